This is an optimization exercise on Yosys and OpenROAD, whose aim is small area, a short achievable clock period and few clock cycles per item, not a production implementation.
At most, simulation tests tie the RTL to the original design; equivalence was not proved.
Order is by start time. A run may have started before the one above it ended, and the first run may already hold edits.
Not every run is shown, and edits may drop behaviour that the tests do not exercise.
Only the layout flow was run in runs 1 to 3; the RTL was not checked for function there.

## design/flow/design.v

```verilog
module mul_share_arbiter #(
    parameter int DATAWIDTH = 64,
    parameter int LATENCY   = 3
) (
    input  logic                   Clk,
    input  logic                   Rst,
    input  logic [3:0]             Req,
    input  logic [4*DATAWIDTH-1:0] A,
    input  logic [4*DATAWIDTH-1:0] B,
    output logic [3:0]             Grant,
    output logic [3:0]             Done,
    output logic [DATAWIDTH-1:0]   Prod,
    output logic                   Busy
);
  logic [3:0] slot_r;
  logic [3:0] grant_r, tag1_r, tag2_r, done_r;
  logic       busy_r;
  wire  [3:0] acc = Req & slot_r;
  always_ff @(posedge Clk or negedge Rst) begin
    if (!Rst) begin
      slot_r  <= 4'b0001;
      grant_r <= '0;
      tag1_r  <= '0;
      tag2_r  <= '0;
      done_r  <= '0;
      busy_r  <= 1'b0;
    end else begin
      slot_r  <= {slot_r[2:0], slot_r[3]};
      grant_r <= acc;
      tag1_r  <= grant_r;
      tag2_r  <= tag1_r;
      done_r  <= tag2_r;
      busy_r  <= (|acc) | (|grant_r) | (|tag1_r) | (|tag2_r);
    end
  end
  assign Grant = grant_r;
  assign Done  = done_r;
  assign Busy  = busy_r;
  wire [63:0] a_sel = ({64{slot_r[0]}} & A[63:0])    | ({64{slot_r[1]}} & A[127:64]) |
                      ({64{slot_r[2]}} & A[191:128]) | ({64{slot_r[3]}} & A[255:192]);
  wire [63:0] b_sel = ({64{slot_r[0]}} & B[63:0])    | ({64{slot_r[1]}} & B[127:64]) |
                      ({64{slot_r[2]}} & B[191:128]) | ({64{slot_r[3]}} & B[255:192]);
  wire [64:0] bx = {b_sel, 1'b0};
  logic [63:0] opa_r, prod_r;
  logic [31:0] one_r, two_r, neg_r;
  logic [31:0] one_d, two_d, neg_d;
  always_comb begin
    for (int j = 0; j < 32; j++) begin
      one_d[j] = bx[2*j+1] ^ bx[2*j];
      two_d[j] = (bx[2*j+2] & ~bx[2*j+1] & ~bx[2*j]) | (~bx[2*j+2] & bx[2*j+1] & bx[2*j]);
      neg_d[j] = bx[2*j+2];
    end
  end
  wire p1, p2, p3, p4, p5, p6, p7, p8, p9, p10, p11, p12, p13, p14, p15, p16;
  wire p17, p18, p19, p20, p21, p22, p23, p24, p25, p26, p27, p28, p29, p30, p31, p32;
  wire p33, p34, p35, p36, p37, p38, p39, p40, p41, p42, p43, p44, p45, p46, p47, p48;
  wire p49, p50, p51, p52, p53, p54, p55, p56, p57, p58, p59, p60, p61, p62, p63, p64;
  wire p65, p66, p67, p68, p69, p70, p71, p72, p73, p74, p75, p76, p77, p78, p79, p80;
  wire p81, p82, p83, p84, p85, p86, p87, p88, p89, p90, p91, p92, p93, p94, p95, p96;
  wire p97, p98, p99, p100, p101, p102, p103, p104, p105, p106, p107, p108, p109, p110, p111, p112;
  wire p113, p114, p115, p116, p117, p118, p119, p120, p121, p122, p123, p124, p125, p126, p127, p128;
  wire p129, p130, p131, p132, p133, p134, p135, p136, p137, p138, p139, p140, p141, p142, p143, p144;
  wire p145, p146, p147, p148, p149, p150, p151, p152, p153, p154, p155, p156, p157, p158, p159, p160;
  wire p161, p162, p163, p164, p165, p166, p167, p168, p169, p170, p171, p172, p173, p174, p175, p176;
  wire p177, p178, p179, p180, p181, p182, p183, p184, p185, p186, p187, p188, p189, p190, p191, p192;
  wire p193, p194, p195, p196, p197, p198, p199, p200, p201, p202, p203, p204, p205, p206, p207, p208;
  wire p209, p210, p211, p212, p213, p214, p215, p216, p217, p218, p219, p220, p221, p222, p223, p224;
  wire p225, p226, p227, p228, p229, p230, p231, p232, p233, p234, p235, p236, p237, p238, p239, p240;
  wire p241, p242, p243, p244, p245, p246, p247, p248, p249, p250, p251, p252, p253, p254, p255, p256;
  wire p257, p258, p259, p260, p261, p262, p263, p264, p265, p266, p267, p268, p269, p270, p271, p272;
  wire p273, p274, p275, p276, p277, p278, p279, p280, p281, p282, p283, p284, p285, p286, p287, p288;
  wire p289, p290, p291, p292, p293, p294, p295, p296, p297, p298, p299, p300, p301, p302, p303, p304;
  wire p305, p306, p307, p308, p309, p310, p311, p312, p313, p314, p315, p316, p317, p318, p319, p320;
  wire p321, p322, p323, p324, p325, p326, p327, p328, p329, p330, p331, p332, p333, p334, p335, p336;
  wire p337, p338, p339, p340, p341, p342, p343, p344, p345, p346, p347, p348, p349, p350, p351, p352;
  wire p353, p354, p355, p356, p357, p358, p359, p360, p361, p362, p363, p364, p365, p366, p367, p368;
  wire p369, p370, p371, p372, p373, p374, p375, p376, p377, p378, p379, p380, p381, p382, p383, p384;
  wire p385, p386, p387, p388, p389, p390, p391, p392, p393, p394, p395, p396, p397, p398, p399, p400;
  wire p401, p402, p403, p404, p405, p406, p407, p408, p409, p410, p411, p412, p413, p414, p415, p416;
  wire p417, p418, p419, p420, p421, p422, p423, p424, p425, p426, p427, p428, p429, p430, p431, p432;
  wire p433, p434, p435, p436, p437, p438, p439, p440, p441, p442, p443, p444, p445, p446, p447, p448;
  wire p449, p450, p451, p452, p453, p454, p455, p456, p457, p458, p459, p460, p461, p462, p463, p464;
  wire p465, p466, p467, p468, p469, p470, p471, p472, p473, p474, p475, p476, p477, p478, p479, p480;
  wire p481, p482, p483, p484, p485, p486, p487, p488, p489, p490, p491, p492, p493, p494, p495, p496;
  wire p497, p498, p499, p500, p501, p502, p503, p504, p505, p506, p507, p508, p509, p510, p511, p512;
  wire p513, p514, p515, p516, p517, p518, p519, p520, p521, p522, p523, p524, p525, p526, p527, p528;
  wire p529, p530, p531, p532, p533, p534, p535, p536, p537, p538, p539, p540, p541, p542, p543, p544;
  wire p545, p546, p547, p548, p549, p550, p551, p552, p553, p554, p555, p556, p557, p558, p559, p560;
  wire p561, p562, p563, p564, p565, p566, p567, p568, p569, p570, p571, p572, p573, p574, p575, p576;
  wire p577, p578, p579, p580, p581, p582, p583, p584, p585, p586, p587, p588, p589, p590, p591, p592;
  wire p593, p594, p595, p596, p597, p598, p599, p600, p601, p602, p603, p604, p605, p606, p607, p608;
  wire p609, p610, p611, p612, p613, p614, p615, p616, p617, p618, p619, p620, p621, p622, p623, p624;
  wire p625, p626, p627, p628, p629, p630, p631, p632, p633, p634, p635, p636, p637, p638, p639, p640;
  wire p641, p642, p643, p644, p645, p646, p647, p648, p649, p650, p651, p652, p653, p654, p655, p656;
  wire p657, p658, p659, p660, p661, p662, p663, p664, p665, p666, p667, p668, p669, p670, p671, p672;
  wire p673, p674, p675, p676, p677, p678, p679, p680, p681, p682, p683, p684, p685, p686, p687, p688;
  wire p689, p690, p691, p692, p693, p694, p695, p696, p697, p698, p699, p700, p701, p702, p703, p704;
  wire p705, p706, p707, p708, p709, p710, p711, p712, p713, p714, p715, p716, p717, p718, p719, p720;
  wire p721, p722, p723, p724, p725, p726, p727, p728, p729, p730, p731, p732, p733, p734, p735, p736;
  wire p737, p738, p739, p740, p741, p742, p743, p744, p745, p746, p747, p748, p749, p750, p751, p752;
  wire p753, p754, p755, p756, p757, p758, p759, p760, p761, p762, p763, p764, p765, p766, p767, p768;
  wire p769, p770, p771, p772, p773, p774, p775, p776, p777, p778, p779, p780, p781, p782, p783, p784;
  wire p785, p786, p787, p788, p789, p790, p791, p792, p793, p794, p795, p796, p797, p798, p799, p800;
  wire p801, p802, p803, p804, p805, p806, p807, p808, p809, p810, p811, p812, p813, p814, p815, p816;
  wire p817, p818, p819, p820, p821, p822, p823, p824, p825, p826, p827, p828, p829, p830, p831, p832;
  wire p833, p834, p835, p836, p837, p838, p839, p840, p841, p842, p843, p844, p845, p846, p847, p848;
  wire p849, p850, p851, p852, p853, p854, p855, p856, p857, p858, p859, p860, p861, p862, p863, p864;
  wire p865, p866, p867, p868, p869, p870, p871, p872, p873, p874, p875, p876, p877, p878, p879, p880;
  wire p881, p882, p883, p884, p885, p886, p887, p888, p889, p890, p891, p892, p893, p894, p895, p896;
  wire p897, p898, p899, p900, s901, c902, s903, c904, s905, c906, s907, c908, s909, c910, s911, c912;
  wire s913, c914, s915, c916, s917, c918, s919, c920, s921, c922, s923, c924, s925, c926, s927, c928;
  wire s929, c930, s931, c932, s933, c934, s935, c936, s937, c938, s939, c940, s941, c942, s943, c944;
  wire s945, c946, s947, c948, s949, c950, s951, c952, s953, c954, s955, c956, s957, c958, s959, c960;
  wire s961, c962, s963, c964, s965, c966, s967, c968, s969, c970, s971, c972, s973, c974, s975, c976;
  wire s977, c978, s979, c980, s981, c982, s983, c984, s985, c986, s987, c988, s989, c990, s991, c992;
  wire s993, c994, s995, c996, s997, c998, s999, c1000, s1001, c1002, s1003, c1004, s1005, c1006, s1007, c1008;
  wire s1009, c1010, s1011, c1012, s1013, c1014, s1015, c1016, s1017, c1018, s1019, c1020, s1021, c1022, s1023, c1024;
  wire s1025, c1026, s1027, c1028, s1029, c1030, s1031, c1032, s1033, c1034, s1035, c1036, s1037, c1038, s1039, c1040;
  wire s1041, c1042, s1043, c1044, s1045, c1046, s1047, c1048, s1049, c1050, s1051, c1052, s1053, c1054, s1055, c1056;
  wire s1057, c1058, s1059, c1060, s1061, c1062, s1063, c1064, s1065, c1066, s1067, c1068, s1069, c1070, s1071, c1072;
  wire s1073, c1074, s1075, c1076, s1077, c1078, s1079, c1080, s1081, c1082, s1083, c1084, s1085, c1086, s1087, c1088;
  wire s1089, c1090, s1091, c1092, s1093, c1094, s1095, c1096, s1097, c1098, s1099, c1100, s1101, c1102, s1103, c1104;
  wire s1105, c1106, s1107, c1108, s1109, c1110, s1111, c1112, s1113, c1114, s1115, c1116, s1117, c1118, s1119, c1120;
  wire s1121, c1122, s1123, c1124, s1125, c1126, s1127, c1128, s1129, c1130, s1131, c1132, s1133, c1134, s1135, c1136;
  wire s1137, c1138, s1139, c1140, s1141, c1142, s1143, c1144, s1145, c1146, s1147, c1148, s1149, c1150, s1151, c1152;
  wire s1153, c1154, s1155, c1156, s1157, c1158, s1159, c1160, s1161, c1162, s1163, c1164, s1165, c1166, s1167, c1168;
  wire s1169, c1170, s1171, c1172, s1173, c1174, s1175, c1176, s1177, c1178, s1179, c1180, s1181, c1182, s1183, c1184;
  wire s1185, c1186, s1187, c1188, s1189, c1190, s1191, c1192, s1193, c1194, s1195, c1196, s1197, c1198, s1199, c1200;
  wire s1201, c1202, s1203, c1204, s1205, c1206, s1207, c1208, s1209, c1210, s1211, c1212, s1213, c1214, s1215, c1216;
  wire s1217, c1218, s1219, c1220, s1221, c1222, s1223, c1224, s1225, c1226, s1227, c1228, s1229, c1230, s1231, c1232;
  wire s1233, c1234, s1235, c1236, s1237, c1238, s1239, c1240, s1241, c1242, s1243, c1244, s1245, c1246, s1247, c1248;
  wire s1249, c1250, s1251, c1252, s1253, c1254, s1255, c1256, s1257, c1258, s1259, c1260, s1261, c1262, s1263, c1264;
  wire s1265, c1266, s1267, c1268, s1269, c1270, s1271, c1272, s1273, c1274, s1275, c1276, s1277, c1278, s1279, c1280;
  wire s1281, c1282, s1283, c1284, s1285, c1286, s1287, c1288, s1289, c1290, s1291, c1292, s1293, c1294, s1295, c1296;
  wire s1297, c1298, s1299, c1300, s1301, c1302, s1303, c1304, s1305, c1306, s1307, c1308, s1309, c1310, s1311, c1312;
  wire s1313, c1314, s1315, c1316, s1317, c1318, s1319, c1320, s1321, c1322, s1323, c1324, s1325, c1326, s1327, c1328;
  wire s1329, c1330, s1331, c1332, s1333, c1334, s1335, c1336, s1337, c1338, s1339, c1340, s1341, c1342, s1343, c1344;
  wire s1345, c1346, s1347, c1348, s1349, c1350, s1351, c1352, s1353, c1354, s1355, c1356, s1357, c1358, s1359, c1360;
  wire s1361, c1362, s1363, c1364, s1365, c1366, s1367, c1368, s1369, c1370, s1371, c1372, s1373, c1374, s1375, c1376;
  wire s1377, c1378, s1379, c1380, s1381, c1382, s1383, c1384, s1385, c1386, s1387, c1388, s1389, c1390, s1391, c1392;
  wire s1393, c1394, s1395, c1396, s1397, c1398, s1399, c1400, s1401, c1402, s1403, c1404, s1405, c1406, s1407, c1408;
  wire s1409, c1410, s1411, c1412, s1413, c1414, s1415, c1416, s1417, c1418, s1419, c1420, s1421, c1422, s1423, c1424;
  wire s1425, c1426, s1427, c1428, s1429, c1430, s1431, c1432, s1433, c1434, s1435, c1436, s1437, c1438, s1439, c1440;
  wire s1441, c1442, s1443, c1444, s1445, c1446, s1447, c1448, s1449, c1450, s1451, c1452, s1453, c1454, s1455, c1456;
  wire s1457, c1458, s1459, c1460, s1461, c1462, s1463, c1464, s1465, c1466, s1467, c1468, s1469, c1470, s1471, c1472;
  wire s1473, c1474, s1475, c1476, s1477, c1478, s1479, c1480, s1481, c1482, s1483, c1484, s1485, c1486, s1487, c1488;
  wire s1489, c1490, s1491, c1492, s1493, c1494, s1495, c1496, s1497, c1498, s1499, c1500, s1501, c1502, s1503, c1504;
  wire s1505, c1506, s1507, c1508, s1509, c1510, s1511, c1512, s1513, c1514, s1515, c1516, s1517, c1518, s1519, c1520;
  wire s1521, c1522, s1523, c1524, s1525, c1526, s1527, c1528, s1529, c1530, s1531, c1532, s1533, c1534, s1535, c1536;
  wire s1537, c1538, s1539, c1540, s1541, c1542, s1543, c1544, s1545, c1546, s1547, c1548, s1549, c1550, s1551, c1552;
  wire s1553, c1554, s1555, c1556, s1557, c1558, s1559, c1560, s1561, c1562, s1563, c1564, s1565, c1566, s1567, c1568;
  wire s1569, c1570, s1571, c1572, s1573, c1574, s1575, c1576, s1577, c1578, s1579, c1580, s1581, c1582, s1583, c1584;
  wire s1585, c1586, s1587, c1588, s1589, c1590, s1591, c1592, s1593, c1594, s1595, c1596, s1597, c1598, s1599, c1600;
  wire s1601, c1602, s1603, c1604, s1605, c1606, s1607, c1608, s1609, c1610, s1611, c1612, s1613, c1614, s1615, c1616;
  wire s1617, c1618, s1619, c1620, s1621, c1622, s1623, c1624, s1625, c1626, s1627, c1628, s1629, c1630, s1631, c1632;
  wire s1633, c1634, s1635, c1636, s1637, c1638, s1639, c1640, s1641, c1642, s1643, c1644, s1645, c1646, s1647, c1648;
  wire s1649, c1650, s1651, c1652, s1653, c1654, s1655, c1656, s1657, c1658, s1659, c1660, s1661, c1662, s1663, c1664;
  wire s1665, c1666, s1667, c1668, s1669, c1670, s1671, c1672, s1673, c1674, s1675, c1676, s1677, c1678, s1679, c1680;
  wire s1681, c1682, s1683, c1684, s1685, c1686, s1687, c1688, s1689, c1690, s1691, c1692, s1693, c1694, s1695, c1696;
  wire s1697, c1698, s1699, c1700, s1701, c1702, s1703, c1704, s1705, c1706, s1707, c1708, s1709, c1710, s1711, c1712;
  wire s1713, c1714, s1715, c1716, s1717, c1718, s1719, c1720, s1721, c1722, s1723, c1724, s1725, c1726, s1727, c1728;
  wire s1729, c1730, s1731, c1732, s1733, c1734, s1735, c1736, s1737, c1738, s1739, c1740, s1741, c1742, s1743, c1744;
  wire s1745, c1746, s1747, c1748, s1749, c1750, s1751, c1752, s1753, c1754, s1755, c1756, s1757, c1758, s1759, c1760;
  wire s1761, c1762, s1763, c1764, s1765, c1766, s1767, c1768, s1769, c1770, s1771, c1772, s1773, c1774, s1775, c1776;
  wire s1777, c1778, s1779, c1780, s1781, c1782, s1783, c1784, s1785, c1786, s1787, c1788, s1789, c1790, s1791, c1792;
  wire s1793, c1794, s1795, c1796, s1797, c1798, s1799, c1800, s1801, c1802, s1803, c1804, s1805, c1806, s1807, c1808;
  wire s1809, c1810, s1811, c1812, s1813, c1814, s1815, c1816, s1817, c1818, s1819, c1820, s1821, c1822, s1823, c1824;
  wire s1825, c1826, s1827, c1828, s1829, c1830, s1831, c1832, s1833, c1834, s1835, c1836, s1837, c1838, s1839, c1840;
  wire s1841, c1842, s1843, c1844, s1845, c1846, s1847, c1848, s1849, c1850, s1851, c1852, s1853, c1854, s1855, c1856;
  wire s1857, c1858, s1859, c1860, s1861, c1862, s1863, c1864, s1865, c1866, s1867, c1868, s1869, c1870, s1871, c1872;
  wire s1873, c1874, s1875, c1876, s1877, c1878, s1879, c1880, s1881, c1882, s1883, c1884, s1885, c1886, s1887, c1888;
  wire s1889, c1890, s1891, c1892, s1893, c1894, s1895, c1896, s1897, c1898, s1899, c1900, s1901, c1902, s1903, c1904;
  wire s1905, c1906, s1907, c1908, s1909, c1910, s1911, c1912, s1913, c1914, s1915, c1916, s1917, c1918, s1919, c1920;
  wire s1921, c1922, s1923, c1924, s1925, c1926, s1927, c1928, s1929, c1930, s1931, c1932, s1933, c1934, s1935, c1936;
  wire s1937, c1938, s1939, c1940, s1941, c1942, s1943, c1944, s1945, c1946, s1947, c1948, s1949, c1950, s1951, c1952;
  wire s1953, c1954, s1955, c1956, s1957, c1958, s1959, c1960, s1961, c1962, s1963, c1964, s1965, c1966, s1967, c1968;
  wire s1969, c1970, s1971, c1972, s1973, c1974, s1975, c1976, s1977, c1978, s1979, c1980, s1981, c1982, s1983, c1984;
  wire s1985, c1986, s1987, c1988, s1989, c1990, s1991, c1992, s1993, c1994, s1995, c1996, s1997, c1998, s1999, c2000;
  wire s2001, c2002, s2003, c2004, s2005, c2006, s2007, c2008, s2009, c2010, s2011, c2012, s2013, c2014, s2015, c2016;
  wire s2017, c2018, s2019, c2020, s2021, c2022, s2023, c2024, s2025, c2026, s2027, c2028, s2029, c2030, s2031, c2032;
  wire s2033, c2034, s2035, c2036, s2037, c2038, s2039, c2040, s2041, c2042, s2043, c2044, s2045, c2046, s2047, c2048;
  wire s2049, c2050, s2051, c2052, s2053, c2054, s2055, c2056, s2057, c2058, s2059, c2060, s2061, c2062, s2063, c2064;
  wire s2065, c2066, s2067, c2068, s2069, c2070, s2071, c2072, s2073, c2074, s2075, c2076, s2077, c2078, s2079, c2080;
  wire s2081, c2082, s2083, c2084, s2085, c2086, s2087, c2088, s2089, c2090, s2091, c2092, s2093, c2094, s2095, c2096;
  wire s2097, c2098, s2099, c2100, s2101, c2102, s2103, c2104, s2105, c2106, s2107, c2108, s2109, c2110, s2111, c2112;
  wire s2113, c2114, s2115, c2116, s2117, c2118, s2119, c2120, s2121, c2122, s2123, c2124, s2125, s2126, s2127, s2128;
  wire s2129, s2130, s2131, s2132, s2133, s2134, s2135, s2136, s2137, s2138, p2139, p2140, p2141, p2142, p2143, p2144;
  wire p2145, p2146, p2147, p2148, p2149, p2150, p2151, p2152, p2153, p2154, p2155, p2156, p2157, p2158, p2159, p2160;
  wire p2161, p2162, p2163, p2164, p2165, p2166, p2167, p2168, p2169, p2170, p2171, p2172, p2173, p2174, p2175, p2176;
  wire p2177, p2178, p2179, p2180, p2181, p2182, p2183, p2184, p2185, p2186, p2187, p2188, p2189, p2190, p2191, p2192;
  wire p2193, p2194, p2195, p2196, p2197, p2198, p2199, p2200, p2201, p2202, p2203, p2204, p2205, p2206, p2207, p2208;
  wire p2209, p2210, p2211, p2212, p2213, p2214, p2215, p2216, p2217, p2218, p2219, p2220, p2221, p2222, p2223, p2224;
  wire p2225, p2226, p2227, p2228, p2229, p2230, p2231, p2232, p2233, p2234, p2235, p2236, p2237, p2238, p2239, p2240;
  wire p2241, p2242, p2243, p2244, p2245, p2246, p2247, p2248, p2249, p2250, p2251, p2252, p2253, p2254, p2255, p2256;
  wire p2257, p2258, p2259, p2260, p2261, p2262, p2263, p2264, p2265, p2266, p2267, p2268, p2269, p2270, p2271, p2272;
  wire p2273, p2274, p2275, p2276, p2277, p2278, p2279, p2280, p2281, p2282, p2283, p2284, p2285, p2286, p2287, p2288;
  wire s2289, c2290, s2291, c2292, s2293, c2294, s2295, c2296, s2297, c2298, s2299, c2300, s2301, c2302, s2303, c2304;
  wire s2305, c2306, s2307, c2308, s2309, c2310, s2311, c2312, s2313, c2314, s2315, c2316, s2317, c2318, s2319, c2320;
  wire s2321, c2322, s2323, c2324, s2325, c2326, s2327, c2328, s2329, c2330, s2331, c2332, s2333, c2334, s2335, c2336;
  wire s2337, c2338, s2339, c2340, s2341, c2342, s2343, c2344, s2345, c2346, s2347, c2348, s2349, c2350, s2351, c2352;
  wire s2353, c2354, s2355, c2356, s2357, c2358, s2359, c2360, s2361, c2362, s2363, c2364, s2365, c2366, s2367, c2368;
  wire s2369, c2370, s2371, c2372, s2373, c2374, s2375, c2376, s2377, c2378, s2379, c2380, s2381, c2382, s2383, c2384;
  wire s2385, c2386, s2387, c2388, s2389, c2390, s2391, c2392, s2393, c2394, s2395, c2396, s2397, c2398, s2399, c2400;
  wire s2401, c2402, s2403, c2404, s2405, c2406, s2407, c2408, s2409, c2410, s2411, c2412, s2413, c2414, s2415, c2416;
  wire s2417, c2418, s2419, c2420, s2421, c2422, s2423, c2424, s2425, c2426, s2427, c2428, s2429, c2430, s2431, c2432;
  wire s2433, c2434, s2435, c2436, s2437, c2438, s2439, c2440, s2441, c2442, s2443, c2444, s2445, c2446, s2447, c2448;
  wire s2449, c2450, s2451, c2452, s2453, c2454, s2455, c2456, s2457, c2458, s2459, c2460, s2461, c2462, s2463, c2464;
  wire s2465, c2466, s2467, c2468, s2469, c2470, s2471, c2472, s2473, c2474, s2475, c2476, s2477, c2478, s2479, c2480;
  wire s2481, c2482, s2483, c2484, s2485, c2486, s2487, c2488, s2489, c2490, s2491, c2492, s2493, c2494, s2495, c2496;
  wire s2497, c2498, s2499, c2500, s2501, c2502, s2503, c2504, s2505, c2506, s2507, c2508, s2509, c2510, s2511, c2512;
  wire s2513, c2514, s2515, c2516, s2517, c2518, s2519, c2520, s2521, c2522, s2523, c2524, s2525, c2526, s2527, c2528;
  wire s2529, c2530, s2531, c2532, s2533, c2534, s2535, c2536, s2537, c2538, s2539, c2540, s2541, c2542, s2543, c2544;
  wire s2545, c2546, s2547, c2548, s2549, c2550, s2551, c2552, s2553, c2554, s2555, c2556, s2557, c2558, s2559, c2560;
  wire s2561, c2562, s2563, c2564, s2565, c2566, s2567, c2568, s2569, c2570, s2571, c2572, s2573, c2574, s2575, c2576;
  wire s2577, c2578, s2579, c2580, s2581, c2582, s2583, c2584, s2585, c2586, s2587, c2588, s2589, c2590, s2591, c2592;
  wire s2593, c2594, s2595, c2596, s2597, c2598, s2599, c2600, s2601, c2602, s2603, c2604, s2605, c2606, s2607, c2608;
  wire s2609, c2610, s2611, c2612, s2613, c2614, s2615, c2616, s2617, c2618, s2619, c2620, s2621, c2622, s2623, c2624;
  wire s2625, c2626, s2627, c2628, s2629, c2630, s2631, c2632, s2633, c2634, s2635, c2636, s2637, c2638, s2639, c2640;
  wire s2641, c2642, s2643, c2644, s2645, c2646, s2647, c2648, s2649, c2650, s2651, c2652, s2653, c2654, s2655, c2656;
  wire s2657, c2658, s2659, c2660, s2661, c2662, s2663, c2664, s2665, c2666, s2667, c2668, s2669, c2670, s2671, c2672;
  wire s2673, c2674, s2675, c2676, s2677, c2678, s2679, c2680, s2681, c2682, s2683, c2684, s2685, c2686, s2687, c2688;
  wire s2689, c2690, s2691, c2692, s2693, c2694, s2695, c2696, s2697, c2698, s2699, c2700, s2701, c2702, s2703, c2704;
  wire s2705, c2706, s2707, c2708, s2709, c2710, s2711, c2712, s2713, c2714, s2715, c2716, s2717, c2718, s2719, c2720;
  wire s2721, c2722, s2723, c2724, s2725, c2726, s2727, c2728, s2729, c2730, s2731, c2732, s2733, c2734, s2735, c2736;
  wire s2737, c2738, s2739, c2740, s2741, c2742, s2743, c2744, s2745, c2746, s2747, c2748, s2749, c2750, s2751, c2752;
  wire s2753, c2754, s2755, c2756, s2757, c2758, s2759, c2760, s2761, c2762, s2763, c2764, s2765, c2766, s2767, c2768;
  wire s2769, c2770, s2771, c2772, s2773, c2774, s2775, c2776, s2777, c2778, s2779, c2780, s2781, c2782, s2783, c2784;
  wire s2785, c2786, s2787, c2788, s2789, c2790, s2791, c2792, s2793, c2794, s2795, c2796, s2797, c2798, s2799, c2800;
  wire s2801, c2802, s2803, c2804, s2805, c2806, s2807, c2808, s2809, c2810, s2811, c2812, s2813, c2814, s2815, c2816;
  wire s2817, c2818, s2819, c2820, s2821, c2822, s2823, c2824, s2825, c2826, s2827, c2828, s2829, c2830, s2831, c2832;
  wire s2833, c2834, s2835, s2836, s2837, s2838, s2839, s2840, s2841, s2842, s2843, s2844, s2845, s2846, p2847, p2848;
  wire p2849, p2850, p2851, p2852, s2853, c2854, s2855, c2856, s2857, c2858, s2859, c2860, s2861, c2862, s2863, c2864;
  wire s2865, c2866, s2867, c2868, s2869, c2870, s2871, c2872, s2873, c2874, s2875, c2876, s2877, c2878, s2879, c2880;
  wire s2881, c2882, s2883, c2884, s2885, c2886, s2887, c2888, s2889, c2890, s2891, c2892, s2893, c2894, s2895, c2896;
  wire s2897, c2898, s2899, s2900, s2901, c2902, s2903, s2904, c2905, s2906, c2907, s2908, c2909, s2910, s2911, c2912;
  wire s2913, c2914, s2915, c2916, s2917, c2918, s2919, c2920, s2921, c2922, s2923, c2924, s2925, c2926, s2927, c2928;
  wire s2929, c2930, s2931, c2932, s2933, c2934, s2935, c2936, s2937, c2938, s2939, c2940, s2941, c2942, s2943, c2944;
  wire s2945, c2946, s2947, c2948, s2949, c2950, s2951, c2952, s2953, c2954, s2955, c2956, s2957, c2958, s2959, c2960;
  wire s2961, c2962, s2963, c2964, s2965, c2966, s2967, c2968, s2969, c2970, s2971, c2972, s2973, c2974, s2975, c2976;
  wire s2977, c2978, s2979, c2980, s2981, c2982, s2983, c2984, s2985, c2986, s2987, c2988, s2989, c2990, s2991, c2992;
  wire s2993, c2994, s2995, c2996, s2997, c2998, s2999, c3000, s3001, c3002, s3003, c3004, s3005, c3006, s3007, c3008;
  wire s3009;
  logic q1_0_0;
  logic q1_0_1;
  logic q1_1_0;
  logic q1_2_0;
  logic q1_3_0;
  logic q1_4_0;
  logic q1_5_0;
  logic q1_6_0;
  logic q1_6_1;
  logic q1_6_2;
  logic q1_7_0;
  logic q1_7_1;
  logic q1_8_0;
  logic q1_8_1;
  logic q1_9_0;
  logic q1_9_1;
  logic q1_10_0;
  logic q1_10_1;
  logic q1_11_0;
  logic q1_11_1;
  logic q1_12_0;
  logic q1_12_1;
  logic q1_13_0;
  logic q1_13_1;
  logic q1_14_0;
  logic q1_14_1;
  logic q1_15_0;
  logic q1_15_1;
  logic q1_15_2;
  logic q1_15_3;
  logic q1_16_0;
  logic q1_16_1;
  logic q1_16_2;
  logic q1_17_0;
  logic q1_17_1;
  logic q1_17_2;
  logic q1_18_0;
  logic q1_18_1;
  logic q1_18_2;
  logic q1_19_0;
  logic q1_19_1;
  logic q1_19_2;
  logic q1_20_0;
  logic q1_20_1;
  logic q1_20_2;
  logic q1_21_0;
  logic q1_21_1;
  logic q1_21_2;
  logic q1_22_0;
  logic q1_22_1;
  logic q1_22_2;
  logic q1_22_3;
  logic q1_22_4;
  logic q1_23_0;
  logic q1_23_1;
  logic q1_23_2;
  logic q1_23_3;
  logic q1_24_0;
  logic q1_24_1;
  logic q1_24_2;
  logic q1_24_3;
  logic q1_25_0;
  logic q1_25_1;
  logic q1_25_2;
  logic q1_25_3;
  logic q1_26_0;
  logic q1_26_1;
  logic q1_26_2;
  logic q1_26_3;
  logic q1_27_0;
  logic q1_27_1;
  logic q1_27_2;
  logic q1_27_3;
  logic q1_28_0;
  logic q1_28_1;
  logic q1_28_2;
  logic q1_28_3;
  logic q1_29_0;
  logic q1_29_1;
  logic q1_29_2;
  logic q1_29_3;
  logic q1_29_4;
  logic q1_29_5;
  logic q1_30_0;
  logic q1_30_1;
  logic q1_30_2;
  logic q1_30_3;
  logic q1_30_4;
  logic q1_31_0;
  logic q1_31_1;
  logic q1_31_2;
  logic q1_31_3;
  logic q1_31_4;
  logic q1_32_0;
  logic q1_32_1;
  logic q1_32_2;
  logic q1_32_3;
  logic q1_32_4;
  logic q1_33_0;
  logic q1_33_1;
  logic q1_33_2;
  logic q1_33_3;
  logic q1_33_4;
  logic q1_34_0;
  logic q1_34_1;
  logic q1_34_2;
  logic q1_34_3;
  logic q1_34_4;
  logic q1_35_0;
  logic q1_35_1;
  logic q1_35_2;
  logic q1_35_3;
  logic q1_35_4;
  logic q1_36_0;
  logic q1_36_1;
  logic q1_36_2;
  logic q1_36_3;
  logic q1_36_4;
  logic q1_37_0;
  logic q1_37_1;
  logic q1_37_2;
  logic q1_37_3;
  logic q1_37_4;
  logic q1_38_0;
  logic q1_38_1;
  logic q1_38_2;
  logic q1_38_3;
  logic q1_38_4;
  logic q1_38_5;
  logic q1_38_6;
  logic q1_39_0;
  logic q1_39_1;
  logic q1_39_2;
  logic q1_39_3;
  logic q1_39_4;
  logic q1_39_5;
  logic q1_40_0;
  logic q1_40_1;
  logic q1_40_2;
  logic q1_40_3;
  logic q1_40_4;
  logic q1_40_5;
  logic q1_41_0;
  logic q1_41_1;
  logic q1_41_2;
  logic q1_41_3;
  logic q1_41_4;
  logic q1_41_5;
  logic q1_42_0;
  logic q1_42_1;
  logic q1_42_2;
  logic q1_42_3;
  logic q1_42_4;
  logic q1_42_5;
  logic q1_43_0;
  logic q1_43_1;
  logic q1_43_2;
  logic q1_43_3;
  logic q1_43_4;
  logic q1_43_5;
  logic q1_44_0;
  logic q1_44_1;
  logic q1_44_2;
  logic q1_44_3;
  logic q1_44_4;
  logic q1_44_5;
  logic q1_45_0;
  logic q1_45_1;
  logic q1_45_2;
  logic q1_45_3;
  logic q1_45_4;
  logic q1_45_5;
  logic q1_46_0;
  logic q1_46_1;
  logic q1_46_2;
  logic q1_46_3;
  logic q1_46_4;
  logic q1_46_5;
  logic q1_47_0;
  logic q1_47_1;
  logic q1_47_2;
  logic q1_47_3;
  logic q1_47_4;
  logic q1_47_5;
  logic q1_48_0;
  logic q1_48_1;
  logic q1_48_2;
  logic q1_48_3;
  logic q1_48_4;
  logic q1_48_5;
  logic q1_49_0;
  logic q1_49_1;
  logic q1_49_2;
  logic q1_49_3;
  logic q1_49_4;
  logic q1_49_5;
  logic q1_50_0;
  logic q1_50_1;
  logic q1_50_2;
  logic q1_50_3;
  logic q1_50_4;
  logic q1_50_5;
  logic q1_51_0;
  logic q1_51_1;
  logic q1_51_2;
  logic q1_51_3;
  logic q1_51_4;
  logic q1_51_5;
  logic q1_52_0;
  logic q1_52_1;
  logic q1_52_2;
  logic q1_52_3;
  logic q1_52_4;
  logic q1_52_5;
  logic q1_53_0;
  logic q1_53_1;
  logic q1_53_2;
  logic q1_53_3;
  logic q1_53_4;
  logic q1_53_5;
  logic q1_54_0;
  logic q1_54_1;
  logic q1_54_2;
  logic q1_54_3;
  logic q1_54_4;
  logic q1_54_5;
  logic q1_55_0;
  logic q1_55_1;
  logic q1_55_2;
  logic q1_55_3;
  logic q1_55_4;
  logic q1_55_5;
  logic q1_56_0;
  logic q1_56_1;
  logic q1_56_2;
  logic q1_56_3;
  logic q1_56_4;
  logic q1_56_5;
  logic q1_57_0;
  logic q1_57_1;
  logic q1_57_2;
  logic q1_57_3;
  logic q1_57_4;
  logic q1_57_5;
  logic q1_58_0;
  logic q1_58_1;
  logic q1_58_2;
  logic q1_58_3;
  logic q1_58_4;
  logic q1_58_5;
  logic q1_59_0;
  logic q1_59_1;
  logic q1_59_2;
  logic q1_59_3;
  logic q1_59_4;
  logic q1_59_5;
  logic q1_60_0;
  logic q1_60_1;
  logic q1_60_2;
  logic q1_60_3;
  logic q1_60_4;
  logic q1_60_5;
  logic q1_61_0;
  logic q1_61_1;
  logic q1_61_2;
  logic q1_61_3;
  logic q1_61_4;
  logic q1_61_5;
  logic q1_62_0;
  logic q1_62_1;
  logic q1_62_2;
  logic q1_62_3;
  logic q1_62_4;
  logic q1_62_5;
  logic q1_63_0;
  logic q1_63_1;
  logic q1_63_2;
  logic q1_63_3;
  logic q1_63_4;
  logic q1_63_5;
  logic [23:0] a1_r;
  logic [31:20] one1_r;
  logic [31:20] two1_r;
  logic [31:20] neg1_r;
  logic q2_0_0;
  logic q2_0_1;
  logic q2_1_0;
  logic q2_2_0;
  logic q2_3_0;
  logic q2_4_0;
  logic q2_5_0;
  logic q2_6_0;
  logic q2_7_0;
  logic q2_8_0;
  logic q2_9_0;
  logic q2_10_0;
  logic q2_11_0;
  logic q2_12_0;
  logic q2_12_1;
  logic q2_12_2;
  logic q2_13_0;
  logic q2_13_1;
  logic q2_14_0;
  logic q2_14_1;
  logic q2_15_0;
  logic q2_15_1;
  logic q2_16_0;
  logic q2_16_1;
  logic q2_17_0;
  logic q2_17_1;
  logic q2_18_0;
  logic q2_18_1;
  logic q2_19_0;
  logic q2_19_1;
  logic q2_20_0;
  logic q2_20_1;
  logic q2_21_0;
  logic q2_21_1;
  logic q2_22_0;
  logic q2_22_1;
  logic q2_23_0;
  logic q2_23_1;
  logic q2_24_0;
  logic q2_24_1;
  logic q2_25_0;
  logic q2_25_1;
  logic q2_26_0;
  logic q2_26_1;
  logic q2_27_0;
  logic q2_27_1;
  logic q2_28_0;
  logic q2_28_1;
  logic q2_29_0;
  logic q2_29_1;
  logic q2_30_0;
  logic q2_30_1;
  logic q2_31_0;
  logic q2_31_1;
  logic q2_32_0;
  logic q2_32_1;
  logic q2_33_0;
  logic q2_33_1;
  logic q2_34_0;
  logic q2_34_1;
  logic q2_35_0;
  logic q2_35_1;
  logic q2_36_0;
  logic q2_36_1;
  logic q2_37_0;
  logic q2_37_1;
  logic q2_38_0;
  logic q2_38_1;
  logic q2_39_0;
  logic q2_39_1;
  logic q2_40_0;
  logic q2_40_1;
  logic q2_41_0;
  logic q2_41_1;
  logic q2_42_0;
  logic q2_42_1;
  logic q2_43_0;
  logic q2_43_1;
  logic q2_44_0;
  logic q2_44_1;
  logic q2_45_0;
  logic q2_45_1;
  logic q2_46_0;
  logic q2_46_1;
  logic q2_47_0;
  logic q2_47_1;
  logic q2_48_0;
  logic q2_48_1;
  logic q2_49_0;
  logic q2_49_1;
  logic q2_49_2;
  logic q2_49_3;
  logic q2_50_0;
  logic q2_50_1;
  logic q2_50_2;
  logic q2_51_0;
  logic q2_51_1;
  logic q2_51_2;
  logic q2_52_0;
  logic q2_52_1;
  logic q2_52_2;
  logic q2_53_0;
  logic q2_53_1;
  logic q2_53_2;
  logic q2_54_0;
  logic q2_54_1;
  logic q2_54_2;
  logic q2_55_0;
  logic q2_55_1;
  logic q2_55_2;
  logic q2_56_0;
  logic q2_56_1;
  logic q2_56_2;
  logic q2_56_3;
  logic q2_56_4;
  logic q2_57_0;
  logic q2_57_1;
  logic q2_57_2;
  logic q2_57_3;
  logic q2_58_0;
  logic q2_58_1;
  logic q2_58_2;
  logic q2_58_3;
  logic q2_59_0;
  logic q2_59_1;
  logic q2_59_2;
  logic q2_59_3;
  logic q2_60_0;
  logic q2_60_1;
  logic q2_60_2;
  logic q2_60_3;
  logic q2_61_0;
  logic q2_61_1;
  logic q2_61_2;
  logic q2_61_3;
  logic q2_62_0;
  logic q2_62_1;
  logic q2_62_2;
  logic q2_62_3;
  logic q2_63_0;
  logic q2_63_1;
  logic q2_63_2;
  logic q2_63_3;
  logic [3:0] a2_r;
  logic [31:30] one2_r;
  logic [31:30] two2_r;
  logic [31:30] neg2_r;
  assign p1 = (one_r[0] & opa_r[0]) ^ neg_r[0];
  assign p2 = ((one_r[0] & opa_r[1]) | (two_r[0] & opa_r[0])) ^ neg_r[0];
  assign p3 = ((one_r[0] & opa_r[2]) | (two_r[0] & opa_r[1])) ^ neg_r[0];
  assign p4 = ((one_r[0] & opa_r[3]) | (two_r[0] & opa_r[2])) ^ neg_r[0];
  assign p5 = ((one_r[0] & opa_r[4]) | (two_r[0] & opa_r[3])) ^ neg_r[0];
  assign p6 = ((one_r[0] & opa_r[5]) | (two_r[0] & opa_r[4])) ^ neg_r[0];
  assign p7 = ((one_r[0] & opa_r[6]) | (two_r[0] & opa_r[5])) ^ neg_r[0];
  assign p8 = ((one_r[0] & opa_r[7]) | (two_r[0] & opa_r[6])) ^ neg_r[0];
  assign p9 = ((one_r[0] & opa_r[8]) | (two_r[0] & opa_r[7])) ^ neg_r[0];
  assign p10 = ((one_r[0] & opa_r[9]) | (two_r[0] & opa_r[8])) ^ neg_r[0];
  assign p11 = ((one_r[0] & opa_r[10]) | (two_r[0] & opa_r[9])) ^ neg_r[0];
  assign p12 = ((one_r[0] & opa_r[11]) | (two_r[0] & opa_r[10])) ^ neg_r[0];
  assign p13 = ((one_r[0] & opa_r[12]) | (two_r[0] & opa_r[11])) ^ neg_r[0];
  assign p14 = ((one_r[0] & opa_r[13]) | (two_r[0] & opa_r[12])) ^ neg_r[0];
  assign p15 = ((one_r[0] & opa_r[14]) | (two_r[0] & opa_r[13])) ^ neg_r[0];
  assign p16 = ((one_r[0] & opa_r[15]) | (two_r[0] & opa_r[14])) ^ neg_r[0];
  assign p17 = ((one_r[0] & opa_r[16]) | (two_r[0] & opa_r[15])) ^ neg_r[0];
  assign p18 = ((one_r[0] & opa_r[17]) | (two_r[0] & opa_r[16])) ^ neg_r[0];
  assign p19 = ((one_r[0] & opa_r[18]) | (two_r[0] & opa_r[17])) ^ neg_r[0];
  assign p20 = ((one_r[0] & opa_r[19]) | (two_r[0] & opa_r[18])) ^ neg_r[0];
  assign p21 = ((one_r[0] & opa_r[20]) | (two_r[0] & opa_r[19])) ^ neg_r[0];
  assign p22 = ((one_r[0] & opa_r[21]) | (two_r[0] & opa_r[20])) ^ neg_r[0];
  assign p23 = ((one_r[0] & opa_r[22]) | (two_r[0] & opa_r[21])) ^ neg_r[0];
  assign p24 = ((one_r[0] & opa_r[23]) | (two_r[0] & opa_r[22])) ^ neg_r[0];
  assign p25 = ((one_r[0] & opa_r[24]) | (two_r[0] & opa_r[23])) ^ neg_r[0];
  assign p26 = ((one_r[0] & opa_r[25]) | (two_r[0] & opa_r[24])) ^ neg_r[0];
  assign p27 = ((one_r[0] & opa_r[26]) | (two_r[0] & opa_r[25])) ^ neg_r[0];
  assign p28 = ((one_r[0] & opa_r[27]) | (two_r[0] & opa_r[26])) ^ neg_r[0];
  assign p29 = ((one_r[0] & opa_r[28]) | (two_r[0] & opa_r[27])) ^ neg_r[0];
  assign p30 = ((one_r[0] & opa_r[29]) | (two_r[0] & opa_r[28])) ^ neg_r[0];
  assign p31 = ((one_r[0] & opa_r[30]) | (two_r[0] & opa_r[29])) ^ neg_r[0];
  assign p32 = ((one_r[0] & opa_r[31]) | (two_r[0] & opa_r[30])) ^ neg_r[0];
  assign p33 = ((one_r[0] & opa_r[32]) | (two_r[0] & opa_r[31])) ^ neg_r[0];
  assign p34 = ((one_r[0] & opa_r[33]) | (two_r[0] & opa_r[32])) ^ neg_r[0];
  assign p35 = ((one_r[0] & opa_r[34]) | (two_r[0] & opa_r[33])) ^ neg_r[0];
  assign p36 = ((one_r[0] & opa_r[35]) | (two_r[0] & opa_r[34])) ^ neg_r[0];
  assign p37 = ((one_r[0] & opa_r[36]) | (two_r[0] & opa_r[35])) ^ neg_r[0];
  assign p38 = ((one_r[0] & opa_r[37]) | (two_r[0] & opa_r[36])) ^ neg_r[0];
  assign p39 = ((one_r[0] & opa_r[38]) | (two_r[0] & opa_r[37])) ^ neg_r[0];
  assign p40 = ((one_r[0] & opa_r[39]) | (two_r[0] & opa_r[38])) ^ neg_r[0];
  assign p41 = ((one_r[0] & opa_r[40]) | (two_r[0] & opa_r[39])) ^ neg_r[0];
  assign p42 = ((one_r[0] & opa_r[41]) | (two_r[0] & opa_r[40])) ^ neg_r[0];
  assign p43 = ((one_r[0] & opa_r[42]) | (two_r[0] & opa_r[41])) ^ neg_r[0];
  assign p44 = ((one_r[0] & opa_r[43]) | (two_r[0] & opa_r[42])) ^ neg_r[0];
  assign p45 = ((one_r[0] & opa_r[44]) | (two_r[0] & opa_r[43])) ^ neg_r[0];
  assign p46 = ((one_r[0] & opa_r[45]) | (two_r[0] & opa_r[44])) ^ neg_r[0];
  assign p47 = ((one_r[0] & opa_r[46]) | (two_r[0] & opa_r[45])) ^ neg_r[0];
  assign p48 = ((one_r[0] & opa_r[47]) | (two_r[0] & opa_r[46])) ^ neg_r[0];
  assign p49 = ((one_r[0] & opa_r[48]) | (two_r[0] & opa_r[47])) ^ neg_r[0];
  assign p50 = ((one_r[0] & opa_r[49]) | (two_r[0] & opa_r[48])) ^ neg_r[0];
  assign p51 = ((one_r[0] & opa_r[50]) | (two_r[0] & opa_r[49])) ^ neg_r[0];
  assign p52 = ((one_r[0] & opa_r[51]) | (two_r[0] & opa_r[50])) ^ neg_r[0];
  assign p53 = ((one_r[0] & opa_r[52]) | (two_r[0] & opa_r[51])) ^ neg_r[0];
  assign p54 = ((one_r[0] & opa_r[53]) | (two_r[0] & opa_r[52])) ^ neg_r[0];
  assign p55 = ((one_r[0] & opa_r[54]) | (two_r[0] & opa_r[53])) ^ neg_r[0];
  assign p56 = ((one_r[0] & opa_r[55]) | (two_r[0] & opa_r[54])) ^ neg_r[0];
  assign p57 = ((one_r[0] & opa_r[56]) | (two_r[0] & opa_r[55])) ^ neg_r[0];
  assign p58 = ((one_r[0] & opa_r[57]) | (two_r[0] & opa_r[56])) ^ neg_r[0];
  assign p59 = ((one_r[0] & opa_r[58]) | (two_r[0] & opa_r[57])) ^ neg_r[0];
  assign p60 = ((one_r[0] & opa_r[59]) | (two_r[0] & opa_r[58])) ^ neg_r[0];
  assign p61 = ((one_r[0] & opa_r[60]) | (two_r[0] & opa_r[59])) ^ neg_r[0];
  assign p62 = ((one_r[0] & opa_r[61]) | (two_r[0] & opa_r[60])) ^ neg_r[0];
  assign p63 = ((one_r[0] & opa_r[62]) | (two_r[0] & opa_r[61])) ^ neg_r[0];
  assign p64 = ((one_r[0] & opa_r[63]) | (two_r[0] & opa_r[62])) ^ neg_r[0];
  assign p65 = (one_r[1] & opa_r[0]) ^ neg_r[1];
  assign p66 = ((one_r[1] & opa_r[1]) | (two_r[1] & opa_r[0])) ^ neg_r[1];
  assign p67 = ((one_r[1] & opa_r[2]) | (two_r[1] & opa_r[1])) ^ neg_r[1];
  assign p68 = ((one_r[1] & opa_r[3]) | (two_r[1] & opa_r[2])) ^ neg_r[1];
  assign p69 = ((one_r[1] & opa_r[4]) | (two_r[1] & opa_r[3])) ^ neg_r[1];
  assign p70 = ((one_r[1] & opa_r[5]) | (two_r[1] & opa_r[4])) ^ neg_r[1];
  assign p71 = ((one_r[1] & opa_r[6]) | (two_r[1] & opa_r[5])) ^ neg_r[1];
  assign p72 = ((one_r[1] & opa_r[7]) | (two_r[1] & opa_r[6])) ^ neg_r[1];
  assign p73 = ((one_r[1] & opa_r[8]) | (two_r[1] & opa_r[7])) ^ neg_r[1];
  assign p74 = ((one_r[1] & opa_r[9]) | (two_r[1] & opa_r[8])) ^ neg_r[1];
  assign p75 = ((one_r[1] & opa_r[10]) | (two_r[1] & opa_r[9])) ^ neg_r[1];
  assign p76 = ((one_r[1] & opa_r[11]) | (two_r[1] & opa_r[10])) ^ neg_r[1];
  assign p77 = ((one_r[1] & opa_r[12]) | (two_r[1] & opa_r[11])) ^ neg_r[1];
  assign p78 = ((one_r[1] & opa_r[13]) | (two_r[1] & opa_r[12])) ^ neg_r[1];
  assign p79 = ((one_r[1] & opa_r[14]) | (two_r[1] & opa_r[13])) ^ neg_r[1];
  assign p80 = ((one_r[1] & opa_r[15]) | (two_r[1] & opa_r[14])) ^ neg_r[1];
  assign p81 = ((one_r[1] & opa_r[16]) | (two_r[1] & opa_r[15])) ^ neg_r[1];
  assign p82 = ((one_r[1] & opa_r[17]) | (two_r[1] & opa_r[16])) ^ neg_r[1];
  assign p83 = ((one_r[1] & opa_r[18]) | (two_r[1] & opa_r[17])) ^ neg_r[1];
  assign p84 = ((one_r[1] & opa_r[19]) | (two_r[1] & opa_r[18])) ^ neg_r[1];
  assign p85 = ((one_r[1] & opa_r[20]) | (two_r[1] & opa_r[19])) ^ neg_r[1];
  assign p86 = ((one_r[1] & opa_r[21]) | (two_r[1] & opa_r[20])) ^ neg_r[1];
  assign p87 = ((one_r[1] & opa_r[22]) | (two_r[1] & opa_r[21])) ^ neg_r[1];
  assign p88 = ((one_r[1] & opa_r[23]) | (two_r[1] & opa_r[22])) ^ neg_r[1];
  assign p89 = ((one_r[1] & opa_r[24]) | (two_r[1] & opa_r[23])) ^ neg_r[1];
  assign p90 = ((one_r[1] & opa_r[25]) | (two_r[1] & opa_r[24])) ^ neg_r[1];
  assign p91 = ((one_r[1] & opa_r[26]) | (two_r[1] & opa_r[25])) ^ neg_r[1];
  assign p92 = ((one_r[1] & opa_r[27]) | (two_r[1] & opa_r[26])) ^ neg_r[1];
  assign p93 = ((one_r[1] & opa_r[28]) | (two_r[1] & opa_r[27])) ^ neg_r[1];
  assign p94 = ((one_r[1] & opa_r[29]) | (two_r[1] & opa_r[28])) ^ neg_r[1];
  assign p95 = ((one_r[1] & opa_r[30]) | (two_r[1] & opa_r[29])) ^ neg_r[1];
  assign p96 = ((one_r[1] & opa_r[31]) | (two_r[1] & opa_r[30])) ^ neg_r[1];
  assign p97 = ((one_r[1] & opa_r[32]) | (two_r[1] & opa_r[31])) ^ neg_r[1];
  assign p98 = ((one_r[1] & opa_r[33]) | (two_r[1] & opa_r[32])) ^ neg_r[1];
  assign p99 = ((one_r[1] & opa_r[34]) | (two_r[1] & opa_r[33])) ^ neg_r[1];
  assign p100 = ((one_r[1] & opa_r[35]) | (two_r[1] & opa_r[34])) ^ neg_r[1];
  assign p101 = ((one_r[1] & opa_r[36]) | (two_r[1] & opa_r[35])) ^ neg_r[1];
  assign p102 = ((one_r[1] & opa_r[37]) | (two_r[1] & opa_r[36])) ^ neg_r[1];
  assign p103 = ((one_r[1] & opa_r[38]) | (two_r[1] & opa_r[37])) ^ neg_r[1];
  assign p104 = ((one_r[1] & opa_r[39]) | (two_r[1] & opa_r[38])) ^ neg_r[1];
  assign p105 = ((one_r[1] & opa_r[40]) | (two_r[1] & opa_r[39])) ^ neg_r[1];
  assign p106 = ((one_r[1] & opa_r[41]) | (two_r[1] & opa_r[40])) ^ neg_r[1];
  assign p107 = ((one_r[1] & opa_r[42]) | (two_r[1] & opa_r[41])) ^ neg_r[1];
  assign p108 = ((one_r[1] & opa_r[43]) | (two_r[1] & opa_r[42])) ^ neg_r[1];
  assign p109 = ((one_r[1] & opa_r[44]) | (two_r[1] & opa_r[43])) ^ neg_r[1];
  assign p110 = ((one_r[1] & opa_r[45]) | (two_r[1] & opa_r[44])) ^ neg_r[1];
  assign p111 = ((one_r[1] & opa_r[46]) | (two_r[1] & opa_r[45])) ^ neg_r[1];
  assign p112 = ((one_r[1] & opa_r[47]) | (two_r[1] & opa_r[46])) ^ neg_r[1];
  assign p113 = ((one_r[1] & opa_r[48]) | (two_r[1] & opa_r[47])) ^ neg_r[1];
  assign p114 = ((one_r[1] & opa_r[49]) | (two_r[1] & opa_r[48])) ^ neg_r[1];
  assign p115 = ((one_r[1] & opa_r[50]) | (two_r[1] & opa_r[49])) ^ neg_r[1];
  assign p116 = ((one_r[1] & opa_r[51]) | (two_r[1] & opa_r[50])) ^ neg_r[1];
  assign p117 = ((one_r[1] & opa_r[52]) | (two_r[1] & opa_r[51])) ^ neg_r[1];
  assign p118 = ((one_r[1] & opa_r[53]) | (two_r[1] & opa_r[52])) ^ neg_r[1];
  assign p119 = ((one_r[1] & opa_r[54]) | (two_r[1] & opa_r[53])) ^ neg_r[1];
  assign p120 = ((one_r[1] & opa_r[55]) | (two_r[1] & opa_r[54])) ^ neg_r[1];
  assign p121 = ((one_r[1] & opa_r[56]) | (two_r[1] & opa_r[55])) ^ neg_r[1];
  assign p122 = ((one_r[1] & opa_r[57]) | (two_r[1] & opa_r[56])) ^ neg_r[1];
  assign p123 = ((one_r[1] & opa_r[58]) | (two_r[1] & opa_r[57])) ^ neg_r[1];
  assign p124 = ((one_r[1] & opa_r[59]) | (two_r[1] & opa_r[58])) ^ neg_r[1];
  assign p125 = ((one_r[1] & opa_r[60]) | (two_r[1] & opa_r[59])) ^ neg_r[1];
  assign p126 = ((one_r[1] & opa_r[61]) | (two_r[1] & opa_r[60])) ^ neg_r[1];
  assign p127 = (one_r[2] & opa_r[0]) ^ neg_r[2];
  assign p128 = ((one_r[2] & opa_r[1]) | (two_r[2] & opa_r[0])) ^ neg_r[2];
  assign p129 = ((one_r[2] & opa_r[2]) | (two_r[2] & opa_r[1])) ^ neg_r[2];
  assign p130 = ((one_r[2] & opa_r[3]) | (two_r[2] & opa_r[2])) ^ neg_r[2];
  assign p131 = ((one_r[2] & opa_r[4]) | (two_r[2] & opa_r[3])) ^ neg_r[2];
  assign p132 = ((one_r[2] & opa_r[5]) | (two_r[2] & opa_r[4])) ^ neg_r[2];
  assign p133 = ((one_r[2] & opa_r[6]) | (two_r[2] & opa_r[5])) ^ neg_r[2];
  assign p134 = ((one_r[2] & opa_r[7]) | (two_r[2] & opa_r[6])) ^ neg_r[2];
  assign p135 = ((one_r[2] & opa_r[8]) | (two_r[2] & opa_r[7])) ^ neg_r[2];
  assign p136 = ((one_r[2] & opa_r[9]) | (two_r[2] & opa_r[8])) ^ neg_r[2];
  assign p137 = ((one_r[2] & opa_r[10]) | (two_r[2] & opa_r[9])) ^ neg_r[2];
  assign p138 = ((one_r[2] & opa_r[11]) | (two_r[2] & opa_r[10])) ^ neg_r[2];
  assign p139 = ((one_r[2] & opa_r[12]) | (two_r[2] & opa_r[11])) ^ neg_r[2];
  assign p140 = ((one_r[2] & opa_r[13]) | (two_r[2] & opa_r[12])) ^ neg_r[2];
  assign p141 = ((one_r[2] & opa_r[14]) | (two_r[2] & opa_r[13])) ^ neg_r[2];
  assign p142 = ((one_r[2] & opa_r[15]) | (two_r[2] & opa_r[14])) ^ neg_r[2];
  assign p143 = ((one_r[2] & opa_r[16]) | (two_r[2] & opa_r[15])) ^ neg_r[2];
  assign p144 = ((one_r[2] & opa_r[17]) | (two_r[2] & opa_r[16])) ^ neg_r[2];
  assign p145 = ((one_r[2] & opa_r[18]) | (two_r[2] & opa_r[17])) ^ neg_r[2];
  assign p146 = ((one_r[2] & opa_r[19]) | (two_r[2] & opa_r[18])) ^ neg_r[2];
  assign p147 = ((one_r[2] & opa_r[20]) | (two_r[2] & opa_r[19])) ^ neg_r[2];
  assign p148 = ((one_r[2] & opa_r[21]) | (two_r[2] & opa_r[20])) ^ neg_r[2];
  assign p149 = ((one_r[2] & opa_r[22]) | (two_r[2] & opa_r[21])) ^ neg_r[2];
  assign p150 = ((one_r[2] & opa_r[23]) | (two_r[2] & opa_r[22])) ^ neg_r[2];
  assign p151 = ((one_r[2] & opa_r[24]) | (two_r[2] & opa_r[23])) ^ neg_r[2];
  assign p152 = ((one_r[2] & opa_r[25]) | (two_r[2] & opa_r[24])) ^ neg_r[2];
  assign p153 = ((one_r[2] & opa_r[26]) | (two_r[2] & opa_r[25])) ^ neg_r[2];
  assign p154 = ((one_r[2] & opa_r[27]) | (two_r[2] & opa_r[26])) ^ neg_r[2];
  assign p155 = ((one_r[2] & opa_r[28]) | (two_r[2] & opa_r[27])) ^ neg_r[2];
  assign p156 = ((one_r[2] & opa_r[29]) | (two_r[2] & opa_r[28])) ^ neg_r[2];
  assign p157 = ((one_r[2] & opa_r[30]) | (two_r[2] & opa_r[29])) ^ neg_r[2];
  assign p158 = ((one_r[2] & opa_r[31]) | (two_r[2] & opa_r[30])) ^ neg_r[2];
  assign p159 = ((one_r[2] & opa_r[32]) | (two_r[2] & opa_r[31])) ^ neg_r[2];
  assign p160 = ((one_r[2] & opa_r[33]) | (two_r[2] & opa_r[32])) ^ neg_r[2];
  assign p161 = ((one_r[2] & opa_r[34]) | (two_r[2] & opa_r[33])) ^ neg_r[2];
  assign p162 = ((one_r[2] & opa_r[35]) | (two_r[2] & opa_r[34])) ^ neg_r[2];
  assign p163 = ((one_r[2] & opa_r[36]) | (two_r[2] & opa_r[35])) ^ neg_r[2];
  assign p164 = ((one_r[2] & opa_r[37]) | (two_r[2] & opa_r[36])) ^ neg_r[2];
  assign p165 = ((one_r[2] & opa_r[38]) | (two_r[2] & opa_r[37])) ^ neg_r[2];
  assign p166 = ((one_r[2] & opa_r[39]) | (two_r[2] & opa_r[38])) ^ neg_r[2];
  assign p167 = ((one_r[2] & opa_r[40]) | (two_r[2] & opa_r[39])) ^ neg_r[2];
  assign p168 = ((one_r[2] & opa_r[41]) | (two_r[2] & opa_r[40])) ^ neg_r[2];
  assign p169 = ((one_r[2] & opa_r[42]) | (two_r[2] & opa_r[41])) ^ neg_r[2];
  assign p170 = ((one_r[2] & opa_r[43]) | (two_r[2] & opa_r[42])) ^ neg_r[2];
  assign p171 = ((one_r[2] & opa_r[44]) | (two_r[2] & opa_r[43])) ^ neg_r[2];
  assign p172 = ((one_r[2] & opa_r[45]) | (two_r[2] & opa_r[44])) ^ neg_r[2];
  assign p173 = ((one_r[2] & opa_r[46]) | (two_r[2] & opa_r[45])) ^ neg_r[2];
  assign p174 = ((one_r[2] & opa_r[47]) | (two_r[2] & opa_r[46])) ^ neg_r[2];
  assign p175 = ((one_r[2] & opa_r[48]) | (two_r[2] & opa_r[47])) ^ neg_r[2];
  assign p176 = ((one_r[2] & opa_r[49]) | (two_r[2] & opa_r[48])) ^ neg_r[2];
  assign p177 = ((one_r[2] & opa_r[50]) | (two_r[2] & opa_r[49])) ^ neg_r[2];
  assign p178 = ((one_r[2] & opa_r[51]) | (two_r[2] & opa_r[50])) ^ neg_r[2];
  assign p179 = ((one_r[2] & opa_r[52]) | (two_r[2] & opa_r[51])) ^ neg_r[2];
  assign p180 = ((one_r[2] & opa_r[53]) | (two_r[2] & opa_r[52])) ^ neg_r[2];
  assign p181 = ((one_r[2] & opa_r[54]) | (two_r[2] & opa_r[53])) ^ neg_r[2];
  assign p182 = ((one_r[2] & opa_r[55]) | (two_r[2] & opa_r[54])) ^ neg_r[2];
  assign p183 = ((one_r[2] & opa_r[56]) | (two_r[2] & opa_r[55])) ^ neg_r[2];
  assign p184 = ((one_r[2] & opa_r[57]) | (two_r[2] & opa_r[56])) ^ neg_r[2];
  assign p185 = ((one_r[2] & opa_r[58]) | (two_r[2] & opa_r[57])) ^ neg_r[2];
  assign p186 = ((one_r[2] & opa_r[59]) | (two_r[2] & opa_r[58])) ^ neg_r[2];
  assign p187 = (one_r[3] & opa_r[0]) ^ neg_r[3];
  assign p188 = ((one_r[3] & opa_r[1]) | (two_r[3] & opa_r[0])) ^ neg_r[3];
  assign p189 = ((one_r[3] & opa_r[2]) | (two_r[3] & opa_r[1])) ^ neg_r[3];
  assign p190 = ((one_r[3] & opa_r[3]) | (two_r[3] & opa_r[2])) ^ neg_r[3];
  assign p191 = ((one_r[3] & opa_r[4]) | (two_r[3] & opa_r[3])) ^ neg_r[3];
  assign p192 = ((one_r[3] & opa_r[5]) | (two_r[3] & opa_r[4])) ^ neg_r[3];
  assign p193 = ((one_r[3] & opa_r[6]) | (two_r[3] & opa_r[5])) ^ neg_r[3];
  assign p194 = ((one_r[3] & opa_r[7]) | (two_r[3] & opa_r[6])) ^ neg_r[3];
  assign p195 = ((one_r[3] & opa_r[8]) | (two_r[3] & opa_r[7])) ^ neg_r[3];
  assign p196 = ((one_r[3] & opa_r[9]) | (two_r[3] & opa_r[8])) ^ neg_r[3];
  assign p197 = ((one_r[3] & opa_r[10]) | (two_r[3] & opa_r[9])) ^ neg_r[3];
  assign p198 = ((one_r[3] & opa_r[11]) | (two_r[3] & opa_r[10])) ^ neg_r[3];
  assign p199 = ((one_r[3] & opa_r[12]) | (two_r[3] & opa_r[11])) ^ neg_r[3];
  assign p200 = ((one_r[3] & opa_r[13]) | (two_r[3] & opa_r[12])) ^ neg_r[3];
  assign p201 = ((one_r[3] & opa_r[14]) | (two_r[3] & opa_r[13])) ^ neg_r[3];
  assign p202 = ((one_r[3] & opa_r[15]) | (two_r[3] & opa_r[14])) ^ neg_r[3];
  assign p203 = ((one_r[3] & opa_r[16]) | (two_r[3] & opa_r[15])) ^ neg_r[3];
  assign p204 = ((one_r[3] & opa_r[17]) | (two_r[3] & opa_r[16])) ^ neg_r[3];
  assign p205 = ((one_r[3] & opa_r[18]) | (two_r[3] & opa_r[17])) ^ neg_r[3];
  assign p206 = ((one_r[3] & opa_r[19]) | (two_r[3] & opa_r[18])) ^ neg_r[3];
  assign p207 = ((one_r[3] & opa_r[20]) | (two_r[3] & opa_r[19])) ^ neg_r[3];
  assign p208 = ((one_r[3] & opa_r[21]) | (two_r[3] & opa_r[20])) ^ neg_r[3];
  assign p209 = ((one_r[3] & opa_r[22]) | (two_r[3] & opa_r[21])) ^ neg_r[3];
  assign p210 = ((one_r[3] & opa_r[23]) | (two_r[3] & opa_r[22])) ^ neg_r[3];
  assign p211 = ((one_r[3] & opa_r[24]) | (two_r[3] & opa_r[23])) ^ neg_r[3];
  assign p212 = ((one_r[3] & opa_r[25]) | (two_r[3] & opa_r[24])) ^ neg_r[3];
  assign p213 = ((one_r[3] & opa_r[26]) | (two_r[3] & opa_r[25])) ^ neg_r[3];
  assign p214 = ((one_r[3] & opa_r[27]) | (two_r[3] & opa_r[26])) ^ neg_r[3];
  assign p215 = ((one_r[3] & opa_r[28]) | (two_r[3] & opa_r[27])) ^ neg_r[3];
  assign p216 = ((one_r[3] & opa_r[29]) | (two_r[3] & opa_r[28])) ^ neg_r[3];
  assign p217 = ((one_r[3] & opa_r[30]) | (two_r[3] & opa_r[29])) ^ neg_r[3];
  assign p218 = ((one_r[3] & opa_r[31]) | (two_r[3] & opa_r[30])) ^ neg_r[3];
  assign p219 = ((one_r[3] & opa_r[32]) | (two_r[3] & opa_r[31])) ^ neg_r[3];
  assign p220 = ((one_r[3] & opa_r[33]) | (two_r[3] & opa_r[32])) ^ neg_r[3];
  assign p221 = ((one_r[3] & opa_r[34]) | (two_r[3] & opa_r[33])) ^ neg_r[3];
  assign p222 = ((one_r[3] & opa_r[35]) | (two_r[3] & opa_r[34])) ^ neg_r[3];
  assign p223 = ((one_r[3] & opa_r[36]) | (two_r[3] & opa_r[35])) ^ neg_r[3];
  assign p224 = ((one_r[3] & opa_r[37]) | (two_r[3] & opa_r[36])) ^ neg_r[3];
  assign p225 = ((one_r[3] & opa_r[38]) | (two_r[3] & opa_r[37])) ^ neg_r[3];
  assign p226 = ((one_r[3] & opa_r[39]) | (two_r[3] & opa_r[38])) ^ neg_r[3];
  assign p227 = ((one_r[3] & opa_r[40]) | (two_r[3] & opa_r[39])) ^ neg_r[3];
  assign p228 = ((one_r[3] & opa_r[41]) | (two_r[3] & opa_r[40])) ^ neg_r[3];
  assign p229 = ((one_r[3] & opa_r[42]) | (two_r[3] & opa_r[41])) ^ neg_r[3];
  assign p230 = ((one_r[3] & opa_r[43]) | (two_r[3] & opa_r[42])) ^ neg_r[3];
  assign p231 = ((one_r[3] & opa_r[44]) | (two_r[3] & opa_r[43])) ^ neg_r[3];
  assign p232 = ((one_r[3] & opa_r[45]) | (two_r[3] & opa_r[44])) ^ neg_r[3];
  assign p233 = ((one_r[3] & opa_r[46]) | (two_r[3] & opa_r[45])) ^ neg_r[3];
  assign p234 = ((one_r[3] & opa_r[47]) | (two_r[3] & opa_r[46])) ^ neg_r[3];
  assign p235 = ((one_r[3] & opa_r[48]) | (two_r[3] & opa_r[47])) ^ neg_r[3];
  assign p236 = ((one_r[3] & opa_r[49]) | (two_r[3] & opa_r[48])) ^ neg_r[3];
  assign p237 = ((one_r[3] & opa_r[50]) | (two_r[3] & opa_r[49])) ^ neg_r[3];
  assign p238 = ((one_r[3] & opa_r[51]) | (two_r[3] & opa_r[50])) ^ neg_r[3];
  assign p239 = ((one_r[3] & opa_r[52]) | (two_r[3] & opa_r[51])) ^ neg_r[3];
  assign p240 = ((one_r[3] & opa_r[53]) | (two_r[3] & opa_r[52])) ^ neg_r[3];
  assign p241 = ((one_r[3] & opa_r[54]) | (two_r[3] & opa_r[53])) ^ neg_r[3];
  assign p242 = ((one_r[3] & opa_r[55]) | (two_r[3] & opa_r[54])) ^ neg_r[3];
  assign p243 = ((one_r[3] & opa_r[56]) | (two_r[3] & opa_r[55])) ^ neg_r[3];
  assign p244 = ((one_r[3] & opa_r[57]) | (two_r[3] & opa_r[56])) ^ neg_r[3];
  assign p245 = (one_r[4] & opa_r[0]) ^ neg_r[4];
  assign p246 = ((one_r[4] & opa_r[1]) | (two_r[4] & opa_r[0])) ^ neg_r[4];
  assign p247 = ((one_r[4] & opa_r[2]) | (two_r[4] & opa_r[1])) ^ neg_r[4];
  assign p248 = ((one_r[4] & opa_r[3]) | (two_r[4] & opa_r[2])) ^ neg_r[4];
  assign p249 = ((one_r[4] & opa_r[4]) | (two_r[4] & opa_r[3])) ^ neg_r[4];
  assign p250 = ((one_r[4] & opa_r[5]) | (two_r[4] & opa_r[4])) ^ neg_r[4];
  assign p251 = ((one_r[4] & opa_r[6]) | (two_r[4] & opa_r[5])) ^ neg_r[4];
  assign p252 = ((one_r[4] & opa_r[7]) | (two_r[4] & opa_r[6])) ^ neg_r[4];
  assign p253 = ((one_r[4] & opa_r[8]) | (two_r[4] & opa_r[7])) ^ neg_r[4];
  assign p254 = ((one_r[4] & opa_r[9]) | (two_r[4] & opa_r[8])) ^ neg_r[4];
  assign p255 = ((one_r[4] & opa_r[10]) | (two_r[4] & opa_r[9])) ^ neg_r[4];
  assign p256 = ((one_r[4] & opa_r[11]) | (two_r[4] & opa_r[10])) ^ neg_r[4];
  assign p257 = ((one_r[4] & opa_r[12]) | (two_r[4] & opa_r[11])) ^ neg_r[4];
  assign p258 = ((one_r[4] & opa_r[13]) | (two_r[4] & opa_r[12])) ^ neg_r[4];
  assign p259 = ((one_r[4] & opa_r[14]) | (two_r[4] & opa_r[13])) ^ neg_r[4];
  assign p260 = ((one_r[4] & opa_r[15]) | (two_r[4] & opa_r[14])) ^ neg_r[4];
  assign p261 = ((one_r[4] & opa_r[16]) | (two_r[4] & opa_r[15])) ^ neg_r[4];
  assign p262 = ((one_r[4] & opa_r[17]) | (two_r[4] & opa_r[16])) ^ neg_r[4];
  assign p263 = ((one_r[4] & opa_r[18]) | (two_r[4] & opa_r[17])) ^ neg_r[4];
  assign p264 = ((one_r[4] & opa_r[19]) | (two_r[4] & opa_r[18])) ^ neg_r[4];
  assign p265 = ((one_r[4] & opa_r[20]) | (two_r[4] & opa_r[19])) ^ neg_r[4];
  assign p266 = ((one_r[4] & opa_r[21]) | (two_r[4] & opa_r[20])) ^ neg_r[4];
  assign p267 = ((one_r[4] & opa_r[22]) | (two_r[4] & opa_r[21])) ^ neg_r[4];
  assign p268 = ((one_r[4] & opa_r[23]) | (two_r[4] & opa_r[22])) ^ neg_r[4];
  assign p269 = ((one_r[4] & opa_r[24]) | (two_r[4] & opa_r[23])) ^ neg_r[4];
  assign p270 = ((one_r[4] & opa_r[25]) | (two_r[4] & opa_r[24])) ^ neg_r[4];
  assign p271 = ((one_r[4] & opa_r[26]) | (two_r[4] & opa_r[25])) ^ neg_r[4];
  assign p272 = ((one_r[4] & opa_r[27]) | (two_r[4] & opa_r[26])) ^ neg_r[4];
  assign p273 = ((one_r[4] & opa_r[28]) | (two_r[4] & opa_r[27])) ^ neg_r[4];
  assign p274 = ((one_r[4] & opa_r[29]) | (two_r[4] & opa_r[28])) ^ neg_r[4];
  assign p275 = ((one_r[4] & opa_r[30]) | (two_r[4] & opa_r[29])) ^ neg_r[4];
  assign p276 = ((one_r[4] & opa_r[31]) | (two_r[4] & opa_r[30])) ^ neg_r[4];
  assign p277 = ((one_r[4] & opa_r[32]) | (two_r[4] & opa_r[31])) ^ neg_r[4];
  assign p278 = ((one_r[4] & opa_r[33]) | (two_r[4] & opa_r[32])) ^ neg_r[4];
  assign p279 = ((one_r[4] & opa_r[34]) | (two_r[4] & opa_r[33])) ^ neg_r[4];
  assign p280 = ((one_r[4] & opa_r[35]) | (two_r[4] & opa_r[34])) ^ neg_r[4];
  assign p281 = ((one_r[4] & opa_r[36]) | (two_r[4] & opa_r[35])) ^ neg_r[4];
  assign p282 = ((one_r[4] & opa_r[37]) | (two_r[4] & opa_r[36])) ^ neg_r[4];
  assign p283 = ((one_r[4] & opa_r[38]) | (two_r[4] & opa_r[37])) ^ neg_r[4];
  assign p284 = ((one_r[4] & opa_r[39]) | (two_r[4] & opa_r[38])) ^ neg_r[4];
  assign p285 = ((one_r[4] & opa_r[40]) | (two_r[4] & opa_r[39])) ^ neg_r[4];
  assign p286 = ((one_r[4] & opa_r[41]) | (two_r[4] & opa_r[40])) ^ neg_r[4];
  assign p287 = ((one_r[4] & opa_r[42]) | (two_r[4] & opa_r[41])) ^ neg_r[4];
  assign p288 = ((one_r[4] & opa_r[43]) | (two_r[4] & opa_r[42])) ^ neg_r[4];
  assign p289 = ((one_r[4] & opa_r[44]) | (two_r[4] & opa_r[43])) ^ neg_r[4];
  assign p290 = ((one_r[4] & opa_r[45]) | (two_r[4] & opa_r[44])) ^ neg_r[4];
  assign p291 = ((one_r[4] & opa_r[46]) | (two_r[4] & opa_r[45])) ^ neg_r[4];
  assign p292 = ((one_r[4] & opa_r[47]) | (two_r[4] & opa_r[46])) ^ neg_r[4];
  assign p293 = ((one_r[4] & opa_r[48]) | (two_r[4] & opa_r[47])) ^ neg_r[4];
  assign p294 = ((one_r[4] & opa_r[49]) | (two_r[4] & opa_r[48])) ^ neg_r[4];
  assign p295 = ((one_r[4] & opa_r[50]) | (two_r[4] & opa_r[49])) ^ neg_r[4];
  assign p296 = ((one_r[4] & opa_r[51]) | (two_r[4] & opa_r[50])) ^ neg_r[4];
  assign p297 = ((one_r[4] & opa_r[52]) | (two_r[4] & opa_r[51])) ^ neg_r[4];
  assign p298 = ((one_r[4] & opa_r[53]) | (two_r[4] & opa_r[52])) ^ neg_r[4];
  assign p299 = ((one_r[4] & opa_r[54]) | (two_r[4] & opa_r[53])) ^ neg_r[4];
  assign p300 = ((one_r[4] & opa_r[55]) | (two_r[4] & opa_r[54])) ^ neg_r[4];
  assign p301 = (one_r[5] & opa_r[0]) ^ neg_r[5];
  assign p302 = ((one_r[5] & opa_r[1]) | (two_r[5] & opa_r[0])) ^ neg_r[5];
  assign p303 = ((one_r[5] & opa_r[2]) | (two_r[5] & opa_r[1])) ^ neg_r[5];
  assign p304 = ((one_r[5] & opa_r[3]) | (two_r[5] & opa_r[2])) ^ neg_r[5];
  assign p305 = ((one_r[5] & opa_r[4]) | (two_r[5] & opa_r[3])) ^ neg_r[5];
  assign p306 = ((one_r[5] & opa_r[5]) | (two_r[5] & opa_r[4])) ^ neg_r[5];
  assign p307 = ((one_r[5] & opa_r[6]) | (two_r[5] & opa_r[5])) ^ neg_r[5];
  assign p308 = ((one_r[5] & opa_r[7]) | (two_r[5] & opa_r[6])) ^ neg_r[5];
  assign p309 = ((one_r[5] & opa_r[8]) | (two_r[5] & opa_r[7])) ^ neg_r[5];
  assign p310 = ((one_r[5] & opa_r[9]) | (two_r[5] & opa_r[8])) ^ neg_r[5];
  assign p311 = ((one_r[5] & opa_r[10]) | (two_r[5] & opa_r[9])) ^ neg_r[5];
  assign p312 = ((one_r[5] & opa_r[11]) | (two_r[5] & opa_r[10])) ^ neg_r[5];
  assign p313 = ((one_r[5] & opa_r[12]) | (two_r[5] & opa_r[11])) ^ neg_r[5];
  assign p314 = ((one_r[5] & opa_r[13]) | (two_r[5] & opa_r[12])) ^ neg_r[5];
  assign p315 = ((one_r[5] & opa_r[14]) | (two_r[5] & opa_r[13])) ^ neg_r[5];
  assign p316 = ((one_r[5] & opa_r[15]) | (two_r[5] & opa_r[14])) ^ neg_r[5];
  assign p317 = ((one_r[5] & opa_r[16]) | (two_r[5] & opa_r[15])) ^ neg_r[5];
  assign p318 = ((one_r[5] & opa_r[17]) | (two_r[5] & opa_r[16])) ^ neg_r[5];
  assign p319 = ((one_r[5] & opa_r[18]) | (two_r[5] & opa_r[17])) ^ neg_r[5];
  assign p320 = ((one_r[5] & opa_r[19]) | (two_r[5] & opa_r[18])) ^ neg_r[5];
  assign p321 = ((one_r[5] & opa_r[20]) | (two_r[5] & opa_r[19])) ^ neg_r[5];
  assign p322 = ((one_r[5] & opa_r[21]) | (two_r[5] & opa_r[20])) ^ neg_r[5];
  assign p323 = ((one_r[5] & opa_r[22]) | (two_r[5] & opa_r[21])) ^ neg_r[5];
  assign p324 = ((one_r[5] & opa_r[23]) | (two_r[5] & opa_r[22])) ^ neg_r[5];
  assign p325 = ((one_r[5] & opa_r[24]) | (two_r[5] & opa_r[23])) ^ neg_r[5];
  assign p326 = ((one_r[5] & opa_r[25]) | (two_r[5] & opa_r[24])) ^ neg_r[5];
  assign p327 = ((one_r[5] & opa_r[26]) | (two_r[5] & opa_r[25])) ^ neg_r[5];
  assign p328 = ((one_r[5] & opa_r[27]) | (two_r[5] & opa_r[26])) ^ neg_r[5];
  assign p329 = ((one_r[5] & opa_r[28]) | (two_r[5] & opa_r[27])) ^ neg_r[5];
  assign p330 = ((one_r[5] & opa_r[29]) | (two_r[5] & opa_r[28])) ^ neg_r[5];
  assign p331 = ((one_r[5] & opa_r[30]) | (two_r[5] & opa_r[29])) ^ neg_r[5];
  assign p332 = ((one_r[5] & opa_r[31]) | (two_r[5] & opa_r[30])) ^ neg_r[5];
  assign p333 = ((one_r[5] & opa_r[32]) | (two_r[5] & opa_r[31])) ^ neg_r[5];
  assign p334 = ((one_r[5] & opa_r[33]) | (two_r[5] & opa_r[32])) ^ neg_r[5];
  assign p335 = ((one_r[5] & opa_r[34]) | (two_r[5] & opa_r[33])) ^ neg_r[5];
  assign p336 = ((one_r[5] & opa_r[35]) | (two_r[5] & opa_r[34])) ^ neg_r[5];
  assign p337 = ((one_r[5] & opa_r[36]) | (two_r[5] & opa_r[35])) ^ neg_r[5];
  assign p338 = ((one_r[5] & opa_r[37]) | (two_r[5] & opa_r[36])) ^ neg_r[5];
  assign p339 = ((one_r[5] & opa_r[38]) | (two_r[5] & opa_r[37])) ^ neg_r[5];
  assign p340 = ((one_r[5] & opa_r[39]) | (two_r[5] & opa_r[38])) ^ neg_r[5];
  assign p341 = ((one_r[5] & opa_r[40]) | (two_r[5] & opa_r[39])) ^ neg_r[5];
  assign p342 = ((one_r[5] & opa_r[41]) | (two_r[5] & opa_r[40])) ^ neg_r[5];
  assign p343 = ((one_r[5] & opa_r[42]) | (two_r[5] & opa_r[41])) ^ neg_r[5];
  assign p344 = ((one_r[5] & opa_r[43]) | (two_r[5] & opa_r[42])) ^ neg_r[5];
  assign p345 = ((one_r[5] & opa_r[44]) | (two_r[5] & opa_r[43])) ^ neg_r[5];
  assign p346 = ((one_r[5] & opa_r[45]) | (two_r[5] & opa_r[44])) ^ neg_r[5];
  assign p347 = ((one_r[5] & opa_r[46]) | (two_r[5] & opa_r[45])) ^ neg_r[5];
  assign p348 = ((one_r[5] & opa_r[47]) | (two_r[5] & opa_r[46])) ^ neg_r[5];
  assign p349 = ((one_r[5] & opa_r[48]) | (two_r[5] & opa_r[47])) ^ neg_r[5];
  assign p350 = ((one_r[5] & opa_r[49]) | (two_r[5] & opa_r[48])) ^ neg_r[5];
  assign p351 = ((one_r[5] & opa_r[50]) | (two_r[5] & opa_r[49])) ^ neg_r[5];
  assign p352 = ((one_r[5] & opa_r[51]) | (two_r[5] & opa_r[50])) ^ neg_r[5];
  assign p353 = ((one_r[5] & opa_r[52]) | (two_r[5] & opa_r[51])) ^ neg_r[5];
  assign p354 = ((one_r[5] & opa_r[53]) | (two_r[5] & opa_r[52])) ^ neg_r[5];
  assign p355 = (one_r[6] & opa_r[0]) ^ neg_r[6];
  assign p356 = ((one_r[6] & opa_r[1]) | (two_r[6] & opa_r[0])) ^ neg_r[6];
  assign p357 = ((one_r[6] & opa_r[2]) | (two_r[6] & opa_r[1])) ^ neg_r[6];
  assign p358 = ((one_r[6] & opa_r[3]) | (two_r[6] & opa_r[2])) ^ neg_r[6];
  assign p359 = ((one_r[6] & opa_r[4]) | (two_r[6] & opa_r[3])) ^ neg_r[6];
  assign p360 = ((one_r[6] & opa_r[5]) | (two_r[6] & opa_r[4])) ^ neg_r[6];
  assign p361 = ((one_r[6] & opa_r[6]) | (two_r[6] & opa_r[5])) ^ neg_r[6];
  assign p362 = ((one_r[6] & opa_r[7]) | (two_r[6] & opa_r[6])) ^ neg_r[6];
  assign p363 = ((one_r[6] & opa_r[8]) | (two_r[6] & opa_r[7])) ^ neg_r[6];
  assign p364 = ((one_r[6] & opa_r[9]) | (two_r[6] & opa_r[8])) ^ neg_r[6];
  assign p365 = ((one_r[6] & opa_r[10]) | (two_r[6] & opa_r[9])) ^ neg_r[6];
  assign p366 = ((one_r[6] & opa_r[11]) | (two_r[6] & opa_r[10])) ^ neg_r[6];
  assign p367 = ((one_r[6] & opa_r[12]) | (two_r[6] & opa_r[11])) ^ neg_r[6];
  assign p368 = ((one_r[6] & opa_r[13]) | (two_r[6] & opa_r[12])) ^ neg_r[6];
  assign p369 = ((one_r[6] & opa_r[14]) | (two_r[6] & opa_r[13])) ^ neg_r[6];
  assign p370 = ((one_r[6] & opa_r[15]) | (two_r[6] & opa_r[14])) ^ neg_r[6];
  assign p371 = ((one_r[6] & opa_r[16]) | (two_r[6] & opa_r[15])) ^ neg_r[6];
  assign p372 = ((one_r[6] & opa_r[17]) | (two_r[6] & opa_r[16])) ^ neg_r[6];
  assign p373 = ((one_r[6] & opa_r[18]) | (two_r[6] & opa_r[17])) ^ neg_r[6];
  assign p374 = ((one_r[6] & opa_r[19]) | (two_r[6] & opa_r[18])) ^ neg_r[6];
  assign p375 = ((one_r[6] & opa_r[20]) | (two_r[6] & opa_r[19])) ^ neg_r[6];
  assign p376 = ((one_r[6] & opa_r[21]) | (two_r[6] & opa_r[20])) ^ neg_r[6];
  assign p377 = ((one_r[6] & opa_r[22]) | (two_r[6] & opa_r[21])) ^ neg_r[6];
  assign p378 = ((one_r[6] & opa_r[23]) | (two_r[6] & opa_r[22])) ^ neg_r[6];
  assign p379 = ((one_r[6] & opa_r[24]) | (two_r[6] & opa_r[23])) ^ neg_r[6];
  assign p380 = ((one_r[6] & opa_r[25]) | (two_r[6] & opa_r[24])) ^ neg_r[6];
  assign p381 = ((one_r[6] & opa_r[26]) | (two_r[6] & opa_r[25])) ^ neg_r[6];
  assign p382 = ((one_r[6] & opa_r[27]) | (two_r[6] & opa_r[26])) ^ neg_r[6];
  assign p383 = ((one_r[6] & opa_r[28]) | (two_r[6] & opa_r[27])) ^ neg_r[6];
  assign p384 = ((one_r[6] & opa_r[29]) | (two_r[6] & opa_r[28])) ^ neg_r[6];
  assign p385 = ((one_r[6] & opa_r[30]) | (two_r[6] & opa_r[29])) ^ neg_r[6];
  assign p386 = ((one_r[6] & opa_r[31]) | (two_r[6] & opa_r[30])) ^ neg_r[6];
  assign p387 = ((one_r[6] & opa_r[32]) | (two_r[6] & opa_r[31])) ^ neg_r[6];
  assign p388 = ((one_r[6] & opa_r[33]) | (two_r[6] & opa_r[32])) ^ neg_r[6];
  assign p389 = ((one_r[6] & opa_r[34]) | (two_r[6] & opa_r[33])) ^ neg_r[6];
  assign p390 = ((one_r[6] & opa_r[35]) | (two_r[6] & opa_r[34])) ^ neg_r[6];
  assign p391 = ((one_r[6] & opa_r[36]) | (two_r[6] & opa_r[35])) ^ neg_r[6];
  assign p392 = ((one_r[6] & opa_r[37]) | (two_r[6] & opa_r[36])) ^ neg_r[6];
  assign p393 = ((one_r[6] & opa_r[38]) | (two_r[6] & opa_r[37])) ^ neg_r[6];
  assign p394 = ((one_r[6] & opa_r[39]) | (two_r[6] & opa_r[38])) ^ neg_r[6];
  assign p395 = ((one_r[6] & opa_r[40]) | (two_r[6] & opa_r[39])) ^ neg_r[6];
  assign p396 = ((one_r[6] & opa_r[41]) | (two_r[6] & opa_r[40])) ^ neg_r[6];
  assign p397 = ((one_r[6] & opa_r[42]) | (two_r[6] & opa_r[41])) ^ neg_r[6];
  assign p398 = ((one_r[6] & opa_r[43]) | (two_r[6] & opa_r[42])) ^ neg_r[6];
  assign p399 = ((one_r[6] & opa_r[44]) | (two_r[6] & opa_r[43])) ^ neg_r[6];
  assign p400 = ((one_r[6] & opa_r[45]) | (two_r[6] & opa_r[44])) ^ neg_r[6];
  assign p401 = ((one_r[6] & opa_r[46]) | (two_r[6] & opa_r[45])) ^ neg_r[6];
  assign p402 = ((one_r[6] & opa_r[47]) | (two_r[6] & opa_r[46])) ^ neg_r[6];
  assign p403 = ((one_r[6] & opa_r[48]) | (two_r[6] & opa_r[47])) ^ neg_r[6];
  assign p404 = ((one_r[6] & opa_r[49]) | (two_r[6] & opa_r[48])) ^ neg_r[6];
  assign p405 = ((one_r[6] & opa_r[50]) | (two_r[6] & opa_r[49])) ^ neg_r[6];
  assign p406 = ((one_r[6] & opa_r[51]) | (two_r[6] & opa_r[50])) ^ neg_r[6];
  assign p407 = (one_r[7] & opa_r[0]) ^ neg_r[7];
  assign p408 = ((one_r[7] & opa_r[1]) | (two_r[7] & opa_r[0])) ^ neg_r[7];
  assign p409 = ((one_r[7] & opa_r[2]) | (two_r[7] & opa_r[1])) ^ neg_r[7];
  assign p410 = ((one_r[7] & opa_r[3]) | (two_r[7] & opa_r[2])) ^ neg_r[7];
  assign p411 = ((one_r[7] & opa_r[4]) | (two_r[7] & opa_r[3])) ^ neg_r[7];
  assign p412 = ((one_r[7] & opa_r[5]) | (two_r[7] & opa_r[4])) ^ neg_r[7];
  assign p413 = ((one_r[7] & opa_r[6]) | (two_r[7] & opa_r[5])) ^ neg_r[7];
  assign p414 = ((one_r[7] & opa_r[7]) | (two_r[7] & opa_r[6])) ^ neg_r[7];
  assign p415 = ((one_r[7] & opa_r[8]) | (two_r[7] & opa_r[7])) ^ neg_r[7];
  assign p416 = ((one_r[7] & opa_r[9]) | (two_r[7] & opa_r[8])) ^ neg_r[7];
  assign p417 = ((one_r[7] & opa_r[10]) | (two_r[7] & opa_r[9])) ^ neg_r[7];
  assign p418 = ((one_r[7] & opa_r[11]) | (two_r[7] & opa_r[10])) ^ neg_r[7];
  assign p419 = ((one_r[7] & opa_r[12]) | (two_r[7] & opa_r[11])) ^ neg_r[7];
  assign p420 = ((one_r[7] & opa_r[13]) | (two_r[7] & opa_r[12])) ^ neg_r[7];
  assign p421 = ((one_r[7] & opa_r[14]) | (two_r[7] & opa_r[13])) ^ neg_r[7];
  assign p422 = ((one_r[7] & opa_r[15]) | (two_r[7] & opa_r[14])) ^ neg_r[7];
  assign p423 = ((one_r[7] & opa_r[16]) | (two_r[7] & opa_r[15])) ^ neg_r[7];
  assign p424 = ((one_r[7] & opa_r[17]) | (two_r[7] & opa_r[16])) ^ neg_r[7];
  assign p425 = ((one_r[7] & opa_r[18]) | (two_r[7] & opa_r[17])) ^ neg_r[7];
  assign p426 = ((one_r[7] & opa_r[19]) | (two_r[7] & opa_r[18])) ^ neg_r[7];
  assign p427 = ((one_r[7] & opa_r[20]) | (two_r[7] & opa_r[19])) ^ neg_r[7];
  assign p428 = ((one_r[7] & opa_r[21]) | (two_r[7] & opa_r[20])) ^ neg_r[7];
  assign p429 = ((one_r[7] & opa_r[22]) | (two_r[7] & opa_r[21])) ^ neg_r[7];
  assign p430 = ((one_r[7] & opa_r[23]) | (two_r[7] & opa_r[22])) ^ neg_r[7];
  assign p431 = ((one_r[7] & opa_r[24]) | (two_r[7] & opa_r[23])) ^ neg_r[7];
  assign p432 = ((one_r[7] & opa_r[25]) | (two_r[7] & opa_r[24])) ^ neg_r[7];
  assign p433 = ((one_r[7] & opa_r[26]) | (two_r[7] & opa_r[25])) ^ neg_r[7];
  assign p434 = ((one_r[7] & opa_r[27]) | (two_r[7] & opa_r[26])) ^ neg_r[7];
  assign p435 = ((one_r[7] & opa_r[28]) | (two_r[7] & opa_r[27])) ^ neg_r[7];
  assign p436 = ((one_r[7] & opa_r[29]) | (two_r[7] & opa_r[28])) ^ neg_r[7];
  assign p437 = ((one_r[7] & opa_r[30]) | (two_r[7] & opa_r[29])) ^ neg_r[7];
  assign p438 = ((one_r[7] & opa_r[31]) | (two_r[7] & opa_r[30])) ^ neg_r[7];
  assign p439 = ((one_r[7] & opa_r[32]) | (two_r[7] & opa_r[31])) ^ neg_r[7];
  assign p440 = ((one_r[7] & opa_r[33]) | (two_r[7] & opa_r[32])) ^ neg_r[7];
  assign p441 = ((one_r[7] & opa_r[34]) | (two_r[7] & opa_r[33])) ^ neg_r[7];
  assign p442 = ((one_r[7] & opa_r[35]) | (two_r[7] & opa_r[34])) ^ neg_r[7];
  assign p443 = ((one_r[7] & opa_r[36]) | (two_r[7] & opa_r[35])) ^ neg_r[7];
  assign p444 = ((one_r[7] & opa_r[37]) | (two_r[7] & opa_r[36])) ^ neg_r[7];
  assign p445 = ((one_r[7] & opa_r[38]) | (two_r[7] & opa_r[37])) ^ neg_r[7];
  assign p446 = ((one_r[7] & opa_r[39]) | (two_r[7] & opa_r[38])) ^ neg_r[7];
  assign p447 = ((one_r[7] & opa_r[40]) | (two_r[7] & opa_r[39])) ^ neg_r[7];
  assign p448 = ((one_r[7] & opa_r[41]) | (two_r[7] & opa_r[40])) ^ neg_r[7];
  assign p449 = ((one_r[7] & opa_r[42]) | (two_r[7] & opa_r[41])) ^ neg_r[7];
  assign p450 = ((one_r[7] & opa_r[43]) | (two_r[7] & opa_r[42])) ^ neg_r[7];
  assign p451 = ((one_r[7] & opa_r[44]) | (two_r[7] & opa_r[43])) ^ neg_r[7];
  assign p452 = ((one_r[7] & opa_r[45]) | (two_r[7] & opa_r[44])) ^ neg_r[7];
  assign p453 = ((one_r[7] & opa_r[46]) | (two_r[7] & opa_r[45])) ^ neg_r[7];
  assign p454 = ((one_r[7] & opa_r[47]) | (two_r[7] & opa_r[46])) ^ neg_r[7];
  assign p455 = ((one_r[7] & opa_r[48]) | (two_r[7] & opa_r[47])) ^ neg_r[7];
  assign p456 = ((one_r[7] & opa_r[49]) | (two_r[7] & opa_r[48])) ^ neg_r[7];
  assign p457 = (one_r[8] & opa_r[0]) ^ neg_r[8];
  assign p458 = ((one_r[8] & opa_r[1]) | (two_r[8] & opa_r[0])) ^ neg_r[8];
  assign p459 = ((one_r[8] & opa_r[2]) | (two_r[8] & opa_r[1])) ^ neg_r[8];
  assign p460 = ((one_r[8] & opa_r[3]) | (two_r[8] & opa_r[2])) ^ neg_r[8];
  assign p461 = ((one_r[8] & opa_r[4]) | (two_r[8] & opa_r[3])) ^ neg_r[8];
  assign p462 = ((one_r[8] & opa_r[5]) | (two_r[8] & opa_r[4])) ^ neg_r[8];
  assign p463 = ((one_r[8] & opa_r[6]) | (two_r[8] & opa_r[5])) ^ neg_r[8];
  assign p464 = ((one_r[8] & opa_r[7]) | (two_r[8] & opa_r[6])) ^ neg_r[8];
  assign p465 = ((one_r[8] & opa_r[8]) | (two_r[8] & opa_r[7])) ^ neg_r[8];
  assign p466 = ((one_r[8] & opa_r[9]) | (two_r[8] & opa_r[8])) ^ neg_r[8];
  assign p467 = ((one_r[8] & opa_r[10]) | (two_r[8] & opa_r[9])) ^ neg_r[8];
  assign p468 = ((one_r[8] & opa_r[11]) | (two_r[8] & opa_r[10])) ^ neg_r[8];
  assign p469 = ((one_r[8] & opa_r[12]) | (two_r[8] & opa_r[11])) ^ neg_r[8];
  assign p470 = ((one_r[8] & opa_r[13]) | (two_r[8] & opa_r[12])) ^ neg_r[8];
  assign p471 = ((one_r[8] & opa_r[14]) | (two_r[8] & opa_r[13])) ^ neg_r[8];
  assign p472 = ((one_r[8] & opa_r[15]) | (two_r[8] & opa_r[14])) ^ neg_r[8];
  assign p473 = ((one_r[8] & opa_r[16]) | (two_r[8] & opa_r[15])) ^ neg_r[8];
  assign p474 = ((one_r[8] & opa_r[17]) | (two_r[8] & opa_r[16])) ^ neg_r[8];
  assign p475 = ((one_r[8] & opa_r[18]) | (two_r[8] & opa_r[17])) ^ neg_r[8];
  assign p476 = ((one_r[8] & opa_r[19]) | (two_r[8] & opa_r[18])) ^ neg_r[8];
  assign p477 = ((one_r[8] & opa_r[20]) | (two_r[8] & opa_r[19])) ^ neg_r[8];
  assign p478 = ((one_r[8] & opa_r[21]) | (two_r[8] & opa_r[20])) ^ neg_r[8];
  assign p479 = ((one_r[8] & opa_r[22]) | (two_r[8] & opa_r[21])) ^ neg_r[8];
  assign p480 = ((one_r[8] & opa_r[23]) | (two_r[8] & opa_r[22])) ^ neg_r[8];
  assign p481 = ((one_r[8] & opa_r[24]) | (two_r[8] & opa_r[23])) ^ neg_r[8];
  assign p482 = ((one_r[8] & opa_r[25]) | (two_r[8] & opa_r[24])) ^ neg_r[8];
  assign p483 = ((one_r[8] & opa_r[26]) | (two_r[8] & opa_r[25])) ^ neg_r[8];
  assign p484 = ((one_r[8] & opa_r[27]) | (two_r[8] & opa_r[26])) ^ neg_r[8];
  assign p485 = ((one_r[8] & opa_r[28]) | (two_r[8] & opa_r[27])) ^ neg_r[8];
  assign p486 = ((one_r[8] & opa_r[29]) | (two_r[8] & opa_r[28])) ^ neg_r[8];
  assign p487 = ((one_r[8] & opa_r[30]) | (two_r[8] & opa_r[29])) ^ neg_r[8];
  assign p488 = ((one_r[8] & opa_r[31]) | (two_r[8] & opa_r[30])) ^ neg_r[8];
  assign p489 = ((one_r[8] & opa_r[32]) | (two_r[8] & opa_r[31])) ^ neg_r[8];
  assign p490 = ((one_r[8] & opa_r[33]) | (two_r[8] & opa_r[32])) ^ neg_r[8];
  assign p491 = ((one_r[8] & opa_r[34]) | (two_r[8] & opa_r[33])) ^ neg_r[8];
  assign p492 = ((one_r[8] & opa_r[35]) | (two_r[8] & opa_r[34])) ^ neg_r[8];
  assign p493 = ((one_r[8] & opa_r[36]) | (two_r[8] & opa_r[35])) ^ neg_r[8];
  assign p494 = ((one_r[8] & opa_r[37]) | (two_r[8] & opa_r[36])) ^ neg_r[8];
  assign p495 = ((one_r[8] & opa_r[38]) | (two_r[8] & opa_r[37])) ^ neg_r[8];
  assign p496 = ((one_r[8] & opa_r[39]) | (two_r[8] & opa_r[38])) ^ neg_r[8];
  assign p497 = ((one_r[8] & opa_r[40]) | (two_r[8] & opa_r[39])) ^ neg_r[8];
  assign p498 = ((one_r[8] & opa_r[41]) | (two_r[8] & opa_r[40])) ^ neg_r[8];
  assign p499 = ((one_r[8] & opa_r[42]) | (two_r[8] & opa_r[41])) ^ neg_r[8];
  assign p500 = ((one_r[8] & opa_r[43]) | (two_r[8] & opa_r[42])) ^ neg_r[8];
  assign p501 = ((one_r[8] & opa_r[44]) | (two_r[8] & opa_r[43])) ^ neg_r[8];
  assign p502 = ((one_r[8] & opa_r[45]) | (two_r[8] & opa_r[44])) ^ neg_r[8];
  assign p503 = ((one_r[8] & opa_r[46]) | (two_r[8] & opa_r[45])) ^ neg_r[8];
  assign p504 = ((one_r[8] & opa_r[47]) | (two_r[8] & opa_r[46])) ^ neg_r[8];
  assign p505 = (one_r[9] & opa_r[0]) ^ neg_r[9];
  assign p506 = ((one_r[9] & opa_r[1]) | (two_r[9] & opa_r[0])) ^ neg_r[9];
  assign p507 = ((one_r[9] & opa_r[2]) | (two_r[9] & opa_r[1])) ^ neg_r[9];
  assign p508 = ((one_r[9] & opa_r[3]) | (two_r[9] & opa_r[2])) ^ neg_r[9];
  assign p509 = ((one_r[9] & opa_r[4]) | (two_r[9] & opa_r[3])) ^ neg_r[9];
  assign p510 = ((one_r[9] & opa_r[5]) | (two_r[9] & opa_r[4])) ^ neg_r[9];
  assign p511 = ((one_r[9] & opa_r[6]) | (two_r[9] & opa_r[5])) ^ neg_r[9];
  assign p512 = ((one_r[9] & opa_r[7]) | (two_r[9] & opa_r[6])) ^ neg_r[9];
  assign p513 = ((one_r[9] & opa_r[8]) | (two_r[9] & opa_r[7])) ^ neg_r[9];
  assign p514 = ((one_r[9] & opa_r[9]) | (two_r[9] & opa_r[8])) ^ neg_r[9];
  assign p515 = ((one_r[9] & opa_r[10]) | (two_r[9] & opa_r[9])) ^ neg_r[9];
  assign p516 = ((one_r[9] & opa_r[11]) | (two_r[9] & opa_r[10])) ^ neg_r[9];
  assign p517 = ((one_r[9] & opa_r[12]) | (two_r[9] & opa_r[11])) ^ neg_r[9];
  assign p518 = ((one_r[9] & opa_r[13]) | (two_r[9] & opa_r[12])) ^ neg_r[9];
  assign p519 = ((one_r[9] & opa_r[14]) | (two_r[9] & opa_r[13])) ^ neg_r[9];
  assign p520 = ((one_r[9] & opa_r[15]) | (two_r[9] & opa_r[14])) ^ neg_r[9];
  assign p521 = ((one_r[9] & opa_r[16]) | (two_r[9] & opa_r[15])) ^ neg_r[9];
  assign p522 = ((one_r[9] & opa_r[17]) | (two_r[9] & opa_r[16])) ^ neg_r[9];
  assign p523 = ((one_r[9] & opa_r[18]) | (two_r[9] & opa_r[17])) ^ neg_r[9];
  assign p524 = ((one_r[9] & opa_r[19]) | (two_r[9] & opa_r[18])) ^ neg_r[9];
  assign p525 = ((one_r[9] & opa_r[20]) | (two_r[9] & opa_r[19])) ^ neg_r[9];
  assign p526 = ((one_r[9] & opa_r[21]) | (two_r[9] & opa_r[20])) ^ neg_r[9];
  assign p527 = ((one_r[9] & opa_r[22]) | (two_r[9] & opa_r[21])) ^ neg_r[9];
  assign p528 = ((one_r[9] & opa_r[23]) | (two_r[9] & opa_r[22])) ^ neg_r[9];
  assign p529 = ((one_r[9] & opa_r[24]) | (two_r[9] & opa_r[23])) ^ neg_r[9];
  assign p530 = ((one_r[9] & opa_r[25]) | (two_r[9] & opa_r[24])) ^ neg_r[9];
  assign p531 = ((one_r[9] & opa_r[26]) | (two_r[9] & opa_r[25])) ^ neg_r[9];
  assign p532 = ((one_r[9] & opa_r[27]) | (two_r[9] & opa_r[26])) ^ neg_r[9];
  assign p533 = ((one_r[9] & opa_r[28]) | (two_r[9] & opa_r[27])) ^ neg_r[9];
  assign p534 = ((one_r[9] & opa_r[29]) | (two_r[9] & opa_r[28])) ^ neg_r[9];
  assign p535 = ((one_r[9] & opa_r[30]) | (two_r[9] & opa_r[29])) ^ neg_r[9];
  assign p536 = ((one_r[9] & opa_r[31]) | (two_r[9] & opa_r[30])) ^ neg_r[9];
  assign p537 = ((one_r[9] & opa_r[32]) | (two_r[9] & opa_r[31])) ^ neg_r[9];
  assign p538 = ((one_r[9] & opa_r[33]) | (two_r[9] & opa_r[32])) ^ neg_r[9];
  assign p539 = ((one_r[9] & opa_r[34]) | (two_r[9] & opa_r[33])) ^ neg_r[9];
  assign p540 = ((one_r[9] & opa_r[35]) | (two_r[9] & opa_r[34])) ^ neg_r[9];
  assign p541 = ((one_r[9] & opa_r[36]) | (two_r[9] & opa_r[35])) ^ neg_r[9];
  assign p542 = ((one_r[9] & opa_r[37]) | (two_r[9] & opa_r[36])) ^ neg_r[9];
  assign p543 = ((one_r[9] & opa_r[38]) | (two_r[9] & opa_r[37])) ^ neg_r[9];
  assign p544 = ((one_r[9] & opa_r[39]) | (two_r[9] & opa_r[38])) ^ neg_r[9];
  assign p545 = ((one_r[9] & opa_r[40]) | (two_r[9] & opa_r[39])) ^ neg_r[9];
  assign p546 = ((one_r[9] & opa_r[41]) | (two_r[9] & opa_r[40])) ^ neg_r[9];
  assign p547 = ((one_r[9] & opa_r[42]) | (two_r[9] & opa_r[41])) ^ neg_r[9];
  assign p548 = ((one_r[9] & opa_r[43]) | (two_r[9] & opa_r[42])) ^ neg_r[9];
  assign p549 = ((one_r[9] & opa_r[44]) | (two_r[9] & opa_r[43])) ^ neg_r[9];
  assign p550 = ((one_r[9] & opa_r[45]) | (two_r[9] & opa_r[44])) ^ neg_r[9];
  assign p551 = (one_r[10] & opa_r[0]) ^ neg_r[10];
  assign p552 = ((one_r[10] & opa_r[1]) | (two_r[10] & opa_r[0])) ^ neg_r[10];
  assign p553 = ((one_r[10] & opa_r[2]) | (two_r[10] & opa_r[1])) ^ neg_r[10];
  assign p554 = ((one_r[10] & opa_r[3]) | (two_r[10] & opa_r[2])) ^ neg_r[10];
  assign p555 = ((one_r[10] & opa_r[4]) | (two_r[10] & opa_r[3])) ^ neg_r[10];
  assign p556 = ((one_r[10] & opa_r[5]) | (two_r[10] & opa_r[4])) ^ neg_r[10];
  assign p557 = ((one_r[10] & opa_r[6]) | (two_r[10] & opa_r[5])) ^ neg_r[10];
  assign p558 = ((one_r[10] & opa_r[7]) | (two_r[10] & opa_r[6])) ^ neg_r[10];
  assign p559 = ((one_r[10] & opa_r[8]) | (two_r[10] & opa_r[7])) ^ neg_r[10];
  assign p560 = ((one_r[10] & opa_r[9]) | (two_r[10] & opa_r[8])) ^ neg_r[10];
  assign p561 = ((one_r[10] & opa_r[10]) | (two_r[10] & opa_r[9])) ^ neg_r[10];
  assign p562 = ((one_r[10] & opa_r[11]) | (two_r[10] & opa_r[10])) ^ neg_r[10];
  assign p563 = ((one_r[10] & opa_r[12]) | (two_r[10] & opa_r[11])) ^ neg_r[10];
  assign p564 = ((one_r[10] & opa_r[13]) | (two_r[10] & opa_r[12])) ^ neg_r[10];
  assign p565 = ((one_r[10] & opa_r[14]) | (two_r[10] & opa_r[13])) ^ neg_r[10];
  assign p566 = ((one_r[10] & opa_r[15]) | (two_r[10] & opa_r[14])) ^ neg_r[10];
  assign p567 = ((one_r[10] & opa_r[16]) | (two_r[10] & opa_r[15])) ^ neg_r[10];
  assign p568 = ((one_r[10] & opa_r[17]) | (two_r[10] & opa_r[16])) ^ neg_r[10];
  assign p569 = ((one_r[10] & opa_r[18]) | (two_r[10] & opa_r[17])) ^ neg_r[10];
  assign p570 = ((one_r[10] & opa_r[19]) | (two_r[10] & opa_r[18])) ^ neg_r[10];
  assign p571 = ((one_r[10] & opa_r[20]) | (two_r[10] & opa_r[19])) ^ neg_r[10];
  assign p572 = ((one_r[10] & opa_r[21]) | (two_r[10] & opa_r[20])) ^ neg_r[10];
  assign p573 = ((one_r[10] & opa_r[22]) | (two_r[10] & opa_r[21])) ^ neg_r[10];
  assign p574 = ((one_r[10] & opa_r[23]) | (two_r[10] & opa_r[22])) ^ neg_r[10];
  assign p575 = ((one_r[10] & opa_r[24]) | (two_r[10] & opa_r[23])) ^ neg_r[10];
  assign p576 = ((one_r[10] & opa_r[25]) | (two_r[10] & opa_r[24])) ^ neg_r[10];
  assign p577 = ((one_r[10] & opa_r[26]) | (two_r[10] & opa_r[25])) ^ neg_r[10];
  assign p578 = ((one_r[10] & opa_r[27]) | (two_r[10] & opa_r[26])) ^ neg_r[10];
  assign p579 = ((one_r[10] & opa_r[28]) | (two_r[10] & opa_r[27])) ^ neg_r[10];
  assign p580 = ((one_r[10] & opa_r[29]) | (two_r[10] & opa_r[28])) ^ neg_r[10];
  assign p581 = ((one_r[10] & opa_r[30]) | (two_r[10] & opa_r[29])) ^ neg_r[10];
  assign p582 = ((one_r[10] & opa_r[31]) | (two_r[10] & opa_r[30])) ^ neg_r[10];
  assign p583 = ((one_r[10] & opa_r[32]) | (two_r[10] & opa_r[31])) ^ neg_r[10];
  assign p584 = ((one_r[10] & opa_r[33]) | (two_r[10] & opa_r[32])) ^ neg_r[10];
  assign p585 = ((one_r[10] & opa_r[34]) | (two_r[10] & opa_r[33])) ^ neg_r[10];
  assign p586 = ((one_r[10] & opa_r[35]) | (two_r[10] & opa_r[34])) ^ neg_r[10];
  assign p587 = ((one_r[10] & opa_r[36]) | (two_r[10] & opa_r[35])) ^ neg_r[10];
  assign p588 = ((one_r[10] & opa_r[37]) | (two_r[10] & opa_r[36])) ^ neg_r[10];
  assign p589 = ((one_r[10] & opa_r[38]) | (two_r[10] & opa_r[37])) ^ neg_r[10];
  assign p590 = ((one_r[10] & opa_r[39]) | (two_r[10] & opa_r[38])) ^ neg_r[10];
  assign p591 = ((one_r[10] & opa_r[40]) | (two_r[10] & opa_r[39])) ^ neg_r[10];
  assign p592 = ((one_r[10] & opa_r[41]) | (two_r[10] & opa_r[40])) ^ neg_r[10];
  assign p593 = ((one_r[10] & opa_r[42]) | (two_r[10] & opa_r[41])) ^ neg_r[10];
  assign p594 = ((one_r[10] & opa_r[43]) | (two_r[10] & opa_r[42])) ^ neg_r[10];
  assign p595 = (one_r[11] & opa_r[0]) ^ neg_r[11];
  assign p596 = ((one_r[11] & opa_r[1]) | (two_r[11] & opa_r[0])) ^ neg_r[11];
  assign p597 = ((one_r[11] & opa_r[2]) | (two_r[11] & opa_r[1])) ^ neg_r[11];
  assign p598 = ((one_r[11] & opa_r[3]) | (two_r[11] & opa_r[2])) ^ neg_r[11];
  assign p599 = ((one_r[11] & opa_r[4]) | (two_r[11] & opa_r[3])) ^ neg_r[11];
  assign p600 = ((one_r[11] & opa_r[5]) | (two_r[11] & opa_r[4])) ^ neg_r[11];
  assign p601 = ((one_r[11] & opa_r[6]) | (two_r[11] & opa_r[5])) ^ neg_r[11];
  assign p602 = ((one_r[11] & opa_r[7]) | (two_r[11] & opa_r[6])) ^ neg_r[11];
  assign p603 = ((one_r[11] & opa_r[8]) | (two_r[11] & opa_r[7])) ^ neg_r[11];
  assign p604 = ((one_r[11] & opa_r[9]) | (two_r[11] & opa_r[8])) ^ neg_r[11];
  assign p605 = ((one_r[11] & opa_r[10]) | (two_r[11] & opa_r[9])) ^ neg_r[11];
  assign p606 = ((one_r[11] & opa_r[11]) | (two_r[11] & opa_r[10])) ^ neg_r[11];
  assign p607 = ((one_r[11] & opa_r[12]) | (two_r[11] & opa_r[11])) ^ neg_r[11];
  assign p608 = ((one_r[11] & opa_r[13]) | (two_r[11] & opa_r[12])) ^ neg_r[11];
  assign p609 = ((one_r[11] & opa_r[14]) | (two_r[11] & opa_r[13])) ^ neg_r[11];
  assign p610 = ((one_r[11] & opa_r[15]) | (two_r[11] & opa_r[14])) ^ neg_r[11];
  assign p611 = ((one_r[11] & opa_r[16]) | (two_r[11] & opa_r[15])) ^ neg_r[11];
  assign p612 = ((one_r[11] & opa_r[17]) | (two_r[11] & opa_r[16])) ^ neg_r[11];
  assign p613 = ((one_r[11] & opa_r[18]) | (two_r[11] & opa_r[17])) ^ neg_r[11];
  assign p614 = ((one_r[11] & opa_r[19]) | (two_r[11] & opa_r[18])) ^ neg_r[11];
  assign p615 = ((one_r[11] & opa_r[20]) | (two_r[11] & opa_r[19])) ^ neg_r[11];
  assign p616 = ((one_r[11] & opa_r[21]) | (two_r[11] & opa_r[20])) ^ neg_r[11];
  assign p617 = ((one_r[11] & opa_r[22]) | (two_r[11] & opa_r[21])) ^ neg_r[11];
  assign p618 = ((one_r[11] & opa_r[23]) | (two_r[11] & opa_r[22])) ^ neg_r[11];
  assign p619 = ((one_r[11] & opa_r[24]) | (two_r[11] & opa_r[23])) ^ neg_r[11];
  assign p620 = ((one_r[11] & opa_r[25]) | (two_r[11] & opa_r[24])) ^ neg_r[11];
  assign p621 = ((one_r[11] & opa_r[26]) | (two_r[11] & opa_r[25])) ^ neg_r[11];
  assign p622 = ((one_r[11] & opa_r[27]) | (two_r[11] & opa_r[26])) ^ neg_r[11];
  assign p623 = ((one_r[11] & opa_r[28]) | (two_r[11] & opa_r[27])) ^ neg_r[11];
  assign p624 = ((one_r[11] & opa_r[29]) | (two_r[11] & opa_r[28])) ^ neg_r[11];
  assign p625 = ((one_r[11] & opa_r[30]) | (two_r[11] & opa_r[29])) ^ neg_r[11];
  assign p626 = ((one_r[11] & opa_r[31]) | (two_r[11] & opa_r[30])) ^ neg_r[11];
  assign p627 = ((one_r[11] & opa_r[32]) | (two_r[11] & opa_r[31])) ^ neg_r[11];
  assign p628 = ((one_r[11] & opa_r[33]) | (two_r[11] & opa_r[32])) ^ neg_r[11];
  assign p629 = ((one_r[11] & opa_r[34]) | (two_r[11] & opa_r[33])) ^ neg_r[11];
  assign p630 = ((one_r[11] & opa_r[35]) | (two_r[11] & opa_r[34])) ^ neg_r[11];
  assign p631 = ((one_r[11] & opa_r[36]) | (two_r[11] & opa_r[35])) ^ neg_r[11];
  assign p632 = ((one_r[11] & opa_r[37]) | (two_r[11] & opa_r[36])) ^ neg_r[11];
  assign p633 = ((one_r[11] & opa_r[38]) | (two_r[11] & opa_r[37])) ^ neg_r[11];
  assign p634 = ((one_r[11] & opa_r[39]) | (two_r[11] & opa_r[38])) ^ neg_r[11];
  assign p635 = ((one_r[11] & opa_r[40]) | (two_r[11] & opa_r[39])) ^ neg_r[11];
  assign p636 = ((one_r[11] & opa_r[41]) | (two_r[11] & opa_r[40])) ^ neg_r[11];
  assign p637 = (one_r[12] & opa_r[0]) ^ neg_r[12];
  assign p638 = ((one_r[12] & opa_r[1]) | (two_r[12] & opa_r[0])) ^ neg_r[12];
  assign p639 = ((one_r[12] & opa_r[2]) | (two_r[12] & opa_r[1])) ^ neg_r[12];
  assign p640 = ((one_r[12] & opa_r[3]) | (two_r[12] & opa_r[2])) ^ neg_r[12];
  assign p641 = ((one_r[12] & opa_r[4]) | (two_r[12] & opa_r[3])) ^ neg_r[12];
  assign p642 = ((one_r[12] & opa_r[5]) | (two_r[12] & opa_r[4])) ^ neg_r[12];
  assign p643 = ((one_r[12] & opa_r[6]) | (two_r[12] & opa_r[5])) ^ neg_r[12];
  assign p644 = ((one_r[12] & opa_r[7]) | (two_r[12] & opa_r[6])) ^ neg_r[12];
  assign p645 = ((one_r[12] & opa_r[8]) | (two_r[12] & opa_r[7])) ^ neg_r[12];
  assign p646 = ((one_r[12] & opa_r[9]) | (two_r[12] & opa_r[8])) ^ neg_r[12];
  assign p647 = ((one_r[12] & opa_r[10]) | (two_r[12] & opa_r[9])) ^ neg_r[12];
  assign p648 = ((one_r[12] & opa_r[11]) | (two_r[12] & opa_r[10])) ^ neg_r[12];
  assign p649 = ((one_r[12] & opa_r[12]) | (two_r[12] & opa_r[11])) ^ neg_r[12];
  assign p650 = ((one_r[12] & opa_r[13]) | (two_r[12] & opa_r[12])) ^ neg_r[12];
  assign p651 = ((one_r[12] & opa_r[14]) | (two_r[12] & opa_r[13])) ^ neg_r[12];
  assign p652 = ((one_r[12] & opa_r[15]) | (two_r[12] & opa_r[14])) ^ neg_r[12];
  assign p653 = ((one_r[12] & opa_r[16]) | (two_r[12] & opa_r[15])) ^ neg_r[12];
  assign p654 = ((one_r[12] & opa_r[17]) | (two_r[12] & opa_r[16])) ^ neg_r[12];
  assign p655 = ((one_r[12] & opa_r[18]) | (two_r[12] & opa_r[17])) ^ neg_r[12];
  assign p656 = ((one_r[12] & opa_r[19]) | (two_r[12] & opa_r[18])) ^ neg_r[12];
  assign p657 = ((one_r[12] & opa_r[20]) | (two_r[12] & opa_r[19])) ^ neg_r[12];
  assign p658 = ((one_r[12] & opa_r[21]) | (two_r[12] & opa_r[20])) ^ neg_r[12];
  assign p659 = ((one_r[12] & opa_r[22]) | (two_r[12] & opa_r[21])) ^ neg_r[12];
  assign p660 = ((one_r[12] & opa_r[23]) | (two_r[12] & opa_r[22])) ^ neg_r[12];
  assign p661 = ((one_r[12] & opa_r[24]) | (two_r[12] & opa_r[23])) ^ neg_r[12];
  assign p662 = ((one_r[12] & opa_r[25]) | (two_r[12] & opa_r[24])) ^ neg_r[12];
  assign p663 = ((one_r[12] & opa_r[26]) | (two_r[12] & opa_r[25])) ^ neg_r[12];
  assign p664 = ((one_r[12] & opa_r[27]) | (two_r[12] & opa_r[26])) ^ neg_r[12];
  assign p665 = ((one_r[12] & opa_r[28]) | (two_r[12] & opa_r[27])) ^ neg_r[12];
  assign p666 = ((one_r[12] & opa_r[29]) | (two_r[12] & opa_r[28])) ^ neg_r[12];
  assign p667 = ((one_r[12] & opa_r[30]) | (two_r[12] & opa_r[29])) ^ neg_r[12];
  assign p668 = ((one_r[12] & opa_r[31]) | (two_r[12] & opa_r[30])) ^ neg_r[12];
  assign p669 = ((one_r[12] & opa_r[32]) | (two_r[12] & opa_r[31])) ^ neg_r[12];
  assign p670 = ((one_r[12] & opa_r[33]) | (two_r[12] & opa_r[32])) ^ neg_r[12];
  assign p671 = ((one_r[12] & opa_r[34]) | (two_r[12] & opa_r[33])) ^ neg_r[12];
  assign p672 = ((one_r[12] & opa_r[35]) | (two_r[12] & opa_r[34])) ^ neg_r[12];
  assign p673 = ((one_r[12] & opa_r[36]) | (two_r[12] & opa_r[35])) ^ neg_r[12];
  assign p674 = ((one_r[12] & opa_r[37]) | (two_r[12] & opa_r[36])) ^ neg_r[12];
  assign p675 = ((one_r[12] & opa_r[38]) | (two_r[12] & opa_r[37])) ^ neg_r[12];
  assign p676 = ((one_r[12] & opa_r[39]) | (two_r[12] & opa_r[38])) ^ neg_r[12];
  assign p677 = (one_r[13] & opa_r[0]) ^ neg_r[13];
  assign p678 = ((one_r[13] & opa_r[1]) | (two_r[13] & opa_r[0])) ^ neg_r[13];
  assign p679 = ((one_r[13] & opa_r[2]) | (two_r[13] & opa_r[1])) ^ neg_r[13];
  assign p680 = ((one_r[13] & opa_r[3]) | (two_r[13] & opa_r[2])) ^ neg_r[13];
  assign p681 = ((one_r[13] & opa_r[4]) | (two_r[13] & opa_r[3])) ^ neg_r[13];
  assign p682 = ((one_r[13] & opa_r[5]) | (two_r[13] & opa_r[4])) ^ neg_r[13];
  assign p683 = ((one_r[13] & opa_r[6]) | (two_r[13] & opa_r[5])) ^ neg_r[13];
  assign p684 = ((one_r[13] & opa_r[7]) | (two_r[13] & opa_r[6])) ^ neg_r[13];
  assign p685 = ((one_r[13] & opa_r[8]) | (two_r[13] & opa_r[7])) ^ neg_r[13];
  assign p686 = ((one_r[13] & opa_r[9]) | (two_r[13] & opa_r[8])) ^ neg_r[13];
  assign p687 = ((one_r[13] & opa_r[10]) | (two_r[13] & opa_r[9])) ^ neg_r[13];
  assign p688 = ((one_r[13] & opa_r[11]) | (two_r[13] & opa_r[10])) ^ neg_r[13];
  assign p689 = ((one_r[13] & opa_r[12]) | (two_r[13] & opa_r[11])) ^ neg_r[13];
  assign p690 = ((one_r[13] & opa_r[13]) | (two_r[13] & opa_r[12])) ^ neg_r[13];
  assign p691 = ((one_r[13] & opa_r[14]) | (two_r[13] & opa_r[13])) ^ neg_r[13];
  assign p692 = ((one_r[13] & opa_r[15]) | (two_r[13] & opa_r[14])) ^ neg_r[13];
  assign p693 = ((one_r[13] & opa_r[16]) | (two_r[13] & opa_r[15])) ^ neg_r[13];
  assign p694 = ((one_r[13] & opa_r[17]) | (two_r[13] & opa_r[16])) ^ neg_r[13];
  assign p695 = ((one_r[13] & opa_r[18]) | (two_r[13] & opa_r[17])) ^ neg_r[13];
  assign p696 = ((one_r[13] & opa_r[19]) | (two_r[13] & opa_r[18])) ^ neg_r[13];
  assign p697 = ((one_r[13] & opa_r[20]) | (two_r[13] & opa_r[19])) ^ neg_r[13];
  assign p698 = ((one_r[13] & opa_r[21]) | (two_r[13] & opa_r[20])) ^ neg_r[13];
  assign p699 = ((one_r[13] & opa_r[22]) | (two_r[13] & opa_r[21])) ^ neg_r[13];
  assign p700 = ((one_r[13] & opa_r[23]) | (two_r[13] & opa_r[22])) ^ neg_r[13];
  assign p701 = ((one_r[13] & opa_r[24]) | (two_r[13] & opa_r[23])) ^ neg_r[13];
  assign p702 = ((one_r[13] & opa_r[25]) | (two_r[13] & opa_r[24])) ^ neg_r[13];
  assign p703 = ((one_r[13] & opa_r[26]) | (two_r[13] & opa_r[25])) ^ neg_r[13];
  assign p704 = ((one_r[13] & opa_r[27]) | (two_r[13] & opa_r[26])) ^ neg_r[13];
  assign p705 = ((one_r[13] & opa_r[28]) | (two_r[13] & opa_r[27])) ^ neg_r[13];
  assign p706 = ((one_r[13] & opa_r[29]) | (two_r[13] & opa_r[28])) ^ neg_r[13];
  assign p707 = ((one_r[13] & opa_r[30]) | (two_r[13] & opa_r[29])) ^ neg_r[13];
  assign p708 = ((one_r[13] & opa_r[31]) | (two_r[13] & opa_r[30])) ^ neg_r[13];
  assign p709 = ((one_r[13] & opa_r[32]) | (two_r[13] & opa_r[31])) ^ neg_r[13];
  assign p710 = ((one_r[13] & opa_r[33]) | (two_r[13] & opa_r[32])) ^ neg_r[13];
  assign p711 = ((one_r[13] & opa_r[34]) | (two_r[13] & opa_r[33])) ^ neg_r[13];
  assign p712 = ((one_r[13] & opa_r[35]) | (two_r[13] & opa_r[34])) ^ neg_r[13];
  assign p713 = ((one_r[13] & opa_r[36]) | (two_r[13] & opa_r[35])) ^ neg_r[13];
  assign p714 = ((one_r[13] & opa_r[37]) | (two_r[13] & opa_r[36])) ^ neg_r[13];
  assign p715 = (one_r[14] & opa_r[0]) ^ neg_r[14];
  assign p716 = ((one_r[14] & opa_r[1]) | (two_r[14] & opa_r[0])) ^ neg_r[14];
  assign p717 = ((one_r[14] & opa_r[2]) | (two_r[14] & opa_r[1])) ^ neg_r[14];
  assign p718 = ((one_r[14] & opa_r[3]) | (two_r[14] & opa_r[2])) ^ neg_r[14];
  assign p719 = ((one_r[14] & opa_r[4]) | (two_r[14] & opa_r[3])) ^ neg_r[14];
  assign p720 = ((one_r[14] & opa_r[5]) | (two_r[14] & opa_r[4])) ^ neg_r[14];
  assign p721 = ((one_r[14] & opa_r[6]) | (two_r[14] & opa_r[5])) ^ neg_r[14];
  assign p722 = ((one_r[14] & opa_r[7]) | (two_r[14] & opa_r[6])) ^ neg_r[14];
  assign p723 = ((one_r[14] & opa_r[8]) | (two_r[14] & opa_r[7])) ^ neg_r[14];
  assign p724 = ((one_r[14] & opa_r[9]) | (two_r[14] & opa_r[8])) ^ neg_r[14];
  assign p725 = ((one_r[14] & opa_r[10]) | (two_r[14] & opa_r[9])) ^ neg_r[14];
  assign p726 = ((one_r[14] & opa_r[11]) | (two_r[14] & opa_r[10])) ^ neg_r[14];
  assign p727 = ((one_r[14] & opa_r[12]) | (two_r[14] & opa_r[11])) ^ neg_r[14];
  assign p728 = ((one_r[14] & opa_r[13]) | (two_r[14] & opa_r[12])) ^ neg_r[14];
  assign p729 = ((one_r[14] & opa_r[14]) | (two_r[14] & opa_r[13])) ^ neg_r[14];
  assign p730 = ((one_r[14] & opa_r[15]) | (two_r[14] & opa_r[14])) ^ neg_r[14];
  assign p731 = ((one_r[14] & opa_r[16]) | (two_r[14] & opa_r[15])) ^ neg_r[14];
  assign p732 = ((one_r[14] & opa_r[17]) | (two_r[14] & opa_r[16])) ^ neg_r[14];
  assign p733 = ((one_r[14] & opa_r[18]) | (two_r[14] & opa_r[17])) ^ neg_r[14];
  assign p734 = ((one_r[14] & opa_r[19]) | (two_r[14] & opa_r[18])) ^ neg_r[14];
  assign p735 = ((one_r[14] & opa_r[20]) | (two_r[14] & opa_r[19])) ^ neg_r[14];
  assign p736 = ((one_r[14] & opa_r[21]) | (two_r[14] & opa_r[20])) ^ neg_r[14];
  assign p737 = ((one_r[14] & opa_r[22]) | (two_r[14] & opa_r[21])) ^ neg_r[14];
  assign p738 = ((one_r[14] & opa_r[23]) | (two_r[14] & opa_r[22])) ^ neg_r[14];
  assign p739 = ((one_r[14] & opa_r[24]) | (two_r[14] & opa_r[23])) ^ neg_r[14];
  assign p740 = ((one_r[14] & opa_r[25]) | (two_r[14] & opa_r[24])) ^ neg_r[14];
  assign p741 = ((one_r[14] & opa_r[26]) | (two_r[14] & opa_r[25])) ^ neg_r[14];
  assign p742 = ((one_r[14] & opa_r[27]) | (two_r[14] & opa_r[26])) ^ neg_r[14];
  assign p743 = ((one_r[14] & opa_r[28]) | (two_r[14] & opa_r[27])) ^ neg_r[14];
  assign p744 = ((one_r[14] & opa_r[29]) | (two_r[14] & opa_r[28])) ^ neg_r[14];
  assign p745 = ((one_r[14] & opa_r[30]) | (two_r[14] & opa_r[29])) ^ neg_r[14];
  assign p746 = ((one_r[14] & opa_r[31]) | (two_r[14] & opa_r[30])) ^ neg_r[14];
  assign p747 = ((one_r[14] & opa_r[32]) | (two_r[14] & opa_r[31])) ^ neg_r[14];
  assign p748 = ((one_r[14] & opa_r[33]) | (two_r[14] & opa_r[32])) ^ neg_r[14];
  assign p749 = ((one_r[14] & opa_r[34]) | (two_r[14] & opa_r[33])) ^ neg_r[14];
  assign p750 = ((one_r[14] & opa_r[35]) | (two_r[14] & opa_r[34])) ^ neg_r[14];
  assign p751 = (one_r[15] & opa_r[0]) ^ neg_r[15];
  assign p752 = ((one_r[15] & opa_r[1]) | (two_r[15] & opa_r[0])) ^ neg_r[15];
  assign p753 = ((one_r[15] & opa_r[2]) | (two_r[15] & opa_r[1])) ^ neg_r[15];
  assign p754 = ((one_r[15] & opa_r[3]) | (two_r[15] & opa_r[2])) ^ neg_r[15];
  assign p755 = ((one_r[15] & opa_r[4]) | (two_r[15] & opa_r[3])) ^ neg_r[15];
  assign p756 = ((one_r[15] & opa_r[5]) | (two_r[15] & opa_r[4])) ^ neg_r[15];
  assign p757 = ((one_r[15] & opa_r[6]) | (two_r[15] & opa_r[5])) ^ neg_r[15];
  assign p758 = ((one_r[15] & opa_r[7]) | (two_r[15] & opa_r[6])) ^ neg_r[15];
  assign p759 = ((one_r[15] & opa_r[8]) | (two_r[15] & opa_r[7])) ^ neg_r[15];
  assign p760 = ((one_r[15] & opa_r[9]) | (two_r[15] & opa_r[8])) ^ neg_r[15];
  assign p761 = ((one_r[15] & opa_r[10]) | (two_r[15] & opa_r[9])) ^ neg_r[15];
  assign p762 = ((one_r[15] & opa_r[11]) | (two_r[15] & opa_r[10])) ^ neg_r[15];
  assign p763 = ((one_r[15] & opa_r[12]) | (two_r[15] & opa_r[11])) ^ neg_r[15];
  assign p764 = ((one_r[15] & opa_r[13]) | (two_r[15] & opa_r[12])) ^ neg_r[15];
  assign p765 = ((one_r[15] & opa_r[14]) | (two_r[15] & opa_r[13])) ^ neg_r[15];
  assign p766 = ((one_r[15] & opa_r[15]) | (two_r[15] & opa_r[14])) ^ neg_r[15];
  assign p767 = ((one_r[15] & opa_r[16]) | (two_r[15] & opa_r[15])) ^ neg_r[15];
  assign p768 = ((one_r[15] & opa_r[17]) | (two_r[15] & opa_r[16])) ^ neg_r[15];
  assign p769 = ((one_r[15] & opa_r[18]) | (two_r[15] & opa_r[17])) ^ neg_r[15];
  assign p770 = ((one_r[15] & opa_r[19]) | (two_r[15] & opa_r[18])) ^ neg_r[15];
  assign p771 = ((one_r[15] & opa_r[20]) | (two_r[15] & opa_r[19])) ^ neg_r[15];
  assign p772 = ((one_r[15] & opa_r[21]) | (two_r[15] & opa_r[20])) ^ neg_r[15];
  assign p773 = ((one_r[15] & opa_r[22]) | (two_r[15] & opa_r[21])) ^ neg_r[15];
  assign p774 = ((one_r[15] & opa_r[23]) | (two_r[15] & opa_r[22])) ^ neg_r[15];
  assign p775 = ((one_r[15] & opa_r[24]) | (two_r[15] & opa_r[23])) ^ neg_r[15];
  assign p776 = ((one_r[15] & opa_r[25]) | (two_r[15] & opa_r[24])) ^ neg_r[15];
  assign p777 = ((one_r[15] & opa_r[26]) | (two_r[15] & opa_r[25])) ^ neg_r[15];
  assign p778 = ((one_r[15] & opa_r[27]) | (two_r[15] & opa_r[26])) ^ neg_r[15];
  assign p779 = ((one_r[15] & opa_r[28]) | (two_r[15] & opa_r[27])) ^ neg_r[15];
  assign p780 = ((one_r[15] & opa_r[29]) | (two_r[15] & opa_r[28])) ^ neg_r[15];
  assign p781 = ((one_r[15] & opa_r[30]) | (two_r[15] & opa_r[29])) ^ neg_r[15];
  assign p782 = ((one_r[15] & opa_r[31]) | (two_r[15] & opa_r[30])) ^ neg_r[15];
  assign p783 = ((one_r[15] & opa_r[32]) | (two_r[15] & opa_r[31])) ^ neg_r[15];
  assign p784 = ((one_r[15] & opa_r[33]) | (two_r[15] & opa_r[32])) ^ neg_r[15];
  assign p785 = (one_r[16] & opa_r[0]) ^ neg_r[16];
  assign p786 = ((one_r[16] & opa_r[1]) | (two_r[16] & opa_r[0])) ^ neg_r[16];
  assign p787 = ((one_r[16] & opa_r[2]) | (two_r[16] & opa_r[1])) ^ neg_r[16];
  assign p788 = ((one_r[16] & opa_r[3]) | (two_r[16] & opa_r[2])) ^ neg_r[16];
  assign p789 = ((one_r[16] & opa_r[4]) | (two_r[16] & opa_r[3])) ^ neg_r[16];
  assign p790 = ((one_r[16] & opa_r[5]) | (two_r[16] & opa_r[4])) ^ neg_r[16];
  assign p791 = ((one_r[16] & opa_r[6]) | (two_r[16] & opa_r[5])) ^ neg_r[16];
  assign p792 = ((one_r[16] & opa_r[7]) | (two_r[16] & opa_r[6])) ^ neg_r[16];
  assign p793 = ((one_r[16] & opa_r[8]) | (two_r[16] & opa_r[7])) ^ neg_r[16];
  assign p794 = ((one_r[16] & opa_r[9]) | (two_r[16] & opa_r[8])) ^ neg_r[16];
  assign p795 = ((one_r[16] & opa_r[10]) | (two_r[16] & opa_r[9])) ^ neg_r[16];
  assign p796 = ((one_r[16] & opa_r[11]) | (two_r[16] & opa_r[10])) ^ neg_r[16];
  assign p797 = ((one_r[16] & opa_r[12]) | (two_r[16] & opa_r[11])) ^ neg_r[16];
  assign p798 = ((one_r[16] & opa_r[13]) | (two_r[16] & opa_r[12])) ^ neg_r[16];
  assign p799 = ((one_r[16] & opa_r[14]) | (two_r[16] & opa_r[13])) ^ neg_r[16];
  assign p800 = ((one_r[16] & opa_r[15]) | (two_r[16] & opa_r[14])) ^ neg_r[16];
  assign p801 = ((one_r[16] & opa_r[16]) | (two_r[16] & opa_r[15])) ^ neg_r[16];
  assign p802 = ((one_r[16] & opa_r[17]) | (two_r[16] & opa_r[16])) ^ neg_r[16];
  assign p803 = ((one_r[16] & opa_r[18]) | (two_r[16] & opa_r[17])) ^ neg_r[16];
  assign p804 = ((one_r[16] & opa_r[19]) | (two_r[16] & opa_r[18])) ^ neg_r[16];
  assign p805 = ((one_r[16] & opa_r[20]) | (two_r[16] & opa_r[19])) ^ neg_r[16];
  assign p806 = ((one_r[16] & opa_r[21]) | (two_r[16] & opa_r[20])) ^ neg_r[16];
  assign p807 = ((one_r[16] & opa_r[22]) | (two_r[16] & opa_r[21])) ^ neg_r[16];
  assign p808 = ((one_r[16] & opa_r[23]) | (two_r[16] & opa_r[22])) ^ neg_r[16];
  assign p809 = ((one_r[16] & opa_r[24]) | (two_r[16] & opa_r[23])) ^ neg_r[16];
  assign p810 = ((one_r[16] & opa_r[25]) | (two_r[16] & opa_r[24])) ^ neg_r[16];
  assign p811 = ((one_r[16] & opa_r[26]) | (two_r[16] & opa_r[25])) ^ neg_r[16];
  assign p812 = ((one_r[16] & opa_r[27]) | (two_r[16] & opa_r[26])) ^ neg_r[16];
  assign p813 = ((one_r[16] & opa_r[28]) | (two_r[16] & opa_r[27])) ^ neg_r[16];
  assign p814 = ((one_r[16] & opa_r[29]) | (two_r[16] & opa_r[28])) ^ neg_r[16];
  assign p815 = ((one_r[16] & opa_r[30]) | (two_r[16] & opa_r[29])) ^ neg_r[16];
  assign p816 = ((one_r[16] & opa_r[31]) | (two_r[16] & opa_r[30])) ^ neg_r[16];
  assign p817 = (one_r[17] & opa_r[0]) ^ neg_r[17];
  assign p818 = ((one_r[17] & opa_r[1]) | (two_r[17] & opa_r[0])) ^ neg_r[17];
  assign p819 = ((one_r[17] & opa_r[2]) | (two_r[17] & opa_r[1])) ^ neg_r[17];
  assign p820 = ((one_r[17] & opa_r[3]) | (two_r[17] & opa_r[2])) ^ neg_r[17];
  assign p821 = ((one_r[17] & opa_r[4]) | (two_r[17] & opa_r[3])) ^ neg_r[17];
  assign p822 = ((one_r[17] & opa_r[5]) | (two_r[17] & opa_r[4])) ^ neg_r[17];
  assign p823 = ((one_r[17] & opa_r[6]) | (two_r[17] & opa_r[5])) ^ neg_r[17];
  assign p824 = ((one_r[17] & opa_r[7]) | (two_r[17] & opa_r[6])) ^ neg_r[17];
  assign p825 = ((one_r[17] & opa_r[8]) | (two_r[17] & opa_r[7])) ^ neg_r[17];
  assign p826 = ((one_r[17] & opa_r[9]) | (two_r[17] & opa_r[8])) ^ neg_r[17];
  assign p827 = ((one_r[17] & opa_r[10]) | (two_r[17] & opa_r[9])) ^ neg_r[17];
  assign p828 = ((one_r[17] & opa_r[11]) | (two_r[17] & opa_r[10])) ^ neg_r[17];
  assign p829 = ((one_r[17] & opa_r[12]) | (two_r[17] & opa_r[11])) ^ neg_r[17];
  assign p830 = ((one_r[17] & opa_r[13]) | (two_r[17] & opa_r[12])) ^ neg_r[17];
  assign p831 = ((one_r[17] & opa_r[14]) | (two_r[17] & opa_r[13])) ^ neg_r[17];
  assign p832 = ((one_r[17] & opa_r[15]) | (two_r[17] & opa_r[14])) ^ neg_r[17];
  assign p833 = ((one_r[17] & opa_r[16]) | (two_r[17] & opa_r[15])) ^ neg_r[17];
  assign p834 = ((one_r[17] & opa_r[17]) | (two_r[17] & opa_r[16])) ^ neg_r[17];
  assign p835 = ((one_r[17] & opa_r[18]) | (two_r[17] & opa_r[17])) ^ neg_r[17];
  assign p836 = ((one_r[17] & opa_r[19]) | (two_r[17] & opa_r[18])) ^ neg_r[17];
  assign p837 = ((one_r[17] & opa_r[20]) | (two_r[17] & opa_r[19])) ^ neg_r[17];
  assign p838 = ((one_r[17] & opa_r[21]) | (two_r[17] & opa_r[20])) ^ neg_r[17];
  assign p839 = ((one_r[17] & opa_r[22]) | (two_r[17] & opa_r[21])) ^ neg_r[17];
  assign p840 = ((one_r[17] & opa_r[23]) | (two_r[17] & opa_r[22])) ^ neg_r[17];
  assign p841 = ((one_r[17] & opa_r[24]) | (two_r[17] & opa_r[23])) ^ neg_r[17];
  assign p842 = ((one_r[17] & opa_r[25]) | (two_r[17] & opa_r[24])) ^ neg_r[17];
  assign p843 = ((one_r[17] & opa_r[26]) | (two_r[17] & opa_r[25])) ^ neg_r[17];
  assign p844 = ((one_r[17] & opa_r[27]) | (two_r[17] & opa_r[26])) ^ neg_r[17];
  assign p845 = ((one_r[17] & opa_r[28]) | (two_r[17] & opa_r[27])) ^ neg_r[17];
  assign p846 = ((one_r[17] & opa_r[29]) | (two_r[17] & opa_r[28])) ^ neg_r[17];
  assign p847 = (one_r[18] & opa_r[0]) ^ neg_r[18];
  assign p848 = ((one_r[18] & opa_r[1]) | (two_r[18] & opa_r[0])) ^ neg_r[18];
  assign p849 = ((one_r[18] & opa_r[2]) | (two_r[18] & opa_r[1])) ^ neg_r[18];
  assign p850 = ((one_r[18] & opa_r[3]) | (two_r[18] & opa_r[2])) ^ neg_r[18];
  assign p851 = ((one_r[18] & opa_r[4]) | (two_r[18] & opa_r[3])) ^ neg_r[18];
  assign p852 = ((one_r[18] & opa_r[5]) | (two_r[18] & opa_r[4])) ^ neg_r[18];
  assign p853 = ((one_r[18] & opa_r[6]) | (two_r[18] & opa_r[5])) ^ neg_r[18];
  assign p854 = ((one_r[18] & opa_r[7]) | (two_r[18] & opa_r[6])) ^ neg_r[18];
  assign p855 = ((one_r[18] & opa_r[8]) | (two_r[18] & opa_r[7])) ^ neg_r[18];
  assign p856 = ((one_r[18] & opa_r[9]) | (two_r[18] & opa_r[8])) ^ neg_r[18];
  assign p857 = ((one_r[18] & opa_r[10]) | (two_r[18] & opa_r[9])) ^ neg_r[18];
  assign p858 = ((one_r[18] & opa_r[11]) | (two_r[18] & opa_r[10])) ^ neg_r[18];
  assign p859 = ((one_r[18] & opa_r[12]) | (two_r[18] & opa_r[11])) ^ neg_r[18];
  assign p860 = ((one_r[18] & opa_r[13]) | (two_r[18] & opa_r[12])) ^ neg_r[18];
  assign p861 = ((one_r[18] & opa_r[14]) | (two_r[18] & opa_r[13])) ^ neg_r[18];
  assign p862 = ((one_r[18] & opa_r[15]) | (two_r[18] & opa_r[14])) ^ neg_r[18];
  assign p863 = ((one_r[18] & opa_r[16]) | (two_r[18] & opa_r[15])) ^ neg_r[18];
  assign p864 = ((one_r[18] & opa_r[17]) | (two_r[18] & opa_r[16])) ^ neg_r[18];
  assign p865 = ((one_r[18] & opa_r[18]) | (two_r[18] & opa_r[17])) ^ neg_r[18];
  assign p866 = ((one_r[18] & opa_r[19]) | (two_r[18] & opa_r[18])) ^ neg_r[18];
  assign p867 = ((one_r[18] & opa_r[20]) | (two_r[18] & opa_r[19])) ^ neg_r[18];
  assign p868 = ((one_r[18] & opa_r[21]) | (two_r[18] & opa_r[20])) ^ neg_r[18];
  assign p869 = ((one_r[18] & opa_r[22]) | (two_r[18] & opa_r[21])) ^ neg_r[18];
  assign p870 = ((one_r[18] & opa_r[23]) | (two_r[18] & opa_r[22])) ^ neg_r[18];
  assign p871 = ((one_r[18] & opa_r[24]) | (two_r[18] & opa_r[23])) ^ neg_r[18];
  assign p872 = ((one_r[18] & opa_r[25]) | (two_r[18] & opa_r[24])) ^ neg_r[18];
  assign p873 = ((one_r[18] & opa_r[26]) | (two_r[18] & opa_r[25])) ^ neg_r[18];
  assign p874 = ((one_r[18] & opa_r[27]) | (two_r[18] & opa_r[26])) ^ neg_r[18];
  assign p875 = (one_r[19] & opa_r[0]) ^ neg_r[19];
  assign p876 = ((one_r[19] & opa_r[1]) | (two_r[19] & opa_r[0])) ^ neg_r[19];
  assign p877 = ((one_r[19] & opa_r[2]) | (two_r[19] & opa_r[1])) ^ neg_r[19];
  assign p878 = ((one_r[19] & opa_r[3]) | (two_r[19] & opa_r[2])) ^ neg_r[19];
  assign p879 = ((one_r[19] & opa_r[4]) | (two_r[19] & opa_r[3])) ^ neg_r[19];
  assign p880 = ((one_r[19] & opa_r[5]) | (two_r[19] & opa_r[4])) ^ neg_r[19];
  assign p881 = ((one_r[19] & opa_r[6]) | (two_r[19] & opa_r[5])) ^ neg_r[19];
  assign p882 = ((one_r[19] & opa_r[7]) | (two_r[19] & opa_r[6])) ^ neg_r[19];
  assign p883 = ((one_r[19] & opa_r[8]) | (two_r[19] & opa_r[7])) ^ neg_r[19];
  assign p884 = ((one_r[19] & opa_r[9]) | (two_r[19] & opa_r[8])) ^ neg_r[19];
  assign p885 = ((one_r[19] & opa_r[10]) | (two_r[19] & opa_r[9])) ^ neg_r[19];
  assign p886 = ((one_r[19] & opa_r[11]) | (two_r[19] & opa_r[10])) ^ neg_r[19];
  assign p887 = ((one_r[19] & opa_r[12]) | (two_r[19] & opa_r[11])) ^ neg_r[19];
  assign p888 = ((one_r[19] & opa_r[13]) | (two_r[19] & opa_r[12])) ^ neg_r[19];
  assign p889 = ((one_r[19] & opa_r[14]) | (two_r[19] & opa_r[13])) ^ neg_r[19];
  assign p890 = ((one_r[19] & opa_r[15]) | (two_r[19] & opa_r[14])) ^ neg_r[19];
  assign p891 = ((one_r[19] & opa_r[16]) | (two_r[19] & opa_r[15])) ^ neg_r[19];
  assign p892 = ((one_r[19] & opa_r[17]) | (two_r[19] & opa_r[16])) ^ neg_r[19];
  assign p893 = ((one_r[19] & opa_r[18]) | (two_r[19] & opa_r[17])) ^ neg_r[19];
  assign p894 = ((one_r[19] & opa_r[19]) | (two_r[19] & opa_r[18])) ^ neg_r[19];
  assign p895 = ((one_r[19] & opa_r[20]) | (two_r[19] & opa_r[19])) ^ neg_r[19];
  assign p896 = ((one_r[19] & opa_r[21]) | (two_r[19] & opa_r[20])) ^ neg_r[19];
  assign p897 = ((one_r[19] & opa_r[22]) | (two_r[19] & opa_r[21])) ^ neg_r[19];
  assign p898 = ((one_r[19] & opa_r[23]) | (two_r[19] & opa_r[22])) ^ neg_r[19];
  assign p899 = ((one_r[19] & opa_r[24]) | (two_r[19] & opa_r[23])) ^ neg_r[19];
  assign p900 = ((one_r[19] & opa_r[25]) | (two_r[19] & opa_r[24])) ^ neg_r[19];
  fa_cell us901 (neg_r[1], p3, p65, s901, c902);
  fa_cell us903 (p4, p66, c902, s903, c904);
  fa_cell us905 (neg_r[2], p5, p67, s905, c906);
  fa_cell us907 (p127, s905, c904, s907, c908);
  fa_cell us909 (p6, p68, p128, s909, c910);
  fa_cell us911 (c906, s909, c908, s911, c912);
  fa_cell us913 (neg_r[3], p7, p69, s913, c914);
  fa_cell us915 (p129, p187, c910, s915, c916);
  fa_cell us917 (p8, p70, p130, s917, c918);
  fa_cell us919 (p188, c914, s917, s919, c920);
  fa_cell us921 (neg_r[4], p9, p71, s921, c922);
  fa_cell us923 (p131, p189, p245, s923, c924);
  fa_cell us925 (c918, s921, s923, s925, c926);
  fa_cell us927 (p10, p72, p132, s927, c928);
  fa_cell us929 (p190, p246, c922, s929, c930);
  fa_cell us931 (c924, s927, c926, s931, c932);
  fa_cell us933 (neg_r[5], p11, p73, s933, c934);
  fa_cell us935 (p133, p191, p247, s935, c936);
  fa_cell us937 (p301, c928, s933, s937, c938);
  fa_cell us939 (s935, c930, s937, s939, c940);
  fa_cell us941 (p12, p74, p134, s941, c942);
  fa_cell us943 (p192, p248, p302, s943, c944);
  fa_cell us945 (c934, c936, s941, s945, c946);
  fa_cell us947 (s943, c938, s945, s947, c948);
  fa_cell us949 (neg_r[6], p13, p75, s949, c950);
  fa_cell us951 (p135, p193, p249, s951, c952);
  fa_cell us953 (p303, p355, c942, s953, c954);
  fa_cell us955 (c944, s949, s951, s955, c956);
  fa_cell us957 (c946, s953, s955, s957, c958);
  fa_cell us959 (p14, p76, p136, s959, c960);
  fa_cell us961 (p194, p250, p304, s961, c962);
  fa_cell us963 (p356, c950, c952, s963, c964);
  fa_cell us965 (s959, s961, c954, s965, c966);
  fa_cell us967 (c956, s963, s965, s967, c968);
  fa_cell us969 (neg_r[7], p15, p77, s969, c970);
  fa_cell us971 (p137, p195, p251, s971, c972);
  fa_cell us973 (p305, p357, p407, s973, c974);
  fa_cell us975 (c960, c962, s969, s975, c976);
  fa_cell us977 (s971, s973, c964, s977, c978);
  fa_cell us979 (s975, c966, s977, s979, c980);
  fa_cell us981 (p16, p78, p138, s981, c982);
  fa_cell us983 (p196, p252, p306, s983, c984);
  fa_cell us985 (p358, p408, c970, s985, c986);
  fa_cell us987 (c972, c974, s981, s987, c988);
  fa_cell us989 (s983, c976, s985, s989, c990);
  fa_cell us991 (neg_r[8], p17, p79, s991, c992);
  fa_cell us993 (p139, p197, p253, s993, c994);
  fa_cell us995 (p307, p359, p409, s995, c996);
  fa_cell us997 (p457, c982, c984, s997, c998);
  fa_cell us999 (s991, s993, s995, s999, c1000);
  fa_cell us1001 (c986, c988, s997, s1001, c1002);
  fa_cell us1003 (p18, p80, p140, s1003, c1004);
  fa_cell us1005 (p198, p254, p308, s1005, c1006);
  fa_cell us1007 (p360, p410, p458, s1007, c1008);
  fa_cell us1009 (c992, c994, c996, s1009, c1010);
  fa_cell us1011 (s1003, s1005, s1007, s1011, c1012);
  fa_cell us1013 (c998, c1000, s1009, s1013, c1014);
  fa_cell us1015 (neg_r[9], p19, p81, s1015, c1016);
  fa_cell us1017 (p141, p199, p255, s1017, c1018);
  fa_cell us1019 (p309, p361, p411, s1019, c1020);
  fa_cell us1021 (p459, p505, c1004, s1021, c1022);
  fa_cell us1023 (c1006, c1008, s1015, s1023, c1024);
  fa_cell us1025 (s1017, s1019, c1010, s1025, c1026);
  fa_cell us1027 (c1012, s1021, s1023, s1027, c1028);
  fa_cell us1029 (p20, p82, p142, s1029, c1030);
  fa_cell us1031 (p200, p256, p310, s1031, c1032);
  fa_cell us1033 (p362, p412, p460, s1033, c1034);
  fa_cell us1035 (p506, c1016, c1018, s1035, c1036);
  fa_cell us1037 (c1020, s1029, s1031, s1037, c1038);
  fa_cell us1039 (s1033, c1022, c1024, s1039, c1040);
  fa_cell us1041 (s1035, s1037, c1026, s1041, c1042);
  fa_cell us1043 (neg_r[10], p21, p83, s1043, c1044);
  fa_cell us1045 (p143, p201, p257, s1045, c1046);
  fa_cell us1047 (p311, p363, p413, s1047, c1048);
  fa_cell us1049 (p461, p507, p551, s1049, c1050);
  fa_cell us1051 (c1030, c1032, c1034, s1051, c1052);
  fa_cell us1053 (s1043, s1045, s1047, s1053, c1054);
  fa_cell us1055 (s1049, c1036, c1038, s1055, c1056);
  fa_cell us1057 (s1051, s1053, c1040, s1057, c1058);
  fa_cell us1059 (p22, p84, p144, s1059, c1060);
  fa_cell us1061 (p202, p258, p312, s1061, c1062);
  fa_cell us1063 (p364, p414, p462, s1063, c1064);
  fa_cell us1065 (p508, p552, c1044, s1065, c1066);
  fa_cell us1067 (c1046, c1048, c1050, s1067, c1068);
  fa_cell us1069 (s1059, s1061, s1063, s1069, c1070);
  fa_cell us1071 (c1052, c1054, s1065, s1071, c1072);
  fa_cell us1073 (s1067, s1069, c1056, s1073, c1074);
  fa_cell us1075 (neg_r[11], p23, p85, s1075, c1076);
  fa_cell us1077 (p145, p203, p259, s1077, c1078);
  fa_cell us1079 (p313, p365, p415, s1079, c1080);
  fa_cell us1081 (p463, p509, p553, s1081, c1082);
  fa_cell us1083 (p595, c1060, c1062, s1083, c1084);
  fa_cell us1085 (c1064, s1075, s1077, s1085, c1086);
  fa_cell us1087 (s1079, s1081, c1066, s1087, c1088);
  fa_cell us1089 (c1068, c1070, s1083, s1089, c1090);
  fa_cell us1091 (p24, p86, p146, s1091, c1092);
  fa_cell us1093 (p204, p260, p314, s1093, c1094);
  fa_cell us1095 (p366, p416, p464, s1095, c1096);
  fa_cell us1097 (p510, p554, p596, s1097, c1098);
  fa_cell us1099 (c1076, c1078, c1080, s1099, c1100);
  fa_cell us1101 (c1082, s1091, s1093, s1101, c1102);
  fa_cell us1103 (s1095, s1097, c1084, s1103, c1104);
  fa_cell us1105 (c1086, s1099, s1101, s1105, c1106);
  fa_cell us1107 (neg_r[12], p25, p87, s1107, c1108);
  fa_cell us1109 (p147, p205, p261, s1109, c1110);
  fa_cell us1111 (p315, p367, p417, s1111, c1112);
  fa_cell us1113 (p465, p511, p555, s1113, c1114);
  fa_cell us1115 (p597, p637, c1092, s1115, c1116);
  fa_cell us1117 (c1094, c1096, c1098, s1117, c1118);
  fa_cell us1119 (s1107, s1109, s1111, s1119, c1120);
  fa_cell us1121 (s1113, c1100, c1102, s1121, c1122);
  fa_cell us1123 (s1115, s1117, s1119, s1123, c1124);
  fa_cell us1125 (p26, p88, p148, s1125, c1126);
  fa_cell us1127 (p206, p262, p316, s1127, c1128);
  fa_cell us1129 (p368, p418, p466, s1129, c1130);
  fa_cell us1131 (p512, p556, p598, s1131, c1132);
  fa_cell us1133 (p638, c1108, c1110, s1133, c1134);
  fa_cell us1135 (c1112, c1114, s1125, s1135, c1136);
  fa_cell us1137 (s1127, s1129, s1131, s1137, c1138);
  fa_cell us1139 (c1116, c1118, c1120, s1139, c1140);
  fa_cell us1141 (s1133, s1135, s1137, s1141, c1142);
  fa_cell us1143 (neg_r[13], p27, p89, s1143, c1144);
  fa_cell us1145 (p149, p207, p263, s1145, c1146);
  fa_cell us1147 (p317, p369, p419, s1147, c1148);
  fa_cell us1149 (p467, p513, p557, s1149, c1150);
  fa_cell us1151 (p599, p639, p677, s1151, c1152);
  fa_cell us1153 (c1126, c1128, c1130, s1153, c1154);
  fa_cell us1155 (c1132, s1143, s1145, s1155, c1156);
  fa_cell us1157 (s1147, s1149, s1151, s1157, c1158);
  fa_cell us1159 (c1134, c1136, c1138, s1159, c1160);
  fa_cell us1161 (s1153, s1155, s1157, s1161, c1162);
  fa_cell us1163 (p28, p90, p150, s1163, c1164);
  fa_cell us1165 (p208, p264, p318, s1165, c1166);
  fa_cell us1167 (p370, p420, p468, s1167, c1168);
  fa_cell us1169 (p514, p558, p600, s1169, c1170);
  fa_cell us1171 (p640, p678, c1144, s1171, c1172);
  fa_cell us1173 (c1146, c1148, c1150, s1173, c1174);
  fa_cell us1175 (c1152, s1163, s1165, s1175, c1176);
  fa_cell us1177 (s1167, s1169, c1154, s1177, c1178);
  fa_cell us1179 (c1156, c1158, s1171, s1179, c1180);
  fa_cell us1181 (s1173, s1175, c1160, s1181, c1182);
  fa_cell us1183 (neg_r[14], p29, p91, s1183, c1184);
  fa_cell us1185 (p151, p209, p265, s1185, c1186);
  fa_cell us1187 (p319, p371, p421, s1187, c1188);
  fa_cell us1189 (p469, p515, p559, s1189, c1190);
  fa_cell us1191 (p601, p641, p679, s1191, c1192);
  fa_cell us1193 (p715, c1164, c1166, s1193, c1194);
  fa_cell us1195 (c1168, c1170, s1183, s1195, c1196);
  fa_cell us1197 (s1185, s1187, s1189, s1197, c1198);
  fa_cell us1199 (s1191, c1172, c1174, s1199, c1200);
  fa_cell us1201 (c1176, s1193, s1195, s1201, c1202);
  fa_cell us1203 (s1197, c1178, s1199, s1203, c1204);
  fa_cell us1205 (p30, p92, p152, s1205, c1206);
  fa_cell us1207 (p210, p266, p320, s1207, c1208);
  fa_cell us1209 (p372, p422, p470, s1209, c1210);
  fa_cell us1211 (p516, p560, p602, s1211, c1212);
  fa_cell us1213 (p642, p680, p716, s1213, c1214);
  fa_cell us1215 (c1184, c1186, c1188, s1215, c1216);
  fa_cell us1217 (c1190, c1192, s1205, s1217, c1218);
  fa_cell us1219 (s1207, s1209, s1211, s1219, c1220);
  fa_cell us1221 (s1213, c1194, c1196, s1221, c1222);
  fa_cell us1223 (c1198, s1215, s1217, s1223, c1224);
  fa_cell us1225 (neg_r[15], p31, p93, s1225, c1226);
  fa_cell us1227 (p153, p211, p267, s1227, c1228);
  fa_cell us1229 (p321, p373, p423, s1229, c1230);
  fa_cell us1231 (p471, p517, p561, s1231, c1232);
  fa_cell us1233 (p603, p643, p681, s1233, c1234);
  fa_cell us1235 (p717, p751, c1206, s1235, c1236);
  fa_cell us1237 (c1208, c1210, c1212, s1237, c1238);
  fa_cell us1239 (c1214, s1225, s1227, s1239, c1240);
  fa_cell us1241 (s1229, s1231, s1233, s1241, c1242);
  fa_cell us1243 (c1216, c1218, c1220, s1243, c1244);
  fa_cell us1245 (s1235, s1237, s1239, s1245, c1246);
  fa_cell us1247 (p32, p94, p154, s1247, c1248);
  fa_cell us1249 (p212, p268, p322, s1249, c1250);
  fa_cell us1251 (p374, p424, p472, s1251, c1252);
  fa_cell us1253 (p518, p562, p604, s1253, c1254);
  fa_cell us1255 (p644, p682, p718, s1255, c1256);
  fa_cell us1257 (p752, c1226, c1228, s1257, c1258);
  fa_cell us1259 (c1230, c1232, c1234, s1259, c1260);
  fa_cell us1261 (s1247, s1249, s1251, s1261, c1262);
  fa_cell us1263 (s1253, s1255, c1236, s1263, c1264);
  fa_cell us1265 (c1238, c1240, c1242, s1265, c1266);
  fa_cell us1267 (s1257, s1259, s1261, s1267, c1268);
  fa_cell us1269 (neg_r[16], p33, p95, s1269, c1270);
  fa_cell us1271 (p155, p213, p269, s1271, c1272);
  fa_cell us1273 (p323, p375, p425, s1273, c1274);
  fa_cell us1275 (p473, p519, p563, s1275, c1276);
  fa_cell us1277 (p605, p645, p683, s1277, c1278);
  fa_cell us1279 (p719, p753, p785, s1279, c1280);
  fa_cell us1281 (c1248, c1250, c1252, s1281, c1282);
  fa_cell us1283 (c1254, c1256, s1269, s1283, c1284);
  fa_cell us1285 (s1271, s1273, s1275, s1285, c1286);
  fa_cell us1287 (s1277, s1279, c1258, s1287, c1288);
  fa_cell us1289 (c1260, c1262, s1281, s1289, c1290);
  fa_cell us1291 (s1283, s1285, c1264, s1291, c1292);
  fa_cell us1293 (p34, p96, p156, s1293, c1294);
  fa_cell us1295 (p214, p270, p324, s1295, c1296);
  fa_cell us1297 (p376, p426, p474, s1297, c1298);
  fa_cell us1299 (p520, p564, p606, s1299, c1300);
  fa_cell us1301 (p646, p684, p720, s1301, c1302);
  fa_cell us1303 (p754, p786, c1270, s1303, c1304);
  fa_cell us1305 (c1272, c1274, c1276, s1305, c1306);
  fa_cell us1307 (c1278, c1280, s1293, s1307, c1308);
  fa_cell us1309 (s1295, s1297, s1299, s1309, c1310);
  fa_cell us1311 (s1301, c1282, c1284, s1311, c1312);
  fa_cell us1313 (c1286, s1303, s1305, s1313, c1314);
  fa_cell us1315 (s1307, s1309, c1288, s1315, c1316);
  fa_cell us1317 (neg_r[17], p35, p97, s1317, c1318);
  fa_cell us1319 (p157, p215, p271, s1319, c1320);
  fa_cell us1321 (p325, p377, p427, s1321, c1322);
  fa_cell us1323 (p475, p521, p565, s1323, c1324);
  fa_cell us1325 (p607, p647, p685, s1325, c1326);
  fa_cell us1327 (p721, p755, p787, s1327, c1328);
  fa_cell us1329 (p817, c1294, c1296, s1329, c1330);
  fa_cell us1331 (c1298, c1300, c1302, s1331, c1332);
  fa_cell us1333 (s1317, s1319, s1321, s1333, c1334);
  fa_cell us1335 (s1323, s1325, s1327, s1335, c1336);
  fa_cell us1337 (c1304, c1306, c1308, s1337, c1338);
  fa_cell us1339 (c1310, s1329, s1331, s1339, c1340);
  fa_cell us1341 (s1333, s1335, c1312, s1341, c1342);
  fa_cell us1343 (p36, p98, p158, s1343, c1344);
  fa_cell us1345 (p216, p272, p326, s1345, c1346);
  fa_cell us1347 (p378, p428, p476, s1347, c1348);
  fa_cell us1349 (p522, p566, p608, s1349, c1350);
  fa_cell us1351 (p648, p686, p722, s1351, c1352);
  fa_cell us1353 (p756, p788, p818, s1353, c1354);
  fa_cell us1355 (c1318, c1320, c1322, s1355, c1356);
  fa_cell us1357 (c1324, c1326, c1328, s1357, c1358);
  fa_cell us1359 (s1343, s1345, s1347, s1359, c1360);
  fa_cell us1361 (s1349, s1351, s1353, s1361, c1362);
  fa_cell us1363 (c1330, c1332, c1334, s1363, c1364);
  fa_cell us1365 (c1336, s1355, s1357, s1365, c1366);
  fa_cell us1367 (s1359, s1361, c1338, s1367, c1368);
  fa_cell us1369 (neg_r[18], p37, p99, s1369, c1370);
  fa_cell us1371 (p159, p217, p273, s1371, c1372);
  fa_cell us1373 (p327, p379, p429, s1373, c1374);
  fa_cell us1375 (p477, p523, p567, s1375, c1376);
  fa_cell us1377 (p609, p649, p687, s1377, c1378);
  fa_cell us1379 (p723, p757, p789, s1379, c1380);
  fa_cell us1381 (p819, p847, c1344, s1381, c1382);
  fa_cell us1383 (c1346, c1348, c1350, s1383, c1384);
  fa_cell us1385 (c1352, c1354, s1369, s1385, c1386);
  fa_cell us1387 (s1371, s1373, s1375, s1387, c1388);
  fa_cell us1389 (s1377, s1379, c1356, s1389, c1390);
  fa_cell us1391 (c1358, c1360, c1362, s1391, c1392);
  fa_cell us1393 (s1381, s1383, s1385, s1393, c1394);
  fa_cell us1395 (s1387, c1364, s1389, s1395, c1396);
  fa_cell us1397 (p38, p100, p160, s1397, c1398);
  fa_cell us1399 (p218, p274, p328, s1399, c1400);
  fa_cell us1401 (p380, p430, p478, s1401, c1402);
  fa_cell us1403 (p524, p568, p610, s1403, c1404);
  fa_cell us1405 (p650, p688, p724, s1405, c1406);
  fa_cell us1407 (p758, p790, p820, s1407, c1408);
  fa_cell us1409 (p848, c1370, c1372, s1409, c1410);
  fa_cell us1411 (c1374, c1376, c1378, s1411, c1412);
  fa_cell us1413 (c1380, s1397, s1399, s1413, c1414);
  fa_cell us1415 (s1401, s1403, s1405, s1415, c1416);
  fa_cell us1417 (s1407, c1382, c1384, s1417, c1418);
  fa_cell us1419 (c1386, c1388, s1409, s1419, c1420);
  fa_cell us1421 (s1411, s1413, s1415, s1421, c1422);
  fa_cell us1423 (c1390, c1392, s1417, s1423, c1424);
  fa_cell us1425 (neg_r[19], p39, p101, s1425, c1426);
  fa_cell us1427 (p161, p219, p275, s1427, c1428);
  fa_cell us1429 (p329, p381, p431, s1429, c1430);
  fa_cell us1431 (p479, p525, p569, s1431, c1432);
  fa_cell us1433 (p611, p651, p689, s1433, c1434);
  fa_cell us1435 (p725, p759, p791, s1435, c1436);
  fa_cell us1437 (p821, p849, p875, s1437, c1438);
  fa_cell us1439 (c1398, c1400, c1402, s1439, c1440);
  fa_cell us1441 (c1404, c1406, c1408, s1441, c1442);
  fa_cell us1443 (s1425, s1427, s1429, s1443, c1444);
  fa_cell us1445 (s1431, s1433, s1435, s1445, c1446);
  fa_cell us1447 (s1437, c1410, c1412, s1447, c1448);
  fa_cell us1449 (c1414, c1416, s1439, s1449, c1450);
  fa_cell us1451 (s1441, s1443, s1445, s1451, c1452);
  fa_cell us1453 (p40, p102, p162, s1453, c1454);
  fa_cell us1455 (p220, p276, p330, s1455, c1456);
  fa_cell us1457 (p382, p432, p480, s1457, c1458);
  fa_cell us1459 (p526, p570, p612, s1459, c1460);
  fa_cell us1461 (p652, p690, p726, s1461, c1462);
  fa_cell us1463 (p760, p792, p822, s1463, c1464);
  fa_cell us1465 (p850, p876, c1426, s1465, c1466);
  fa_cell us1467 (c1428, c1430, c1432, s1467, c1468);
  fa_cell us1469 (c1434, c1436, c1438, s1469, c1470);
  fa_cell us1471 (s1453, s1455, s1457, s1471, c1472);
  fa_cell us1473 (s1459, s1461, s1463, s1473, c1474);
  fa_cell us1475 (c1440, c1442, c1444, s1475, c1476);
  fa_cell us1477 (c1446, s1465, s1467, s1477, c1478);
  fa_cell us1479 (s1469, s1471, s1473, s1479, c1480);
  fa_cell us1481 (p41, p103, p163, s1481, c1482);
  fa_cell us1483 (p221, p277, p331, s1483, c1484);
  fa_cell us1485 (p383, p433, p481, s1485, c1486);
  fa_cell us1487 (p527, p571, p613, s1487, c1488);
  fa_cell us1489 (p653, p691, p727, s1489, c1490);
  fa_cell us1491 (p761, p793, p823, s1491, c1492);
  fa_cell us1493 (p851, p877, c1454, s1493, c1494);
  fa_cell us1495 (c1456, c1458, c1460, s1495, c1496);
  fa_cell us1497 (c1462, c1464, s1481, s1497, c1498);
  fa_cell us1499 (s1483, s1485, s1487, s1499, c1500);
  fa_cell us1501 (s1489, s1491, c1466, s1501, c1502);
  fa_cell us1503 (c1468, c1470, c1472, s1503, c1504);
  fa_cell us1505 (c1474, s1493, s1495, s1505, c1506);
  fa_cell us1507 (s1497, s1499, c1476, s1507, c1508);
  fa_cell us1509 (p42, p104, p164, s1509, c1510);
  fa_cell us1511 (p222, p278, p332, s1511, c1512);
  fa_cell us1513 (p384, p434, p482, s1513, c1514);
  fa_cell us1515 (p528, p572, p614, s1515, c1516);
  fa_cell us1517 (p654, p692, p728, s1517, c1518);
  fa_cell us1519 (p762, p794, p824, s1519, c1520);
  fa_cell us1521 (p852, p878, c1482, s1521, c1522);
  fa_cell us1523 (c1484, c1486, c1488, s1523, c1524);
  fa_cell us1525 (c1490, c1492, s1509, s1525, c1526);
  fa_cell us1527 (s1511, s1513, s1515, s1527, c1528);
  fa_cell us1529 (s1517, s1519, c1494, s1529, c1530);
  fa_cell us1531 (c1496, c1498, c1500, s1531, c1532);
  fa_cell us1533 (s1521, s1523, s1525, s1533, c1534);
  fa_cell us1535 (s1527, c1502, c1504, s1535, c1536);
  fa_cell us1537 (p43, p105, p165, s1537, c1538);
  fa_cell us1539 (p223, p279, p333, s1539, c1540);
  fa_cell us1541 (p385, p435, p483, s1541, c1542);
  fa_cell us1543 (p529, p573, p615, s1543, c1544);
  fa_cell us1545 (p655, p693, p729, s1545, c1546);
  fa_cell us1547 (p763, p795, p825, s1547, c1548);
  fa_cell us1549 (p853, p879, c1510, s1549, c1550);
  fa_cell us1551 (c1512, c1514, c1516, s1551, c1552);
  fa_cell us1553 (c1518, c1520, s1537, s1553, c1554);
  fa_cell us1555 (s1539, s1541, s1543, s1555, c1556);
  fa_cell us1557 (s1545, s1547, c1522, s1557, c1558);
  fa_cell us1559 (c1524, c1526, c1528, s1559, c1560);
  fa_cell us1561 (s1549, s1551, s1553, s1561, c1562);
  fa_cell us1563 (s1555, c1530, c1532, s1563, c1564);
  fa_cell us1565 (p44, p106, p166, s1565, c1566);
  fa_cell us1567 (p224, p280, p334, s1567, c1568);
  fa_cell us1569 (p386, p436, p484, s1569, c1570);
  fa_cell us1571 (p530, p574, p616, s1571, c1572);
  fa_cell us1573 (p656, p694, p730, s1573, c1574);
  fa_cell us1575 (p764, p796, p826, s1575, c1576);
  fa_cell us1577 (p854, p880, c1538, s1577, c1578);
  fa_cell us1579 (c1540, c1542, c1544, s1579, c1580);
  fa_cell us1581 (c1546, c1548, s1565, s1581, c1582);
  fa_cell us1583 (s1567, s1569, s1571, s1583, c1584);
  fa_cell us1585 (s1573, s1575, c1550, s1585, c1586);
  fa_cell us1587 (c1552, c1554, c1556, s1587, c1588);
  fa_cell us1589 (s1577, s1579, s1581, s1589, c1590);
  fa_cell us1591 (s1583, c1558, c1560, s1591, c1592);
  fa_cell us1593 (p45, p107, p167, s1593, c1594);
  fa_cell us1595 (p225, p281, p335, s1595, c1596);
  fa_cell us1597 (p387, p437, p485, s1597, c1598);
  fa_cell us1599 (p531, p575, p617, s1599, c1600);
  fa_cell us1601 (p657, p695, p731, s1601, c1602);
  fa_cell us1603 (p765, p797, p827, s1603, c1604);
  fa_cell us1605 (p855, p881, c1566, s1605, c1606);
  fa_cell us1607 (c1568, c1570, c1572, s1607, c1608);
  fa_cell us1609 (c1574, c1576, s1593, s1609, c1610);
  fa_cell us1611 (s1595, s1597, s1599, s1611, c1612);
  fa_cell us1613 (s1601, s1603, c1578, s1613, c1614);
  fa_cell us1615 (c1580, c1582, c1584, s1615, c1616);
  fa_cell us1617 (s1605, s1607, s1609, s1617, c1618);
  fa_cell us1619 (s1611, c1586, c1588, s1619, c1620);
  fa_cell us1621 (p46, p108, p168, s1621, c1622);
  fa_cell us1623 (p226, p282, p336, s1623, c1624);
  fa_cell us1625 (p388, p438, p486, s1625, c1626);
  fa_cell us1627 (p532, p576, p618, s1627, c1628);
  fa_cell us1629 (p658, p696, p732, s1629, c1630);
  fa_cell us1631 (p766, p798, p828, s1631, c1632);
  fa_cell us1633 (p856, p882, c1594, s1633, c1634);
  fa_cell us1635 (c1596, c1598, c1600, s1635, c1636);
  fa_cell us1637 (c1602, c1604, s1621, s1637, c1638);
  fa_cell us1639 (s1623, s1625, s1627, s1639, c1640);
  fa_cell us1641 (s1629, s1631, c1606, s1641, c1642);
  fa_cell us1643 (c1608, c1610, c1612, s1643, c1644);
  fa_cell us1645 (s1633, s1635, s1637, s1645, c1646);
  fa_cell us1647 (s1639, c1614, c1616, s1647, c1648);
  fa_cell us1649 (p47, p109, p169, s1649, c1650);
  fa_cell us1651 (p227, p283, p337, s1651, c1652);
  fa_cell us1653 (p389, p439, p487, s1653, c1654);
  fa_cell us1655 (p533, p577, p619, s1655, c1656);
  fa_cell us1657 (p659, p697, p733, s1657, c1658);
  fa_cell us1659 (p767, p799, p829, s1659, c1660);
  fa_cell us1661 (p857, p883, c1622, s1661, c1662);
  fa_cell us1663 (c1624, c1626, c1628, s1663, c1664);
  fa_cell us1665 (c1630, c1632, s1649, s1665, c1666);
  fa_cell us1667 (s1651, s1653, s1655, s1667, c1668);
  fa_cell us1669 (s1657, s1659, c1634, s1669, c1670);
  fa_cell us1671 (c1636, c1638, c1640, s1671, c1672);
  fa_cell us1673 (s1661, s1663, s1665, s1673, c1674);
  fa_cell us1675 (s1667, c1642, c1644, s1675, c1676);
  fa_cell us1677 (p48, p110, p170, s1677, c1678);
  fa_cell us1679 (p228, p284, p338, s1679, c1680);
  fa_cell us1681 (p390, p440, p488, s1681, c1682);
  fa_cell us1683 (p534, p578, p620, s1683, c1684);
  fa_cell us1685 (p660, p698, p734, s1685, c1686);
  fa_cell us1687 (p768, p800, p830, s1687, c1688);
  fa_cell us1689 (p858, p884, c1650, s1689, c1690);
  fa_cell us1691 (c1652, c1654, c1656, s1691, c1692);
  fa_cell us1693 (c1658, c1660, s1677, s1693, c1694);
  fa_cell us1695 (s1679, s1681, s1683, s1695, c1696);
  fa_cell us1697 (s1685, s1687, c1662, s1697, c1698);
  fa_cell us1699 (c1664, c1666, c1668, s1699, c1700);
  fa_cell us1701 (s1689, s1691, s1693, s1701, c1702);
  fa_cell us1703 (s1695, c1670, c1672, s1703, c1704);
  fa_cell us1705 (p49, p111, p171, s1705, c1706);
  fa_cell us1707 (p229, p285, p339, s1707, c1708);
  fa_cell us1709 (p391, p441, p489, s1709, c1710);
  fa_cell us1711 (p535, p579, p621, s1711, c1712);
  fa_cell us1713 (p661, p699, p735, s1713, c1714);
  fa_cell us1715 (p769, p801, p831, s1715, c1716);
  fa_cell us1717 (p859, p885, c1678, s1717, c1718);
  fa_cell us1719 (c1680, c1682, c1684, s1719, c1720);
  fa_cell us1721 (c1686, c1688, s1705, s1721, c1722);
  fa_cell us1723 (s1707, s1709, s1711, s1723, c1724);
  fa_cell us1725 (s1713, s1715, c1690, s1725, c1726);
  fa_cell us1727 (c1692, c1694, c1696, s1727, c1728);
  fa_cell us1729 (s1717, s1719, s1721, s1729, c1730);
  fa_cell us1731 (s1723, c1698, c1700, s1731, c1732);
  fa_cell us1733 (p50, p112, p172, s1733, c1734);
  fa_cell us1735 (p230, p286, p340, s1735, c1736);
  fa_cell us1737 (p392, p442, p490, s1737, c1738);
  fa_cell us1739 (p536, p580, p622, s1739, c1740);
  fa_cell us1741 (p662, p700, p736, s1741, c1742);
  fa_cell us1743 (p770, p802, p832, s1743, c1744);
  fa_cell us1745 (p860, p886, c1706, s1745, c1746);
  fa_cell us1747 (c1708, c1710, c1712, s1747, c1748);
  fa_cell us1749 (c1714, c1716, s1733, s1749, c1750);
  fa_cell us1751 (s1735, s1737, s1739, s1751, c1752);
  fa_cell us1753 (s1741, s1743, c1718, s1753, c1754);
  fa_cell us1755 (c1720, c1722, c1724, s1755, c1756);
  fa_cell us1757 (s1745, s1747, s1749, s1757, c1758);
  fa_cell us1759 (s1751, c1726, c1728, s1759, c1760);
  fa_cell us1761 (p51, p113, p173, s1761, c1762);
  fa_cell us1763 (p231, p287, p341, s1763, c1764);
  fa_cell us1765 (p393, p443, p491, s1765, c1766);
  fa_cell us1767 (p537, p581, p623, s1767, c1768);
  fa_cell us1769 (p663, p701, p737, s1769, c1770);
  fa_cell us1771 (p771, p803, p833, s1771, c1772);
  fa_cell us1773 (p861, p887, c1734, s1773, c1774);
  fa_cell us1775 (c1736, c1738, c1740, s1775, c1776);
  fa_cell us1777 (c1742, c1744, s1761, s1777, c1778);
  fa_cell us1779 (s1763, s1765, s1767, s1779, c1780);
  fa_cell us1781 (s1769, s1771, c1746, s1781, c1782);
  fa_cell us1783 (c1748, c1750, c1752, s1783, c1784);
  fa_cell us1785 (s1773, s1775, s1777, s1785, c1786);
  fa_cell us1787 (s1779, c1754, c1756, s1787, c1788);
  fa_cell us1789 (p52, p114, p174, s1789, c1790);
  fa_cell us1791 (p232, p288, p342, s1791, c1792);
  fa_cell us1793 (p394, p444, p492, s1793, c1794);
  fa_cell us1795 (p538, p582, p624, s1795, c1796);
  fa_cell us1797 (p664, p702, p738, s1797, c1798);
  fa_cell us1799 (p772, p804, p834, s1799, c1800);
  fa_cell us1801 (p862, p888, c1762, s1801, c1802);
  fa_cell us1803 (c1764, c1766, c1768, s1803, c1804);
  fa_cell us1805 (c1770, c1772, s1789, s1805, c1806);
  fa_cell us1807 (s1791, s1793, s1795, s1807, c1808);
  fa_cell us1809 (s1797, s1799, c1774, s1809, c1810);
  fa_cell us1811 (c1776, c1778, c1780, s1811, c1812);
  fa_cell us1813 (s1801, s1803, s1805, s1813, c1814);
  fa_cell us1815 (s1807, c1782, c1784, s1815, c1816);
  fa_cell us1817 (p53, p115, p175, s1817, c1818);
  fa_cell us1819 (p233, p289, p343, s1819, c1820);
  fa_cell us1821 (p395, p445, p493, s1821, c1822);
  fa_cell us1823 (p539, p583, p625, s1823, c1824);
  fa_cell us1825 (p665, p703, p739, s1825, c1826);
  fa_cell us1827 (p773, p805, p835, s1827, c1828);
  fa_cell us1829 (p863, p889, c1790, s1829, c1830);
  fa_cell us1831 (c1792, c1794, c1796, s1831, c1832);
  fa_cell us1833 (c1798, c1800, s1817, s1833, c1834);
  fa_cell us1835 (s1819, s1821, s1823, s1835, c1836);
  fa_cell us1837 (s1825, s1827, c1802, s1837, c1838);
  fa_cell us1839 (c1804, c1806, c1808, s1839, c1840);
  fa_cell us1841 (s1829, s1831, s1833, s1841, c1842);
  fa_cell us1843 (s1835, c1810, c1812, s1843, c1844);
  fa_cell us1845 (p54, p116, p176, s1845, c1846);
  fa_cell us1847 (p234, p290, p344, s1847, c1848);
  fa_cell us1849 (p396, p446, p494, s1849, c1850);
  fa_cell us1851 (p540, p584, p626, s1851, c1852);
  fa_cell us1853 (p666, p704, p740, s1853, c1854);
  fa_cell us1855 (p774, p806, p836, s1855, c1856);
  fa_cell us1857 (p864, p890, c1818, s1857, c1858);
  fa_cell us1859 (c1820, c1822, c1824, s1859, c1860);
  fa_cell us1861 (c1826, c1828, s1845, s1861, c1862);
  fa_cell us1863 (s1847, s1849, s1851, s1863, c1864);
  fa_cell us1865 (s1853, s1855, c1830, s1865, c1866);
  fa_cell us1867 (c1832, c1834, c1836, s1867, c1868);
  fa_cell us1869 (s1857, s1859, s1861, s1869, c1870);
  fa_cell us1871 (s1863, c1838, c1840, s1871, c1872);
  fa_cell us1873 (p55, p117, p177, s1873, c1874);
  fa_cell us1875 (p235, p291, p345, s1875, c1876);
  fa_cell us1877 (p397, p447, p495, s1877, c1878);
  fa_cell us1879 (p541, p585, p627, s1879, c1880);
  fa_cell us1881 (p667, p705, p741, s1881, c1882);
  fa_cell us1883 (p775, p807, p837, s1883, c1884);
  fa_cell us1885 (p865, p891, c1846, s1885, c1886);
  fa_cell us1887 (c1848, c1850, c1852, s1887, c1888);
  fa_cell us1889 (c1854, c1856, s1873, s1889, c1890);
  fa_cell us1891 (s1875, s1877, s1879, s1891, c1892);
  fa_cell us1893 (s1881, s1883, c1858, s1893, c1894);
  fa_cell us1895 (c1860, c1862, c1864, s1895, c1896);
  fa_cell us1897 (s1885, s1887, s1889, s1897, c1898);
  fa_cell us1899 (s1891, c1866, c1868, s1899, c1900);
  fa_cell us1901 (p56, p118, p178, s1901, c1902);
  fa_cell us1903 (p236, p292, p346, s1903, c1904);
  fa_cell us1905 (p398, p448, p496, s1905, c1906);
  fa_cell us1907 (p542, p586, p628, s1907, c1908);
  fa_cell us1909 (p668, p706, p742, s1909, c1910);
  fa_cell us1911 (p776, p808, p838, s1911, c1912);
  fa_cell us1913 (p866, p892, c1874, s1913, c1914);
  fa_cell us1915 (c1876, c1878, c1880, s1915, c1916);
  fa_cell us1917 (c1882, c1884, s1901, s1917, c1918);
  fa_cell us1919 (s1903, s1905, s1907, s1919, c1920);
  fa_cell us1921 (s1909, s1911, c1886, s1921, c1922);
  fa_cell us1923 (c1888, c1890, c1892, s1923, c1924);
  fa_cell us1925 (s1913, s1915, s1917, s1925, c1926);
  fa_cell us1927 (s1919, c1894, c1896, s1927, c1928);
  fa_cell us1929 (p57, p119, p179, s1929, c1930);
  fa_cell us1931 (p237, p293, p347, s1931, c1932);
  fa_cell us1933 (p399, p449, p497, s1933, c1934);
  fa_cell us1935 (p543, p587, p629, s1935, c1936);
  fa_cell us1937 (p669, p707, p743, s1937, c1938);
  fa_cell us1939 (p777, p809, p839, s1939, c1940);
  fa_cell us1941 (p867, p893, c1902, s1941, c1942);
  fa_cell us1943 (c1904, c1906, c1908, s1943, c1944);
  fa_cell us1945 (c1910, c1912, s1929, s1945, c1946);
  fa_cell us1947 (s1931, s1933, s1935, s1947, c1948);
  fa_cell us1949 (s1937, s1939, c1914, s1949, c1950);
  fa_cell us1951 (c1916, c1918, c1920, s1951, c1952);
  fa_cell us1953 (s1941, s1943, s1945, s1953, c1954);
  fa_cell us1955 (s1947, c1922, c1924, s1955, c1956);
  fa_cell us1957 (p58, p120, p180, s1957, c1958);
  fa_cell us1959 (p238, p294, p348, s1959, c1960);
  fa_cell us1961 (p400, p450, p498, s1961, c1962);
  fa_cell us1963 (p544, p588, p630, s1963, c1964);
  fa_cell us1965 (p670, p708, p744, s1965, c1966);
  fa_cell us1967 (p778, p810, p840, s1967, c1968);
  fa_cell us1969 (p868, p894, c1930, s1969, c1970);
  fa_cell us1971 (c1932, c1934, c1936, s1971, c1972);
  fa_cell us1973 (c1938, c1940, s1957, s1973, c1974);
  fa_cell us1975 (s1959, s1961, s1963, s1975, c1976);
  fa_cell us1977 (s1965, s1967, c1942, s1977, c1978);
  fa_cell us1979 (c1944, c1946, c1948, s1979, c1980);
  fa_cell us1981 (s1969, s1971, s1973, s1981, c1982);
  fa_cell us1983 (s1975, c1950, c1952, s1983, c1984);
  fa_cell us1985 (p59, p121, p181, s1985, c1986);
  fa_cell us1987 (p239, p295, p349, s1987, c1988);
  fa_cell us1989 (p401, p451, p499, s1989, c1990);
  fa_cell us1991 (p545, p589, p631, s1991, c1992);
  fa_cell us1993 (p671, p709, p745, s1993, c1994);
  fa_cell us1995 (p779, p811, p841, s1995, c1996);
  fa_cell us1997 (p869, p895, c1958, s1997, c1998);
  fa_cell us1999 (c1960, c1962, c1964, s1999, c2000);
  fa_cell us2001 (c1966, c1968, s1985, s2001, c2002);
  fa_cell us2003 (s1987, s1989, s1991, s2003, c2004);
  fa_cell us2005 (s1993, s1995, c1970, s2005, c2006);
  fa_cell us2007 (c1972, c1974, c1976, s2007, c2008);
  fa_cell us2009 (s1997, s1999, s2001, s2009, c2010);
  fa_cell us2011 (s2003, c1978, c1980, s2011, c2012);
  fa_cell us2013 (p60, p122, p182, s2013, c2014);
  fa_cell us2015 (p240, p296, p350, s2015, c2016);
  fa_cell us2017 (p402, p452, p500, s2017, c2018);
  fa_cell us2019 (p546, p590, p632, s2019, c2020);
  fa_cell us2021 (p672, p710, p746, s2021, c2022);
  fa_cell us2023 (p780, p812, p842, s2023, c2024);
  fa_cell us2025 (p870, p896, c1986, s2025, c2026);
  fa_cell us2027 (c1988, c1990, c1992, s2027, c2028);
  fa_cell us2029 (c1994, c1996, s2013, s2029, c2030);
  fa_cell us2031 (s2015, s2017, s2019, s2031, c2032);
  fa_cell us2033 (s2021, s2023, c1998, s2033, c2034);
  fa_cell us2035 (c2000, c2002, c2004, s2035, c2036);
  fa_cell us2037 (s2025, s2027, s2029, s2037, c2038);
  fa_cell us2039 (s2031, c2006, c2008, s2039, c2040);
  fa_cell us2041 (p61, p123, p183, s2041, c2042);
  fa_cell us2043 (p241, p297, p351, s2043, c2044);
  fa_cell us2045 (p403, p453, p501, s2045, c2046);
  fa_cell us2047 (p547, p591, p633, s2047, c2048);
  fa_cell us2049 (p673, p711, p747, s2049, c2050);
  fa_cell us2051 (p781, p813, p843, s2051, c2052);
  fa_cell us2053 (p871, p897, c2014, s2053, c2054);
  fa_cell us2055 (c2016, c2018, c2020, s2055, c2056);
  fa_cell us2057 (c2022, c2024, s2041, s2057, c2058);
  fa_cell us2059 (s2043, s2045, s2047, s2059, c2060);
  fa_cell us2061 (s2049, s2051, c2026, s2061, c2062);
  fa_cell us2063 (c2028, c2030, c2032, s2063, c2064);
  fa_cell us2065 (s2053, s2055, s2057, s2065, c2066);
  fa_cell us2067 (s2059, c2034, c2036, s2067, c2068);
  fa_cell us2069 (p62, p124, p184, s2069, c2070);
  fa_cell us2071 (p242, p298, p352, s2071, c2072);
  fa_cell us2073 (p404, p454, p502, s2073, c2074);
  fa_cell us2075 (p548, p592, p634, s2075, c2076);
  fa_cell us2077 (p674, p712, p748, s2077, c2078);
  fa_cell us2079 (p782, p814, p844, s2079, c2080);
  fa_cell us2081 (p872, p898, c2042, s2081, c2082);
  fa_cell us2083 (c2044, c2046, c2048, s2083, c2084);
  fa_cell us2085 (c2050, c2052, s2069, s2085, c2086);
  fa_cell us2087 (s2071, s2073, s2075, s2087, c2088);
  fa_cell us2089 (s2077, s2079, c2054, s2089, c2090);
  fa_cell us2091 (c2056, c2058, c2060, s2091, c2092);
  fa_cell us2093 (s2081, s2083, s2085, s2093, c2094);
  fa_cell us2095 (s2087, c2062, c2064, s2095, c2096);
  fa_cell us2097 (p63, p125, p185, s2097, c2098);
  fa_cell us2099 (p243, p299, p353, s2099, c2100);
  fa_cell us2101 (p405, p455, p503, s2101, c2102);
  fa_cell us2103 (p549, p593, p635, s2103, c2104);
  fa_cell us2105 (p675, p713, p749, s2105, c2106);
  fa_cell us2107 (p783, p815, p845, s2107, c2108);
  fa_cell us2109 (p873, p899, c2070, s2109, c2110);
  fa_cell us2111 (c2072, c2074, c2076, s2111, c2112);
  fa_cell us2113 (c2078, c2080, s2097, s2113, c2114);
  fa_cell us2115 (s2099, s2101, s2103, s2115, c2116);
  fa_cell us2117 (s2105, s2107, c2082, s2117, c2118);
  fa_cell us2119 (c2084, c2086, c2088, s2119, c2120);
  fa_cell us2121 (s2109, s2111, s2113, s2121, c2122);
  fa_cell us2123 (s2115, c2090, c2092, s2123, c2124);
  assign s2125 = p64 ^ p126 ^ p186;
  assign s2126 = p244 ^ p300 ^ p354;
  assign s2127 = p406 ^ p456 ^ p504;
  assign s2128 = p550 ^ p594 ^ p636;
  assign s2129 = p676 ^ p714 ^ p750;
  assign s2130 = p784 ^ p816 ^ p846;
  assign s2131 = p874 ^ p900 ^ c2098;
  assign s2132 = c2100 ^ c2102 ^ c2104;
  assign s2133 = c2106 ^ c2108 ^ s2125;
  assign s2134 = s2126 ^ s2127 ^ s2128;
  assign s2135 = s2129 ^ s2130 ^ c2110;
  assign s2136 = c2112 ^ c2114 ^ c2116;
  assign s2137 = s2131 ^ s2132 ^ s2133;
  assign s2138 = s2134 ^ c2118 ^ c2120;
  assign p2139 = (one1_r[20] & a1_r[0]) ^ neg1_r[20];
  assign p2140 = ((one1_r[20] & a1_r[1]) | (two1_r[20] & a1_r[0])) ^ neg1_r[20];
  assign p2141 = ((one1_r[20] & a1_r[2]) | (two1_r[20] & a1_r[1])) ^ neg1_r[20];
  assign p2142 = ((one1_r[20] & a1_r[3]) | (two1_r[20] & a1_r[2])) ^ neg1_r[20];
  assign p2143 = ((one1_r[20] & a1_r[4]) | (two1_r[20] & a1_r[3])) ^ neg1_r[20];
  assign p2144 = ((one1_r[20] & a1_r[5]) | (two1_r[20] & a1_r[4])) ^ neg1_r[20];
  assign p2145 = ((one1_r[20] & a1_r[6]) | (two1_r[20] & a1_r[5])) ^ neg1_r[20];
  assign p2146 = ((one1_r[20] & a1_r[7]) | (two1_r[20] & a1_r[6])) ^ neg1_r[20];
  assign p2147 = ((one1_r[20] & a1_r[8]) | (two1_r[20] & a1_r[7])) ^ neg1_r[20];
  assign p2148 = ((one1_r[20] & a1_r[9]) | (two1_r[20] & a1_r[8])) ^ neg1_r[20];
  assign p2149 = ((one1_r[20] & a1_r[10]) | (two1_r[20] & a1_r[9])) ^ neg1_r[20];
  assign p2150 = ((one1_r[20] & a1_r[11]) | (two1_r[20] & a1_r[10])) ^ neg1_r[20];
  assign p2151 = ((one1_r[20] & a1_r[12]) | (two1_r[20] & a1_r[11])) ^ neg1_r[20];
  assign p2152 = ((one1_r[20] & a1_r[13]) | (two1_r[20] & a1_r[12])) ^ neg1_r[20];
  assign p2153 = ((one1_r[20] & a1_r[14]) | (two1_r[20] & a1_r[13])) ^ neg1_r[20];
  assign p2154 = ((one1_r[20] & a1_r[15]) | (two1_r[20] & a1_r[14])) ^ neg1_r[20];
  assign p2155 = ((one1_r[20] & a1_r[16]) | (two1_r[20] & a1_r[15])) ^ neg1_r[20];
  assign p2156 = ((one1_r[20] & a1_r[17]) | (two1_r[20] & a1_r[16])) ^ neg1_r[20];
  assign p2157 = ((one1_r[20] & a1_r[18]) | (two1_r[20] & a1_r[17])) ^ neg1_r[20];
  assign p2158 = ((one1_r[20] & a1_r[19]) | (two1_r[20] & a1_r[18])) ^ neg1_r[20];
  assign p2159 = ((one1_r[20] & a1_r[20]) | (two1_r[20] & a1_r[19])) ^ neg1_r[20];
  assign p2160 = ((one1_r[20] & a1_r[21]) | (two1_r[20] & a1_r[20])) ^ neg1_r[20];
  assign p2161 = ((one1_r[20] & a1_r[22]) | (two1_r[20] & a1_r[21])) ^ neg1_r[20];
  assign p2162 = ((one1_r[20] & a1_r[23]) | (two1_r[20] & a1_r[22])) ^ neg1_r[20];
  assign p2163 = (one1_r[21] & a1_r[0]) ^ neg1_r[21];
  assign p2164 = ((one1_r[21] & a1_r[1]) | (two1_r[21] & a1_r[0])) ^ neg1_r[21];
  assign p2165 = ((one1_r[21] & a1_r[2]) | (two1_r[21] & a1_r[1])) ^ neg1_r[21];
  assign p2166 = ((one1_r[21] & a1_r[3]) | (two1_r[21] & a1_r[2])) ^ neg1_r[21];
  assign p2167 = ((one1_r[21] & a1_r[4]) | (two1_r[21] & a1_r[3])) ^ neg1_r[21];
  assign p2168 = ((one1_r[21] & a1_r[5]) | (two1_r[21] & a1_r[4])) ^ neg1_r[21];
  assign p2169 = ((one1_r[21] & a1_r[6]) | (two1_r[21] & a1_r[5])) ^ neg1_r[21];
  assign p2170 = ((one1_r[21] & a1_r[7]) | (two1_r[21] & a1_r[6])) ^ neg1_r[21];
  assign p2171 = ((one1_r[21] & a1_r[8]) | (two1_r[21] & a1_r[7])) ^ neg1_r[21];
  assign p2172 = ((one1_r[21] & a1_r[9]) | (two1_r[21] & a1_r[8])) ^ neg1_r[21];
  assign p2173 = ((one1_r[21] & a1_r[10]) | (two1_r[21] & a1_r[9])) ^ neg1_r[21];
  assign p2174 = ((one1_r[21] & a1_r[11]) | (two1_r[21] & a1_r[10])) ^ neg1_r[21];
  assign p2175 = ((one1_r[21] & a1_r[12]) | (two1_r[21] & a1_r[11])) ^ neg1_r[21];
  assign p2176 = ((one1_r[21] & a1_r[13]) | (two1_r[21] & a1_r[12])) ^ neg1_r[21];
  assign p2177 = ((one1_r[21] & a1_r[14]) | (two1_r[21] & a1_r[13])) ^ neg1_r[21];
  assign p2178 = ((one1_r[21] & a1_r[15]) | (two1_r[21] & a1_r[14])) ^ neg1_r[21];
  assign p2179 = ((one1_r[21] & a1_r[16]) | (two1_r[21] & a1_r[15])) ^ neg1_r[21];
  assign p2180 = ((one1_r[21] & a1_r[17]) | (two1_r[21] & a1_r[16])) ^ neg1_r[21];
  assign p2181 = ((one1_r[21] & a1_r[18]) | (two1_r[21] & a1_r[17])) ^ neg1_r[21];
  assign p2182 = ((one1_r[21] & a1_r[19]) | (two1_r[21] & a1_r[18])) ^ neg1_r[21];
  assign p2183 = ((one1_r[21] & a1_r[20]) | (two1_r[21] & a1_r[19])) ^ neg1_r[21];
  assign p2184 = ((one1_r[21] & a1_r[21]) | (two1_r[21] & a1_r[20])) ^ neg1_r[21];
  assign p2185 = (one1_r[22] & a1_r[0]) ^ neg1_r[22];
  assign p2186 = ((one1_r[22] & a1_r[1]) | (two1_r[22] & a1_r[0])) ^ neg1_r[22];
  assign p2187 = ((one1_r[22] & a1_r[2]) | (two1_r[22] & a1_r[1])) ^ neg1_r[22];
  assign p2188 = ((one1_r[22] & a1_r[3]) | (two1_r[22] & a1_r[2])) ^ neg1_r[22];
  assign p2189 = ((one1_r[22] & a1_r[4]) | (two1_r[22] & a1_r[3])) ^ neg1_r[22];
  assign p2190 = ((one1_r[22] & a1_r[5]) | (two1_r[22] & a1_r[4])) ^ neg1_r[22];
  assign p2191 = ((one1_r[22] & a1_r[6]) | (two1_r[22] & a1_r[5])) ^ neg1_r[22];
  assign p2192 = ((one1_r[22] & a1_r[7]) | (two1_r[22] & a1_r[6])) ^ neg1_r[22];
  assign p2193 = ((one1_r[22] & a1_r[8]) | (two1_r[22] & a1_r[7])) ^ neg1_r[22];
  assign p2194 = ((one1_r[22] & a1_r[9]) | (two1_r[22] & a1_r[8])) ^ neg1_r[22];
  assign p2195 = ((one1_r[22] & a1_r[10]) | (two1_r[22] & a1_r[9])) ^ neg1_r[22];
  assign p2196 = ((one1_r[22] & a1_r[11]) | (two1_r[22] & a1_r[10])) ^ neg1_r[22];
  assign p2197 = ((one1_r[22] & a1_r[12]) | (two1_r[22] & a1_r[11])) ^ neg1_r[22];
  assign p2198 = ((one1_r[22] & a1_r[13]) | (two1_r[22] & a1_r[12])) ^ neg1_r[22];
  assign p2199 = ((one1_r[22] & a1_r[14]) | (two1_r[22] & a1_r[13])) ^ neg1_r[22];
  assign p2200 = ((one1_r[22] & a1_r[15]) | (two1_r[22] & a1_r[14])) ^ neg1_r[22];
  assign p2201 = ((one1_r[22] & a1_r[16]) | (two1_r[22] & a1_r[15])) ^ neg1_r[22];
  assign p2202 = ((one1_r[22] & a1_r[17]) | (two1_r[22] & a1_r[16])) ^ neg1_r[22];
  assign p2203 = ((one1_r[22] & a1_r[18]) | (two1_r[22] & a1_r[17])) ^ neg1_r[22];
  assign p2204 = ((one1_r[22] & a1_r[19]) | (two1_r[22] & a1_r[18])) ^ neg1_r[22];
  assign p2205 = (one1_r[23] & a1_r[0]) ^ neg1_r[23];
  assign p2206 = ((one1_r[23] & a1_r[1]) | (two1_r[23] & a1_r[0])) ^ neg1_r[23];
  assign p2207 = ((one1_r[23] & a1_r[2]) | (two1_r[23] & a1_r[1])) ^ neg1_r[23];
  assign p2208 = ((one1_r[23] & a1_r[3]) | (two1_r[23] & a1_r[2])) ^ neg1_r[23];
  assign p2209 = ((one1_r[23] & a1_r[4]) | (two1_r[23] & a1_r[3])) ^ neg1_r[23];
  assign p2210 = ((one1_r[23] & a1_r[5]) | (two1_r[23] & a1_r[4])) ^ neg1_r[23];
  assign p2211 = ((one1_r[23] & a1_r[6]) | (two1_r[23] & a1_r[5])) ^ neg1_r[23];
  assign p2212 = ((one1_r[23] & a1_r[7]) | (two1_r[23] & a1_r[6])) ^ neg1_r[23];
  assign p2213 = ((one1_r[23] & a1_r[8]) | (two1_r[23] & a1_r[7])) ^ neg1_r[23];
  assign p2214 = ((one1_r[23] & a1_r[9]) | (two1_r[23] & a1_r[8])) ^ neg1_r[23];
  assign p2215 = ((one1_r[23] & a1_r[10]) | (two1_r[23] & a1_r[9])) ^ neg1_r[23];
  assign p2216 = ((one1_r[23] & a1_r[11]) | (two1_r[23] & a1_r[10])) ^ neg1_r[23];
  assign p2217 = ((one1_r[23] & a1_r[12]) | (two1_r[23] & a1_r[11])) ^ neg1_r[23];
  assign p2218 = ((one1_r[23] & a1_r[13]) | (two1_r[23] & a1_r[12])) ^ neg1_r[23];
  assign p2219 = ((one1_r[23] & a1_r[14]) | (two1_r[23] & a1_r[13])) ^ neg1_r[23];
  assign p2220 = ((one1_r[23] & a1_r[15]) | (two1_r[23] & a1_r[14])) ^ neg1_r[23];
  assign p2221 = ((one1_r[23] & a1_r[16]) | (two1_r[23] & a1_r[15])) ^ neg1_r[23];
  assign p2222 = ((one1_r[23] & a1_r[17]) | (two1_r[23] & a1_r[16])) ^ neg1_r[23];
  assign p2223 = (one1_r[24] & a1_r[0]) ^ neg1_r[24];
  assign p2224 = ((one1_r[24] & a1_r[1]) | (two1_r[24] & a1_r[0])) ^ neg1_r[24];
  assign p2225 = ((one1_r[24] & a1_r[2]) | (two1_r[24] & a1_r[1])) ^ neg1_r[24];
  assign p2226 = ((one1_r[24] & a1_r[3]) | (two1_r[24] & a1_r[2])) ^ neg1_r[24];
  assign p2227 = ((one1_r[24] & a1_r[4]) | (two1_r[24] & a1_r[3])) ^ neg1_r[24];
  assign p2228 = ((one1_r[24] & a1_r[5]) | (two1_r[24] & a1_r[4])) ^ neg1_r[24];
  assign p2229 = ((one1_r[24] & a1_r[6]) | (two1_r[24] & a1_r[5])) ^ neg1_r[24];
  assign p2230 = ((one1_r[24] & a1_r[7]) | (two1_r[24] & a1_r[6])) ^ neg1_r[24];
  assign p2231 = ((one1_r[24] & a1_r[8]) | (two1_r[24] & a1_r[7])) ^ neg1_r[24];
  assign p2232 = ((one1_r[24] & a1_r[9]) | (two1_r[24] & a1_r[8])) ^ neg1_r[24];
  assign p2233 = ((one1_r[24] & a1_r[10]) | (two1_r[24] & a1_r[9])) ^ neg1_r[24];
  assign p2234 = ((one1_r[24] & a1_r[11]) | (two1_r[24] & a1_r[10])) ^ neg1_r[24];
  assign p2235 = ((one1_r[24] & a1_r[12]) | (two1_r[24] & a1_r[11])) ^ neg1_r[24];
  assign p2236 = ((one1_r[24] & a1_r[13]) | (two1_r[24] & a1_r[12])) ^ neg1_r[24];
  assign p2237 = ((one1_r[24] & a1_r[14]) | (two1_r[24] & a1_r[13])) ^ neg1_r[24];
  assign p2238 = ((one1_r[24] & a1_r[15]) | (two1_r[24] & a1_r[14])) ^ neg1_r[24];
  assign p2239 = (one1_r[25] & a1_r[0]) ^ neg1_r[25];
  assign p2240 = ((one1_r[25] & a1_r[1]) | (two1_r[25] & a1_r[0])) ^ neg1_r[25];
  assign p2241 = ((one1_r[25] & a1_r[2]) | (two1_r[25] & a1_r[1])) ^ neg1_r[25];
  assign p2242 = ((one1_r[25] & a1_r[3]) | (two1_r[25] & a1_r[2])) ^ neg1_r[25];
  assign p2243 = ((one1_r[25] & a1_r[4]) | (two1_r[25] & a1_r[3])) ^ neg1_r[25];
  assign p2244 = ((one1_r[25] & a1_r[5]) | (two1_r[25] & a1_r[4])) ^ neg1_r[25];
  assign p2245 = ((one1_r[25] & a1_r[6]) | (two1_r[25] & a1_r[5])) ^ neg1_r[25];
  assign p2246 = ((one1_r[25] & a1_r[7]) | (two1_r[25] & a1_r[6])) ^ neg1_r[25];
  assign p2247 = ((one1_r[25] & a1_r[8]) | (two1_r[25] & a1_r[7])) ^ neg1_r[25];
  assign p2248 = ((one1_r[25] & a1_r[9]) | (two1_r[25] & a1_r[8])) ^ neg1_r[25];
  assign p2249 = ((one1_r[25] & a1_r[10]) | (two1_r[25] & a1_r[9])) ^ neg1_r[25];
  assign p2250 = ((one1_r[25] & a1_r[11]) | (two1_r[25] & a1_r[10])) ^ neg1_r[25];
  assign p2251 = ((one1_r[25] & a1_r[12]) | (two1_r[25] & a1_r[11])) ^ neg1_r[25];
  assign p2252 = ((one1_r[25] & a1_r[13]) | (two1_r[25] & a1_r[12])) ^ neg1_r[25];
  assign p2253 = (one1_r[26] & a1_r[0]) ^ neg1_r[26];
  assign p2254 = ((one1_r[26] & a1_r[1]) | (two1_r[26] & a1_r[0])) ^ neg1_r[26];
  assign p2255 = ((one1_r[26] & a1_r[2]) | (two1_r[26] & a1_r[1])) ^ neg1_r[26];
  assign p2256 = ((one1_r[26] & a1_r[3]) | (two1_r[26] & a1_r[2])) ^ neg1_r[26];
  assign p2257 = ((one1_r[26] & a1_r[4]) | (two1_r[26] & a1_r[3])) ^ neg1_r[26];
  assign p2258 = ((one1_r[26] & a1_r[5]) | (two1_r[26] & a1_r[4])) ^ neg1_r[26];
  assign p2259 = ((one1_r[26] & a1_r[6]) | (two1_r[26] & a1_r[5])) ^ neg1_r[26];
  assign p2260 = ((one1_r[26] & a1_r[7]) | (two1_r[26] & a1_r[6])) ^ neg1_r[26];
  assign p2261 = ((one1_r[26] & a1_r[8]) | (two1_r[26] & a1_r[7])) ^ neg1_r[26];
  assign p2262 = ((one1_r[26] & a1_r[9]) | (two1_r[26] & a1_r[8])) ^ neg1_r[26];
  assign p2263 = ((one1_r[26] & a1_r[10]) | (two1_r[26] & a1_r[9])) ^ neg1_r[26];
  assign p2264 = ((one1_r[26] & a1_r[11]) | (two1_r[26] & a1_r[10])) ^ neg1_r[26];
  assign p2265 = (one1_r[27] & a1_r[0]) ^ neg1_r[27];
  assign p2266 = ((one1_r[27] & a1_r[1]) | (two1_r[27] & a1_r[0])) ^ neg1_r[27];
  assign p2267 = ((one1_r[27] & a1_r[2]) | (two1_r[27] & a1_r[1])) ^ neg1_r[27];
  assign p2268 = ((one1_r[27] & a1_r[3]) | (two1_r[27] & a1_r[2])) ^ neg1_r[27];
  assign p2269 = ((one1_r[27] & a1_r[4]) | (two1_r[27] & a1_r[3])) ^ neg1_r[27];
  assign p2270 = ((one1_r[27] & a1_r[5]) | (two1_r[27] & a1_r[4])) ^ neg1_r[27];
  assign p2271 = ((one1_r[27] & a1_r[6]) | (two1_r[27] & a1_r[5])) ^ neg1_r[27];
  assign p2272 = ((one1_r[27] & a1_r[7]) | (two1_r[27] & a1_r[6])) ^ neg1_r[27];
  assign p2273 = ((one1_r[27] & a1_r[8]) | (two1_r[27] & a1_r[7])) ^ neg1_r[27];
  assign p2274 = ((one1_r[27] & a1_r[9]) | (two1_r[27] & a1_r[8])) ^ neg1_r[27];
  assign p2275 = (one1_r[28] & a1_r[0]) ^ neg1_r[28];
  assign p2276 = ((one1_r[28] & a1_r[1]) | (two1_r[28] & a1_r[0])) ^ neg1_r[28];
  assign p2277 = ((one1_r[28] & a1_r[2]) | (two1_r[28] & a1_r[1])) ^ neg1_r[28];
  assign p2278 = ((one1_r[28] & a1_r[3]) | (two1_r[28] & a1_r[2])) ^ neg1_r[28];
  assign p2279 = ((one1_r[28] & a1_r[4]) | (two1_r[28] & a1_r[3])) ^ neg1_r[28];
  assign p2280 = ((one1_r[28] & a1_r[5]) | (two1_r[28] & a1_r[4])) ^ neg1_r[28];
  assign p2281 = ((one1_r[28] & a1_r[6]) | (two1_r[28] & a1_r[5])) ^ neg1_r[28];
  assign p2282 = ((one1_r[28] & a1_r[7]) | (two1_r[28] & a1_r[6])) ^ neg1_r[28];
  assign p2283 = (one1_r[29] & a1_r[0]) ^ neg1_r[29];
  assign p2284 = ((one1_r[29] & a1_r[1]) | (two1_r[29] & a1_r[0])) ^ neg1_r[29];
  assign p2285 = ((one1_r[29] & a1_r[2]) | (two1_r[29] & a1_r[1])) ^ neg1_r[29];
  assign p2286 = ((one1_r[29] & a1_r[3]) | (two1_r[29] & a1_r[2])) ^ neg1_r[29];
  assign p2287 = ((one1_r[29] & a1_r[4]) | (two1_r[29] & a1_r[3])) ^ neg1_r[29];
  assign p2288 = ((one1_r[29] & a1_r[5]) | (two1_r[29] & a1_r[4])) ^ neg1_r[29];
  fa_cell us2289 (q1_6_0, q1_6_1, q1_6_2, s2289, c2290);
  fa_cell us2291 (q1_7_0, q1_7_1, c2290, s2291, c2292);
  fa_cell us2293 (q1_8_0, q1_8_1, c2292, s2293, c2294);
  fa_cell us2295 (q1_9_0, q1_9_1, c2294, s2295, c2296);
  fa_cell us2297 (q1_10_0, q1_10_1, c2296, s2297, c2298);
  fa_cell us2299 (q1_11_0, q1_11_1, c2298, s2299, c2300);
  fa_cell us2301 (q1_15_0, q1_15_1, q1_15_2, s2301, c2302);
  fa_cell us2303 (q1_16_0, q1_16_1, q1_16_2, s2303, c2304);
  fa_cell us2305 (q1_17_0, q1_17_1, q1_17_2, s2305, c2306);
  fa_cell us2307 (q1_18_0, q1_18_1, q1_18_2, s2307, c2308);
  fa_cell us2309 (q1_19_0, q1_19_1, q1_19_2, s2309, c2310);
  fa_cell us2311 (q1_20_0, q1_20_1, q1_20_2, s2311, c2312);
  fa_cell us2313 (q1_21_0, q1_21_1, q1_21_2, s2313, c2314);
  fa_cell us2315 (q1_22_0, q1_22_1, q1_22_2, s2315, c2316);
  fa_cell us2317 (q1_22_3, q1_22_4, c2314, s2317, c2318);
  fa_cell us2319 (q1_23_0, q1_23_1, q1_23_2, s2319, c2320);
  fa_cell us2321 (q1_23_3, c2316, s2319, s2321, c2322);
  fa_cell us2323 (q1_24_0, q1_24_1, q1_24_2, s2323, c2324);
  fa_cell us2325 (q1_24_3, c2320, s2323, s2325, c2326);
  fa_cell us2327 (q1_25_0, q1_25_1, q1_25_2, s2327, c2328);
  fa_cell us2329 (q1_25_3, c2324, s2327, s2329, c2330);
  fa_cell us2331 (q1_26_0, q1_26_1, q1_26_2, s2331, c2332);
  fa_cell us2333 (q1_26_3, c2328, s2331, s2333, c2334);
  fa_cell us2335 (q1_27_0, q1_27_1, q1_27_2, s2335, c2336);
  fa_cell us2337 (q1_27_3, c2332, s2335, s2337, c2338);
  fa_cell us2339 (q1_28_0, q1_28_1, q1_28_2, s2339, c2340);
  fa_cell us2341 (q1_28_3, c2336, s2339, s2341, c2342);
  fa_cell us2343 (q1_29_0, q1_29_1, q1_29_2, s2343, c2344);
  fa_cell us2345 (q1_29_3, q1_29_4, q1_29_5, s2345, c2346);
  fa_cell us2347 (c2340, s2343, s2345, s2347, c2348);
  fa_cell us2349 (q1_30_0, q1_30_1, q1_30_2, s2349, c2350);
  fa_cell us2351 (q1_30_3, q1_30_4, c2344, s2351, c2352);
  fa_cell us2353 (c2346, s2349, c2348, s2353, c2354);
  fa_cell us2355 (q1_31_0, q1_31_1, q1_31_2, s2355, c2356);
  fa_cell us2357 (q1_31_3, q1_31_4, c2350, s2357, c2358);
  fa_cell us2359 (s2355, c2352, s2357, s2359, c2360);
  fa_cell us2361 (q1_32_0, q1_32_1, q1_32_2, s2361, c2362);
  fa_cell us2363 (q1_32_3, q1_32_4, c2356, s2363, c2364);
  fa_cell us2365 (s2361, c2358, s2363, s2365, c2366);
  fa_cell us2367 (q1_33_0, q1_33_1, q1_33_2, s2367, c2368);
  fa_cell us2369 (q1_33_3, q1_33_4, c2362, s2369, c2370);
  fa_cell us2371 (s2367, c2364, s2369, s2371, c2372);
  fa_cell us2373 (q1_34_0, q1_34_1, q1_34_2, s2373, c2374);
  fa_cell us2375 (q1_34_3, q1_34_4, c2368, s2375, c2376);
  fa_cell us2377 (s2373, c2370, s2375, s2377, c2378);
  fa_cell us2379 (q1_35_0, q1_35_1, q1_35_2, s2379, c2380);
  fa_cell us2381 (q1_35_3, q1_35_4, c2374, s2381, c2382);
  fa_cell us2383 (s2379, c2376, s2381, s2383, c2384);
  fa_cell us2385 (q1_36_0, q1_36_1, q1_36_2, s2385, c2386);
  fa_cell us2387 (q1_36_3, q1_36_4, c2380, s2387, c2388);
  fa_cell us2389 (s2385, c2382, s2387, s2389, c2390);
  fa_cell us2391 (q1_37_0, q1_37_1, q1_37_2, s2391, c2392);
  fa_cell us2393 (q1_37_3, q1_37_4, c2386, s2393, c2394);
  fa_cell us2395 (s2391, c2388, s2393, s2395, c2396);
  fa_cell us2397 (q1_38_0, q1_38_1, q1_38_2, s2397, c2398);
  fa_cell us2399 (q1_38_3, q1_38_4, q1_38_5, s2399, c2400);
  fa_cell us2401 (q1_38_6, c2392, s2397, s2401, c2402);
  fa_cell us2403 (s2399, c2394, s2401, s2403, c2404);
  fa_cell us2405 (q1_39_0, q1_39_1, q1_39_2, s2405, c2406);
  fa_cell us2407 (q1_39_3, q1_39_4, q1_39_5, s2407, c2408);
  fa_cell us2409 (c2398, c2400, s2405, s2409, c2410);
  fa_cell us2411 (s2407, c2402, s2409, s2411, c2412);
  fa_cell us2413 (q1_40_0, q1_40_1, q1_40_2, s2413, c2414);
  fa_cell us2415 (q1_40_3, q1_40_4, q1_40_5, s2415, c2416);
  fa_cell us2417 (c2406, c2408, neg1_r[20], s2417, c2418);
  fa_cell us2419 (s2413, s2415, p2139, s2419, c2420);
  fa_cell us2421 (c2410, s2417, s2419, s2421, c2422);
  fa_cell us2423 (q1_41_0, q1_41_1, q1_41_2, s2423, c2424);
  fa_cell us2425 (q1_41_3, q1_41_4, q1_41_5, s2425, c2426);
  fa_cell us2427 (c2414, c2416, s2423, s2427, c2428);
  fa_cell us2429 (s2425, p2140, c2418, s2429, c2430);
  fa_cell us2431 (s2427, c2420, s2429, s2431, c2432);
  fa_cell us2433 (q1_42_0, q1_42_1, q1_42_2, s2433, c2434);
  fa_cell us2435 (q1_42_3, q1_42_4, q1_42_5, s2435, c2436);
  fa_cell us2437 (c2424, c2426, neg1_r[21], s2437, c2438);
  fa_cell us2439 (s2433, s2435, p2141, s2439, c2440);
  fa_cell us2441 (p2163, c2428, s2437, s2441, c2442);
  fa_cell us2443 (c2430, s2439, s2441, s2443, c2444);
  fa_cell us2445 (q1_43_0, q1_43_1, q1_43_2, s2445, c2446);
  fa_cell us2447 (q1_43_3, q1_43_4, q1_43_5, s2447, c2448);
  fa_cell us2449 (c2434, c2436, s2445, s2449, c2450);
  fa_cell us2451 (s2447, p2142, p2164, s2451, c2452);
  fa_cell us2453 (c2438, s2449, c2440, s2453, c2454);
  fa_cell us2455 (s2451, c2442, s2453, s2455, c2456);
  fa_cell us2457 (q1_44_0, q1_44_1, q1_44_2, s2457, c2458);
  fa_cell us2459 (q1_44_3, q1_44_4, q1_44_5, s2459, c2460);
  fa_cell us2461 (c2446, c2448, neg1_r[22], s2461, c2462);
  fa_cell us2463 (s2457, s2459, p2143, s2463, c2464);
  fa_cell us2465 (p2165, p2185, c2450, s2465, c2466);
  fa_cell us2467 (s2461, c2452, s2463, s2467, c2468);
  fa_cell us2469 (s2465, c2454, s2467, s2469, c2470);
  fa_cell us2471 (q1_45_0, q1_45_1, q1_45_2, s2471, c2472);
  fa_cell us2473 (q1_45_3, q1_45_4, q1_45_5, s2473, c2474);
  fa_cell us2475 (c2458, c2460, s2471, s2475, c2476);
  fa_cell us2477 (s2473, p2144, p2166, s2477, c2478);
  fa_cell us2479 (p2186, c2462, s2475, s2479, c2480);
  fa_cell us2481 (c2464, c2466, s2477, s2481, c2482);
  fa_cell us2483 (s2479, c2468, s2481, s2483, c2484);
  fa_cell us2485 (q1_46_0, q1_46_1, q1_46_2, s2485, c2486);
  fa_cell us2487 (q1_46_3, q1_46_4, q1_46_5, s2487, c2488);
  fa_cell us2489 (c2472, c2474, neg1_r[23], s2489, c2490);
  fa_cell us2491 (s2485, s2487, p2145, s2491, c2492);
  fa_cell us2493 (p2167, p2187, p2205, s2493, c2494);
  fa_cell us2495 (c2476, s2489, c2478, s2495, c2496);
  fa_cell us2497 (s2491, s2493, c2480, s2497, c2498);
  fa_cell us2499 (c2482, s2495, s2497, s2499, c2500);
  fa_cell us2501 (q1_47_0, q1_47_1, q1_47_2, s2501, c2502);
  fa_cell us2503 (q1_47_3, q1_47_4, q1_47_5, s2503, c2504);
  fa_cell us2505 (c2486, c2488, s2501, s2505, c2506);
  fa_cell us2507 (s2503, p2146, p2168, s2507, c2508);
  fa_cell us2509 (p2188, p2206, c2490, s2509, c2510);
  fa_cell us2511 (s2505, c2492, c2494, s2511, c2512);
  fa_cell us2513 (s2507, s2509, c2496, s2513, c2514);
  fa_cell us2515 (s2511, c2498, s2513, s2515, c2516);
  fa_cell us2517 (q1_48_0, q1_48_1, q1_48_2, s2517, c2518);
  fa_cell us2519 (q1_48_3, q1_48_4, q1_48_5, s2519, c2520);
  fa_cell us2521 (c2502, c2504, neg1_r[24], s2521, c2522);
  fa_cell us2523 (s2517, s2519, p2147, s2523, c2524);
  fa_cell us2525 (p2169, p2189, p2207, s2525, c2526);
  fa_cell us2527 (p2223, c2506, s2521, s2527, c2528);
  fa_cell us2529 (c2508, c2510, s2523, s2529, c2530);
  fa_cell us2531 (s2525, s2527, c2512, s2531, c2532);
  fa_cell us2533 (s2529, c2514, s2531, s2533, c2534);
  fa_cell us2535 (q1_49_0, q1_49_1, q1_49_2, s2535, c2536);
  fa_cell us2537 (q1_49_3, q1_49_4, q1_49_5, s2537, c2538);
  fa_cell us2539 (c2518, c2520, s2535, s2539, c2540);
  fa_cell us2541 (s2537, p2148, p2170, s2541, c2542);
  fa_cell us2543 (p2190, p2208, p2224, s2543, c2544);
  fa_cell us2545 (c2522, s2539, c2524, s2545, c2546);
  fa_cell us2547 (c2526, s2541, s2543, s2547, c2548);
  fa_cell us2549 (c2528, c2530, s2545, s2549, c2550);
  fa_cell us2551 (q1_50_0, q1_50_1, q1_50_2, s2551, c2552);
  fa_cell us2553 (q1_50_3, q1_50_4, q1_50_5, s2553, c2554);
  fa_cell us2555 (c2536, c2538, neg1_r[25], s2555, c2556);
  fa_cell us2557 (s2551, s2553, p2149, s2557, c2558);
  fa_cell us2559 (p2171, p2191, p2209, s2559, c2560);
  fa_cell us2561 (p2225, p2239, c2540, s2561, c2562);
  fa_cell us2563 (s2555, c2542, c2544, s2563, c2564);
  fa_cell us2565 (s2557, s2559, s2561, s2565, c2566);
  fa_cell us2567 (c2546, c2548, s2563, s2567, c2568);
  fa_cell us2569 (q1_51_0, q1_51_1, q1_51_2, s2569, c2570);
  fa_cell us2571 (q1_51_3, q1_51_4, q1_51_5, s2571, c2572);
  fa_cell us2573 (c2552, c2554, s2569, s2573, c2574);
  fa_cell us2575 (s2571, p2150, p2172, s2575, c2576);
  fa_cell us2577 (p2192, p2210, p2226, s2577, c2578);
  fa_cell us2579 (p2240, c2556, s2573, s2579, c2580);
  fa_cell us2581 (c2558, c2560, c2562, s2581, c2582);
  fa_cell us2583 (s2575, s2577, s2579, s2583, c2584);
  fa_cell us2585 (c2564, c2566, s2581, s2585, c2586);
  fa_cell us2587 (q1_52_0, q1_52_1, q1_52_2, s2587, c2588);
  fa_cell us2589 (q1_52_3, q1_52_4, q1_52_5, s2589, c2590);
  fa_cell us2591 (c2570, c2572, neg1_r[26], s2591, c2592);
  fa_cell us2593 (s2587, s2589, p2151, s2593, c2594);
  fa_cell us2595 (p2173, p2193, p2211, s2595, c2596);
  fa_cell us2597 (p2227, p2241, p2253, s2597, c2598);
  fa_cell us2599 (c2574, s2591, c2576, s2599, c2600);
  fa_cell us2601 (c2578, s2593, s2595, s2601, c2602);
  fa_cell us2603 (s2597, c2580, c2582, s2603, c2604);
  fa_cell us2605 (s2599, s2601, c2584, s2605, c2606);
  fa_cell us2607 (q1_53_0, q1_53_1, q1_53_2, s2607, c2608);
  fa_cell us2609 (q1_53_3, q1_53_4, q1_53_5, s2609, c2610);
  fa_cell us2611 (c2588, c2590, s2607, s2611, c2612);
  fa_cell us2613 (s2609, p2152, p2174, s2613, c2614);
  fa_cell us2615 (p2194, p2212, p2228, s2615, c2616);
  fa_cell us2617 (p2242, p2254, c2592, s2617, c2618);
  fa_cell us2619 (s2611, c2594, c2596, s2619, c2620);
  fa_cell us2621 (c2598, s2613, s2615, s2621, c2622);
  fa_cell us2623 (s2617, c2600, c2602, s2623, c2624);
  fa_cell us2625 (s2619, s2621, c2604, s2625, c2626);
  fa_cell us2627 (q1_54_0, q1_54_1, q1_54_2, s2627, c2628);
  fa_cell us2629 (q1_54_3, q1_54_4, q1_54_5, s2629, c2630);
  fa_cell us2631 (c2608, c2610, neg1_r[27], s2631, c2632);
  fa_cell us2633 (s2627, s2629, p2153, s2633, c2634);
  fa_cell us2635 (p2175, p2195, p2213, s2635, c2636);
  fa_cell us2637 (p2229, p2243, p2255, s2637, c2638);
  fa_cell us2639 (p2265, c2612, s2631, s2639, c2640);
  fa_cell us2641 (c2614, c2616, c2618, s2641, c2642);
  fa_cell us2643 (s2633, s2635, s2637, s2643, c2644);
  fa_cell us2645 (s2639, c2620, c2622, s2645, c2646);
  fa_cell us2647 (s2641, s2643, c2624, s2647, c2648);
  fa_cell us2649 (q1_55_0, q1_55_1, q1_55_2, s2649, c2650);
  fa_cell us2651 (q1_55_3, q1_55_4, q1_55_5, s2651, c2652);
  fa_cell us2653 (c2628, c2630, s2649, s2653, c2654);
  fa_cell us2655 (s2651, p2154, p2176, s2655, c2656);
  fa_cell us2657 (p2196, p2214, p2230, s2657, c2658);
  fa_cell us2659 (p2244, p2256, p2266, s2659, c2660);
  fa_cell us2661 (c2632, s2653, c2634, s2661, c2662);
  fa_cell us2663 (c2636, c2638, s2655, s2663, c2664);
  fa_cell us2665 (s2657, s2659, c2640, s2665, c2666);
  fa_cell us2667 (c2642, c2644, s2661, s2667, c2668);
  fa_cell us2669 (s2663, s2665, c2646, s2669, c2670);
  fa_cell us2671 (q1_56_0, q1_56_1, q1_56_2, s2671, c2672);
  fa_cell us2673 (q1_56_3, q1_56_4, q1_56_5, s2673, c2674);
  fa_cell us2675 (c2650, c2652, neg1_r[28], s2675, c2676);
  fa_cell us2677 (s2671, s2673, p2155, s2677, c2678);
  fa_cell us2679 (p2177, p2197, p2215, s2679, c2680);
  fa_cell us2681 (p2231, p2245, p2257, s2681, c2682);
  fa_cell us2683 (p2267, p2275, c2654, s2683, c2684);
  fa_cell us2685 (s2675, c2656, c2658, s2685, c2686);
  fa_cell us2687 (c2660, s2677, s2679, s2687, c2688);
  fa_cell us2689 (s2681, s2683, c2662, s2689, c2690);
  fa_cell us2691 (c2664, s2685, c2666, s2691, c2692);
  fa_cell us2693 (q1_57_0, q1_57_1, q1_57_2, s2693, c2694);
  fa_cell us2695 (q1_57_3, q1_57_4, q1_57_5, s2695, c2696);
  fa_cell us2697 (c2672, c2674, s2693, s2697, c2698);
  fa_cell us2699 (s2695, p2156, p2178, s2699, c2700);
  fa_cell us2701 (p2198, p2216, p2232, s2701, c2702);
  fa_cell us2703 (p2246, p2258, p2268, s2703, c2704);
  fa_cell us2705 (p2276, c2676, s2697, s2705, c2706);
  fa_cell us2707 (c2678, c2680, c2682, s2707, c2708);
  fa_cell us2709 (c2684, s2699, s2701, s2709, c2710);
  fa_cell us2711 (s2703, s2705, c2686, s2711, c2712);
  fa_cell us2713 (c2688, s2707, s2709, s2713, c2714);
  fa_cell us2715 (q1_58_0, q1_58_1, q1_58_2, s2715, c2716);
  fa_cell us2717 (q1_58_3, q1_58_4, q1_58_5, s2717, c2718);
  fa_cell us2719 (c2694, c2696, neg1_r[29], s2719, c2720);
  fa_cell us2721 (s2715, s2717, p2157, s2721, c2722);
  fa_cell us2723 (p2179, p2199, p2217, s2723, c2724);
  fa_cell us2725 (p2233, p2247, p2259, s2725, c2726);
  fa_cell us2727 (p2269, p2277, p2283, s2727, c2728);
  fa_cell us2729 (c2698, s2719, c2700, s2729, c2730);
  fa_cell us2731 (c2702, c2704, s2721, s2731, c2732);
  fa_cell us2733 (s2723, s2725, s2727, s2733, c2734);
  fa_cell us2735 (c2706, c2708, c2710, s2735, c2736);
  fa_cell us2737 (s2729, s2731, s2733, s2737, c2738);
  fa_cell us2739 (q1_59_0, q1_59_1, q1_59_2, s2739, c2740);
  fa_cell us2741 (q1_59_3, q1_59_4, q1_59_5, s2741, c2742);
  fa_cell us2743 (c2716, c2718, s2739, s2743, c2744);
  fa_cell us2745 (s2741, p2158, p2180, s2745, c2746);
  fa_cell us2747 (p2200, p2218, p2234, s2747, c2748);
  fa_cell us2749 (p2248, p2260, p2270, s2749, c2750);
  fa_cell us2751 (p2278, p2284, c2720, s2751, c2752);
  fa_cell us2753 (s2743, c2722, c2724, s2753, c2754);
  fa_cell us2755 (c2726, c2728, s2745, s2755, c2756);
  fa_cell us2757 (s2747, s2749, s2751, s2757, c2758);
  fa_cell us2759 (c2730, c2732, c2734, s2759, c2760);
  fa_cell us2761 (s2753, s2755, s2757, s2761, c2762);
  fa_cell us2763 (q1_60_0, q1_60_1, q1_60_2, s2763, c2764);
  fa_cell us2765 (q1_60_3, q1_60_4, q1_60_5, s2765, c2766);
  fa_cell us2767 (c2740, c2742, s2763, s2767, c2768);
  fa_cell us2769 (s2765, p2159, p2181, s2769, c2770);
  fa_cell us2771 (p2201, p2219, p2235, s2771, c2772);
  fa_cell us2773 (p2249, p2261, p2271, s2773, c2774);
  fa_cell us2775 (p2279, p2285, c2744, s2775, c2776);
  fa_cell us2777 (s2767, c2746, c2748, s2777, c2778);
  fa_cell us2779 (c2750, c2752, s2769, s2779, c2780);
  fa_cell us2781 (s2771, s2773, s2775, s2781, c2782);
  fa_cell us2783 (c2754, c2756, s2777, s2783, c2784);
  fa_cell us2785 (c2758, s2779, s2781, s2785, c2786);
  fa_cell us2787 (q1_61_0, q1_61_1, q1_61_2, s2787, c2788);
  fa_cell us2789 (q1_61_3, q1_61_4, q1_61_5, s2789, c2790);
  fa_cell us2791 (c2764, c2766, s2787, s2791, c2792);
  fa_cell us2793 (s2789, p2160, p2182, s2793, c2794);
  fa_cell us2795 (p2202, p2220, p2236, s2795, c2796);
  fa_cell us2797 (p2250, p2262, p2272, s2797, c2798);
  fa_cell us2799 (p2280, p2286, c2768, s2799, c2800);
  fa_cell us2801 (s2791, c2770, c2772, s2801, c2802);
  fa_cell us2803 (c2774, c2776, s2793, s2803, c2804);
  fa_cell us2805 (s2795, s2797, s2799, s2805, c2806);
  fa_cell us2807 (c2778, c2780, s2801, s2807, c2808);
  fa_cell us2809 (c2782, s2803, s2805, s2809, c2810);
  fa_cell us2811 (q1_62_0, q1_62_1, q1_62_2, s2811, c2812);
  fa_cell us2813 (q1_62_3, q1_62_4, q1_62_5, s2813, c2814);
  fa_cell us2815 (c2788, c2790, s2811, s2815, c2816);
  fa_cell us2817 (s2813, p2161, p2183, s2817, c2818);
  fa_cell us2819 (p2203, p2221, p2237, s2819, c2820);
  fa_cell us2821 (p2251, p2263, p2273, s2821, c2822);
  fa_cell us2823 (p2281, p2287, c2792, s2823, c2824);
  fa_cell us2825 (s2815, c2794, c2796, s2825, c2826);
  fa_cell us2827 (c2798, c2800, s2817, s2827, c2828);
  fa_cell us2829 (s2819, s2821, s2823, s2829, c2830);
  fa_cell us2831 (c2802, c2804, s2825, s2831, c2832);
  fa_cell us2833 (c2806, s2827, s2829, s2833, c2834);
  assign s2835 = q1_63_0 ^ q1_63_1 ^ q1_63_2;
  assign s2836 = q1_63_3 ^ q1_63_4 ^ q1_63_5;
  assign s2837 = c2812 ^ c2814 ^ s2835;
  assign s2838 = s2836 ^ p2162 ^ p2184;
  assign s2839 = p2204 ^ p2222 ^ p2238;
  assign s2840 = p2252 ^ p2264 ^ p2274;
  assign s2841 = p2282 ^ p2288 ^ c2816;
  assign s2842 = s2837 ^ c2818 ^ c2820;
  assign s2843 = c2822 ^ c2824 ^ s2838;
  assign s2844 = s2839 ^ s2840 ^ s2841;
  assign s2845 = c2826 ^ c2828 ^ s2842;
  assign s2846 = c2830 ^ s2843 ^ s2844;
  assign p2847 = (one2_r[30] & a2_r[0]) ^ neg2_r[30];
  assign p2848 = ((one2_r[30] & a2_r[1]) | (two2_r[30] & a2_r[0])) ^ neg2_r[30];
  assign p2849 = ((one2_r[30] & a2_r[2]) | (two2_r[30] & a2_r[1])) ^ neg2_r[30];
  assign p2850 = ((one2_r[30] & a2_r[3]) | (two2_r[30] & a2_r[2])) ^ neg2_r[30];
  assign p2851 = (one2_r[31] & a2_r[0]) ^ neg2_r[31];
  assign p2852 = ((one2_r[31] & a2_r[1]) | (two2_r[31] & a2_r[0])) ^ neg2_r[31];
  fa_cell us2853 (q2_12_0, q2_12_1, q2_12_2, s2853, c2854);
  fa_cell us2855 (q2_13_0, q2_13_1, c2854, s2855, c2856);
  fa_cell us2857 (q2_49_0, q2_49_1, q2_49_2, s2857, c2858);
  fa_cell us2859 (q2_50_0, q2_50_1, q2_50_2, s2859, c2860);
  fa_cell us2861 (q2_51_0, q2_51_1, q2_51_2, s2861, c2862);
  fa_cell us2863 (q2_52_0, q2_52_1, q2_52_2, s2863, c2864);
  fa_cell us2865 (q2_53_0, q2_53_1, q2_53_2, s2865, c2866);
  fa_cell us2867 (q2_54_0, q2_54_1, q2_54_2, s2867, c2868);
  fa_cell us2869 (q2_55_0, q2_55_1, q2_55_2, s2869, c2870);
  fa_cell us2871 (q2_56_0, q2_56_1, q2_56_2, s2871, c2872);
  fa_cell us2873 (q2_56_3, q2_56_4, c2870, s2873, c2874);
  fa_cell us2875 (q2_57_0, q2_57_1, q2_57_2, s2875, c2876);
  fa_cell us2877 (q2_57_3, c2872, s2875, s2877, c2878);
  fa_cell us2879 (q2_58_0, q2_58_1, q2_58_2, s2879, c2880);
  fa_cell us2881 (q2_58_3, c2876, s2879, s2881, c2882);
  fa_cell us2883 (q2_59_0, q2_59_1, q2_59_2, s2883, c2884);
  fa_cell us2885 (q2_59_3, c2880, s2883, s2885, c2886);
  fa_cell us2887 (q2_60_0, q2_60_1, q2_60_2, s2887, c2888);
  fa_cell us2889 (q2_60_3, c2884, neg2_r[30], s2889, c2890);
  fa_cell us2891 (q2_61_0, q2_61_1, q2_61_2, s2891, c2892);
  fa_cell us2893 (q2_61_3, c2888, s2891, s2893, c2894);
  fa_cell us2895 (q2_62_0, q2_62_1, q2_62_2, s2895, c2896);
  fa_cell us2897 (q2_62_3, c2892, neg2_r[31], s2897, c2898);
  assign s2899 = q2_63_0 ^ q2_63_1 ^ q2_63_2;
  assign s2900 = q2_63_3 ^ c2896 ^ s2899;
  assign c2902 = s2895 & p2849;
  assign s2901 = s2895 ^ p2849;
  assign s2903 = p2850 ^ p2852;
  assign c2905 = s2887 & p2847;
  assign s2904 = s2887 ^ p2847;
  assign c2907 = p2848 & c2890;
  assign s2906 = p2848 ^ c2890;
  fa_cell us2908 (p2851, c2894, s2897, s2908, c2909);
  assign s2910 = c2898 ^ s2900 ^ c2902;
  assign c2912 = q2_14_0 & q2_14_1;
  assign s2911 = q2_14_0 ^ q2_14_1;
  assign c2914 = q2_15_0 & q2_15_1;
  assign s2913 = q2_15_0 ^ q2_15_1;
  assign c2916 = q2_16_0 & q2_16_1;
  assign s2915 = q2_16_0 ^ q2_16_1;
  assign c2918 = q2_17_0 & q2_17_1;
  assign s2917 = q2_17_0 ^ q2_17_1;
  assign c2920 = q2_18_0 & q2_18_1;
  assign s2919 = q2_18_0 ^ q2_18_1;
  assign c2922 = q2_19_0 & q2_19_1;
  assign s2921 = q2_19_0 ^ q2_19_1;
  assign c2924 = q2_20_0 & q2_20_1;
  assign s2923 = q2_20_0 ^ q2_20_1;
  assign c2926 = q2_21_0 & q2_21_1;
  assign s2925 = q2_21_0 ^ q2_21_1;
  assign c2928 = q2_22_0 & q2_22_1;
  assign s2927 = q2_22_0 ^ q2_22_1;
  assign c2930 = q2_23_0 & q2_23_1;
  assign s2929 = q2_23_0 ^ q2_23_1;
  assign c2932 = q2_24_0 & q2_24_1;
  assign s2931 = q2_24_0 ^ q2_24_1;
  assign c2934 = q2_25_0 & q2_25_1;
  assign s2933 = q2_25_0 ^ q2_25_1;
  assign c2936 = q2_26_0 & q2_26_1;
  assign s2935 = q2_26_0 ^ q2_26_1;
  assign c2938 = q2_27_0 & q2_27_1;
  assign s2937 = q2_27_0 ^ q2_27_1;
  assign c2940 = q2_28_0 & q2_28_1;
  assign s2939 = q2_28_0 ^ q2_28_1;
  assign c2942 = q2_29_0 & q2_29_1;
  assign s2941 = q2_29_0 ^ q2_29_1;
  assign c2944 = q2_30_0 & q2_30_1;
  assign s2943 = q2_30_0 ^ q2_30_1;
  assign c2946 = q2_31_0 & q2_31_1;
  assign s2945 = q2_31_0 ^ q2_31_1;
  assign c2948 = q2_32_0 & q2_32_1;
  assign s2947 = q2_32_0 ^ q2_32_1;
  assign c2950 = q2_33_0 & q2_33_1;
  assign s2949 = q2_33_0 ^ q2_33_1;
  assign c2952 = q2_34_0 & q2_34_1;
  assign s2951 = q2_34_0 ^ q2_34_1;
  assign c2954 = q2_35_0 & q2_35_1;
  assign s2953 = q2_35_0 ^ q2_35_1;
  assign c2956 = q2_36_0 & q2_36_1;
  assign s2955 = q2_36_0 ^ q2_36_1;
  assign c2958 = q2_37_0 & q2_37_1;
  assign s2957 = q2_37_0 ^ q2_37_1;
  assign c2960 = q2_38_0 & q2_38_1;
  assign s2959 = q2_38_0 ^ q2_38_1;
  assign c2962 = q2_39_0 & q2_39_1;
  assign s2961 = q2_39_0 ^ q2_39_1;
  assign c2964 = q2_40_0 & q2_40_1;
  assign s2963 = q2_40_0 ^ q2_40_1;
  assign c2966 = q2_41_0 & q2_41_1;
  assign s2965 = q2_41_0 ^ q2_41_1;
  assign c2968 = q2_42_0 & q2_42_1;
  assign s2967 = q2_42_0 ^ q2_42_1;
  assign c2970 = q2_43_0 & q2_43_1;
  assign s2969 = q2_43_0 ^ q2_43_1;
  assign c2972 = q2_44_0 & q2_44_1;
  assign s2971 = q2_44_0 ^ q2_44_1;
  assign c2974 = q2_45_0 & q2_45_1;
  assign s2973 = q2_45_0 ^ q2_45_1;
  assign c2976 = q2_46_0 & q2_46_1;
  assign s2975 = q2_46_0 ^ q2_46_1;
  assign c2978 = q2_47_0 & q2_47_1;
  assign s2977 = q2_47_0 ^ q2_47_1;
  assign c2980 = q2_48_0 & q2_48_1;
  assign s2979 = q2_48_0 ^ q2_48_1;
  assign c2982 = q2_49_3 & s2857;
  assign s2981 = q2_49_3 ^ s2857;
  assign c2984 = c2858 & s2859;
  assign s2983 = c2858 ^ s2859;
  assign c2986 = c2860 & s2861;
  assign s2985 = c2860 ^ s2861;
  assign c2988 = c2862 & s2863;
  assign s2987 = c2862 ^ s2863;
  assign c2990 = c2864 & s2865;
  assign s2989 = c2864 ^ s2865;
  assign c2992 = c2866 & s2867;
  assign s2991 = c2866 ^ s2867;
  assign c2994 = c2868 & s2869;
  assign s2993 = c2868 ^ s2869;
  assign c2996 = s2871 & s2873;
  assign s2995 = s2871 ^ s2873;
  assign c2998 = c2874 & s2877;
  assign s2997 = c2874 ^ s2877;
  assign c3000 = c2878 & s2881;
  assign s2999 = c2878 ^ s2881;
  assign c3002 = c2882 & s2885;
  assign s3001 = c2882 ^ s2885;
  fa_cell us3003 (c2886, s2889, s2904, s3003, c3004);
  fa_cell us3005 (s2893, c2905, s2906, s3005, c3006);
  fa_cell us3007 (c2907, s2901, s2908, s3007, c3008);
  assign s3009 = s2903 ^ c2909 ^ s2910;
  wire [63:0] fx, fy;
  assign fx[0] = q2_0_0;
  assign fy[0] = q2_0_1;
  assign fx[1] = q2_1_0;
  assign fy[1] = 1'b0;
  assign fx[2] = q2_2_0;
  assign fy[2] = 1'b0;
  assign fx[3] = q2_3_0;
  assign fy[3] = 1'b0;
  assign fx[4] = q2_4_0;
  assign fy[4] = 1'b0;
  assign fx[5] = q2_5_0;
  assign fy[5] = 1'b0;
  assign fx[6] = q2_6_0;
  assign fy[6] = 1'b0;
  assign fx[7] = q2_7_0;
  assign fy[7] = 1'b0;
  assign fx[8] = q2_8_0;
  assign fy[8] = 1'b0;
  assign fx[9] = q2_9_0;
  assign fy[9] = 1'b0;
  assign fx[10] = q2_10_0;
  assign fy[10] = 1'b0;
  assign fx[11] = q2_11_0;
  assign fy[11] = 1'b0;
  assign fx[12] = s2853;
  assign fy[12] = 1'b0;
  assign fx[13] = s2855;
  assign fy[13] = 1'b0;
  assign fx[14] = s2911;
  assign fy[14] = c2856;
  assign fx[15] = c2912;
  assign fy[15] = s2913;
  assign fx[16] = c2914;
  assign fy[16] = s2915;
  assign fx[17] = c2916;
  assign fy[17] = s2917;
  assign fx[18] = c2918;
  assign fy[18] = s2919;
  assign fx[19] = c2920;
  assign fy[19] = s2921;
  assign fx[20] = c2922;
  assign fy[20] = s2923;
  assign fx[21] = c2924;
  assign fy[21] = s2925;
  assign fx[22] = c2926;
  assign fy[22] = s2927;
  assign fx[23] = c2928;
  assign fy[23] = s2929;
  assign fx[24] = c2930;
  assign fy[24] = s2931;
  assign fx[25] = c2932;
  assign fy[25] = s2933;
  assign fx[26] = c2934;
  assign fy[26] = s2935;
  assign fx[27] = c2936;
  assign fy[27] = s2937;
  assign fx[28] = c2938;
  assign fy[28] = s2939;
  assign fx[29] = c2940;
  assign fy[29] = s2941;
  assign fx[30] = c2942;
  assign fy[30] = s2943;
  assign fx[31] = c2944;
  assign fy[31] = s2945;
  assign fx[32] = c2946;
  assign fy[32] = s2947;
  assign fx[33] = c2948;
  assign fy[33] = s2949;
  assign fx[34] = c2950;
  assign fy[34] = s2951;
  assign fx[35] = c2952;
  assign fy[35] = s2953;
  assign fx[36] = c2954;
  assign fy[36] = s2955;
  assign fx[37] = c2956;
  assign fy[37] = s2957;
  assign fx[38] = c2958;
  assign fy[38] = s2959;
  assign fx[39] = c2960;
  assign fy[39] = s2961;
  assign fx[40] = c2962;
  assign fy[40] = s2963;
  assign fx[41] = c2964;
  assign fy[41] = s2965;
  assign fx[42] = c2966;
  assign fy[42] = s2967;
  assign fx[43] = c2968;
  assign fy[43] = s2969;
  assign fx[44] = c2970;
  assign fy[44] = s2971;
  assign fx[45] = c2972;
  assign fy[45] = s2973;
  assign fx[46] = c2974;
  assign fy[46] = s2975;
  assign fx[47] = c2976;
  assign fy[47] = s2977;
  assign fx[48] = c2978;
  assign fy[48] = s2979;
  assign fx[49] = c2980;
  assign fy[49] = s2981;
  assign fx[50] = c2982;
  assign fy[50] = s2983;
  assign fx[51] = c2984;
  assign fy[51] = s2985;
  assign fx[52] = c2986;
  assign fy[52] = s2987;
  assign fx[53] = c2988;
  assign fy[53] = s2989;
  assign fx[54] = c2990;
  assign fy[54] = s2991;
  assign fx[55] = c2992;
  assign fy[55] = s2993;
  assign fx[56] = c2994;
  assign fy[56] = s2995;
  assign fx[57] = c2996;
  assign fy[57] = s2997;
  assign fx[58] = c2998;
  assign fy[58] = s2999;
  assign fx[59] = c3000;
  assign fy[59] = s3001;
  assign fx[60] = c3002;
  assign fy[60] = s3003;
  assign fx[61] = c3004;
  assign fy[61] = s3005;
  assign fx[62] = c3006;
  assign fy[62] = s3007;
  assign fx[63] = c3008;
  assign fy[63] = s3009;
  wire [63:0] prod_d = fx + fy;
  always_ff @(posedge Clk) begin
    opa_r  <= a_sel;
    one_r  <= one_d;
    two_r  <= two_d;
    neg_r  <= neg_d;
    q1_0_0 <= p1;
    q1_0_1 <= neg_r[0];
    q1_1_0 <= p2;
    q1_2_0 <= s901;
    q1_3_0 <= s903;
    q1_4_0 <= s907;
    q1_5_0 <= s911;
    q1_6_0 <= s913;
    q1_6_1 <= s915;
    q1_6_2 <= c912;
    q1_7_0 <= c916;
    q1_7_1 <= s919;
    q1_8_0 <= c920;
    q1_8_1 <= s925;
    q1_9_0 <= s929;
    q1_9_1 <= s931;
    q1_10_0 <= c932;
    q1_10_1 <= s939;
    q1_11_0 <= c940;
    q1_11_1 <= s947;
    q1_12_0 <= c948;
    q1_12_1 <= s957;
    q1_13_0 <= c958;
    q1_13_1 <= s967;
    q1_14_0 <= c968;
    q1_14_1 <= s979;
    q1_15_0 <= s987;
    q1_15_1 <= c978;
    q1_15_2 <= s989;
    q1_15_3 <= c980;
    q1_16_0 <= s999;
    q1_16_1 <= c990;
    q1_16_2 <= s1001;
    q1_17_0 <= s1011;
    q1_17_1 <= c1002;
    q1_17_2 <= s1013;
    q1_18_0 <= s1025;
    q1_18_1 <= c1014;
    q1_18_2 <= s1027;
    q1_19_0 <= s1039;
    q1_19_1 <= c1028;
    q1_19_2 <= s1041;
    q1_20_0 <= s1055;
    q1_20_1 <= c1042;
    q1_20_2 <= s1057;
    q1_21_0 <= s1071;
    q1_21_1 <= c1058;
    q1_21_2 <= s1073;
    q1_22_0 <= s1085;
    q1_22_1 <= s1087;
    q1_22_2 <= c1072;
    q1_22_3 <= s1089;
    q1_22_4 <= c1074;
    q1_23_0 <= c1088;
    q1_23_1 <= s1103;
    q1_23_2 <= c1090;
    q1_23_3 <= s1105;
    q1_24_0 <= c1104;
    q1_24_1 <= s1121;
    q1_24_2 <= c1106;
    q1_24_3 <= s1123;
    q1_25_0 <= c1122;
    q1_25_1 <= s1139;
    q1_25_2 <= c1124;
    q1_25_3 <= s1141;
    q1_26_0 <= c1140;
    q1_26_1 <= s1159;
    q1_26_2 <= c1142;
    q1_26_3 <= s1161;
    q1_27_0 <= s1177;
    q1_27_1 <= c1162;
    q1_27_2 <= s1179;
    q1_27_3 <= s1181;
    q1_28_0 <= c1180;
    q1_28_1 <= s1201;
    q1_28_2 <= c1182;
    q1_28_3 <= s1203;
    q1_29_0 <= s1219;
    q1_29_1 <= c1200;
    q1_29_2 <= s1221;
    q1_29_3 <= c1202;
    q1_29_4 <= s1223;
    q1_29_5 <= c1204;
    q1_30_0 <= s1241;
    q1_30_1 <= c1222;
    q1_30_2 <= s1243;
    q1_30_3 <= c1224;
    q1_30_4 <= s1245;
    q1_31_0 <= c1244;
    q1_31_1 <= s1263;
    q1_31_2 <= s1265;
    q1_31_3 <= c1246;
    q1_31_4 <= s1267;
    q1_32_0 <= c1266;
    q1_32_1 <= s1287;
    q1_32_2 <= c1268;
    q1_32_3 <= s1289;
    q1_32_4 <= s1291;
    q1_33_0 <= c1290;
    q1_33_1 <= s1311;
    q1_33_2 <= s1313;
    q1_33_3 <= c1292;
    q1_33_4 <= s1315;
    q1_34_0 <= c1314;
    q1_34_1 <= s1337;
    q1_34_2 <= s1339;
    q1_34_3 <= c1316;
    q1_34_4 <= s1341;
    q1_35_0 <= c1340;
    q1_35_1 <= s1363;
    q1_35_2 <= s1365;
    q1_35_3 <= c1342;
    q1_35_4 <= s1367;
    q1_36_0 <= c1366;
    q1_36_1 <= s1391;
    q1_36_2 <= s1393;
    q1_36_3 <= c1368;
    q1_36_4 <= s1395;
    q1_37_0 <= c1394;
    q1_37_1 <= s1419;
    q1_37_2 <= s1421;
    q1_37_3 <= c1396;
    q1_37_4 <= s1423;
    q1_38_0 <= c1418;
    q1_38_1 <= s1447;
    q1_38_2 <= c1420;
    q1_38_3 <= c1422;
    q1_38_4 <= s1449;
    q1_38_5 <= s1451;
    q1_38_6 <= c1424;
    q1_39_0 <= c1448;
    q1_39_1 <= c1450;
    q1_39_2 <= s1475;
    q1_39_3 <= c1452;
    q1_39_4 <= s1477;
    q1_39_5 <= s1479;
    q1_40_0 <= s1501;
    q1_40_1 <= c1478;
    q1_40_2 <= s1503;
    q1_40_3 <= c1480;
    q1_40_4 <= s1505;
    q1_40_5 <= s1507;
    q1_41_0 <= s1529;
    q1_41_1 <= c1506;
    q1_41_2 <= s1531;
    q1_41_3 <= s1533;
    q1_41_4 <= c1508;
    q1_41_5 <= s1535;
    q1_42_0 <= s1557;
    q1_42_1 <= s1559;
    q1_42_2 <= c1534;
    q1_42_3 <= s1561;
    q1_42_4 <= c1536;
    q1_42_5 <= s1563;
    q1_43_0 <= s1585;
    q1_43_1 <= s1587;
    q1_43_2 <= c1562;
    q1_43_3 <= s1589;
    q1_43_4 <= c1564;
    q1_43_5 <= s1591;
    q1_44_0 <= s1613;
    q1_44_1 <= s1615;
    q1_44_2 <= c1590;
    q1_44_3 <= s1617;
    q1_44_4 <= c1592;
    q1_44_5 <= s1619;
    q1_45_0 <= s1641;
    q1_45_1 <= s1643;
    q1_45_2 <= c1618;
    q1_45_3 <= s1645;
    q1_45_4 <= c1620;
    q1_45_5 <= s1647;
    q1_46_0 <= s1669;
    q1_46_1 <= s1671;
    q1_46_2 <= c1646;
    q1_46_3 <= s1673;
    q1_46_4 <= c1648;
    q1_46_5 <= s1675;
    q1_47_0 <= s1697;
    q1_47_1 <= s1699;
    q1_47_2 <= c1674;
    q1_47_3 <= s1701;
    q1_47_4 <= c1676;
    q1_47_5 <= s1703;
    q1_48_0 <= s1725;
    q1_48_1 <= s1727;
    q1_48_2 <= c1702;
    q1_48_3 <= s1729;
    q1_48_4 <= c1704;
    q1_48_5 <= s1731;
    q1_49_0 <= s1753;
    q1_49_1 <= s1755;
    q1_49_2 <= c1730;
    q1_49_3 <= s1757;
    q1_49_4 <= c1732;
    q1_49_5 <= s1759;
    q1_50_0 <= s1781;
    q1_50_1 <= s1783;
    q1_50_2 <= c1758;
    q1_50_3 <= s1785;
    q1_50_4 <= c1760;
    q1_50_5 <= s1787;
    q1_51_0 <= s1809;
    q1_51_1 <= s1811;
    q1_51_2 <= c1786;
    q1_51_3 <= s1813;
    q1_51_4 <= c1788;
    q1_51_5 <= s1815;
    q1_52_0 <= s1837;
    q1_52_1 <= s1839;
    q1_52_2 <= c1814;
    q1_52_3 <= s1841;
    q1_52_4 <= c1816;
    q1_52_5 <= s1843;
    q1_53_0 <= s1865;
    q1_53_1 <= s1867;
    q1_53_2 <= c1842;
    q1_53_3 <= s1869;
    q1_53_4 <= c1844;
    q1_53_5 <= s1871;
    q1_54_0 <= s1893;
    q1_54_1 <= s1895;
    q1_54_2 <= c1870;
    q1_54_3 <= s1897;
    q1_54_4 <= c1872;
    q1_54_5 <= s1899;
    q1_55_0 <= s1921;
    q1_55_1 <= s1923;
    q1_55_2 <= c1898;
    q1_55_3 <= s1925;
    q1_55_4 <= c1900;
    q1_55_5 <= s1927;
    q1_56_0 <= s1949;
    q1_56_1 <= s1951;
    q1_56_2 <= c1926;
    q1_56_3 <= s1953;
    q1_56_4 <= c1928;
    q1_56_5 <= s1955;
    q1_57_0 <= s1977;
    q1_57_1 <= s1979;
    q1_57_2 <= c1954;
    q1_57_3 <= s1981;
    q1_57_4 <= c1956;
    q1_57_5 <= s1983;
    q1_58_0 <= s2005;
    q1_58_1 <= s2007;
    q1_58_2 <= c1982;
    q1_58_3 <= s2009;
    q1_58_4 <= c1984;
    q1_58_5 <= s2011;
    q1_59_0 <= s2033;
    q1_59_1 <= s2035;
    q1_59_2 <= c2010;
    q1_59_3 <= s2037;
    q1_59_4 <= c2012;
    q1_59_5 <= s2039;
    q1_60_0 <= s2061;
    q1_60_1 <= s2063;
    q1_60_2 <= c2038;
    q1_60_3 <= s2065;
    q1_60_4 <= c2040;
    q1_60_5 <= s2067;
    q1_61_0 <= s2089;
    q1_61_1 <= s2091;
    q1_61_2 <= c2066;
    q1_61_3 <= s2093;
    q1_61_4 <= c2068;
    q1_61_5 <= s2095;
    q1_62_0 <= s2117;
    q1_62_1 <= s2119;
    q1_62_2 <= c2094;
    q1_62_3 <= s2121;
    q1_62_4 <= c2096;
    q1_62_5 <= s2123;
    q1_63_0 <= s2135;
    q1_63_1 <= s2136;
    q1_63_2 <= c2122;
    q1_63_3 <= s2137;
    q1_63_4 <= c2124;
    q1_63_5 <= s2138;
    a1_r <= opa_r[23:0];
    one1_r <= one_r[31:20];
    two1_r <= two_r[31:20];
    neg1_r <= neg_r[31:20];
    q2_0_0 <= q1_0_0;
    q2_0_1 <= q1_0_1;
    q2_1_0 <= q1_1_0;
    q2_2_0 <= q1_2_0;
    q2_3_0 <= q1_3_0;
    q2_4_0 <= q1_4_0;
    q2_5_0 <= q1_5_0;
    q2_6_0 <= s2289;
    q2_7_0 <= s2291;
    q2_8_0 <= s2293;
    q2_9_0 <= s2295;
    q2_10_0 <= s2297;
    q2_11_0 <= s2299;
    q2_12_0 <= q1_12_0;
    q2_12_1 <= q1_12_1;
    q2_12_2 <= c2300;
    q2_13_0 <= q1_13_0;
    q2_13_1 <= q1_13_1;
    q2_14_0 <= q1_14_0;
    q2_14_1 <= q1_14_1;
    q2_15_0 <= q1_15_3;
    q2_15_1 <= s2301;
    q2_16_0 <= c2302;
    q2_16_1 <= s2303;
    q2_17_0 <= c2304;
    q2_17_1 <= s2305;
    q2_18_0 <= c2306;
    q2_18_1 <= s2307;
    q2_19_0 <= c2308;
    q2_19_1 <= s2309;
    q2_20_0 <= c2310;
    q2_20_1 <= s2311;
    q2_21_0 <= c2312;
    q2_21_1 <= s2313;
    q2_22_0 <= s2315;
    q2_22_1 <= s2317;
    q2_23_0 <= c2318;
    q2_23_1 <= s2321;
    q2_24_0 <= c2322;
    q2_24_1 <= s2325;
    q2_25_0 <= c2326;
    q2_25_1 <= s2329;
    q2_26_0 <= c2330;
    q2_26_1 <= s2333;
    q2_27_0 <= c2334;
    q2_27_1 <= s2337;
    q2_28_0 <= c2338;
    q2_28_1 <= s2341;
    q2_29_0 <= c2342;
    q2_29_1 <= s2347;
    q2_30_0 <= s2351;
    q2_30_1 <= s2353;
    q2_31_0 <= c2354;
    q2_31_1 <= s2359;
    q2_32_0 <= c2360;
    q2_32_1 <= s2365;
    q2_33_0 <= c2366;
    q2_33_1 <= s2371;
    q2_34_0 <= c2372;
    q2_34_1 <= s2377;
    q2_35_0 <= c2378;
    q2_35_1 <= s2383;
    q2_36_0 <= c2384;
    q2_36_1 <= s2389;
    q2_37_0 <= c2390;
    q2_37_1 <= s2395;
    q2_38_0 <= c2396;
    q2_38_1 <= s2403;
    q2_39_0 <= c2404;
    q2_39_1 <= s2411;
    q2_40_0 <= c2412;
    q2_40_1 <= s2421;
    q2_41_0 <= c2422;
    q2_41_1 <= s2431;
    q2_42_0 <= c2432;
    q2_42_1 <= s2443;
    q2_43_0 <= c2444;
    q2_43_1 <= s2455;
    q2_44_0 <= c2456;
    q2_44_1 <= s2469;
    q2_45_0 <= c2470;
    q2_45_1 <= s2483;
    q2_46_0 <= c2484;
    q2_46_1 <= s2499;
    q2_47_0 <= c2500;
    q2_47_1 <= s2515;
    q2_48_0 <= c2516;
    q2_48_1 <= s2533;
    q2_49_0 <= s2547;
    q2_49_1 <= c2532;
    q2_49_2 <= s2549;
    q2_49_3 <= c2534;
    q2_50_0 <= s2565;
    q2_50_1 <= c2550;
    q2_50_2 <= s2567;
    q2_51_0 <= s2583;
    q2_51_1 <= c2568;
    q2_51_2 <= s2585;
    q2_52_0 <= s2603;
    q2_52_1 <= c2586;
    q2_52_2 <= s2605;
    q2_53_0 <= s2623;
    q2_53_1 <= c2606;
    q2_53_2 <= s2625;
    q2_54_0 <= s2645;
    q2_54_1 <= c2626;
    q2_54_2 <= s2647;
    q2_55_0 <= s2667;
    q2_55_1 <= c2648;
    q2_55_2 <= s2669;
    q2_56_0 <= s2687;
    q2_56_1 <= s2689;
    q2_56_2 <= c2668;
    q2_56_3 <= s2691;
    q2_56_4 <= c2670;
    q2_57_0 <= c2690;
    q2_57_1 <= s2711;
    q2_57_2 <= c2692;
    q2_57_3 <= s2713;
    q2_58_0 <= c2712;
    q2_58_1 <= s2735;
    q2_58_2 <= c2714;
    q2_58_3 <= s2737;
    q2_59_0 <= c2736;
    q2_59_1 <= s2759;
    q2_59_2 <= c2738;
    q2_59_3 <= s2761;
    q2_60_0 <= c2760;
    q2_60_1 <= s2783;
    q2_60_2 <= c2762;
    q2_60_3 <= s2785;
    q2_61_0 <= c2784;
    q2_61_1 <= s2807;
    q2_61_2 <= c2786;
    q2_61_3 <= s2809;
    q2_62_0 <= c2808;
    q2_62_1 <= s2831;
    q2_62_2 <= c2810;
    q2_62_3 <= s2833;
    q2_63_0 <= c2832;
    q2_63_1 <= s2845;
    q2_63_2 <= c2834;
    q2_63_3 <= s2846;
    a2_r <= a1_r[3:0];
    one2_r <= one1_r[31:30];
    two2_r <= two1_r[31:30];
    neg2_r <= neg1_r[31:30];
    prod_r <= prod_d;
  end
  assign Prod = prod_r;
endmodule
module fa_cell (input logic a, input logic b, input logic c,
                output logic s, output logic co);
  assign s  = a ^ b ^ c;
  assign co = (a & b) | (a & c) | (b & c);
endmodule
```

## design/flow/run.sh

```bash
#!/bin/bash
# synth_recipe.tcl (not shown) runs the flow's synth.tcl, then flattens the netlist and writes it again
# the make line also repeats each setting of config.mk as NAME=value (left out here)
make -C /OpenROAD-flow-scripts/flow DESIGN_CONFIG=/design/flow/config.mk WORK_HOME=/design/flow/orfs CLKGATE_MAP_FILE= SYNTH_SCRIPT=/design/flow/synth_recipe.tcl finish
```

## design/flow/config.mk

```make
export PLATFORM = sky130hd
export DESIGN_NAME = mul_share_arbiter
export DESIGN_NICKNAME = mul_share_arbiter
export VERILOG_FILES = /design/flow/design.v
export SDC_FILE = /design/flow/constraint.sdc
export NUM_CORES = 4
export LEC_CHECK = 0
export ABC_AREA = 1
export CAP_MARGIN = 20
export CORE_MARGIN = 2
export CORE_UTILIZATION = 40
export SETUP_SLACK_MARGIN = 5
export SLEW_MARGIN = 20
export SYNTH_HIERARCHICAL = 1
```

## design/flow/constraint.sdc

```tcl
create_clock -name core_clock -period 8.5 [get_ports {Clk}]
set_input_delay 1.7000 -clock core_clock [delete_from_list [all_inputs] [get_ports {Clk}]]
set_output_delay 1.7000 -clock core_clock [all_outputs]
set_load 0.01 [all_outputs]
```

==> flow_summary.toml, run 1 <==
[sta]
timing.hold.ws_ns = 0.3097
rsz0062_at_grt = "true"
maxSlewViolCount = 0
skew_ns = 0.05596
setup_viol_count_final = 0
hold_viol = 0
timing.slew.headroom = 0.2477
period_share = 0.4169
period_needed_ns = 3.544
worst_slew_pin_slew_ns = 1.128
max_freq_mhz = 282.2
setup_tns_ns = 0

[setup_path]
cp-start-kind = "flop"
worstReg2RegStart = "neg_r[10]"
crit_family = "adder cells"
path_depth = 15
slowest_delay_ns = 0.84
cp-startpoint = "neg_r[10]"
reg2reg_setup_slack_ns = 4.96
cpMostUsedCell = "nand2_1"
crit_end = "q1_63_5"
r2r-end = "q1_63_5"
slowest_stage = "buf_4"
arrival_ns = 4.15
path_cells = "buf_4, xor2_1, fa_1, fa_1, fa_1, xnor2_2, inv_1, nand2_1, nand2_1, inv_1, nand2_1, nand2_1, inv_1, nand2_1, nand2_1"
r2r_cells = 15
path_buf_inv = 4
cp_max_fo = 45
worst_setup_path_end_kind = "flop"
required_ns = 9.10
crit_type = "flop to flop"

[layout]
drive_gt1_frac = 0.06248
area_growth_pct = 17.36
seq_area_um2 = 14950
fin_util = 0.4726
finalInstanceArea_um2 = 72800
multi_input_area_um2 = 43400
finalNetCount = 8293
n_fill_cell = 14503

[die]
die_w_um = 397.8
coreArea_um2 = 154000
initial_core_util = 0.4027
die_h_um = 397.8
die-area_um2 = 158300
rows = 144
io_pins = 591

[synthesis]
synth.distinct_cells = 44
async_reset_ff_frac = 0.02846
yosys.area_share.xor_xnor = 0.1571
synth_compound_area_frac = 0.1329
synthCells = 6505
synth.avg_cell_area_um2 = 9.537
netlist_area_um2 = 62040
synth_seq_area_share = 0.2399
synth_warnings = 7
ys_ff_latch = 738
ys.flop_type = "dfxtp_1"
synth_comb_area_leader = "adder cells"
synth_fa_ha_area_frac = 0.3145
yosys.area_share.simple = 0.09282
synthMuxAreaShare = 0
syn-num-nets = 8035
synth_edf_count = 0

[clock_network]
numCtsBuffers = 85
postCtsHoldBufs = 0
insertion_delay_ns = 0.75
cts_root_buf = "clkbuf_16"
cts.sinks = 738
cts_tree = "done"
htree_levels = 3
clockBufferDepth = 3
clk_pin_slew_worst_paths_ns = 0.06

[route]
wl_per_cell_um = 29.30
first_pass_iters = 6
vias_per_cell = 5.923
vias = 52622
ant_nets = 0
wirelength_um = 260300
drt_iter0_markers = 6216
drc = 0

[min_path]
hold_path_depth = 0
min_path_type = "flop to flop"

[global_routing]
grt_pass1_wl_um = 369500
antenna_found_initial = 11
grtUsageTotal = 0.3197
first_global_vias = 53225
grt_max_degree = 81
grt-ovfl-total = 0

[placed_design]
dpl.hpwl_um = 187200
numPortBuffers = 590
place.gp.congestion = 0.9564
placedInstanceArea_um2 = 69010

[run]
maxCapViolCount = 0

[outcome]
status = "no timing/DRC/antenna violations"
-- per-stage QoR --
step                std cells  setup slack [ns]
floorplan                6505             5.251
global placement         8692             4.589
detailed placement       8692             4.594
CTS                      8857             4.907
global route             8881             4.838
finish                   8885             4.956
-- flip-flops by register name, indices dropped and copies added, names as in the netlist, 4 cells and up --
| register | cells |
|---|---|
| a2_r | 4 |
| two1_r | 12 |
| tag2_r | 4 |
| neg1_r | 12 |
| slot_r | 4 |
| grant_r | 4 |
| one1_r | 12 |
| done_r | 4 |
| one_r | 32 |
| neg_r | 32 |
| two_r | 32 |
| prod_r | 64 |
| a1_r | 24 |
| tag1_r | 4 |
| opa_r | 64 |
-- worst reg2reg max path: stages, from the launching register on --
cell and delay, ns:
dfxtp_2 0.31, buf_4 0.84, xor2_1 0.22, fa_1 0.47, fa_1 0.41, fa_1 0.48
xnor2_2 0.20, inv_1 0.07, nand2_1 0.06, nand2_1 0.07, inv_1 0.05, nand2_1 0.05
nand2_1 0.08, inv_1 0.05, nand2_1 0.05, nand2_1 0.05
-- placed cells by master (no fill, tap or decap), types with 6 or more instances in the layout --
cell type        instances
clkinv_2                16
xnor2_1                 45
diode_2                  7
dfxtp_2                 12
nand3_1                106
inv_2                   28
nor2_2                  10
clkbuf_1                14
ha_4                     6
fa_1                   907
nand3_2                  8
nor2_1                 156
ha_1                    94
o21bai_1                13
o22ai_1                992
buf_6                   26
nor3_2                   6
nand2_1                929
clkinv_1                14
nand4_1                 94
clkbuf_8                16
buf_12                   6
dfxtp_4                 10
bufinv_16               11
a22o_1                 126
nor3_1                  10
xor2_1                1067
dfxtp_1                695
nand3b_1                 6
inv_4                   21
clkbuf_16               85
nand2_2                 14
a21oi_1                 58
dfrtp_1                 17
clkinvlp_4              32
o21ai_0                 93
buf_4                   70
inv_1                  365
clkdlybuf4s50_1        590
-- metal layers --
metal	GRT usage	up-vias	wire, um
met1	0.4038	25748	96690
met4	0.1592	8	15880
met5	0	-	103
li1	-	22148	-
met3	0.1008	769	33180
met2	0.4929	3949	114500
-- per-module statistics from Yosys (local to each module, per instance) --
| module | cell area, um2 | copies in the design |
|---|---|---|
| mul_share_arbiter | 43780 | 1 |
| fa_cell | 20.02 | 912 |
-- cells in the mapped netlist (all sizes together) (30+ instances only) --
master	instances	area (um2)
xnor2	46	402.9
nand2	945	3590
fa	912	18260
ha	100	1251
o22ai	992	6206
a21oi	60	300.3
clkbuf	340	1276
inv	422	1584
dfxtp	717	14350
o21ai	97	493.0
nand3	115	628.1
nor2	170	699.4
buf	195	924.6
nand4	94	588.1
xor2	1067	9345
a22o	126	1104
clkinv	30	112.6
-- repair_timing --
item | CTS | global route
cloned | 3 | 3
setup buffers | 4 | 18
pin swaps | 1 | 5
endpoints found under the setup margin | 135 | 58
resized for setup | 63 | 81
-- layout make-up --
class / instances / area share
well taps: 2044 / 0.03513
multi-input cells: 4780 / 0.5962
flip-flops and latches: 738 / 0.2053
diodes: 7 / 0.0002406
clock inverters: 47 / 0.009246
repair buffers: 700 / 0.09593
clock buffers: 111 / 0.03221
repair inverters: 6 / 0.0005499
inverters: 452 / 0.02521
-- logic make-up after synthesis --
family | after synthesis
DFF | 738
AOI/OAI and AO/OA | 1294
buffers and inverters | 987
adders and majority gates | 1012
xor gates and xnor gates | 1113
and+or+nand+nor | 1361
-- worst min-delay path by stage --
stage                   start          to
floorplan           neg_r[20]  neg1_r[20]
global placement       q1_0_1      q2_0_1
detailed placement  neg_r[24]  neg1_r[24]
CTS                    q1_0_1      q2_0_1
global route           q1_0_1      q2_0_1
finish                 q1_0_1      q2_0_1
Power of run 1 is not shown: the default activity estimate is doubtful for this run.
--- run 2: outline of the changes from run 1 ---
design/flow/design.v: 3345 -> 3368 lines; modules unchanged: 1
  mul_share_arbiter: edited, 3340 -> 3363 lines, shown in part
==> module mul_share_arbiter, changes in run 2, first 18 of 3464 lines <==
@@ -107,10 +107,10 @@
   wire p849, p850, p851, p852, p853, p854, p855, p856, p857, p858, p859, p860, p861, p862, p863, p864;
   wire p865, p866, p867, p868, p869, p870, p871, p872, p873, p874, p875, p876, p877, p878, p879, p880;
   wire p881, p882, p883, p884, p885, p886, p887, p888, p889, p890, p891, p892, p893, p894, p895, p896;
-  wire p897, p898, p899, p900, s901, c902, s903, c904, s905, c906, s907, c908, s909, c910, s911, c912;
-  wire s913, c914, s915, c916, s917, c918, s919, c920, s921, c922, s923, c924, s925, c926, s927, c928;
-  wire s929, c930, s931, c932, s933, c934, s935, c936, s937, c938, s939, c940, s941, c942, s943, c944;
-  wire s945, c946, s947, c948, s949, c950, s951, c952, s953, c954, s955, c956, s957, c958, s959, c960;
+  wire p897, p898, p899, p900, p901, p902, p903, p904, p905, p906, p907, p908, p909, p910, p911, p912;
+  wire p913, p914, p915, p916, p917, p918, p919, p920, p921, p922, p923, p924, p925, p926, p927, p928;
+  wire p929, p930, p931, p932, p933, p934, p935, p936, p937, p938, p939, p940, p941, p942, p943, p944;
+  wire p945, p946, s947, c948, s949, c950, s951, c952, s953, c954, s955, c956, s957, c958, s959, c960;
   wire s961, c962, s963, c964, s965, c966, s967, c968, s969, c970, s971, c972, s973, c974, s975, c976;
   wire s977, c978, s979, c980, s981, c982, s983, c984, s985, c986, s987, c988, s989, c990, s991, c992;
   wire s993, c994, s995, c996, s997, c998, s999, c1000, s1001, c1002, s1003, c1004, s1005, c1006, s1007, c1008;
@@ -183,56 +183,56 @@
   wire s2065, c2066, s2067, c2068, s2069, c2070, s2071, c2072, s2073, c2074, s2075, c2076, s2077, c2078, s2079, c2080;
   wire s2081, c2082, s2083, c2084, s2085, c2086, s2087, c2088, s2089, c2090, s2091, c2092, s2093, c2094, s2095, c2096;
==> flow_summary.toml, run 2 <==
[layout]
drive_gt1_frac = 0.05770
n_fill_cell = 14274
finalNetCount = 8083
reg_top3 = "opa_r: 64 flops, prod_r: 64 flops"
area_growth_pct = 18.26
final_cell_mix = "xor2_1, o22ai_1, fa_1, nand2_1, dfxtp_1"
layout_commonest_cell = "xor2_1"

[synthesis]
synth.top_cell.area_share = 0.2992
async_reset_ff_frac = 0.02865
ys_ff_latch = 733
yosysMostFrequentCell = "xor2_1"
netlist_top_cells_area = "fa_1, dfxtp_1, xor2_1"
synth_fa_ha_area_frac = 0.3202
synthCells = 6261
ys.flop_type = "dfxtp_1"
synth.distinct_cells = 41
synth_edf_count = 0
syn-num-nets = 7792
yosys.area_share.xor_xnor = 0.1624
synth_compound_area_frac = 0.1415
synth_comb_area_leader = "adder cells"
yosys.area_share.simple = 0.07803
synthTopCellsByCount = "xor2_1, o22ai_1, fa_1"
synth_warnings = 7
synth_seq_area_share = 0.2425
synth.avg_cell_area_um2 = 9.735
synthMuxAreaShare = 0
netlist_area_um2 = 60950
synth.largest_area_cell = "fa_1"

[sta]
setup_tns_ns = 0
worst_slew_pin_slew_ns = 1.259
hold_viol = 0
period_share = 0.4164
max_freq_mhz = 282.6
period_needed_ns = 3.539
rsz0062_at_grt = "false"
setup_viol_count_final = 0
timing.slew.headroom = 0.1578
maxSlewViolCount = 0
skew_ns = 0.04437

[setup_path]
path_cells = "inv_2, buf_4, o22ai_1, xor2_1, fa_1, fa_1, fa_1, fa_1"
crit_type = "flop to flop"
path_depth = 8
r2r_cells = 8
path_buf_inv = 2
crit_family = "adder cells"
cp_max_fo = 31
arrival_ns = 4.11
slowest_stage = "buf_4"
required_ns = 9.07
slowest_delay_ns = 0.53
worstReg2RegStart = "opa_r[32]"
reg2reg_setup_slack_ns = 4.96
r2r-end = "q1_40_5"
cp-start-kind = "flop"
worst_setup_path_end_kind = "flop"
cpMostUsedCell = "fa_1"

[clock_network]
insertion_delay_ns = 0.73
cts.sinks = 733
cts_tree = "done"
numCtsBuffers = 85
clk_pin_slew_worst_paths_ns = 0.06
clockBufferDepth = 3
htree_levels = 3
cts_root_buf = "clkbuf_16"

[global_routing]
grt_pass1_wl_um = 388900
grt-ovfl-total = 0
use_met2 = 0.5234
antenna_found_initial = 21
grt_max_degree = 75
gr-usage-met1 = 0.3976
grt.busiest_layer = "met2"
grtUsageTotal = 0.3450
first_global_vias = 55903
use_met3 = 0.1586

[route]
ant_nets = 0
drc = 0
drt_iter0_markers = 6392
wl_per_cell_um = 31.82
vias = 53445
first_pass_iters = 13
vias_per_cell = 6.171
wirelength_um = 275600

[die]
die_w_um = 394.4
rows = 143
die_h_um = 394.4
initial_core_util = 0.4022
coreArea_um2 = 151500
die-area_um2 = 155500
io_pins = 591

[placed_design]
dpl.hpwl_um = 189300
place.gp.congestion = 0.9662
numPortBuffers = 590

[min_path]
hp-start = "neg_r[26]"
hold_path_depth = 0
min_to = "neg1_r[26]"
min_path_type = "flop to flop"

[run]
maxCapViolCount = 0

[outcome]
status = "no timing/DRC/antenna violations"
-- run 2: per-stage QoR --
step | instance area (um2) | cells | utilization | worst slack [ns] | hold slack, ns
after floorplan | 60950 | 6261 | - | 5.355 | 0.3096
after global placement | 68380 | 8487 | 0.4512 | 4.625 | 0.3117
after global routing | 72070 | 8654 | 0.4755 | 5.002 | 0.3315
after CTS | 71650 | 8644 | 0.4728 | 4.945 | 0.3182
final | 72080 | 8661 | 0.4756 | 4.961 | 0.3167
after detailed placement | 68380 | 8487 | 0.4512 | 4.586 | 0.3121
-- run 2: worst max path at each step --
| stage | start | endpoint | slack, ns |
|---|---|---|---|
| after floorplan | opa_r[35] | q1_37_4 | 5.36 |
| after global placement | one_r[0] | q1_40_5 | 4.63 |
| after detailed placement | one_r[0] | q1_40_5 | 4.59 |
| after CTS | neg_r[6] | q1_37_4 | 4.94 |
| after global routing | opa_r[20] | q1_36_4 | 5.00 |
| final | opa_r[32] | q1_40_5 | 4.96 |
-- run 2: modules after synthesis (local to each module, per instance) --
module	flops+latches	cells inside	times used	cell area [um2]
mul_share_arbiter	733	5350	1	42710
fa_cell	0	1	911	20.02
-- run 2: timing repair --
| item | 4_1_cts | 5_1_grt |
|---|---|---|
| hold buffers | 0 | 0 |
| hold endpoints to repair | 0 | 0 |
| setup buffers | 1 | 6 |
| setup endpoints to repair | 136 | 32 |
| resized for setup | 61 | 97 |
-- run 2: cell families after synthesis --
logic type,count (synthesis)
buf+inv,876
simple gates,1146
flops,733
fa+ha+maj,1013
xor+xnor,1130
compound gates,1363
-- run 2: metal layers --
| layer | wire (um) | part of all wire | vias up |
|---|---|---|---|
| met5 | 299 | 0.0011 | - |
| met3 | 40620 | 0.15 | 1293 |
| li1 | - | - | 21625 |
| met4 | 20340 | 0.074 | 20 |
| met1 | 96080 | 0.35 | 25997 |
| met2 | 118200 | 0.43 | 4510 |
-- run 2: area by class of cell --
cell class / instances / area, um2 / share of cell area
clock buffers: 110 / 2332 / 0.03235
flip-flops and latches: 733 / 14860 / 0.2061
multi-input cells: 4652 / 42820 / 0.5941
diodes: 10 / 25.02 / 0.0003472
inverters: 350 / 1383 / 0.01918
well taps: 2030 / 2540 / 0.03524
repair buffers: 730 / 7403 / 0.1027
clock inverters: 46 / 718.2 / 0.009963
-- run 2: worst register-to-register path: cells and delay by family (launching register included) --
kind                       cells  cell delay, ns
AOI/OAI and AO/OA              1            0.31
xor gates and xnor gates       1            0.31
adders and majority gates      4            1.86
buffers and inverters          2            0.58
DFF                            1            0.33
Power of run 2 is not shown: the default activity estimate is doubtful for this run.
--- run 3: outline of the changes from run 2 ---
design/flow/design.v: 3368 -> 3006 lines; modules unchanged: 1
  mul_share_arbiter: edited, 3363 -> 3001 lines, shown in part
==> module mul_share_arbiter, changes in run 3, first 44 of 3588 lines <==
@@ -13,24 +13,29 @@
     output logic                   Busy
 );
   logic [3:0] slot_r;
-  logic [3:0] grant_r, tag1_r, tag2_r, done_r;
+  logic [3:0] grant_r, done_r;
+  logic [3:0] tag_r [1:1];
   logic       busy_r;
   wire  [3:0] acc = Req & slot_r;
+  logic       tags_any;
+  always_comb begin
+    tags_any = |grant_r;
+    for (int k = 1; k <= 1; k++) tags_any = tags_any | (|tag_r[k]);
+  end
   always_ff @(posedge Clk or negedge Rst) begin
     if (!Rst) begin
       slot_r  <= 4'b0001;
       grant_r <= '0;
-      tag1_r  <= '0;
-      tag2_r  <= '0;
+      for (int k = 1; k <= 1; k++) tag_r[k] <= '0;
       done_r  <= '0;
       busy_r  <= 1'b0;
     end else begin
       slot_r  <= {slot_r[2:0], slot_r[3]};
       grant_r <= acc;
-      tag1_r  <= grant_r;
-      tag2_r  <= tag1_r;
-      done_r  <= tag2_r;
-      busy_r  <= (|acc) | (|grant_r) | (|tag1_r) | (|tag2_r);
+      tag_r[1] <= grant_r;
+      for (int k = 2; k <= 1; k++) tag_r[k] <= tag_r[k-1];
+      done_r  <= tag_r[1];
+      busy_r  <= (|acc) | tags_any;
     end
   end
   assign Grant = grant_r;
@@ -110,13 +115,13 @@
   wire p897, p898, p899, p900, p901, p902, p903, p904, p905, p906, p907, p908, p909, p910, p911, p912;
   wire p913, p914, p915, p916, p917, p918, p919, p920, p921, p922, p923, p924, p925, p926, p927, p928;
   wire p929, p930, p931, p932, p933, p934, p935, p936, p937, p938, p939, p940, p941, p942, p943, p944;
-  wire p945, p946, s947, c948, s949, c950, s951, c952, s953, c954, s955, c956, s957, c958, s959, c960;
-  wire s961, c962, s963, c964, s965, c966, s967, c968, s969, c970, s971, c972, s973, c974, s975, c976;
-  wire s977, c978, s979, c980, s981, c982, s983, c984, s985, c986, s987, c988, s989, c990, s991, c992;
==> flow_summary.toml, run 3 <==
[layout]
layout_commonest_cell = "xor2_1"
fin_util = 0.5020
drive_gt1_frac = 0.1244
final_cell_mix = "xor2_1, o22ai_1, nand2_1, fa_1, clkdlybuf4s50_1"
area_growth_pct = 24.52
reg_top3 = "opa_r: 64 flops, prod_r: 64 flops"
finalNetCount = 8127
layoutNonFillerInstCount = 8563
finalInstanceArea_um2 = 71080

[clock_network]
cts_tree = "done"
clockBufferDepth = 3
cts.sinks = 497
cts_root_buf = "clkbuf_16"
htree_levels = 2
numCtsBuffers = 60
insertion_delay_ns = 0.71
clk_pin_slew_worst_paths_ns = 0.06

[global_routing]
first_global_vias = 56194
grt_max_degree = 91
grt-ovfl-total = 0
antenna_found_initial = 29
grt_pass1_wl_um = 399000
grtUsageTotal = 0.3796

[setup_path]
path_cells = "clkinvlp_4, buf_4, buf_8, o22ai_1, xor2_1, fa_1, fa_1, fa_1, fa_1"
crit_type = "flop to flop"
required_ns = 9.08
cp_max_fo = 24
worst_setup_path_end_kind = "flop"
path_buf_inv = 3
slowest_delay_ns = 0.53
slowest_stage = "fa_1"
crit_family = "adder cells"
cp-start-kind = "flop"
arrival_ns = 4.20
cpMostUsedCell = "fa_1"

[route]
ant_nets = 0
drc = 0
first_pass_iters = 17
wl_per_cell_um = 36.00
wirelength_um = 308300
vias_per_cell = 6.665
vias = 57071
drt_iter0_markers = 9869

[synthesis]
netlist_area_um2 = 57080
synth.largest_area_cell = "fa_1"
synthCells = 6235
synth_warnings = 8
ys_ff_latch = 497
async_reset_ff_frac = 0.03421
synth.top_cell.area_share = 0.3177
syn-num-nets = 7771
synth.distinct_cells = 40
ys.flop_type = "dfxtp_1"
netlist_top_cells_area = "fa_1, dfxtp_1, xor2_1"
synth.avg_cell_area_um2 = 9.155
synthTopCellsByCount = "xor2_1, o22ai_1, fa_1"
yosysMostFrequentCell = "xor2_1"
synth_seq_area_share = 0.1758
synth_edf_count = 0

[sta]
max_freq_mhz = 276.8
setup_tns_ns = 0
hold_viol = 0
setup_viol_count_final = 0
rsz0062_at_grt = "true"
timing.slew.headroom = 0.1995
worst_slew_pin_slew_ns = 1.192
period_share = 0.4251
skew_ns = 0.03476
maxSlewViolCount = 0
period_needed_ns = 3.613

[placed_design]
dpl.hpwl_um = 187700
numPlacedInstances = 8267
placedInstanceArea_um2 = 63930
place.gp.congestion = 0.9950
numPortBuffers = 590

[run]
maxCapViolCount = 0

[die]
coreArea_um2 = 141600
io_pins = 591
die_w_um = 381.8
die_h_um = 381.8
die-area_um2 = 145700
rows = 138
initial_core_util = 0.4032

[outcome]
status = "no timing/DRC/antenna violations"

[min_path]
min_path_type = "flop to flop"
==> run 3: changes by cell type in the layout (fill, tap and decap cells not counted), moves of 42 or more <==
cell     before  now
a21oi_1      94   52
dfxtp_1     691  412
fa_2          3   55
fa_1        908  851
nand2_1     699  854
buf_12        9   51
nor2_1      226  145
==> run 3: final cells by class <==
cell class	instances	area (um2)
fillers	13193	70510
multi-input cells	4813	44980
flip-flops and latches	497	10200
repair buffers	832	9443
well taps	1890	2365
inverters	382	1814
clock buffers	74	1667
clock inverters	38	499.2
diodes	32	80.08
repair inverters	5	33.78
==> run 3: metal layers <==
layer | vias up | GRT usage | share of wire
li1 | 21673 | - | -
met1 | 27293 | 0.4260 | 0.32
met2 | 5985 | 0.5541 | 0.40
met3 | 2080 | 0.1959 | 0.17
met4 | 40 | 0.2649 | 0.11
met5 | - | 0.01257 | 0.0032
==> run 3: final timing paths <==
path                            cells past startpoint   startpoint  slack, ns   endpoint
worst max register to register                      9    opa_r[16]       4.89    q1_58_5
worst min-delay path                                0  tag_r[1][1]       0.37  done_r[1]
worst max-delay path                                9    opa_r[16]       4.89    q1_58_5
worst min register to register                      0  tag_r[1][1]       0.37  done_r[1]
max in group asynchronous                           1          Rst       7.16  slot_r[3]
min in group asynchronous                           1          Rst       0.96  slot_r[1]
==> run 3: cells by family (layout without fill, tap and decap cells) <==
family                     count (synthesis)  in the layout  synth area share
buffers and inverters                    925           1331           0.06416
adders and majority gates               1018           1018            0.3423
xor gates and xnor gates                1116           1116            0.1712
and+or+nand+nor                         1340           1340           0.09807
DFF                                      497            497            0.1758
AOI/OAI and AO/OA                       1339           1339            0.1484
other                                      0             32                 0
==> run 3: timing repair <==
action | 4_1_cts | 5_1_grt
hold buffers | 0 | 0
cloned | 3 | 36
endpoints found under the setup margin | 229 | 82
setup buffers | 44 | 69
pin swaps | 43 | 86
resized for setup | 372 | 460
==> run 3: Yosys stat by module (local to each module, per instance) <==
module	cells	flip-flops and latches	cell area, um2
mul_share_arbiter	5329	497	38940
fa_cell	1	0	20.02
==> run 3: per-stage QoR <==
step,hold WS (ns),setup slack [ns]
after global routing,0.3844,4.831
after detailed placement,0.3643,4.402
final,0.3741,4.887
after global placement,0.3635,4.383
after CTS,0.3753,4.945
after floorplan,0.3258,5.169
Power of run 3 is not shown: the default activity estimate is doubtful for this run.
--- run 4: outline of the changes from run 3 ---
design/flow/design.v: 3006 -> 3373 lines; modules unchanged: 1
  mul_share_arbiter: edited, 3001 -> 3368 lines, shown in part
==> module mul_share_arbiter, changes in run 4, first 41 of 3584 lines <==
@@ -14,27 +14,27 @@
 );
   logic [3:0] slot_r;
   logic [3:0] grant_r, done_r;
-  logic [3:0] tag_r [1:1];
+  logic [3:0] tag_r [1:2];
   logic       busy_r;
   wire  [3:0] acc = Req & slot_r;
   logic       tags_any;
   always_comb begin
     tags_any = |grant_r;
-    for (int k = 1; k <= 1; k++) tags_any = tags_any | (|tag_r[k]);
+    for (int k = 1; k <= 2; k++) tags_any = tags_any | (|tag_r[k]);
   end
   always_ff @(posedge Clk or negedge Rst) begin
     if (!Rst) begin
       slot_r  <= 4'b0001;
       grant_r <= '0;
-      for (int k = 1; k <= 1; k++) tag_r[k] <= '0;
+      for (int k = 1; k <= 2; k++) tag_r[k] <= '0;
       done_r  <= '0;
       busy_r  <= 1'b0;
     end else begin
       slot_r  <= {slot_r[2:0], slot_r[3]};
       grant_r <= acc;
       tag_r[1] <= grant_r;
-      for (int k = 2; k <= 1; k++) tag_r[k] <= tag_r[k-1];
-      done_r  <= tag_r[1];
+      for (int k = 2; k <= 2; k++) tag_r[k] <= tag_r[k-1];
+      done_r  <= tag_r[2];
       busy_r  <= (|acc) | tags_any;
     end
   end
@@ -115,13 +115,13 @@
   wire p897, p898, p899, p900, p901, p902, p903, p904, p905, p906, p907, p908, p909, p910, p911, p912;
   wire p913, p914, p915, p916, p917, p918, p919, p920, p921, p922, p923, p924, p925, p926, p927, p928;
   wire p929, p930, p931, p932, p933, p934, p935, p936, p937, p938, p939, p940, p941, p942, p943, p944;
-  wire p945, p946, p947, p948, p949, p950, p951, p952, p953, p954, p955, p956, p957, p958, p959, p960;
-  wire p961, p962, p963, p964, p965, p966, p967, p968, p969, p970, p971, p972, p973, p974, p975, p976;
-  wire p977, p978, p979, p980, p981, p982, p983, p984, p985, p986, p987, p988, p989, p990, p991, p992;
-  wire p993, p994, p995, p996, p997, p998, p999, p1000, p1001, p1002, p1003, p1004, p1005, p1006, p1007, p1008;
==> flow_summary.toml, run 4 <==
[synthesis]
ys.flop_type = "dfxtp_1"
yosysMostFrequentCell = "xor2_1"
syn-num-nets = 7845
synthCells = 6314
synth_edf_count = 0
netlist_area_um2 = 61120
synth.distinct_cells = 41
async_reset_ff_frac = 0.02865
synth.largest_area_cell = "fa_1"
netlist_top_cells_area = "fa_1, dfxtp_1, xor2_1"
ys_ff_latch = 733
synth.top_cell.area_share = 0.2984
synth_seq_area_share = 0.2418
synth_warnings = 8
synth.avg_cell_area_um2 = 9.681
synthTopCellsByCount = "xor2_1, o22ai_1, fa_1"

[setup_path]
cp_max_fo = 12
arrival_ns = 4.14
r2r-end = "q2_59_4"
r2r_cells = 8
cp-start-kind = "flop"
worst_setup_path_end_kind = "flop"
required_ns = 9.08
crit_type = "flop to flop"
worstReg2RegStart = "a1_r[0]"
reg2reg_setup_slack_ns = 4.94

[clock_network]
htree_levels = 3
insertion_delay_ns = 0.73
clockBufferDepth = 3
cts_root_buf = "clkbuf_16"
numCtsBuffers = 85
clk_pin_slew_worst_paths_ns = 0.07
cts_tree = "done"
cts.sinks = 733

[placed_design]
numPortBuffers = 590
numPlacedInstances = 8530
dp_slack_ns = 4.431
dpl.hpwl_um = 213500
place.gp.congestion = 1.036

[sta]
skew_ns = 0.03421
rsz0062_at_grt = "false"
period_needed_ns = 3.564
maxSlewViolCount = 0
period_share = 0.4193
setup_viol_count_final = 0
setup_tns_ns = 0
hold_viol = 0
worst_slew_pin_slew_ns = 1.243
timing.slew.headroom = 0.1624
max_freq_mhz = 280.6
fin_ws_ns = 4.936

[layout]
finalNetCount = 8139
fin_util = 0.4771
multi_input_area_um2 = 42980
n_fill_cell = 14216
area_growth_pct = 18.56
seq_area_um2 = 14860
reg_top3 = "opa_r: 64 flops, prod_r: 64 flops"
final_cell_mix = "xor2_1, o22ai_1, fa_1, nand2_1, dfxtp_1"
layoutNonFillerInstCount = 8721
layout_commonest_cell = "xor2_1"
drive_gt1_frac = 0.06080

[min_path]
hp-start = "neg_r[29]"
hold_path_depth = 0
min_path_type = "flop to flop"
min_to = "neg1_r[29]"

[route]
ant_nets = 0
wl_per_cell_um = 34.59
vias = 54999
drc = 0
first_pass_iters = 10
wirelength_um = 301700
vias_per_cell = 6.307
drt_iter0_markers = 7451

[outcome]
status = "no timing/DRC/antenna violations"

[global_routing]
grt_max_degree = 120
grtUsageTotal = 0.3760
first_global_vias = 56345
antenna_found_initial = 21
grt-ovfl-total = 0
grt_pass1_wl_um = 416400

[run]
maxCapViolCount = 0

[die]
die-area_um2 = 156000
initial_core_util = 0.4024
die_w_um = 394.9
die_h_um = 394.9
rows = 143
io_pins = 591
coreArea_um2 = 151900
==> run 4: kinds of logic (layout without fill, tap and decap cells) <==
kind of cell	after synthesis	in the layout	share of synthesized area
AOI/OAI and AO/OA	1355	1355	0.1403
xor gates and xnor gates	1122	1122	0.1608
other	0	13	0
buffers and inverters	887	1251	0.05644
and+or+nand+nor	1204	1204	0.08141
adders and majority gates	1013	1013	0.3192
DFF	733	733	0.2418
==> run 4: cell type report <==
cell class	instances	share of cell area
repair inverters	2	0.0002245
diodes	13	0.0004489
flip-flops and latches	733	0.2050
inverters	362	0.02165
well taps	2030	0.03505
repair buffers	730	0.1031
clock inverters	44	0.008874
multi-input cells	4694	0.5931
clock buffers	113	0.03261
==> run 4: critical path, stage by stage (launching register included) <==
cell      delay, ns
dfxtp_1        0.30
buf_4          0.24
clkinv_1       0.49
o22ai_1        0.40
xor2_1         0.17
fa_1           0.50
fa_1           0.46
fa_1           0.43
fa_1           0.44
==> run 4: per-layer routing <==
metal,up-vias,part of all wire,global-route usage,wire length [um]
met5,-,0.0013,0.008621,395
met4,14,0.091,0.2586,27480
met3,1518,0.14,0.1596,41210
met2,4863,0.42,0.5602,127000
met1,26836,0.35,0.4370,105600
li1,21768,-,-,-
==> run 4: modules after synthesis, one instance, submodules excluded <==
module / flops+latches / cells
mul_share_arbiter: 733 / 5403
fa_cell: 0 / 1
==> run 4: per-stage QoR <==
stage               hold WS (ns)  instance area [um2]
global route              0.3179                72450
global placement          0.3097                68460
finish                    0.3134                72470
floorplan                 0.3096                61120
CTS                       0.3113                71970
detailed placement        0.3121                68550
==> run 4: how the worst max path moves through the flow <==
stage                        start        end  slack [ns]  cells after the start
after global routing      two_r[2]    q1_37_4        5.00                      8
final                      a1_r[0]    q2_59_4        4.94                      8
after CTS                 two_r[2]    q1_40_5        5.00                      8
after global placement      B[187]  two_r[29]        4.50                      5
after detailed placement    B[187]  two_r[29]        4.43                      5
after floorplan           one_r[2]    q1_28_3        5.36                      9
==> run 4: what timing repair did <==
action                     in CTS  in global routing
cloned                          1                  1
setup endpoints to repair     248                 41
setup buffers                   8                 11
pin swaps                       0                  3
hold buffers                    0                  0
gates resized for setup        98                113
Testbench counts for the RTL of run 4, summed over its fixed seeds: cycles 1,568, items 1,536.
Power of run 4 is not shown: the default activity estimate is doubtful for this run.
==> run 5: changes to the inputs <==
--- a/design/flow/config.mk
+++ b/design/flow/config.mk
@@ -8,7 +8,8 @@
 export ABC_AREA = 1
 export CAP_MARGIN = 20
 export CORE_MARGIN = 2
-export CORE_UTILIZATION = 40
+export CORE_UTILIZATION = 60
+export PLACE_DENSITY = 0.7
 export SETUP_SLACK_MARGIN = 5
 export SLEW_MARGIN = 20
 export SYNTH_HIERARCHICAL = 1
==> flow_summary.toml, run 5 <==
[sta]
setup_tns_ns = 0
worst_slew_pin_slew_ns = 1.304
hold_viol = 0
rsz0062_at_grt = "true"
setup_viol_count_final = 0
period_needed_ns = 3.604
maxSlewViolCount = 0
max_freq_mhz = 277.5
period_share = 0.4240
timing.slew.headroom = 0.1280
fin_ws_ns = 4.896
skew_ns = 0.05954
timing.hold.ws_ns = 0.3203

[min_path]
min_to = "a1_r[17]"
hp-start = "opa_r[17]"
min_path_type = "flop to flop"
hold_path_depth = 0

[route]
vias = 55978
vias_per_cell = 6.975
wirelength_um = 266300
drt_iter0_markers = 10014
drc = 0
first_pass_iters = 15
ant_nets = 0
wl_per_cell_um = 33.19

[die]
die_w_um = 323.2
die-area_um2 = 104400
rows = 117
coreArea_um2 = 101400
io_pins = 591
die_h_um = 323.2
initial_core_util = 0.6025

[global_routing]
first_global_vias = 56669
grt_pass1_wl_um = 377800
antenna_found_initial = 26
grtUsageTotal = 0.5068
grt_max_degree = 65
grt-ovfl-total = 0

[placed_design]
dp_slack_ns = 4.817
numPortBuffers = 590
place.gp.congestion = 1.011
placedInstanceArea_um2 = 67550
dpl.hpwl_um = 181100

[clock_network]
numCtsBuffers = 79
clockBufferDepth = 3
htree_levels = 3
cts_tree = "done"
clk_pin_slew_worst_paths_ns = 0.06
cts.sinks = 733
cts_root_buf = "clkbuf_16"
insertion_delay_ns = 0.74

[setup_path]
cp-start-kind = "flop"
crit_type = "flop to flop"
arrival_ns = 4.16
worst_setup_path_end_kind = "flop"
reg2reg_setup_slack_ns = 4.90
r2r_cells = 6
required_ns = 9.06
r2r-end = "q1_43_2"
worstReg2RegStart = "opa_r[42]"
cp_max_fo = 21

[outcome]
status = "no timing/DRC/antenna violations"

[layout]
area_growth_pct = 15.59
final_cell_mix = "xor2_1, o22ai_1, fa_1, nand2_1, dfxtp_1"
drive_gt1_frac = 0.05076
finalInstanceArea_um2 = 70660
finalNetCount = 8108
layout_commonest_cell = "xor2_1"
reg_top3 = "opa_r: 64 flops, prod_r: 64 flops"

[synthesis]
synth.largest_area_cell = "fa_1"
synthCells = 6314
yosysMostFrequentCell = "xor2_1"
syn-num-nets = 7845
synthTopCellsByCount = "xor2_1, o22ai_1, fa_1"
synth.avg_cell_area_um2 = 9.681
synth_edf_count = 0
synth_warnings = 8
netlist_top_cells_area = "fa_1, dfxtp_1, xor2_1"
netlist_area_um2 = 61120
async_reset_ff_frac = 0.02865
ys.flop_type = "dfxtp_1"
ys_ff_latch = 733
synth.distinct_cells = 41
synth.top_cell.area_share = 0.2984
synth_seq_area_share = 0.2418

[run]
maxCapViolCount = 0
## run 5: what timing repair did
| action | 4_1_cts | 5_1_grt |
|---|---|---|
| endpoints found under the setup margin | 33 | 68 |
| gates resized for setup | 28 | 69 |
| pin swaps | 0 | 0 |
| setup buffers | 1 | 2 |
| hold buffers | 0 | 0 |
## run 5: final cells by class
type | instances | area (um2)
multi-input cells | 4694 | 42910
fillers | 7861 | 30790
flip-flops and latches | 733 | 14840
repair buffers | 707 | 6992
clock buffers | 98 | 2180
well taps | 1368 | 1712
inverters | 362 | 1414
clock inverters | 45 | 556.8
diodes | 18 | 45.04
## run 5: worst max-delay path by stage
stage | from | end | slack [ns]
2_1_floorplan | one_r[2] | q1_28_3 | 5.36
3_3_place_gp | two_r[0] | q1_40_5 | 4.89
3_5_place_dp | neg_r[7] | q1_42_5 | 4.82
4_1_cts | opa_r[21] | q1_42_5 | 4.98
5_1_grt | two_r[1] | q1_42_5 | 5.00
6_report | opa_r[42] | q1_43_2 | 4.90
## run 5: critical path, cell delays in order (launching register included)
cell	delay, ns
dfxtp_1	0.33
inv_1	0.68
o22ai_1	0.25
xor2_1	0.60
fa_1	0.57
fa_1	0.50
fa_1	0.50
## run 5: through the flow
stage                     instances  utilization
final                          8025       0.6965
after global routing           8021       0.6964
after CTS                      8005       0.6940
after detailed placement       7861       0.6659
after global placement         7861       0.6659
after floorplan                6314            -
## run 5: cell families (layout without fill, tap and decap cells)
logic type	Yosys count	count (layout)	synth area share
other	0	18	0
and+or+nand+nor	1204	1204	0.08141
xor gates and xnor gates	1122	1122	0.1608
AOI/OAI and AO/OA	1355	1355	0.1403
adders and majority gates	1013	1013	0.3192
buffers and inverters	887	1212	0.05644
DFF	733	733	0.2418
## run 5: modules after synthesis (local to each module, per instance)
module,times used,flops+latches
fa_cell,911,0
mul_share_arbiter,1,733
## run 5: per-layer routing
metal,GRT usage,part of all wire,up-vias
li1,-,-,21723
met1,0.5601,0.32,26539
met2,0.7253,0.41,5606
met3,0.2784,0.17,2068
met4,0.3781,0.10,42
met5,0.05833,0.0038,-
Power of run 5 is not shown: the default activity estimate is doubtful for this run.
## Run 6: large edit since run 5, in outline
design/flow/design.v: 3373 -> 3424 lines; modules unchanged: 1
  mul_share_arbiter: edited, 3368 -> 3419 lines, shown in part
==> module mul_share_arbiter, changes in run 6, first 15 of 3309 lines <==
@@ -192,17 +192,17 @@
   wire s2129, c2130, s2131, c2132, s2133, c2134, s2135, c2136, s2137, c2138, s2139, c2140, s2141, c2142, s2143, c2144;
   wire s2145, c2146, s2147, c2148, s2149, c2150, s2151, c2152, s2153, c2154, s2155, c2156, s2157, c2158, s2159, c2160;
   wire s2161, c2162, s2163, c2164, s2165, c2166, s2167, c2168, s2169, c2170, s2171, c2172, s2173, c2174, s2175, c2176;
-  wire s2177, c2178, s2179, c2180, s2181, c2182, s2183, c2184, s2185, c2186, s2187, c2188, s2189, c2190, s2191, c2192;
-  wire s2193, c2194, s2195, c2196, s2197, c2198, s2199, c2200, s2201, c2202, s2203, c2204, s2205, c2206, s2207, c2208;
-  wire s2209, c2210, s2211, c2212, s2213, c2214, s2215, c2216, s2217, c2218, s2219, c2220, s2221, s2222, s2223, s2224;
-  wire s2225, s2226, s2227, s2228, s2229, s2230, s2231, s2232, s2233, s2234, s2235, p2236, p2237, p2238, p2239, p2240;
+  wire s2177, c2178, s2179, c2180, s2181, c2182, s2183, c2184, s2185, s2186, s2187, s2188, s2189, s2190, s2191, s2192;
+  wire s2193, s2194, s2195, s2196, s2197, s2198, s2199, p2200, p2201, p2202, p2203, p2204, p2205, p2206, p2207, p2208;
+  wire p2209, p2210, p2211, p2212, p2213, p2214, p2215, p2216, p2217, p2218, p2219, p2220, p2221, p2222, p2223, p2224;
+  wire p2225, p2226, p2227, p2228, p2229, p2230, p2231, p2232, p2233, p2234, p2235, p2236, p2237, p2238, p2239, p2240;
   wire p2241, p2242, p2243, p2244, p2245, p2246, p2247, p2248, p2249, p2250, p2251, p2252, p2253, p2254, p2255, p2256;
   wire p2257, p2258, p2259, p2260, p2261, p2262, p2263, p2264, p2265, p2266, p2267, p2268, p2269, p2270, p2271, p2272;
   wire p2273, p2274, p2275, p2276, p2277, p2278, p2279, p2280, p2281, p2282, p2283, p2284, p2285, p2286, p2287, p2288;
removed: design/flow/run.sh
==> design/flow/flow/run.sh (new file) <==
#!/bin/bash
set -euo pipefail
cd "$(dirname "$0")/.."
bash standard.sh "BUFFER_PORTS_ARGS=-buffer_cell sky130_fd_sc_hd__buf_1" \
    SETUP_SLACK_MARGIN=5.6 finish > standard.log 2>&1
==> design/flow/standard.sh (new file) <==
#!/bin/bash
# synth_recipe.tcl (not shown) runs the flow's synth.tcl, then flattens the netlist and writes it again
# the make line also repeats each setting of config.mk as NAME=value (left out here)
make -C /OpenROAD-flow-scripts/flow DESIGN_CONFIG=/design/flow/config.mk WORK_HOME=/design/flow/orfs CLKGATE_MAP_FILE= SYNTH_SCRIPT=/design/flow/synth_recipe.tcl "${@:-finish}"
--- a/design/flow/config.mk
+++ b/design/flow/config.mk
@@ -8,8 +8,7 @@
 export ABC_AREA = 1
 export CAP_MARGIN = 20
 export CORE_MARGIN = 2
-export CORE_UTILIZATION = 60
-export PLACE_DENSITY = 0.7
+export CORE_UTILIZATION = 40
 export SETUP_SLACK_MARGIN = 5
 export SLEW_MARGIN = 20
 export SYNTH_HIERARCHICAL = 1
==> flow_summary.toml, run 6 <==
[outcome]
status = "finished with violations"
checkFailReasons = "capacitance limit, slew limit"

[synthesis]
synth_warnings = 8
synthTopCellsByCount = "xor2_1, o22ai_1, fa_1"
netlist_area_um2 = 62050
ys_ff_latch = 758
yosysMostFrequentCell = "xor2_1"
synth.top_cell.area_share = 0.2936
synth.distinct_cells = 41
netlist_top_cells_area = "fa_1, dfxtp_1, xor2_1"
ys.flop_type = "dfxtp_1"
syn-num-nets = 7939
synthCells = 6407
async_reset_ff_frac = 0.02770
synth_seq_area_share = 0.2463
synth.largest_area_cell = "fa_1"
synth.avg_cell_area_um2 = 9.685
synth_edf_count = 0

[layout]
n_fill_cell = 14335
drive_gt1_frac = 0.1360
reg_top3 = "opa_r: 64 flops, prod_r: 64 flops"
final_cell_mix = "xor2_1, o22ai_1, fa_1, nand2_1, dfxtp_1"
area_growth_pct = 18.85
layout_commonest_cell = "xor2_1"
finalNetCount = 8315
fin_util = 0.4787

[die]
io_pins = 591
rows = 144
die-area_um2 = 158300
coreArea_um2 = 154000
initial_core_util = 0.4028
die_w_um = 397.9
die_h_um = 397.9

[clock_network]
clockBufferDepth = 3
cts_tree = "done"
cts.sinks = 758
numCtsBuffers = 88
insertion_delay_ns = 0.75
clk_pin_slew_worst_paths_ns = 0.07
htree_levels = 3
cts_root_buf = "clkbuf_16"

[sta]
hold_viol = 0
setup_viol_count_final = 0
period_share = 0.3619
worst_slew_pin_slew_ns = 1.630
period_needed_ns = 3.076
setup_tns_ns = 0
timing.hold.ws_ns = 0.3183
timing.slew.headroom = -0.09066
rsz0062_at_grt = "true"
max_freq_mhz = 325.1
skew_ns = 0.04484
maxSlewViolCount = 12

[placed_design]
place.gp.congestion = 0.9802
numPortBuffers = 590
dpl.hpwl_um = 188100

[setup_path]
cp_max_fo = 5
crit_family = "adder cells"
slowest_delay_ns = 0.70
crit_type = "flop to flop"
slowest_stage = "fa_2"
arrival_ns = 3.70
worst_setup_path_end_kind = "flop"
path_buf_inv = 1
cpMostUsedCell = "nand2_1"
required_ns = 9.12
path_cells = "fa_1, fa_2, ha_4, ha_4, nand2_4, inv_2, nand3_2, nor2_2, nand2_1, nor3_1, nand2_1, nand3_1, nand2_1"
cp-start-kind = "flop"

[route]
vias_per_cell = 6.452
wl_per_cell_um = 34.34
drt_iter0_markers = 9222
drc = 0
vias = 57625
first_pass_iters = 14
wirelength_um = 306700
ant_nets = 0

[global_routing]
first_global_vias = 57923
grt_pass1_wl_um = 412700
grt-ovfl-total = 0
grtUsageTotal = 0.3652
grt_max_degree = 70
antenna_found_initial = 22

[min_path]
min_path_type = "flop to flop"

[run]
maxCapViolCount = 1
==> run 6: final cells by class <==
class	instances	area [um2]	area share
timing repair inverter	3	22.52	0.0003054
timing repair buffer	807	5807	0.07874
multi-input combinational	4742	45040	0.6107
clock buffer	117	2462	0.03339
antenna	33	82.58	0.001120
sequential	758	15440	0.2094
inverter	383	1674	0.02270
tap	2044	2557	0.03468
clock inverter	45	658.1	0.008924
==> run 6: modules after synthesis, one instance, submodules excluded <==
module,flops+latches,copies in the design
fa_cell,0,910
mul_share_arbiter,758,1
==> run 6: what timing repair did <==
| item | in CTS | in global routing |
|---|---|---|
| resized for setup | 413 | 479 |
| cloned | 7 | 14 |
| endpoints found under the setup margin | 409 | 214 |
| setup buffers | 41 | 55 |
| hold buffers | 0 | 0 |
| pin swaps | 32 | 108 |
==> run 6: kinds of logic after synthesis <==
logic type,count (synthesis),synth area share
flip-flops,758,0.2463
AO/OA/AOI/OAI,1342,0.1370
XOR/XNOR,1128,0.1592
AND/OR/NAND/NOR,1258,0.08556
adder cells (fa/ha/maj),1014,0.3146
buffers and inverters,907,0.05741
==> run 6: layer usage <==
layer / routed length, um / GRT usage
met1: 103000 / 0.4149
met2: 126400 / 0.5358
met3: 47660 / 0.1797
met4: 28770 / 0.2455
met5: 820 / 0.03844
==> run 6: per-stage QoR <==
| stage | area [um2] | worst slack (ns) | cells |
|---|---|---|---|
| floorplan | 62050 | 5.644 | 6407 |
| global placement | 65540 | 4.942 | 8619 |
| detailed placement | 65560 | 4.912 | 8620 |
| CTS | 70710 | 5.433 | 8830 |
| global route | 73680 | 5.279 | 8904 |
| finish | 73750 | 5.424 | 8932 |
==> run 6: final timing paths <==
kind                            cells past startpoint         end  slack [ns]      start
worst min-delay path                                0  two1_r[24]        0.32  two_r[24]
max in group asynchronous                           2   slot_r[1]        7.15        Rst
worst max register to register                     13  prod_r[63]        5.42    q2_59_2
min in group asynchronous                           2   done_r[2]        1.01        Rst
worst min register to register                      0  two1_r[24]        0.32  two_r[24]
worst max-delay path                               13  prod_r[63]        5.42    q2_59_2
Testbench counts for the RTL of run 6, summed over its fixed seeds: cycles 1,568, items 1,536.
Power of run 6 is not shown: the default activity estimate is doubtful for this run.
==> run 7: changes to the inputs <==
==> design/flow/run.sh (new file) <==
#!/bin/bash
# synth_recipe.tcl (not shown) runs the flow's synth.tcl, then flattens the netlist and writes it again
# the make line also repeats each setting of config.mk as NAME=value (left out here)
make -C /OpenROAD-flow-scripts/flow DESIGN_CONFIG=/design/flow/config.mk WORK_HOME=/design/flow/orfs CLKGATE_MAP_FILE= SYNTH_SCRIPT=/design/flow/synth_recipe.tcl finish
removed: design/flow/flow/run.sh
removed: design/flow/standard.sh
==> flow_summary.toml, run 7 <==
[route]
first_pass_iters = 8
ant_nets = 0
wirelength_um = 283000
vias_per_cell = 6.257
vias = 55090
drt_iter0_markers = 7216
drc = 0
wl_per_cell_um = 32.14

[synthesis]
synthTopCellsByCount = "xor2_1, o22ai_1, fa_1"
synth.largest_area_cell = "fa_1"
synth_warnings = 8
ys.flop_type = "dfxtp_1"
synthCells = 6407
synth.avg_cell_area_um2 = 9.685
synth.top_cell.area_share = 0.2936
synth.distinct_cells = 41
ys_ff_latch = 758
synth_seq_area_share = 0.2463
async_reset_ff_frac = 0.02770
synth_edf_count = 0
syn-num-nets = 7939
yosysMostFrequentCell = "xor2_1"
netlist_area_um2 = 62050
netlist_top_cells_area = "fa_1, dfxtp_1, xor2_1"

[setup_path]
worst_setup_path_end_kind = "flop"
crit_end = "q1_46_6"
crit_type = "flop to flop"
cp-startpoint = "opa_r[45]"
reg2reg_setup_slack_ns = 4.93
required_ns = 9.06
arrival_ns = 4.13
worstReg2RegStart = "opa_r[45]"
r2r_cells = 6
cp_max_fo = 18
r2r-end = "q1_46_6"
cp-start-kind = "flop"

[sta]
period_needed_ns = 3.569
rsz0062_at_grt = "true"
maxSlewViolCount = 0
max_freq_mhz = 280.2
setup_tns_ns = 0
period_share = 0.4199
timing.slew.headroom = 0.1272
hold_viol = 0
setup_viol_count_final = 0
worst_slew_pin_slew_ns = 1.309
skew_ns = 0.05007

[layout]
reg_top3 = "opa_r: 64 flops, prod_r: 64 flops"
final_cell_mix = "xor2_1, o22ai_1, fa_1, nand2_1, dfxtp_1"
layout_commonest_cell = "xor2_1"
area_growth_pct = 17.09
layoutNonFillerInstCount = 8804
finalNetCount = 8196
drive_gt1_frac = 0.05833

[clock_network]
numCtsBuffers = 89
insertion_delay_ns = 0.73
cts_tree = "done"
cts.sinks = 758
htree_levels = 3
clk_pin_slew_worst_paths_ns = 0.06
cts_root_buf = "clkbuf_16"
clockBufferDepth = 3

[die]
coreArea_um2 = 154000
die_h_um = 397.9
die_w_um = 397.9
die-area_um2 = 158300
io_pins = 591
rows = 144
initial_core_util = 0.4028

[placed_design]
dpl.hpwl_um = 187500
numPlacedInstances = 8613
numPortBuffers = 590
place.gp.congestion = 0.9526

[global_routing]
grtUsageTotal = 0.3496
grt_max_degree = 82
grt_pass1_wl_um = 398900
first_global_vias = 57318
antenna_found_initial = 31
grt-ovfl-total = 0

[min_path]
min_path_type = "flop to flop"

[run]
maxCapViolCount = 0

[outcome]
status = "no timing/DRC/antenna violations"
[run 7: changes by cell type in the layout (fill, tap and decap cells not counted), sizes merged, moves of 3 or more]
| cell | change |
|---|---|
| diode | -11 |
| clkinv | +4 |
| clkbuf | -11 |
| inv | +11 |
| clkdlybuf4s50 | +587 |
| clkinvlp | -19 |
| dlygate4sd2 | +3 |
| buf | -689 |
[run 7: repair_timing]
item | 4_1_cts | 5_1_grt
endpoints found under the hold margin | 0 | 0
setup buffers | 0 | 0
setup endpoints to repair | 108 | 148
resized for setup | 8 | 20
hold buffers | 0 | 0
[run 7: area by class of cell]
| class | count | area (um2) |
|---|---|---|
| Fill cell | 14614 | 81390 |
| Antenna cell | 22 | 55.05 |
| Clock inverter | 43 | 593.1 |
| Multi-Input combinational cell | 4742 | 43260 |
| Inverter | 383 | 1473 |
| Sequential cell | 758 | 15350 |
| Clock buffer | 122 | 2636 |
| Tap cell | 2044 | 2557 |
| Timing Repair Buffer | 690 | 6740 |
[run 7: modules after synthesis, one instance, submodules excluded]
module             flip-flops and latches  copies in the design
fa_cell                                 0                   910
mul_share_arbiter                     758                     1
[run 7: worst min-delay path by stage]
| stage | start | cells past startpoint | to |
|---|---|---|---|
| 2_1_floorplan | neg_r[22] | 0 | neg1_r[22] |
| 3_3_place_gp | neg_r[23] | 0 | neg1_r[23] |
| 3_5_place_dp | one_r[28] | 0 | one1_r[28] |
| 4_1_cts | neg_r[28] | 0 | neg1_r[28] |
| 5_1_grt | neg_r[28] | 0 | neg1_r[28] |
| 6_report | neg_r[28] | 0 | neg1_r[28] |
[run 7: per-stage QoR]
| step | setup slack, ns | cell area, um2 | utilization | hold WS, ns |
|---|---|---|---|---|
| after floorplan | 5.644 | 62050 | - | 0.3096 |
| after global placement | 4.807 | 69170 | 0.4490 | 0.3110 |
| after detailed placement | 4.770 | 69180 | 0.4491 | 0.3121 |
| after CTS | 5.015 | 72410 | 0.4701 | 0.3169 |
| after global routing | 4.959 | 72630 | 0.4715 | 0.3228 |
| final | 4.931 | 72660 | 0.4717 | 0.3195 |
[run 7: worst max-delay path, stage by stage (launching register included)]
cell and delay [ns]:
dfxtp_1 0.43, clkinv_1 0.75, o22ai_1 0.48, xor2_1 0.15, fa_1 0.66, fa_1 0.47
fa_1 0.46
[run 7: logic make-up (layout without fill, tap and decap cells)]
family / Yosys count / after routing / share of synthesized area
other: 0 / 22 / 0
AO/OA/AOI/OAI: 1342 / 1342 / 0.1370
flip-flops: 758 / 758 / 0.2463
buffers and inverters: 907 / 1238 / 0.05741
adder cells (fa/ha/maj): 1014 / 1014 / 0.3146
XOR/XNOR: 1128 / 1128 / 0.1592
AND/OR/NAND/NOR: 1258 / 1258 / 0.08556
[run 7: routing by layer]
layer,track usage,wire [um],share of wire
met2,0.5273,121400,0.43
met4,0.2220,22400,0.079
met1,0.4064,99120,0.35
met3,0.1501,39850,0.14
met5,0.01029,234,0.00083
Power of run 7 is not shown: the default activity estimate is doubtful for this run.
==> run 8: changes to the inputs <==
==> design/flow/flow/run.sh (new file) <==
#!/bin/bash
set -euo pipefail
cd "$(dirname "$0")/.."
bash standard.sh "BUFFER_PORTS_ARGS=-buffer_cell sky130_fd_sc_hd__buf_1" \
    SETUP_SLACK_MARGIN=5.6 finish > standard.log 2>&1
==> design/flow/standard.sh (new file) <==
#!/bin/bash
# synth_recipe.tcl (not shown) runs the flow's synth.tcl, then flattens the netlist and writes it again
# the make line also repeats each setting of config.mk as NAME=value (left out here)
make -C /OpenROAD-flow-scripts/flow DESIGN_CONFIG=/design/flow/config.mk WORK_HOME=/design/flow/orfs CLKGATE_MAP_FILE= SYNTH_SCRIPT=/design/flow/synth_recipe.tcl "${@:-finish}"
--- a/design/flow/config.mk
+++ b/design/flow/config.mk
@@ -6,9 +6,9 @@
 export NUM_CORES = 4
 export LEC_CHECK = 0
 export ABC_AREA = 1
-export CAP_MARGIN = 20
+export CAP_MARGIN = 30
 export CORE_MARGIN = 2
 export CORE_UTILIZATION = 40
 export SETUP_SLACK_MARGIN = 5
-export SLEW_MARGIN = 20
+export SLEW_MARGIN = 30
 export SYNTH_HIERARCHICAL = 1
removed: design/flow/run.sh
==> flow_summary.toml, run 8 <==
[global_routing]
grt_pass1_wl_um = 412700
first_global_vias = 58275
grt-ovfl-total = 0
grtUsageTotal = 0.3648
antenna_found_initial = 22
grt_max_degree = 70

[route]
vias = 57660
first_pass_iters = 11
wl_per_cell_um = 34.58
wirelength_um = 308700
vias_per_cell = 6.458
drt_iter0_markers = 8616
ant_nets = 0
drc = 0

[setup_path]
cp_max_fo = 3
crit_type = "flop to primary output"
slowest_stage = "dfrtp_1"
required_ns = 6.80
path_cells = "buf_6"
worst_setup_path_end_kind = "primary output"
slowest_delay_ns = 0.43
cp-start-kind = "flop"
arrival_ns = 1.36
crit_family = "flip-flops"
path_buf_inv = 1

[sta]
period_share = 0.3598
timing.slew.headroom = -0.03714
setup_viol_count_final = 0
max_freq_mhz = 327.0
hold_viol = 0
worst_slew_pin_slew_ns = 1.550
maxSlewViolCount = 5
rsz0062_at_grt = "true"
skew_ns = 0.07890
setup_tns_ns = 0
period_needed_ns = 3.058

[die]
die-area_um2 = 158300
die_w_um = 397.9
die_h_um = 397.9
io_pins = 591
coreArea_um2 = 154000
rows = 144
initial_core_util = 0.4028

[layout]
drive_gt1_frac = 0.1392
reg_top3 = "opa_r: 64 flops, prod_r: 64 flops"
area_growth_pct = 19.42
finalNetCount = 8312
layout_commonest_cell = "xor2_1"
fin_util = 0.4810
finalInstanceArea_um2 = 74100
n_fill_cell = 14318
layoutNonFillerInstCount = 8928
final_cell_mix = "xor2_1, o22ai_1, fa_1, nand2_1, dfxtp_1"

[placed_design]
numPortBuffers = 590
dpl.hpwl_um = 187900
place.gp.congestion = 0.9802
numPlacedInstances = 8620
placedInstanceArea_um2 = 65590

[clock_network]
cts.sinks = 758
clk_pin_slew_worst_paths_ns = 0.06
cts_root_buf = "clkbuf_16"
numCtsBuffers = 89
cts_tree = "done"
htree_levels = 3
clockBufferDepth = 3
insertion_delay_ns = 0.78

[synthesis]
ys.flop_type = "dfxtp_1"
yosysMostFrequentCell = "xor2_1"
syn-num-nets = 7939
synthTopCellsByCount = "xor2_1, o22ai_1, fa_1"
synth_edf_count = 0
synth.largest_area_cell = "fa_1"
ys_ff_latch = 758
synth.avg_cell_area_um2 = 9.685
synthCells = 6407
synth_seq_area_share = 0.2463
synth_warnings = 8
netlist_area_um2 = 62050
synth.top_cell.area_share = 0.2936
netlist_top_cells_area = "fa_1, dfxtp_1, xor2_1"
async_reset_ff_frac = 0.02770
synth.distinct_cells = 41

[outcome]
checkFailReasons = "capacitance limit, slew limit"
status = "finished with violations"

[run]
maxCapViolCount = 1

[min_path]
min_path_type = "flop to flop"
-- run 8: cell counts after synthesis --
Identical to the previous run, type by type.
-- run 8: cell type report --
cell class / count / area [um2] / area share
diodes: 31 / 77.57 / 0.001047
clock buffers: 119 / 2501 / 0.03375
well taps: 2044 / 2557 / 0.03451
flip-flops and latches: 758 / 15450 / 0.2084
inverters: 383 / 1678 / 0.02264
clock inverters: 45 / 664.4 / 0.008966
multi-input cells: 4742 / 45160 / 0.6094
repair buffers: 806 / 6020 / 0.08123
-- run 8: metal layers --
layer | share of wire | up-vias | global-route usage
li1 | - | 22208 | -
met1 | 0.33 | 27898 | 0.4148
met3 | 0.16 | 1905 | 0.1756
met5 | 0.0047 | - | 0.06477
met4 | 0.099 | 41 | 0.2490
met2 | 0.41 | 5608 | 0.5331
-- run 8: modules after synthesis, one instance, submodules excluded --
module,flip-flops and latches,copies in the design
mul_share_arbiter,758,1
fa_cell,0,910
-- run 8: final timing paths --
| kind | start | endpoint | slack (ns) | cells past startpoint |
|---|---|---|---|---|
| setup reg to reg | one_r[5] | q1_48_6 | 5.48 | 8 |
| min in group asynchronous | Rst | done_r[2] | 0.96 | 2 |
| max in group asynchronous | Rst | slot_r[2] | 7.20 | 2 |
| hold reg to reg | q1_12_0 | q2_12_0 | 0.32 | 0 |
| hold / removal | q1_12_0 | q2_12_0 | 0.32 | 0 |
| setup / recovery | grant_r[2] | Grant[2] | 5.44 | 1 |
-- run 8: cell families after synthesis --
group / Yosys count / synth area share
DFF: 758 / 0.2463
adders and majority gates: 1014 / 0.3146
buffers and inverters: 907 / 0.05741
and+or+nand+nor: 1258 / 0.08556
AOI/OAI and AO/OA: 1342 / 0.1370
xor gates and xnor gates: 1128 / 0.1592
-- run 8: what timing repair did --
action / CTS / global route
setup buffers: 46 / 41
endpoints found under the setup margin: 391 / 223
gates cloned: 4 / 22
resized for setup: 407 / 519
hold buffers: 0 / 0
pin swaps: 38 / 134
-- run 8: stage by stage --
stage / setup slack (ns) / hold slack, ns
after floorplan: 5.644 / 0.3096
after global placement: 4.942 / 0.3108
after detailed placement: 4.896 / 0.3121
after CTS: 5.432 / 0.3187
after global routing: 5.379 / 0.3289
final: 5.442 / 0.3205
Power of run 8 is not shown: the default activity estimate is doubtful for this run.
==> run 9: changes to the inputs <==
==> design/flow/design.v: back to that of run 4 <==
==> design/flow/flow/run.sh (replaced) <==
#!/bin/bash
set -euo pipefail
cd "$(dirname "$0")/.."
bash standard.sh "BUFFER_PORTS_ARGS=-buffer_cell sky130_fd_sc_hd__buf_1" \
    SETUP_SLACK_MARGIN=5.3 finish > standard.log 2>&1
--- a/design/flow/config.mk
+++ b/design/flow/config.mk
@@ -6,9 +6,9 @@
 export NUM_CORES = 4
 export LEC_CHECK = 0
 export ABC_AREA = 1
-export CAP_MARGIN = 30
+export CAP_MARGIN = 20
 export CORE_MARGIN = 2
 export CORE_UTILIZATION = 40
 export SETUP_SLACK_MARGIN = 5
-export SLEW_MARGIN = 30
+export SLEW_MARGIN = 20
 export SYNTH_HIERARCHICAL = 1
==> flow_summary.toml, run 9 <==
[outcome]
status = "no timing/DRC/antenna violations"

[clock_network]
cts_tree = "done"
clk_pin_slew_worst_paths_ns = 0.06
cts.sinks = 733
numCtsBuffers = 86
cts_root_buf = "clkbuf_16"
clockBufferDepth = 3
htree_levels = 3
insertion_delay_ns = 0.71
postCtsHoldBufs = 0

[setup_path]
required_ns = 9.05
r2r_cells = 9
reg2reg_setup_slack_ns = 5.20
crit_type = "flop to flop"
cp_max_fo = 30
worst_setup_path_end_kind = "flop"
cp-startpoint = "two_r[5]"
arrival_ns = 3.85
cp-start-kind = "flop"
worstReg2RegStart = "two_r[5]"
r2r-end = "q1_36_4"

[route]
wl_per_cell_um = 34.98
vias = 55912
drt_iter0_markers = 8133
wirelength_um = 308500
ant_nets = 0
drc = 0
first_pass_iters = 11
vias_per_cell = 6.341

[layout]
seq_area_um2 = 14920
finalNetCount = 8240
area_growth_pct = 16.76
drive_gt1_frac = 0.08989
layout_commonest_cell = "xor2_1"
n_fill_cell = 14341
reg_top3 = "opa_r: 64 flops, prod_r: 64 flops"
final_cell_mix = "xor2_1, o22ai_1, fa_1, nand2_1, dfxtp_1"
multi_input_area_um2 = 43340

[sta]
max_freq_mhz = 302.7
rsz0062_at_grt = "true"
maxSlewViolCount = 0
setup_viol_count_final = 0
worst_slew_pin_slew_ns = 1.182
setup_tns_ns = 0
hold_viol = 0
timing.slew.headroom = 0.2093
fin_ws_ns = 5.197
skew_ns = 0.04174
period_share = 0.3886
period_needed_ns = 3.303

[synthesis]
synth.avg_cell_area_um2 = 9.681
synth_warnings = 8
syn-num-nets = 7845
synth_edf_count = 0
synthTopCellsByCount = "xor2_1, o22ai_1, fa_1"
synthCells = 6314
synth.distinct_cells = 41
ys.flop_type = "dfxtp_1"
synth_seq_area_share = 0.2418
synth.top_cell.area_share = 0.2984
ys_ff_latch = 733
yosysMostFrequentCell = "xor2_1"
synth.largest_area_cell = "fa_1"
async_reset_ff_frac = 0.02865
netlist_area_um2 = 61120
netlist_top_cells_area = "fa_1, dfxtp_1, xor2_1"

[global_routing]
antenna_found_initial = 16
grtUsageTotal = 0.3778
grt_max_degree = 119
grt-ovfl-total = 0
grt_pass1_wl_um = 418400
first_global_vias = 56831

[min_path]
hold_path_depth = 0
hp-start = "neg_r[24]"
min_to = "neg1_r[24]"
min_path_type = "flop to flop"

[die]
coreArea_um2 = 151900
initial_core_util = 0.4024
io_pins = 591
die-area_um2 = 156000
rows = 143
die_w_um = 394.9
die_h_um = 394.9

[placed_design]
dp_slack_ns = 4.424
dpl.hpwl_um = 204900
place.gp.congestion = 0.9962
numPortBuffers = 590

[run]
maxCapViolCount = 0
==> run 9: cell count changes in the layout (fill, tap and decap cells not counted), sizes merged, moves of 8 or more <==
cell / previous run / this run
inv: 347 / 301
nand2: 806 / 756
o21ai: 111 / 120
clkbuf: 144 / 123
nand3: 116 / 104
xor2: 1086 / 1068
dfxtp: 737 / 712
xnor2: 42 / 54
clkinv: 43 / 73
diode: 31 / 13
bufinv: 10 / 18
buf: 779 / 800
==> run 9: how the worst max path moves through the flow <==
stage / cells past startpoint / endpoint / slack, ns
finish: 9 / q1_36_4 / 5.20
global route: 12 / q2_63_3 / 5.21
CTS: 8 / q1_27_3 / 5.21
detailed placement: 8 / q1_27_3 / 4.42
global placement: 8 / q1_27_3 / 4.43
floorplan: 9 / q1_28_3 / 5.36
==> run 9: Yosys stat by module (local to each module, per instance) <==
module	times used	flops+latches	area [um2]
mul_share_arbiter	1	733	42890
fa_cell	911	0	20.02
==> run 9: area by class of cell <==
type,count,share of cell area
Clock inverter,46,0.01033
Timing Repair inverter,10,0.001104
Clock buffer,108,0.03389
Tap cell,2030,0.03559
Sequential cell,733,0.2091
Inverter,362,0.02381
Antenna cell,13,0.0004558
Multi-Input combinational cell,4694,0.6073
Timing Repair Buffer,822,0.07851
==> run 9: logic make-up (layout without fill, tap and decap cells) <==
logic type / after synthesis / count (layout) / share of synthesized area
fa+ha+maj: 1013 / 1013 / 0.3192
compound gates: 1355 / 1355 / 0.1403
buf+inv: 887 / 1348 / 0.05644
xor+xnor: 1122 / 1122 / 0.1608
simple gates: 1204 / 1204 / 0.08141
flops: 733 / 733 / 0.2418
other cells: 0 / 13 / 0
==> run 9: repair_timing <==
item	CTS	global route
endpoints found under the hold margin	0	0
setup buffers	33	62
pin swaps	6	19
endpoints found under the setup margin	313	149
resized for setup	302	171
cloned	14	14
==> run 9: through the flow <==
| step | utilization | cell area (um2) | cells | hold slack (ns) |
|---|---|---|---|---|
| after floorplan | - | 61120 | 6314 | 0.3096 |
| after detailed placement | 0.4264 | 64770 | 8528 | 0.3121 |
| after CTS | 0.4587 | 69680 | 8729 | 0.3244 |
| after global placement | 0.4264 | 64770 | 8528 | 0.3117 |
| after global routing | 0.4697 | 71340 | 8808 | 0.3296 |
| final | 0.4698 | 71370 | 8818 | 0.3250 |
==> run 9: worst max-delay path: stages (launching register included) <==
cell and delay (ns):
dfxtp_1 0.32, clkinv_1 0.10, buf_12 0.18, buf_16 0.26
o22ai_1 0.19, xor2_1 0.12, fa_1 0.46, fa_1 0.40
fa_1 0.53, fa_1 0.43
==> run 9: layer usage <==
metal	vias to the layer above	global-route usage	wire length (um)
met1	27104	0.4327	104000
met5	-	0.006466	327
met3	1613	0.1780	46670
met2	5177	0.5508	126800
met4	18	0.2741	30650
li1	22000	-	-
Testbench counts for the RTL of run 9, summed over its fixed seeds: cycles 1,568, items 1,536.
Power of run 9 is not shown: the default activity estimate is doubtful for this run.
==> run 10: changes to the inputs <==
==> design/flow/design.v: back to that of run 6 <==
==> design/flow/flow/run.sh (replaced) <==
#!/bin/bash
set -euo pipefail
cd "$(dirname "$0")/.."
bash standard.sh "BUFFER_PORTS_ARGS=-buffer_cell sky130_fd_sc_hd__buf_1" \
    SETUP_SLACK_MARGIN=5.6 finish > standard.log 2>&1
--- a/design/flow/config.mk
+++ b/design/flow/config.mk
@@ -6,9 +6,10 @@
 export NUM_CORES = 4
 export LEC_CHECK = 0
 export ABC_AREA = 1
-export CAP_MARGIN = 20
+export CAP_MARGIN = 60
 export CORE_MARGIN = 2
 export CORE_UTILIZATION = 40
+export CTS_BUF_LIST = sky130_fd_sc_hd__clkbuf_8
 export SETUP_SLACK_MARGIN = 5
-export SLEW_MARGIN = 20
+export SLEW_MARGIN = 60
 export SYNTH_HIERARCHICAL = 1
==> flow_summary.toml, run 10 <==
[global_routing]
grtUsageTotal = 0.3608
first_global_vias = 58380
grt-ovfl-total = 0
grt_max_degree = 70
antenna_found_initial = 31
grt_pass1_wl_um = 409100

[setup_path]
slowest_stage = "dfrtp_2"
worst_setup_path_end_kind = "primary output"
crit_family = "flip-flops"
cp-start-kind = "flop"
path_buf_inv = 1
required_ns = 6.80
crit_type = "flop to primary output"
path_cells = "buf_6"
cp_max_fo = 3
arrival_ns = 1.50
slowest_delay_ns = 0.44

[sta]
setup_viol_count_final = 0
period_share = 0.3759
worst_slew_pin_slew_ns = 0.6273
skew_ns = 0.08583
fin_ws_ns = 5.305
rsz0062_at_grt = "true"
maxSlewViolCount = 0
max_freq_mhz = 313.0
timing.slew.headroom = 0.5814
hold_viol = 0
period_needed_ns = 3.195
setup_tns_ns = 0

[synthesis]
synth.avg_cell_area_um2 = 9.685
ys_ff_latch = 758
yosysMostFrequentCell = "xor2_1"
async_reset_ff_frac = 0.02770
synth.largest_area_cell = "fa_1"
synth.top_cell.area_share = 0.2936
synth.distinct_cells = 41
synth_warnings = 8
synth_seq_area_share = 0.2463
synthCells = 6407
synthTopCellsByCount = "xor2_1, o22ai_1, fa_1"
netlist_area_um2 = 62050
syn-num-nets = 7939
netlist_top_cells_area = "fa_1, dfxtp_1, xor2_1"
ys.flop_type = "dfxtp_1"
synth_edf_count = 0

[route]
vias_per_cell = 6.468
drc = 0
drt_iter0_markers = 8919
wl_per_cell_um = 34.33
ant_nets = 0
vias = 58305
wirelength_um = 309400
first_pass_iters = 14

[layout]
drive_gt1_frac = 0.1478
final_cell_mix = "xor2_1, o22ai_1, fa_1, nand2_1, dfxtp_1"
fin_util = 0.4822
layout_commonest_cell = "xor2_1"
reg_top3 = "opa_r: 64 flops, prod_r: 64 flops"
finalNetCount = 8374
multi_input_area_um2 = 45060
area_growth_pct = 19.71
seq_area_um2 = 15450
finalInstanceArea_um2 = 74280
n_fill_cell = 14345

[outcome]
status = "no timing/DRC/antenna violations"

[die]
initial_core_util = 0.4028
die-area_um2 = 158300
die_w_um = 397.9
rows = 144
io_pins = 591
coreArea_um2 = 154000
die_h_um = 397.9

[clock_network]
cts_tree = "done"
clk_pin_slew_worst_paths_ns = 0.06
htree_levels = 4
cts_root_buf = "clkbuf_8"
cts.sinks = 758
clockBufferDepth = 3
postCtsHoldBufs = 0
numCtsBuffers = 137
insertion_delay_ns = 0.93

[placed_design]
placedInstanceArea_um2 = 66690
dpl.hpwl_um = 191200
numPortBuffers = 590
place.gp.congestion = 0.9802
dp_slack_ns = 5.190

[run]
maxCapViolCount = 0

[min_path]
min_path_type = "flop to flop"
run 10: cell count changes after synthesis, moves of 5 or more:
cell      delta
nand2_1     +45
dfxtp_1     +25
inv_1       +19
buf_2       +18
xor2_1      +18
clkbuf_1    -16
nor2_1      -16
o21ai_0     -12
xnor2_1     -12
nor2_2       +9
buf_1        -7
nand3_2      +7
nand2_2      +5
run 10: path summary, 6_finish.rpt:
kind | to | startpoint | depth (start not counted) | slack [ns]
setup / recovery | Grant[3] | grant_r[3] | 1 | 5.30
hold / removal | two1_r[29] | two_r[29] | 0 | 0.32
setup reg to reg | prod_r[62] | q2_60_0 | 11 | 5.46
hold reg to reg | two1_r[29] | two_r[29] | 0 | 0.32
max in group asynchronous | slot_r[0] | Rst | 2 | 7.32
min in group asynchronous | slot_r[2] | Rst | 2 | 0.85
run 10: final cells by class:
| type | instances | share of cell area |
|---|---|---|
| multi-input combinational | 4742 | 0.6066 |
| sequential | 758 | 0.2080 |
| timing repair buffer | 820 | 0.08784 |
| tap | 2044 | 0.03443 |
| clock buffer | 165 | 0.03057 |
| inverter | 383 | 0.02274 |
| clock inverter | 79 | 0.009011 |
| antenna | 23 | 0.0007748 |
run 10: routing by layer:
| layer | part of all wire | wire, um | global-route usage | vias up |
|---|---|---|---|---|
| li1 | - | - | - | 22337 |
| met1 | 0.33 | 101600 | 0.4081 | 28130 |
| met2 | 0.41 | 126200 | 0.5266 | 5803 |
| met3 | 0.16 | 49950 | 0.1778 | 1991 |
| met4 | 0.099 | 30490 | 0.2522 | 44 |
| met5 | 0.0036 | 1105 | 0.03935 | - |
run 10: timing repair:
action / in CTS / in global routing
pin swaps: 48 / 137
setup endpoints to repair: 355 / 242
setup buffers: 18 / 42
cloned: 3 / 35
resized for setup: 298 / 439
run 10: cell families after synthesis:
logic type | Yosys count | synth area share
AND/OR/NAND/NOR | 1258 | 0.08556
buffers and inverters | 907 | 0.05741
XOR/XNOR | 1128 | 0.1592
flip-flops | 758 | 0.2463
AO/OA/AOI/OAI | 1342 | 0.1370
adder cells (fa/ha/maj) | 1014 | 0.3146
run 10: per-module statistics from Yosys (local to each module, per instance):
| module | copies in the design | flip-flops and latches |
|---|---|---|
| fa_cell | 910 | 0 |
| mul_share_arbiter | 1 | 758 |
run 10: metrics by stage:
| stage | hold slack [ns] | instances |
|---|---|---|
| floorplan | 0.3096 | 6407 |
| global placement | 0.3108 | 8619 |
| detailed placement | 0.3121 | 8641 |
| CTS | 0.3210 | 8906 |
| global route | 0.3282 | 9000 |
| finish | 0.3172 | 9014 |
Testbench counts for the RTL of run 10, summed over its fixed seeds: cycles 1,568, items 1,536.
Power of run 10 is not shown: the default activity estimate is doubtful for this run.
==> run 11: changes to the inputs <==
--- a/design/flow/config.mk
+++ b/design/flow/config.mk
@@ -9,7 +9,6 @@
 export CAP_MARGIN = 60
 export CORE_MARGIN = 2
 export CORE_UTILIZATION = 40
-export CTS_BUF_LIST = sky130_fd_sc_hd__clkbuf_8
 export SETUP_SLACK_MARGIN = 5
 export SLEW_MARGIN = 60
 export SYNTH_HIERARCHICAL = 1
==> flow_summary.toml, run 11 <==
[outcome]
status = "no timing/DRC/antenna violations"

[setup_path]
cpMostUsedCell = "nand2_2"
worst_setup_path_end_kind = "flop"
crit_family = "adder cells"
r2r_cells = 14
required_ns = 9.13
slowest_stage = "fa_1"
crit_type = "flop to flop"
cp_max_fo = 2
arrival_ns = 3.67
path_cells = "fa_2, fa_1, fa_1, fa_2, xor2_1, nand2_1, nand2_2, inv_2, nand2_2, nand2_2, inv_2, nand2_2, nand2_2, xnor2_1"
path_buf_inv = 2
slowest_delay_ns = 0.54
path_depth = 14
cp-start-kind = "flop"

[global_routing]
grt_pass1_wl_um = 409700
grt-ovfl-total = 0
grt_max_degree = 70
antenna_found_initial = 28
grtUsageTotal = 0.3614
first_global_vias = 58027

[route]
first_pass_iters = 14
ant_nets = 0
drc = 0
drt_iter0_markers = 9299
vias_per_cell = 6.441
wirelength_um = 306100
vias = 57490
wl_per_cell_um = 34.30

[clock_network]
clk_pin_slew_worst_paths_ns = 0.07
cts_root_buf = "clkbuf_16"
insertion_delay_ns = 0.77
cts_tree = "done"
htree_levels = 3
cts.sinks = 758
postCtsHoldBufs = 0
clockBufferDepth = 3
numCtsBuffers = 89

[synthesis]
ys_ff_latch = 758
ys.flop_type = "dfxtp_1"
synth.distinct_cells = 41
async_reset_ff_frac = 0.02770
synthCells = 6407
synth.largest_area_cell = "fa_1"
synth_edf_count = 0
synth_warnings = 8
yosysMostFrequentCell = "xor2_1"
synth.avg_cell_area_um2 = 9.685
syn-num-nets = 7939
synthTopCellsByCount = "xor2_1, o22ai_1, fa_1"
netlist_top_cells_area = "fa_1, dfxtp_1, xor2_1"
synth.top_cell.area_share = 0.2936
synth_seq_area_share = 0.2463
netlist_area_um2 = 62050

[sta]
setup_tns_ns = 0
hold_viol = 0
skew_ns = 0.09835
setup_viol_count_final = 0
period_share = 0.3580
maxSlewViolCount = 0
period_needed_ns = 3.043
rsz0062_at_grt = "true"
worst_slew_pin_slew_ns = 0.6657
timing.slew.headroom = 0.5562
max_freq_mhz = 328.6
timing.hold.ws_ns = 0.3193

[layout]
finalNetCount = 8321
multi_input_area_um2 = 44970
seq_area_um2 = 15450
layout_commonest_cell = "xor2_1"
final_cell_mix = "xor2_1, o22ai_1, fa_1, nand2_1, dfxtp_1"
n_fill_cell = 14296
drive_gt1_frac = 0.1399
area_growth_pct = 19.70
reg_top3 = "opa_r: 64 flops, prod_r: 64 flops"

[run]
maxCapViolCount = 0

[placed_design]
dpl.hpwl_um = 191200
numPortBuffers = 590
place.gp.congestion = 0.9802

[die]
die_h_um = 397.9
rows = 144
initial_core_util = 0.4028
die-area_um2 = 158300
die_w_um = 397.9
io_pins = 591
coreArea_um2 = 154000

[min_path]
hold_path_depth = 0
min_path_type = "flop to flop"
==> run 11: cell counts after synthesis <==
No cell type changed its count.
==> run 11: Yosys stat by module (local to each module, per instance) <==
module             copies in the design  cells inside  flops+latches
fa_cell                             910             1              0
mul_share_arbiter                     1          5497            758
==> run 11: final timing paths <==
| check | from | end | slack (ns) |
|---|---|---|---|
| hold / removal | q1_12_0 | q2_12_0 | 0.32 |
| setup reg to reg | q1_61_5 | q2_63_3 | 5.46 |
| max in group asynchronous | Rst | slot_r[2] | 7.15 |
| min in group asynchronous | Rst | slot_r[1] | 1.00 |
| hold reg to reg | q1_12_0 | q2_12_0 | 0.32 |
| setup / recovery | q1_61_5 | q2_63_3 | 5.46 |
==> run 11: kinds of logic after synthesis <==
logic type               after synthesis  share of synthesized area
flip-flops                           758                     0.2463
adder cells (fa/ha/maj)             1014                     0.3146
AND/OR/NAND/NOR                     1258                    0.08556
AO/OA/AOI/OAI                       1342                     0.1370
buffers and inverters                907                    0.05741
XOR/XNOR                            1128                     0.1592
==> run 11: timing repair <==
| action | 4_1_cts | 5_1_grt |
|---|---|---|
| pin swaps | 42 | 113 |
| gates cloned | 4 | 31 |
| setup buffers | 19 | 41 |
| resized for setup | 295 | 414 |
| endpoints found under the setup margin | 357 | 212 |
==> run 11: per-stage QoR <==
| stage | area (um2) | setup WS (ns) | util | instances |
|---|---|---|---|---|
| after floorplan | 62050 | 5.644 | - | 6407 |
| after global placement | 65540 | 4.942 | 0.4254 | 8619 |
| after detailed placement | 66690 | 5.190 | 0.4329 | 8641 |
| after CTS | 71150 | 5.422 | 0.4619 | 8829 |
| after global routing | 74250 | 5.366 | 0.4820 | 8914 |
| final | 74280 | 5.457 | 0.4822 | 8926 |
==> run 11: metal layers <==
| layer | wire length, um | track usage | up-vias |
|---|---|---|---|
| li1 | - | - | 22214 |
| met1 | 101600 | 0.4134 | 27806 |
| met2 | 126100 | 0.5309 | 5566 |
| met3 | 47930 | 0.1673 | 1857 |
| met4 | 29430 | 0.2514 | 47 |
| met5 | 1168 | 0.03753 | - |
==> run 11: cell type report <==
class                           instances  share of cell area
Clock inverter                         51            0.008877
Multi-Input combinational cell       4742              0.6054
Tap cell                             2044             0.03443
Clock buffer                          114             0.03340
Timing Repair Buffer                  815             0.08692
Sequential cell                       758              0.2080
Inverter                              383             0.02232
Antenna cell                           19           0.0006401
Power of run 11 is not shown: the default activity estimate is doubtful for this run.
==> run 12: changes to the inputs <==
--- a/design/flow/design.v
+++ b/design/flow/design.v
@@ -204,47 +204,47 @@
   wire c2321, s2322, c2323, s2324, c2325, s2326, c2327, s2328, c2329, s2330, c2331, s2332, c2333, s2334, c2335, s2336;
   wire c2337, s2338, c2339, s2340, c2341, s2342, c2343, s2344, c2345, s2346, c2347, s2348, c2349, s2350, c2351, s2352;
   wire c2353, s2354, c2355, s2356, c2357, s2358, c2359, s2360, c2361, s2362, c2363, s2364, c2365, s2366, c2367, s2368;
-  wire c2369, s2370, c2371, s2372, c2373, s2374, c2375, s2376, c2377, s2378, c2379, s2380, c2381, s2382, c2383, s2384;
-  wire c2385, s2386, c2387, s2388, c2389, s2390, c2391, s2392, c2393, s2394, c2395, s2396, c2397, s2398, c2399, s2400;
-  wire c2401, s2402, c2403, s2404, c2405, s2406, c2407, s2408, c2409, s2410, c2411, s2412, c2413, s2414, c2415, s2416;
-  wire c2417, s2418, c2419, s2420, c2421, s2422, c2423, s2424, c2425, s2426, c2427, s2428, c2429, s2430, c2431, s2432;
-  wire c2433, s2434, c2435, s2436, c2437, s2438, c2439, s2440, c2441, s2442, c2443, s2444, c2445, s2446, c2447, s2448;
-  wire c2449, s2450, c2451, s2452, c2453, s2454, c2455, s2456, c2457, s2458, c2459, s2460, c2461, s2462, c2463, s2464;
-  wire c2465, s2466, c2467, s2468, c2469, s2470, c2471, s2472, c2473, s2474, c2475, s2476, c2477, s2478, c2479, s2480;
-  wire c2481, s2482, c2483, s2484, c2485, s2486, c2487, s2488, c2489, s2490, c2491, s2492, c2493, s2494, c2495, s2496;
-  wire c2497, s2498, c2499, s2500, c2501, s2502, c2503, s2504, c2505, s2506, c2507, s2508, c2509, s2510, c2511, s2512;
-  wire c2513, s2514, c2515, s2516, c2517, s2518, c2519, s2520, c2521, s2522, c2523, s2524, c2525, s2526, c2527, s2528;
-  wire c2529, s2530, c2531, s2532, c2533, s2534, c2535, s2536, c2537, s2538, c2539, s2540, c2541, s2542, c2543, s2544;
-  wire c2545, s2546, c2547, s2548, c2549, s2550, c2551, s2552, c2553, s2554, c2555, s2556, c2557, s2558, c2559, s2560;
-  wire c2561, s2562, c2563, s2564, c2565, s2566, c2567, s2568, c2569, s2570, c2571, s2572, c2573, s2574, c2575, s2576;
-  wire c2577, s2578, c2579, s2580, c2581, s2582, c2583, s2584, c2585, s2586, c2587, s2588, c2589, s2590, c2591, s2592;
-  wire c2593, s2594, c2595, s2596, c2597, s2598, c2599, s2600, c2601, s2602, c2603, s2604, c2605, s2606, c2607, s2608;
-  wire c2609, s2610, c2611, s2612, c2613, s2614, c2615, s2616, c2617, s2618, c2619, s2620, c2621, s2622, c2623, s2624;
-  wire c2625, s2626, c2627, s2628, c2629, s2630, c2631, s2632, c2633, s2634, c2635, s2636, c2637, s2638, c2639, s2640;
-  wire c2641, s2642, c2643, s2644, c2645, s2646, c2647, s2648, c2649, s2650, c2651, s2652, c2653, s2654, c2655, s2656;
-  wire c2657, s2658, c2659, s2660, c2661, s2662, c2663, s2664, c2665, s2666, c2667, s2668, c2669, s2670, c2671, s2672;
-  wire c2673, s2674, c2675, s2676, c2677, s2678, c2679, s2680, c2681, s2682, c2683, s2684, c2685, s2686, c2687, s2688;
-  wire c2689, s2690, c2691, s2692, c2693, s2694, c2695, s2696, c2697, s2698, c2699, s2700, c2701, s2702, c2703, s2704;
-  wire c2705, s2706, c2707, s2708, c2709, s2710, c2711, s2712, c2713, s2714, c2715, s2716, c2717, s2718, c2719, s2720;
-  wire c2721, s2722, c2723, s2724, c2725, s2726, c2727, s2728, c2729, s2730, c2731, s2732, c2733, s2734, c2735, s2736;
-  wire c2737, s2738, c2739, s2740, c2741, s2742, c2743, s2744, c2745, s2746, c2747, s2748, c2749, s2750, c2751, s2752;
-  wire c2753, s2754, c2755, s2756, c2757, s2758, c2759, s2760, c2761, s2762, c2763, s2764, c2765, s2766, c2767, s2768;
-  wire c2769, s2770, c2771, s2772, c2773, s2774, c2775, s2776, c2777, s2778, c2779, s2780, c2781, s2782, c2783, s2784;
-  wire c2785, s2786, c2787, s2788, c2789, s2790, c2791, s2792, c2793, s2794, c2795, s2796, c2797, s2798, c2799, s2800;
-  wire c2801, s2802, c2803, s2804, c2805, s2806, c2807, s2808, c2809, s2810, c2811, s2812, c2813, s2814, c2815, s2816;
-  wire c2817, s2818, c2819, s2820, c2821, s2822, c2823, s2824, c2825, s2826, c2827, s2828, c2829, s2830, c2831, s2832;
-  wire c2833, s2834, c2835, s2836, c2837, s2838, c2839, s2840, c2841, s2842, c2843, s2844, c2845, s2846, c2847, s2848;
-  wire s2849, s2850, s2851, s2852, s2853, s2854, s2855, s2856, s2857, s2858, s2859, s2860, s2861, c2862, s2863, c2864;
-  wire s2865, c2866, s2867, c2868, s2869, c2870, s2871, c2872, s2873, c2874, s2875, c2876, s2877, c2878, s2879, c2880;
-  wire s2881, c2882, s2883, c2884, s2885, c2886, s2887, c2888, s2889, c2890, s2891, c2892, s2893, c2894, s2895, c2896;
-  wire s2897, c2898, s2899, c2900, s2901, c2902, s2903, c2904, s2905, s2906, s2907, c2908, s2909, c2910, s2911, c2912;
-  wire s2913, c2914, s2915, c2916, s2917, c2918, s2919, c2920, s2921, c2922, s2923, c2924, s2925, c2926, s2927, c2928;
-  wire s2929, c2930, s2931, c2932, s2933, c2934, s2935, c2936, s2937, c2938, s2939, c2940, s2941, c2942, s2943, c2944;
-  wire s2945, c2946, s2947, c2948, s2949, c2950, s2951, c2952, s2953, c2954, s2955, c2956, s2957, c2958, s2959, c2960;
-  wire s2961, c2962, s2963, c2964, s2965, c2966, s2967, c2968, s2969, c2970, s2971, c2972, s2973, c2974, s2975, c2976;
-  wire s2977, c2978, s2979, c2980, s2981, c2982, s2983, c2984, s2985, c2986, s2987, c2988, s2989, c2990, s2991, c2992;
-  wire s2993, c2994, s2995, c2996, s2997, c2998, s2999, c3000, s3001, c3002, s3003, c3004, s3005, c3006, s3007, c3008;
-  wire s3009;
+  wire c2369, s2370, c2371, s2372, c2373, s2374, c2375, s2376, c2377, s2378, c2379, s2383, c2384, s2385, c2386, s2387;
+  wire c2388, s2389, c2390, s2391, c2392, s2393, c2394, s2395, c2396, s2397, c2398, s2399, c2400, s2401, c2402, s2403;
+  wire c2404, s2405, c2406, s2407, c2408, s2409, c2410, s2411, c2412, s2413, c2414, s2415, c2416, s2417, c2418, s2419;
+  wire c2420, s2421, c2422, s2423, c2424, s2425, c2426, s2427, c2428, s2429, c2430, s2431, c2432, s2433, c2434, s2435;
+  wire c2436, s2437, c2438, s2439, c2440, s2441, c2442, s2443, c2444, s2445, c2446, s2447, c2448, s2449, c2450, s2451;
+  wire c2452, s2453, c2454, s2455, c2456, s2457, c2458, s2459, c2460, s2461, c2462, s2463, c2464, s2465, c2466, s2467;
+  wire c2468, s2469, c2470, s2471, c2472, s2473, c2474, s2475, c2476, s2477, c2478, s2479, c2480, s2481, c2482, s2483;
+  wire c2484, s2485, c2486, s2487, c2488, s2489, c2490, s2491, c2492, s2493, c2494, s2495, c2496, s2497, c2498, s2499;
+  wire c2500, s2501, c2502, s2503, c2504, s2505, c2506, s2507, c2508, s2509, c2510, s2511, c2512, s2513, c2514, s2515;
+  wire c2516, s2517, c2518, s2519, c2520, s2521, c2522, s2523, c2524, s2525, c2526, s2527, c2528, s2529, c2530, s2531;
+  wire c2532, s2533, c2534, s2535, c2536, s2537, c2538, s2539, c2540, s2541, c2542, s2543, c2544, s2545, c2546, s2547;
+  wire c2548, s2549, c2550, s2551, c2552, s2553, c2554, s2555, c2556, s2557, c2558, s2559, c2560, s2561, c2562, s2563;
+  wire c2564, s2565, c2566, s2567, c2568, s2569, c2570, s2571, c2572, s2573, c2574, s2575, c2576, s2577, c2578, s2579;
+  wire c2580, s2581, c2582, s2583, c2584, s2585, c2586, s2587, c2588, s2589, c2590, s2591, c2592, s2593, c2594, s2595;
+  wire c2596, s2597, c2598, s2599, c2600, s2601, c2602, s2603, c2604, s2605, c2606, s2607, c2608, s2609, c2610, s2611;
+  wire c2612, s2613, c2614, s2615, c2616, s2617, c2618, s2619, c2620, s2621, c2622, s2623, c2624, s2625, c2626, s2627;
+  wire c2628, s2629, c2630, s2631, c2632, s2633, c2634, s2635, c2636, s2637, c2638, s2639, c2640, s2641, c2642, s2643;
+  wire c2644, s2645, c2646, s2647, c2648, s2649, c2650, s2651, c2652, s2653, c2654, s2655, c2656, s2657, c2658, s2659;
+  wire c2660, s2661, c2662, s2663, c2664, s2665, c2666, s2667, c2668, s2669, c2670, s2671, c2672, s2673, c2674, s2675;
+  wire c2676, s2677, c2678, s2679, c2680, s2681, c2682, s2683, c2684, s2685, c2686, s2687, c2688, s2689, c2690, s2691;
+  wire c2692, s2693, c2694, s2695, c2696, s2697, c2698, s2699, c2700, s2701, c2702, s2703, c2704, s2705, c2706, s2707;
+  wire c2708, s2709, c2710, s2711, c2712, s2713, c2714, s2715, c2716, s2717, c2718, s2719, c2720, s2721, c2722, s2723;
+  wire c2724, s2725, c2726, s2727, c2728, s2729, c2730, s2731, c2732, s2733, c2734, s2735, c2736, s2737, c2738, s2739;
+  wire c2740, s2741, c2742, s2743, c2744, s2745, c2746, s2747, c2748, s2749, c2750, s2751, c2752, s2753, c2754, s2755;
+  wire c2756, s2757, c2758, s2759, c2760, s2761, c2762, s2763, c2764, s2765, c2766, s2767, c2768, s2769, c2770, s2771;
+  wire c2772, s2773, c2774, s2775, c2776, s2777, c2778, s2779, c2780, s2781, c2782, s2783, c2784, s2785, c2786, s2787;
+  wire c2788, s2789, c2790, s2791, c2792, s2793, c2794, s2795, c2796, s2797, c2798, s2799, c2800, s2801, c2802, s2803;
+  wire c2804, s2805, c2806, s2807, c2808, s2809, c2810, s2811, c2812, s2813, c2814, s2815, c2816, s2817, c2818, s2819;
+  wire c2820, s2821, c2822, s2823, c2824, s2825, c2826, s2827, c2828, s2829, c2830, s2831, c2832, s2833, c2834, s2835;
+  wire c2836, s2837, c2838, s2839, c2840, s2841, c2842, s2843, c2844, s2845, c2846, s2847, c2848, s2849, c2850, s2851;
+  wire c2852, s2853, c2854, s2855, c2856, s2857, c2858, s2859, c2860, s2861, c2862, s2863, c2864, s2865, c2866, s2867;
+  wire c2868, s2869, c2870, s2871, c2872, s2873, c2874, s2875, c2876, s2877, c2878, s2879, c2880, s2881, c2882, s2883;
+  wire s2884, s2885, s2886, s2887, s2888, s2889, s2890, s2891, s2892, s2893, s2894, s2895, s2896, c2897, s2898, c2899;
+  wire s2900, c2901, s2902, c2903, s2904, c2905, s2906, c2907, s2908, c2909, s2910, c2911, s2912, c2913, s2914, c2915;
+  wire s2916, c2917, s2918, c2919, s2920, c2921, s2922, c2923, s2924, c2925, s2926, c2927, s2928, c2929, s2930, c2931;
+  wire s2932, c2933, s2934, c2935, s2936, c2937, s2938, c2939, s2940, s2941, s2942, c2943, s2944, c2945, s2946, c2947;
+  wire s2948, c2949, s2950, c2951, s2952, c2953, s2954, c2955, s2956, c2957, s2958, c2959, s2960, c2961, s2962, c2963;
+  wire s2964, c2965, s2966, c2967, s2968, c2969, s2970, c2971, s2972, c2973, s2974, c2975, s2976, c2977, s2978, c2979;
+  wire s2980, c2981, s2982, c2983, s2984, c2985, s2986, c2987, s2988, c2989, s2990, c2991, s2992, c2993, s2994, c2995;
+  wire s2996, c2997, s2998, c2999, s3000, c3001, s3002, c3003, s3004, c3005, s3006, c3007, s3008, c3009, s3010, c3011;
+  wire s3012;
   logic q1_0_0;
   logic q1_0_1;
   logic q1_1_0;
@@ -568,52 +568,13 @@
   logic [31:22] one1_r;
   logic [31:22] two1_r;
   logic [31:22] neg1_r;
-  logic q2_0_0;
-  logic q2_0_1;
-  logic q2_1_0;
-  logic q2_2_0;
-  logic q2_3_0;
-  logic q2_4_0;
-  logic q2_5_0;
-  logic q2_6_0;
-  logic q2_7_0;
-  logic q2_8_0;
-  logic q2_9_0;
-  logic q2_10_0;
-  logic q2_10_1;
-  logic q2_10_2;
-  logic q2_11_0;
-  logic q2_11_1;
-  logic q2_12_0;
-  logic q2_12_1;
-  logic q2_13_0;
-  logic q2_13_1;
-  logic q2_14_0;
-  logic q2_14_1;
-  logic q2_15_0;
-  logic q2_15_1;
-  logic q2_16_0;
-  logic q2_16_1;
-  logic q2_17_0;
-  logic q2_17_1;
-  logic q2_18_0;
-  logic q2_18_1;
-  logic q2_19_0;
-  logic q2_19_1;
-  logic q2_20_0;
-  logic q2_20_1;
-  logic q2_21_0;
-  logic q2_21_1;
-  logic q2_22_0;
-  logic q2_22_1;
-  logic q2_23_0;
-  logic q2_23_1;
-  logic q2_24_0;
+  logic [23:0] lo2_r;
+  logic loc2_r;
   logic q2_24_1;
   logic q2_25_0;
-  logic q2_25_1;
   logic q2_26_0;
   logic q2_26_1;
+  logic q2_26_2;
   logic q2_27_0;
   logic q2_27_1;
   logic q2_28_0;
@@ -2402,544 +2363,598 @@
   assign p2307 = ((one1_r[30] & a1_r[3]) | (two1_r[30] & a1_r[2])) ^ neg1_r[30];
   assign p2308 = (one1_r[31] & a1_r[0]) ^ neg1_r[31];
   assign p2309 = ((one1_r[31] & a1_r[1]) | (two1_r[31] & a1_r[0])) ^ neg1_r[31];
-  fa_cell us2310 (q1_5_0, q1_5_1, q1_5_2, s2310, c2311);
-  fa_cell us2312 (q1_6_0, q1_6_1, c2311, s2312, c2313);
-  fa_cell us2314 (q1_7_0, q1_7_1, c2313, s2314, c2315);
-  fa_cell us2316 (q1_8_0, q1_8_1, c2315, s2316, c2317);
-  fa_cell us2318 (q1_9_0, q1_9_1, c2317, s2318, c2319);
-  fa_cell us2320 (q1_13_0, q1_13_1, q1_13_2, s2320, c2321);
-  fa_cell us2322 (q1_14_0, q1_14_1, q1_14_2, s2322, c2323);
-  fa_cell us2324 (q1_15_0, q1_15_1, q1_15_2, s2324, c2325);
-  fa_cell us2326 (q1_16_0, q1_16_1, q1_16_2, s2326, c2327);
-  fa_cell us2328 (q1_17_0, q1_17_1, q1_17_2, s2328, c2329);
-  fa_cell us2330 (q1_18_0, q1_18_1, q1_18_2, s2330, c2331);
-  fa_cell us2332 (q1_19_0, q1_19_1, q1_19_2, s2332, c2333);
-  fa_cell us2334 (q1_19_3, q1_19_4, c2331, s2334, c2335);
-  fa_cell us2336 (q1_20_0, q1_20_1, q1_20_2, s2336, c2337);
-  fa_cell us2338 (q1_20_3, c2333, s2336, s2338, c2339);
-  fa_cell us2340 (q1_21_0, q1_21_1, q1_21_2, s2340, c2341);
-  fa_cell us2342 (q1_21_3, c2337, s2340, s2342, c2343);
-  fa_cell us2344 (q1_22_0, q1_22_1, q1_22_2, s2344, c2345);
-  fa_cell us2346 (q1_22_3, c2341, s2344, s2346, c2347);
-  fa_cell us2348 (q1_23_0, q1_23_1, q1_23_2, s2348, c2349);
-  fa_cell us2350 (q1_23_3, c2345, s2348, s2350, c2351);
-  fa_cell us2352 (q1_24_0, q1_24_1, q1_24_2, s2352, c2353);
-  fa_cell us2354 (q1_24_3, c2349, s2352, s2354, c2355);
-  fa_cell us2356 (q1_25_0, q1_25_1, q1_25_2, s2356, c2357);
-  fa_cell us2358 (q1_25_3, c2353, s2356, s2358, c2359);
-  fa_cell us2360 (q1_26_0, q1_26_1, q1_26_2, s2360, c2361);
-  fa_cell us2362 (q1_26_3, c2357, s2360, s2362, c2363);
-  fa_cell us2364 (q1_27_0, q1_27_1, q1_27_2, s2364, c2365);
-  fa_cell us2366 (q1_27_3, q1_27_4, q1_27_5, s2366, c2367);
-  fa_cell us2368 (c2361, s2364, s2366, s2368, c2369);
-  fa_cell us2370 (q1_28_0, q1_28_1, q1_28_2, s2370, c2371);
-  fa_cell us2372 (q1_28_3, q1_28_4, c2365, s2372, c2373);
-  fa_cell us2374 (c2367, s2370, c2369, s2374, c2375);
-  fa_cell us2376 (q1_29_0, q1_29_1, q1_29_2, s2376, c2377);
-  fa_cell us2378 (q1_29_3, q1_29_4, c2371, s2378, c2379);
-  fa_cell us2380 (s2376, c2373, s2378, s2380, c2381);
-  fa_cell us2382 (q1_30_0, q1_30_1, q1_30_2, s2382, c2383);
-  fa_cell us2384 (q1_30_3, q1_30_4, c2377, s2384, c2385);
-  fa_cell us2386 (s2382, c2379, s2384, s2386, c2387);
-  fa_cell us2388 (q1_31_0, q1_31_1, q1_31_2, s2388, c2389);
-  fa_cell us2390 (q1_31_3, q1_31_4, c2383, s2390, c2391);
-  fa_cell us2392 (s2388, c2385, s2390, s2392, c2393);
-  fa_cell us2394 (q1_32_0, q1_32_1, q1_32_2, s2394, c2395);
-  fa_cell us2396 (q1_32_3, q1_32_4, q1_32_5, s2396, c2397);
-  fa_cell us2398 (q1_32_6, c2389, s2394, s2398, c2399);
-  fa_cell us2400 (s2396, c2391, s2398, s2400, c2401);
-  fa_cell us2402 (q1_33_0, q1_33_1, q1_33_2, s2402, c2403);
-  fa_cell us2404 (q1_33_3, q1_33_4, q1_33_5, s2404, c2405);
-  fa_cell us2406 (c2395, c2397, s2402, s2406, c2407);
-  fa_cell us2408 (s2404, c2399, s2406, s2408, c2409);
-  fa_cell us2410 (q1_34_0, q1_34_1, q1_34_2, s2410, c2411);
-  fa_cell us2412 (q1_34_3, q1_34_4, q1_34_5, s2412, c2413);
-  fa_cell us2414 (c2403, c2405, s2410, s2414, c2415);
-  fa_cell us2416 (s2412, c2407, s2414, s2416, c2417);
-  fa_cell us2418 (q1_35_0, q1_35_1, q1_35_2, s2418, c2419);
-  fa_cell us2420 (q1_35_3, q1_35_4, q1_35_5, s2420, c2421);
-  fa_cell us2422 (c2411, c2413, s2418, s2422, c2423);
-  fa_cell us2424 (s2420, c2415, s2422, s2424, c2425);
-  fa_cell us2426 (q1_36_0, q1_36_1, q1_36_2, s2426, c2427);
-  fa_cell us2428 (q1_36_3, q1_36_4, q1_36_5, s2428, c2429);
-  fa_cell us2430 (c2419, c2421, s2426, s2430, c2431);
-  fa_cell us2432 (s2428, c2423, s2430, s2432, c2433);
-  fa_cell us2434 (q1_37_0, q1_37_1, q1_37_2, s2434, c2435);
-  fa_cell us2436 (q1_37_3, q1_37_4, q1_37_5, s2436, c2437);
-  fa_cell us2438 (c2427, c2429, s2434, s2438, c2439);
-  fa_cell us2440 (s2436, c2431, s2438, s2440, c2441);
-  fa_cell us2442 (q1_38_0, q1_38_1, q1_38_2, s2442, c2443);
-  fa_cell us2444 (q1_38_3, q1_38_4, q1_38_5, s2444, c2445);
-  fa_cell us2446 (c2435, c2437, s2442, s2446, c2447);
-  fa_cell us2448 (s2444, c2439, s2446, s2448, c2449);
-  fa_cell us2450 (q1_39_0, q1_39_1, q1_39_2, s2450, c2451);
-  fa_cell us2452 (q1_39_3, q1_39_4, q1_39_5, s2452, c2453);
-  fa_cell us2454 (c2443, c2445, s2450, s2454, c2455);
-  fa_cell us2456 (s2452, c2447, s2454, s2456, c2457);
-  fa_cell us2458 (q1_40_0, q1_40_1, q1_40_2, s2458, c2459);
-  fa_cell us2460 (q1_40_3, q1_40_4, q1_40_5, s2460, c2461);
-  fa_cell us2462 (q1_40_6, q1_40_7, c2451, s2462, c2463);
-  fa_cell us2464 (c2453, s2458, s2460, s2464, c2465);
-  fa_cell us2466 (c2455, s2462, s2464, s2466, c2467);
-  fa_cell us2468 (q1_41_0, q1_41_1, q1_41_2, s2468, c2469);
-  fa_cell us2470 (q1_41_3, q1_41_4, q1_41_5, s2470, c2471);
-  fa_cell us2472 (q1_41_6, c2459, c2461, s2472, c2473);
-  fa_cell us2474 (s2468, s2470, c2463, s2474, c2475);
-  fa_cell us2476 (c2465, s2472, s2474, s2476, c2477);
-  fa_cell us2478 (q1_42_0, q1_42_1, q1_42_2, s2478, c2479);
-  fa_cell us2480 (q1_42_3, q1_42_4, q1_42_5, s2480, c2481);
-  fa_cell us2482 (q1_42_6, c2469, c2471, s2482, c2483);
-  fa_cell us2484 (s2478, s2480, c2473, s2484, c2485);
-  fa_cell us2486 (s2482, c2475, s2484, s2486, c2487);
-  fa_cell us2488 (q1_43_0, q1_43_1, q1_43_2, s2488, c2489);
-  fa_cell us2490 (q1_43_3, q1_43_4, q1_43_5, s2490, c2491);
-  fa_cell us2492 (q1_43_6, c2479, c2481, s2492, c2493);
-  fa_cell us2494 (s2488, s2490, c2483, s2494, c2495);
-  fa_cell us2496 (s2492, c2485, s2494, s2496, c2497);
-  fa_cell us2498 (q1_44_0, q1_44_1, q1_44_2, s2498, c2499);
-  fa_cell us2500 (q1_44_3, q1_44_4, q1_44_5, s2500, c2501);
-  fa_cell us2502 (q1_44_6, c2489, c2491, s2502, c2503);
-  fa_cell us2504 (neg1_r[22], s2498, s2500, s2504, c2505);
-  fa_cell us2506 (p2200, c2493, s2502, s2506, c2507);
-  fa_cell us2508 (s2504, c2495, s2506, s2508, c2509);
-  fa_cell us2510 (q1_45_0, q1_45_1, q1_45_2, s2510, c2511);
-  fa_cell us2512 (q1_45_3, q1_45_4, q1_45_5, s2512, c2513);
-  fa_cell us2514 (q1_45_6, c2499, c2501, s2514, c2515);
-  fa_cell us2516 (s2510, s2512, p2201, s2516, c2517);
-  fa_cell us2518 (c2503, c2505, s2514, s2518, c2519);
-  fa_cell us2520 (c2507, s2516, s2518, s2520, c2521);
-  fa_cell us2522 (q1_46_0, q1_46_1, q1_46_2, s2522, c2523);
-  fa_cell us2524 (q1_46_3, q1_46_4, q1_46_5, s2524, c2525);
-  fa_cell us2526 (q1_46_6, c2511, c2513, s2526, c2527);
-  fa_cell us2528 (neg1_r[23], s2522, s2524, s2528, c2529);
-  fa_cell us2530 (p2202, p2220, c2515, s2530, c2531);
-  fa_cell us2532 (s2526, s2528, c2517, s2532, c2533);
-  fa_cell us2534 (c2519, s2530, s2532, s2534, c2535);
-  fa_cell us2536 (q1_47_0, q1_47_1, q1_47_2, s2536, c2537);
-  fa_cell us2538 (q1_47_3, q1_47_4, q1_47_5, s2538, c2539);
-  fa_cell us2540 (q1_47_6, c2523, c2525, s2540, c2541);
-  fa_cell us2542 (s2536, s2538, p2203, s2542, c2543);
-  fa_cell us2544 (p2221, c2527, c2529, s2544, c2545);
-  fa_cell us2546 (s2540, c2531, s2542, s2546, c2547);
-  fa_cell us2548 (s2544, c2533, s2546, s2548, c2549);
-  fa_cell us2550 (q1_48_0, q1_48_1, q1_48_2, s2550, c2551);
-  fa_cell us2552 (q1_48_3, q1_48_4, q1_48_5, s2552, c2553);
-  fa_cell us2554 (q1_48_6, c2537, c2539, s2554, c2555);
-  fa_cell us2556 (neg1_r[24], s2550, s2552, s2556, c2557);
-  fa_cell us2558 (p2204, p2222, p2238, s2558, c2559);
-  fa_cell us2560 (c2541, s2554, s2556, s2560, c2561);
-  fa_cell us2562 (c2543, c2545, s2558, s2562, c2563);
-  fa_cell us2564 (s2560, c2547, s2562, s2564, c2565);
-  fa_cell us2566 (q1_49_0, q1_49_1, q1_49_2, s2566, c2567);
-  fa_cell us2568 (q1_49_3, q1_49_4, q1_49_5, s2568, c2569);
-  fa_cell us2570 (q1_49_6, c2551, c2553, s2570, c2571);
-  fa_cell us2572 (s2566, s2568, p2205, s2572, c2573);
-  fa_cell us2574 (p2223, p2239, c2555, s2574, c2575);
-  fa_cell us2576 (c2557, s2570, c2559, s2576, c2577);
-  fa_cell us2578 (s2572, s2574, c2561, s2578, c2579);
-  fa_cell us2580 (c2563, s2576, s2578, s2580, c2581);
-  fa_cell us2582 (q1_50_0, q1_50_1, q1_50_2, s2582, c2583);
-  fa_cell us2584 (q1_50_3, q1_50_4, q1_50_5, s2584, c2585);
-  fa_cell us2586 (q1_50_6, c2567, c2569, s2586, c2587);
-  fa_cell us2588 (neg1_r[25], s2582, s2584, s2588, c2589);
-  fa_cell us2590 (p2206, p2224, p2240, s2590, c2591);
-  fa_cell us2592 (p2254, c2571, s2586, s2592, c2593);
-  fa_cell us2594 (s2588, c2573, c2575, s2594, c2595);
-  fa_cell us2596 (s2590, s2592, c2577, s2596, c2597);
-  fa_cell us2598 (q1_51_0, q1_51_1, q1_51_2, s2598, c2599);
-  fa_cell us2600 (q1_51_3, q1_51_4, q1_51_5, s2600, c2601);
-  fa_cell us2602 (q1_51_6, c2583, c2585, s2602, c2603);
-  fa_cell us2604 (s2598, s2600, p2207, s2604, c2605);
-  fa_cell us2606 (p2225, p2241, p2255, s2606, c2607);
-  fa_cell us2608 (c2587, c2589, s2602, s2608, c2609);
-  fa_cell us2610 (c2591, c2593, s2604, s2610, c2611);
-  fa_cell us2612 (s2606, s2608, c2595, s2612, c2613);
-  fa_cell us2614 (q1_52_0, q1_52_1, q1_52_2, s2614, c2615);
-  fa_cell us2616 (q1_52_3, q1_52_4, q1_52_5, s2616, c2617);
-  fa_cell us2618 (q1_52_6, c2599, c2601, s2618, c2619);
-  fa_cell us2620 (neg1_r[26], s2614, s2616, s2620, c2621);
-  fa_cell us2622 (p2208, p2226, p2242, s2622, c2623);
-  fa_cell us2624 (p2256, p2268, c2603, s2624, c2625);
-  fa_cell us2626 (s2618, s2620, c2605, s2626, c2627);
-  fa_cell us2628 (c2607, c2609, s2622, s2628, c2629);
-  fa_cell us2630 (s2624, c2611, s2626, s2630, c2631);
-  fa_cell us2632 (q1_53_0, q1_53_1, q1_53_2, s2632, c2633);
-  fa_cell us2634 (q1_53_3, q1_53_4, q1_53_5, s2634, c2635);
-  fa_cell us2636 (q1_53_6, c2615, c2617, s2636, c2637);
-  fa_cell us2638 (s2632, s2634, p2209, s2638, c2639);
-  fa_cell us2640 (p2227, p2243, p2257, s2640, c2641);
-  fa_cell us2642 (p2269, c2619, c2621, s2642, c2643);
-  fa_cell us2644 (s2636, c2623, c2625, s2644, c2645);
-  fa_cell us2646 (s2638, s2640, s2642, s2646, c2647);
-  fa_cell us2648 (c2627, c2629, s2644, s2648, c2649);
-  fa_cell us2650 (q1_54_0, q1_54_1, q1_54_2, s2650, c2651);
-  fa_cell us2652 (q1_54_3, q1_54_4, q1_54_5, s2652, c2653);
-  fa_cell us2654 (q1_54_6, c2633, c2635, s2654, c2655);
-  fa_cell us2656 (neg1_r[27], s2650, s2652, s2656, c2657);
-  fa_cell us2658 (p2210, p2228, p2244, s2658, c2659);
-  fa_cell us2660 (p2258, p2270, p2280, s2660, c2661);
-  fa_cell us2662 (c2637, s2654, s2656, s2662, c2663);
-  fa_cell us2664 (c2639, c2641, c2643, s2664, c2665);
-  fa_cell us2666 (s2658, s2660, s2662, s2666, c2667);
-  fa_cell us2668 (c2645, c2647, s2664, s2668, c2669);
-  fa_cell us2670 (q1_55_0, q1_55_1, q1_55_2, s2670, c2671);
-  fa_cell us2672 (q1_55_3, q1_55_4, q1_55_5, s2672, c2673);
-  fa_cell us2674 (q1_55_6, c2651, c2653, s2674, c2675);
-  fa_cell us2676 (s2670, s2672, p2211, s2676, c2677);
-  fa_cell us2678 (p2229, p2245, p2259, s2678, c2679);
-  fa_cell us2680 (p2271, p2281, c2655, s2680, c2681);
-  fa_cell us2682 (c2657, s2674, c2659, s2682, c2683);
-  fa_cell us2684 (c2661, s2676, s2678, s2684, c2685);
-  fa_cell us2686 (s2680, c2663, c2665, s2686, c2687);
-  fa_cell us2688 (s2682, s2684, c2667, s2688, c2689);
-  fa_cell us2690 (q1_56_0, q1_56_1, q1_56_2, s2690, c2691);
-  fa_cell us2692 (q1_56_3, q1_56_4, q1_56_5, s2692, c2693);
-  fa_cell us2694 (q1_56_6, c2671, c2673, s2694, c2695);
-  fa_cell us2696 (neg1_r[28], s2690, s2692, s2696, c2697);
-  fa_cell us2698 (p2212, p2230, p2246, s2698, c2699);
-  fa_cell us2700 (p2260, p2272, p2282, s2700, c2701);
-  fa_cell us2702 (p2290, c2675, s2694, s2702, c2703);
-  fa_cell us2704 (s2696, c2677, c2679, s2704, c2705);
-  fa_cell us2706 (c2681, s2698, s2700, s2706, c2707);
-  fa_cell us2708 (s2702, c2683, c2685, s2708, c2709);
-  fa_cell us2710 (q1_57_0, q1_57_1, q1_57_2, s2710, c2711);
-  fa_cell us2712 (q1_57_3, q1_57_4, q1_57_5, s2712, c2713);
-  fa_cell us2714 (q1_57_6, c2691, c2693, s2714, c2715);
-  fa_cell us2716 (s2710, s2712, p2213, s2716, c2717);
-  fa_cell us2718 (p2231, p2247, p2261, s2718, c2719);
-  fa_cell us2720 (p2273, p2283, p2291, s2720, c2721);
-  fa_cell us2722 (c2695, c2697, s2714, s2722, c2723);
-  fa_cell us2724 (c2699, c2701, c2703, s2724, c2725);
-  fa_cell us2726 (s2716, s2718, s2720, s2726, c2727);
-  fa_cell us2728 (s2722, c2705, c2707, s2728, c2729);
-  fa_cell us2730 (q1_58_0, q1_58_1, q1_58_2, s2730, c2731);
-  fa_cell us2732 (q1_58_3, q1_58_4, q1_58_5, s2732, c2733);
-  fa_cell us2734 (q1_58_6, c2711, c2713, s2734, c2735);
-  fa_cell us2736 (neg1_r[29], s2730, s2732, s2736, c2737);
-  fa_cell us2738 (p2214, p2232, p2248, s2738, c2739);
-  fa_cell us2740 (p2262, p2274, p2284, s2740, c2741);
-  fa_cell us2742 (p2292, p2298, c2715, s2742, c2743);
-  fa_cell us2744 (s2734, s2736, c2717, s2744, c2745);
-  fa_cell us2746 (c2719, c2721, c2723, s2746, c2747);
-  fa_cell us2748 (s2738, s2740, s2742, s2748, c2749);
-  fa_cell us2750 (c2725, c2727, s2744, s2750, c2751);
-  fa_cell us2752 (q1_59_0, q1_59_1, q1_59_2, s2752, c2753);
-  fa_cell us2754 (q1_59_3, q1_59_4, q1_59_5, s2754, c2755);
-  fa_cell us2756 (q1_59_6, c2731, c2733, s2756, c2757);
-  fa_cell us2758 (s2752, s2754, p2215, s2758, c2759);
-  fa_cell us2760 (p2233, p2249, p2263, s2760, c2761);
-  fa_cell us2762 (p2275, p2285, p2293, s2762, c2763);
-  fa_cell us2764 (p2299, c2735, c2737, s2764, c2765);
-  fa_cell us2766 (s2756, c2739, c2741, s2766, c2767);
-  fa_cell us2768 (c2743, s2758, s2760, s2768, c2769);
-  fa_cell us2770 (s2762, s2764, c2745, s2770, c2771);
-  fa_cell us2772 (c2747, c2749, s2766, s2772, c2773);
-  fa_cell us2774 (q1_60_0, q1_60_1, q1_60_2, s2774, c2775);
-  fa_cell us2776 (q1_60_3, q1_60_4, q1_60_5, s2776, c2777);
-  fa_cell us2778 (q1_60_6, c2753, c2755, s2778, c2779);
-  fa_cell us2780 (neg1_r[30], s2774, s2776, s2780, c2781);
-  fa_cell us2782 (p2216, p2234, p2250, s2782, c2783);
-  fa_cell us2784 (p2264, p2276, p2286, s2784, c2785);
-  fa_cell us2786 (p2294, p2300, p2304, s2786, c2787);
-  fa_cell us2788 (c2757, s2778, s2780, s2788, c2789);
-  fa_cell us2790 (c2759, c2761, c2763, s2790, c2791);
-  fa_cell us2792 (c2765, s2782, s2784, s2792, c2793);
-  fa_cell us2794 (s2786, s2788, c2767, s2794, c2795);
-  fa_cell us2796 (c2769, s2790, s2792, s2796, c2797);
-  fa_cell us2798 (q1_61_0, q1_61_1, q1_61_2, s2798, c2799);
-  fa_cell us2800 (q1_61_3, q1_61_4, q1_61_5, s2800, c2801);
-  fa_cell us2802 (q1_61_6, c2775, c2777, s2802, c2803);
-  fa_cell us2804 (s2798, s2800, p2217, s2804, c2805);
-  fa_cell us2806 (p2235, p2251, p2265, s2806, c2807);
-  fa_cell us2808 (p2277, p2287, p2295, s2808, c2809);
-  fa_cell us2810 (p2301, p2305, c2779, s2810, c2811);
-  fa_cell us2812 (c2781, s2802, c2783, s2812, c2813);
-  fa_cell us2814 (c2785, c2787, s2804, s2814, c2815);
-  fa_cell us2816 (s2806, s2808, s2810, s2816, c2817);
-  fa_cell us2818 (c2789, c2791, c2793, s2818, c2819);
-  fa_cell us2820 (s2812, s2814, s2816, s2820, c2821);
-  fa_cell us2822 (q1_62_0, q1_62_1, q1_62_2, s2822, c2823);
-  fa_cell us2824 (q1_62_3, q1_62_4, q1_62_5, s2824, c2825);
-  fa_cell us2826 (q1_62_6, c2799, c2801, s2826, c2827);
-  fa_cell us2828 (neg1_r[31], s2822, s2824, s2828, c2829);
-  fa_cell us2830 (p2218, p2236, p2252, s2830, c2831);
-  fa_cell us2832 (p2266, p2278, p2288, s2832, c2833);
-  fa_cell us2834 (p2296, p2302, p2306, s2834, c2835);
-  fa_cell us2836 (p2308, c2803, s2826, s2836, c2837);
-  fa_cell us2838 (s2828, c2805, c2807, s2838, c2839);
-  fa_cell us2840 (c2809, c2811, s2830, s2840, c2841);
-  fa_cell us2842 (s2832, s2834, s2836, s2842, c2843);
-  fa_cell us2844 (c2813, c2815, c2817, s2844, c2845);
-  fa_cell us2846 (s2838, s2840, s2842, s2846, c2847);
-  assign s2848 = q1_63_0 ^ q1_63_1 ^ q1_63_2;
-  assign s2849 = q1_63_3 ^ q1_63_4 ^ q1_63_5;
-  assign s2850 = q1_63_6 ^ c2823 ^ c2825;
-  assign s2851 = s2848 ^ s2849 ^ p2219;
-  assign s2852 = p2237 ^ p2253 ^ p2267;
-  assign s2853 = p2279 ^ p2289 ^ p2297;
-  assign s2854 = p2303 ^ p2307 ^ p2309;
-  assign s2855 = c2827 ^ c2829 ^ s2850;
-  assign s2856 = c2831 ^ c2833 ^ c2835;
-  assign s2857 = c2837 ^ s2851 ^ s2852;
-  assign s2858 = s2853 ^ s2854 ^ s2855;
-  assign s2859 = c2839 ^ c2841 ^ s2856;
-  assign s2860 = c2843 ^ s2857 ^ s2858;
-  fa_cell us2861 (q2_10_0, q2_10_1, q2_10_2, s2861, c2862);
-  fa_cell us2863 (q2_11_0, q2_11_1, c2862, s2863, c2864);
-  fa_cell us2865 (q2_50_0, q2_50_1, q2_50_2, s2865, c2866);
-  fa_cell us2867 (q2_51_0, q2_51_1, q2_51_2, s2867, c2868);
-  fa_cell us2869 (q2_52_0, q2_52_1, q2_52_2, s2869, c2870);
-  fa_cell us2871 (q2_53_0, q2_53_1, q2_53_2, s2871, c2872);
-  fa_cell us2873 (q2_54_0, q2_54_1, q2_54_2, s2873, c2874);
-  fa_cell us2875 (q2_55_0, q2_55_1, q2_55_2, s2875, c2876);
-  fa_cell us2877 (q2_56_0, q2_56_1, q2_56_2, s2877, c2878);
-  fa_cell us2879 (q2_56_3, q2_56_4, c2876, s2879, c2880);
-  fa_cell us2881 (q2_57_0, q2_57_1, q2_57_2, s2881, c2882);
-  fa_cell us2883 (q2_57_3, c2878, s2881, s2883, c2884);
-  fa_cell us2885 (q2_58_0, q2_58_1, q2_58_2, s2885, c2886);
-  fa_cell us2887 (q2_58_3, c2882, s2885, s2887, c2888);
-  fa_cell us2889 (q2_59_0, q2_59_1, q2_59_2, s2889, c2890);
-  fa_cell us2891 (q2_59_3, c2886, s2889, s2891, c2892);
-  fa_cell us2893 (q2_60_0, q2_60_1, q2_60_2, s2893, c2894);
-  fa_cell us2895 (q2_60_3, c2890, s2893, s2895, c2896);
-  fa_cell us2897 (q2_61_0, q2_61_1, q2_61_2, s2897, c2898);
-  fa_cell us2899 (q2_61_3, c2894, s2897, s2899, c2900);
-  fa_cell us2901 (q2_62_0, q2_62_1, q2_62_2, s2901, c2902);
-  fa_cell us2903 (q2_62_3, c2898, s2901, s2903, c2904);
-  assign s2905 = q2_63_0 ^ q2_63_1 ^ q2_63_2;
-  assign s2906 = q2_63_3 ^ c2902 ^ s2905;
-  assign c2908 = q2_12_0 & q2_12_1;
-  assign s2907 = q2_12_0 ^ q2_12_1;
-  assign c2910 = q2_13_0 & q2_13_1;
-  assign s2909 = q2_13_0 ^ q2_13_1;
-  assign c2912 = q2_14_0 & q2_14_1;
-  assign s2911 = q2_14_0 ^ q2_14_1;
-  assign c2914 = q2_15_0 & q2_15_1;
-  assign s2913 = q2_15_0 ^ q2_15_1;
-  assign c2916 = q2_16_0 & q2_16_1;
-  assign s2915 = q2_16_0 ^ q2_16_1;
-  assign c2918 = q2_17_0 & q2_17_1;
-  assign s2917 = q2_17_0 ^ q2_17_1;
-  assign c2920 = q2_18_0 & q2_18_1;
-  assign s2919 = q2_18_0 ^ q2_18_1;
-  assign c2922 = q2_19_0 & q2_19_1;
-  assign s2921 = q2_19_0 ^ q2_19_1;
-  assign c2924 = q2_20_0 & q2_20_1;
-  assign s2923 = q2_20_0 ^ q2_20_1;
-  assign c2926 = q2_21_0 & q2_21_1;
-  assign s2925 = q2_21_0 ^ q2_21_1;
-  assign c2928 = q2_22_0 & q2_22_1;
-  assign s2927 = q2_22_0 ^ q2_22_1;
-  assign c2930 = q2_23_0 & q2_23_1;
-  assign s2929 = q2_23_0 ^ q2_23_1;
-  assign c2932 = q2_24_0 & q2_24_1;
-  assign s2931 = q2_24_0 ^ q2_24_1;
-  assign c2934 = q2_25_0 & q2_25_1;
-  assign s2933 = q2_25_0 ^ q2_25_1;
-  assign c2936 = q2_26_0 & q2_26_1;
-  assign s2935 = q2_26_0 ^ q2_26_1;
-  assign c2938 = q2_27_0 & q2_27_1;
-  assign s2937 = q2_27_0 ^ q2_27_1;
-  assign c2940 = q2_28_0 & q2_28_1;
-  assign s2939 = q2_28_0 ^ q2_28_1;
-  assign c2942 = q2_29_0 & q2_29_1;
-  assign s2941 = q2_29_0 ^ q2_29_1;
-  assign c2944 = q2_30_0 & q2_30_1;
-  assign s2943 = q2_30_0 ^ q2_30_1;
-  assign c2946 = q2_31_0 & q2_31_1;
-  assign s2945 = q2_31_0 ^ q2_31_1;
-  assign c2948 = q2_32_0 & q2_32_1;
-  assign s2947 = q2_32_0 ^ q2_32_1;
-  assign c2950 = q2_33_0 & q2_33_1;
-  assign s2949 = q2_33_0 ^ q2_33_1;
-  assign c2952 = q2_34_0 & q2_34_1;
-  assign s2951 = q2_34_0 ^ q2_34_1;
-  assign c2954 = q2_35_0 & q2_35_1;
-  assign s2953 = q2_35_0 ^ q2_35_1;
-  assign c2956 = q2_36_0 & q2_36_1;
-  assign s2955 = q2_36_0 ^ q2_36_1;
-  assign c2958 = q2_37_0 & q2_37_1;
-  assign s2957 = q2_37_0 ^ q2_37_1;
-  assign c2960 = q2_38_0 & q2_38_1;
-  assign s2959 = q2_38_0 ^ q2_38_1;
-  assign c2962 = q2_39_0 & q2_39_1;
-  assign s2961 = q2_39_0 ^ q2_39_1;
-  assign c2964 = q2_40_0 & q2_40_1;
-  assign s2963 = q2_40_0 ^ q2_40_1;
-  assign c2966 = q2_41_0 & q2_41_1;
-  assign s2965 = q2_41_0 ^ q2_41_1;
-  assign c2968 = q2_42_0 & q2_42_1;
-  assign s2967 = q2_42_0 ^ q2_42_1;
-  assign c2970 = q2_43_0 & q2_43_1;
-  assign s2969 = q2_43_0 ^ q2_43_1;
-  assign c2972 = q2_44_0 & q2_44_1;
-  assign s2971 = q2_44_0 ^ q2_44_1;
-  assign c2974 = q2_45_0 & q2_45_1;
-  assign s2973 = q2_45_0 ^ q2_45_1;
-  assign c2976 = q2_46_0 & q2_46_1;
-  assign s2975 = q2_46_0 ^ q2_46_1;
-  assign c2978 = q2_47_0 & q2_47_1;
-  assign s2977 = q2_47_0 ^ q2_47_1;
-  assign c2980 = q2_48_0 & q2_48_1;
-  assign s2979 = q2_48_0 ^ q2_48_1;
-  assign c2982 = q2_49_0 & q2_49_1;
-  assign s2981 = q2_49_0 ^ q2_49_1;
-  assign c2984 = q2_50_3 & s2865;
-  assign s2983 = q2_50_3 ^ s2865;
-  assign c2986 = c2866 & s2867;
-  assign s2985 = c2866 ^ s2867;
-  assign c2988 = c2868 & s2869;
-  assign s2987 = c2868 ^ s2869;
-  assign c2990 = c2870 & s2871;
-  assign s2989 = c2870 ^ s2871;
-  assign c2992 = c2872 & s2873;
-  assign s2991 = c2872 ^ s2873;
-  assign c2994 = c2874 & s2875;
-  assign s2993 = c2874 ^ s2875;
-  assign c2996 = s2877 & s2879;
-  assign s2995 = s2877 ^ s2879;
-  assign c2998 = c2880 & s2883;
-  assign s2997 = c2880 ^ s2883;
-  assign c3000 = c2884 & s2887;
-  assign s2999 = c2884 ^ s2887;
-  assign c3002 = c2888 & s2891;
-  assign s3001 = c2888 ^ s2891;
-  assign c3004 = c2892 & s2895;
-  assign s3003 = c2892 ^ s2895;
-  assign c3006 = c2896 & s2899;
-  assign s3005 = c2896 ^ s2899;
-  assign c3008 = c2900 & s2903;
-  assign s3007 = c2900 ^ s2903;
-  assign s3009 = c2904 ^ s2906;
+  assign c2311 = q1_5_0 & q1_5_1;
+  assign s2310 = q1_5_0 ^ q1_5_1;
+  assign c2313 = q1_6_0 & q1_6_1;
+  assign s2312 = q1_6_0 ^ q1_6_1;
+  assign c2315 = q1_7_0 & q1_7_1;
+  assign s2314 = q1_7_0 ^ q1_7_1;
+  assign c2317 = q1_8_0 & q1_8_1;
+  assign s2316 = q1_8_0 ^ q1_8_1;
+  assign c2319 = q1_9_0 & q1_9_1;
+  assign s2318 = q1_9_0 ^ q1_9_1;
+  assign c2321 = q1_10_0 & q1_10_1;
+  assign s2320 = q1_10_0 ^ q1_10_1;
+  assign c2323 = q1_11_0 & q1_11_1;
+  assign s2322 = q1_11_0 ^ q1_11_1;
+  assign c2325 = q1_12_0 & q1_12_1;
+  assign s2324 = q1_12_0 ^ q1_12_1;
+  fa_cell us2326 (q1_13_0, q1_13_1, q1_13_2, s2326, c2327);
+  assign c2329 = q1_13_3 & c2325;
+  assign s2328 = q1_13_3 ^ c2325;
+  fa_cell us2330 (q1_14_0, q1_14_1, q1_14_2, s2330, c2331);
+  assign c2333 = c2327 & c2329;
+  assign s2332 = c2327 ^ c2329;
+  fa_cell us2334 (q1_15_0, q1_15_1, q1_15_2, s2334, c2335);
+  assign c2337 = c2331 & s2334;
+  assign s2336 = c2331 ^ s2334;
+  fa_cell us2338 (q1_16_0, q1_16_1, q1_16_2, s2338, c2339);
+  assign c2341 = c2335 & s2338;
+  assign s2340 = c2335 ^ s2338;
+  fa_cell us2342 (q1_17_0, q1_17_1, q1_17_2, s2342, c2343);
+  assign c2345 = c2339 & s2342;
+  assign s2344 = c2339 ^ s2342;
+  fa_cell us2346 (q1_18_0, q1_18_1, q1_18_2, s2346, c2347);
+  assign c2349 = c2343 & s2346;
+  assign s2348 = c2343 ^ s2346;
+  fa_cell us2350 (q1_19_0, q1_19_1, q1_19_2, s2350, c2351);
+  fa_cell us2352 (q1_19_3, q1_19_4, c2347, s2352, c2353);
+  assign c2355 = s2350 & c2349;
+  assign s2354 = s2350 ^ c2349;
+  fa_cell us2356 (q1_20_0, q1_20_1, q1_20_2, s2356, c2357);
+  fa_cell us2358 (q1_20_3, c2351, s2356, s2358, c2359);
+  assign c2361 = c2353 & c2355;
+  assign s2360 = c2353 ^ c2355;
+  fa_cell us2362 (q1_21_0, q1_21_1, q1_21_2, s2362, c2363);
+  fa_cell us2364 (q1_21_3, c2357, s2362, s2364, c2365);
+  assign c2367 = c2359 & s2364;
+  assign s2366 = c2359 ^ s2364;
+  fa_cell us2368 (q1_22_0, q1_22_1, q1_22_2, s2368, c2369);
+  fa_cell us2370 (q1_22_3, c2363, s2368, s2370, c2371);
+  assign c2373 = c2365 & s2370;
+  assign s2372 = c2365 ^ s2370;
+  fa_cell us2374 (q1_23_0, q1_23_1, q1_23_2, s2374, c2375);
+  fa_cell us2376 (q1_23_3, c2369, s2374, s2376, c2377);
+  assign c2379 = c2371 & s2376;
+  assign s2378 = c2371 ^ s2376;
+  wire [23:0] lx2380, ly2381;
+  wire [24:0] ls2382;
+  assign lx2380[0] = q1_0_0;
+  assign ly2381[0] = q1_0_1;
+  assign lx2380[1] = q1_1_0;
+  assign ly2381[1] = 1'b0;
+  assign lx2380[2] = q1_2_0;
+  assign ly2381[2] = 1'b0;
+  assign lx2380[3] = q1_3_0;
+  assign ly2381[3] = 1'b0;
+  assign lx2380[4] = q1_4_0;
+  assign ly2381[4] = 1'b0;
+  assign lx2380[5] = q1_5_2;
+  assign ly2381[5] = s2310;
+  assign lx2380[6] = c2311;
+  assign ly2381[6] = s2312;
+  assign lx2380[7] = c2313;
+  assign ly2381[7] = s2314;
+  assign lx2380[8] = c2315;
+  assign ly2381[8] = s2316;
+  assign lx2380[9] = c2317;
+  assign ly2381[9] = s2318;
+  assign lx2380[10] = c2319;
+  assign ly2381[10] = s2320;
+  assign lx2380[11] = c2321;
+  assign ly2381[11] = s2322;
+  assign lx2380[12] = c2323;
+  assign ly2381[12] = s2324;
+  assign lx2380[13] = s2326;
+  assign ly2381[13] = s2328;
+  assign lx2380[14] = s2330;
+  assign ly2381[14] = s2332;
+  assign lx2380[15] = c2333;
+  assign ly2381[15] = s2336;
+  assign lx2380[16] = c2337;
+  assign ly2381[16] = s2340;
+  assign lx2380[17] = c2341;
+  assign ly2381[17] = s2344;
+  assign lx2380[18] = c2345;
+  assign ly2381[18] = s2348;
+  assign lx2380[19] = s2352;
+  assign ly2381[19] = s2354;
+  assign lx2380[20] = s2358;
+  assign ly2381[20] = s2360;
+  assign lx2380[21] = c2361;
+  assign ly2381[21] = s2366;
+  assign lx2380[22] = c2367;
+  assign ly2381[22] = s2372;
+  assign lx2380[23] = c2373;
+  assign ly2381[23] = s2378;
+  assign ls2382 = lx2380 + ly2381;
+  fa_cell us2383 (q1_24_0, q1_24_1, q1_24_2, s2383, c2384);
+  fa_cell us2385 (q1_24_3, c2375, s2383, s2385, c2386);
+  fa_cell us2387 (c2377, s2385, c2379, s2387, c2388);
+  fa_cell us2389 (q1_25_0, q1_25_1, q1_25_2, s2389, c2390);
+  fa_cell us2391 (q1_25_3, c2384, s2389, s2391, c2392);
+  fa_cell us2393 (c2386, s2391, c2388, s2393, c2394);
+  fa_cell us2395 (q1_26_0, q1_26_1, q1_26_2, s2395, c2396);
+  fa_cell us2397 (q1_26_3, c2390, s2395, s2397, c2398);
+  fa_cell us2399 (q1_27_0, q1_27_1, q1_27_2, s2399, c2400);
+  fa_cell us2401 (q1_27_3, q1_27_4, q1_27_5, s2401, c2402);
+  fa_cell us2403 (c2396, s2399, s2401, s2403, c2404);
+  fa_cell us2405 (q1_28_0, q1_28_1, q1_28_2, s2405, c2406);
+  fa_cell us2407 (q1_28_3, q1_28_4, c2400, s2407, c2408);
+  fa_cell us2409 (c2402, s2405, c2404, s2409, c2410);
+  fa_cell us2411 (q1_29_0, q1_29_1, q1_29_2, s2411, c2412);
+  fa_cell us2413 (q1_29_3, q1_29_4, c2406, s2413, c2414);
+  fa_cell us2415 (s2411, c2408, s2413, s2415, c2416);
+  fa_cell us2417 (q1_30_0, q1_30_1, q1_30_2, s2417, c2418);
+  fa_cell us2419 (q1_30_3, q1_30_4, c2412, s2419, c2420);
+  fa_cell us2421 (s2417, c2414, s2419, s2421, c2422);
+  fa_cell us2423 (q1_31_0, q1_31_1, q1_31_2, s2423, c2424);
+  fa_cell us2425 (q1_31_3, q1_31_4, c2418, s2425, c2426);
+  fa_cell us2427 (s2423, c2420, s2425, s2427, c2428);
+  fa_cell us2429 (q1_32_0, q1_32_1, q1_32_2, s2429, c2430);
+  fa_cell us2431 (q1_32_3, q1_32_4, q1_32_5, s2431, c2432);
+  fa_cell us2433 (q1_32_6, c2424, s2429, s2433, c2434);
+  fa_cell us2435 (s2431, c2426, s2433, s2435, c2436);
+  fa_cell us2437 (q1_33_0, q1_33_1, q1_33_2, s2437, c2438);
+  fa_cell us2439 (q1_33_3, q1_33_4, q1_33_5, s2439, c2440);
+  fa_cell us2441 (c2430, c2432, s2437, s2441, c2442);
+  fa_cell us2443 (s2439, c2434, s2441, s2443, c2444);
+  fa_cell us2445 (q1_34_0, q1_34_1, q1_34_2, s2445, c2446);
+  fa_cell us2447 (q1_34_3, q1_34_4, q1_34_5, s2447, c2448);
+  fa_cell us2449 (c2438, c2440, s2445, s2449, c2450);
+  fa_cell us2451 (s2447, c2442, s2449, s2451, c2452);
+  fa_cell us2453 (q1_35_0, q1_35_1, q1_35_2, s2453, c2454);
+  fa_cell us2455 (q1_35_3, q1_35_4, q1_35_5, s2455, c2456);
+  fa_cell us2457 (c2446, c2448, s2453, s2457, c2458);
+  fa_cell us2459 (s2455, c2450, s2457, s2459, c2460);
+  fa_cell us2461 (q1_36_0, q1_36_1, q1_36_2, s2461, c2462);
+  fa_cell us2463 (q1_36_3, q1_36_4, q1_36_5, s2463, c2464);
+  fa_cell us2465 (c2454, c2456, s2461, s2465, c2466);
+  fa_cell us2467 (s2463, c2458, s2465, s2467, c2468);
+  fa_cell us2469 (q1_37_0, q1_37_1, q1_37_2, s2469, c2470);
+  fa_cell us2471 (q1_37_3, q1_37_4, q1_37_5, s2471, c2472);
+  fa_cell us2473 (c2462, c2464, s2469, s2473, c2474);
+  fa_cell us2475 (s2471, c2466, s2473, s2475, c2476);
+  fa_cell us2477 (q1_38_0, q1_38_1, q1_38_2, s2477, c2478);
+  fa_cell us2479 (q1_38_3, q1_38_4, q1_38_5, s2479, c2480);
+  fa_cell us2481 (c2470, c2472, s2477, s2481, c2482);
+  fa_cell us2483 (s2479, c2474, s2481, s2483, c2484);
+  fa_cell us2485 (q1_39_0, q1_39_1, q1_39_2, s2485, c2486);
+  fa_cell us2487 (q1_39_3, q1_39_4, q1_39_5, s2487, c2488);
+  fa_cell us2489 (c2478, c2480, s2485, s2489, c2490);
+  fa_cell us2491 (s2487, c2482, s2489, s2491, c2492);
+  fa_cell us2493 (q1_40_0, q1_40_1, q1_40_2, s2493, c2494);
+  fa_cell us2495 (q1_40_3, q1_40_4, q1_40_5, s2495, c2496);
+  fa_cell us2497 (q1_40_6, q1_40_7, c2486, s2497, c2498);
+  fa_cell us2499 (c2488, s2493, s2495, s2499, c2500);
+  fa_cell us2501 (c2490, s2497, s2499, s2501, c2502);
+  fa_cell us2503 (q1_41_0, q1_41_1, q1_41_2, s2503, c2504);
+  fa_cell us2505 (q1_41_3, q1_41_4, q1_41_5, s2505, c2506);
+  fa_cell us2507 (q1_41_6, c2494, c2496, s2507, c2508);
+  fa_cell us2509 (s2503, s2505, c2498, s2509, c2510);
+  fa_cell us2511 (c2500, s2507, s2509, s2511, c2512);
+  fa_cell us2513 (q1_42_0, q1_42_1, q1_42_2, s2513, c2514);
+  fa_cell us2515 (q1_42_3, q1_42_4, q1_42_5, s2515, c2516);
+  fa_cell us2517 (q1_42_6, c2504, c2506, s2517, c2518);
+  fa_cell us2519 (s2513, s2515, c2508, s2519, c2520);
+  fa_cell us2521 (s2517, c2510, s2519, s2521, c2522);
+  fa_cell us2523 (q1_43_0, q1_43_1, q1_43_2, s2523, c2524);
+  fa_cell us2525 (q1_43_3, q1_43_4, q1_43_5, s2525, c2526);
+  fa_cell us2527 (q1_43_6, c2514, c2516, s2527, c2528);
+  fa_cell us2529 (s2523, s2525, c2518, s2529, c2530);
+  fa_cell us2531 (s2527, c2520, s2529, s2531, c2532);
+  fa_cell us2533 (q1_44_0, q1_44_1, q1_44_2, s2533, c2534);
+  fa_cell us2535 (q1_44_3, q1_44_4, q1_44_5, s2535, c2536);
+  fa_cell us2537 (q1_44_6, c2524, c2526, s2537, c2538);
+  fa_cell us2539 (neg1_r[22], s2533, s2535, s2539, c2540);
+  fa_cell us2541 (p2200, c2528, s2537, s2541, c2542);
+  fa_cell us2543 (s2539, c2530, s2541, s2543, c2544);
+  fa_cell us2545 (q1_45_0, q1_45_1, q1_45_2, s2545, c2546);
+  fa_cell us2547 (q1_45_3, q1_45_4, q1_45_5, s2547, c2548);
+  fa_cell us2549 (q1_45_6, c2534, c2536, s2549, c2550);
+  fa_cell us2551 (s2545, s2547, p2201, s2551, c2552);
+  fa_cell us2553 (c2538, c2540, s2549, s2553, c2554);
+  fa_cell us2555 (c2542, s2551, s2553, s2555, c2556);
+  fa_cell us2557 (q1_46_0, q1_46_1, q1_46_2, s2557, c2558);
+  fa_cell us2559 (q1_46_3, q1_46_4, q1_46_5, s2559, c2560);
+  fa_cell us2561 (q1_46_6, c2546, c2548, s2561, c2562);
+  fa_cell us2563 (neg1_r[23], s2557, s2559, s2563, c2564);
+  fa_cell us2565 (p2202, p2220, c2550, s2565, c2566);
+  fa_cell us2567 (s2561, s2563, c2552, s2567, c2568);
+  fa_cell us2569 (c2554, s2565, s2567, s2569, c2570);
+  fa_cell us2571 (q1_47_0, q1_47_1, q1_47_2, s2571, c2572);
+  fa_cell us2573 (q1_47_3, q1_47_4, q1_47_5, s2573, c2574);
+  fa_cell us2575 (q1_47_6, c2558, c2560, s2575, c2576);
+  fa_cell us2577 (s2571, s2573, p2203, s2577, c2578);
+  fa_cell us2579 (p2221, c2562, c2564, s2579, c2580);
+  fa_cell us2581 (s2575, c2566, s2577, s2581, c2582);
+  fa_cell us2583 (s2579, c2568, s2581, s2583, c2584);
+  fa_cell us2585 (q1_48_0, q1_48_1, q1_48_2, s2585, c2586);
+  fa_cell us2587 (q1_48_3, q1_48_4, q1_48_5, s2587, c2588);
+  fa_cell us2589 (q1_48_6, c2572, c2574, s2589, c2590);
+  fa_cell us2591 (neg1_r[24], s2585, s2587, s2591, c2592);
+  fa_cell us2593 (p2204, p2222, p2238, s2593, c2594);
+  fa_cell us2595 (c2576, s2589, s2591, s2595, c2596);
+  fa_cell us2597 (c2578, c2580, s2593, s2597, c2598);
+  fa_cell us2599 (s2595, c2582, s2597, s2599, c2600);
+  fa_cell us2601 (q1_49_0, q1_49_1, q1_49_2, s2601, c2602);
+  fa_cell us2603 (q1_49_3, q1_49_4, q1_49_5, s2603, c2604);
+  fa_cell us2605 (q1_49_6, c2586, c2588, s2605, c2606);
+  fa_cell us2607 (s2601, s2603, p2205, s2607, c2608);
+  fa_cell us2609 (p2223, p2239, c2590, s2609, c2610);
+  fa_cell us2611 (c2592, s2605, c2594, s2611, c2612);
+  fa_cell us2613 (s2607, s2609, c2596, s2613, c2614);
+  fa_cell us2615 (c2598, s2611, s2613, s2615, c2616);
+  fa_cell us2617 (q1_50_0, q1_50_1, q1_50_2, s2617, c2618);
+  fa_cell us2619 (q1_50_3, q1_50_4, q1_50_5, s2619, c2620);
+  fa_cell us2621 (q1_50_6, c2602, c2604, s2621, c2622);
+  fa_cell us2623 (neg1_r[25], s2617, s2619, s2623, c2624);
+  fa_cell us2625 (p2206, p2224, p2240, s2625, c2626);
+  fa_cell us2627 (p2254, c2606, s2621, s2627, c2628);
+  fa_cell us2629 (s2623, c2608, c2610, s2629, c2630);
+  fa_cell us2631 (s2625, s2627, c2612, s2631, c2632);
+  fa_cell us2633 (q1_51_0, q1_51_1, q1_51_2, s2633, c2634);
+  fa_cell us2635 (q1_51_3, q1_51_4, q1_51_5, s2635, c2636);
+  fa_cell us2637 (q1_51_6, c2618, c2620, s2637, c2638);
+  fa_cell us2639 (s2633, s2635, p2207, s2639, c2640);
+  fa_cell us2641 (p2225, p2241, p2255, s2641, c2642);
+  fa_cell us2643 (c2622, c2624, s2637, s2643, c2644);
+  fa_cell us2645 (c2626, c2628, s2639, s2645, c2646);
+  fa_cell us2647 (s2641, s2643, c2630, s2647, c2648);
+  fa_cell us2649 (q1_52_0, q1_52_1, q1_52_2, s2649, c2650);
+  fa_cell us2651 (q1_52_3, q1_52_4, q1_52_5, s2651, c2652);
+  fa_cell us2653 (q1_52_6, c2634, c2636, s2653, c2654);
+  fa_cell us2655 (neg1_r[26], s2649, s2651, s2655, c2656);
+  fa_cell us2657 (p2208, p2226, p2242, s2657, c2658);
+  fa_cell us2659 (p2256, p2268, c2638, s2659, c2660);
+  fa_cell us2661 (s2653, s2655, c2640, s2661, c2662);
+  fa_cell us2663 (c2642, c2644, s2657, s2663, c2664);
+  fa_cell us2665 (s2659, c2646, s2661, s2665, c2666);
+  fa_cell us2667 (q1_53_0, q1_53_1, q1_53_2, s2667, c2668);
+  fa_cell us2669 (q1_53_3, q1_53_4, q1_53_5, s2669, c2670);
+  fa_cell us2671 (q1_53_6, c2650, c2652, s2671, c2672);
+  fa_cell us2673 (s2667, s2669, p2209, s2673, c2674);
+  fa_cell us2675 (p2227, p2243, p2257, s2675, c2676);
+  fa_cell us2677 (p2269, c2654, c2656, s2677, c2678);
+  fa_cell us2679 (s2671, c2658, c2660, s2679, c2680);
+  fa_cell us2681 (s2673, s2675, s2677, s2681, c2682);
+  fa_cell us2683 (c2662, c2664, s2679, s2683, c2684);
+  fa_cell us2685 (q1_54_0, q1_54_1, q1_54_2, s2685, c2686);
+  fa_cell us2687 (q1_54_3, q1_54_4, q1_54_5, s2687, c2688);
+  fa_cell us2689 (q1_54_6, c2668, c2670, s2689, c2690);
+  fa_cell us2691 (neg1_r[27], s2685, s2687, s2691, c2692);
+  fa_cell us2693 (p2210, p2228, p2244, s2693, c2694);
+  fa_cell us2695 (p2258, p2270, p2280, s2695, c2696);
+  fa_cell us2697 (c2672, s2689, s2691, s2697, c2698);
+  fa_cell us2699 (c2674, c2676, c2678, s2699, c2700);
+  fa_cell us2701 (s2693, s2695, s2697, s2701, c2702);
+  fa_cell us2703 (c2680, c2682, s2699, s2703, c2704);
+  fa_cell us2705 (q1_55_0, q1_55_1, q1_55_2, s2705, c2706);
+  fa_cell us2707 (q1_55_3, q1_55_4, q1_55_5, s2707, c2708);
+  fa_cell us2709 (q1_55_6, c2686, c2688, s2709, c2710);
+  fa_cell us2711 (s2705, s2707, p2211, s2711, c2712);
+  fa_cell us2713 (p2229, p2245, p2259, s2713, c2714);
+  fa_cell us2715 (p2271, p2281, c2690, s2715, c2716);
+  fa_cell us2717 (c2692, s2709, c2694, s2717, c2718);
+  fa_cell us2719 (c2696, s2711, s2713, s2719, c2720);
+  fa_cell us2721 (s2715, c2698, c2700, s2721, c2722);
+  fa_cell us2723 (s2717, s2719, c2702, s2723, c2724);
+  fa_cell us2725 (q1_56_0, q1_56_1, q1_56_2, s2725, c2726);
+  fa_cell us2727 (q1_56_3, q1_56_4, q1_56_5, s2727, c2728);
+  fa_cell us2729 (q1_56_6, c2706, c2708, s2729, c2730);
+  fa_cell us2731 (neg1_r[28], s2725, s2727, s2731, c2732);
+  fa_cell us2733 (p2212, p2230, p2246, s2733, c2734);
+  fa_cell us2735 (p2260, p2272, p2282, s2735, c2736);
+  fa_cell us2737 (p2290, c2710, s2729, s2737, c2738);
+  fa_cell us2739 (s2731, c2712, c2714, s2739, c2740);
+  fa_cell us2741 (c2716, s2733, s2735, s2741, c2742);
+  fa_cell us2743 (s2737, c2718, c2720, s2743, c2744);
+  fa_cell us2745 (q1_57_0, q1_57_1, q1_57_2, s2745, c2746);
+  fa_cell us2747 (q1_57_3, q1_57_4, q1_57_5, s2747, c2748);
+  fa_cell us2749 (q1_57_6, c2726, c2728, s2749, c2750);
+  fa_cell us2751 (s2745, s2747, p2213, s2751, c2752);
+  fa_cell us2753 (p2231, p2247, p2261, s2753, c2754);
+  fa_cell us2755 (p2273, p2283, p2291, s2755, c2756);
+  fa_cell us2757 (c2730, c2732, s2749, s2757, c2758);
+  fa_cell us2759 (c2734, c2736, c2738, s2759, c2760);
+  fa_cell us2761 (s2751, s2753, s2755, s2761, c2762);
+  fa_cell us2763 (s2757, c2740, c2742, s2763, c2764);
+  fa_cell us2765 (q1_58_0, q1_58_1, q1_58_2, s2765, c2766);
+  fa_cell us2767 (q1_58_3, q1_58_4, q1_58_5, s2767, c2768);
+  fa_cell us2769 (q1_58_6, c2746, c2748, s2769, c2770);
+  fa_cell us2771 (neg1_r[29], s2765, s2767, s2771, c2772);
+  fa_cell us2773 (p2214, p2232, p2248, s2773, c2774);
+  fa_cell us2775 (p2262, p2274, p2284, s2775, c2776);
+  fa_cell us2777 (p2292, p2298, c2750, s2777, c2778);
+  fa_cell us2779 (s2769, s2771, c2752, s2779, c2780);
+  fa_cell us2781 (c2754, c2756, c2758, s2781, c2782);
+  fa_cell us2783 (s2773, s2775, s2777, s2783, c2784);
+  fa_cell us2785 (c2760, c2762, s2779, s2785, c2786);
+  fa_cell us2787 (q1_59_0, q1_59_1, q1_59_2, s2787, c2788);
+  fa_cell us2789 (q1_59_3, q1_59_4, q1_59_5, s2789, c2790);
+  fa_cell us2791 (q1_59_6, c2766, c2768, s2791, c2792);
+  fa_cell us2793 (s2787, s2789, p2215, s2793, c2794);
+  fa_cell us2795 (p2233, p2249, p2263, s2795, c2796);
+  fa_cell us2797 (p2275, p2285, p2293, s2797, c2798);
+  fa_cell us2799 (p2299, c2770, c2772, s2799, c2800);
+  fa_cell us2801 (s2791, c2774, c2776, s2801, c2802);
+  fa_cell us2803 (c2778, s2793, s2795, s2803, c2804);
+  fa_cell us2805 (s2797, s2799, c2780, s2805, c2806);
+  fa_cell us2807 (c2782, c2784, s2801, s2807, c2808);
+  fa_cell us2809 (q1_60_0, q1_60_1, q1_60_2, s2809, c2810);
+  fa_cell us2811 (q1_60_3, q1_60_4, q1_60_5, s2811, c2812);
+  fa_cell us2813 (q1_60_6, c2788, c2790, s2813, c2814);
+  fa_cell us2815 (neg1_r[30], s2809, s2811, s2815, c2816);
+  fa_cell us2817 (p2216, p2234, p2250, s2817, c2818);
+  fa_cell us2819 (p2264, p2276, p2286, s2819, c2820);
+  fa_cell us2821 (p2294, p2300, p2304, s2821, c2822);
+  fa_cell us2823 (c2792, s2813, s2815, s2823, c2824);
+  fa_cell us2825 (c2794, c2796, c2798, s2825, c2826);
+  fa_cell us2827 (c2800, s2817, s2819, s2827, c2828);
+  fa_cell us2829 (s2821, s2823, c2802, s2829, c2830);
+  fa_cell us2831 (c2804, s2825, s2827, s2831, c2832);
+  fa_cell us2833 (q1_61_0, q1_61_1, q1_61_2, s2833, c2834);
+  fa_cell us2835 (q1_61_3, q1_61_4, q1_61_5, s2835, c2836);
+  fa_cell us2837 (q1_61_6, c2810, c2812, s2837, c2838);
+  fa_cell us2839 (s2833, s2835, p2217, s2839, c2840);
+  fa_cell us2841 (p2235, p2251, p2265, s2841, c2842);
+  fa_cell us2843 (p2277, p2287, p2295, s2843, c2844);
+  fa_cell us2845 (p2301, p2305, c2814, s2845, c2846);
+  fa_cell us2847 (c2816, s2837, c2818, s2847, c2848);
+  fa_cell us2849 (c2820, c2822, s2839, s2849, c2850);
+  fa_cell us2851 (s2841, s2843, s2845, s2851, c2852);
+  fa_cell us2853 (c2824, c2826, c2828, s2853, c2854);
+  fa_cell us2855 (s2847, s2849, s2851, s2855, c2856);
+  fa_cell us2857 (q1_62_0, q1_62_1, q1_62_2, s2857, c2858);
+  fa_cell us2859 (q1_62_3, q1_62_4, q1_62_5, s2859, c2860);
+  fa_cell us2861 (q1_62_6, c2834, c2836, s2861, c2862);
+  fa_cell us2863 (neg1_r[31], s2857, s2859, s2863, c2864);
+  fa_cell us2865 (p2218, p2236, p2252, s2865, c2866);
+  fa_cell us2867 (p2266, p2278, p2288, s2867, c2868);
+  fa_cell us2869 (p2296, p2302, p2306, s2869, c2870);
+  fa_cell us2871 (p2308, c2838, s2861, s2871, c2872);
+  fa_cell us2873 (s2863, c2840, c2842, s2873, c2874);
+  fa_cell us2875 (c2844, c2846, s2865, s2875, c2876);
+  fa_cell us2877 (s2867, s2869, s2871, s2877, c2878);
+  fa_cell us2879 (c2848, c2850, c2852, s2879, c2880);
+  fa_cell us2881 (s2873, s2875, s2877, s2881, c2882);
+  assign s2883 = q1_63_0 ^ q1_63_1 ^ q1_63_2;
+  assign s2884 = q1_63_3 ^ q1_63_4 ^ q1_63_5;
+  assign s2885 = q1_63_6 ^ c2858 ^ c2860;
+  assign s2886 = s2883 ^ s2884 ^ p2219;
+  assign s2887 = p2237 ^ p2253 ^ p2267;
+  assign s2888 = p2279 ^ p2289 ^ p2297;
+  assign s2889 = p2303 ^ p2307 ^ p2309;
+  assign s2890 = c2862 ^ c2864 ^ s2885;
+  assign s2891 = c2866 ^ c2868 ^ c2870;
+  assign s2892 = c2872 ^ s2886 ^ s2887;
+  assign s2893 = s2888 ^ s2889 ^ s2890;
+  assign s2894 = c2874 ^ c2876 ^ s2891;
+  assign s2895 = c2878 ^ s2892 ^ s2893;
+  fa_cell us2896 (q2_26_0, q2_26_1, q2_26_2, s2896, c2897);
+  fa_cell us2898 (q2_27_0, q2_27_1, c2897, s2898, c2899);
+  fa_cell us2900 (q2_50_0, q2_50_1, q2_50_2, s2900, c2901);
+  fa_cell us2902 (q2_51_0, q2_51_1, q2_51_2, s2902, c2903);
+  fa_cell us2904 (q2_52_0, q2_52_1, q2_52_2, s2904, c2905);
+  fa_cell us2906 (q2_53_0, q2_53_1, q2_53_2, s2906, c2907);
+  fa_cell us2908 (q2_54_0, q2_54_1, q2_54_2, s2908, c2909);
+  fa_cell us2910 (q2_55_0, q2_55_1, q2_55_2, s2910, c2911);
+  fa_cell us2912 (q2_56_0, q2_56_1, q2_56_2, s2912, c2913);
+  fa_cell us2914 (q2_56_3, q2_56_4, c2911, s2914, c2915);
+  fa_cell us2916 (q2_57_0, q2_57_1, q2_57_2, s2916, c2917);
+  fa_cell us2918 (q2_57_3, c2913, s2916, s2918, c2919);
+  fa_cell us2920 (q2_58_0, q2_58_1, q2_58_2, s2920, c2921);
+  fa_cell us2922 (q2_58_3, c2917, s2920, s2922, c2923);
+  fa_cell us2924 (q2_59_0, q2_59_1, q2_59_2, s2924, c2925);
+  fa_cell us2926 (q2_59_3, c2921, s2924, s2926, c2927);
+  fa_cell us2928 (q2_60_0, q2_60_1, q2_60_2, s2928, c2929);
+  fa_cell us2930 (q2_60_3, c2925, s2928, s2930, c2931);
+  fa_cell us2932 (q2_61_0, q2_61_1, q2_61_2, s2932, c2933);
+  fa_cell us2934 (q2_61_3, c2929, s2932, s2934, c2935);
+  fa_cell us2936 (q2_62_0, q2_62_1, q2_62_2, s2936, c2937);
+  fa_cell us2938 (q2_62_3, c2933, s2936, s2938, c2939);
+  assign s2940 = q2_63_0 ^ q2_63_1 ^ q2_63_2;
+  assign s2941 = q2_63_3 ^ c2937 ^ s2940;
+  assign c2943 = q2_28_0 & q2_28_1;
+  assign s2942 = q2_28_0 ^ q2_28_1;
+  assign c2945 = q2_29_0 & q2_29_1;
+  assign s2944 = q2_29_0 ^ q2_29_1;
+  assign c2947 = q2_30_0 & q2_30_1;
+  assign s2946 = q2_30_0 ^ q2_30_1;
+  assign c2949 = q2_31_0 & q2_31_1;
+  assign s2948 = q2_31_0 ^ q2_31_1;
+  assign c2951 = q2_32_0 & q2_32_1;
+  assign s2950 = q2_32_0 ^ q2_32_1;
+  assign c2953 = q2_33_0 & q2_33_1;
+  assign s2952 = q2_33_0 ^ q2_33_1;
+  assign c2955 = q2_34_0 & q2_34_1;
+  assign s2954 = q2_34_0 ^ q2_34_1;
+  assign c2957 = q2_35_0 & q2_35_1;
+  assign s2956 = q2_35_0 ^ q2_35_1;
+  assign c2959 = q2_36_0 & q2_36_1;
+  assign s2958 = q2_36_0 ^ q2_36_1;
+  assign c2961 = q2_37_0 & q2_37_1;
+  assign s2960 = q2_37_0 ^ q2_37_1;
+  assign c2963 = q2_38_0 & q2_38_1;
+  assign s2962 = q2_38_0 ^ q2_38_1;
+  assign c2965 = q2_39_0 & q2_39_1;
+  assign s2964 = q2_39_0 ^ q2_39_1;
+  assign c2967 = q2_40_0 & q2_40_1;
+  assign s2966 = q2_40_0 ^ q2_40_1;
+  assign c2969 = q2_41_0 & q2_41_1;
+  assign s2968 = q2_41_0 ^ q2_41_1;
+  assign c2971 = q2_42_0 & q2_42_1;
+  assign s2970 = q2_42_0 ^ q2_42_1;
+  assign c2973 = q2_43_0 & q2_43_1;
+  assign s2972 = q2_43_0 ^ q2_43_1;
+  assign c2975 = q2_44_0 & q2_44_1;
+  assign s2974 = q2_44_0 ^ q2_44_1;
+  assign c2977 = q2_45_0 & q2_45_1;
+  assign s2976 = q2_45_0 ^ q2_45_1;
+  assign c2979 = q2_46_0 & q2_46_1;
+  assign s2978 = q2_46_0 ^ q2_46_1;
+  assign c2981 = q2_47_0 & q2_47_1;
+  assign s2980 = q2_47_0 ^ q2_47_1;
+  assign c2983 = q2_48_0 & q2_48_1;
+  assign s2982 = q2_48_0 ^ q2_48_1;
+  assign c2985 = q2_49_0 & q2_49_1;
+  assign s2984 = q2_49_0 ^ q2_49_1;
+  assign c2987 = q2_50_3 & s2900;
+  assign s2986 = q2_50_3 ^ s2900;
+  assign c2989 = c2901 & s2902;
+  assign s2988 = c2901 ^ s2902;
+  assign c2991 = c2903 & s2904;
+  assign s2990 = c2903 ^ s2904;
+  assign c2993 = c2905 & s2906;
+  assign s2992 = c2905 ^ s2906;
+  assign c2995 = c2907 & s2908;
+  assign s2994 = c2907 ^ s2908;
+  assign c2997 = c2909 & s2910;
+  assign s2996 = c2909 ^ s2910;
+  assign c2999 = s2912 & s2914;
+  assign s2998 = s2912 ^ s2914;
+  assign c3001 = c2915 & s2918;
+  assign s3000 = c2915 ^ s2918;
+  assign c3003 = c2919 & s2922;
+  assign s3002 = c2919 ^ s2922;
+  assign c3005 = c2923 & s2926;
+  assign s3004 = c2923 ^ s2926;
+  assign c3007 = c2927 & s2930;
+  assign s3006 = c2927 ^ s2930;
+  assign c3009 = c2931 & s2934;
+  assign s3008 = c2931 ^ s2934;
+  assign c3011 = c2935 & s2938;
+  assign s3010 = c2935 ^ s2938;
+  assign s3012 = c2939 ^ s2941;
   wire [63:0] fx, fy;
-  assign fx[0] = q2_0_0;
-  assign fy[0] = q2_0_1;
-  assign fx[1] = q2_1_0;
+  assign fx[0] = lo2_r[0];
+  assign fy[0] = 1'b0;
+  assign fx[1] = lo2_r[1];
   assign fy[1] = 1'b0;
-  assign fx[2] = q2_2_0;
+  assign fx[2] = lo2_r[2];
   assign fy[2] = 1'b0;
-  assign fx[3] = q2_3_0;
+  assign fx[3] = lo2_r[3];
   assign fy[3] = 1'b0;
-  assign fx[4] = q2_4_0;
+  assign fx[4] = lo2_r[4];
   assign fy[4] = 1'b0;
-  assign fx[5] = q2_5_0;
+  assign fx[5] = lo2_r[5];
   assign fy[5] = 1'b0;
-  assign fx[6] = q2_6_0;
+  assign fx[6] = lo2_r[6];
   assign fy[6] = 1'b0;
-  assign fx[7] = q2_7_0;
+  assign fx[7] = lo2_r[7];
   assign fy[7] = 1'b0;
-  assign fx[8] = q2_8_0;
+  assign fx[8] = lo2_r[8];
   assign fy[8] = 1'b0;
-  assign fx[9] = q2_9_0;
+  assign fx[9] = lo2_r[9];
   assign fy[9] = 1'b0;
-  assign fx[10] = s2861;
+  assign fx[10] = lo2_r[10];
   assign fy[10] = 1'b0;
-  assign fx[11] = s2863;
+  assign fx[11] = lo2_r[11];
   assign fy[11] = 1'b0;
-  assign fx[12] = s2907;
-  assign fy[12] = c2864;
-  assign fx[13] = c2908;
-  assign fy[13] = s2909;
-  assign fx[14] = c2910;
-  assign fy[14] = s2911;
-  assign fx[15] = c2912;
-  assign fy[15] = s2913;
-  assign fx[16] = c2914;
-  assign fy[16] = s2915;
-  assign fx[17] = c2916;
-  assign fy[17] = s2917;
-  assign fx[18] = c2918;
-  assign fy[18] = s2919;
-  assign fx[19] = c2920;
-  assign fy[19] = s2921;
-  assign fx[20] = c2922;
-  assign fy[20] = s2923;
-  assign fx[21] = c2924;
-  assign fy[21] = s2925;
-  assign fx[22] = c2926;
-  assign fy[22] = s2927;
-  assign fx[23] = c2928;
-  assign fy[23] = s2929;
-  assign fx[24] = c2930;
-  assign fy[24] = s2931;
-  assign fx[25] = c2932;
-  assign fy[25] = s2933;
-  assign fx[26] = c2934;
-  assign fy[26] = s2935;
-  assign fx[27] = c2936;
-  assign fy[27] = s2937;
-  assign fx[28] = c2938;
-  assign fy[28] = s2939;
-  assign fx[29] = c2940;
-  assign fy[29] = s2941;
-  assign fx[30] = c2942;
-  assign fy[30] = s2943;
-  assign fx[31] = c2944;
-  assign fy[31] = s2945;
-  assign fx[32] = c2946;
-  assign fy[32] = s2947;
-  assign fx[33] = c2948;
-  assign fy[33] = s2949;
-  assign fx[34] = c2950;
-  assign fy[34] = s2951;
-  assign fx[35] = c2952;
-  assign fy[35] = s2953;
-  assign fx[36] = c2954;
-  assign fy[36] = s2955;
-  assign fx[37] = c2956;
-  assign fy[37] = s2957;
-  assign fx[38] = c2958;
-  assign fy[38] = s2959;
-  assign fx[39] = c2960;
-  assign fy[39] = s2961;
-  assign fx[40] = c2962;
-  assign fy[40] = s2963;
-  assign fx[41] = c2964;
-  assign fy[41] = s2965;
-  assign fx[42] = c2966;
-  assign fy[42] = s2967;
-  assign fx[43] = c2968;
-  assign fy[43] = s2969;
-  assign fx[44] = c2970;
-  assign fy[44] = s2971;
-  assign fx[45] = c2972;
-  assign fy[45] = s2973;
-  assign fx[46] = c2974;
-  assign fy[46] = s2975;
-  assign fx[47] = c2976;
-  assign fy[47] = s2977;
-  assign fx[48] = c2978;
-  assign fy[48] = s2979;
-  assign fx[49] = c2980;
-  assign fy[49] = s2981;
-  assign fx[50] = c2982;
-  assign fy[50] = s2983;
-  assign fx[51] = c2984;
-  assign fy[51] = s2985;
-  assign fx[52] = c2986;
-  assign fy[52] = s2987;
-  assign fx[53] = c2988;
-  assign fy[53] = s2989;
-  assign fx[54] = c2990;
-  assign fy[54] = s2991;
-  assign fx[55] = c2992;
-  assign fy[55] = s2993;
-  assign fx[56] = c2994;
-  assign fy[56] = s2995;
-  assign fx[57] = c2996;
-  assign fy[57] = s2997;
-  assign fx[58] = c2998;
-  assign fy[58] = s2999;
-  assign fx[59] = c3000;
-  assign fy[59] = s3001;
-  assign fx[60] = c3002;
-  assign fy[60] = s3003;
-  assign fx[61] = c3004;
-  assign fy[61] = s3005;
-  assign fx[62] = c3006;
-  assign fy[62] = s3007;
-  assign fx[63] = c3008;
-  assign fy[63] = s3009;
+  assign fx[12] = lo2_r[12];
+  assign fy[12] = 1'b0;
+  assign fx[13] = lo2_r[13];
+  assign fy[13] = 1'b0;
+  assign fx[14] = lo2_r[14];
+  assign fy[14] = 1'b0;
+  assign fx[15] = lo2_r[15];
+  assign fy[15] = 1'b0;
+  assign fx[16] = lo2_r[16];
+  assign fy[16] = 1'b0;
+  assign fx[17] = lo2_r[17];
+  assign fy[17] = 1'b0;
+  assign fx[18] = lo2_r[18];
+  assign fy[18] = 1'b0;
+  assign fx[19] = lo2_r[19];
+  assign fy[19] = 1'b0;
+  assign fx[20] = lo2_r[20];
+  assign fy[20] = 1'b0;
+  assign fx[21] = lo2_r[21];
+  assign fy[21] = 1'b0;
+  assign fx[22] = lo2_r[22];
+  assign fy[22] = 1'b0;
+  assign fx[23] = lo2_r[23];
+  assign fy[23] = 1'b0;
+  assign fx[24] = loc2_r;
+  assign fy[24] = q2_24_1;
+  assign fx[25] = q2_25_0;
+  assign fy[25] = 1'b0;
+  assign fx[26] = s2896;
+  assign fy[26] = 1'b0;
+  assign fx[27] = s2898;
+  assign fy[27] = 1'b0;
+  assign fx[28] = s2942;
+  assign fy[28] = c2899;
+  assign fx[29] = c2943;
+  assign fy[29] = s2944;
+  assign fx[30] = c2945;
+  assign fy[30] = s2946;
+  assign fx[31] = c2947;
+  assign fy[31] = s2948;
+  assign fx[32] = c2949;
+  assign fy[32] = s2950;
+  assign fx[33] = c2951;
+  assign fy[33] = s2952;
+  assign fx[34] = c2953;
+  assign fy[34] = s2954;
+  assign fx[35] = c2955;
+  assign fy[35] = s2956;
+  assign fx[36] = c2957;
+  assign fy[36] = s2958;
+  assign fx[37] = c2959;
+  assign fy[37] = s2960;
+  assign fx[38] = c2961;
+  assign fy[38] = s2962;
+  assign fx[39] = c2963;
+  assign fy[39] = s2964;
+  assign fx[40] = c2965;
+  assign fy[40] = s2966;
+  assign fx[41] = c2967;
+  assign fy[41] = s2968;
+  assign fx[42] = c2969;
+  assign fy[42] = s2970;
+  assign fx[43] = c2971;
+  assign fy[43] = s2972;
+  assign fx[44] = c2973;
+  assign fy[44] = s2974;
+  assign fx[45] = c2975;
+  assign fy[45] = s2976;
+  assign fx[46] = c2977;
+  assign fy[46] = s2978;
+  assign fx[47] = c2979;
+  assign fy[47] = s2980;
+  assign fx[48] = c2981;
+  assign fy[48] = s2982;
+  assign fx[49] = c2983;
+  assign fy[49] = s2984;
+  assign fx[50] = c2985;
+  assign fy[50] = s2986;
+  assign fx[51] = c2987;
+  assign fy[51] = s2988;
+  assign fx[52] = c2989;
+  assign fy[52] = s2990;
+  assign fx[53] = c2991;
+  assign fy[53] = s2992;
+  assign fx[54] = c2993;
+  assign fy[54] = s2994;
+  assign fx[55] = c2995;
+  assign fy[55] = s2996;
+  assign fx[56] = c2997;
+  assign fy[56] = s2998;
+  assign fx[57] = c2999;
+  assign fy[57] = s3000;
+  assign fx[58] = c3001;
+  assign fy[58] = s3002;
+  assign fx[59] = c3003;
+  assign fy[59] = s3004;
+  assign fx[60] = c3005;
+  assign fy[60] = s3006;
+  assign fx[61] = c3007;
+  assign fy[61] = s3008;
+  assign fx[62] = c3009;
+  assign fy[62] = s3010;
+  assign fx[63] = c3011;
+  assign fy[63] = s3012;
   wire [63:0] prod_d = fx + fy;
   always_ff @(posedge Clk) begin
     opa_r  <= a_sel;
@@ -3269,150 +3284,111 @@
     one1_r <= one_r[31:22];
     two1_r <= two_r[31:22];
     neg1_r <= neg_r[31:22];
-    q2_0_0 <= q1_0_0;
-    q2_0_1 <= q1_0_1;
-    q2_1_0 <= q1_1_0;
-    q2_2_0 <= q1_2_0;
-    q2_3_0 <= q1_3_0;
-    q2_4_0 <= q1_4_0;
-    q2_5_0 <= s2310;
-    q2_6_0 <= s2312;
-    q2_7_0 <= s2314;
-    q2_8_0 <= s2316;
-    q2_9_0 <= s2318;
-    q2_10_0 <= q1_10_0;
-    q2_10_1 <= q1_10_1;
-    q2_10_2 <= c2319;
-    q2_11_0 <= q1_11_0;
-    q2_11_1 <= q1_11_1;
-    q2_12_0 <= q1_12_0;
-    q2_12_1 <= q1_12_1;
-    q2_13_0 <= q1_13_3;
-    q2_13_1 <= s2320;
-    q2_14_0 <= c2321;
-    q2_14_1 <= s2322;
-    q2_15_0 <= c2323;
-    q2_15_1 <= s2324;
-    q2_16_0 <= c2325;
-    q2_16_1 <= s2326;
-    q2_17_0 <= c2327;
-    q2_17_1 <= s2328;
-    q2_18_0 <= c2329;
-    q2_18_1 <= s2330;
-    q2_19_0 <= s2332;
-    q2_19_1 <= s2334;
-    q2_20_0 <= c2335;
-    q2_20_1 <= s2338;
-    q2_21_0 <= c2339;
-    q2_21_1 <= s2342;
-    q2_22_0 <= c2343;
-    q2_22_1 <= s2346;
-    q2_23_0 <= c2347;
-    q2_23_1 <= s2350;
-    q2_24_0 <= c2351;
-    q2_24_1 <= s2354;
-    q2_25_0 <= c2355;
-    q2_25_1 <= s2358;
-    q2_26_0 <= c2359;
-    q2_26_1 <= s2362;
-    q2_27_0 <= c2363;
-    q2_27_1 <= s2368;
-    q2_28_0 <= s2372;
-    q2_28_1 <= s2374;
-    q2_29_0 <= c2375;
-    q2_29_1 <= s2380;
-    q2_30_0 <= c2381;
-    q2_30_1 <= s2386;
-    q2_31_0 <= c2387;
-    q2_31_1 <= s2392;
-    q2_32_0 <= c2393;
-    q2_32_1 <= s2400;
-    q2_33_0 <= c2401;
-    q2_33_1 <= s2408;
-    q2_34_0 <= c2409;
-    q2_34_1 <= s2416;
-    q2_35_0 <= c2417;
-    q2_35_1 <= s2424;
-    q2_36_0 <= c2425;
-    q2_36_1 <= s2432;
-    q2_37_0 <= c2433;
-    q2_37_1 <= s2440;
-    q2_38_0 <= c2441;
-    q2_38_1 <= s2448;
-    q2_39_0 <= c2449;
-    q2_39_1 <= s2456;
-    q2_40_0 <= c2457;
-    q2_40_1 <= s2466;
-    q2_41_0 <= c2467;
-    q2_41_1 <= s2476;
-    q2_42_0 <= c2477;
-    q2_42_1 <= s2486;
-    q2_43_0 <= c2487;
-    q2_43_1 <= s2496;
-    q2_44_0 <= c2497;
-    q2_44_1 <= s2508;
-    q2_45_0 <= c2509;
-    q2_45_1 <= s2520;
-    q2_46_0 <= c2521;
-    q2_46_1 <= s2534;
-    q2_47_0 <= c2535;
-    q2_47_1 <= s2548;
-    q2_48_0 <= c2549;
-    q2_48_1 <= s2564;
-    q2_49_0 <= c2565;
-    q2_49_1 <= s2580;
-    q2_50_0 <= s2594;
-    q2_50_1 <= c2579;
-    q2_50_2 <= s2596;
-    q2_50_3 <= c2581;
-    q2_51_0 <= s2610;
-    q2_51_1 <= c2597;
-    q2_51_2 <= s2612;
-    q2_52_0 <= s2628;
-    q2_52_1 <= c2613;
-    q2_52_2 <= s2630;
-    q2_53_0 <= s2646;
-    q2_53_1 <= c2631;
-    q2_53_2 <= s2648;
-    q2_54_0 <= s2666;
-    q2_54_1 <= c2649;
-    q2_54_2 <= s2668;
-    q2_55_0 <= s2686;
-    q2_55_1 <= c2669;
-    q2_55_2 <= s2688;
-    q2_56_0 <= s2704;
-    q2_56_1 <= s2706;
-    q2_56_2 <= c2687;
-    q2_56_3 <= s2708;
-    q2_56_4 <= c2689;
-    q2_57_0 <= s2724;
-    q2_57_1 <= s2726;
-    q2_57_2 <= c2709;
-    q2_57_3 <= s2728;
-    q2_58_0 <= s2746;
-    q2_58_1 <= s2748;
-    q2_58_2 <= c2729;
-    q2_58_3 <= s2750;
-    q2_59_0 <= s2768;
-    q2_59_1 <= s2770;
-    q2_59_2 <= c2751;
-    q2_59_3 <= s2772;
-    q2_60_0 <= c2771;
-    q2_60_1 <= s2794;
-    q2_60_2 <= c2773;
-    q2_60_3 <= s2796;
-    q2_61_0 <= c2795;
-    q2_61_1 <= s2818;
-    q2_61_2 <= c2797;
-    q2_61_3 <= s2820;
-    q2_62_0 <= c2819;
-    q2_62_1 <= s2844;
-    q2_62_2 <= c2821;
-    q2_62_3 <= s2846;
-    q2_63_0 <= c2845;
-    q2_63_1 <= s2859;
-    q2_63_2 <= c2847;
-    q2_63_3 <= s2860;
+    lo2_r <= ls2382[23:0];
+    loc2_r <= ls2382[24];
+    q2_24_1 <= s2387;
+    q2_25_0 <= s2393;
+    q2_26_0 <= c2392;
+    q2_26_1 <= s2397;
+    q2_26_2 <= c2394;
+    q2_27_0 <= c2398;
+    q2_27_1 <= s2403;
+    q2_28_0 <= s2407;
+    q2_28_1 <= s2409;
+    q2_29_0 <= c2410;
+    q2_29_1 <= s2415;
+    q2_30_0 <= c2416;
+    q2_30_1 <= s2421;
+    q2_31_0 <= c2422;
+    q2_31_1 <= s2427;
+    q2_32_0 <= c2428;
+    q2_32_1 <= s2435;
+    q2_33_0 <= c2436;
+    q2_33_1 <= s2443;
+    q2_34_0 <= c2444;
+    q2_34_1 <= s2451;
+    q2_35_0 <= c2452;
+    q2_35_1 <= s2459;
+    q2_36_0 <= c2460;
+    q2_36_1 <= s2467;
+    q2_37_0 <= c2468;
+    q2_37_1 <= s2475;
+    q2_38_0 <= c2476;
+    q2_38_1 <= s2483;
+    q2_39_0 <= c2484;
+    q2_39_1 <= s2491;
+    q2_40_0 <= c2492;
+    q2_40_1 <= s2501;
+    q2_41_0 <= c2502;
+    q2_41_1 <= s2511;
+    q2_42_0 <= c2512;
+    q2_42_1 <= s2521;
+    q2_43_0 <= c2522;
+    q2_43_1 <= s2531;
+    q2_44_0 <= c2532;
+    q2_44_1 <= s2543;
+    q2_45_0 <= c2544;
+    q2_45_1 <= s2555;
+    q2_46_0 <= c2556;
+    q2_46_1 <= s2569;
+    q2_47_0 <= c2570;
+    q2_47_1 <= s2583;
+    q2_48_0 <= c2584;
+    q2_48_1 <= s2599;
+    q2_49_0 <= c2600;
+    q2_49_1 <= s2615;
+    q2_50_0 <= s2629;
+    q2_50_1 <= c2614;
+    q2_50_2 <= s2631;
+    q2_50_3 <= c2616;
+    q2_51_0 <= s2645;
+    q2_51_1 <= c2632;
+    q2_51_2 <= s2647;
+    q2_52_0 <= s2663;
+    q2_52_1 <= c2648;
+    q2_52_2 <= s2665;
+    q2_53_0 <= s2681;
+    q2_53_1 <= c2666;
+    q2_53_2 <= s2683;
+    q2_54_0 <= s2701;
+    q2_54_1 <= c2684;
+    q2_54_2 <= s2703;
+    q2_55_0 <= s2721;
+    q2_55_1 <= c2704;
+    q2_55_2 <= s2723;
+    q2_56_0 <= s2739;
+    q2_56_1 <= s2741;
+    q2_56_2 <= c2722;
+    q2_56_3 <= s2743;
+    q2_56_4 <= c2724;
+    q2_57_0 <= s2759;
+    q2_57_1 <= s2761;
+    q2_57_2 <= c2744;
+    q2_57_3 <= s2763;
+    q2_58_0 <= s2781;
+    q2_58_1 <= s2783;
+    q2_58_2 <= c2764;
+    q2_58_3 <= s2785;
+    q2_59_0 <= s2803;
+    q2_59_1 <= s2805;
+    q2_59_2 <= c2786;
+    q2_59_3 <= s2807;
+    q2_60_0 <= c2806;
+    q2_60_1 <= s2829;
+    q2_60_2 <= c2808;
+    q2_60_3 <= s2831;
+    q2_61_0 <= c2830;
+    q2_61_1 <= s2853;
+    q2_61_2 <= c2832;
+    q2_61_3 <= s2855;
+    q2_62_0 <= c2854;
+    q2_62_1 <= s2879;
+    q2_62_2 <= c2856;
+    q2_62_3 <= s2881;
+    q2_63_0 <= c2880;
+    q2_63_1 <= s2894;
+    q2_63_2 <= c2882;
+    q2_63_3 <= s2895;
     prod_r <= prod_d;
   end
   assign Prod = prod_r;
==> flow_summary.toml, run 12 <==
[die]
io_pins = 591
die-area_um2 = 155000
rows = 142
coreArea_um2 = 150300
die_h_um = 393.7
initial_core_util = 0.4041
die_w_um = 393.7

[setup_path]
crit_type = "flop to flop"
required_ns = 9.15
slowest_delay_ns = 0.61
worst_setup_path_end_kind = "flop"
arrival_ns = 3.79
slowest_stage = "fa_1"
cpMostUsedCell = "nand2_1"
cp_max_fo = 2
path_cells = "fa_1, fa_1, fa_1, inv_1, nand2_1, nand4_1, nand3_1, nand2_1, nand2_1, nand2_1, nand2_1, nand2_1, inv_1, nand2_1, nand2_1"
cp-start-kind = "flop"

[synthesis]
synth.top_cell.area_share = 0.2990
netlist_top_cells_area = "fa_1, dfxtp_1, xor2_1"
synthTopCellsByCount = "xor2_1, o22ai_1, fa_1"
synth.avg_cell_area_um2 = 9.939
synth_warnings = 8
synth_edf_count = 0
syn-num-nets = 7648
ys_ff_latch = 742
synth_seq_area_share = 0.2463
synthCells = 6111
synth.distinct_cells = 48
netlist_area_um2 = 60740
yosysMostFrequentCell = "xor2_1"
synth.largest_area_cell = "fa_1"
async_reset_ff_frac = 0.02830
ys.flop_type = "dfxtp_1"

[layout]
drive_gt1_frac = 0.1363
area_growth_pct = 18.62
reg_top3 = "opa_r: 64 flops, prod_r: 64 flops"
final_cell_mix = "xor2_1, o22ai_1, fa_1, nand2_1, dfxtp_1"
layout_commonest_cell = "xor2_1"
finalNetCount = 8018

[clock_network]
clk_pin_slew_worst_paths_ns = 0.06
numCtsBuffers = 87
cts_root_buf = "clkbuf_16"
clockBufferDepth = 3
cts_tree = "done"
cts.sinks = 742
htree_levels = 3
postCtsHoldBufs = 0
insertion_delay_ns = 0.76

[sta]
skew_ns = 0.06026
setup_tns_ns = 0
setup_viol_count_final = 0
hold_viol = 0
maxSlewViolCount = 0
max_freq_mhz = 318.2
worst_slew_pin_slew_ns = 0.7314
rsz0062_at_grt = "true"
period_needed_ns = 3.142
timing.slew.headroom = 0.5089
period_share = 0.3697

[route]
first_pass_iters = 12
drc = 0
ant_nets = 0
drt_iter0_markers = 7943
vias = 54491
vias_per_cell = 6.346
wirelength_um = 279100
wl_per_cell_um = 32.51

[placed_design]
numPortBuffers = 590
place.gp.congestion = 0.9716
dpl.hpwl_um = 178900

[global_routing]
grt_max_degree = 73
first_global_vias = 55417
grt-ovfl-total = 0
grtUsageTotal = 0.3419
grt_pass1_wl_um = 386400
antenna_found_initial = 28

[outcome]
status = "no timing/DRC/antenna violations"

[run]
maxCapViolCount = 0

[min_path]
min_path_type = "flop to flop"
-- run 12: changes by cell type in the layout (fill, tap and decap cells not counted), sizes merged, moves of 5 or more --
cell      change
nand2       -162
inv          -60
o21ai        +15
nand3        -28
xnor2        +16
nor2         -64
ha            +8
dfxtp        -16
clkinvlp      -8
xor2         -11
a31oi         +5
-- run 12: cells by family after synthesis --
family / synth area share
compound gates: 0.1432
simple gates: 0.06951
flops: 0.2463
buf+inv: 0.05558
fa+ha+maj: 0.3220
xor+xnor: 0.1634
-- run 12: modules after synthesis, one instance, submodules excluded --
module | cells | times used | cell area (um2)
mul_share_arbiter | 5204 | 1 | 42580
fa_cell | 1 | 907 | 20.02
-- run 12: cell type report --
type                            count  area, um2
Fill cell                       14036      78260
Multi-Input combinational cell   4519      43770
Sequential cell                   742      15140
Timing Repair Buffer              805       6007
Tap cell                         2016       2522
Clock buffer                      116       2417
Inverter                          325       1518
Clock inverter                     45      610.6
Antenna cell                       18      45.04
Timing Repair inverter              1      8.758
-- run 12: final timing paths --
path	start	end	slack, ns	cells after the start
worst max-delay path	q1_60_3	q2_63_3	5.36	15
worst min-delay path	lo2_r[0]	prod_r[0]	0.32	0
worst max register to register	q1_60_3	q2_63_3	5.36	15
worst min register to register	lo2_r[0]	prod_r[0]	0.32	0
max in group asynchronous	Rst	slot_r[0]	7.21	2
min in group asynchronous	Rst	slot_r[2]	0.97	2
-- run 12: worst max-delay path: cells and delay by family, from the launching register on --
family / cells / cell delay, ns
flops: 1 / 0.32
fa+ha+maj: 3 / 1.55
buf+inv: 2 / 0.16
simple gates: 10 / 0.98
-- run 12: repair_timing --
action	in CTS	in global routing
endpoints found under the setup margin	356	238
gates cloned	8	16
resized for setup	332	346
pin swaps	44	104
endpoints found under the hold margin	0	0
setup buffers	18	58
-- run 12: per-layer routing --
metal | vias to the layer above | routed length (um) | track usage
met5 | - | 360 | 0.005850
met4 | 26 | 26280 | 0.2355
met3 | 1661 | 41400 | 0.1515
met2 | 5092 | 114800 | 0.5001
met1 | 26337 | 96270 | 0.4010
li1 | 21375 | - | -
-- run 12: through the flow --
step	area, um2	std cells	hold slack [ns]	setup WS (ns)	utilization
after floorplan	60740	6111	0.3096	5.622	-
after global placement	64030	8279	0.3105	4.880	0.4260
after detailed placement	65100	8305	0.3121	4.983	0.4331
after CTS	69700	8492	0.3219	5.382	0.4637
after global routing	72040	8584	0.3282	5.234	0.4793
final	72050	8587	0.3232	5.358	0.4793
Testbench counts for the RTL of run 12, summed over its fixed seeds: cycles 1,568, items 1,536.
Power of run 12 is not shown: the default activity estimate is doubtful for this run.

## what the ideal ports hide
The flow's constraints put no driver on any port. The routed layouts listed below were extracted and timed again, unchanged, in two steps.
Step 1 assumes that a clkbuf_16 drives the clock port and a buf_2 every other input.
Step 2 moves the port delays by t, midway between the first and last clock arrival at a register: inputs arrive t later, outputs are due t later. That takes back most of the time a late clock gives input paths.
Slacks: ideal / step 1 / step 2; pairs: ideal / step 1.
run | t (ns) | setup slack, ns | hold slack, ns | worst setup path at the end | slew at the worst register clock pin (ns)
run 1 | 0.798 | 4.956 / 4.956 / 4.652 | 0.310 / 0.310 / 0.310 | input to register | 0.07 / 0.07
run 2 | 0.788 | 4.961 / 4.961 / 4.766 | 0.317 / 0.317 / 0.317 | input to register | 0.07 / 0.07
run 3 | 0.766 | 4.887 / 4.887 / 4.887 | 0.374 / 0.374 / 0.374 | register to register | 0.07 / 0.07
run 4 | 0.798 | 4.936 / 4.936 / 4.272 | 0.313 / 0.313 / 0.313 | input to register | 0.07 / 0.07
run 5 | 0.789 | 4.896 / 4.896 / 4.844 | 0.320 / 0.320 / 0.320 | input to register | 0.07 / 0.07
run 6 | 0.798 | 5.424 / 5.394 / 4.997 | 0.318 / 0.318 / 0.318 | input to register | 0.07 / 0.07
run 7 | 0.776 | 4.931 / 4.931 / 4.680 | 0.319 / 0.319 / 0.319 | input to register | 0.08 / 0.08
run 8 | 0.825 | 5.442 / 5.365 / 5.125 | 0.320 / 0.320 / 0.320 | input to register | 0.07 / 0.07
run 9 | 0.777 | 5.197 / 5.197 / 4.930 | 0.325 / 0.325 / 0.325 | input to register | 0.07 / 0.07
run 10 | 0.950 | 5.305 / 5.244 / 5.260 | 0.317 / 0.317 / 0.317 | input to register | 0.08 / 0.08
run 11 | 0.785 | 5.457 / 5.410 / 5.357 | 0.319 / 0.319 / 0.319 | input to register | 0.08 / 0.08
run 12 | 0.829 | 5.358 / 5.358 / 5.358 | 0.323 / 0.323 / 0.323 | register to register | 0.07 / 0.07
For run 4, which loses most, drivers alone change the setup slack by 0.000 ns; drivers and shift together by -0.664 ns.
